This design comes from an exercise in tuning for small area, a short achievable clock period and few clock cycles per item on the open sky130 flow, not from production work.
At most, simulation tests tie the RTL to the original design; equivalence was not proved.
Runs are listed by start time; runs that overlapped did not see each other's results, and the first one shown may already differ from the original design.
Some runs may be left out. An edit can pass the tests and still lose a function that they never use.
Only the layout flow was run in runs 2 and 5; the RTL was not checked for function there.
Power figures rest on the tool's default switching activity, not on a simulated workload.

[flow/run.sh]
#!/bin/bash
# synth_recipe.tcl (not shown) runs the flow's synth.tcl, then flattens the netlist and writes it again
# the make line also repeats each setting of config.mk as NAME=value (left out here)
make -C /OpenROAD-flow-scripts/flow DESIGN_CONFIG=/design/flow/config.mk WORK_HOME=/design/flow/orfs CLKGATE_MAP_FILE= SYNTH_SCRIPT=/design/flow/synth_recipe.tcl finish
[flow/config.mk]
export PLATFORM = sky130hd
export DESIGN_NAME = smoothed_noise_modulator
export DESIGN_NICKNAME = smoothed_noise_modulator
export VERILOG_FILES = /design/flow/design.v
export SDC_FILE = /design/flow/constraint.sdc
export NUM_CORES = 4
export LEC_CHECK = 0
export CAP_MARGIN = 20
export CORE_MARGIN = 2
export CORE_UTILIZATION = 40
export SLEW_MARGIN = 20
[flow/constraint.sdc]
create_clock -name core_clock -period 9.0 [get_ports {i_clk}]
set_input_delay 1.8000 -clock core_clock [delete_from_list [all_inputs] [get_ports {i_clk}]]
set_output_delay 1.8000 -clock core_clock [all_outputs]
set_load 0.01 [all_outputs]
[flow/design.v]
package snm_pkg;
    localparam int NUM_CHANNELS = 6;
    localparam int CH_W       = 3;
    localparam int ROW_W      = CH_W + 1;
    localparam int ACC_ROWS   = 2 ** ROW_W;
    localparam int PAR_ROWS   = 2 ** CH_W;
    localparam int ACC_W      = 32;
    localparam int NOISE_W    = 17;
    localparam int GAIN_W     = 16;
    localparam int ORD_W      = 4;
    localparam int SH_W       = ORD_W + 1;
    localparam int PROD_W     = ACC_W + GAIN_W;
    localparam int LEVEL_W    = 16;
    localparam int SLOT_W     = 6;
    localparam int VAL_W      = 8;
    localparam int GAIN_SHIFT = 13;
    localparam int CFG_IDX_W  = 2;
    localparam int CFG_DATA_W = 16;
    localparam logic [1:0] REQ_LIGHT = 2'd0;
    localparam logic [1:0] REQ_MOTOR = 2'd1;
    localparam logic [1:0] REQ_PARAM = 2'd2;
    localparam logic [CFG_IDX_W-1:0] CFG_MOTOR_GAIN  = 2'd0;
    localparam logic [CFG_IDX_W-1:0] CFG_MOTOR_ORDER = 2'd1;
    localparam logic [CFG_IDX_W-1:0] CFG_AUTO_EN     = 2'd2;
    localparam logic signed [GAIN_W-1:0]  MOTOR_GAIN_RST  = 16'sd2000;
    localparam logic [ORD_W-1:0]          MOTOR_ORDER_RST = 4'd10;
    localparam logic signed [LEVEL_W-1:0] MOTOR_OFFSET    = 16'sd512;
    localparam logic [SLOT_W-1:0]         SLOT_LIGHT_BASE = 6'd30;
    localparam logic [SLOT_W-1:0]         SLOT_MOTOR_BASE = 6'd24;
    typedef logic [4*ACC_W-1:0] t_acc_row;
    typedef struct packed {
        logic            vld;
        logic            is_motor;
        logic [CH_W-1:0] chan;
    } t_tag;
    typedef struct packed {
        logic [ORD_W-1:0]   ord_b;
        logic [ORD_W-1:0]   ord_a;
        logic [GAIN_W-1:0]  gain_b;
        logic [GAIN_W-1:0]  gain_a;
        logic [LEVEL_W-1:0] offset;
    } t_par;
    typedef struct packed {
        logic [SH_W-1:0]             k1a;
        logic [SH_W-1:0]             k2a;
        logic [SH_W-1:0]             k1b;
        logic [SH_W-1:0]             k2b;
        logic signed [GAIN_W-1:0]    gain_a;
        logic signed [GAIN_W-1:0]    gain_b;
        logic signed [LEVEL_W-1:0]   offset;
    } t_coef;
    typedef struct packed {
        logic             en;
        logic [ROW_W-1:0] row;
        t_acc_row         data;
    } t_acc_wr;
    typedef struct packed {
        t_tag                      tag;
        logic signed [ACC_W-1:0]   ya;
        logic signed [ACC_W-1:0]   yb;
        logic signed [GAIN_W-1:0]  gain_a;
        logic signed [GAIN_W-1:0]  gain_b;
        logic signed [LEVEL_W-1:0] offset;
    } t_mix_in;
    typedef struct packed {
        logic               vld;
        logic [SLOT_W-1:0]  slot;
        logic [VAL_W-1:0]   value;
        logic [LEVEL_W-1:0] level;
    } t_res;
    function automatic logic [ROW_W-1:0] row_of(input t_tag tag);
        row_of = {tag.is_motor, tag.chan};
    endfunction
endpackage
module snm_acc_mem (
    input  logic             i_clk,
    input  logic             i_rst_n,
    input  logic             i_rd_en,
    input  logic [snm_pkg::ROW_W-1:0] i_rd_row,
    output snm_pkg::t_acc_row         o_rd_data,
    input  snm_pkg::t_acc_wr          i_wr
);
    logic [127:0]          r_mem [0:snm_pkg::ACC_ROWS-1];
    snm_pkg::t_acc_row              r_rd_data;
    logic [snm_pkg::ACC_ROWS-1:0]   r_row_ok;
    logic                  r_rd_ok;
    always_ff @(posedge i_clk) begin
        if (!i_rst_n) begin
            r_row_ok <= '0;
            r_rd_ok  <= 1'b0;
        end else begin
            if (i_wr.en) begin
                r_row_ok[i_wr.row] <= 1'b1;
            end
            if (i_rd_en) begin
                r_rd_ok <= r_row_ok[i_rd_row];
            end
        end
    end
    always_ff @(posedge i_clk) begin
        if (i_wr.en) begin
            r_mem[i_wr.row] <= i_wr.data;
        end
        if (i_rd_en) begin
            r_rd_data <= r_mem[i_rd_row];
        end
    end
    assign o_rd_data = r_rd_ok ? r_rd_data : '0;
endmodule
module snm_par_mem (
    input  logic            i_clk,
    input  logic            i_rst_n,
    input  logic            i_rd_en,
    input  logic [snm_pkg::CH_W-1:0] i_rd_chan,
    output snm_pkg::t_par            o_rd_data,
    input  logic            i_wr_en,
    input  logic [snm_pkg::CH_W-1:0] i_wr_chan,
    input  snm_pkg::t_par            i_wr_data
);
    logic [55:0]           r_mem [0:snm_pkg::PAR_ROWS-1];
    snm_pkg::t_par                r_rd_data;
    logic [snm_pkg::PAR_ROWS-1:0] r_row_ok;
    logic                r_rd_ok;
    always_ff @(posedge i_clk) begin
        if (!i_rst_n) begin
            r_row_ok <= '0;
            r_rd_ok  <= 1'b0;
        end else begin
            if (i_wr_en) begin
                r_row_ok[i_wr_chan] <= 1'b1;
            end
            if (i_rd_en) begin
                r_rd_ok <= r_row_ok[i_rd_chan];
            end
        end
    end
    always_ff @(posedge i_clk) begin
        if (i_wr_en) begin
            r_mem[i_wr_chan] <= i_wr_data;
        end
        if (i_rd_en) begin
            r_rd_data <= r_mem[i_rd_chan];
        end
    end
    assign o_rd_data = r_rd_ok ? r_rd_data : '0;
endmodule
module snm_cascade (
    input  logic                      i_clk,
    input  logic                      i_rst_n,
    input  logic                      i_adv,
    input  snm_pkg::t_tag                      i_tag,
    input  snm_pkg::t_acc_row                  i_acc,
    input  logic signed [snm_pkg::NOISE_W-1:0] i_noise_a,
    input  logic signed [snm_pkg::NOISE_W-1:0] i_noise_b,
    input  snm_pkg::t_coef                     i_coef,
    output snm_pkg::t_tag                      o_p2_tag,
    output snm_pkg::t_acc_wr                   o_wr,
    output snm_pkg::t_mix_in                   o_mix
);
    function automatic logic signed [snm_pkg::ACC_W-1:0] leak(
        input logic signed [snm_pkg::ACC_W-1:0] acc,
        input logic [snm_pkg::SH_W-1:0]         k,
        input logic signed [snm_pkg::ACC_W-1:0] x
    );
        leak = acc - (acc >>> k) + x;
    endfunction
    logic signed [snm_pkg::ACC_W-1:0] na_ext, nb_ext;
    logic signed [snm_pkg::ACC_W-1:0] acc0_n, acc2_n, y1a, y1b;
    logic signed [snm_pkg::ACC_W-1:0] acc1_n, acc3_n, ya, yb;
    snm_pkg::t_tag                      r_p2_tag, r_p3_tag;
    logic signed [snm_pkg::ACC_W-1:0]   r_acc0_n, r_acc2_n, r_acc1, r_acc3, r_y1a, r_y1b;
    logic [snm_pkg::SH_W-1:0]           r_k2a, r_k2b;
    logic signed [snm_pkg::GAIN_W-1:0]  r_gain_a, r_gain_b, r_p3_gain_a, r_p3_gain_b;
    logic signed [snm_pkg::LEVEL_W-1:0] r_offset, r_p3_offset;
    logic signed [snm_pkg::ACC_W-1:0]   r_ya, r_yb;
    always_comb begin
        na_ext = 32'(i_noise_a);
        nb_ext = 32'(i_noise_b);
        acc0_n = leak($signed(i_acc[31:0]), i_coef.k1a, na_ext);
        acc2_n = leak($signed(i_acc[95:64]), i_coef.k1b, nb_ext);
        y1a    = acc0_n >>> i_coef.k1a;
        y1b    = acc2_n >>> i_coef.k1b;
    end
    always_comb begin
        acc1_n = leak(r_acc1, r_k2a, r_y1a);
        acc3_n = leak(r_acc3, r_k2b, r_y1b);
        ya     = acc1_n >>> r_k2a;
        yb     = acc3_n >>> r_k2b;
    end
    always_ff @(posedge i_clk) begin
        if (!i_rst_n) begin
            r_p2_tag <= '0;
            r_p3_tag <= '0;
        end else if (i_adv) begin
            r_p2_tag <= i_tag;
            r_p3_tag <= r_p2_tag;
        end
    end
    always_ff @(posedge i_clk) begin
        if (i_adv) begin
            r_acc0_n    <= acc0_n;
            r_acc2_n    <= acc2_n;
            r_acc1      <= $signed(i_acc[63:32]);
            r_acc3      <= $signed(i_acc[127:96]);
            r_y1a       <= y1a;
            r_y1b       <= y1b;
            r_k2a       <= i_coef.k2a;
            r_k2b       <= i_coef.k2b;
            r_gain_a    <= i_coef.gain_a;
            r_gain_b    <= i_coef.gain_b;
            r_offset    <= i_coef.offset;
            r_ya        <= ya;
            r_yb        <= yb;
            r_p3_gain_a <= r_gain_a;
            r_p3_gain_b <= r_gain_b;
            r_p3_offset <= r_offset;
        end
    end
    assign o_wr.en   = r_p2_tag.vld && i_adv;
    assign o_wr.row  = snm_pkg::row_of(r_p2_tag);
    assign o_wr.data = {acc3_n, r_acc2_n, acc1_n, r_acc0_n};
    assign o_p2_tag = r_p2_tag;
    assign o_mix.tag    = r_p3_tag;
    assign o_mix.ya     = r_ya;
    assign o_mix.yb     = r_yb;
    assign o_mix.gain_a = r_p3_gain_a;
    assign o_mix.gain_b = r_p3_gain_b;
    assign o_mix.offset = r_p3_offset;
endmodule
module snm_mix (
    input  logic    i_clk,
    input  logic    i_rst_n,
    input  logic    i_adv,
    input  snm_pkg::t_mix_in i_mix,
    output snm_pkg::t_res    o_res
);
    localparam int V_W = snm_pkg::LEVEL_W - 2;
    localparam logic signed [V_W-1:0] V_MAX       = V_W'(255);
    localparam logic signed [V_W-1:0] V_MIN_LIGHT = V_W'(0);
    localparam logic signed [V_W-1:0] V_MIN_MOTOR = V_W'(1);
    logic signed [snm_pkg::PROD_W-1:0] pa, pb;
    snm_pkg::t_tag                     r_tag;
    logic signed [snm_pkg::PROD_W-1:0] r_pa, r_pb;
    logic [snm_pkg::LEVEL_W-1:0]       r_offset;
    logic [snm_pkg::LEVEL_W-1:0]       level;
    logic signed [V_W-1:0]    v, v_min;
    logic [snm_pkg::VAL_W-1:0]         value;
    assign pa = $signed(i_mix.ya) * $signed(i_mix.gain_a);
    assign pb = $signed(i_mix.yb) * $signed(i_mix.gain_b);
    always_ff @(posedge i_clk) begin
        if (!i_rst_n) begin
            r_tag <= '0;
        end else if (i_adv) begin
            r_tag <= i_mix.tag;
        end
    end
    always_ff @(posedge i_clk) begin
        if (i_adv) begin
            r_pa     <= pa;
            r_pb     <= pb;
            r_offset <= i_mix.offset;
        end
    end
    always_comb begin
        level = r_pa[snm_pkg::GAIN_SHIFT +: snm_pkg::LEVEL_W] + r_pb[snm_pkg::GAIN_SHIFT +: snm_pkg::LEVEL_W] + r_offset;
        v     = $signed(level[snm_pkg::LEVEL_W-1:2]);
        v_min = r_tag.is_motor ? V_MIN_MOTOR : V_MIN_LIGHT;
        if (v > V_MAX) begin
            value = 8'(V_MAX);
        end else if (v < v_min) begin
            value = 8'(v_min);
        end else begin
            value = v[snm_pkg::VAL_W-1:0];
        end
    end
    assign o_res.vld   = r_tag.vld;
    assign o_res.slot  = (r_tag.is_motor ? snm_pkg::SLOT_MOTOR_BASE : snm_pkg::SLOT_LIGHT_BASE)
                         + 6'(r_tag.chan);
    assign o_res.value = value;
    assign o_res.level = level;
endmodule
module smoothed_noise_modulator (
    input  logic                  i_clk,
    input  logic                  i_rst_n,
    input  logic                  i_s_tvalid,
    output logic                  o_s_tready,
    input  logic [95:0]           i_s_tdata,
    input  logic [1:0]            i_s_tuser,
    output logic                  o_m_tvalid,
    input  logic                  i_m_tready,
    output logic [31:0]           o_m_tdata,
    input  logic                  i_cfg_valid,
    output logic                  o_cfg_ready,
    input  logic [snm_pkg::CFG_IDX_W-1:0]  i_cfg_index,
    input  logic [snm_pkg::CFG_DATA_W-1:0] i_cfg_data
);
    logic signed [snm_pkg::GAIN_W-1:0] r_motor_gain;
    logic [snm_pkg::ORD_W-1:0]         r_motor_order;
    logic                     r_auto_en;
    logic [snm_pkg::CH_W-1:0]           in_ch;
    logic signed [snm_pkg::NOISE_W-1:0] in_noise_a, in_noise_b;
    snm_pkg::t_par                      in_par_data;
    logic                      in_range, in_upd, in_par;
    snm_pkg::t_tag                      in_tag;
    logic [snm_pkg::ROW_W-1:0]          in_row;
    logic                      hazard, s_acc;
    logic                      out_free, adv;
    snm_pkg::t_tag                      r_p1_tag;
    logic signed [snm_pkg::NOISE_W-1:0] r_noise_a, r_noise_b;
    snm_pkg::t_acc_row                  acc_rd;
    snm_pkg::t_par                      par_rd;
    snm_pkg::t_coef                     coef;
    snm_pkg::t_tag                      p2_tag;
    snm_pkg::t_acc_wr                   acc_wr;
    snm_pkg::t_mix_in                   mix;
    snm_pkg::t_res                      res;
    snm_pkg::t_res                      r_out;
    assign o_cfg_ready = 1'b1;
    always_ff @(posedge i_clk) begin
        if (!i_rst_n) begin
            r_motor_gain  <= snm_pkg::MOTOR_GAIN_RST;
            r_motor_order <= snm_pkg::MOTOR_ORDER_RST;
            r_auto_en     <= 1'b1;
        end else if (i_cfg_valid) begin
            case (i_cfg_index)
                snm_pkg::CFG_MOTOR_GAIN:  r_motor_gain  <= $signed(i_cfg_data);
                snm_pkg::CFG_MOTOR_ORDER: r_motor_order <= i_cfg_data[snm_pkg::ORD_W-1:0];
                snm_pkg::CFG_AUTO_EN:     r_auto_en     <= i_cfg_data[0];
                default: begin
                end
            endcase
        end
    end
    always_comb begin
        in_ch              = i_s_tdata[2:0];
        in_noise_a         = $signed(i_s_tdata[19:3]);
        in_noise_b         = $signed(i_s_tdata[36:20]);
        in_par_data.offset = i_s_tdata[52:37];
        in_par_data.gain_a = i_s_tdata[68:53];
        in_par_data.ord_a  = i_s_tdata[72:69];
        in_par_data.gain_b = i_s_tdata[88:73];
        in_par_data.ord_b  = i_s_tdata[92:89];
        in_range = {1'b0, in_ch} < 4'(snm_pkg::NUM_CHANNELS);
        in_upd   = in_range && r_auto_en
                   && (i_s_tuser == snm_pkg::REQ_LIGHT || i_s_tuser == snm_pkg::REQ_MOTOR);
        in_par   = in_range && (i_s_tuser == snm_pkg::REQ_PARAM);
        in_tag.vld      = in_upd;
        in_tag.is_motor = (i_s_tuser == snm_pkg::REQ_MOTOR);
        in_tag.chan     = in_ch;
        in_row          = snm_pkg::row_of(in_tag);
    end
    assign hazard = in_upd && ((r_p1_tag.vld && snm_pkg::row_of(r_p1_tag) == in_row)
                               || (p2_tag.vld && snm_pkg::row_of(p2_tag) == in_row));
    assign out_free   = !r_out.vld || i_m_tready;
    assign adv        = out_free || !res.vld;
    assign o_s_tready = adv && !hazard;
    assign s_acc      = i_s_tvalid && o_s_tready;
    snm_acc_mem u_acc_mem (
        .i_clk     (i_clk),
        .i_rst_n   (i_rst_n),
        .i_rd_en   (adv),
        .i_rd_row  (in_row),
        .o_rd_data (acc_rd),
        .i_wr      (acc_wr)
    );
    snm_par_mem u_par_mem (
        .i_clk     (i_clk),
        .i_rst_n   (i_rst_n),
        .i_rd_en   (adv),
        .i_rd_chan (in_ch),
        .o_rd_data (par_rd),
        .i_wr_en   (s_acc && in_par),
        .i_wr_chan (in_ch),
        .i_wr_data (in_par_data)
    );
    always_ff @(posedge i_clk) begin
        if (!i_rst_n) begin
            r_p1_tag <= '0;
        end else if (adv) begin
            r_p1_tag.vld      <= s_acc && in_upd;
            r_p1_tag.is_motor <= in_tag.is_motor;
            r_p1_tag.chan     <= in_tag.chan;
        end
    end
    always_ff @(posedge i_clk) begin
        if (adv) begin
            r_noise_a <= in_noise_a;
            r_noise_b <= in_noise_b;
        end
    end
    always_comb begin
        if (r_p1_tag.is_motor) begin
            coef.k1a    = {1'b0, r_motor_order};
            coef.k2a    = {1'b0, r_motor_order} + 5'd1;
            coef.k1b    = {1'b0, r_motor_order};
            coef.k2b    = {1'b0, r_motor_order} + 5'd1;
            coef.gain_a = r_motor_gain;
            coef.gain_b = '0;
            coef.offset = snm_pkg::MOTOR_OFFSET;
        end else begin
            coef.k1a    = {1'b0, par_rd.ord_a};
            coef.k2a    = {1'b0, par_rd.ord_a};
            coef.k1b    = {1'b0, par_rd.ord_b};
            coef.k2b    = {1'b0, par_rd.ord_b} + 5'd1;
            coef.gain_a = $signed(par_rd.gain_a);
            coef.gain_b = $signed(par_rd.gain_b);
            coef.offset = $signed(par_rd.offset);
        end
    end
    snm_cascade u_cascade (
        .i_clk     (i_clk),
        .i_rst_n   (i_rst_n),
        .i_adv     (adv),
        .i_tag     (r_p1_tag),
        .i_acc     (acc_rd),
        .i_noise_a (r_noise_a),
        .i_noise_b (r_noise_b),
        .i_coef    (coef),
        .o_p2_tag  (p2_tag),
        .o_wr      (acc_wr),
        .o_mix     (mix)
    );
    snm_mix u_mix (
        .i_clk   (i_clk),
        .i_rst_n (i_rst_n),
        .i_adv   (adv),
        .i_mix   (mix),
        .o_res   (res)
    );
    always_ff @(posedge i_clk) begin
        if (!i_rst_n) begin
            r_out.vld <= 1'b0;
        end else if (out_free) begin
            r_out.vld <= res.vld;
        end
    end
    always_ff @(posedge i_clk) begin
        if (out_free) begin
            r_out.slot  <= res.slot;
            r_out.value <= res.value;
            r_out.level <= res.level;
        end
    end
    assign o_m_tvalid = r_out.vld;
    assign o_m_tdata  = {2'b00, r_out.level, r_out.value, r_out.slot};
endmodule
==> impl_metrics.env, run 1 <==
export IMPL_multiInputGateArea_um2=61300
export IMPL_synth_edff_count=3145
export IMPL_die_x_um=643
export IMPL_status="no timing/DRC/antenna violations"
export IMPL_cts_sinks=3213
export IMPL_timing_max_cap_violations=0
export IMPL_cts_tree="done"
export IMPL_grtUsageMet2=0.379
export IMPL_grt_use_met3=0.0295
export IMPL_critPathMaxFanout=25
export IMPL_endpoint_kind="flop"
export IMPL_finalNonFillerCells=18500
export IMPL_area_growth_pct=12.0
export IMPL_seqCellArea_um2=95800
export IMPL_num_fill_cells=36500
export IMPL_ys_seq_area_frac=0.587
export IMPL_start_util=0.402
export IMPL_synth_seq_cells=3213
export IMPL_period_share=0.842
export IMPL_whs_ps=388
export IMPL_via_per_inst=5.71
export IMPL_syn_area_um2=163000
export IMPL_cts_htree_levels=5
export IMPL_hold_buffers=0
export IMPL_fmax_mhz=132
export IMPL_clk_pin_slew_ps=60
export IMPL_finalSetupViolCount=0
export IMPL_syn_inst=12600
export IMPL_slew_violations=0
export IMPL_antenna_found_initial=27
export IMPL_cts_resized=0
export IMPL_hold_path_class="flop to flop"
export IMPL_hpwl_mm=295
export IMPL_drive_above_1_share=0.0928
export IMPL_fin_setup_tns_ps=0
export IMPL_io_pins=156
export IMPL_grt_start_max_net_pins=105
export IMPL_required_ps=9660
export IMPL_gp_congestion=0.929
export IMPL_dr_first_iter_drc_count=11500
export IMPL_cts_buffers=333
export IMPL_hold_violations=0
export IMPL_p_per_area_nw_per_um2=298
export IMPL_fin_skew_ps=60.2
export IMPL_placement_io_buffers=149
export IMPL_die_h_um=643
export IMPL_insertion_delay_ps=980
export IMPL_core_area_um2=406000
export IMPL_total_leakage_power_nw=67.2
export IMPL_path_class="flop to flop"
export IMPL_grt_util_met1=0.318
export IMPL_clk_path_buf_depth=4
export IMPL_first_global_vias=103000
export IMPL_total_power_mw=54.3
export IMPL_synth_cell_types=106
export IMPL_grt_ovfl_total=0
export IMPL_wl_mm=486
export IMPL_nets=13900
export IMPL_post_place_cells=17900
export IMPL_row_count=234
export IMPL_period_needed_ps=7580
export IMPL_syn_area_per_cell_um2=12.9
export IMPL_grt_busiest_layer="met2"
export IMPL_slew_headroom=0.232
export IMPL_finish_utilization=0.450
export IMPL_max_slew_worst_pin_slew_ps=1150
export IMPL_critPathLaunchType="flop"
export IMPL_wire_per_inst_um=26.3
export IMPL_critPathArrivalTime_ps=8240
export IMPL_postCtsSetupRepairBufs=0
export IMPL_die_area_um2=413000
export IMPL_grt_util_all_layers=0.229
export IMPL_postSynth_asyncResetShare=0
export IMPL_peakVddDrop_uv=353
export IMPL_antenna_left=0
export IMPL_ys_flop_type="edfxtp_1"
export IMPL_vias=105000
export IMPL_grt_pass1_wl_mm=707
export IMPL_yosys_warnings=5
export IMPL_first_pass_iters=5
export IMPL_clock_root_buffer="clkbuf_16"
export IMPL_drc_errors=0
export IMPL_grt_setup_unrepaired="false"
-- registers in the layout (all words and copies together), names as in the netlist, 32 cells and up --
register / count
u_acc_mem.r_rd_data: 128
u_par_mem.r_mem: 448
u_cascade.r_acc1: 32
u_cascade.r_acc3: 32
u_acc_mem.r_mem: 2048
u_cascade.r_y1a: 32
u_par_mem.r_rd_data: 56
u_cascade.r_y1b: 32
-- report_power, final --
| part | switching [mW] | total (mW) | internal (mW) |
|---|---|---|---|
| Combinational | 12.3 | 17.8 | 5.56 |
| Clock | 5.87 | 13.6 | 7.69 |
| Sequential | 1.36 | 23.0 | 21.6 |
| Total | 19.5 | 54.3 | 34.8 |
-- Yosys cell counts, drive strengths merged (105+ instances only) --
library cell | n | area (µm²)
a31oi | 105 | 657
clkbuf | 593 | 2230
a221oi | 293 | 2570
a21oi | 691 | 3470
xnor2 | 162 | 1430
nand3 | 128 | 641
mux4 | 114 | 2570
edfxtp | 3145 | 94400
a22oi | 162 | 1220
ha | 319 | 3990
mux2 | 221 | 2490
nor2 | 558 | 2090
o21ai | 615 | 3090
inv | 1060 | 3980
and2 | 433 | 2710
fa | 663 | 13300
buf | 159 | 657
a211oi | 121 | 918
nand2 | 1346 | 5050
mux2i | 574 | 5750
nor3 | 126 | 647
-- layout make-up --
type                            count  share of cell area
Sequential cell                  3213               0.525
Multi-Input combinational cell   7729               0.335
Clock buffer                      426              0.0483
Tap cell                         5428              0.0372
Timing Repair Buffer              426              0.0225
Inverter                         1065              0.0220
Clock inverter                    176             0.00998
Antenna cell                        7           0.0000959
-- logic make-up after synthesis --
family / after synthesis / synth area share
AOI/OAI and AO/OA: 2660 / 0.108
and+or+nand+nor: 2848 / 0.0788
buffers and inverters: 1817 / 0.0422
DFF: 3213 / 0.587
adders and majority gates: 982 / 0.106
xor gates and xnor gates: 215 / 0.0116
muxes: 909 / 0.0662
other: 2 / 0.0000460
-- placed cells by master (no fill, tap or decap), types with 105 or more instances in the layout --
master           count
nor3_1             114
nor2_1             533
edfxtp_1          3145
a31oi_1            105
inv_1             1053
buf_4              235
mux2_2             221
xnor2_1            157
a21oi_1            689
a211oi_1           117
a221oi_1           293
o21ai_0            595
ha_1               319
a22oi_1            160
nand3_1            128
mux2i_1            574
clkdlybuf4s50_1    145
nand2_1           1339
and2_1             429
conb_1             115
fa_1               663
mux4_2             114
clkbuf_16          338
-- worst paths after layout --
| kind | startpoint | to | slack, ps | depth (start not counted) |
|---|---|---|---|---|
| worst min register to register | u_cascade.r_p3_offset[12] | u_mix.r_offset[12] | 390 | 0 |
| worst max register to register | u_cascade.r_p3_gain_b[4] | u_mix.r_pb[28] | 1420 | 20 |
| worst min-delay path | u_cascade.r_p3_offset[12] | u_mix.r_offset[12] | 390 | 0 |
| worst max-delay path | u_cascade.r_p3_gain_b[4] | u_mix.r_pb[28] | 1420 | 20 |
-- per-stage QoR --
step | cell area [µm²] | setup slack [ps]
after CTS | 183000 | 1360
after detailed placement | 172000 | 1400
after global placement | 172000 | 1420
after global routing | 183000 | 971
final | 183000 | 1420
after floorplan | 164000 | 345
-- per-layer routing --
metal,routed length (µm),vias up,part of all wire
li1,-,46400,-
met1,206000,54200,0.42
met2,231000,4163,0.48
met3,34800,694,0.072
met4,13600,8,0.028
met5,47,-,0.000097
-- critical path: stages (launching register included) --
cell,delay [ps]
edfxtp_1,1040
and2_1,280
fa_1,400
inv_1,80
fa_1,440
fa_1,500
fa_1,540
inv_1,50
fa_1,490
fa_1,420
ha_1,300
a21oi_1,160
o221ai_1,160
a21o_1,200
a31oi_1,500
o21ai_0,420
o21ai_0,560
o2111ai_1,260
a21o_1,250
a21oi_1,180
xnor2_1,110
Testbench counts, summed over its fixed seeds: cycles 28,300, items 20,122.
==> inputs of run 2 (changes only) <==
==> flow/design.v (replaced) <==
module smoothed_noise_modulator (
    input  logic        i_clk,
    input  logic        i_rst_n,
    input  logic        i_s_tvalid,
    output logic        o_s_tready,
    input  logic [95:0] i_s_tdata,
    input  logic [1:0]  i_s_tuser,
    output logic        o_m_tvalid,
    input  logic        i_m_tready,
    output logic [31:0] o_m_tdata,
    input  logic        i_cfg_valid,
    output logic        o_cfg_ready,
    input  logic [1:0]  i_cfg_index,
    input  logic [15:0] i_cfg_data
);
    localparam int NCH = 6;
    logic [15:0] r_mgain;
    logic [3:0]  r_morder;
    logic        r_auto;
    assign o_cfg_ready = 1'b1;
    always_ff @(posedge i_clk) begin
        if (!i_rst_n) begin
            r_mgain  <= 16'd2000;
            r_morder <= 4'd10;
            r_auto   <= 1'b1;
        end else if (i_cfg_valid) begin
            case (i_cfg_index)
                2'd0: r_mgain  <= i_cfg_data;
                2'd1: r_morder <= i_cfg_data[3:0];
                2'd2: r_auto   <= i_cfg_data[0];
                default: ;
            endcase
        end
    end
    logic adv;           
    logic s_acc;
    logic [2:0] in_ch;
    logic in_range, in_upd, in_par, in_mot;
    assign in_ch    = i_s_tdata[2:0];
    assign in_range = (in_ch < 3'd6);
    assign in_mot   = (i_s_tuser == 2'd1);
    assign in_upd   = in_range && r_auto && (i_s_tuser == 2'd0 || i_s_tuser == 2'd1);
    assign in_par   = in_range && (i_s_tuser == 2'd2);
    assign o_s_tready = adv;
    assign s_acc      = i_s_tvalid && adv;
    logic [NCH*4-1:0] r_ord_a, r_ord_b;
    logic [NCH-1:0]   r_ord_ok;
    always_ff @(posedge i_clk) begin
        if (!i_rst_n) begin
            r_ord_ok <= '0;
        end else begin
            for (int c = 0; c < NCH; c++)
                if (s_acc && in_par && in_ch == c) r_ord_ok[c] <= 1'b1;
        end
    end
    always_ff @(posedge i_clk) begin
        for (int c = 0; c < NCH; c++)
            if (s_acc && in_par && in_ch == c) begin
                r_ord_a[c*4 +: 4] <= i_s_tdata[72:69];
                r_ord_b[c*4 +: 4] <= i_s_tdata[92:89];
            end
    end
    logic        r1_vld, r1_par, r1_mot;
    logic [2:0]  r1_ch;
    logic [31:0] r1_xa;
    logic [16:0] r1_xb;
    always_ff @(posedge i_clk) begin
        if (!i_rst_n) begin
            r1_vld <= 1'b0;
            r1_par <= 1'b0;
        end else if (adv) begin
            r1_vld <= s_acc && in_upd;
            r1_par <= s_acc && in_par;
        end
    end
    always_ff @(posedge i_clk) begin
        if (adv) begin
            r1_mot <= in_mot;
            r1_ch  <= in_ch;
            if (i_s_tuser == 2'd2) begin
                r1_xa <= i_s_tdata[68:37];
                r1_xb <= {1'b0, i_s_tdata[88:73]};
            end else begin
                r1_xa <= {{15{i_s_tdata[19]}}, i_s_tdata[19:3]};
                r1_xb <= i_s_tdata[36:20];
            end
        end
    end
    logic [NCH*32-1:0] r_a0, r_a1, r_a2, r_a3, r_m0, r_m1;
    logic [NCH-1:0]    r_okp_l, r_okq_l, r_okp_m, r_okq_m;
    logic [NCH-1:0] sel_al, sel_am;
    logic [31:0]    pa, pb, pa_n, pb_n;
    logic [3:0]     k1a, k1b, oa, ob;
    always_comb begin
        pa = '0;
        pb = '0;
        oa = '0;
        ob = '0;
        for (int c = 0; c < NCH; c++) begin
            sel_al[c] = r1_vld && !r1_mot && r1_ch == c;
            sel_am[c] = r1_vld &&  r1_mot && r1_ch == c;
            if (sel_al[c] && r_okp_l[c]) begin
                pa = pa | r_a0[c*32 +: 32];
                pb = pb | r_a2[c*32 +: 32];
            end
            if (sel_am[c] && r_okp_m[c]) pa = pa | r_m0[c*32 +: 32];
            if (r1_ch == c && r_ord_ok[c]) begin
                oa = oa | r_ord_a[c*4 +: 4];
                ob = ob | r_ord_b[c*4 +: 4];
            end
        end
        k1a  = !r1_vld ? 4'd0 : (r1_mot ? r_morder : oa);
        k1b  = !r1_vld ? 4'd0 : ob;
        pa_n = pa - 32'($signed(pa) >>> k1a) + r1_xa;
        pb_n = pb - 32'($signed(pb) >>> k1b) + {{15{r1_xb[16]}}, r1_xb};
    end
    always_ff @(posedge i_clk) begin
        if (!i_rst_n) begin
            r_okp_l <= '0;
            r_okp_m <= '0;
        end else if (adv) begin
            r_okp_l <= r_okp_l | sel_al;
            r_okp_m <= r_okp_m | sel_am;
        end
    end
    always_ff @(posedge i_clk) begin
        for (int c = 0; c < NCH; c++) begin
            if (adv && sel_al[c]) begin
                r_a0[c*32 +: 32] <= pa_n;
                r_a2[c*32 +: 32] <= pb_n;
            end
            if (adv && sel_am[c]) r_m0[c*32 +: 32] <= pa_n;
        end
    end
    logic        r2_vld, r2_par, r2_mot;
    logic [2:0]  r2_ch;
    logic [31:0] r2_pa, r2_pb;
    logic [3:0]  r2_k1a, r2_k1b;
    always_ff @(posedge i_clk) begin
        if (!i_rst_n) begin
            r2_vld <= 1'b0;
            r2_par <= 1'b0;
        end else if (adv) begin
            r2_vld <= r1_vld;
            r2_par <= r1_par;
        end
    end
    always_ff @(posedge i_clk) begin
        if (adv) begin
            r2_mot <= r1_mot;
            r2_ch  <= r1_ch;
            r2_pa  <= pa_n;
            r2_pb  <= pb_n;
            r2_k1a <= k1a;
            r2_k1b <= k1b;
        end
    end
    logic [NCH-1:0] sel_bl, sel_bm;
    logic [31:0]    qa, qb, qa_n, qb_n, y1a, y1b;
    logic [4:0]     k2a, k2b;
    always_comb begin
        qa = '0;
        qb = '0;
        for (int c = 0; c < NCH; c++) begin
            sel_bl[c] = r2_vld && !r2_mot && r2_ch == c;
            sel_bm[c] = r2_vld &&  r2_mot && r2_ch == c;
            if (sel_bl[c] && r_okq_l[c]) begin
                qa = qa | r_a1[c*32 +: 32];
                qb = qb | r_a3[c*32 +: 32];
            end
            if (sel_bm[c] && r_okq_m[c]) qa = qa | r_m1[c*32 +: 32];
        end
        k2a  = {1'b0, r2_k1a} + {4'd0, r2_vld && r2_mot};
        k2b  = {1'b0, r2_k1b} + {4'd0, r2_vld};
        y1a  = 32'($signed(r2_pa) >>> r2_k1a);
        y1b  = 32'($signed(r2_pb) >>> r2_k1b);
        qa_n = qa - 32'($signed(qa) >>> k2a) + y1a;
        qb_n = qb - 32'($signed(qb) >>> k2b) + y1b;
    end
    always_ff @(posedge i_clk) begin
        if (!i_rst_n) begin
            r_okq_l <= '0;
            r_okq_m <= '0;
        end else if (adv) begin
            r_okq_l <= r_okq_l | sel_bl;
            r_okq_m <= r_okq_m | sel_bm;
        end
    end
    always_ff @(posedge i_clk) begin
        for (int c = 0; c < NCH; c++) begin
            if (adv && sel_bl[c]) begin
                r_a1[c*32 +: 32] <= qa_n;
                r_a3[c*32 +: 32] <= qb_n;
            end
            if (adv && sel_bm[c]) r_m1[c*32 +: 32] <= qa_n;
        end
    end
    logic        r3_vld, r3_par, r3_mot;
    logic [2:0]  r3_ch;
    logic [31:0] r3_qa, r3_qb;
    logic [4:0]  r3_k2a, r3_k2b;
    always_ff @(posedge i_clk) begin
        if (!i_rst_n) begin
            r3_vld <= 1'b0;
            r3_par <= 1'b0;
        end else if (adv) begin
            r3_vld <= r2_vld;
            r3_par <= r2_par;
        end
    end
    always_ff @(posedge i_clk) begin
        if (adv) begin
            r3_mot <= r2_mot;
            r3_ch  <= r2_ch;
            r3_qa  <= qa_n;
            r3_qb  <= qb_n;
            r3_k2a <= k2a;
            r3_k2b <= k2b;
        end
    end
    logic [NCH*48-1:0] r_gain;      
    logic [NCH-1:0]    r_gain_ok;
    logic [47:0]       g_rd;
    logic [15:0]       ga, gb, off;
    logic [31:0]       ya, yb;
    logic [28:0]       prod_a, prod_b;
    always_comb begin
        g_rd = '0;
        for (int c = 0; c < NCH; c++)
            if (r3_ch == c && r_gain_ok[c]) g_rd = g_rd | r_gain[c*48 +: 48];
        ga  = r3_mot ? r_mgain : g_rd[31:16];
        gb  = r3_mot ? 16'd0   : g_rd[47:32];
        off = r3_mot ? 16'd512 : g_rd[15:0];
        ya  = 32'($signed(r3_qa) >>> r3_k2a);
        yb  = 32'($signed(r3_qb) >>> r3_k2b);
        prod_a = ya[28:0] * {{13{ga[15]}}, ga};
        prod_b = yb[28:0] * {{13{gb[15]}}, gb};
    end
    always_ff @(posedge i_clk) begin
        if (!i_rst_n) begin
            r_gain_ok <= '0;
        end else begin
            for (int c = 0; c < NCH; c++)
                if (adv && r3_par && r3_ch == c) r_gain_ok[c] <= 1'b1;
        end
    end
    always_ff @(posedge i_clk) begin
        for (int c = 0; c < NCH; c++)
            if (adv && r3_par && r3_ch == c) r_gain[c*48 +: 48] <= {r3_qb[15:0], r3_qa};
    end
    logic        r4_vld, r4_mot;
    logic [2:0]  r4_ch;
    logic [15:0] r4_pa, r4_pb, r4_off;
    always_ff @(posedge i_clk) begin
        if (!i_rst_n) begin
            r4_vld <= 1'b0;
        end else if (adv) begin
            r4_vld <= r3_vld;
        end
    end
    always_ff @(posedge i_clk) begin
        if (adv) begin
            r4_mot <= r3_mot;
            r4_ch  <= r3_ch;
            r4_pa  <= prod_a[28:13];
            r4_pb  <= prod_b[28:13];
            r4_off <= off;
        end
    end
    logic [15:0] level;
    logic [13:0] v;
    logic [7:0]  value;
    logic [5:0]  slot;
    logic [29:0] res;
    always_comb begin
        level = r4_pa + r4_pb + r4_off;
        v     = level[15:2];
        if (!v[13] && v[12:8] != 5'd0)      value = 8'd255;
        else if (v[13])                     value = r4_mot ? 8'd1 : 8'd0;
        else if (r4_mot && v[7:0] == 8'd0)  value = 8'd1;
        else                                value = v[7:0];
        slot = (r4_mot ? 6'd24 : 6'd30) + {3'd0, r4_ch};
        res  = {level, value, slot};
    end
    logic        r_out_vld, r_skid_vld, out_free;
    logic [29:0] r_out, r_skid;
    assign out_free = !r_out_vld || i_m_tready;
    assign adv      = !r_skid_vld;
    always_ff @(posedge i_clk) begin
        if (!i_rst_n) begin
            r_out_vld  <= 1'b0;
            r_skid_vld <= 1'b0;
        end else if (out_free) begin
            r_out_vld  <= r_skid_vld || r4_vld;
            r_skid_vld <= 1'b0;
        end else if (adv && r4_vld) begin
            r_skid_vld <= 1'b1;
        end
    end
    always_ff @(posedge i_clk) begin
        if (adv) r_skid <= res;
        if (out_free) r_out <= r_skid_vld ? r_skid : res;
    end
    assign o_m_tvalid = r_out_vld;
    assign o_m_tdata  = {2'b00, r_out};
endmodule
--- a/flow/config.mk
+++ b/flow/config.mk
@@ -5,6 +5,7 @@
 export SDC_FILE = /design/flow/constraint.sdc
 export NUM_CORES = 4
 export LEC_CHECK = 0
+export ABC_AREA = 1
 export CAP_MARGIN = 20
 export CORE_MARGIN = 2
 export CORE_UTILIZATION = 40
==> impl_metrics.env, run 2 <==
export IMPL_status="no timing/DRC/antenna violations"
export IMPL_postSynth_asyncResetShare=0
export IMPL_io_pins=156
export IMPL_peakVddDrop_uv=733
export IMPL_antenna_left=0
export IMPL_largest_reg_flops=288
export IMPL_critPathArrivalTime_ps=9110
export IMPL_p_per_area_nw_per_um2=289
export IMPL_period_needed_ps=8510
export IMPL_layout_commonest_cell="nand2_1"
export IMPL_drive_above_1_share=0.0641
export IMPL_die_x_um=531
export IMPL_synth_comb_area_leader="simple AND/OR/NAND/NOR gates"
export IMPL_critical_path_top_delay_family="adder cells"
export IMPL_synth_top_cells_by_count="3092 x nand2_1, 1777 x edfxtp_1, 1425 x inv_1"
export IMPL_max_slew_worst_pin_slew_ps=1120
export IMPL_insertion_delay_ps=890
export IMPL_wire_per_inst_um=21.1
export IMPL_finalSetupViolCount=0
export IMPL_cts_resized=0
export IMPL_total_leakage_power_nw=50.9
export IMPL_slew_headroom=0.249
export IMPL_syn_area_um2=111000
export IMPL_critPathLaunchType="flop"
export IMPL_crit_buf_inv=13
export IMPL_crit_slowest_cell="edfxtp_1"
export IMPL_synthAdderAreaFrac=0.155
export IMPL_hold_path_class="flop to flop"
export IMPL_synth_mux_area_frac=0.00261
export IMPL_synth_cell_types=66
export IMPL_synth_xor_xnor_area_share=0.0135
export IMPL_synth_top_area_frac=0.480
export IMPL_path_class="flop to flop"
export IMPL_multiInputGateArea_um2=48700
export IMPL_regMostFlops="r_gain"
export IMPL_hpwl_mm=232
export IMPL_synth_seq_cells=1873
export IMPL_wl_mm=327
export IMPL_placement_io_buffers=149
export IMPL_synth_simple_area_share=0.188
export IMPL_cts_sinks=1873
export IMPL_hold_buffers=0
export IMPL_slowest_delay_ps=640
export IMPL_synth_edff_count=1777
export IMPL_yosysTopAreaCell="edfxtp_1"
export IMPL_area_growth_pct=11.9
export IMPL_rrSetupSlack_ps=490
export IMPL_nets=12700
export IMPL_timing_max_cap_violations=0
export IMPL_via_per_inst=5.36
export IMPL_fmax_mhz=118
export IMPL_core_area_um2=276000
export IMPL_slew_violations=0
export IMPL_drc_errors=0
export IMPL_yosysMostFrequentCell="nand2_1"
export IMPL_postCtsSetupRepairBufs=0
export IMPL_syn_area_per_cell_um2=9.76
export IMPL_grt_start_max_net_pins=59
export IMPL_ys_seq_area_frac=0.497
export IMPL_fin_skew_ps=110
export IMPL_grt_pass1_wl_mm=496
export IMPL_vias=82900
export IMPL_postPlaceCellArea_um2=118000
export IMPL_antenna_found_initial=5
export IMPL_gp_congestion=0.927
export IMPL_fin_area_um2=124000
export IMPL_cts_htree_levels=4
export IMPL_crit_top_cell="inv_1"
export IMPL_fin_setup_tns_ps=0
export IMPL_dr_first_iter_drc_count=7728
export IMPL_grt_ovfl_total=0
export IMPL_grt_setup_unrepaired="false"
export IMPL_seqCellArea_um2=55300
export IMPL_synth_compound_area_frac=0.0764
export IMPL_required_ps=9600
export IMPL_num_fill_cells=26000
export IMPL_clock_root_buffer="clkbuf_16"
export IMPL_row_count=193
export IMPL_cts_buffers=196
export IMPL_critPathMaxFanout=15
export IMPL_clk_path_buf_depth=4
export IMPL_die_area_um2=282000
export IMPL_fin_ws_ps=494
export IMPL_place_ws_ps=538
export IMPL_die_h_um=531
export IMPL_ys_flop_type="edfxtp_1"
export IMPL_hold_violations=0
export IMPL_first_global_vias=81200
export IMPL_endpoint_kind="flop"
export IMPL_cts_tree="done"
export IMPL_synth_area_leaders="edfxtp_1 48%, fa_1 12%, nand2_1 10%, inv_1 4.8%, nand3_1 4.7%"
export IMPL_final_cell_mix="3089 x nand2_1, 1777 x edfxtp_1, 1418 x inv_1"
export IMPL_yosys_warnings=1
export IMPL_grt_util_all_layers=0.230
export IMPL_period_share=0.945
export IMPL_syn_inst=11400
export IMPL_first_pass_iters=6
export IMPL_start_util=0.402
export IMPL_clk_pin_slew_ps=60
==> run 2: worst reg2reg max path, delay by kind of cell (launching register included) <==
kind / cells / cell delay, ps
DFF: 1 / 640
adders and majority gates: 7 / 3330
AOI/OAI and AO/OA: 2 / 550
and+or+nand+nor: 13 / 1850
buffers and inverters: 13 / 1890
==> run 2: where the power goes <==
group          leakage [nW]  total [mW]  switching, mW  internal [mW]
logic                  30.6        15.3           10.3           5.05
clock network          3.02        7.87           3.39           4.48
registers              17.3        12.8          0.504           12.3
total                  50.9        36.0           14.2           21.8
==> run 2: cells by family after synthesis <==
| kind of cell | count (synthesis) |
|---|---|
| flip-flops | 1873 |
| AO/OA/AOI/OAI | 1362 |
| AND/OR/NAND/NOR | 5042 |
| buffers and inverters | 1934 |
| multiplexers | 29 |
| adder cells (fa/ha/maj) | 976 |
| other | 2 |
| XOR/XNOR | 171 |
==> run 2: layout make-up <==
class                      instances  share of cell area
antenna                            1           0.0000201
clock buffer                     253              0.0423
clock inverter                    97             0.00733
inverter                        1488              0.0450
multi-input combinational       7583               0.391
sequential                      1873               0.445
tap                             3705              0.0373
timing repair buffer             471              0.0321
==> run 2: path summary, 6_finish.rpt <==
| kind | cells past startpoint | end | startpoint |
|---|---|---|---|
| setup / recovery | 35 | r4_pa[15] | r3_ch[0] |
| hold / removal | 2 | r_skid[1] | r_skid[1] |
| setup reg to reg | 35 | r4_pa[15] | r3_ch[0] |
| hold reg to reg | 2 | r_skid[1] | r_skid[1] |
==> run 2: per-stage QoR <==
step                hold WS, ps  total power, mW  utilization  std cells
floorplan                   418             22.5            -      11400
global placement            439             28.0        0.427      15100
detailed placement          443             28.2        0.427      15100
CTS                         458             36.1        0.450      15500
global route                480             38.3        0.450      15500
finish                      457             36.0        0.450      15500
==> run 2: per-layer routing <==
metal,vias up,wire (µm),GRT usage
met1,40800,141000,0.317
met4,4,10400,0.0683
met2,2991,155000,0.383
met5,-,22,0
met3,546,21100,0.0246
li1,38500,-,-
==> inputs of run 3 (changes only) <==
--- a/flow/design.v
+++ b/flow/design.v
@@ -1,3 +1,1063 @@
+module snm_mul (
+    input  logic [28:0] y,
+    input  logic [15:0] g,
+    output logic [15:0] s_hi,
+    output logic [15:0] c_hi,
+    output logic        cy
+);
+    logic b_one0;
+    logic b_two0;
+    logic b_neg0;
+    logic pp1;
+    logic pp2;
+    logic pp3;
+    logic pp4;
+    logic pp5;
+    logic pp6;
+    logic pp7;
+    logic pp8;
+    logic pp9;
+    logic pp10;
+    logic pp11;
+    logic pp12;
+    logic pp13;
+    logic pp14;
+    logic pp15;
+    logic pp16;
+    logic pp17;
+    logic pp18;
+    logic pp19;
+    logic pp20;
+    logic pp21;
+    logic pp22;
+    logic pp23;
+    logic pp24;
+    logic pp25;
+    logic pp26;
+    logic pp27;
+    logic pp28;
+    logic pp29;
+    logic b_one1;
+    logic b_two1;
+    logic b_neg1;
+    logic pp30;
+    logic pp31;
+    logic pp32;
+    logic pp33;
+    logic pp34;
+    logic pp35;
+    logic pp36;
+    logic pp37;
+    logic pp38;
+    logic pp39;
+    logic pp40;
+    logic pp41;
+    logic pp42;
+    logic pp43;
+    logic pp44;
+    logic pp45;
+    logic pp46;
+    logic pp47;
+    logic pp48;
+    logic pp49;
+    logic pp50;
+    logic pp51;
+    logic pp52;
+    logic pp53;
+    logic pp54;
+    logic pp55;
+    logic pp56;
+    logic b_one2;
+    logic b_two2;
+    logic b_neg2;
+    logic pp57;
+    logic pp58;
+    logic pp59;
+    logic pp60;
+    logic pp61;
+    logic pp62;
+    logic pp63;
+    logic pp64;
+    logic pp65;
+    logic pp66;
+    logic pp67;
+    logic pp68;
+    logic pp69;
+    logic pp70;
+    logic pp71;
+    logic pp72;
+    logic pp73;
+    logic pp74;
+    logic pp75;
+    logic pp76;
+    logic pp77;
+    logic pp78;
+    logic pp79;
+    logic pp80;
+    logic pp81;
+    logic b_one3;
+    logic b_two3;
+    logic b_neg3;
+    logic pp82;
+    logic pp83;
+    logic pp84;
+    logic pp85;
+    logic pp86;
+    logic pp87;
+    logic pp88;
+    logic pp89;
+    logic pp90;
+    logic pp91;
+    logic pp92;
+    logic pp93;
+    logic pp94;
+    logic pp95;
+    logic pp96;
+    logic pp97;
+    logic pp98;
+    logic pp99;
+    logic pp100;
+    logic pp101;
+    logic pp102;
+    logic pp103;
+    logic pp104;
+    logic b_one4;
+    logic b_two4;
+    logic b_neg4;
+    logic pp105;
+    logic pp106;
+    logic pp107;
+    logic pp108;
+    logic pp109;
+    logic pp110;
+    logic pp111;
+    logic pp112;
+    logic pp113;
+    logic pp114;
+    logic pp115;
+    logic pp116;
+    logic pp117;
+    logic pp118;
+    logic pp119;
+    logic pp120;
+    logic pp121;
+    logic pp122;
+    logic pp123;
+    logic pp124;
+    logic pp125;
+    logic b_one5;
+    logic b_two5;
+    logic b_neg5;
+    logic pp126;
+    logic pp127;
+    logic pp128;
+    logic pp129;
+    logic pp130;
+    logic pp131;
+    logic pp132;
+    logic pp133;
+    logic pp134;
+    logic pp135;
+    logic pp136;
+    logic pp137;
+    logic pp138;
+    logic pp139;
+    logic pp140;
+    logic pp141;
+    logic pp142;
+    logic pp143;
+    logic pp144;
+    logic b_one6;
+    logic b_two6;
+    logic b_neg6;
+    logic pp145;
+    logic pp146;
+    logic pp147;
+    logic pp148;
+    logic pp149;
+    logic pp150;
+    logic pp151;
+    logic pp152;
+    logic pp153;
+    logic pp154;
+    logic pp155;
+    logic pp156;
+    logic pp157;
+    logic pp158;
+    logic pp159;
+    logic pp160;
+    logic pp161;
+    logic b_one7;
+    logic b_two7;
+    logic b_neg7;
+    logic pp162;
+    logic pp163;
+    logic pp164;
+    logic pp165;
+    logic pp166;
+    logic pp167;
+    logic pp168;
+    logic pp169;
+    logic pp170;
+    logic pp171;
+    logic pp172;
+    logic pp173;
+    logic pp174;
+    logic pp175;
+    logic pp176;
+    logic s177;
+    logic c178;
+    logic s179;
+    logic c180;
+    logic s181;
+    logic c182;
+    logic s183;
+    logic c184;
+    logic s185;
+    logic c186;
+    logic s187;
+    logic c188;
+    logic s189;
+    logic c190;
+    logic s191;
+    logic c192;
+    logic s193;
+    logic c194;
+    logic s195;
+    logic c196;
+    logic s197;
+    logic c198;
+    logic s199;
+    logic c200;
+    logic s201;
+    logic c202;
+    logic s203;
+    logic c204;
+    logic s205;
+    logic c206;
+    logic s207;
+    logic c208;
+    logic s209;
+    logic c210;
+    logic s211;
+    logic c212;
+    logic s213;
+    logic c214;
+    logic s215;
+    logic c216;
+    logic s217;
+    logic c218;
+    logic s219;
+    logic c220;
+    logic s221;
+    logic c222;
+    logic s223;
+    logic c224;
+    logic s225;
+    logic c226;
+    logic s227;
+    logic c228;
+    logic s229;
+    logic c230;
+    logic s231;
+    logic c232;
+    logic s233;
+    logic c234;
+    logic s235;
+    logic c236;
+    logic s237;
+    logic c238;
+    logic s239;
+    logic c240;
+    logic s241;
+    logic c242;
+    logic s243;
+    logic c244;
+    logic s245;
+    logic c246;
+    logic s247;
+    logic c248;
+    logic s249;
+    logic c250;
+    logic s251;
+    logic c252;
+    logic s253;
+    logic c254;
+    logic s255;
+    logic c256;
+    logic s257;
+    logic c258;
+    logic s259;
+    logic c260;
+    logic s261;
+    logic c262;
+    logic s263;
+    logic c264;
+    logic s265;
+    logic c266;
+    logic s267;
+    logic c268;
+    logic s269;
+    logic c270;
+    logic s271;
+    logic c272;
+    logic s273;
+    logic c274;
+    logic s275;
+    logic c276;
+    logic s277;
+    logic c278;
+    logic s279;
+    logic c280;
+    logic s281;
+    logic c282;
+    logic s283;
+    logic c284;
+    logic s285;
+    logic c286;
+    logic s287;
+    logic c288;
+    logic s289;
+    logic c290;
+    logic s291;
+    logic c292;
+    logic s293;
+    logic c294;
+    logic s295;
+    logic c296;
+    logic s297;
+    logic c298;
+    logic s299;
+    logic c300;
+    logic s301;
+    logic c302;
+    logic s303;
+    logic c304;
+    logic s305;
+    logic c306;
+    logic s307;
+    logic c308;
+    logic s309;
+    logic c310;
+    logic s311;
+    logic c312;
+    logic s313;
+    logic c314;
+    logic s315;
+    logic c316;
+    logic s317;
+    logic c318;
+    logic s319;
+    logic c320;
+    logic s321;
+    logic c322;
+    logic s323;
+    logic c324;
+    logic s325;
+    logic c326;
+    logic s327;
+    logic c328;
+    logic s329;
+    logic c330;
+    logic s331;
+    logic c332;
+    logic s333;
+    logic c334;
+    logic s335;
+    logic c336;
+    logic s337;
+    logic c338;
+    logic s339;
+    logic c340;
+    logic s341;
+    logic c342;
+    logic s343;
+    logic c344;
+    logic s345;
+    logic c346;
+    logic s347;
+    logic c348;
+    logic s349;
+    logic c350;
+    logic s351;
+    logic c352;
+    logic s353;
+    logic c354;
+    logic s355;
+    logic c356;
+    logic s357;
+    logic c358;
+    logic s359;
+    logic c360;
+    logic s361;
+    logic c362;
+    logic s363;
+    logic c364;
+    logic s365;
+    logic c366;
+    logic s367;
+    logic c368;
+    logic s369;
+    logic c370;
+    logic s371;
+    logic c372;
+    logic s373;
+    logic c374;
+    logic s375;
+    logic c376;
+    logic s377;
+    logic c378;
+    logic s379;
+    logic c380;
+    logic s381;
+    logic c382;
+    logic s383;
+    logic c384;
+    logic s385;
+    logic c386;
+    logic s387;
+    logic c388;
+    logic s389;
+    logic c390;
+    logic s391;
+    logic c392;
+    logic s393;
+    logic c394;
+    logic s395;
+    logic c396;
+    logic s397;
+    logic c398;
+    logic s399;
+    logic c400;
+    logic s401;
+    logic c402;
+    logic s403;
+    logic c404;
+    logic s405;
+    logic c406;
+    logic s407;
+    logic c408;
+    logic s409;
+    logic c410;
+    logic s411;
+    logic c412;
+    logic s413;
+    logic c414;
+    logic s415;
+    logic c416;
+    logic s417;
+    logic c418;
+    logic s419;
+    logic c420;
+    logic s421;
+    logic c422;
+    logic s423;
+    logic c424;
+    logic s425;
+    logic c426;
+    logic s427;
+    logic c428;
+    logic s429;
+    logic c430;
+    logic s431;
+    logic c432;
+    logic s433;
+    logic c434;
+    logic s435;
+    logic c436;
+    logic s437;
+    logic c438;
+    logic s439;
+    logic c440;
+    logic s441;
+    logic c442;
+    logic s443;
+    logic c444;
+    logic s445;
+    logic c446;
+    logic s447;
+    logic c448;
+    logic s449;
+    logic c450;
+    logic s451;
+    logic c452;
+    logic s453;
+    logic c454;
+    logic s455;
+    logic c456;
+    logic s457;
+    logic c458;
+    logic s459;
+    logic c460;
+    logic s461;
+    logic c462;
+    logic s463;
+    logic c464;
+    logic s465;
+    logic c466;
+    logic s467;
+    logic c468;
+    logic s469;
+    logic c470;
+    logic [28:0] ra, rb;
+    logic [13:0] lo;
+    assign b_one0 = g[0] ^ 1'b0;
+    assign b_two0 = (g[1] & ~g[0] & ~1'b0) | (~g[1] & g[0] & 1'b0);
+    assign b_neg0 = g[1];
+    assign pp1 = ((b_one0 & y[0]) | (b_two0 & 1'b0)) ^ b_neg0;
+    assign pp2 = ((b_one0 & y[1]) | (b_two0 & y[0])) ^ b_neg0;
+    assign pp3 = ((b_one0 & y[2]) | (b_two0 & y[1])) ^ b_neg0;
+    assign pp4 = ((b_one0 & y[3]) | (b_two0 & y[2])) ^ b_neg0;
+    assign pp5 = ((b_one0 & y[4]) | (b_two0 & y[3])) ^ b_neg0;
+    assign pp6 = ((b_one0 & y[5]) | (b_two0 & y[4])) ^ b_neg0;
+    assign pp7 = ((b_one0 & y[6]) | (b_two0 & y[5])) ^ b_neg0;
+    assign pp8 = ((b_one0 & y[7]) | (b_two0 & y[6])) ^ b_neg0;
+    assign pp9 = ((b_one0 & y[8]) | (b_two0 & y[7])) ^ b_neg0;
+    assign pp10 = ((b_one0 & y[9]) | (b_two0 & y[8])) ^ b_neg0;
+    assign pp11 = ((b_one0 & y[10]) | (b_two0 & y[9])) ^ b_neg0;
+    assign pp12 = ((b_one0 & y[11]) | (b_two0 & y[10])) ^ b_neg0;
+    assign pp13 = ((b_one0 & y[12]) | (b_two0 & y[11])) ^ b_neg0;
+    assign pp14 = ((b_one0 & y[13]) | (b_two0 & y[12])) ^ b_neg0;
+    assign pp15 = ((b_one0 & y[14]) | (b_two0 & y[13])) ^ b_neg0;
+    assign pp16 = ((b_one0 & y[15]) | (b_two0 & y[14])) ^ b_neg0;
+    assign pp17 = ((b_one0 & y[16]) | (b_two0 & y[15])) ^ b_neg0;
+    assign pp18 = ((b_one0 & y[17]) | (b_two0 & y[16])) ^ b_neg0;
+    assign pp19 = ((b_one0 & y[18]) | (b_two0 & y[17])) ^ b_neg0;
+    assign pp20 = ((b_one0 & y[19]) | (b_two0 & y[18])) ^ b_neg0;
+    assign pp21 = ((b_one0 & y[20]) | (b_two0 & y[19])) ^ b_neg0;
+    assign pp22 = ((b_one0 & y[21]) | (b_two0 & y[20])) ^ b_neg0;
+    assign pp23 = ((b_one0 & y[22]) | (b_two0 & y[21])) ^ b_neg0;
+    assign pp24 = ((b_one0 & y[23]) | (b_two0 & y[22])) ^ b_neg0;
+    assign pp25 = ((b_one0 & y[24]) | (b_two0 & y[23])) ^ b_neg0;
+    assign pp26 = ((b_one0 & y[25]) | (b_two0 & y[24])) ^ b_neg0;
+    assign pp27 = ((b_one0 & y[26]) | (b_two0 & y[25])) ^ b_neg0;
+    assign pp28 = ((b_one0 & y[27]) | (b_two0 & y[26])) ^ b_neg0;
+    assign pp29 = ((b_one0 & y[28]) | (b_two0 & y[27])) ^ b_neg0;
+    assign b_one1 = g[2] ^ g[1];
+    assign b_two1 = (g[3] & ~g[2] & ~g[1]) | (~g[3] & g[2] & g[1]);
+    assign b_neg1 = g[3];
+    assign pp30 = ((b_one1 & y[0]) | (b_two1 & 1'b0)) ^ b_neg1;
+    assign pp31 = ((b_one1 & y[1]) | (b_two1 & y[0])) ^ b_neg1;
+    assign pp32 = ((b_one1 & y[2]) | (b_two1 & y[1])) ^ b_neg1;
+    assign pp33 = ((b_one1 & y[3]) | (b_two1 & y[2])) ^ b_neg1;
+    assign pp34 = ((b_one1 & y[4]) | (b_two1 & y[3])) ^ b_neg1;
+    assign pp35 = ((b_one1 & y[5]) | (b_two1 & y[4])) ^ b_neg1;
+    assign pp36 = ((b_one1 & y[6]) | (b_two1 & y[5])) ^ b_neg1;
+    assign pp37 = ((b_one1 & y[7]) | (b_two1 & y[6])) ^ b_neg1;
+    assign pp38 = ((b_one1 & y[8]) | (b_two1 & y[7])) ^ b_neg1;
+    assign pp39 = ((b_one1 & y[9]) | (b_two1 & y[8])) ^ b_neg1;
+    assign pp40 = ((b_one1 & y[10]) | (b_two1 & y[9])) ^ b_neg1;
+    assign pp41 = ((b_one1 & y[11]) | (b_two1 & y[10])) ^ b_neg1;
+    assign pp42 = ((b_one1 & y[12]) | (b_two1 & y[11])) ^ b_neg1;
+    assign pp43 = ((b_one1 & y[13]) | (b_two1 & y[12])) ^ b_neg1;
+    assign pp44 = ((b_one1 & y[14]) | (b_two1 & y[13])) ^ b_neg1;
+    assign pp45 = ((b_one1 & y[15]) | (b_two1 & y[14])) ^ b_neg1;
+    assign pp46 = ((b_one1 & y[16]) | (b_two1 & y[15])) ^ b_neg1;
+    assign pp47 = ((b_one1 & y[17]) | (b_two1 & y[16])) ^ b_neg1;
+    assign pp48 = ((b_one1 & y[18]) | (b_two1 & y[17])) ^ b_neg1;
+    assign pp49 = ((b_one1 & y[19]) | (b_two1 & y[18])) ^ b_neg1;
+    assign pp50 = ((b_one1 & y[20]) | (b_two1 & y[19])) ^ b_neg1;
+    assign pp51 = ((b_one1 & y[21]) | (b_two1 & y[20])) ^ b_neg1;
+    assign pp52 = ((b_one1 & y[22]) | (b_two1 & y[21])) ^ b_neg1;
+    assign pp53 = ((b_one1 & y[23]) | (b_two1 & y[22])) ^ b_neg1;
+    assign pp54 = ((b_one1 & y[24]) | (b_two1 & y[23])) ^ b_neg1;
+    assign pp55 = ((b_one1 & y[25]) | (b_two1 & y[24])) ^ b_neg1;
+    assign pp56 = ((b_one1 & y[26]) | (b_two1 & y[25])) ^ b_neg1;
+    assign b_one2 = g[4] ^ g[3];
+    assign b_two2 = (g[5] & ~g[4] & ~g[3]) | (~g[5] & g[4] & g[3]);
+    assign b_neg2 = g[5];
+    assign pp57 = ((b_one2 & y[0]) | (b_two2 & 1'b0)) ^ b_neg2;
+    assign pp58 = ((b_one2 & y[1]) | (b_two2 & y[0])) ^ b_neg2;
+    assign pp59 = ((b_one2 & y[2]) | (b_two2 & y[1])) ^ b_neg2;
+    assign pp60 = ((b_one2 & y[3]) | (b_two2 & y[2])) ^ b_neg2;
+    assign pp61 = ((b_one2 & y[4]) | (b_two2 & y[3])) ^ b_neg2;
+    assign pp62 = ((b_one2 & y[5]) | (b_two2 & y[4])) ^ b_neg2;
+    assign pp63 = ((b_one2 & y[6]) | (b_two2 & y[5])) ^ b_neg2;
+    assign pp64 = ((b_one2 & y[7]) | (b_two2 & y[6])) ^ b_neg2;
+    assign pp65 = ((b_one2 & y[8]) | (b_two2 & y[7])) ^ b_neg2;
+    assign pp66 = ((b_one2 & y[9]) | (b_two2 & y[8])) ^ b_neg2;
+    assign pp67 = ((b_one2 & y[10]) | (b_two2 & y[9])) ^ b_neg2;
+    assign pp68 = ((b_one2 & y[11]) | (b_two2 & y[10])) ^ b_neg2;
+    assign pp69 = ((b_one2 & y[12]) | (b_two2 & y[11])) ^ b_neg2;
+    assign pp70 = ((b_one2 & y[13]) | (b_two2 & y[12])) ^ b_neg2;
+    assign pp71 = ((b_one2 & y[14]) | (b_two2 & y[13])) ^ b_neg2;
+    assign pp72 = ((b_one2 & y[15]) | (b_two2 & y[14])) ^ b_neg2;
+    assign pp73 = ((b_one2 & y[16]) | (b_two2 & y[15])) ^ b_neg2;
+    assign pp74 = ((b_one2 & y[17]) | (b_two2 & y[16])) ^ b_neg2;
+    assign pp75 = ((b_one2 & y[18]) | (b_two2 & y[17])) ^ b_neg2;
+    assign pp76 = ((b_one2 & y[19]) | (b_two2 & y[18])) ^ b_neg2;
+    assign pp77 = ((b_one2 & y[20]) | (b_two2 & y[19])) ^ b_neg2;
+    assign pp78 = ((b_one2 & y[21]) | (b_two2 & y[20])) ^ b_neg2;
+    assign pp79 = ((b_one2 & y[22]) | (b_two2 & y[21])) ^ b_neg2;
+    assign pp80 = ((b_one2 & y[23]) | (b_two2 & y[22])) ^ b_neg2;
+    assign pp81 = ((b_one2 & y[24]) | (b_two2 & y[23])) ^ b_neg2;
+    assign b_one3 = g[6] ^ g[5];
+    assign b_two3 = (g[7] & ~g[6] & ~g[5]) | (~g[7] & g[6] & g[5]);
+    assign b_neg3 = g[7];
+    assign pp82 = ((b_one3 & y[0]) | (b_two3 & 1'b0)) ^ b_neg3;
+    assign pp83 = ((b_one3 & y[1]) | (b_two3 & y[0])) ^ b_neg3;
+    assign pp84 = ((b_one3 & y[2]) | (b_two3 & y[1])) ^ b_neg3;
+    assign pp85 = ((b_one3 & y[3]) | (b_two3 & y[2])) ^ b_neg3;
+    assign pp86 = ((b_one3 & y[4]) | (b_two3 & y[3])) ^ b_neg3;
+    assign pp87 = ((b_one3 & y[5]) | (b_two3 & y[4])) ^ b_neg3;
+    assign pp88 = ((b_one3 & y[6]) | (b_two3 & y[5])) ^ b_neg3;
+    assign pp89 = ((b_one3 & y[7]) | (b_two3 & y[6])) ^ b_neg3;
+    assign pp90 = ((b_one3 & y[8]) | (b_two3 & y[7])) ^ b_neg3;
+    assign pp91 = ((b_one3 & y[9]) | (b_two3 & y[8])) ^ b_neg3;
+    assign pp92 = ((b_one3 & y[10]) | (b_two3 & y[9])) ^ b_neg3;
+    assign pp93 = ((b_one3 & y[11]) | (b_two3 & y[10])) ^ b_neg3;
+    assign pp94 = ((b_one3 & y[12]) | (b_two3 & y[11])) ^ b_neg3;
+    assign pp95 = ((b_one3 & y[13]) | (b_two3 & y[12])) ^ b_neg3;
+    assign pp96 = ((b_one3 & y[14]) | (b_two3 & y[13])) ^ b_neg3;
+    assign pp97 = ((b_one3 & y[15]) | (b_two3 & y[14])) ^ b_neg3;
+    assign pp98 = ((b_one3 & y[16]) | (b_two3 & y[15])) ^ b_neg3;
+    assign pp99 = ((b_one3 & y[17]) | (b_two3 & y[16])) ^ b_neg3;
+    assign pp100 = ((b_one3 & y[18]) | (b_two3 & y[17])) ^ b_neg3;
+    assign pp101 = ((b_one3 & y[19]) | (b_two3 & y[18])) ^ b_neg3;
+    assign pp102 = ((b_one3 & y[20]) | (b_two3 & y[19])) ^ b_neg3;
+    assign pp103 = ((b_one3 & y[21]) | (b_two3 & y[20])) ^ b_neg3;
+    assign pp104 = ((b_one3 & y[22]) | (b_two3 & y[21])) ^ b_neg3;
+    assign b_one4 = g[8] ^ g[7];
+    assign b_two4 = (g[9] & ~g[8] & ~g[7]) | (~g[9] & g[8] & g[7]);
+    assign b_neg4 = g[9];
+    assign pp105 = ((b_one4 & y[0]) | (b_two4 & 1'b0)) ^ b_neg4;
+    assign pp106 = ((b_one4 & y[1]) | (b_two4 & y[0])) ^ b_neg4;
+    assign pp107 = ((b_one4 & y[2]) | (b_two4 & y[1])) ^ b_neg4;
+    assign pp108 = ((b_one4 & y[3]) | (b_two4 & y[2])) ^ b_neg4;
+    assign pp109 = ((b_one4 & y[4]) | (b_two4 & y[3])) ^ b_neg4;
+    assign pp110 = ((b_one4 & y[5]) | (b_two4 & y[4])) ^ b_neg4;
+    assign pp111 = ((b_one4 & y[6]) | (b_two4 & y[5])) ^ b_neg4;
+    assign pp112 = ((b_one4 & y[7]) | (b_two4 & y[6])) ^ b_neg4;
+    assign pp113 = ((b_one4 & y[8]) | (b_two4 & y[7])) ^ b_neg4;
+    assign pp114 = ((b_one4 & y[9]) | (b_two4 & y[8])) ^ b_neg4;
+    assign pp115 = ((b_one4 & y[10]) | (b_two4 & y[9])) ^ b_neg4;
+    assign pp116 = ((b_one4 & y[11]) | (b_two4 & y[10])) ^ b_neg4;
+    assign pp117 = ((b_one4 & y[12]) | (b_two4 & y[11])) ^ b_neg4;
+    assign pp118 = ((b_one4 & y[13]) | (b_two4 & y[12])) ^ b_neg4;
+    assign pp119 = ((b_one4 & y[14]) | (b_two4 & y[13])) ^ b_neg4;
+    assign pp120 = ((b_one4 & y[15]) | (b_two4 & y[14])) ^ b_neg4;
+    assign pp121 = ((b_one4 & y[16]) | (b_two4 & y[15])) ^ b_neg4;
+    assign pp122 = ((b_one4 & y[17]) | (b_two4 & y[16])) ^ b_neg4;
+    assign pp123 = ((b_one4 & y[18]) | (b_two4 & y[17])) ^ b_neg4;
+    assign pp124 = ((b_one4 & y[19]) | (b_two4 & y[18])) ^ b_neg4;
+    assign pp125 = ((b_one4 & y[20]) | (b_two4 & y[19])) ^ b_neg4;
+    assign b_one5 = g[10] ^ g[9];
+    assign b_two5 = (g[11] & ~g[10] & ~g[9]) | (~g[11] & g[10] & g[9]);
+    assign b_neg5 = g[11];
+    assign pp126 = ((b_one5 & y[0]) | (b_two5 & 1'b0)) ^ b_neg5;
+    assign pp127 = ((b_one5 & y[1]) | (b_two5 & y[0])) ^ b_neg5;
+    assign pp128 = ((b_one5 & y[2]) | (b_two5 & y[1])) ^ b_neg5;
+    assign pp129 = ((b_one5 & y[3]) | (b_two5 & y[2])) ^ b_neg5;
+    assign pp130 = ((b_one5 & y[4]) | (b_two5 & y[3])) ^ b_neg5;
+    assign pp131 = ((b_one5 & y[5]) | (b_two5 & y[4])) ^ b_neg5;
+    assign pp132 = ((b_one5 & y[6]) | (b_two5 & y[5])) ^ b_neg5;
+    assign pp133 = ((b_one5 & y[7]) | (b_two5 & y[6])) ^ b_neg5;
+    assign pp134 = ((b_one5 & y[8]) | (b_two5 & y[7])) ^ b_neg5;
+    assign pp135 = ((b_one5 & y[9]) | (b_two5 & y[8])) ^ b_neg5;
+    assign pp136 = ((b_one5 & y[10]) | (b_two5 & y[9])) ^ b_neg5;
+    assign pp137 = ((b_one5 & y[11]) | (b_two5 & y[10])) ^ b_neg5;
+    assign pp138 = ((b_one5 & y[12]) | (b_two5 & y[11])) ^ b_neg5;
+    assign pp139 = ((b_one5 & y[13]) | (b_two5 & y[12])) ^ b_neg5;
+    assign pp140 = ((b_one5 & y[14]) | (b_two5 & y[13])) ^ b_neg5;
+    assign pp141 = ((b_one5 & y[15]) | (b_two5 & y[14])) ^ b_neg5;
+    assign pp142 = ((b_one5 & y[16]) | (b_two5 & y[15])) ^ b_neg5;
+    assign pp143 = ((b_one5 & y[17]) | (b_two5 & y[16])) ^ b_neg5;
+    assign pp144 = ((b_one5 & y[18]) | (b_two5 & y[17])) ^ b_neg5;
+    assign b_one6 = g[12] ^ g[11];
+    assign b_two6 = (g[13] & ~g[12] & ~g[11]) | (~g[13] & g[12] & g[11]);
+    assign b_neg6 = g[13];
+    assign pp145 = ((b_one6 & y[0]) | (b_two6 & 1'b0)) ^ b_neg6;
+    assign pp146 = ((b_one6 & y[1]) | (b_two6 & y[0])) ^ b_neg6;
+    assign pp147 = ((b_one6 & y[2]) | (b_two6 & y[1])) ^ b_neg6;
+    assign pp148 = ((b_one6 & y[3]) | (b_two6 & y[2])) ^ b_neg6;
+    assign pp149 = ((b_one6 & y[4]) | (b_two6 & y[3])) ^ b_neg6;
+    assign pp150 = ((b_one6 & y[5]) | (b_two6 & y[4])) ^ b_neg6;
+    assign pp151 = ((b_one6 & y[6]) | (b_two6 & y[5])) ^ b_neg6;
+    assign pp152 = ((b_one6 & y[7]) | (b_two6 & y[6])) ^ b_neg6;
+    assign pp153 = ((b_one6 & y[8]) | (b_two6 & y[7])) ^ b_neg6;
+    assign pp154 = ((b_one6 & y[9]) | (b_two6 & y[8])) ^ b_neg6;
+    assign pp155 = ((b_one6 & y[10]) | (b_two6 & y[9])) ^ b_neg6;
+    assign pp156 = ((b_one6 & y[11]) | (b_two6 & y[10])) ^ b_neg6;
+    assign pp157 = ((b_one6 & y[12]) | (b_two6 & y[11])) ^ b_neg6;
+    assign pp158 = ((b_one6 & y[13]) | (b_two6 & y[12])) ^ b_neg6;
+    assign pp159 = ((b_one6 & y[14]) | (b_two6 & y[13])) ^ b_neg6;
+    assign pp160 = ((b_one6 & y[15]) | (b_two6 & y[14])) ^ b_neg6;
+    assign pp161 = ((b_one6 & y[16]) | (b_two6 & y[15])) ^ b_neg6;
+    assign b_one7 = g[14] ^ g[13];
+    assign b_two7 = (g[15] & ~g[14] & ~g[13]) | (~g[15] & g[14] & g[13]);
+    assign b_neg7 = g[15];
+    assign pp162 = ((b_one7 & y[0]) | (b_two7 & 1'b0)) ^ b_neg7;
+    assign pp163 = ((b_one7 & y[1]) | (b_two7 & y[0])) ^ b_neg7;
+    assign pp164 = ((b_one7 & y[2]) | (b_two7 & y[1])) ^ b_neg7;
+    assign pp165 = ((b_one7 & y[3]) | (b_two7 & y[2])) ^ b_neg7;
+    assign pp166 = ((b_one7 & y[4]) | (b_two7 & y[3])) ^ b_neg7;
+    assign pp167 = ((b_one7 & y[5]) | (b_two7 & y[4])) ^ b_neg7;
+    assign pp168 = ((b_one7 & y[6]) | (b_two7 & y[5])) ^ b_neg7;
+    assign pp169 = ((b_one7 & y[7]) | (b_two7 & y[6])) ^ b_neg7;
+    assign pp170 = ((b_one7 & y[8]) | (b_two7 & y[7])) ^ b_neg7;
+    assign pp171 = ((b_one7 & y[9]) | (b_two7 & y[8])) ^ b_neg7;
+    assign pp172 = ((b_one7 & y[10]) | (b_two7 & y[9])) ^ b_neg7;
+    assign pp173 = ((b_one7 & y[11]) | (b_two7 & y[10])) ^ b_neg7;
+    assign pp174 = ((b_one7 & y[12]) | (b_two7 & y[11])) ^ b_neg7;
+    assign pp175 = ((b_one7 & y[13]) | (b_two7 & y[12])) ^ b_neg7;
+    assign pp176 = ((b_one7 & y[14]) | (b_two7 & y[13])) ^ b_neg7;
+    assign s177 = pp11 ^ pp38;
+    assign c178 = pp11 & pp38;
+    assign s179 = pp12 ^ pp39;
+    assign c180 = pp12 & pp39;
+    assign s181 = pp13 ^ pp40 ^ pp65;
+    assign c182 = (pp13 & pp40) | (pp13 & pp65) | (pp40 & pp65);
+    assign s183 = pp88 ^ pp109;
+    assign c184 = pp88 & pp109;
+    assign s185 = pp14 ^ pp41 ^ pp66;
+    assign c186 = (pp14 & pp41) | (pp14 & pp66) | (pp41 & pp66);
+    assign s187 = pp89 ^ pp110;
+    assign c188 = pp89 & pp110;
+    assign s189 = pp15 ^ pp42 ^ pp67;
+    assign c190 = (pp15 & pp42) | (pp15 & pp67) | (pp42 & pp67);
+    assign s191 = pp90 ^ pp111 ^ pp130;
+    assign c192 = (pp90 & pp111) | (pp90 & pp130) | (pp111 & pp130);
+    assign s193 = pp147 ^ pp162;
+    assign c194 = pp147 & pp162;
+    assign s195 = pp16 ^ pp43 ^ pp68;
+    assign c196 = (pp16 & pp43) | (pp16 & pp68) | (pp43 & pp68);
+    assign s197 = pp91 ^ pp112 ^ pp131;
+    assign c198 = (pp91 & pp112) | (pp91 & pp131) | (pp112 & pp131);
+    assign s199 = pp148 ^ pp163;
+    assign c200 = pp148 & pp163;
+    assign s201 = pp17 ^ pp44 ^ pp69;
+    assign c202 = (pp17 & pp44) | (pp17 & pp69) | (pp44 & pp69);
+    assign s203 = pp92 ^ pp113 ^ pp132;
+    assign c204 = (pp92 & pp113) | (pp92 & pp132) | (pp113 & pp132);
+    assign s205 = pp149 ^ pp164;
+    assign c206 = pp149 & pp164;
+    assign s207 = pp18 ^ pp45 ^ pp70;
+    assign c208 = (pp18 & pp45) | (pp18 & pp70) | (pp45 & pp70);
+    assign s209 = pp93 ^ pp114 ^ pp133;
+    assign c210 = (pp93 & pp114) | (pp93 & pp133) | (pp114 & pp133);
+    assign s211 = pp150 ^ pp165;
+    assign c212 = pp150 & pp165;
+    assign s213 = pp19 ^ pp46 ^ pp71;
+    assign c214 = (pp19 & pp46) | (pp19 & pp71) | (pp46 & pp71);
+    assign s215 = pp94 ^ pp115 ^ pp134;
+    assign c216 = (pp94 & pp115) | (pp94 & pp134) | (pp115 & pp134);
+    assign s217 = pp151 ^ pp166;
+    assign c218 = pp151 & pp166;
+    assign s219 = pp20 ^ pp47 ^ pp72;
+    assign c220 = (pp20 & pp47) | (pp20 & pp72) | (pp47 & pp72);
+    assign s221 = pp95 ^ pp116 ^ pp135;
+    assign c222 = (pp95 & pp116) | (pp95 & pp135) | (pp116 & pp135);
+    assign s223 = pp152 ^ pp167;
+    assign c224 = pp152 & pp167;
+    assign s225 = pp21 ^ pp48 ^ pp73;
+    assign c226 = (pp21 & pp48) | (pp21 & pp73) | (pp48 & pp73);
+    assign s227 = pp96 ^ pp117 ^ pp136;
+    assign c228 = (pp96 & pp117) | (pp96 & pp136) | (pp117 & pp136);
+    assign s229 = pp153 ^ pp168;
+    assign c230 = pp153 & pp168;
+    assign s231 = pp22 ^ pp49 ^ pp74;
+    assign c232 = (pp22 & pp49) | (pp22 & pp74) | (pp49 & pp74);
+    assign s233 = pp97 ^ pp118 ^ pp137;
+    assign c234 = (pp97 & pp118) | (pp97 & pp137) | (pp118 & pp137);
+    assign s235 = pp154 ^ pp169;
+    assign c236 = pp154 & pp169;
+    assign s237 = pp23 ^ pp50 ^ pp75;
+    assign c238 = (pp23 & pp50) | (pp23 & pp75) | (pp50 & pp75);
+    assign s239 = pp98 ^ pp119 ^ pp138;
+    assign c240 = (pp98 & pp119) | (pp98 & pp138) | (pp119 & pp138);
+    assign s241 = pp155 ^ pp170;
+    assign c242 = pp155 & pp170;
+    assign s243 = pp24 ^ pp51 ^ pp76;
+    assign c244 = (pp24 & pp51) | (pp24 & pp76) | (pp51 & pp76);
+    assign s245 = pp99 ^ pp120 ^ pp139;
+    assign c246 = (pp99 & pp120) | (pp99 & pp139) | (pp120 & pp139);
+    assign s247 = pp156 ^ pp171;
+    assign c248 = pp156 & pp171;
+    assign s249 = pp25 ^ pp52 ^ pp77;
+    assign c250 = (pp25 & pp52) | (pp25 & pp77) | (pp52 & pp77);
+    assign s251 = pp100 ^ pp121 ^ pp140;
+    assign c252 = (pp100 & pp121) | (pp100 & pp140) | (pp121 & pp140);
+    assign s253 = pp157 ^ pp172;
+    assign c254 = pp157 & pp172;
+    assign s255 = pp26 ^ pp53 ^ pp78;
+    assign c256 = (pp26 & pp53) | (pp26 & pp78) | (pp53 & pp78);
+    assign s257 = pp101 ^ pp122 ^ pp141;
+    assign c258 = (pp101 & pp122) | (pp101 & pp141) | (pp122 & pp141);
+    assign s259 = pp158 ^ pp173;
+    assign c260 = pp158 & pp173;
+    assign s261 = pp27 ^ pp54 ^ pp79;
+    assign c262 = (pp27 & pp54) | (pp27 & pp79) | (pp54 & pp79);
+    assign s263 = pp102 ^ pp123 ^ pp142;
+    assign c264 = (pp102 & pp123) | (pp102 & pp142) | (pp123 & pp142);
+    assign s265 = pp159 ^ pp174;
+    assign c266 = pp159 & pp174;
+    assign s267 = pp28 ^ pp55 ^ pp80;
+    assign c268 = (pp28 & pp55) | (pp28 & pp80) | (pp55 & pp80);
+    assign s269 = pp103 ^ pp124 ^ pp143;
+    assign c270 = (pp103 & pp124) | (pp103 & pp143) | (pp124 & pp143);
+    assign s271 = pp160 ^ pp175;
+    assign c272 = pp160 & pp175;
+    assign s273 = pp29 ^ pp56 ^ pp81;
+    assign c274 = (pp29 & pp56) | (pp29 & pp81) | (pp56 & pp81);
+    assign s275 = pp104 ^ pp125 ^ pp144;
+    assign c276 = (pp104 & pp125) | (pp104 & pp144) | (pp125 & pp144);
+    assign s277 = pp161 ^ pp176;
+    assign c278 = pp161 & pp176;
+    assign s279 = pp7 ^ pp34;
+    assign c280 = pp7 & pp34;
+    assign s281 = pp8 ^ pp35;
+    assign c282 = pp8 & pp35;
+    assign s283 = pp9 ^ pp36 ^ pp61;
+    assign c284 = (pp9 & pp36) | (pp9 & pp61) | (pp36 & pp61);
+    assign s285 = pp84 ^ pp105;
+    assign c286 = pp84 & pp105;
+    assign s287 = pp10 ^ pp37 ^ pp62;
+    assign c288 = (pp10 & pp37) | (pp10 & pp62) | (pp37 & pp62);
+    assign s289 = pp85 ^ pp106;
+    assign c290 = pp85 & pp106;
+    assign s291 = pp63 ^ pp86 ^ pp107;
+    assign c292 = (pp63 & pp86) | (pp63 & pp107) | (pp86 & pp107);
+    assign s293 = pp126 ^ b_neg5 ^ s177;
+    assign c294 = (pp126 & b_neg5) | (pp126 & s177) | (b_neg5 & s177);
+    assign s295 = pp64 ^ pp87 ^ pp108;
+    assign c296 = (pp64 & pp87) | (pp64 & pp108) | (pp87 & pp108);
+    assign s297 = pp127 ^ s179 ^ c178;
+    assign c298 = (pp127 & s179) | (pp127 & c178) | (s179 & c178);
+    assign s299 = pp128 ^ pp145 ^ b_neg6;
+    assign c300 = (pp128 & pp145) | (pp128 & b_neg6) | (pp145 & b_neg6);
+    assign s301 = s181 ^ s183 ^ c180;
+    assign c302 = (s181 & s183) | (s181 & c180) | (s183 & c180);
+    assign s303 = pp129 ^ pp146 ^ s185;
+    assign c304 = (pp129 & pp146) | (pp129 & s185) | (pp146 & s185);
+    assign s305 = s187 ^ c182 ^ c184;
+    assign c306 = (s187 & c182) | (s187 & c184) | (c182 & c184);
+    assign s307 = b_neg7 ^ s189 ^ s191;
+    assign c308 = (b_neg7 & s189) | (b_neg7 & s191) | (s189 & s191);
+    assign s309 = s193 ^ c186 ^ c188;
+    assign c310 = (s193 & c186) | (s193 & c188) | (c186 & c188);
+    assign s311 = s195 ^ s197 ^ s199;
+    assign c312 = (s195 & s197) | (s195 & s199) | (s197 & s199);
+    assign s313 = c190 ^ c192 ^ c194;
+    assign c314 = (c190 & c192) | (c190 & c194) | (c192 & c194);
+    assign s315 = s201 ^ s203 ^ s205;
+    assign c316 = (s201 & s203) | (s201 & s205) | (s203 & s205);
+    assign s317 = c196 ^ c198 ^ c200;
+    assign c318 = (c196 & c198) | (c196 & c200) | (c198 & c200);
+    assign s319 = s207 ^ s209 ^ s211;
+    assign c320 = (s207 & s209) | (s207 & s211) | (s209 & s211);
+    assign s321 = c202 ^ c204 ^ c206;
+    assign c322 = (c202 & c204) | (c202 & c206) | (c204 & c206);
+    assign s323 = s213 ^ s215 ^ s217;
+    assign c324 = (s213 & s215) | (s213 & s217) | (s215 & s217);
+    assign s325 = c208 ^ c210 ^ c212;
+    assign c326 = (c208 & c210) | (c208 & c212) | (c210 & c212);
+    assign s327 = s219 ^ s221 ^ s223;
+    assign c328 = (s219 & s221) | (s219 & s223) | (s221 & s223);
+    assign s329 = c214 ^ c216 ^ c218;
+    assign c330 = (c214 & c216) | (c214 & c218) | (c216 & c218);
+    assign s331 = s225 ^ s227 ^ s229;
+    assign c332 = (s225 & s227) | (s225 & s229) | (s227 & s229);
+    assign s333 = c220 ^ c222 ^ c224;
+    assign c334 = (c220 & c222) | (c220 & c224) | (c222 & c224);
+    assign s335 = s231 ^ s233 ^ s235;
+    assign c336 = (s231 & s233) | (s231 & s235) | (s233 & s235);
+    assign s337 = c226 ^ c228 ^ c230;
+    assign c338 = (c226 & c228) | (c226 & c230) | (c228 & c230);
+    assign s339 = s237 ^ s239 ^ s241;
+    assign c340 = (s237 & s239) | (s237 & s241) | (s239 & s241);
+    assign s341 = c232 ^ c234 ^ c236;
+    assign c342 = (c232 & c234) | (c232 & c236) | (c234 & c236);
+    assign s343 = s243 ^ s245 ^ s247;
+    assign c344 = (s243 & s245) | (s243 & s247) | (s245 & s247);
+    assign s345 = c238 ^ c240 ^ c242;
+    assign c346 = (c238 & c240) | (c238 & c242) | (c240 & c242);
+    assign s347 = s249 ^ s251 ^ s253;
+    assign c348 = (s249 & s251) | (s249 & s253) | (s251 & s253);
+    assign s349 = c244 ^ c246 ^ c248;
+    assign c350 = (c244 & c246) | (c244 & c248) | (c246 & c248);
+    assign s351 = s255 ^ s257 ^ s259;
+    assign c352 = (s255 & s257) | (s255 & s259) | (s257 & s259);
+    assign s353 = c250 ^ c252 ^ c254;
+    assign c354 = (c250 & c252) | (c250 & c254) | (c252 & c254);
+    assign s355 = s261 ^ s263 ^ s265;
+    assign c356 = (s261 & s263) | (s261 & s265) | (s263 & s265);
+    assign s357 = c256 ^ c258 ^ c260;
+    assign c358 = (c256 & c258) | (c256 & c260) | (c258 & c260);
+    assign s359 = s267 ^ s269 ^ s271;
+    assign c360 = (s267 & s269) | (s267 & s271) | (s269 & s271);
+    assign s361 = c262 ^ c264 ^ c266;
+    assign c362 = (c262 & c264) | (c262 & c266) | (c264 & c266);
+    assign s363 = s273 ^ s275 ^ s277;
+    assign c364 = (s273 & s275) | (s273 & s277) | (s275 & s277);
+    assign s365 = c268 ^ c270 ^ c272;
+    assign c366 = (c268 & c270) | (c268 & c272) | (c270 & c272);
+    assign s367 = pp5 ^ pp32;
+    assign c368 = pp5 & pp32;
+    assign s369 = pp6 ^ pp33;
+    assign c370 = pp6 & pp33;
+    assign s371 = pp59 ^ pp82 ^ b_neg3;
+    assign c372 = (pp59 & pp82) | (pp59 & b_neg3) | (pp82 & b_neg3);
+    assign s373 = pp60 ^ pp83 ^ s281;
+    assign c374 = (pp60 & pp83) | (pp60 & s281) | (pp83 & s281);
+    assign s375 = b_neg4 ^ s283 ^ s285;
+    assign c376 = (b_neg4 & s283) | (b_neg4 & s285) | (s283 & s285);
+    assign s377 = s287 ^ s289 ^ c284;
+    assign c378 = (s287 & s289) | (s287 & c284) | (s289 & c284);
+    assign s379 = s291 ^ s293 ^ c288;
+    assign c380 = (s291 & s293) | (s291 & c288) | (s293 & c288);
+    assign s381 = s295 ^ s297 ^ c292;
+    assign c382 = (s295 & s297) | (s295 & c292) | (s297 & c292);
+    assign s383 = s299 ^ s301 ^ c296;
+    assign c384 = (s299 & s301) | (s299 & c296) | (s301 & c296);
+    assign s385 = s303 ^ s305 ^ c300;
+    assign c386 = (s303 & s305) | (s303 & c300) | (s305 & c300);
+    assign s387 = s307 ^ s309 ^ c304;
+    assign c388 = (s307 & s309) | (s307 & c304) | (s309 & c304);
+    assign s389 = s311 ^ s313 ^ c308;
+    assign c390 = (s311 & s313) | (s311 & c308) | (s313 & c308);
+    assign s391 = s315 ^ s317 ^ c312;
+    assign c392 = (s315 & s317) | (s315 & c312) | (s317 & c312);
+    assign s393 = s319 ^ s321 ^ c316;
+    assign c394 = (s319 & s321) | (s319 & c316) | (s321 & c316);
+    assign s395 = s323 ^ s325 ^ c320;
+    assign c396 = (s323 & s325) | (s323 & c320) | (s325 & c320);
+    assign s397 = s327 ^ s329 ^ c324;
+    assign c398 = (s327 & s329) | (s327 & c324) | (s329 & c324);
+    assign s399 = s331 ^ s333 ^ c328;
+    assign c400 = (s331 & s333) | (s331 & c328) | (s333 & c328);
+    assign s401 = s335 ^ s337 ^ c332;
+    assign c402 = (s335 & s337) | (s335 & c332) | (s337 & c332);
+    assign s403 = s339 ^ s341 ^ c336;
+    assign c404 = (s339 & s341) | (s339 & c336) | (s341 & c336);
+    assign s405 = s343 ^ s345 ^ c340;
+    assign c406 = (s343 & s345) | (s343 & c340) | (s345 & c340);
+    assign s407 = s347 ^ s349 ^ c344;
+    assign c408 = (s347 & s349) | (s347 & c344) | (s349 & c344);
+    assign s409 = s351 ^ s353 ^ c348;
+    assign c410 = (s351 & s353) | (s351 & c348) | (s353 & c348);
+    assign s411 = s355 ^ s357 ^ c352;
+    assign c412 = (s355 & s357) | (s355 & c352) | (s357 & c352);
+    assign s413 = s359 ^ s361 ^ c356;
+    assign c414 = (s359 & s361) | (s359 & c356) | (s361 & c356);
+    assign s415 = s363 ^ s365 ^ c360;
+    assign c416 = (s363 & s365) | (s363 & c360) | (s365 & c360);
+    assign s417 = pp3 ^ pp30;
+    assign c418 = pp3 & pp30;
+    assign s419 = pp4 ^ pp31;
+    assign c420 = pp4 & pp31;
+    assign s421 = pp57 ^ b_neg2 ^ s367;
+    assign c422 = (pp57 & b_neg2) | (pp57 & s367) | (b_neg2 & s367);
+    assign s423 = pp58 ^ s369 ^ c368;
+    assign c424 = (pp58 & s369) | (pp58 & c368) | (s369 & c368);
+    assign s425 = s279 ^ s371 ^ c370;
+    assign c426 = (s279 & s371) | (s279 & c370) | (s371 & c370);
+    assign s427 = c280 ^ s373 ^ c372;
+    assign c428 = (c280 & s373) | (c280 & c372) | (s373 & c372);
+    assign s429 = c282 ^ s375 ^ c374;
+    assign c430 = (c282 & s375) | (c282 & c374) | (s375 & c374);
+    assign s431 = c286 ^ s377 ^ c376;
+    assign c432 = (c286 & s377) | (c286 & c376) | (s377 & c376);
+    assign s433 = c290 ^ s379 ^ c378;
+    assign c434 = (c290 & s379) | (c290 & c378) | (s379 & c378);
+    assign s435 = c294 ^ s381 ^ c380;
+    assign c436 = (c294 & s381) | (c294 & c380) | (s381 & c380);
+    assign s437 = c298 ^ s383 ^ c382;
+    assign c438 = (c298 & s383) | (c298 & c382) | (s383 & c382);
+    assign s439 = c302 ^ s385 ^ c384;
+    assign c440 = (c302 & s385) | (c302 & c384) | (s385 & c384);
+    assign s441 = c306 ^ s387 ^ c386;
+    assign c442 = (c306 & s387) | (c306 & c386) | (s387 & c386);
+    assign s443 = c310 ^ s389 ^ c388;
+    assign c444 = (c310 & s389) | (c310 & c388) | (s389 & c388);
+    assign s445 = c314 ^ s391 ^ c390;
+    assign c446 = (c314 & s391) | (c314 & c390) | (s391 & c390);
+    assign s447 = c318 ^ s393 ^ c392;
+    assign c448 = (c318 & s393) | (c318 & c392) | (s393 & c392);
+    assign s449 = c322 ^ s395 ^ c394;
+    assign c450 = (c322 & s395) | (c322 & c394) | (s395 & c394);
+    assign s451 = c326 ^ s397 ^ c396;
+    assign c452 = (c326 & s397) | (c326 & c396) | (s397 & c396);
+    assign s453 = c330 ^ s399 ^ c398;
+    assign c454 = (c330 & s399) | (c330 & c398) | (s399 & c398);
+    assign s455 = c334 ^ s401 ^ c400;
+    assign c456 = (c334 & s401) | (c334 & c400) | (s401 & c400);
+    assign s457 = c338 ^ s403 ^ c402;
+    assign c458 = (c338 & s403) | (c338 & c402) | (s403 & c402);
+    assign s459 = c342 ^ s405 ^ c404;
+    assign c460 = (c342 & s405) | (c342 & c404) | (s405 & c404);
+    assign s461 = c346 ^ s407 ^ c406;
+    assign c462 = (c346 & s407) | (c346 & c406) | (s407 & c406);
+    assign s463 = c350 ^ s409 ^ c408;
+    assign c464 = (c350 & s409) | (c350 & c408) | (s409 & c408);
+    assign s465 = c354 ^ s411 ^ c410;
+    assign c466 = (c354 & s411) | (c354 & c410) | (s411 & c410);
+    assign s467 = c358 ^ s413 ^ c412;
+    assign c468 = (c358 & s413) | (c358 & c412) | (s413 & c412);
+    assign s469 = c362 ^ s415 ^ c414;
+    assign c470 = (c362 & s415) | (c362 & c414) | (s415 & c414);
+    assign ra[0] = pp1;
+    assign rb[0] = b_neg0;
+    assign ra[1] = pp2;
+    assign rb[1] = 1'b0;
+    assign ra[2] = b_neg1;
+    assign rb[2] = s417;
+    assign ra[3] = s419;
+    assign rb[3] = c418;
+    assign ra[4] = s421;
+    assign rb[4] = c420;
+    assign ra[5] = s423;
+    assign rb[5] = c422;
+    assign ra[6] = s425;
+    assign rb[6] = c424;
+    assign ra[7] = s427;
+    assign rb[7] = c426;
+    assign ra[8] = s429;
+    assign rb[8] = c428;
+    assign ra[9] = s431;
+    assign rb[9] = c430;
+    assign ra[10] = s433;
+    assign rb[10] = c432;
+    assign ra[11] = s435;
+    assign rb[11] = c434;
+    assign ra[12] = s437;
+    assign rb[12] = c436;
+    assign ra[13] = s439;
+    assign rb[13] = c438;
+    assign ra[14] = s441;
+    assign rb[14] = c440;
+    assign ra[15] = s443;
+    assign rb[15] = c442;
+    assign ra[16] = s445;
+    assign rb[16] = c444;
+    assign ra[17] = s447;
+    assign rb[17] = c446;
+    assign ra[18] = s449;
+    assign rb[18] = c448;
+    assign ra[19] = s451;
+    assign rb[19] = c450;
+    assign ra[20] = s453;
+    assign rb[20] = c452;
+    assign ra[21] = s455;
+    assign rb[21] = c454;
+    assign ra[22] = s457;
+    assign rb[22] = c456;
+    assign ra[23] = s459;
+    assign rb[23] = c458;
+    assign ra[24] = s461;
+    assign rb[24] = c460;
+    assign ra[25] = s463;
+    assign rb[25] = c462;
+    assign ra[26] = s465;
+    assign rb[26] = c464;
+    assign ra[27] = s467;
+    assign rb[27] = c466;
+    assign ra[28] = s469;
+    assign rb[28] = c468;
+    assign lo   = {1'b0, ra[12:0]} + {1'b0, rb[12:0]};
+    assign cy   = lo[13];
+    assign s_hi = ra[28:13];
+    assign c_hi = rb[28:13];
+endmodule
 module smoothed_noise_modulator (
     input  logic        i_clk,
     input  logic        i_rst_n,
@@ -62,15 +1122,22 @@
     end
     logic        r1_vld, r1_par, r1_mot;
     logic [2:0]  r1_ch;
+    logic [NCH-1:0] r1_sl, r1_sm;    
     logic [31:0] r1_xa;
     logic [16:0] r1_xb;
     always_ff @(posedge i_clk) begin
         if (!i_rst_n) begin
             r1_vld <= 1'b0;
             r1_par <= 1'b0;
+            r1_sl  <= '0;
+            r1_sm  <= '0;
         end else if (adv) begin
             r1_vld <= s_acc && in_upd;
             r1_par <= s_acc && in_par;
+            for (int c = 0; c < NCH; c++) begin
+                r1_sl[c] <= s_acc && in_upd && !in_mot && in_ch == c;
+                r1_sm[c] <= s_acc && in_upd &&  in_mot && in_ch == c;
+            end
         end
     end
     always_ff @(posedge i_clk) begin
@@ -97,20 +1164,20 @@
         oa = '0;
         ob = '0;
         for (int c = 0; c < NCH; c++) begin
-            sel_al[c] = r1_vld && !r1_mot && r1_ch == c;
-            sel_am[c] = r1_vld &&  r1_mot && r1_ch == c;
+            sel_al[c] = r1_sl[c];
+            sel_am[c] = r1_sm[c];
             if (sel_al[c] && r_okp_l[c]) begin
                 pa = pa | r_a0[c*32 +: 32];
                 pb = pb | r_a2[c*32 +: 32];
             end
             if (sel_am[c] && r_okp_m[c]) pa = pa | r_m0[c*32 +: 32];
-            if (r1_ch == c && r_ord_ok[c]) begin
+            if (r1_sl[c] && r_ord_ok[c]) begin
                 oa = oa | r_ord_a[c*4 +: 4];
                 ob = ob | r_ord_b[c*4 +: 4];
             end
         end
-        k1a  = !r1_vld ? 4'd0 : (r1_mot ? r_morder : oa);
-        k1b  = !r1_vld ? 4'd0 : ob;
+        k1a  = oa | ((|r1_sm) ? r_morder : 4'd0);
+        k1b  = ob;
         pa_n = pa - 32'($signed(pa) >>> k1a) + r1_xa;
         pb_n = pb - 32'($signed(pb) >>> k1b) + {{15{r1_xb[16]}}, r1_xb};
     end
@@ -134,15 +1201,20 @@
     end
     logic        r2_vld, r2_par, r2_mot;
     logic [2:0]  r2_ch;
+    logic [NCH-1:0] r2_sl, r2_sm;
     logic [31:0] r2_pa, r2_pb;
     logic [3:0]  r2_k1a, r2_k1b;
     always_ff @(posedge i_clk) begin
         if (!i_rst_n) begin
             r2_vld <= 1'b0;
             r2_par <= 1'b0;
+            r2_sl  <= '0;
+            r2_sm  <= '0;
         end else if (adv) begin
             r2_vld <= r1_vld;
             r2_par <= r1_par;
+            r2_sl  <= r1_sl;
+            r2_sm  <= r1_sm;
         end
     end
     always_ff @(posedge i_clk) begin
@@ -162,8 +1234,8 @@
         qa = '0;
         qb = '0;
         for (int c = 0; c < NCH; c++) begin
-            sel_bl[c] = r2_vld && !r2_mot && r2_ch == c;
-            sel_bm[c] = r2_vld &&  r2_mot && r2_ch == c;
+            sel_bl[c] = r2_sl[c];
+            sel_bm[c] = r2_sm[c];
             if (sel_bl[c] && r_okq_l[c]) begin
                 qa = qa | r_a1[c*32 +: 32];
                 qb = qb | r_a3[c*32 +: 32];
@@ -223,7 +1295,8 @@
     logic [47:0]       g_rd;
     logic [15:0]       ga, gb, off;
     logic [31:0]       ya, yb;
-    logic [28:0]       prod_a, prod_b;
+    logic [15:0]       sa, ca, sb, cb;
+    logic              cya, cyb;
     always_comb begin
         g_rd = '0;
         for (int c = 0; c < NCH; c++)
@@ -233,9 +1306,9 @@
         off = r3_mot ? 16'd512 : g_rd[15:0];
         ya  = 32'($signed(r3_qa) >>> r3_k2a);
         yb  = 32'($signed(r3_qb) >>> r3_k2b);
-        prod_a = ya[28:0] * {{13{ga[15]}}, ga};
-        prod_b = yb[28:0] * {{13{gb[15]}}, gb};
     end
+    snm_mul u_mul_a (.y(ya[28:0]), .g(ga), .s_hi(sa), .c_hi(ca), .cy(cya));
+    snm_mul u_mul_b (.y(yb[28:0]), .g(gb), .s_hi(sb), .c_hi(cb), .cy(cyb));
     always_ff @(posedge i_clk) begin
         if (!i_rst_n) begin
             r_gain_ok <= '0;
@@ -250,7 +1323,8 @@
     end
     logic        r4_vld, r4_mot;
     logic [2:0]  r4_ch;
-    logic [15:0] r4_pa, r4_pb, r4_off;
+    logic [15:0] r4_sa, r4_ca, r4_sb, r4_cb, r4_off;
+    logic        r4_cya, r4_cyb;
     always_ff @(posedge i_clk) begin
         if (!i_rst_n) begin
             r4_vld <= 1'b0;
@@ -262,8 +1336,12 @@
         if (adv) begin
             r4_mot <= r3_mot;
             r4_ch  <= r3_ch;
-            r4_pa  <= prod_a[28:13];
-            r4_pb  <= prod_b[28:13];
+            r4_sa  <= sa;
+            r4_ca  <= ca;
+            r4_cya <= cya;
+            r4_sb  <= sb;
+            r4_cb  <= cb;
+            r4_cyb <= cyb;
             r4_off <= off;
         end
     end
@@ -273,7 +1351,7 @@
     logic [5:0]  slot;
     logic [29:0] res;
     always_comb begin
-        level = r4_pa + r4_pb + r4_off;
+        level = r4_sa + r4_ca + r4_sb + r4_cb + r4_off + {15'd0, r4_cya} + {15'd0, r4_cyb};
         v     = level[15:2];
         if (!v[13] && v[12:8] != 5'd0)      value = 8'd255;
         else if (v[13])                     value = r4_mot ? 8'd1 : 8'd0;
==> impl_metrics.env, run 3 <==
export IMPL_fmax_mhz=130
export IMPL_insertion_delay_ps=900
export IMPL_pwr_share_comb=0.351
export IMPL_critPathLaunchType="flop"
export IMPL_final_cell_mix="2600 x nand2_1, 1811 x edfxtp_1, 982 x inv_1"
export IMPL_grt_ovfl_total=0
export IMPL_power_switching_mw=12.4
export IMPL_postCtsSetupRepairBufs=0
export IMPL_whs_ps=418
export IMPL_power_clock_fraction=0.252
export IMPL_crit_top_cell="nand2_1"
export IMPL_die_x_um=517
export IMPL_yosysTopAreaCell="edfxtp_1"
export IMPL_io_pins=156
export IMPL_start_util=0.402
export IMPL_peakVddDrop_uv=226
export IMPL_synth_edff_count=1811
export IMPL_cts_buffers=208
export IMPL_core_area_um2=262000
export IMPL_holdCritStartpoint="r1_ch[1]"
export IMPL_hold_path_class="flop to flop"
export IMPL_largest_reg_flops=288
export IMPL_status="no timing/DRC/antenna violations"
export IMPL_clock_root_buffer="clkbuf_16"
export IMPL_synth_seq_cells=1931
export IMPL_wire_per_inst_um=22.3
export IMPL_regMostFlops="r_gain"
export IMPL_cts_htree_levels=4
export IMPL_path_class="flop to flop"
export IMPL_syn_inst=10300
export IMPL_ys_flop_type="edfxtp_1"
export IMPL_synth_cell_types=71
export IMPL_required_ps=9510
export IMPL_finalNonFillerCells=14000
export IMPL_grt_pass1_wl_mm=470
export IMPL_synth_top_cells_by_count="2600 x nand2_1, 1811 x edfxtp_1, 1008 x inv_1"
export IMPL_antenna_left=0
export IMPL_postPlaceCellArea_um2=111000
export IMPL_dr_first_iter_drc_count=7470
export IMPL_via_per_inst=5.46
export IMPL_yosys_warnings=1
export IMPL_vias=76500
export IMPL_slowest_delay_ps=840
export IMPL_synth_area_leaders="edfxtp_1 52%, nand2_1 9.3%, fa_1 7.4%, inv_1 3.6%, xor2_1 3.6%"
export IMPL_seqPwrFrac=0.397
export IMPL_placement_io_buffers=149
export IMPL_syn_area_um2=105000
export IMPL_hold_buffers=0
export IMPL_critPathMaxFanout=27
export IMPL_total_leakage_power_nw=47.6
export IMPL_row_count=188
export IMPL_post_place_cells=13600
export IMPL_fin_area_um2=118000
export IMPL_max_slew_worst_pin_slew_ps=1140
export IMPL_fin_setup_tns_ps=0
export IMPL_drive_above_1_share=0.0642
export IMPL_syn_area_per_cell_um2=10.3
export IMPL_period_share=0.858
export IMPL_die_area_um2=268000
export IMPL_critPathArrivalTime_ps=8230
export IMPL_clk_pin_slew_ps=60
export IMPL_nets=11100
export IMPL_slew_violations=0
export IMPL_period_needed_ps=7720
export IMPL_yosysMostFrequentCell="nand2_1"
export IMPL_cts_sinks=1931
export IMPL_area_growth_pct=11.8
export IMPL_postSynth_asyncResetShare=0
export IMPL_gp_congestion=0.931
export IMPL_grt_util_all_layers=0.230
export IMPL_hpwl_mm=214
export IMPL_first_pass_iters=6
export IMPL_antenna_found_initial=17
export IMPL_grt_start_max_net_pins=75
export IMPL_p_per_area_nw_per_um2=290
export IMPL_die_h_um=517
export IMPL_timing_max_cap_violations=0
export IMPL_synth_top_area_frac=0.516
export IMPL_internal_power_mw=21.8
export IMPL_finish_utilization=0.449
export IMPL_drc_errors=0
export IMPL_grt_setup_unrepaired="false"
export IMPL_first_global_vias=75000
export IMPL_switching_share=0.362
export IMPL_crit_slowest_cell="xor2_1"
export IMPL_layout_commonest_cell="nand2_1"
export IMPL_hold_violations=0
export IMPL_wl_mm=313
export IMPL_slew_headroom=0.235
export IMPL_timing_rr_start="r1_sl[5]"
export IMPL_finalSetupViolCount=0
export IMPL_ys_seq_area_frac=0.539
export IMPL_clk_path_buf_depth=4
export IMPL_cts_tree="done"
export IMPL_cp_startpoint="r1_sl[5]"
export IMPL_fin_skew_ps=105
export IMPL_cts_resized=0
export IMPL_endpoint_kind="flop"
## run 3: cell count changes in the layout (fill, tap and decap cells not counted), moves of 45 or more
cell / delta
a221oi_1: +119
buf_4: -139
fa_1: -272
ha_1: -92
inv_1: -436
nand2_1: -489
nand3_1: -413
nand4_1: -45
nor2_1: -268
o21ai_0: +134
o22ai_1: +298
xor2_1: +309
## run 3: final cells by class
cell class / count / area [µm²]
antenna: 3 / 7.51
clock buffer: 270 / 5720
clock inverter: 105 / 1150
fill: 24400 / 144000
inverter: 1061 / 4020
multi-input combinational: 6793 / 42800
sequential: 1931 / 56800
tap: 3515 / 4400
timing repair buffer: 335 / 3000
## run 3: critical path: cells and delay by family, from the launching register on
kind | cells | cell delay, ps
compound gates | 5 | 1380
xor+xnor | 1 | 840
buf+inv | 5 | 1450
simple gates | 17 | 2380
flops | 1 | 340
fa+ha+maj | 3 | 940
## run 3: cells by family after synthesis
kind of cell / Yosys count / synth area share
simple gates: 3802 / 0.148
flops: 1931 / 0.539
compound gates: 1838 / 0.109
buf+inv: 1561 / 0.0587
fa+ha+maj: 612 / 0.100
xor+xnor: 486 / 0.0404
mux: 52 / 0.00495
other cells: 2 / 0.0000712
## run 3: power groups by stage
stage	combinational, mW	sequential [mW]	clock (mW)
6_report	12.0	13.6	8.61
5_1_grt	13.5	13.6	9.07
4_1_cts	12.0	13.6	8.74
3_5_place_dp	11.9	13.8	0
3_3_place_gp	11.6	13.8	0
2_1_floorplan	7.69	13.4	0
## run 3: stage by stage
| step | power [mW] | worst slack (ps) |
|---|---|---|
| after floorplan | 21.1 | 2470 |
| after global placement | 25.4 | 1670 |
| after detailed placement | 25.7 | 1460 |
| after CTS | 34.3 | 1520 |
| after global routing | 36.2 | 774 |
| final | 34.2 | 1280 |
## run 3: routing by layer
metal,routed length [µm],track usage,up-vias
li1,-,-,35700
met1,132000,0.311,37500
met2,150000,0.388,2853
met3,20100,0.0259,457
met4,9720,0.0717,4
met5,20,0,-
## run 3: final timing paths
path                                   to  slack, ps  cells after the start
worst min-delay path             r2_ch[1]        420                      0
worst max register to register  r_m0[118]       1280                     31
worst min register to register   r2_ch[1]        420                      0
worst max-delay path            r_m0[118]       1280                     31
Testbench counts for the RTL of run 3, summed over its fixed seeds: cycles 24,038, items 20,122.
==> inputs of run 4 (changes only) <==
--- a/flow/design.v
+++ b/flow/design.v
@@ -1092,10 +1092,17 @@
             endcase
         end
     end
+    logic [NCH*32-1:0] r_a0, r_a1, r_a2, r_a3, r_m0, r_m1;    
+    logic [NCH-1:0]    r_okp_l, r_okq_l, r_okp_m, r_okq_m;    
+    logic [NCH*4-1:0]  r_ord_a, r_ord_b;                      
+    logic [NCH-1:0]    r_ord_ok;
+    logic [NCH*48-1:0] r_gain;                                
+    logic [NCH-1:0]    r_gain_ok;
     logic adv;           
     logic s_acc;
     logic [2:0] in_ch;
     logic in_range, in_upd, in_par, in_mot;
+    logic [NCH-1:0] in_sl, in_sm, in_sp;
     assign in_ch    = i_s_tdata[2:0];
     assign in_range = (in_ch < 3'd6);
     assign in_mot   = (i_s_tuser == 2'd1);
@@ -1103,28 +1110,53 @@
     assign in_par   = in_range && (i_s_tuser == 2'd2);
     assign o_s_tready = adv;
     assign s_acc      = i_s_tvalid && adv;
-    logic [NCH*4-1:0] r_ord_a, r_ord_b;
-    logic [NCH-1:0]   r_ord_ok;
+    always_comb begin
+        for (int c = 0; c < NCH; c++) begin
+            in_sl[c] = s_acc && in_upd && !in_mot && in_ch == c;
+            in_sm[c] = s_acc && in_upd &&  in_mot && in_ch == c;
+            in_sp[c] = s_acc && in_par && in_ch == c;
+        end
+    end
     always_ff @(posedge i_clk) begin
         if (!i_rst_n) begin
             r_ord_ok <= '0;
         end else begin
-            for (int c = 0; c < NCH; c++)
-                if (s_acc && in_par && in_ch == c) r_ord_ok[c] <= 1'b1;
+            r_ord_ok <= r_ord_ok | in_sp;
         end
     end
     always_ff @(posedge i_clk) begin
         for (int c = 0; c < NCH; c++)
-            if (s_acc && in_par && in_ch == c) begin
+            if (in_sp[c]) begin
                 r_ord_a[c*4 +: 4] <= i_s_tdata[72:69];
                 r_ord_b[c*4 +: 4] <= i_s_tdata[92:89];
             end
     end
-    logic        r1_vld, r1_par, r1_mot;
+    logic [31:0] rd_pa, rd_pb;
+    logic [3:0]  rd_k1a, rd_k1b;
+    always_comb begin
+        rd_pa  = '0;
+        rd_pb  = '0;
+        rd_k1a = (|in_sm) ? r_morder : 4'd0;
+        rd_k1b = '0;
+        for (int c = 0; c < NCH; c++) begin
+            if (in_sl[c] && r_okp_l[c]) begin
+                rd_pa = rd_pa | r_a0[c*32 +: 32];
+                rd_pb = rd_pb | r_a2[c*32 +: 32];
+            end
+            if (in_sm[c] && r_okp_m[c]) rd_pa = rd_pa | r_m0[c*32 +: 32];
+            if (in_sl[c] && r_ord_ok[c]) begin
+                rd_k1a = rd_k1a | r_ord_a[c*4 +: 4];
+                rd_k1b = rd_k1b | r_ord_b[c*4 +: 4];
+            end
+        end
+    end
+    logic        r1_vld, r1_par, r1_mot, r1_fwd;
     logic [2:0]  r1_ch;
     logic [NCH-1:0] r1_sl, r1_sm;    
-    logic [31:0] r1_xa;
+    logic [31:0] r1_xa, r1_pa, r1_pb;
     logic [16:0] r1_xb;
+    logic [3:0]  r1_k1a, r1_k1b;
+    logic [4:0]  r1_k2a, r1_k2b;
     always_ff @(posedge i_clk) begin
         if (!i_rst_n) begin
             r1_vld <= 1'b0;
@@ -1134,10 +1166,8 @@
         end else if (adv) begin
             r1_vld <= s_acc && in_upd;
             r1_par <= s_acc && in_par;
-            for (int c = 0; c < NCH; c++) begin
-                r1_sl[c] <= s_acc && in_upd && !in_mot && in_ch == c;
-                r1_sm[c] <= s_acc && in_upd &&  in_mot && in_ch == c;
-            end
+            r1_sl  <= in_sl;
+            r1_sm  <= in_sm;
         end
     end
     always_ff @(posedge i_clk) begin
@@ -1151,59 +1181,59 @@
                 r1_xa <= {{15{i_s_tdata[19]}}, i_s_tdata[19:3]};
                 r1_xb <= i_s_tdata[36:20];
             end
+            r1_fwd <= |{in_sl & r1_sl, in_sm & r1_sm};
+            r1_pa  <= rd_pa;
+            r1_pb  <= rd_pb;
+            r1_k1a <= rd_k1a;
+            r1_k1b <= rd_k1b;
+            r1_k2a <= {1'b0, rd_k1a} + {4'd0, |in_sm};
+            r1_k2b <= {1'b0, rd_k1b} + {4'd0, |in_sl};
         end
     end
-    logic [NCH*32-1:0] r_a0, r_a1, r_a2, r_a3, r_m0, r_m1;
-    logic [NCH-1:0]    r_okp_l, r_okq_l, r_okp_m, r_okq_m;
-    logic [NCH-1:0] sel_al, sel_am;
-    logic [31:0]    pa, pb, pa_n, pb_n;
-    logic [3:0]     k1a, k1b, oa, ob;
+    logic [31:0] r2_pa, r2_pb;
+    logic [31:0] pa, pb, pa_n, pb_n;
+    logic [31:0] rd_qa, rd_qb;
     always_comb begin
-        pa = '0;
-        pb = '0;
-        oa = '0;
-        ob = '0;
-        for (int c = 0; c < NCH; c++) begin
-            sel_al[c] = r1_sl[c];
-            sel_am[c] = r1_sm[c];
-            if (sel_al[c] && r_okp_l[c]) begin
-                pa = pa | r_a0[c*32 +: 32];
-                pb = pb | r_a2[c*32 +: 32];
-            end
-            if (sel_am[c] && r_okp_m[c]) pa = pa | r_m0[c*32 +: 32];
-            if (r1_sl[c] && r_ord_ok[c]) begin
-                oa = oa | r_ord_a[c*4 +: 4];
-                ob = ob | r_ord_b[c*4 +: 4];
-            end
-        end
-        k1a  = oa | ((|r1_sm) ? r_morder : 4'd0);
-        k1b  = ob;
-        pa_n = pa - 32'($signed(pa) >>> k1a) + r1_xa;
-        pb_n = pb - 32'($signed(pb) >>> k1b) + {{15{r1_xb[16]}}, r1_xb};
+        pa   = r1_fwd ? r2_pa : r1_pa;
+        pb   = r1_fwd ? r2_pb : r1_pb;
+        pa_n = pa - 32'($signed(pa) >>> r1_k1a) + r1_xa;
+        pb_n = pb - 32'($signed(pb) >>> r1_k1b) + {{15{r1_xb[16]}}, r1_xb};
     end
     always_ff @(posedge i_clk) begin
         if (!i_rst_n) begin
             r_okp_l <= '0;
             r_okp_m <= '0;
         end else if (adv) begin
-            r_okp_l <= r_okp_l | sel_al;
-            r_okp_m <= r_okp_m | sel_am;
+            r_okp_l <= r_okp_l | r1_sl;
+            r_okp_m <= r_okp_m | r1_sm;
         end
     end
     always_ff @(posedge i_clk) begin
         for (int c = 0; c < NCH; c++) begin
-            if (adv && sel_al[c]) begin
+            if (adv && r1_sl[c]) begin
                 r_a0[c*32 +: 32] <= pa_n;
                 r_a2[c*32 +: 32] <= pb_n;
             end
-            if (adv && sel_am[c]) r_m0[c*32 +: 32] <= pa_n;
+            if (adv && r1_sm[c]) r_m0[c*32 +: 32] <= pa_n;
         end
     end
-    logic        r2_vld, r2_par, r2_mot;
+    always_comb begin
+        rd_qa = '0;
+        rd_qb = '0;
+        for (int c = 0; c < NCH; c++) begin
+            if (r1_sl[c] && r_okq_l[c]) begin
+                rd_qa = rd_qa | r_a1[c*32 +: 32];
+                rd_qb = rd_qb | r_a3[c*32 +: 32];
+            end
+            if (r1_sm[c] && r_okq_m[c]) rd_qa = rd_qa | r_m1[c*32 +: 32];
+        end
+    end
+    logic        r2_vld, r2_par, r2_mot, r2_fwd;
     logic [2:0]  r2_ch;
     logic [NCH-1:0] r2_sl, r2_sm;
-    logic [31:0] r2_pa, r2_pb;
+    logic [31:0] r2_qa, r2_qb;
     logic [3:0]  r2_k1a, r2_k1b;
+    logic [4:0]  r2_k2a, r2_k2b;
     always_ff @(posedge i_clk) begin
         if (!i_rst_n) begin
             r2_vld <= 1'b0;
@@ -1223,53 +1253,45 @@
             r2_ch  <= r1_ch;
             r2_pa  <= pa_n;
             r2_pb  <= pb_n;
-            r2_k1a <= k1a;
-            r2_k1b <= k1b;
+            r2_k1a <= r1_k1a;
+            r2_k1b <= r1_k1b;
+            r2_k2a <= r1_k2a;
+            r2_k2b <= r1_k2b;
+            r2_fwd <= |{r1_sl & r2_sl, r1_sm & r2_sm};
+            r2_qa  <= rd_qa;
+            r2_qb  <= rd_qb;
         end
     end
-    logic [NCH-1:0] sel_bl, sel_bm;
-    logic [31:0]    qa, qb, qa_n, qb_n, y1a, y1b;
-    logic [4:0]     k2a, k2b;
+    logic [31:0] r3_qa, r3_qb;
+    logic [31:0] qa, qb, qa_n, qb_n, y1a, y1b;
     always_comb begin
-        qa = '0;
-        qb = '0;
-        for (int c = 0; c < NCH; c++) begin
-            sel_bl[c] = r2_sl[c];
-            sel_bm[c] = r2_sm[c];
-            if (sel_bl[c] && r_okq_l[c]) begin
-                qa = qa | r_a1[c*32 +: 32];
-                qb = qb | r_a3[c*32 +: 32];
-            end
-            if (sel_bm[c] && r_okq_m[c]) qa = qa | r_m1[c*32 +: 32];
-        end
-        k2a  = {1'b0, r2_k1a} + {4'd0, r2_vld && r2_mot};
-        k2b  = {1'b0, r2_k1b} + {4'd0, r2_vld};
         y1a  = 32'($signed(r2_pa) >>> r2_k1a);
         y1b  = 32'($signed(r2_pb) >>> r2_k1b);
-        qa_n = qa - 32'($signed(qa) >>> k2a) + y1a;
-        qb_n = qb - 32'($signed(qb) >>> k2b) + y1b;
+        qa   = r2_fwd ? r3_qa : r2_qa;
+        qb   = r2_fwd ? r3_qb : r2_qb;
+        qa_n = qa - 32'($signed(qa) >>> r2_k2a) + y1a;
+        qb_n = qb - 32'($signed(qb) >>> r2_k2b) + y1b;
     end
     always_ff @(posedge i_clk) begin
         if (!i_rst_n) begin
             r_okq_l <= '0;
             r_okq_m <= '0;
         end else if (adv) begin
-            r_okq_l <= r_okq_l | sel_bl;
-            r_okq_m <= r_okq_m | sel_bm;
+            r_okq_l <= r_okq_l | r2_sl;
+            r_okq_m <= r_okq_m | r2_sm;
         end
     end
     always_ff @(posedge i_clk) begin
         for (int c = 0; c < NCH; c++) begin
-            if (adv && sel_bl[c]) begin
+            if (adv && r2_sl[c]) begin
                 r_a1[c*32 +: 32] <= qa_n;
                 r_a3[c*32 +: 32] <= qb_n;
             end
-            if (adv && sel_bm[c]) r_m1[c*32 +: 32] <= qa_n;
+            if (adv && r2_sm[c]) r_m1[c*32 +: 32] <= qa_n;
         end
     end
     logic        r3_vld, r3_par, r3_mot;
     logic [2:0]  r3_ch;
-    logic [31:0] r3_qa, r3_qb;
     logic [4:0]  r3_k2a, r3_k2b;
     always_ff @(posedge i_clk) begin
         if (!i_rst_n) begin
@@ -1286,12 +1308,10 @@
             r3_ch  <= r2_ch;
             r3_qa  <= qa_n;
             r3_qb  <= qb_n;
-            r3_k2a <= k2a;
-            r3_k2b <= k2b;
+            r3_k2a <= r2_k2a;
+            r3_k2b <= r2_k2b;
         end
     end
-    logic [NCH*48-1:0] r_gain;      
-    logic [NCH-1:0]    r_gain_ok;
     logic [47:0]       g_rd;
     logic [15:0]       ga, gb, off;
     logic [31:0]       ya, yb;
==> impl_metrics.env, run 4 <==
export IMPL_timing_rr_start="r2_k1b[0]"
export IMPL_timing_max_cap_violations=0
export IMPL_path_cells="clkinv_1 -> o21ai_0 -> mux2i_1 -> nand2_1 -> o21ai_0 -> o21ai_0 -> fa_1 -> ha_1 -> nand2_1 -> nor3_1 -> nor2_1 -> o21ai_0 -> a21boi_0 -> o21ai_0 -> nand3_1 -> nand2_1 -> nand2_1 -> nand2_1 -> nand3_1 -> nand2_1 -> xor2_1"
export IMPL_endpoint_kind="flop"
export IMPL_die_h_um=530
export IMPL_grt_pass1_wl_mm=507
export IMPL_holdPathEnd="r3_ch[2]"
export IMPL_seqCellArea_um2=61500
export IMPL_crit_slowest_cell="edfxtp_1"
export IMPL_switching_share=0.362
export IMPL_cts_buffers=219
export IMPL_first_global_vias=78200
export IMPL_p_per_area_nw_per_um2=290
export IMPL_rrSetupSlack_ps=1520
export IMPL_whs_path_depth=0
export IMPL_gp_congestion=1.01
export IMPL_hpwl_mm=232
export IMPL_clk_pin_slew_ps=60
export IMPL_syn_inst=10400
export IMPL_die_x_um=530
export IMPL_grt_start_max_net_pins=159
export IMPL_drc_errors=0
export IMPL_synth_area_leaders="edfxtp_1 53%, nand2_1 7.7%, fa_1 7.1%, inv_1 3.4%, xor2_1 3.4%"
export IMPL_holdCritStartpoint="r2_ch[2]"
export IMPL_layout_commonest_cell="nand2_1"
export IMPL_seqPwrFrac=0.405
export IMPL_synth_xor_xnor_area_share=0.0383
export IMPL_synth_top_cells_by_count="2262 x nand2_1, 1969 x edfxtp_1, 1011 x inv_1"
export IMPL_crit_top_cell="nand2_1"
export IMPL_syn_area_um2=111000
export IMPL_cts_sinks=2089
export IMPL_cts_tree="done"
export IMPL_status="no timing/DRC/antenna violations"
export IMPL_grt_ovfl_total=0
export IMPL_critPathArrivalTime_ps=8100
export IMPL_largest_reg_flops=288
export IMPL_cts_htree_levels=4
export IMPL_critPathMaxFanout=37
export IMPL_area_growth_pct=12.0
export IMPL_antenna_left=0
export IMPL_fin_setup_tns_ps=0
export IMPL_cts_resized=0
export IMPL_power_clock_fraction=0.259
export IMPL_io_pins=156
export IMPL_power_switching_mw=13.0
export IMPL_hold_path_class="flop to flop"
export IMPL_die_area_um2=281000
export IMPL_grt_util_all_layers=0.241
export IMPL_slew_headroom=0.193
export IMPL_max_slew_worst_pin_slew_ps=1210
export IMPL_yosys_warnings=1
export IMPL_regMostFlops="r_gain"
export IMPL_wl_mm=346
export IMPL_core_area_um2=276000
export IMPL_wire_per_inst_um=24.2
export IMPL_grt_setup_unrepaired="false"
export IMPL_antenna_found_initial=14
export IMPL_syn_area_per_cell_um2=10.7
export IMPL_critical_path_top_delay_family="compound AO/OA/AOI/OAI gates"
export IMPL_crit_buf_inv=1
export IMPL_fin_skew_ps=96.8
export IMPL_synth_mux_area_frac=0.0158
export IMPL_path_class="flop to flop"
export IMPL_required_ps=9620
export IMPL_fmax_mhz=134
export IMPL_ys_seq_area_frac=0.555
export IMPL_period_share=0.831
export IMPL_vias=80300
export IMPL_rr_endpoint="r3_qb[22]"
export IMPL_synth_edff_count=1969
export IMPL_synth_top_area_frac=0.534
export IMPL_yosysMostFrequentCell="nand2_1"
export IMPL_period_needed_ps=7480
export IMPL_critPathLaunchType="flop"
export IMPL_hold_buffers=0
export IMPL_synth_cell_types=65
export IMPL_clk_path_buf_depth=4
export IMPL_finalSetupViolCount=0
export IMPL_postSynth_asyncResetShare=0
export IMPL_internal_power_mw=23.0
export IMPL_yosysTopAreaCell="edfxtp_1"
export IMPL_nets=11100
export IMPL_row_count=193
export IMPL_insertion_delay_ps=930
export IMPL_total_leakage_power_nw=49.7
export IMPL_first_pass_iters=7
export IMPL_slowest_delay_ps=980
export IMPL_peakVddDrop_uv=225
export IMPL_placement_io_buffers=149
export IMPL_start_util=0.401
export IMPL_multiInputGateArea_um2=43600
export IMPL_postCtsSetupRepairBufs=0
export IMPL_pwr_share_comb=0.337
export IMPL_clock_root_buffer="clkbuf_16"
export IMPL_slew_violations=0
export IMPL_dr_first_iter_drc_count=8106
export IMPL_via_per_inst=5.62
export IMPL_synthAdderAreaFrac=0.0956
export IMPL_synth_compound_area_frac=0.115
export IMPL_whs_ps=419
export IMPL_num_fill_cells=25400
export IMPL_ys_flop_type="edfxtp_1"
export IMPL_final_cell_mix="2262 x nand2_1, 1969 x edfxtp_1, 1006 x inv_1"
export IMPL_hold_violations=0
export IMPL_synth_seq_cells=2089
export IMPL_synth_simple_area_share=0.124
export IMPL_ff2ff_path_depth=21
export IMPL_drive_above_1_share=0.0618
export IMPL_synth_comb_area_leader="simple AND/OR/NAND/NOR gates"
[run 4: final cells by class]
cell class | instances | share of cell area
antenna | 9 | 0.000181
clock buffer | 268 | 0.0467
clock inverter | 136 | 0.0131
inverter | 1061 | 0.0322
multi-input combinational | 6689 | 0.351
sequential | 2089 | 0.496
tap | 3705 | 0.0373
timing repair buffer | 337 | 0.0237
[run 4: worst register-to-register path: cells and delay by family (launching register included)]
| family | cells | cell delay (ps) |
|---|---|---|
| compound gates | 6 | 2660 |
| xor+xnor | 1 | 550 |
| fa+ha+maj | 2 | 910 |
| buf+inv | 1 | 810 |
| flops | 1 | 980 |
| mux | 1 | 160 |
| simple gates | 10 | 1170 |
[run 4: worst max-delay path by stage]
stage / start / end / slack, ps / depth (start not counted)
6_report: r2_k1b[0] / r3_qb[22] / 1520 / 21
5_1_grt: r2_k1b[0] / r3_qb[24] / 930 / 19
4_1_cts: r2_k1b[0] / r3_qb[22] / 1810 / 21
3_5_place_dp: r2_k1b[0] / r_a3[118] / 1790 / 21
3_3_place_gp: r2_k1b[0] / r_a3[186] / 1850 / 21
2_1_floorplan: r_skid_vld / o_s_tready / 720 / 4
[run 4: cell families (layout without fill, tap and decap cells)]
family,count (synthesis),after routing
buffers and inverters,1584,1802
AND/OR/NAND/NOR,3350,3350
XOR/XNOR,484,484
multiplexers,175,175
other,2,12
AO/OA/AOI/OAI,2065,2065
flip-flops,2089,2089
adder cells (fa/ha/maj),612,612
[run 4: through the flow]
step,worst slack (ps),util,cell area (µm²),cells,power (mW)
after floorplan,721,-,111000,10400,22.0
after global placement,1850,0.422,117000,13900,26.4
after detailed placement,1790,0.422,117000,13900,26.7
after CTS,1810,0.449,124000,14300,36.0
after global routing,926,0.450,124000,14300,38.0
final,1520,0.450,124000,14300,36.0
[run 4: power groups by stage]
stage,clock [mW],sequential (mW),combinational [mW]
2_1_floorplan,0,14.3,7.73
3_5_place_dp,0,14.8,11.9
4_1_cts,9.45,14.6,12.0
3_3_place_gp,0,14.8,11.7
5_1_grt,9.81,14.6,13.5
6_report,9.32,14.6,12.1
[run 4: per-layer routing]
metal / routed length, µm / part of all wire / up-vias / track usage
met2: 163000 / 0.47 / 3420 / 0.397
met4: 13800 / 0.040 / 6 / 0.0927
met1: 145000 / 0.42 / 39800 / 0.326
met5: 39 / 0.00011 / - / 0
met3: 23500 / 0.068 / 630 / 0.0279
li1: - / - / 36400 / -
Testbench counts for the RTL of run 4, summed over its fixed seeds: cycles 24,038, items 20,122.
==> inputs of run 5 (changes only) <==
--- a/flow/design.v
+++ b/flow/design.v
@@ -1,9 +1,41 @@
+module snm_benc (
+    input  logic [15:0] g,
+    output logic [7:0]  one,
+    output logic [7:0]  two,
+    output logic [7:0]  neg
+);
+    assign one[0] = g[0] ^ 1'b0;
+    assign two[0] = (g[1] & ~g[0] & ~1'b0) | (~g[1] & g[0] & 1'b0);
+    assign neg[0] = g[1];
+    assign one[1] = g[2] ^ g[1];
+    assign two[1] = (g[3] & ~g[2] & ~g[1]) | (~g[3] & g[2] & g[1]);
+    assign neg[1] = g[3];
+    assign one[2] = g[4] ^ g[3];
+    assign two[2] = (g[5] & ~g[4] & ~g[3]) | (~g[5] & g[4] & g[3]);
+    assign neg[2] = g[5];
+    assign one[3] = g[6] ^ g[5];
+    assign two[3] = (g[7] & ~g[6] & ~g[5]) | (~g[7] & g[6] & g[5]);
+    assign neg[3] = g[7];
+    assign one[4] = g[8] ^ g[7];
+    assign two[4] = (g[9] & ~g[8] & ~g[7]) | (~g[9] & g[8] & g[7]);
+    assign neg[4] = g[9];
+    assign one[5] = g[10] ^ g[9];
+    assign two[5] = (g[11] & ~g[10] & ~g[9]) | (~g[11] & g[10] & g[9]);
+    assign neg[5] = g[11];
+    assign one[6] = g[12] ^ g[11];
+    assign two[6] = (g[13] & ~g[12] & ~g[11]) | (~g[13] & g[12] & g[11]);
+    assign neg[6] = g[13];
+    assign one[7] = g[14] ^ g[13];
+    assign two[7] = (g[15] & ~g[14] & ~g[13]) | (~g[15] & g[14] & g[13]);
+    assign neg[7] = g[15];
+endmodule
 module snm_mul (
     input  logic [28:0] y,
-    input  logic [15:0] g,
-    output logic [15:0] s_hi,
-    output logic [15:0] c_hi,
-    output logic        cy
+    input  logic [7:0]  one,
+    input  logic [7:0]  two,
+    input  logic [7:0]  neg,
+    output logic [28:0] ra,
+    output logic [28:0] rb
 );
     logic b_one0;
     logic b_two0;
@@ -499,11 +531,9 @@
     logic c468;
     logic s469;
     logic c470;
-    logic [28:0] ra, rb;
-    logic [13:0] lo;
-    assign b_one0 = g[0] ^ 1'b0;
-    assign b_two0 = (g[1] & ~g[0] & ~1'b0) | (~g[1] & g[0] & 1'b0);
-    assign b_neg0 = g[1];
+    assign b_one0 = one[0];
+    assign b_two0 = two[0];
+    assign b_neg0 = neg[0];
     assign pp1 = ((b_one0 & y[0]) | (b_two0 & 1'b0)) ^ b_neg0;
     assign pp2 = ((b_one0 & y[1]) | (b_two0 & y[0])) ^ b_neg0;
     assign pp3 = ((b_one0 & y[2]) | (b_two0 & y[1])) ^ b_neg0;
@@ -533,9 +563,9 @@
     assign pp27 = ((b_one0 & y[26]) | (b_two0 & y[25])) ^ b_neg0;
     assign pp28 = ((b_one0 & y[27]) | (b_two0 & y[26])) ^ b_neg0;
     assign pp29 = ((b_one0 & y[28]) | (b_two0 & y[27])) ^ b_neg0;
-    assign b_one1 = g[2] ^ g[1];
-    assign b_two1 = (g[3] & ~g[2] & ~g[1]) | (~g[3] & g[2] & g[1]);
-    assign b_neg1 = g[3];
+    assign b_one1 = one[1];
+    assign b_two1 = two[1];
+    assign b_neg1 = neg[1];
     assign pp30 = ((b_one1 & y[0]) | (b_two1 & 1'b0)) ^ b_neg1;
     assign pp31 = ((b_one1 & y[1]) | (b_two1 & y[0])) ^ b_neg1;
     assign pp32 = ((b_one1 & y[2]) | (b_two1 & y[1])) ^ b_neg1;
@@ -563,9 +593,9 @@
     assign pp54 = ((b_one1 & y[24]) | (b_two1 & y[23])) ^ b_neg1;
     assign pp55 = ((b_one1 & y[25]) | (b_two1 & y[24])) ^ b_neg1;
     assign pp56 = ((b_one1 & y[26]) | (b_two1 & y[25])) ^ b_neg1;
-    assign b_one2 = g[4] ^ g[3];
-    assign b_two2 = (g[5] & ~g[4] & ~g[3]) | (~g[5] & g[4] & g[3]);
-    assign b_neg2 = g[5];
+    assign b_one2 = one[2];
+    assign b_two2 = two[2];
+    assign b_neg2 = neg[2];
     assign pp57 = ((b_one2 & y[0]) | (b_two2 & 1'b0)) ^ b_neg2;
     assign pp58 = ((b_one2 & y[1]) | (b_two2 & y[0])) ^ b_neg2;
     assign pp59 = ((b_one2 & y[2]) | (b_two2 & y[1])) ^ b_neg2;
@@ -591,9 +621,9 @@
     assign pp79 = ((b_one2 & y[22]) | (b_two2 & y[21])) ^ b_neg2;
     assign pp80 = ((b_one2 & y[23]) | (b_two2 & y[22])) ^ b_neg2;
     assign pp81 = ((b_one2 & y[24]) | (b_two2 & y[23])) ^ b_neg2;
-    assign b_one3 = g[6] ^ g[5];
-    assign b_two3 = (g[7] & ~g[6] & ~g[5]) | (~g[7] & g[6] & g[5]);
-    assign b_neg3 = g[7];
+    assign b_one3 = one[3];
+    assign b_two3 = two[3];
+    assign b_neg3 = neg[3];
     assign pp82 = ((b_one3 & y[0]) | (b_two3 & 1'b0)) ^ b_neg3;
     assign pp83 = ((b_one3 & y[1]) | (b_two3 & y[0])) ^ b_neg3;
     assign pp84 = ((b_one3 & y[2]) | (b_two3 & y[1])) ^ b_neg3;
@@ -617,9 +647,9 @@
     assign pp102 = ((b_one3 & y[20]) | (b_two3 & y[19])) ^ b_neg3;
     assign pp103 = ((b_one3 & y[21]) | (b_two3 & y[20])) ^ b_neg3;
     assign pp104 = ((b_one3 & y[22]) | (b_two3 & y[21])) ^ b_neg3;
-    assign b_one4 = g[8] ^ g[7];
-    assign b_two4 = (g[9] & ~g[8] & ~g[7]) | (~g[9] & g[8] & g[7]);
-    assign b_neg4 = g[9];
+    assign b_one4 = one[4];
+    assign b_two4 = two[4];
+    assign b_neg4 = neg[4];
     assign pp105 = ((b_one4 & y[0]) | (b_two4 & 1'b0)) ^ b_neg4;
     assign pp106 = ((b_one4 & y[1]) | (b_two4 & y[0])) ^ b_neg4;
     assign pp107 = ((b_one4 & y[2]) | (b_two4 & y[1])) ^ b_neg4;
@@ -641,9 +671,9 @@
     assign pp123 = ((b_one4 & y[18]) | (b_two4 & y[17])) ^ b_neg4;
     assign pp124 = ((b_one4 & y[19]) | (b_two4 & y[18])) ^ b_neg4;
     assign pp125 = ((b_one4 & y[20]) | (b_two4 & y[19])) ^ b_neg4;
-    assign b_one5 = g[10] ^ g[9];
-    assign b_two5 = (g[11] & ~g[10] & ~g[9]) | (~g[11] & g[10] & g[9]);
-    assign b_neg5 = g[11];
+    assign b_one5 = one[5];
+    assign b_two5 = two[5];
+    assign b_neg5 = neg[5];
     assign pp126 = ((b_one5 & y[0]) | (b_two5 & 1'b0)) ^ b_neg5;
     assign pp127 = ((b_one5 & y[1]) | (b_two5 & y[0])) ^ b_neg5;
     assign pp128 = ((b_one5 & y[2]) | (b_two5 & y[1])) ^ b_neg5;
@@ -663,9 +693,9 @@
     assign pp142 = ((b_one5 & y[16]) | (b_two5 & y[15])) ^ b_neg5;
     assign pp143 = ((b_one5 & y[17]) | (b_two5 & y[16])) ^ b_neg5;
     assign pp144 = ((b_one5 & y[18]) | (b_two5 & y[17])) ^ b_neg5;
-    assign b_one6 = g[12] ^ g[11];
-    assign b_two6 = (g[13] & ~g[12] & ~g[11]) | (~g[13] & g[12] & g[11]);
-    assign b_neg6 = g[13];
+    assign b_one6 = one[6];
+    assign b_two6 = two[6];
+    assign b_neg6 = neg[6];
     assign pp145 = ((b_one6 & y[0]) | (b_two6 & 1'b0)) ^ b_neg6;
     assign pp146 = ((b_one6 & y[1]) | (b_two6 & y[0])) ^ b_neg6;
     assign pp147 = ((b_one6 & y[2]) | (b_two6 & y[1])) ^ b_neg6;
@@ -683,9 +713,9 @@
     assign pp159 = ((b_one6 & y[14]) | (b_two6 & y[13])) ^ b_neg6;
     assign pp160 = ((b_one6 & y[15]) | (b_two6 & y[14])) ^ b_neg6;
     assign pp161 = ((b_one6 & y[16]) | (b_two6 & y[15])) ^ b_neg6;
-    assign b_one7 = g[14] ^ g[13];
-    assign b_two7 = (g[15] & ~g[14] & ~g[13]) | (~g[15] & g[14] & g[13]);
-    assign b_neg7 = g[15];
+    assign b_one7 = one[7];
+    assign b_two7 = two[7];
+    assign b_neg7 = neg[7];
     assign pp162 = ((b_one7 & y[0]) | (b_two7 & 1'b0)) ^ b_neg7;
     assign pp163 = ((b_one7 & y[1]) | (b_two7 & y[0])) ^ b_neg7;
     assign pp164 = ((b_one7 & y[2]) | (b_two7 & y[1])) ^ b_neg7;
@@ -1053,10 +1083,6 @@
     assign rb[27] = c466;
     assign ra[28] = s469;
     assign rb[28] = c468;
-    assign lo   = {1'b0, ra[12:0]} + {1'b0, rb[12:0]};
-    assign cy   = lo[13];
-    assign s_hi = ra[28:13];
-    assign c_hi = rb[28:13];
 endmodule
 module smoothed_noise_modulator (
     input  logic        i_clk,
@@ -1099,6 +1125,8 @@
     logic [NCH*48-1:0] r_gain;                                
     logic [NCH-1:0]    r_gain_ok;
     logic adv;           
+    logic hz;            
+    logic mv0;           
     logic s_acc;
     logic [2:0] in_ch;
     logic in_range, in_upd, in_par, in_mot;
@@ -1108,8 +1136,9 @@
     assign in_mot   = (i_s_tuser == 2'd1);
     assign in_upd   = in_range && r_auto && (i_s_tuser == 2'd0 || i_s_tuser == 2'd1);
     assign in_par   = in_range && (i_s_tuser == 2'd2);
-    assign o_s_tready = adv;
-    assign s_acc      = i_s_tvalid && adv;
+    assign mv0        = adv && !hz;
+    assign o_s_tready = mv0;
+    assign s_acc      = i_s_tvalid && mv0;
     always_comb begin
         for (int c = 0; c < NCH; c++) begin
             in_sl[c] = s_acc && in_upd && !in_mot && in_ch == c;
@@ -1131,32 +1160,65 @@
                 r_ord_b[c*4 +: 4] <= i_s_tdata[92:89];
             end
     end
+    logic           r0_vld, r0_par, r0_mot;
+    logic [2:0]     r0_ch;
+    logic [NCH-1:0] r0_sl, r0_sm;    
+    logic [31:0]    r0_xa;
+    logic [16:0]    r0_xb;
+    always_ff @(posedge i_clk) begin
+        if (!i_rst_n) begin
+            r0_vld <= 1'b0;
+            r0_par <= 1'b0;
+            r0_sl  <= '0;
+            r0_sm  <= '0;
+        end else if (mv0) begin
+            r0_vld <= s_acc && in_upd;
+            r0_par <= s_acc && in_par;
+            r0_sl  <= in_sl;
+            r0_sm  <= in_sm;
+        end
+    end
+    always_ff @(posedge i_clk) begin
+        if (mv0) begin
+            r0_mot <= in_mot;
+            r0_ch  <= in_ch;
+            if (i_s_tuser == 2'd2) begin
+                r0_xa <= i_s_tdata[68:37];
+                r0_xb <= {1'b0, i_s_tdata[88:73]};
+            end else begin
+                r0_xa <= {{15{i_s_tdata[19]}}, i_s_tdata[19:3]};
+                r0_xb <= i_s_tdata[36:20];
+            end
+        end
+    end
     logic [31:0] rd_pa, rd_pb;
     logic [3:0]  rd_k1a, rd_k1b;
     always_comb begin
         rd_pa  = '0;
         rd_pb  = '0;
-        rd_k1a = (|in_sm) ? r_morder : 4'd0;
+        rd_k1a = (|r0_sm) ? r_morder : 4'd0;
         rd_k1b = '0;
         for (int c = 0; c < NCH; c++) begin
-            if (in_sl[c] && r_okp_l[c]) begin
+            if (r0_sl[c] && r_okp_l[c]) begin
                 rd_pa = rd_pa | r_a0[c*32 +: 32];
                 rd_pb = rd_pb | r_a2[c*32 +: 32];
             end
-            if (in_sm[c] && r_okp_m[c]) rd_pa = rd_pa | r_m0[c*32 +: 32];
-            if (in_sl[c] && r_ord_ok[c]) begin
+            if (r0_sm[c] && r_okp_m[c]) rd_pa = rd_pa | r_m0[c*32 +: 32];
+            if (r0_sl[c] && r_ord_ok[c]) begin
                 rd_k1a = rd_k1a | r_ord_a[c*4 +: 4];
                 rd_k1b = rd_k1b | r_ord_b[c*4 +: 4];
             end
         end
     end
-    logic        r1_vld, r1_par, r1_mot, r1_fwd;
-    logic [2:0]  r1_ch;
-    logic [NCH-1:0] r1_sl, r1_sm;    
-    logic [31:0] r1_xa, r1_pa, r1_pb;
-    logic [16:0] r1_xb;
-    logic [3:0]  r1_k1a, r1_k1b;
-    logic [4:0]  r1_k2a, r1_k2b;
+    logic           r1_vld, r1_par, r1_mot, r1_fwd;
+    logic [2:0]     r1_ch;
+    logic [NCH-1:0] r1_sl, r1_sm;
+    logic [31:0]    r1_xa, r1_pa, r1_pb;
+    logic [16:0]    r1_xb;
+    logic [3:0]     r1_k1a, r1_k1b;
+    logic [4:0]     r1_k2a, r1_k2b;
+    logic [NCH-1:0] r2_sl, r2_sm;
+    assign hz = |{r0_sl & r1_sl, r0_sm & r1_sm};
     always_ff @(posedge i_clk) begin
         if (!i_rst_n) begin
             r1_vld <= 1'b0;
@@ -1164,205 +1226,334 @@
             r1_sl  <= '0;
             r1_sm  <= '0;
         end else if (adv) begin
-            r1_vld <= s_acc && in_upd;
-            r1_par <= s_acc && in_par;
-            r1_sl  <= in_sl;
-            r1_sm  <= in_sm;
+            r1_vld <= r0_vld && !hz;
+            r1_par <= r0_par && !hz;
+            r1_sl  <= hz ? '0 : r0_sl;
+            r1_sm  <= hz ? '0 : r0_sm;
         end
     end
     always_ff @(posedge i_clk) begin
         if (adv) begin
-            r1_mot <= in_mot;
-            r1_ch  <= in_ch;
-            if (i_s_tuser == 2'd2) begin
-                r1_xa <= i_s_tdata[68:37];
-                r1_xb <= {1'b0, i_s_tdata[88:73]};
-            end else begin
-                r1_xa <= {{15{i_s_tdata[19]}}, i_s_tdata[19:3]};
-                r1_xb <= i_s_tdata[36:20];
-            end
-            r1_fwd <= |{in_sl & r1_sl, in_sm & r1_sm};
+            r1_mot <= r0_mot;
+            r1_ch  <= r0_ch;
+            r1_xa  <= r0_xa;
+            r1_xb  <= r0_xb;
+            r1_fwd <= |{r0_sl & r2_sl, r0_sm & r2_sm};
             r1_pa  <= rd_pa;
             r1_pb  <= rd_pb;
             r1_k1a <= rd_k1a;
             r1_k1b <= rd_k1b;
-            r1_k2a <= {1'b0, rd_k1a} + {4'd0, |in_sm};
-            r1_k2b <= {1'b0, rd_k1b} + {4'd0, |in_sl};
+            r1_k2a <= {1'b0, rd_k1a} + {4'd0, |r0_sm};
+            r1_k2b <= {1'b0, rd_k1b} + {4'd0, |r0_sl};
         end
     end
-    logic [31:0] r2_pa, r2_pb;
-    logic [31:0] pa, pb, pa_n, pb_n;
-    logic [31:0] rd_qa, rd_qb;
+    logic [31:0] r3_pa, r3_pb;
+    logic [31:0] pa, pb, ha, hb, xb, s1a, c1a, s1b, c1b;
     always_comb begin
-        pa   = r1_fwd ? r2_pa : r1_pa;
-        pb   = r1_fwd ? r2_pb : r1_pb;
-        pa_n = pa - 32'($signed(pa) >>> r1_k1a) + r1_xa;
-        pb_n = pb - 32'($signed(pb) >>> r1_k1b) + {{15{r1_xb[16]}}, r1_xb};
+        pa  = r1_fwd ? r3_pa : r1_pa;
+        pb  = r1_fwd ? r3_pb : r1_pb;
+        ha  = ~(32'($signed(pa) >>> r1_k1a));
+        hb  = ~(32'($signed(pb) >>> r1_k1b));
+        xb  = {{15{r1_xb[16]}}, r1_xb};
+        s1a = pa ^ ha ^ r1_xa;
+        c1a = {(pa[30:0] & ha[30:0]) | (pa[30:0] & r1_xa[30:0]) | (ha[30:0] & r1_xa[30:0]), 1'b1};
+        s1b = pb ^ hb ^ xb;
+        c1b = {(pb[30:0] & hb[30:0]) | (pb[30:0] & xb[30:0]) | (hb[30:0] & xb[30:0]), 1'b1};
+    end
+    logic           r2_vld, r2_par, r2_mot;
+    logic [2:0]     r2_ch;
+    logic [31:0]    r2_sa, r2_ca, r2_sb, r2_cb;
+    logic [3:0]     r2_k1a, r2_k1b;
+    logic [4:0]     r2_k2a, r2_k2b;
+    always_ff @(posedge i_clk) begin
+        if (!i_rst_n) begin
+            r2_vld <= 1'b0;
+            r2_par <= 1'b0;
+            r2_sl  <= '0;
+            r2_sm  <= '0;
+        end else if (adv) begin
+            r2_vld <= r1_vld;
+            r2_par <= r1_par;
+            r2_sl  <= r1_sl;
+            r2_sm  <= r1_sm;
+        end
+    end
+    always_ff @(posedge i_clk) begin
+        if (adv) begin
+            r2_mot <= r1_mot;
+            r2_ch  <= r1_ch;
+            r2_sa  <= s1a;
+            r2_ca  <= c1a;
+            r2_sb  <= s1b;
+            r2_cb  <= c1b;
+            r2_k1a <= r1_k1a;
+            r2_k1b <= r1_k1b;
+            r2_k2a <= r1_k2a;
+            r2_k2b <= r1_k2b;
+        end
     end
+    logic [31:0] pa_n, pb_n, rd_qa, rd_qb;
+    logic [NCH-1:0] r4_sl, r4_sm;
+    assign pa_n = r2_sa + r2_ca;
+    assign pb_n = r2_sb + r2_cb;
     always_ff @(posedge i_clk) begin
         if (!i_rst_n) begin
             r_okp_l <= '0;
             r_okp_m <= '0;
         end else if (adv) begin
-            r_okp_l <= r_okp_l | r1_sl;
-            r_okp_m <= r_okp_m | r1_sm;
+            r_okp_l <= r_okp_l | r2_sl;
+            r_okp_m <= r_okp_m | r2_sm;
         end
     end
     always_ff @(posedge i_clk) begin
         for (int c = 0; c < NCH; c++) begin
-            if (adv && r1_sl[c]) begin
+            if (adv && r2_sl[c]) begin
                 r_a0[c*32 +: 32] <= pa_n;
                 r_a2[c*32 +: 32] <= pb_n;
             end
-            if (adv && r1_sm[c]) r_m0[c*32 +: 32] <= pa_n;
+            if (adv && r2_sm[c]) r_m0[c*32 +: 32] <= pa_n;
         end
     end
     always_comb begin
         rd_qa = '0;
         rd_qb = '0;
         for (int c = 0; c < NCH; c++) begin
-            if (r1_sl[c] && r_okq_l[c]) begin
+            if (r2_sl[c] && r_okq_l[c]) begin
                 rd_qa = rd_qa | r_a1[c*32 +: 32];
                 rd_qb = rd_qb | r_a3[c*32 +: 32];
             end
-            if (r1_sm[c] && r_okq_m[c]) rd_qa = rd_qa | r_m1[c*32 +: 32];
+            if (r2_sm[c] && r_okq_m[c]) rd_qa = rd_qa | r_m1[c*32 +: 32];
         end
     end
-    logic        r2_vld, r2_par, r2_mot, r2_fwd;
-    logic [2:0]  r2_ch;
-    logic [NCH-1:0] r2_sl, r2_sm;
-    logic [31:0] r2_qa, r2_qb;
-    logic [3:0]  r2_k1a, r2_k1b;
-    logic [4:0]  r2_k2a, r2_k2b;
+    logic           r3_vld, r3_par, r3_mot, r3_fwd;
+    logic [2:0]     r3_ch;
+    logic [NCH-1:0] r3_sl, r3_sm;
+    logic [31:0]    r3_qa, r3_qb;
+    logic [3:0]     r3_k1a, r3_k1b;
+    logic [4:0]     r3_k2a, r3_k2b;
     always_ff @(posedge i_clk) begin
         if (!i_rst_n) begin
-            r2_vld <= 1'b0;
-            r2_par <= 1'b0;
-            r2_sl  <= '0;
-            r2_sm  <= '0;
+            r3_vld <= 1'b0;
+            r3_par <= 1'b0;
+            r3_sl  <= '0;
+            r3_sm  <= '0;
         end else if (adv) begin
-            r2_vld <= r1_vld;
-            r2_par <= r1_par;
-            r2_sl  <= r1_sl;
-            r2_sm  <= r1_sm;
+            r3_vld <= r2_vld;
+            r3_par <= r2_par;
+            r3_sl  <= r2_sl;
+            r3_sm  <= r2_sm;
         end
     end
     always_ff @(posedge i_clk) begin
         if (adv) begin
-            r2_mot <= r1_mot;
-            r2_ch  <= r1_ch;
-            r2_pa  <= pa_n;
-            r2_pb  <= pb_n;
-            r2_k1a <= r1_k1a;
-            r2_k1b <= r1_k1b;
-            r2_k2a <= r1_k2a;
-            r2_k2b <= r1_k2b;
-            r2_fwd <= |{r1_sl & r2_sl, r1_sm & r2_sm};
-            r2_qa  <= rd_qa;
-            r2_qb  <= rd_qb;
+            r3_mot <= r2_mot;
+            r3_ch  <= r2_ch;
+            r3_pa  <= pa_n;
+            r3_pb  <= pb_n;
+            r3_k1a <= r2_k1a;
+            r3_k1b <= r2_k1b;
+            r3_k2a <= r2_k2a;
+            r3_k2b <= r2_k2b;
+            r3_fwd <= |{r2_sl & r4_sl, r2_sm & r4_sm};
+            r3_qa  <= rd_qa;
+            r3_qb  <= rd_qb;
         end
     end
-    logic [31:0] r3_qa, r3_qb;
-    logic [31:0] qa, qb, qa_n, qb_n, y1a, y1b;
+    logic [31:0] r5_qa, r5_qb;
+    logic [31:0] qa, qb, gqa, gqb, y1a, y1b, s3a, c3a, s3b, c3b;
     always_comb begin
-        y1a  = 32'($signed(r2_pa) >>> r2_k1a);
-        y1b  = 32'($signed(r2_pb) >>> r2_k1b);
-        qa   = r2_fwd ? r3_qa : r2_qa;
-        qb   = r2_fwd ? r3_qb : r2_qb;
-        qa_n = qa - 32'($signed(qa) >>> r2_k2a) + y1a;
-        qb_n = qb - 32'($signed(qb) >>> r2_k2b) + y1b;
+        y1a = 32'($signed(r3_pa) >>> r3_k1a);
+        y1b = 32'($signed(r3_pb) >>> r3_k1b);
+        qa  = r3_fwd ? r5_qa : r3_qa;
+        qb  = r3_fwd ? r5_qb : r3_qb;
+        gqa = ~(32'($signed(qa) >>> r3_k2a));
+        gqb = ~(32'($signed(qb) >>> r3_k2b));
+        s3a = qa ^ gqa ^ y1a;
+        c3a = {(qa[30:0] & gqa[30:0]) | (qa[30:0] & y1a[30:0]) | (gqa[30:0] & y1a[30:0]), 1'b1};
+        s3b = qb ^ gqb ^ y1b;
+        c3b = {(qb[30:0] & gqb[30:0]) | (qb[30:0] & y1b[30:0]) | (gqb[30:0] & y1b[30:0]), 1'b1};
+    end
+    logic           r4_vld, r4_par, r4_mot;
+    logic [2:0]     r4_ch;
+    logic [31:0]    r4_sa, r4_ca, r4_sb, r4_cb;
+    logic [4:0]     r4_k2a, r4_k2b;
+    always_ff @(posedge i_clk) begin
+        if (!i_rst_n) begin
+            r4_vld <= 1'b0;
+            r4_par <= 1'b0;
+            r4_sl  <= '0;
+            r4_sm  <= '0;
+        end else if (adv) begin
+            r4_vld <= r3_vld;
+            r4_par <= r3_par;
+            r4_sl  <= r3_sl;
+            r4_sm  <= r3_sm;
+        end
     end
     always_ff @(posedge i_clk) begin
+        if (adv) begin
+            r4_mot <= r3_mot;
+            r4_ch  <= r3_ch;
+            r4_sa  <= s3a;
+            r4_ca  <= c3a;
+            r4_sb  <= s3b;
+            r4_cb  <= c3b;
+            r4_k2a <= r3_k2a;
+            r4_k2b <= r3_k2b;
+        end
+    end
+    logic [31:0] qa_n, qb_n;
+    assign qa_n = r4_sa + r4_ca;
+    assign qb_n = r4_sb + r4_cb;
+    always_ff @(posedge i_clk) begin
         if (!i_rst_n) begin
             r_okq_l <= '0;
             r_okq_m <= '0;
         end else if (adv) begin
-            r_okq_l <= r_okq_l | r2_sl;
-            r_okq_m <= r_okq_m | r2_sm;
+            r_okq_l <= r_okq_l | r4_sl;
+            r_okq_m <= r_okq_m | r4_sm;
         end
     end
     always_ff @(posedge i_clk) begin
         for (int c = 0; c < NCH; c++) begin
-            if (adv && r2_sl[c]) begin
+            if (adv && r4_sl[c]) begin
                 r_a1[c*32 +: 32] <= qa_n;
                 r_a3[c*32 +: 32] <= qb_n;
             end
-            if (adv && r2_sm[c]) r_m1[c*32 +: 32] <= qa_n;
+            if (adv && r4_sm[c]) r_m1[c*32 +: 32] <= qa_n;
         end
     end
-    logic        r3_vld, r3_par, r3_mot;
-    logic [2:0]  r3_ch;
-    logic [4:0]  r3_k2a, r3_k2b;
+    logic           r5_vld, r5_par, r5_mot;
+    logic [2:0]     r5_ch;
+    logic [4:0]     r5_k2a, r5_k2b;
     always_ff @(posedge i_clk) begin
         if (!i_rst_n) begin
-            r3_vld <= 1'b0;
-            r3_par <= 1'b0;
+            r5_vld <= 1'b0;
+            r5_par <= 1'b0;
         end else if (adv) begin
-            r3_vld <= r2_vld;
-            r3_par <= r2_par;
+            r5_vld <= r4_vld;
+            r5_par <= r4_par;
         end
     end
     always_ff @(posedge i_clk) begin
         if (adv) begin
-            r3_mot <= r2_mot;
-            r3_ch  <= r2_ch;
-            r3_qa  <= qa_n;
-            r3_qb  <= qb_n;
-            r3_k2a <= r2_k2a;
-            r3_k2b <= r2_k2b;
+            r5_mot <= r4_mot;
+            r5_ch  <= r4_ch;
+            r5_qa  <= qa_n;
+            r5_qb  <= qb_n;
+            r5_k2a <= r4_k2a;
+            r5_k2b <= r4_k2b;
         end
     end
-    logic [47:0]       g_rd;
-    logic [15:0]       ga, gb, off;
-    logic [31:0]       ya, yb;
-    logic [15:0]       sa, ca, sb, cb;
-    logic              cya, cyb;
+    logic [47:0] g_rd;
+    logic [31:0] ya, yb;
     always_comb begin
         g_rd = '0;
         for (int c = 0; c < NCH; c++)
-            if (r3_ch == c && r_gain_ok[c]) g_rd = g_rd | r_gain[c*48 +: 48];
-        ga  = r3_mot ? r_mgain : g_rd[31:16];
-        gb  = r3_mot ? 16'd0   : g_rd[47:32];
-        off = r3_mot ? 16'd512 : g_rd[15:0];
-        ya  = 32'($signed(r3_qa) >>> r3_k2a);
-        yb  = 32'($signed(r3_qb) >>> r3_k2b);
+            if (r5_ch == c && r_gain_ok[c]) g_rd = g_rd | r_gain[c*48 +: 48];
+        ya = 32'($signed(r5_qa) >>> r5_k2a);
+        yb = 32'($signed(r5_qb) >>> r5_k2b);
     end
-    snm_mul u_mul_a (.y(ya[28:0]), .g(ga), .s_hi(sa), .c_hi(ca), .cy(cya));
-    snm_mul u_mul_b (.y(yb[28:0]), .g(gb), .s_hi(sb), .c_hi(cb), .cy(cyb));
     always_ff @(posedge i_clk) begin
         if (!i_rst_n) begin
             r_gain_ok <= '0;
         end else begin
             for (int c = 0; c < NCH; c++)
-                if (adv && r3_par && r3_ch == c) r_gain_ok[c] <= 1'b1;
+                if (adv && r5_par && r5_ch == c) r_gain_ok[c] <= 1'b1;
         end
     end
     always_ff @(posedge i_clk) begin
         for (int c = 0; c < NCH; c++)
-            if (adv && r3_par && r3_ch == c) r_gain[c*48 +: 48] <= {r3_qb[15:0], r3_qa};
+            if (adv && r5_par && r5_ch == c) r_gain[c*48 +: 48] <= {r5_qb[15:0], r5_qa};
     end
-    logic        r4_vld, r4_mot;
-    logic [2:0]  r4_ch;
-    logic [15:0] r4_sa, r4_ca, r4_sb, r4_cb, r4_off;
-    logic        r4_cya, r4_cyb;
+    logic [15:0] ga, gb;
+    logic [7:0]  ea_one, ea_two, ea_neg, eb_one, eb_two, eb_neg;
+    assign ga = r5_mot ? r_mgain : g_rd[31:16];
+    assign gb = r5_mot ? 16'd0   : g_rd[47:32];
+    snm_benc u_enc_a (.g(ga), .one(ea_one), .two(ea_two), .neg(ea_neg));
+    snm_benc u_enc_b (.g(gb), .one(eb_one), .two(eb_two), .neg(eb_neg));
+    logic        r6_vld, r6_mot;
+    logic [2:0]  r6_ch;
+    logic [28:0] r6_ya, r6_yb;
+    logic [7:0]  r6_a_one, r6_a_two, r6_a_neg, r6_b_one, r6_b_two, r6_b_neg;
+    logic [15:0] r6_off;
     always_ff @(posedge i_clk) begin
         if (!i_rst_n) begin
-            r4_vld <= 1'b0;
+            r6_vld <= 1'b0;
         end else if (adv) begin
-            r4_vld <= r3_vld;
+            r6_vld <= r5_vld;
         end
     end
     always_ff @(posedge i_clk) begin
         if (adv) begin
-            r4_mot <= r3_mot;
-            r4_ch  <= r3_ch;
-            r4_sa  <= sa;
-            r4_ca  <= ca;
-            r4_cya <= cya;
-            r4_sb  <= sb;
-            r4_cb  <= cb;
-            r4_cyb <= cyb;
-            r4_off <= off;
+            r6_mot   <= r5_mot;
+            r6_ch    <= r5_ch;
+            r6_ya    <= ya[28:0];
+            r6_yb    <= yb[28:0];
+            r6_a_one <= ea_one;
+            r6_a_two <= ea_two;
+            r6_a_neg <= ea_neg;
+            r6_b_one <= eb_one;
+            r6_b_two <= eb_two;
+            r6_b_neg <= eb_neg;
+            r6_off   <= r5_mot ? 16'd512 : g_rd[15:0];
+        end
+    end
+    logic [28:0] pra, prb, pqa, pqb;
+    snm_mul u_mul_a (.y(r6_ya), .one(r6_a_one), .two(r6_a_two), .neg(r6_a_neg), .ra(pra), .rb(prb));
+    snm_mul u_mul_b (.y(r6_yb), .one(r6_b_one), .two(r6_b_two), .neg(r6_b_neg), .ra(pqa), .rb(pqb));
+    logic        r7_vld, r7_mot;
+    logic [2:0]  r7_ch;
+    logic [28:0] r7_pra, r7_prb, r7_pqa, r7_pqb;
+    logic [15:0] r7_off;
+    always_ff @(posedge i_clk) begin
+        if (!i_rst_n) begin
+            r7_vld <= 1'b0;
+        end else if (adv) begin
+            r7_vld <= r6_vld;
+        end
+    end
+    always_ff @(posedge i_clk) begin
+        if (adv) begin
+            r7_mot <= r6_mot;
+            r7_ch  <= r6_ch;
+            r7_pra <= pra;
+            r7_prb <= prb;
+            r7_pqa <= pqa;
+            r7_pqb <= pqb;
+            r7_off <= r6_off;
+        end
+    end
+    logic [13:0] lo_a, lo_b;
+    logic [15:0] m1s, m1c, m2s, m2c, m3s, m3c;
+    always_comb begin
+        lo_a = {1'b0, r7_pra[12:0]} + {1'b0, r7_prb[12:0]};
+        lo_b = {1'b0, r7_pqa[12:0]} + {1'b0, r7_pqb[12:0]};
+        m1s  = r7_pra[28:13] ^ r7_prb[28:13] ^ r7_pqa[28:13];
+        m1c  = {(r7_pra[27:13] & r7_prb[27:13]) | (r7_pra[27:13] & r7_pqa[27:13])
+                | (r7_prb[27:13] & r7_pqa[27:13]), lo_a[13]};
+        m2s  = r7_pqb[28:13] ^ r7_off ^ m1s;
+        m2c  = {(r7_pqb[27:13] & r7_off[14:0]) | (r7_pqb[27:13] & m1s[14:0])
+                | (r7_off[14:0] & m1s[14:0]), lo_b[13]};
+        m3s  = m1c ^ m2s ^ m2c;
+        m3c  = {(m1c[14:0] & m2s[14:0]) | (m1c[14:0] & m2c[14:0]) | (m2s[14:0] & m2c[14:0]), 1'b0};
+    end
+    logic        r8_vld, r8_mot;
+    logic [2:0]  r8_ch;
+    logic [15:0] r8_s, r8_c;
+    always_ff @(posedge i_clk) begin
+        if (!i_rst_n) begin
+            r8_vld <= 1'b0;
+        end else if (adv) begin
+            r8_vld <= r7_vld;
+        end
+    end
+    always_ff @(posedge i_clk) begin
+        if (adv) begin
+            r8_mot <= r7_mot;
+            r8_ch  <= r7_ch;
+            r8_s   <= m3s;
+            r8_c   <= m3c;
         end
     end
     logic [15:0] level;
@@ -1371,13 +1562,13 @@
     logic [5:0]  slot;
     logic [29:0] res;
     always_comb begin
-        level = r4_sa + r4_ca + r4_sb + r4_cb + r4_off + {15'd0, r4_cya} + {15'd0, r4_cyb};
+        level = r8_s + r8_c;
         v     = level[15:2];
         if (!v[13] && v[12:8] != 5'd0)      value = 8'd255;
-        else if (v[13])                     value = r4_mot ? 8'd1 : 8'd0;
-        else if (r4_mot && v[7:0] == 8'd0)  value = 8'd1;
+        else if (v[13])                     value = r8_mot ? 8'd1 : 8'd0;
+        else if (r8_mot && v[7:0] == 8'd0)  value = 8'd1;
         else                                value = v[7:0];
-        slot = (r4_mot ? 6'd24 : 6'd30) + {3'd0, r4_ch};
+        slot = (r8_mot ? 6'd24 : 6'd30) + {3'd0, r8_ch};
         res  = {level, value, slot};
     end
     logic        r_out_vld, r_skid_vld, out_free;
@@ -1389,9 +1580,9 @@
             r_out_vld  <= 1'b0;
             r_skid_vld <= 1'b0;
         end else if (out_free) begin
-            r_out_vld  <= r_skid_vld || r4_vld;
+            r_out_vld  <= r_skid_vld || r8_vld;
             r_skid_vld <= 1'b0;
-        end else if (adv && r4_vld) begin
+        end else if (adv && r8_vld) begin
             r_skid_vld <= 1'b1;
         end
     end
--- a/flow/config.mk
+++ b/flow/config.mk
@@ -9,4 +9,5 @@
 export CAP_MARGIN = 20
 export CORE_MARGIN = 2
 export CORE_UTILIZATION = 40
+export SETUP_SLACK_MARGIN = 5
 export SLEW_MARGIN = 20
==> impl_metrics.env, run 5 <==
export IMPL_status="no timing/DRC/antenna violations"
export IMPL_die_area_um2=331000
export IMPL_timing_max_cap_violations=0
export IMPL_postSynth_asyncResetShare=0
export IMPL_finalNonFillerCells=16200
export IMPL_synth_cell_types=69
export IMPL_place_ws_ps=4500
export IMPL_critPathMaxFanout=5
export IMPL_slew_headroom=0.200
export IMPL_hold_buffers=0
export IMPL_ys_seq_area_frac=0.605
export IMPL_clk_path_buf_depth=4
export IMPL_cts_htree_levels=5
export IMPL_period_share=0.445
export IMPL_clock_root_buffer="clkbuf_16"
export IMPL_synth_comb_area_leader="simple AND/OR/NAND/NOR gates"
export IMPL_via_per_inst=5.54
export IMPL_cp_startpoint="r0_sl[4]"
export IMPL_yosysMostFrequentCell="nand2_1"
export IMPL_yosysTopAreaCell="edfxtp_1"
export IMPL_required_ps=7200
export IMPL_hold_violations=0
export IMPL_finalSetupViolCount=0
export IMPL_rr_endpoint="r2_sb[24]"
export IMPL_die_h_um=575
export IMPL_vias=90000
export IMPL_area_growth_pct=12.2
export IMPL_antenna_found_initial=15
export IMPL_cts_buffers=295
export IMPL_grt_pass1_wl_mm=583
export IMPL_dr_first_iter_drc_count=9736
export IMPL_die_x_um=575
export IMPL_cts_tree="done"
export IMPL_largest_reg_flops=288
export IMPL_hold_path_class="flop to flop"
export IMPL_max_slew_worst_pin_slew_ps=1200
export IMPL_nets=12400
export IMPL_regMostFlops="r_gain"
export IMPL_grt_util_all_layers=0.235
export IMPL_wl_mm=398
export IMPL_io_pins=156
export IMPL_synth_edff_count=2519
export IMPL_total_leakage_power_nw=58.5
export IMPL_drc_errors=0
export IMPL_grt_start_max_net_pins=156
export IMPL_cts_sinks=2683
export IMPL_path_class="flop to output port"
export IMPL_fin_skew_ps=69.8
export IMPL_syn_inst=11600
export IMPL_timing_rr_start="r1_fwd"
export IMPL_synth_mux_area_frac=0.00709
export IMPL_critPathLaunchType="flop"
export IMPL_fin_area_um2=146000
export IMPL_wl_met2_mm=186
export IMPL_endpoint_kind="output port"
export IMPL_first_pass_iters=7
export IMPL_drive_above_1_share=0.0663
export IMPL_p_per_area_nw_per_um2=288
export IMPL_core_area_um2=325000
export IMPL_layout_commonest_cell="nand2_1"
export IMPL_whs_path_depth=0
export IMPL_synth_compound_area_frac=0.101
export IMPL_hpwl_mm=267
export IMPL_post_place_cells=15700
export IMPL_insertion_delay_ps=940
export IMPL_synth_top_area_frac=0.580
export IMPL_synth_xor_xnor_area_share=0.0327
export IMPL_fmax_mhz=250
export IMPL_wl_met3_mm=29.4
export IMPL_slew_violations=0
export IMPL_final_cell_mix="2812 x nand2_1, 2519 x edfxtp_1, 1052 x inv_1"
export IMPL_first_global_vias=88100
export IMPL_gp_congestion=0.953
export IMPL_antenna_left=0
export IMPL_placement_io_buffers=149
export IMPL_clk_pin_slew_ps=60
export IMPL_holdCritStartpoint="r2_k1b[1]"
export IMPL_start_util=0.402
export IMPL_synth_area_leaders="edfxtp_1 58%, nand2_1 8.1%, fa_1 6.1%, inv_1 3.1%, xor2_1 2.9%"
export IMPL_fin_setup_tns_ps=0
export IMPL_postPlaceCellArea_um2=137000
export IMPL_synthAdderAreaFrac=0.0810
export IMPL_synth_top_cells_by_count="2815 x nand2_1, 2519 x edfxtp_1, 1077 x inv_1"
export IMPL_top_layer_used="met5"
export IMPL_syn_area_um2=131000
export IMPL_rrSetupSlack_ps=5070
export IMPL_synth_simple_area_share=0.123
export IMPL_period_needed_ps=4010
export IMPL_synth_seq_cells=2683
export IMPL_fin_ws_ps=4990
export IMPL_ff2ff_path_depth=13
export IMPL_critPathArrivalTime_ps=2210
export IMPL_row_count=209
export IMPL_syn_area_per_cell_um2=11.2
export IMPL_wl_met1_mm=167
export IMPL_grt_ovfl_total=0
export IMPL_wire_per_inst_um=24.5
export IMPL_grt_setup_unrepaired="true"
export IMPL_ys_flop_type="edfxtp_1"
export IMPL_yosys_warnings=1
export IMPL_peakVddDrop_uv=325
export IMPL_holdPathEnd="r3_k1b[1]"
==> run 5: changes by cell type after synthesis, moves of 71 or more <==
cell / before / now
edfxtp_1: 1969 / 2519
mux2i_1: 174 / 88
o21ai_1: 8 / 93
a22oi_1: 186 / 20
o21ai_0: 705 / 609
a22o_1: 97 / 168
a221oi_1: 175 / 268
nand2_1: 2262 / 2815
==> run 5: per-layer routing <==
metal | track usage | vias up
li1 | - | 40700
met5 | 0 | -
met4 | 0.0882 | 2
met2 | 0.385 | 3777
met3 | 0.0317 | 690
met1 | 0.319 | 44800
==> run 5: how the worst max path moves through the flow <==
stage	endpoint	slack [ps]	depth (start not counted)
4_1_cts	o_s_tready	4910	7
3_5_place_dp	o_s_tready	4500	7
2_1_floorplan	r_gain[0]	3090	2
6_report	o_s_tready	4990	7
5_1_grt	o_s_tready	4920	7
3_3_place_gp	o_s_tready	4560	7
==> run 5: area by class of cell <==
class / instances / area, µm²
clock buffers: 380 / 7960
diodes: 2 / 5.00
inverters: 1158 / 4440
clock inverters: 146 / 1380
well taps: 4325 / 5410
repair buffers: 320 / 2910
repair inverters: 1 / 7.51
flip-flops and latches: 2683 / 79000
multi-input cells: 7227 / 45300
fillers: 29500 / 178000
==> run 5: worst max-delay path: stages (launching register included) <==
cell and delay, ps:
dfxtp_4 360, nand2_1 60, nand4_1 120, nor3_2 230
nand2_2 120, clkinv_4 90, buf_16 140, buf_6 120
==> run 5: power by group <==
group / switching (mW) / total [mW] / internal, mW
logic: 8.56 / 12.1 / 3.54
clock network: 5.06 / 11.8 / 6.73
registers: 1.03 / 18.2 / 17.2
==> run 5: logic make-up after synthesis <==
family | count (synthesis)
buffers and inverters | 1698
other | 2
adders and majority gates | 608
xor gates and xnor gates | 487
and+or+nand+nor | 3949
DFF | 2683
muxes | 92
AOI/OAI and AO/OA | 2088
==> run 5: metrics by stage <==
| stage | hold slack (ps) | util | power [mW] |
|---|---|---|---|
| 2_1_floorplan | 400 | - | 24.7 |
| 3_5_place_dp | 405 | 0.421 | 30.4 |
| 6_report | 399 | 0.451 | 42.1 |
| 3_3_place_gp | 400 | 0.420 | 30.1 |
| 5_1_grt | 404 | 0.451 | 44.1 |
| 4_1_cts | 398 | 0.450 | 42.2 |
==> run 5: what timing repair did <==
action | CTS | global route
endpoints found under the setup margin | 104 | 150
gates cloned | 1 | 1
gates resized for setup | 41 | 33
pin swaps | 2 | 3
setup buffers | 9 | 10
==> inputs of run 6 (changes only) <==
--- a/flow/design.v
+++ b/flow/design.v
@@ -35,7 +35,8 @@
     input  logic [7:0]  two,
     input  logic [7:0]  neg,
     output logic [28:0] ra,
-    output logic [28:0] rb
+    output logic [28:0] rb,
+    output logic [28:0] rc
 );
     logic b_one0;
     logic b_two0;
@@ -477,60 +478,6 @@
     logic c414;
     logic s415;
     logic c416;
-    logic s417;
-    logic c418;
-    logic s419;
-    logic c420;
-    logic s421;
-    logic c422;
-    logic s423;
-    logic c424;
-    logic s425;
-    logic c426;
-    logic s427;
-    logic c428;
-    logic s429;
-    logic c430;
-    logic s431;
-    logic c432;
-    logic s433;
-    logic c434;
-    logic s435;
-    logic c436;
-    logic s437;
-    logic c438;
-    logic s439;
-    logic c440;
-    logic s441;
-    logic c442;
-    logic s443;
-    logic c444;
-    logic s445;
-    logic c446;
-    logic s447;
-    logic c448;
-    logic s449;
-    logic c450;
-    logic s451;
-    logic c452;
-    logic s453;
-    logic c454;
-    logic s455;
-    logic c456;
-    logic s457;
-    logic c458;
-    logic s459;
-    logic c460;
-    logic s461;
-    logic c462;
-    logic s463;
-    logic c464;
-    logic s465;
-    logic c466;
-    logic s467;
-    logic c468;
-    logic s469;
-    logic c470;
     assign b_one0 = one[0];
     assign b_two0 = two[0];
     assign b_neg0 = neg[0];
@@ -971,118 +918,93 @@
     assign c414 = (s359 & s361) | (s359 & c356) | (s361 & c356);
     assign s415 = s363 ^ s365 ^ c360;
     assign c416 = (s363 & s365) | (s363 & c360) | (s365 & c360);
-    assign s417 = pp3 ^ pp30;
-    assign c418 = pp3 & pp30;
-    assign s419 = pp4 ^ pp31;
-    assign c420 = pp4 & pp31;
-    assign s421 = pp57 ^ b_neg2 ^ s367;
-    assign c422 = (pp57 & b_neg2) | (pp57 & s367) | (b_neg2 & s367);
-    assign s423 = pp58 ^ s369 ^ c368;
-    assign c424 = (pp58 & s369) | (pp58 & c368) | (s369 & c368);
-    assign s425 = s279 ^ s371 ^ c370;
-    assign c426 = (s279 & s371) | (s279 & c370) | (s371 & c370);
-    assign s427 = c280 ^ s373 ^ c372;
-    assign c428 = (c280 & s373) | (c280 & c372) | (s373 & c372);
-    assign s429 = c282 ^ s375 ^ c374;
-    assign c430 = (c282 & s375) | (c282 & c374) | (s375 & c374);
-    assign s431 = c286 ^ s377 ^ c376;
-    assign c432 = (c286 & s377) | (c286 & c376) | (s377 & c376);
-    assign s433 = c290 ^ s379 ^ c378;
-    assign c434 = (c290 & s379) | (c290 & c378) | (s379 & c378);
-    assign s435 = c294 ^ s381 ^ c380;
-    assign c436 = (c294 & s381) | (c294 & c380) | (s381 & c380);
-    assign s437 = c298 ^ s383 ^ c382;
-    assign c438 = (c298 & s383) | (c298 & c382) | (s383 & c382);
-    assign s439 = c302 ^ s385 ^ c384;
-    assign c440 = (c302 & s385) | (c302 & c384) | (s385 & c384);
-    assign s441 = c306 ^ s387 ^ c386;
-    assign c442 = (c306 & s387) | (c306 & c386) | (s387 & c386);
-    assign s443 = c310 ^ s389 ^ c388;
-    assign c444 = (c310 & s389) | (c310 & c388) | (s389 & c388);
-    assign s445 = c314 ^ s391 ^ c390;
-    assign c446 = (c314 & s391) | (c314 & c390) | (s391 & c390);
-    assign s447 = c318 ^ s393 ^ c392;
-    assign c448 = (c318 & s393) | (c318 & c392) | (s393 & c392);
-    assign s449 = c322 ^ s395 ^ c394;
-    assign c450 = (c322 & s395) | (c322 & c394) | (s395 & c394);
-    assign s451 = c326 ^ s397 ^ c396;
-    assign c452 = (c326 & s397) | (c326 & c396) | (s397 & c396);
-    assign s453 = c330 ^ s399 ^ c398;
-    assign c454 = (c330 & s399) | (c330 & c398) | (s399 & c398);
-    assign s455 = c334 ^ s401 ^ c400;
-    assign c456 = (c334 & s401) | (c334 & c400) | (s401 & c400);
-    assign s457 = c338 ^ s403 ^ c402;
-    assign c458 = (c338 & s403) | (c338 & c402) | (s403 & c402);
-    assign s459 = c342 ^ s405 ^ c404;
-    assign c460 = (c342 & s405) | (c342 & c404) | (s405 & c404);
-    assign s461 = c346 ^ s407 ^ c406;
-    assign c462 = (c346 & s407) | (c346 & c406) | (s407 & c406);
-    assign s463 = c350 ^ s409 ^ c408;
-    assign c464 = (c350 & s409) | (c350 & c408) | (s409 & c408);
-    assign s465 = c354 ^ s411 ^ c410;
-    assign c466 = (c354 & s411) | (c354 & c410) | (s411 & c410);
-    assign s467 = c358 ^ s413 ^ c412;
-    assign c468 = (c358 & s413) | (c358 & c412) | (s413 & c412);
-    assign s469 = c362 ^ s415 ^ c414;
-    assign c470 = (c362 & s415) | (c362 & c414) | (s415 & c414);
     assign ra[0] = pp1;
     assign rb[0] = b_neg0;
+    assign rc[0] = 1'b0;
     assign ra[1] = pp2;
     assign rb[1] = 1'b0;
-    assign ra[2] = b_neg1;
-    assign rb[2] = s417;
-    assign ra[3] = s419;
-    assign rb[3] = c418;
-    assign ra[4] = s421;
-    assign rb[4] = c420;
-    assign ra[5] = s423;
-    assign rb[5] = c422;
-    assign ra[6] = s425;
-    assign rb[6] = c424;
-    assign ra[7] = s427;
-    assign rb[7] = c426;
-    assign ra[8] = s429;
-    assign rb[8] = c428;
-    assign ra[9] = s431;
-    assign rb[9] = c430;
-    assign ra[10] = s433;
-    assign rb[10] = c432;
-    assign ra[11] = s435;
-    assign rb[11] = c434;
-    assign ra[12] = s437;
-    assign rb[12] = c436;
-    assign ra[13] = s439;
-    assign rb[13] = c438;
-    assign ra[14] = s441;
-    assign rb[14] = c440;
-    assign ra[15] = s443;
-    assign rb[15] = c442;
-    assign ra[16] = s445;
-    assign rb[16] = c444;
-    assign ra[17] = s447;
-    assign rb[17] = c446;
-    assign ra[18] = s449;
-    assign rb[18] = c448;
-    assign ra[19] = s451;
-    assign rb[19] = c450;
-    assign ra[20] = s453;
-    assign rb[20] = c452;
-    assign ra[21] = s455;
-    assign rb[21] = c454;
-    assign ra[22] = s457;
-    assign rb[22] = c456;
-    assign ra[23] = s459;
-    assign rb[23] = c458;
-    assign ra[24] = s461;
-    assign rb[24] = c460;
-    assign ra[25] = s463;
-    assign rb[25] = c462;
-    assign ra[26] = s465;
-    assign rb[26] = c464;
-    assign ra[27] = s467;
-    assign rb[27] = c466;
-    assign ra[28] = s469;
-    assign rb[28] = c468;
+    assign rc[1] = 1'b0;
+    assign ra[2] = pp3;
+    assign rb[2] = pp30;
+    assign rc[2] = b_neg1;
+    assign ra[3] = pp4;
+    assign rb[3] = pp31;
+    assign rc[3] = 1'b0;
+    assign ra[4] = pp57;
+    assign rb[4] = b_neg2;
+    assign rc[4] = s367;
+    assign ra[5] = pp58;
+    assign rb[5] = s369;
+    assign rc[5] = c368;
+    assign ra[6] = s279;
+    assign rb[6] = s371;
+    assign rc[6] = c370;
+    assign ra[7] = c280;
+    assign rb[7] = s373;
+    assign rc[7] = c372;
+    assign ra[8] = c282;
+    assign rb[8] = s375;
+    assign rc[8] = c374;
+    assign ra[9] = c286;
+    assign rb[9] = s377;
+    assign rc[9] = c376;
+    assign ra[10] = c290;
+    assign rb[10] = s379;
+    assign rc[10] = c378;
+    assign ra[11] = c294;
+    assign rb[11] = s381;
+    assign rc[11] = c380;
+    assign ra[12] = c298;
+    assign rb[12] = s383;
+    assign rc[12] = c382;
+    assign ra[13] = c302;
+    assign rb[13] = s385;
+    assign rc[13] = c384;
+    assign ra[14] = c306;
+    assign rb[14] = s387;
+    assign rc[14] = c386;
+    assign ra[15] = c310;
+    assign rb[15] = s389;
+    assign rc[15] = c388;
+    assign ra[16] = c314;
+    assign rb[16] = s391;
+    assign rc[16] = c390;
+    assign ra[17] = c318;
+    assign rb[17] = s393;
+    assign rc[17] = c392;
+    assign ra[18] = c322;
+    assign rb[18] = s395;
+    assign rc[18] = c394;
+    assign ra[19] = c326;
+    assign rb[19] = s397;
+    assign rc[19] = c396;
+    assign ra[20] = c330;
+    assign rb[20] = s399;
+    assign rc[20] = c398;
+    assign ra[21] = c334;
+    assign rb[21] = s401;
+    assign rc[21] = c400;
+    assign ra[22] = c338;
+    assign rb[22] = s403;
+    assign rc[22] = c402;
+    assign ra[23] = c342;
+    assign rb[23] = s405;
+    assign rc[23] = c404;
+    assign ra[24] = c346;
+    assign rb[24] = s407;
+    assign rc[24] = c406;
+    assign ra[25] = c350;
+    assign rb[25] = s409;
+    assign rc[25] = c408;
+    assign ra[26] = c354;
+    assign rb[26] = s411;
+    assign rc[26] = c410;
+    assign ra[27] = c358;
+    assign rb[27] = s413;
+    assign rc[27] = c412;
+    assign ra[28] = c362;
+    assign rb[28] = s415;
+    assign rc[28] = c414;
 endmodule
 module smoothed_noise_modulator (
     input  logic        i_clk,
@@ -1130,7 +1052,7 @@
     logic s_acc;
     logic [2:0] in_ch;
     logic in_range, in_upd, in_par, in_mot;
-    logic [NCH-1:0] in_sl, in_sm, in_sp;
+    logic [NCH-1:0] in_sl, in_sm;
     assign in_ch    = i_s_tdata[2:0];
     assign in_range = (in_ch < 3'd6);
     assign in_mot   = (i_s_tuser == 2'd1);
@@ -1143,28 +1065,14 @@
         for (int c = 0; c < NCH; c++) begin
             in_sl[c] = s_acc && in_upd && !in_mot && in_ch == c;
             in_sm[c] = s_acc && in_upd &&  in_mot && in_ch == c;
-            in_sp[c] = s_acc && in_par && in_ch == c;
         end
     end
-    always_ff @(posedge i_clk) begin
-        if (!i_rst_n) begin
-            r_ord_ok <= '0;
-        end else begin
-            r_ord_ok <= r_ord_ok | in_sp;
-        end
-    end
-    always_ff @(posedge i_clk) begin
-        for (int c = 0; c < NCH; c++)
-            if (in_sp[c]) begin
-                r_ord_a[c*4 +: 4] <= i_s_tdata[72:69];
-                r_ord_b[c*4 +: 4] <= i_s_tdata[92:89];
-            end
-    end
     logic           r0_vld, r0_par, r0_mot;
     logic [2:0]     r0_ch;
     logic [NCH-1:0] r0_sl, r0_sm;    
     logic [31:0]    r0_xa;
     logic [16:0]    r0_xb;
+    logic [3:0]     r0_oa, r0_ob;
     always_ff @(posedge i_clk) begin
         if (!i_rst_n) begin
             r0_vld <= 1'b0;
@@ -1182,7 +1090,9 @@
         if (mv0) begin
             r0_mot <= in_mot;
             r0_ch  <= in_ch;
-            if (i_s_tuser == 2'd2) begin
+            r0_oa  <= i_s_tdata[72:69];
+            r0_ob  <= i_s_tdata[92:89];
+            if (i_s_tuser[1]) begin
                 r0_xa <= i_s_tdata[68:37];
                 r0_xb <= {1'b0, i_s_tdata[88:73]};
             end else begin
@@ -1191,72 +1101,49 @@
             end
         end
     end
-    logic [31:0] rd_pa, rd_pb;
-    logic [3:0]  rd_k1a, rd_k1b;
-    always_comb begin
-        rd_pa  = '0;
-        rd_pb  = '0;
-        rd_k1a = (|r0_sm) ? r_morder : 4'd0;
-        rd_k1b = '0;
-        for (int c = 0; c < NCH; c++) begin
-            if (r0_sl[c] && r_okp_l[c]) begin
-                rd_pa = rd_pa | r_a0[c*32 +: 32];
-                rd_pb = rd_pb | r_a2[c*32 +: 32];
-            end
-            if (r0_sm[c] && r_okp_m[c]) rd_pa = rd_pa | r_m0[c*32 +: 32];
-            if (r0_sl[c] && r_ord_ok[c]) begin
-                rd_k1a = rd_k1a | r_ord_a[c*4 +: 4];
-                rd_k1b = rd_k1b | r_ord_b[c*4 +: 4];
-            end
-        end
-    end
-    logic           r1_vld, r1_par, r1_mot, r1_fwd;
-    logic [2:0]     r1_ch;
-    logic [NCH-1:0] r1_sl, r1_sm;
-    logic [31:0]    r1_xa, r1_pa, r1_pb;
-    logic [16:0]    r1_xb;
-    logic [3:0]     r1_k1a, r1_k1b;
-    logic [4:0]     r1_k2a, r1_k2b;
-    logic [NCH-1:0] r2_sl, r2_sm;
-    assign hz = |{r0_sl & r1_sl, r0_sm & r1_sm};
     always_ff @(posedge i_clk) begin
         if (!i_rst_n) begin
-            r1_vld <= 1'b0;
-            r1_par <= 1'b0;
-            r1_sl  <= '0;
-            r1_sm  <= '0;
-        end else if (adv) begin
-            r1_vld <= r0_vld && !hz;
-            r1_par <= r0_par && !hz;
-            r1_sl  <= hz ? '0 : r0_sl;
-            r1_sm  <= hz ? '0 : r0_sm;
+            r_ord_ok <= '0;
+        end else begin
+            for (int c = 0; c < NCH; c++)
+                if (r0_par && r0_ch == c) r_ord_ok[c] <= 1'b1;
         end
     end
     always_ff @(posedge i_clk) begin
-        if (adv) begin
-            r1_mot <= r0_mot;
-            r1_ch  <= r0_ch;
-            r1_xa  <= r0_xa;
-            r1_xb  <= r0_xb;
-            r1_fwd <= |{r0_sl & r2_sl, r0_sm & r2_sm};
-            r1_pa  <= rd_pa;
-            r1_pb  <= rd_pb;
-            r1_k1a <= rd_k1a;
-            r1_k1b <= rd_k1b;
-            r1_k2a <= {1'b0, rd_k1a} + {4'd0, |r0_sm};
-            r1_k2b <= {1'b0, rd_k1b} + {4'd0, |r0_sl};
-        end
+        for (int c = 0; c < NCH; c++)
+            if (r0_par && r0_ch == c) begin
+                r_ord_a[c*4 +: 4] <= r0_oa;
+                r_ord_b[c*4 +: 4] <= r0_ob;
+            end
     end
-    logic [31:0] r3_pa, r3_pb;
+    logic [NCH-1:0] r2_sl, r2_sm;
     logic [31:0] pa, pb, ha, hb, xb, s1a, c1a, s1b, c1b;
+    logic [3:0]  k1a, k1b;
+    logic [4:0]  k2a, k2b;
+    assign hz = |{r0_sl & r2_sl, r0_sm & r2_sm};
     always_comb begin
-        pa  = r1_fwd ? r3_pa : r1_pa;
-        pb  = r1_fwd ? r3_pb : r1_pb;
-        ha  = ~(32'($signed(pa) >>> r1_k1a));
-        hb  = ~(32'($signed(pb) >>> r1_k1b));
-        xb  = {{15{r1_xb[16]}}, r1_xb};
-        s1a = pa ^ ha ^ r1_xa;
-        c1a = {(pa[30:0] & ha[30:0]) | (pa[30:0] & r1_xa[30:0]) | (ha[30:0] & r1_xa[30:0]), 1'b1};
+        pa  = '0;
+        pb  = '0;
+        k1a = (|r0_sm) ? r_morder : 4'd0;
+        k1b = '0;
+        for (int c = 0; c < NCH; c++) begin
+            if (r0_sl[c] && r_okp_l[c]) begin
+                pa = pa | r_a0[c*32 +: 32];
+                pb = pb | r_a2[c*32 +: 32];
+            end
+            if (r0_sm[c] && r_okp_m[c]) pa = pa | r_m0[c*32 +: 32];
+            if (r0_sl[c] && r_ord_ok[c]) begin
+                k1a = k1a | r_ord_a[c*4 +: 4];
+                k1b = k1b | r_ord_b[c*4 +: 4];
+            end
+        end
+        k2a = {1'b0, k1a} + {4'd0, |r0_sm};
+        k2b = {1'b0, k1b} + {4'd0, |r0_sl};
+        ha  = ~(32'($signed(pa) >>> k1a));
+        hb  = ~(32'($signed(pb) >>> k1b));
+        xb  = {{15{r0_xb[16]}}, r0_xb};
+        s1a = pa ^ ha ^ r0_xa;
+        c1a = {(pa[30:0] & ha[30:0]) | (pa[30:0] & r0_xa[30:0]) | (ha[30:0] & r0_xa[30:0]), 1'b1};
         s1b = pb ^ hb ^ xb;
         c1b = {(pb[30:0] & hb[30:0]) | (pb[30:0] & xb[30:0]) | (hb[30:0] & xb[30:0]), 1'b1};
     end
@@ -1272,63 +1159,51 @@
             r2_sl  <= '0;
             r2_sm  <= '0;
         end else if (adv) begin
-            r2_vld <= r1_vld;
-            r2_par <= r1_par;
-            r2_sl  <= r1_sl;
-            r2_sm  <= r1_sm;
+            r2_vld <= r0_vld && !hz;
+            r2_par <= r0_par && !hz;
+            r2_sl  <= hz ? '0 : r0_sl;
+            r2_sm  <= hz ? '0 : r0_sm;
         end
     end
     always_ff @(posedge i_clk) begin
         if (adv) begin
-            r2_mot <= r1_mot;
-            r2_ch  <= r1_ch;
+            r2_mot <= r0_mot;
+            r2_ch  <= r0_ch;
             r2_sa  <= s1a;
             r2_ca  <= c1a;
             r2_sb  <= s1b;
             r2_cb  <= c1b;
-            r2_k1a <= r1_k1a;
-            r2_k1b <= r1_k1b;
-            r2_k2a <= r1_k2a;
-            r2_k2b <= r1_k2b;
+            r2_k1a <= k1a;
+            r2_k1b <= k1b;
+            r2_k2a <= k2a;
+            r2_k2b <= k2b;
         end
     end
-    logic [31:0] pa_n, pb_n, rd_qa, rd_qb;
-    logic [NCH-1:0] r4_sl, r4_sm;
+    logic [31:0] pa_n, pb_n;
     assign pa_n = r2_sa + r2_ca;
     assign pb_n = r2_sb + r2_cb;
     always_ff @(posedge i_clk) begin
         if (!i_rst_n) begin
             r_okp_l <= '0;
             r_okp_m <= '0;
-        end else if (adv) begin
+        end else begin
             r_okp_l <= r_okp_l | r2_sl;
             r_okp_m <= r_okp_m | r2_sm;
         end
     end
     always_ff @(posedge i_clk) begin
         for (int c = 0; c < NCH; c++) begin
-            if (adv && r2_sl[c]) begin
+            if (r2_sl[c]) begin
                 r_a0[c*32 +: 32] <= pa_n;
                 r_a2[c*32 +: 32] <= pb_n;
             end
-            if (adv && r2_sm[c]) r_m0[c*32 +: 32] <= pa_n;
+            if (r2_sm[c]) r_m0[c*32 +: 32] <= pa_n;
         end
     end
-    always_comb begin
-        rd_qa = '0;
-        rd_qb = '0;
-        for (int c = 0; c < NCH; c++) begin
-            if (r2_sl[c] && r_okq_l[c]) begin
-                rd_qa = rd_qa | r_a1[c*32 +: 32];
-                rd_qb = rd_qb | r_a3[c*32 +: 32];
-            end
-            if (r2_sm[c] && r_okq_m[c]) rd_qa = rd_qa | r_m1[c*32 +: 32];
-        end
-    end
-    logic           r3_vld, r3_par, r3_mot, r3_fwd;
+    logic           r3_vld, r3_par, r3_mot;
     logic [2:0]     r3_ch;
-    logic [NCH-1:0] r3_sl, r3_sm;
-    logic [31:0]    r3_qa, r3_qb;
+    logic [NCH-1:0] r3_sl, r3_sm, r4_sl, r4_sm;
+    logic [31:0]    r3_pa, r3_pb;
     logic [3:0]     r3_k1a, r3_k1b;
     logic [4:0]     r3_k2a, r3_k2b;
     always_ff @(posedge i_clk) begin
@@ -1354,18 +1229,21 @@
             r3_k1b <= r2_k1b;
             r3_k2a <= r2_k2a;
             r3_k2b <= r2_k2b;
-            r3_fwd <= |{r2_sl & r4_sl, r2_sm & r4_sm};
-            r3_qa  <= rd_qa;
-            r3_qb  <= rd_qb;
         end
     end
-    logic [31:0] r5_qa, r5_qb;
     logic [31:0] qa, qb, gqa, gqb, y1a, y1b, s3a, c3a, s3b, c3b;
     always_comb begin
         y1a = 32'($signed(r3_pa) >>> r3_k1a);
         y1b = 32'($signed(r3_pb) >>> r3_k1b);
-        qa  = r3_fwd ? r5_qa : r3_qa;
-        qb  = r3_fwd ? r5_qb : r3_qb;
+        qa  = '0;
+        qb  = '0;
+        for (int c = 0; c < NCH; c++) begin
+            if (r3_sl[c] && r_okq_l[c]) begin
+                qa = qa | r_a1[c*32 +: 32];
+                qb = qb | r_a3[c*32 +: 32];
+            end
+            if (r3_sm[c] && r_okq_m[c]) qa = qa | r_m1[c*32 +: 32];
+        end
         gqa = ~(32'($signed(qa) >>> r3_k2a));
         gqb = ~(32'($signed(qb) >>> r3_k2b));
         s3a = qa ^ gqa ^ y1a;
@@ -1409,21 +1287,22 @@
         if (!i_rst_n) begin
             r_okq_l <= '0;
             r_okq_m <= '0;
-        end else if (adv) begin
+        end else begin
             r_okq_l <= r_okq_l | r4_sl;
             r_okq_m <= r_okq_m | r4_sm;
         end
     end
     always_ff @(posedge i_clk) begin
         for (int c = 0; c < NCH; c++) begin
-            if (adv && r4_sl[c]) begin
+            if (r4_sl[c]) begin
                 r_a1[c*32 +: 32] <= qa_n;
                 r_a3[c*32 +: 32] <= qb_n;
             end
-            if (adv && r4_sm[c]) r_m1[c*32 +: 32] <= qa_n;
+            if (r4_sm[c]) r_m1[c*32 +: 32] <= qa_n;
         end
     end
     logic           r5_vld, r5_par, r5_mot;
+    logic [31:0]    r5_qa, r5_qb;
     logic [2:0]     r5_ch;
     logic [4:0]     r5_k2a, r5_k2b;
     always_ff @(posedge i_clk) begin
@@ -1459,12 +1338,12 @@
             r_gain_ok <= '0;
         end else begin
             for (int c = 0; c < NCH; c++)
-                if (adv && r5_par && r5_ch == c) r_gain_ok[c] <= 1'b1;
+                if (r5_par && r5_ch == c) r_gain_ok[c] <= 1'b1;
         end
     end
     always_ff @(posedge i_clk) begin
         for (int c = 0; c < NCH; c++)
-            if (adv && r5_par && r5_ch == c) r_gain[c*48 +: 48] <= {r5_qb[15:0], r5_qa};
+            if (r5_par && r5_ch == c) r_gain[c*48 +: 48] <= {r5_qb[15:0], r5_qa};
     end
     logic [15:0] ga, gb;
     logic [7:0]  ea_one, ea_two, ea_neg, eb_one, eb_two, eb_neg;
@@ -1499,12 +1378,14 @@
             r6_off   <= r5_mot ? 16'd512 : g_rd[15:0];
         end
     end
-    logic [28:0] pra, prb, pqa, pqb;
-    snm_mul u_mul_a (.y(r6_ya), .one(r6_a_one), .two(r6_a_two), .neg(r6_a_neg), .ra(pra), .rb(prb));
-    snm_mul u_mul_b (.y(r6_yb), .one(r6_b_one), .two(r6_b_two), .neg(r6_b_neg), .ra(pqa), .rb(pqb));
+    logic [28:0] pra, prb, prc, pqa, pqb, pqc;
+    snm_mul u_mul_a (.y(r6_ya), .one(r6_a_one), .two(r6_a_two), .neg(r6_a_neg),
+                     .ra(pra), .rb(prb), .rc(prc));
+    snm_mul u_mul_b (.y(r6_yb), .one(r6_b_one), .two(r6_b_two), .neg(r6_b_neg),
+                     .ra(pqa), .rb(pqb), .rc(pqc));
     logic        r7_vld, r7_mot;
     logic [2:0]  r7_ch;
-    logic [28:0] r7_pra, r7_prb, r7_pqa, r7_pqb;
+    logic [28:0] r7_pra, r7_prb, r7_prc, r7_pqa, r7_pqb, r7_pqc;
     logic [15:0] r7_off;
     always_ff @(posedge i_clk) begin
         if (!i_rst_n) begin
@@ -1519,21 +1400,30 @@
             r7_ch  <= r6_ch;
             r7_pra <= pra;
             r7_prb <= prb;
+            r7_prc <= prc;
             r7_pqa <= pqa;
             r7_pqb <= pqb;
+            r7_pqc <= pqc;
             r7_off <= r6_off;
         end
     end
+    logic [28:0] psa, pca, psb, pcb;
     logic [13:0] lo_a, lo_b;
     logic [15:0] m1s, m1c, m2s, m2c, m3s, m3c;
     always_comb begin
-        lo_a = {1'b0, r7_pra[12:0]} + {1'b0, r7_prb[12:0]};
-        lo_b = {1'b0, r7_pqa[12:0]} + {1'b0, r7_pqb[12:0]};
-        m1s  = r7_pra[28:13] ^ r7_prb[28:13] ^ r7_pqa[28:13];
-        m1c  = {(r7_pra[27:13] & r7_prb[27:13]) | (r7_pra[27:13] & r7_pqa[27:13])
-                | (r7_prb[27:13] & r7_pqa[27:13]), lo_a[13]};
-        m2s  = r7_pqb[28:13] ^ r7_off ^ m1s;
-        m2c  = {(r7_pqb[27:13] & r7_off[14:0]) | (r7_pqb[27:13] & m1s[14:0])
+        psa  = r7_pra ^ r7_prb ^ r7_prc;
+        pca  = {(r7_pra[27:0] & r7_prb[27:0]) | (r7_pra[27:0] & r7_prc[27:0])
+                | (r7_prb[27:0] & r7_prc[27:0]), 1'b0};
+        psb  = r7_pqa ^ r7_pqb ^ r7_pqc;
+        pcb  = {(r7_pqa[27:0] & r7_pqb[27:0]) | (r7_pqa[27:0] & r7_pqc[27:0])
+                | (r7_pqb[27:0] & r7_pqc[27:0]), 1'b0};
+        lo_a = {1'b0, psa[12:0]} + {1'b0, pca[12:0]};
+        lo_b = {1'b0, psb[12:0]} + {1'b0, pcb[12:0]};
+        m1s  = psa[28:13] ^ pca[28:13] ^ psb[28:13];
+        m1c  = {(psa[27:13] & pca[27:13]) | (psa[27:13] & psb[27:13])
+                | (pca[27:13] & psb[27:13]), lo_a[13]};
+        m2s  = pcb[28:13] ^ r7_off ^ m1s;
+        m2c  = {(pcb[27:13] & r7_off[14:0]) | (pcb[27:13] & m1s[14:0])
                 | (r7_off[14:0] & m1s[14:0]), lo_b[13]};
         m3s  = m1c ^ m2s ^ m2c;
         m3c  = {(m1c[14:0] & m2s[14:0]) | (m1c[14:0] & m2c[14:0]) | (m2s[14:0] & m2c[14:0]), 1'b0};
@@ -1571,25 +1461,30 @@
         slot = (r8_mot ? 6'd24 : 6'd30) + {3'd0, r8_ch};
         res  = {level, value, slot};
     end
-    logic        r_out_vld, r_skid_vld, out_free;
-    logic [29:0] r_out, r_skid;
-    assign out_free = !r_out_vld || i_m_tready;
-    assign adv      = !r_skid_vld;
+    logic [1:0]  r_cnt, cnt_n;
+    logic        r_full, r_head, r_tail, take, put;
+    logic [29:0] r_q0, r_q1;
+    assign take  = r_cnt != 2'd0 && i_m_tready;
+    assign put   = adv && r8_vld;
+    assign adv   = !r_full;
+    assign cnt_n = r_cnt + {1'b0, put} - {1'b0, take};
     always_ff @(posedge i_clk) begin
         if (!i_rst_n) begin
-            r_out_vld  <= 1'b0;
-            r_skid_vld <= 1'b0;
-        end else if (out_free) begin
-            r_out_vld  <= r_skid_vld || r8_vld;
-            r_skid_vld <= 1'b0;
-        end else if (adv && r8_vld) begin
-            r_skid_vld <= 1'b1;
+            r_cnt  <= 2'd0;
+            r_full <= 1'b0;
+            r_head <= 1'b0;
+            r_tail <= 1'b0;
+        end else begin
+            r_cnt  <= cnt_n;
+            r_full <= cnt_n == 2'd2;
+            if (take) r_head <= !r_head;
+            if (put)  r_tail <= !r_tail;
         end
     end
     always_ff @(posedge i_clk) begin
-        if (adv) r_skid <= res;
-        if (out_free) r_out <= r_skid_vld ? r_skid : res;
+        if (put && !r_tail) r_q0 <= res;
+        if (put &&  r_tail) r_q1 <= res;
     end
-    assign o_m_tvalid = r_out_vld;
-    assign o_m_tdata  = {2'b00, r_out};
+    assign o_m_tvalid = r_cnt != 2'd0;
+    assign o_m_tdata  = {2'b00, r_head ? r_q1 : r_q0};
 endmodule
==> impl_metrics.env, run 6 <==
export IMPL_area_growth_pct=12.0
export IMPL_synth_edff_count=2406
export IMPL_fin_skew_ps=40.4
export IMPL_drive_above_1_share=0.0640
export IMPL_power_switching_mw=24.8
export IMPL_io_pins=156
export IMPL_seqPwrFrac=0.373
export IMPL_peakVddDrop_uv=297
export IMPL_p_per_area_nw_per_um2=431
export IMPL_final_cell_mix="3453 x nand2_1, 2406 x edfxtp_1, 1035 x nand3_1"
export IMPL_critPathMaxFanout=2
export IMPL_syn_inst=12000
export IMPL_endpoint_kind="output port"
export IMPL_core_area_um2=315000
export IMPL_syn_area_um2=127000
export IMPL_clk_path_buf_depth=4
export IMPL_dr_first_iter_drc_count=8840
export IMPL_cts_buffers=283
export IMPL_postPlaceCellArea_um2=132000
export IMPL_pwr_share_comb=0.439
export IMPL_required_ps=7200
export IMPL_slowest_delay_ps=350
export IMPL_fin_ws_ps=5060
export IMPL_max_slew_worst_pin_slew_ps=1170
export IMPL_grt_ovfl_total=0
export IMPL_critPathArrivalTime_ps=2140
export IMPL_period_share=0.438
export IMPL_synth_area_leaders="edfxtp_1 57%, nand2_1 10%, fa_1 6.3%, nand3_1 4.1%, xor2_1 3.0%"
export IMPL_ys_flop_type="edfxtp_1"
export IMPL_hpwl_mm=229
export IMPL_cts_htree_levels=5
export IMPL_multiInputGateArea_um2=46000
export IMPL_slew_violations=0
export IMPL_hold_violations=0
export IMPL_crit_buf_inv=4
export IMPL_syn_area_per_cell_um2=10.6
export IMPL_grt_setup_unrepaired="true"
export IMPL_layout_commonest_cell="nand2_1"
export IMPL_slew_headroom=0.221
export IMPL_first_pass_iters=8
export IMPL_yosysMostFrequentCell="nand2_1"
export IMPL_drc_errors=0
export IMPL_grt_util_all_layers=0.211
export IMPL_status="no timing/DRC/antenna violations"
export IMPL_path_class="flop to output port"
export IMPL_crit_slowest_cell="dfxtp_4"
export IMPL_ys_seq_area_frac=0.589
export IMPL_postSynth_asyncResetShare=0
export IMPL_insertion_delay_ps=900
export IMPL_regMostFlops="r_gain"
export IMPL_yosysTopAreaCell="edfxtp_1"
export IMPL_cts_tree="done"
export IMPL_switching_share=0.405
export IMPL_start_util=0.403
export IMPL_critical_path_top_delay_family="simple AND/OR/NAND/NOR gates"
export IMPL_wl_mm=346
export IMPL_synth_top_cells_by_count="3454 x nand2_1, 2406 x edfxtp_1, 1035 x nand3_1"
export IMPL_hold_path_class="flop to flop"
export IMPL_die_h_um=567
export IMPL_num_fill_cells=29200
export IMPL_row_count=206
export IMPL_gp_congestion=0.924
export IMPL_vias=86900
export IMPL_critPathLaunchType="flop"
export IMPL_synth_top_area_frac=0.569
export IMPL_crit_top_cell="buf_12"
export IMPL_path_cells="buf_12 -> nand2_2 -> nand4_1 -> nor3_2 -> nand2_4 -> clkinv_8 -> buf_12 -> buf_6"
export IMPL_total_power_mw=61.3
export IMPL_grt_start_max_net_pins=180
export IMPL_synth_seq_cells=2529
export IMPL_cts_sinks=2529
export IMPL_antenna_left=0
export IMPL_internal_power_mw=36.5
export IMPL_finalNonFillerCells=16500
export IMPL_grt_pass1_wl_mm=521
export IMPL_placement_io_buffers=149
export IMPL_die_area_um2=322000
export IMPL_place_ws_ps=4510
export IMPL_die_x_um=567
export IMPL_total_leakage_power_nw=57.8
export IMPL_largest_reg_flops=288
export IMPL_first_global_vias=83700
export IMPL_clk_pin_slew_ps=60
export IMPL_wire_per_inst_um=21.1
export IMPL_yosys_warnings=1
export IMPL_synth_cell_types=67
export IMPL_via_per_inst=5.28
export IMPL_clock_root_buffer="clkbuf_16"
export IMPL_fin_area_um2=142000
export IMPL_hold_buffers=0
export IMPL_period_needed_ps=3940
export IMPL_nets=12800
export IMPL_fin_setup_tns_ps=0
export IMPL_seqCellArea_um2=74800
export IMPL_post_place_cells=15900
export IMPL_fmax_mhz=254
export IMPL_power_clock_fraction=0.189
export IMPL_timing_max_cap_violations=0
export IMPL_finalSetupViolCount=0
export IMPL_antenna_found_initial=12
run 6: cell count changes after synthesis, moves of 54 or more:
cell	delta
nand2_1	+639
nand3_1	+524
a221oi_1	-248
nor2_1	+182
o21ai_0	-147
a22o_1	-144
clkbuf_1	-129
inv_1	-126
buf_2	+121
edfxtp_1	-113
o21ai_1	-58
o211ai_1	-54
run 6: kinds of logic (layout without fill, tap and decap cells):
logic type | Yosys count | after routing | synth area share
simple gates | 5307 | 5307 | 0.172
flops | 2529 | 2529 | 0.589
buf+inv | 1568 | 1861 | 0.0509
compound gates | 1415 | 1415 | 0.0649
fa+ha+maj | 610 | 610 | 0.0837
xor+xnor | 514 | 514 | 0.0355
mux | 51 | 51 | 0.00406
other cells | 2 | 7 | 0.0000592
run 6: stage by stage:
stage / utilization / hold slack (ps)
floorplan: - / 400
global placement: 0.420 / 401
detailed placement: 0.420 / 405
CTS: 0.450 / 399
global route: 0.451 / 398
finish: 0.451 / 411
run 6: cell type report:
| cell class | count | area share |
|---|---|---|
| antenna | 4 | 0.0000704 |
| clock buffer | 372 | 0.0539 |
| clock inverter | 143 | 0.0113 |
| inverter | 1031 | 0.0277 |
| multi-input combinational | 7900 | 0.324 |
| sequential | 2529 | 0.526 |
| tap | 4160 | 0.0366 |
| timing repair buffer | 314 | 0.0206 |
| timing repair inverter | 1 | 0.0000528 |
run 6: path summary, 6_finish.rpt:
check / startpoint / slack, ps / endpoint / cells past startpoint
setup reg to reg: r_okq_l[2] / 5190 / r4_sa[12] / 15
hold / removal: r2_ch[0] / 410 / r3_ch[0] / 0
hold reg to reg: r2_ch[0] / 410 / r3_ch[0] / 0
setup / recovery: r2_sm[3] / 5060 / o_s_tready / 8
run 6: power groups by stage:
| stage | Combinational, mW | Sequential, mW | Clock, mW |
|---|---|---|---|
| after detailed placement | 26.6 | 23.1 | 0 |
| after floorplan | 17.7 | 22.3 | 0 |
| final | 26.9 | 22.8 | 11.6 |
| after global routing | 30.3 | 23.1 | 12.2 |
| after CTS | 26.8 | 22.8 | 11.8 |
| after global placement | 26.1 | 23.0 | 0 |
run 6: timing repair:
| item | CTS | global route |
|---|---|---|
| setup buffers | 22 | 2 |
| setup endpoints to repair | 183 | 88 |
| cloned | 3 | 0 |
| pin swaps | 2 | 0 |
| gates resized for setup | 67 | 19 |
| hold endpoints to repair | 0 | 0 |
run 6: routing by layer:
layer  vias up  share of wire  track usage
met4         0          0.030       0.0638
met1     42200           0.42        0.285
met5         -              0            0
met2      3014           0.48        0.357
li1      41000              -            -
met3       578          0.064       0.0237
Testbench counts for the RTL of run 6, summed over its fixed seeds: cycles 25,564, items 20,122.
==> inputs of run 7 (changes only) <==
--- a/flow/design.v
+++ b/flow/design.v
@@ -1049,6 +1049,7 @@
     logic adv;           
     logic hz;            
     logic mv0;           
+    logic r_rdy;         
     logic s_acc;
     logic [2:0] in_ch;
     logic in_range, in_upd, in_par, in_mot;
@@ -1058,8 +1059,8 @@
     assign in_mot   = (i_s_tuser == 2'd1);
     assign in_upd   = in_range && r_auto && (i_s_tuser == 2'd0 || i_s_tuser == 2'd1);
     assign in_par   = in_range && (i_s_tuser == 2'd2);
-    assign mv0        = adv && !hz;
-    assign o_s_tready = mv0;
+    assign mv0        = r_rdy;
+    assign o_s_tready = r_rdy;
     assign s_acc      = i_s_tvalid && mv0;
     always_comb begin
         for (int c = 0; c < NCH; c++) begin
@@ -1159,10 +1160,10 @@
             r2_sl  <= '0;
             r2_sm  <= '0;
         end else if (adv) begin
-            r2_vld <= r0_vld && !hz;
-            r2_par <= r0_par && !hz;
-            r2_sl  <= hz ? '0 : r0_sl;
-            r2_sm  <= hz ? '0 : r0_sm;
+            r2_vld <= r0_vld && r_rdy;
+            r2_par <= r0_par && r_rdy;
+            r2_sl  <= r_rdy ? r0_sl : '0;
+            r2_sm  <= r_rdy ? r0_sm : '0;
         end
     end
     always_ff @(posedge i_clk) begin
@@ -1461,30 +1462,31 @@
         slot = (r8_mot ? 6'd24 : 6'd30) + {3'd0, r8_ch};
         res  = {level, value, slot};
     end
-    logic [1:0]  r_cnt, cnt_n;
-    logic        r_full, r_head, r_tail, take, put;
-    logic [29:0] r_q0, r_q1;
-    assign take  = r_cnt != 2'd0 && i_m_tready;
-    assign put   = adv && r8_vld;
-    assign adv   = !r_full;
-    assign cnt_n = r_cnt + {1'b0, put} - {1'b0, take};
+    logic        r_out_vld, r_skid_vld, out_free, skid_n, hz_n;
+    logic [29:0] r_out, r_skid;
+    assign out_free = !r_out_vld || i_m_tready;
+    assign adv      = !r_skid_vld;
+    assign skid_n   = out_free ? 1'b0 : (r_skid_vld || (adv && r8_vld));
+    always_comb begin
+        if (!adv)      hz_n = hz;
+        else if (hz)   hz_n = 1'b0;
+        else           hz_n = |{in_sl & r0_sl, in_sm & r0_sm};
+    end
     always_ff @(posedge i_clk) begin
         if (!i_rst_n) begin
-            r_cnt  <= 2'd0;
-            r_full <= 1'b0;
-            r_head <= 1'b0;
-            r_tail <= 1'b0;
+            r_out_vld  <= 1'b0;
+            r_skid_vld <= 1'b0;
+            r_rdy      <= 1'b1;
         end else begin
-            r_cnt  <= cnt_n;
-            r_full <= cnt_n == 2'd2;
-            if (take) r_head <= !r_head;
-            if (put)  r_tail <= !r_tail;
+            if (out_free) r_out_vld <= r_skid_vld || (adv && r8_vld);
+            r_skid_vld <= skid_n;
+            r_rdy      <= !skid_n && !hz_n;
         end
     end
     always_ff @(posedge i_clk) begin
-        if (put && !r_tail) r_q0 <= res;
-        if (put &&  r_tail) r_q1 <= res;
+        if (adv) r_skid <= res;
+        if (out_free) r_out <= r_skid_vld ? r_skid : res;
     end
-    assign o_m_tvalid = r_cnt != 2'd0;
-    assign o_m_tdata  = {2'b00, r_head ? r_q1 : r_q0};
+    assign o_m_tvalid = r_out_vld;
+    assign o_m_tdata  = {2'b00, r_out};
 endmodule
==> flow/flow/run.sh (new file) <==
#!/bin/bash
set -euo pipefail
cp config.mk config.mk.orig
grep -v '^export SETUP_SLACK_MARGIN' config.mk.orig > config.mk
echo 'export SETUP_SLACK_MARGIN = 5.8' >> config.mk
cp standard.sh standard.sh.txt
bash standard.sh > standard.log 2>&1
==> flow/standard.sh (new file) <==
#!/bin/bash
# synth_recipe.tcl (not shown) runs the flow's synth.tcl, then flattens the netlist and writes it again
# the make line also repeats each setting of config.mk as NAME=value (left out here)
make -C /OpenROAD-flow-scripts/flow DESIGN_CONFIG=/design/flow/config.mk WORK_HOME=/design/flow/orfs CLKGATE_MAP_FILE= SYNTH_SCRIPT=/design/flow/synth_recipe.tcl "${@:-finish}"
--- a/flow/config.mk
+++ b/flow/config.mk
@@ -9,5 +9,5 @@
 export CAP_MARGIN = 20
 export CORE_MARGIN = 2
 export CORE_UTILIZATION = 40
-export SETUP_SLACK_MARGIN = 5
 export SLEW_MARGIN = 20
+export SETUP_SLACK_MARGIN = 5.8
removed: flow/run.sh
==> impl_metrics.env, run 7 <==
export IMPL_whs_ps=417
export IMPL_grt_ovfl_total=0
export IMPL_path_class="flop to output port"
export IMPL_syn_inst=11900
export IMPL_fin_skew_ps=92.1
export IMPL_num_fill_cells=29100
export IMPL_clock_root_buffer="clkbuf_16"
export IMPL_slowest_delay_ps=410
export IMPL_hold_buffers=0
export IMPL_wl_mm=353
export IMPL_fmax_mhz=307
export IMPL_yosysMostFrequentCell="nand2_1"
export IMPL_synth_top_cells_by_count="3326 x nand2_1, 2378 x edfxtp_1, 1093 x nand3_1"
export IMPL_wl_met2_mm=169
export IMPL_core_area_um2=314000
export IMPL_timing_max_cap_violations=0
export IMPL_postSynth_asyncResetShare=0
export IMPL_io_pins=156
export IMPL_status="no timing/DRC/antenna violations"
export IMPL_finalSetupViolCount=0
export IMPL_critPathMaxFanout=1
export IMPL_holdCritStartpoint="r6_off[12]"
export IMPL_ys_flop_type="edfxtp_1"
export IMPL_synth_edff_count=2378
export IMPL_via_per_inst=5.33
export IMPL_syn_area_um2=126000
export IMPL_grt_util_all_layers=0.213
export IMPL_period_share=0.362
export IMPL_clk_path_buf_depth=4
export IMPL_synth_area_leaders="edfxtp_1 57%, nand2_1 9.9%, fa_1 6.3%, nand3_1 4.3%, xor2_1 3.0%"
export IMPL_crit_buf_inv=1
export IMPL_wire_per_inst_um=21.4
export IMPL_die_x_um=566
export IMPL_period_needed_ps=3260
export IMPL_hold_path_class="flop to flop"
export IMPL_synth_top_area_frac=0.565
export IMPL_slew_headroom=0.282
export IMPL_critical_path_top_delay_family="flip-flops"
export IMPL_grt_setup_unrepaired="true"
export IMPL_drc_errors=0
export IMPL_vias=87900
export IMPL_required_ps=7200
export IMPL_max_slew_worst_pin_slew_ps=1080
export IMPL_endpoint_kind="output port"
export IMPL_area_growth_pct=13.8
export IMPL_cts_htree_levels=5
export IMPL_fin_setup_tns_ps=0
export IMPL_yosys_warnings=1
export IMPL_wl_met1_mm=149
export IMPL_multiInputGateArea_um2=46700
export IMPL_p_per_area_nw_per_um2=274
export IMPL_nets=12800
export IMPL_wl_met3_mm=23.8
export IMPL_path_cells="buf_2"
export IMPL_first_global_vias=82900
export IMPL_total_leakage_power_nw=58.8
export IMPL_row_count=206
export IMPL_cts_sinks=2529
export IMPL_cts_buffers=278
export IMPL_slew_violations=0
export IMPL_grt_pass1_wl_mm=524
export IMPL_clk_pin_slew_ps=60
export IMPL_timing_rr_start="r6_b_two[3]"
export IMPL_grt_start_max_net_pins=173
export IMPL_regMostFlops="r_gain"
export IMPL_critPathArrivalTime_ps=1460
export IMPL_hold_violations=0
export IMPL_antenna_left=0
export IMPL_synth_cell_types=69
export IMPL_gp_congestion=0.910
export IMPL_insertion_delay_ps=910
export IMPL_drive_above_1_share=0.0892
export IMPL_antenna_found_initial=9
export IMPL_synth_seq_cells=2529
export IMPL_cts_tree="done"
export IMPL_layout_commonest_cell="nand2_1"
export IMPL_start_util=0.402
export IMPL_first_pass_iters=6
export IMPL_critPathLaunchType="flop"
export IMPL_die_area_um2=320000
export IMPL_peakVddDrop_uv=211
export IMPL_seqCellArea_um2=74600
export IMPL_placement_io_buffers=149
export IMPL_ys_seq_area_frac=0.589
export IMPL_dr_first_iter_drc_count=9282
export IMPL_final_cell_mix="3305 x nand2_1, 2378 x edfxtp_1, 1047 x nand3_1"
export IMPL_cp_startpoint="r_out[0]"
export IMPL_die_h_um=566
export IMPL_crit_slowest_cell="edfxtp_1"
export IMPL_yosysTopAreaCell="edfxtp_1"
export IMPL_hpwl_mm=229
export IMPL_top_layer_used="met5"
export IMPL_largest_reg_flops=288
export IMPL_syn_area_per_cell_um2=10.6
-- run 7: report_power, final --
group          switching (mW)  internal [mW]  total (mW)  leakage, nW
logic                    7.42           3.36        10.8         29.8
clock network            4.72           6.64        11.4         4.43
registers               0.757           16.5        17.2         24.5
-- run 7: worst paths after layout --
| check | end | slack [ps] | cells after the start |
|---|---|---|---|
| setup / recovery | o_m_tdata[0] | 5740 | 1 |
| hold / removal | r7_off[12] | 420 | 0 |
| setup reg to reg | r7_pqb[27] | 5840 | 7 |
| hold reg to reg | r7_off[12] | 420 | 0 |
-- run 7: cell type report --
| cell class | instances | area share |
|---|---|---|
| Clock buffer | 358 | 0.0530 |
| Inverter | 1017 | 0.0294 |
| Tap cell | 4160 | 0.0362 |
| Multi-Input combinational cell | 7859 | 0.325 |
| Timing Repair Buffer | 405 | 0.0263 |
| Timing Repair inverter | 19 | 0.000993 |
| Sequential cell | 2529 | 0.519 |
| Clock inverter | 139 | 0.0102 |
| Antenna cell | 4 | 0.0000697 |
-- run 7: cells by family (layout without fill, tap and decap cells) --
family	Yosys count	in the layout	share of synthesized area
fa+ha+maj	608	608	0.0840
compound gates	1436	1436	0.0656
flops	2529	2529	0.589
buf+inv	1557	1938	0.0494
simple gates	5245	5249	0.172
xor+xnor	507	507	0.0352
mux	56	56	0.00448
other cells	2	7	0.0000595
-- run 7: worst reg2reg max path, cell delays in order, from the launching register on --
cell        delay [ps]
edfxtp_1           520
clkinvlp_4         330
o22ai_1            250
xor2_1             240
fa_1               450
inv_1              100
fa_1               480
fa_1               510
-- run 7: metal layers --
layer | global-route usage | vias to the layer above
met3 | 0.0230 | 609
li1 | - | 41200
met4 | 0.0647 | 2
met5 | 0 | -
met2 | 0.358 | 3369
met1 | 0.292 | 42800
-- run 7: what timing repair did --
action,4_1_cts,5_1_grt
setup buffers,44,73
gates resized for setup,362,201
pin swaps,11,26
setup endpoints to repair,686,571
cloned,10,15
-- run 7: stage by stage --
step | total power [mW] | utilization | instance area [µm²] | setup slack, ps | instances
global route | 41.3 | 0.457 | 144000 | 5660 | 16500
global placement | 27.6 | 0.419 | 132000 | 4480 | 15800
detailed placement | 27.9 | 0.419 | 132000 | 4500 | 15800
finish | 39.3 | 0.457 | 144000 | 5740 | 16500
floorplan | 23.5 | - | 126000 | 5210 | 11900
CTS | 39.3 | 0.452 | 142000 | 5650 | 16400
Testbench counts for the RTL of run 7, summed over its fixed seeds: cycles 25,564, items 20,122.
==> inputs of run 8 (changes only) <==
--- a/flow/design.v
+++ b/flow/design.v
@@ -1302,54 +1302,31 @@
             if (r4_sm[c]) r_m1[c*32 +: 32] <= qa_n;
         end
     end
-    logic           r5_vld, r5_par, r5_mot;
-    logic [31:0]    r5_qa, r5_qb;
-    logic [2:0]     r5_ch;
-    logic [4:0]     r5_k2a, r5_k2b;
-    always_ff @(posedge i_clk) begin
-        if (!i_rst_n) begin
-            r5_vld <= 1'b0;
-            r5_par <= 1'b0;
-        end else if (adv) begin
-            r5_vld <= r4_vld;
-            r5_par <= r4_par;
-        end
-    end
-    always_ff @(posedge i_clk) begin
-        if (adv) begin
-            r5_mot <= r4_mot;
-            r5_ch  <= r4_ch;
-            r5_qa  <= qa_n;
-            r5_qb  <= qb_n;
-            r5_k2a <= r4_k2a;
-            r5_k2b <= r4_k2b;
-        end
-    end
     logic [47:0] g_rd;
     logic [31:0] ya, yb;
     always_comb begin
         g_rd = '0;
         for (int c = 0; c < NCH; c++)
-            if (r5_ch == c && r_gain_ok[c]) g_rd = g_rd | r_gain[c*48 +: 48];
-        ya = 32'($signed(r5_qa) >>> r5_k2a);
-        yb = 32'($signed(r5_qb) >>> r5_k2b);
+            if (r4_ch == c && r_gain_ok[c]) g_rd = g_rd | r_gain[c*48 +: 48];
+        ya = 32'($signed(qa_n) >>> r4_k2a);
+        yb = 32'($signed(qb_n) >>> r4_k2b);
     end
     always_ff @(posedge i_clk) begin
         if (!i_rst_n) begin
             r_gain_ok <= '0;
         end else begin
             for (int c = 0; c < NCH; c++)
-                if (r5_par && r5_ch == c) r_gain_ok[c] <= 1'b1;
+                if (r4_par && r4_ch == c) r_gain_ok[c] <= 1'b1;
         end
     end
     always_ff @(posedge i_clk) begin
         for (int c = 0; c < NCH; c++)
-            if (r5_par && r5_ch == c) r_gain[c*48 +: 48] <= {r5_qb[15:0], r5_qa};
+            if (r4_par && r4_ch == c) r_gain[c*48 +: 48] <= {qb_n[15:0], qa_n};
     end
     logic [15:0] ga, gb;
     logic [7:0]  ea_one, ea_two, ea_neg, eb_one, eb_two, eb_neg;
-    assign ga = r5_mot ? r_mgain : g_rd[31:16];
-    assign gb = r5_mot ? 16'd0   : g_rd[47:32];
+    assign ga = r4_mot ? r_mgain : g_rd[31:16];
+    assign gb = r4_mot ? 16'd0   : g_rd[47:32];
     snm_benc u_enc_a (.g(ga), .one(ea_one), .two(ea_two), .neg(ea_neg));
     snm_benc u_enc_b (.g(gb), .one(eb_one), .two(eb_two), .neg(eb_neg));
     logic        r6_vld, r6_mot;
@@ -1361,13 +1338,13 @@
         if (!i_rst_n) begin
             r6_vld <= 1'b0;
         end else if (adv) begin
-            r6_vld <= r5_vld;
+            r6_vld <= r4_vld;
         end
     end
     always_ff @(posedge i_clk) begin
         if (adv) begin
-            r6_mot   <= r5_mot;
-            r6_ch    <= r5_ch;
+            r6_mot   <= r4_mot;
+            r6_ch    <= r4_ch;
             r6_ya    <= ya[28:0];
             r6_yb    <= yb[28:0];
             r6_a_one <= ea_one;
@@ -1376,7 +1353,7 @@
             r6_b_one <= eb_one;
             r6_b_two <= eb_two;
             r6_b_neg <= eb_neg;
-            r6_off   <= r5_mot ? 16'd512 : g_rd[15:0];
+            r6_off   <= r4_mot ? 16'd512 : g_rd[15:0];
         end
     end
     logic [28:0] pra, prb, prc, pqa, pqb, pqc;
==> impl_metrics.env, run 8 <==
export IMPL_first_global_vias=85300
export IMPL_clk_pin_slew_ps=60
export IMPL_total_leakage_power_nw=58.9
export IMPL_grt_ovfl_total=0
export IMPL_crit_buf_inv=1
export IMPL_syn_area_per_cell_um2=10.7
export IMPL_required_ps=7200
export IMPL_internal_power_mw=26.4
export IMPL_drive_above_1_share=0.114
export IMPL_crit_slowest_cell="dfxtp_4"
export IMPL_ys_flop_type="edfxtp_1"
export IMPL_endpoint="o_s_tready"
export IMPL_endpoint_kind="output port"
export IMPL_hpwl_mm=233
export IMPL_nets=12600
export IMPL_cts_tree="done"
export IMPL_fin_area_um2=143000
export IMPL_peakVddDrop_uv=278
export IMPL_first_pass_iters=6
export IMPL_switching_share=0.363
export IMPL_yosys_warnings=1
export IMPL_period_needed_ps=3300
export IMPL_power_clock_fraction=0.261
export IMPL_yosysMostFrequentCell="nand2_1"
export IMPL_dr_first_iter_drc_count=9481
export IMPL_critPathArrivalTime_ps=1500
export IMPL_p_per_area_nw_per_um2=290
export IMPL_period_share=0.367
export IMPL_drc_errors=0
export IMPL_synth_top_cells_by_count="2984 x nand2_1, 2300 x edfxtp_1, 1197 x inv_1"
export IMPL_insertion_delay_ps=930
export IMPL_slew_headroom=0.219
export IMPL_fin_setup_tns_ps=0
export IMPL_fin_skew_ps=92.9
export IMPL_whs_ps=406
export IMPL_yosysTopAreaCell="edfxtp_1"
export IMPL_timing_max_cap_violations=0
export IMPL_largest_reg_flops=288
export IMPL_synth_cell_types=74
export IMPL_critPathMaxFanout=2
export IMPL_regMostFlops="r_gain"
export IMPL_grt_util_all_layers=0.221
export IMPL_critPathLaunchType="flop"
export IMPL_row_count=204
export IMPL_clock_root_buffer="clkbuf_16"
export IMPL_finalNonFillerCells=16200
export IMPL_wl_mm=363
export IMPL_path_cells="buf_6"
export IMPL_ys_seq_area_frac=0.580
export IMPL_via_per_inst=5.43
export IMPL_synth_edff_count=2300
export IMPL_synth_area_leaders="edfxtp_1 56%, nand2_1 9.0%, fa_1 6.4%, nand3_1 4.2%, inv_1 3.6%"
export IMPL_finish_utilization=0.463
export IMPL_seqPwrFrac=0.395
export IMPL_synth_top_area_frac=0.556
export IMPL_rrSetupSlack_ps=5860
export IMPL_layout_commonest_cell="nand2_1"
export IMPL_cts_htree_levels=5
export IMPL_start_util=0.402
export IMPL_fmax_mhz=303
export IMPL_synth_seq_cells=2449
export IMPL_rr_endpoint="r7_prb[25]"
export IMPL_hold_violations=0
export IMPL_cts_sinks=2449
export IMPL_final_cell_mix="2921 x nand2_1, 2300 x edfxtp_1, 1134 x inv_1"
export IMPL_grt_start_max_net_pins=181
export IMPL_placement_io_buffers=149
export IMPL_wire_per_inst_um=22.4
export IMPL_antenna_found_initial=6
export IMPL_timing_rr_start="r6_ya[14]"
export IMPL_max_slew_worst_pin_slew_ps=1160
export IMPL_pwr_share_comb=0.344
export IMPL_slowest_delay_ps=470
export IMPL_power_switching_mw=15.1
export IMPL_clk_path_buf_depth=4
export IMPL_syn_inst=11600
export IMPL_post_place_cells=15500
export IMPL_cts_buffers=269
export IMPL_core_area_um2=309000
export IMPL_die_area_um2=315000
export IMPL_status="no timing/DRC/antenna violations"
export IMPL_syn_area_um2=124000
export IMPL_hold_buffers=0
export IMPL_die_h_um=561
export IMPL_finalSetupViolCount=0
export IMPL_worst_path_stages=1
export IMPL_num_fill_cells=28300
export IMPL_hold_path_class="flop to flop"
export IMPL_ff2ff_path_depth=7
export IMPL_vias=88300
export IMPL_path_class="flop to output port"
export IMPL_io_pins=156
export IMPL_critical_path_top_delay_family="flip-flops"
export IMPL_slew_violations=0
export IMPL_cp_startpoint="r_rdy"
export IMPL_grt_pass1_wl_mm=532
export IMPL_gp_congestion=0.921
export IMPL_grt_setup_unrepaired="true"
export IMPL_area_growth_pct=15.2
export IMPL_postSynth_asyncResetShare=0
export IMPL_die_x_um=561
export IMPL_postPlaceCellArea_um2=130000
export IMPL_antenna_left=0
[run 8: area by class of cell]
type / count / area, µm² / area share
well taps: 4120 / 5150 / 0.0360
diodes: 8 / 20.0 / 0.000140
clock buffers: 338 / 7200 / 0.0503
repair buffers: 484 / 4640 / 0.0325
clock inverters: 145 / 1450 / 0.0101
multi-input cells: 7406 / 47000 / 0.329
repair inverters: 30 / 214 / 0.00150
flip-flops and latches: 2449 / 72100 / 0.504
inverters: 1269 / 5260 / 0.0368
[run 8: worst min path at each step]
stage	start	endpoint	slack, ps	cells after the start
after floorplan	r0_mot	r2_mot	400	0
after global placement	r2_k1b[1]	r3_k1b[1]	400	0
after detailed placement	r6_off[14]	r7_off[14]	400	0
after CTS	r2_k2b[3]	r3_k2b[3]	420	0
after global routing	r6_off[3]	r7_off[3]	420	0
final	r6_off[3]	r7_off[3]	410	0
[run 8: metrics by stage]
stage	power, mW	setup WS [ps]
final	41.5	5700
after global routing	43.7	5670
after CTS	40.9	5640
after detailed placement	29.7	4110
after global placement	29.4	4280
after floorplan	24.5	5820
[run 8: cell families after synthesis]
family	after synthesis	share of synthesized area
XOR/XNOR	487	0.0343
flip-flops	2449	0.580
AO/OA/AOI/OAI	1601	0.0834
adder cells (fa/ha/maj)	608	0.0854
buffers and inverters	1780	0.0574
AND/OR/NAND/NOR	4663	0.156
other	2	0.0000605
multiplexers	40	0.00326
[run 8: worst reg2reg max path, cell delays in order (launching register included)]
cell and delay [ps]:
edfxtp_1 430, inv_1 430, o22ai_1 160, xor2_1 190, fa_1 560, inv_1 60
fa_1 530, fa_1 470
[run 8: timing repair]
item | 4_1_cts | 5_1_grt
pin swaps | 34 | 73
setup buffers | 80 | 113
setup endpoints to repair | 657 | 536
gates cloned | 24 | 26
gates resized for setup | 449 | 365
[run 8: power by group through the flow]
stage | registers (mW) | clock network, mW | logic (mW)
3_3_place_gp | 16.6 | 0 | 12.8
3_5_place_dp | 16.6 | 0 | 13.1
4_1_cts | 16.4 | 11.0 | 13.5
5_1_grt | 16.5 | 11.4 | 15.8
2_1_floorplan | 16.4 | 0 | 8.09
6_report | 16.4 | 10.8 | 14.3
[run 8: per-layer routing]
metal | part of all wire | routed length (µm) | global-route usage
met5 | 0.00011 | 40 | 0
met4 | 0.038 | 13700 | 0.0721
met3 | 0.069 | 25100 | 0.0250
met2 | 0.47 | 171000 | 0.365
met1 | 0.42 | 153000 | 0.303
Testbench counts for the RTL of run 8, summed over its fixed seeds: cycles 25,556, items 20,122.
==> inputs of run 9 (changes only) <==
--- a/flow/config.mk
+++ b/flow/config.mk
@@ -9,5 +9,7 @@
 export CAP_MARGIN = 20
 export CORE_MARGIN = 2
 export CORE_UTILIZATION = 40
+export CTS_CLUSTER_DIAMETER = 60
+export CTS_CLUSTER_SIZE = 20
 export SLEW_MARGIN = 20
 export SETUP_SLACK_MARGIN = 5.8
==> impl_metrics.env, run 9 <==
export IMPL_row_count=204
export IMPL_io_pins=156
export IMPL_vias=87800
export IMPL_grt_ovfl_total=0
export IMPL_timing_max_cap_violations=0
export IMPL_total_power_mw=39.3
export IMPL_largest_reg_flops=288
export IMPL_p_per_area_nw_per_um2=279
export IMPL_crit_buf_inv=1
export IMPL_synth_cell_types=74
export IMPL_hold_buffers=0
export IMPL_cts_buffers=185
export IMPL_insertion_delay_ps=940
export IMPL_status="no timing/DRC/antenna violations"
export IMPL_placement_io_buffers=149
export IMPL_slew_headroom=0.240
export IMPL_fin_setup_tns_ps=0
export IMPL_crit_slowest_cell="dfxtp_4"
export IMPL_timing_rr_start="r0_sl[1]"
export IMPL_via_per_inst=5.44
export IMPL_max_slew_worst_pin_slew_ps=1130
export IMPL_seqCellArea_um2=72200
export IMPL_syn_area_um2=124000
export IMPL_drive_above_1_share=0.108
export IMPL_first_global_vias=84700
export IMPL_grt_start_max_net_pins=181
export IMPL_yosysMostFrequentCell="nand2_1"
export IMPL_syn_inst=11600
export IMPL_clock_root_buffer="clkbuf_16"
export IMPL_synth_edff_count=2300
export IMPL_ff2ff_path_depth=13
export IMPL_holdCritStartpoint="r6_off[2]"
export IMPL_synth_seq_cells=2449
export IMPL_synth_top_area_frac=0.556
export IMPL_whs_path_depth=0
export IMPL_period_needed_ps=3280
export IMPL_synth_area_leaders="edfxtp_1 56%, nand2_1 9.0%, fa_1 6.4%, nand3_1 4.2%, inv_1 3.6%"
export IMPL_start_util=0.402
export IMPL_whs_ps=413
export IMPL_post_place_cells=15500
export IMPL_regMostFlops="r_gain"
export IMPL_finalSetupViolCount=0
export IMPL_grt_pass1_wl_mm=528
export IMPL_critical_path_top_delay_family="flip-flops"
export IMPL_hpwl_mm=233
export IMPL_yosys_warnings=1
export IMPL_fmax_mhz=305
export IMPL_grt_setup_unrepaired="true"
export IMPL_cts_htree_levels=4
export IMPL_fin_ws_ps=5720
export IMPL_peakVddDrop_uv=286
export IMPL_rr_endpoint="r2_sa[17]"
export IMPL_clk_path_buf_depth=4
export IMPL_clk_pin_slew_ps=80
export IMPL_critPathArrivalTime_ps=1480
export IMPL_cts_sinks=2449
export IMPL_postSynth_asyncResetShare=0
export IMPL_first_pass_iters=8
export IMPL_fin_skew_ps=112
export IMPL_hold_path_class="flop to flop"
export IMPL_grt_util_all_layers=0.219
export IMPL_dr_first_iter_drc_count=9138
export IMPL_syn_area_per_cell_um2=10.7
export IMPL_period_share=0.365
export IMPL_holdPathEnd="r7_off[2]"
export IMPL_yosysTopAreaCell="edfxtp_1"
export IMPL_hold_violations=0
export IMPL_wl_mm=362
export IMPL_cts_tree="done"
export IMPL_die_area_um2=315000
export IMPL_drc_errors=0
export IMPL_wire_per_inst_um=22.5
export IMPL_antenna_left=0
export IMPL_required_ps=7200
export IMPL_ys_flop_type="edfxtp_1"
export IMPL_ys_seq_area_frac=0.580
export IMPL_antenna_found_initial=7
export IMPL_core_area_um2=309000
export IMPL_multiInputGateArea_um2=46900
export IMPL_rrSetupSlack_ps=5870
export IMPL_finalNonFillerCells=16100
export IMPL_critPathMaxFanout=2
export IMPL_finish_utilization=0.456
export IMPL_gp_congestion=0.921
export IMPL_final_cell_mix="2924 x nand2_1, 2300 x edfxtp_1, 1128 x inv_1"
export IMPL_num_fill_cells=28400
export IMPL_path_class="flop to output port"
export IMPL_slowest_delay_ps=450
export IMPL_die_x_um=561
export IMPL_critPathLaunchType="flop"
export IMPL_synth_top_cells_by_count="2984 x nand2_1, 2300 x edfxtp_1, 1197 x inv_1"
export IMPL_fin_area_um2=141000
export IMPL_die_h_um=561
export IMPL_endpoint_kind="output port"
export IMPL_place_ws_ps=4110
export IMPL_path_cells="buf_6"
export IMPL_slew_violations=0
export IMPL_total_leakage_power_nw=57.8
export IMPL_area_growth_pct=13.4
export IMPL_postPlaceCellArea_um2=130000
export IMPL_nets=12600
export IMPL_layout_commonest_cell="nand2_1"
[run 9: cell counts after synthesis]
Identical to the previous run, type by type.
[run 9: kinds of logic after synthesis]
logic type               Yosys count  share of synthesized area
AO/OA/AOI/OAI                   1601                     0.0834
XOR/XNOR                         487                     0.0343
adder cells (fa/ha/maj)          608                     0.0854
buffers and inverters           1780                     0.0574
flip-flops                      2449                      0.580
multiplexers                      40                    0.00326
other                              2                  0.0000605
AND/OR/NAND/NOR                 4663                      0.156
[run 9: per-layer routing]
layer | wire [µm] | vias to the layer above | GRT usage
met4 | 11700 | 6 | 0.0631
li1 | - | 40500 | -
met3 | 25800 | 593 | 0.0258
met2 | 173000 | 3573 | 0.366
met5 | 54 | - | 0
met1 | 152000 | 43100 | 0.301
[run 9: where the power goes]
part,internal (mW),switching (mW)
Clock,4.37,4.26
Sequential,16.0,0.428
Combinational,4.21,10.1
Total,24.5,14.8
[run 9: worst max path at each step]
| stage | to | depth (start not counted) | startpoint | slack, ps |
|---|---|---|---|---|
| final | o_s_tready | 1 | r_rdy | 5720 |
| after global routing | o_s_tready | 1 | r_rdy | 5660 |
| after CTS | o_s_tready | 1 | r_rdy | 5610 |
| after detailed placement | r_rdy | 12 | i_s_tuser[1] | 4110 |
| after global placement | r_rdy | 12 | i_s_tuser[1] | 4280 |
| after floorplan | r_rdy | 11 | i_s_tuser[1] | 5820 |
[run 9: final cells by class]
class	count	share of cell area
clock buffers	233	0.0350
clock inverters	96	0.00897
repair buffers	516	0.0354
diodes	4	0.0000710
repair inverters	28	0.00139
multi-input cells	7407	0.333
well taps	4120	0.0366
flip-flops and latches	2449	0.512
inverters	1269	0.0375
[run 9: repair_timing]
action                                  CTS  global route
pin swaps                                36            72
gates resized for setup                 477           333
endpoints found under the setup margin  667           569
cloned                                   24            30
setup buffers                            78           142
==> inputs of run 10 (changes only) <==
--- a/flow/config.mk
+++ b/flow/config.mk
@@ -9,7 +9,7 @@
 export CAP_MARGIN = 20
 export CORE_MARGIN = 2
 export CORE_UTILIZATION = 40
-export CTS_CLUSTER_DIAMETER = 60
-export CTS_CLUSTER_SIZE = 20
+export CTS_CLUSTER_DIAMETER = 80
+export CTS_CLUSTER_SIZE = 30
 export SLEW_MARGIN = 20
 export SETUP_SLACK_MARGIN = 5.8
==> impl_metrics.env, run 10 <==
export IMPL_status="no timing/DRC/antenna violations"
export IMPL_pwr_share_comb=0.381
export IMPL_multiInputGateArea_um2=47100
export IMPL_row_count=204
export IMPL_critical_path_top_delay_family="flip-flops"
export IMPL_synth_cell_types=74
export IMPL_dr_first_iter_drc_count=9664
export IMPL_period_needed_ps=3270
export IMPL_first_pass_iters=9
export IMPL_yosys_warnings=1
export IMPL_regMostFlops="r_gain"
export IMPL_required_ps=7200
export IMPL_postSynth_asyncResetShare=0
export IMPL_peakVddDrop_uv=248
export IMPL_seqCellArea_um2=72200
export IMPL_crit_slowest_cell="dfxtp_4"
export IMPL_internal_power_mw=22.9
export IMPL_hold_buffers=0
export IMPL_hold_path_class="flop to flop"
export IMPL_syn_inst=11600
export IMPL_synth_seq_cells=2449
export IMPL_start_util=0.402
export IMPL_grt_start_max_net_pins=181
export IMPL_syn_area_per_cell_um2=10.7
export IMPL_max_slew_worst_pin_slew_ps=1150
export IMPL_hpwl_mm=233
export IMPL_synth_top_area_frac=0.556
export IMPL_synth_edff_count=2300
export IMPL_synth_top_cells_by_count="2984 x nand2_1, 2300 x edfxtp_1, 1197 x inv_1"
export IMPL_power_clock_fraction=0.181
export IMPL_drive_above_1_share=0.105
export IMPL_fmax_mhz=306
export IMPL_antennaDiodeCount=0
export IMPL_wl_mm=361
export IMPL_die_x_um=561
export IMPL_p_per_area_nw_per_um2=269
export IMPL_cts_sinks=2449
export IMPL_num_fill_cells=28600
export IMPL_switching_share=0.388
export IMPL_die_h_um=561
export IMPL_hold_violations=0
export IMPL_via_per_inst=5.46
export IMPL_endpoint_kind="output port"
export IMPL_yosysTopAreaCell="edfxtp_1"
export IMPL_fin_setup_tns_ps=0
export IMPL_clk_pin_slew_ps=110
export IMPL_timing_max_cap_violations=0
export IMPL_syn_area_um2=124000
export IMPL_nets=12500
export IMPL_fin_ws_ps=5730
export IMPL_finish_utilization=0.450
export IMPL_drc_errors=0
export IMPL_critPathLaunchType="flop"
export IMPL_layout_commonest_cell="nand2_1"
export IMPL_path_cells="buf_6"
export IMPL_seqPwrFrac=0.438
export IMPL_critPathArrivalTime_ps=1470
export IMPL_cts_htree_levels=3
export IMPL_vias=87400
export IMPL_insertion_delay_ps=860
export IMPL_area_growth_pct=12.0
export IMPL_die_area_um2=315000
export IMPL_path_class="flop to output port"
export IMPL_slew_violations=0
export IMPL_synth_area_leaders="edfxtp_1 56%, nand2_1 9.0%, fa_1 6.4%, nand3_1 4.2%, inv_1 3.6%"
export IMPL_crit_buf_inv=1
export IMPL_grt_setup_unrepaired="true"
export IMPL_antenna_found_initial=5
export IMPL_power_switching_mw=14.5
export IMPL_fin_skew_ps=107
export IMPL_yosysMostFrequentCell="nand2_1"
export IMPL_placement_io_buffers=149
export IMPL_place_ws_ps=4110
export IMPL_gp_congestion=0.921
export IMPL_cts_tree="done"
export IMPL_largest_reg_flops=288
export IMPL_clock_root_buffer="clkbuf_16"
export IMPL_ys_flop_type="edfxtp_1"
export IMPL_clk_path_buf_depth=3
export IMPL_grt_pass1_wl_mm=524
export IMPL_grt_util_all_layers=0.218
export IMPL_total_power_mw=37.4
export IMPL_io_pins=156
export IMPL_ys_seq_area_frac=0.580
export IMPL_total_leakage_power_nw=56.8
export IMPL_final_cell_mix="2908 x nand2_1, 2300 x edfxtp_1, 1128 x inv_1"
export IMPL_antenna_left=0
export IMPL_wire_per_inst_um=22.5
export IMPL_cts_buffers=117
export IMPL_core_area_um2=309000
export IMPL_finalSetupViolCount=0
export IMPL_slowest_delay_ps=460
export IMPL_grt_ovfl_total=0
export IMPL_whs_ps=398
export IMPL_first_global_vias=83700
export IMPL_slew_headroom=0.234
export IMPL_critPathMaxFanout=2
export IMPL_period_share=0.363
[run 10: what timing repair did]
item / CTS / global route
setup buffers: 81 / 127
resized for setup: 462 / 402
cloned: 25 / 32
setup endpoints to repair: 658 / 477
pin swaps: 34 / 92
[run 10: final timing paths]
kind / start / endpoint / slack (ps) / depth (start not counted)
setup / recovery: r_rdy / o_s_tready / 5730 / 1
hold / removal: r6_mot / r7_mot / 400 / 0
hold reg to reg: r6_mot / r7_mot / 400 / 0
setup reg to reg: r_okq_m[2] / r4_sa[8] / 5770 / 18
[run 10: layer usage]
layer / track usage / vias to the layer above / wire length, µm
li1: - / 40200 / -
met1: 0.302 / 43100 / 153000
met2: 0.364 / 3448 / 172000
met3: 0.0224 / 567 / 23300
met4: 0.0611 / 4 / 12400
met5: 0 / - / 32
[run 10: power groups by stage]
stage	Sequential, mW	Combinational (mW)	Clock (mW)
floorplan	16.4	8.09	0
global placement	16.6	12.8	0
CTS	16.4	13.5	6.89
detailed placement	16.6	13.1	0
global route	16.5	15.8	7.26
finish	16.4	14.3	6.76
[run 10: layout make-up]
class / count / share of cell area
sequential: 2449 / 0.519
inverter: 1269 / 0.0380
tap: 4120 / 0.0371
clock buffer: 143 / 0.0223
clock inverter: 78 / 0.00844
timing repair buffer: 506 / 0.0352
multi-input combinational: 7407 / 0.339
timing repair inverter: 30 / 0.00157
[run 10: cells by family after synthesis]
family          synth area share
buf+inv                   0.0574
other cells            0.0000605
mux                      0.00326
flops                      0.580
fa+ha+maj                 0.0854
xor+xnor                  0.0343
compound gates            0.0834
simple gates               0.156
[run 10: through the flow]
step           instance area (µm²)  instances
2_1_floorplan               124000      11600
3_3_place_gp                130000      15500
3_5_place_dp                130000      15500
4_1_cts                     136000      15800
5_1_grt                     139000      16000
6_report                    139000      16000
==> inputs of run 11 (changes only) <==
--- a/flow/config.mk
+++ b/flow/config.mk
@@ -8,8 +8,8 @@
 export ABC_AREA = 1
 export CAP_MARGIN = 20
 export CORE_MARGIN = 2
-export CORE_UTILIZATION = 40
-export CTS_CLUSTER_DIAMETER = 80
-export CTS_CLUSTER_SIZE = 30
+export CORE_UTILIZATION = 55
+export CTS_CLUSTER_DIAMETER = 60
+export CTS_CLUSTER_SIZE = 20
 export SLEW_MARGIN = 20
 export SETUP_SLACK_MARGIN = 5.8
==> impl_metrics.env, run 11 <==
export IMPL_clk_pin_slew_ps=80
export IMPL_first_pass_iters=6
export IMPL_hold_violations=0
export IMPL_seqCellArea_um2=72100
export IMPL_nets=12600
export IMPL_yosysMostFrequentCell="nand2_1"
export IMPL_timing_max_cap_violations=0
export IMPL_critPathMaxFanout=1
export IMPL_area_growth_pct=12.2
export IMPL_die_area_um2=230000
export IMPL_die_h_um=479
export IMPL_timing_rr_start="r6_b_one[3]"
export IMPL_hold_path_class="flop to flop"
export IMPL_synth_edff_count=2300
export IMPL_crit_slowest_cell="edfxtp_1"
export IMPL_grt_start_max_net_pins=171
export IMPL_syn_area_per_cell_um2=10.7
export IMPL_slew_violations=0
export IMPL_grt_ovfl_total=0
export IMPL_status="no timing/DRC/antenna violations"
export IMPL_required_ps=7200
export IMPL_wire_per_inst_um=24.1
export IMPL_fin_skew_ps=33.2
export IMPL_grt_pass1_wl_mm=525
export IMPL_hold_buffers=0
export IMPL_ys_flop_type="edfxtp_1"
export IMPL_drive_above_1_share=0.108
export IMPL_core_area_um2=225000
export IMPL_holdPathEnd="r7_off[14]"
export IMPL_regMostFlops="r_gain"
export IMPL_p_per_area_nw_per_um2=281
export IMPL_period_needed_ps=3260
export IMPL_ys_seq_area_frac=0.580
export IMPL_clk_path_buf_depth=3
export IMPL_synth_top_area_frac=0.556
export IMPL_post_place_cells=14400
export IMPL_syn_inst=11600
export IMPL_die_x_um=479
export IMPL_total_leakage_power_nw=57.8
export IMPL_gp_congestion=0.923
export IMPL_antenna_found_initial=7
export IMPL_postSynth_asyncResetShare=0
export IMPL_vias=87400
export IMPL_cts_tree="done"
export IMPL_synth_comb_area_leader="simple AND/OR/NAND/NOR gates"
export IMPL_largest_reg_flops=288
export IMPL_cts_sinks=2449
export IMPL_slowest_delay_ps=440
export IMPL_hpwl_mm=235
export IMPL_synth_area_leaders="edfxtp_1 56%, nand2_1 9.0%, fa_1 6.4%, nand3_1 4.2%, inv_1 3.6%"
export IMPL_multiInputGateArea_um2=47200
export IMPL_fin_setup_tns_ps=0
export IMPL_via_per_inst=5.84
export IMPL_synth_simple_area_share=0.156
export IMPL_placement_io_buffers=149
export IMPL_finalNonFillerCells=15000
export IMPL_grt_util_all_layers=0.305
export IMPL_max_slew_worst_pin_slew_ps=1180
export IMPL_cts_buffers=177
export IMPL_critPathArrivalTime_ps=1460
export IMPL_path_cells="buf_2"
export IMPL_synth_mux_area_frac=0.00326
export IMPL_synth_top_cells_by_count="2984 x nand2_1, 2300 x edfxtp_1, 1197 x inv_1"
export IMPL_antenna_left=0
export IMPL_clock_root_buffer="clkbuf_16"
export IMPL_layout_commonest_cell="nand2_1"
export IMPL_final_cell_mix="2925 x nand2_1, 2300 x edfxtp_1, 1135 x inv_1"
export IMPL_peakVddDrop_uv=225
export IMPL_endpoint_kind="output port"
export IMPL_holdCritStartpoint="r6_off[14]"
export IMPL_path_class="flop to output port"
export IMPL_ff2ff_path_depth=9
export IMPL_yosysTopAreaCell="edfxtp_1"
export IMPL_grt_setup_unrepaired="true"
export IMPL_finalSetupViolCount=0
export IMPL_period_share=0.362
export IMPL_start_util=0.553
export IMPL_critical_path_top_delay_family="flip-flops"
export IMPL_synth_seq_cells=2449
export IMPL_rrSetupSlack_ps=5790
export IMPL_yosys_warnings=1
export IMPL_synth_compound_area_frac=0.0834
export IMPL_synth_cell_types=74
export IMPL_num_fill_cells=18400
export IMPL_slew_headroom=0.210
export IMPL_drc_errors=0
export IMPL_critPathLaunchType="flop"
export IMPL_wl_mm=361
export IMPL_row_count=174
export IMPL_io_pins=156
export IMPL_insertion_delay_ps=860
export IMPL_whs_path_depth=0
export IMPL_crit_buf_inv=1
export IMPL_synth_xor_xnor_area_share=0.0343
export IMPL_synthAdderAreaFrac=0.0854
export IMPL_first_global_vias=83300
export IMPL_syn_area_um2=124000
export IMPL_worst_path_stages=1
export IMPL_fmax_mhz=307
export IMPL_dr_first_iter_drc_count=9314
export IMPL_rr_endpoint="r7_pqb[25]"
export IMPL_cts_htree_levels=4
==> run 11: cell counts after synthesis <==
No cell type changed its count.
==> run 11: worst max path at each step <==
stage / startpoint / to / slack [ps]
6_report: r_out[0] / o_m_tdata[0] / 5740
4_1_cts: r_out[1] / o_m_tdata[1] / 5690
3_3_place_gp: i_s_tuser[1] / r_rdy / 4320
2_1_floorplan: i_s_tuser[1] / r_rdy / 5820
5_1_grt: r6_a_one[0] / r7_prb[28] / 5660
3_5_place_dp: i_s_tuser[1] / r_rdy / 4300
==> run 11: kinds of logic after synthesis <==
group,after synthesis
AND/OR/NAND/NOR,4663
AO/OA/AOI/OAI,1601
other,2
XOR/XNOR,487
adder cells (fa/ha/maj),608
flip-flops,2449
multiplexers,40
buffers and inverters,1780
==> run 11: final cells by class <==
| type | count | share of cell area |
|---|---|---|
| inverters | 1269 | 0.0371 |
| flip-flops and latches | 2449 | 0.518 |
| multi-input cells | 7405 | 0.339 |
| repair buffers | 500 | 0.0353 |
| clock inverters | 102 | 0.00966 |
| repair inverters | 22 | 0.00110 |
| diodes | 9 | 0.000162 |
| well taps | 2992 | 0.0269 |
| clock buffers | 212 | 0.0337 |
==> run 11: stage by stage <==
| step | hold WS (ps) | util | setup slack, ps | power (mW) | area [µm²] |
|---|---|---|---|---|---|
| 3_3_place_gp | 401 | 0.571 | 4320 | 29.5 | 128000 |
| 5_1_grt | 427 | 0.620 | 5660 | 41.2 | 139000 |
| 4_1_cts | 414 | 0.607 | 5690 | 38.5 | 136000 |
| 3_5_place_dp | 405 | 0.571 | 4300 | 29.9 | 128000 |
| 6_report | 414 | 0.620 | 5740 | 39.2 | 139000 |
| 2_1_floorplan | 400 | - | 5820 | 24.5 | 124000 |
==> run 11: metal layers <==
metal	part of all wire	wire length, µm	GRT usage	vias to the layer above
li1	-	-	-	40400
met1	0.41	149000	0.416	43000
met2	0.48	175000	0.515	3342
met3	0.064	23200	0.0315	579
met4	0.037	13500	0.0979	2
met5	0.000028	10	0	-
==> run 11: power breakdown <==
| group | internal (mW) | leakage (nW) | total, mW | switching (mW) |
|---|---|---|---|---|
| registers | 16.0 | 23.7 | 16.4 | 0.446 |
| clock network | 4.22 | 2.92 | 8.46 | 4.24 |
| logic | 4.19 | 31.2 | 14.3 | 10.1 |
==> run 11: timing repair <==
| action | 4_1_cts | 5_1_grt |
|---|---|---|
| setup endpoints to repair | 575 | 542 |
| cloned | 20 | 19 |
| setup buffers | 79 | 133 |
| resized for setup | 473 | 337 |
| hold endpoints to repair | 0 | 0 |
| pin swaps | 43 | 81 |
==> inputs of run 12 (changes only) <==
--- a/flow/design.v
+++ b/flow/design.v
@@ -34,6 +34,9 @@
     input  logic [7:0]  one,
     input  logic [7:0]  two,
     input  logic [7:0]  neg,
+    input  logic [13:0] x_hi,
+    input  logic        x_lo0,
+    input  logic        x_lo1,
     output logic [28:0] ra,
     output logic [28:0] rb,
     output logic [28:0] rc
@@ -478,6 +481,8 @@
     logic c414;
     logic s415;
     logic c416;
+    logic s417;
+    logic c418;
     assign b_one0 = one[0];
     assign b_two0 = two[0];
     assign b_neg0 = neg[0];
@@ -688,236 +693,238 @@
     assign c184 = pp88 & pp109;
     assign s185 = pp14 ^ pp41 ^ pp66;
     assign c186 = (pp14 & pp41) | (pp14 & pp66) | (pp41 & pp66);
-    assign s187 = pp89 ^ pp110;
-    assign c188 = pp89 & pp110;
-    assign s189 = pp15 ^ pp42 ^ pp67;
-    assign c190 = (pp15 & pp42) | (pp15 & pp67) | (pp42 & pp67);
-    assign s191 = pp90 ^ pp111 ^ pp130;
-    assign c192 = (pp90 & pp111) | (pp90 & pp130) | (pp111 & pp130);
-    assign s193 = pp147 ^ pp162;
-    assign c194 = pp147 & pp162;
-    assign s195 = pp16 ^ pp43 ^ pp68;
-    assign c196 = (pp16 & pp43) | (pp16 & pp68) | (pp43 & pp68);
-    assign s197 = pp91 ^ pp112 ^ pp131;
-    assign c198 = (pp91 & pp112) | (pp91 & pp131) | (pp112 & pp131);
-    assign s199 = pp148 ^ pp163;
-    assign c200 = pp148 & pp163;
-    assign s201 = pp17 ^ pp44 ^ pp69;
-    assign c202 = (pp17 & pp44) | (pp17 & pp69) | (pp44 & pp69);
-    assign s203 = pp92 ^ pp113 ^ pp132;
-    assign c204 = (pp92 & pp113) | (pp92 & pp132) | (pp113 & pp132);
-    assign s205 = pp149 ^ pp164;
-    assign c206 = pp149 & pp164;
-    assign s207 = pp18 ^ pp45 ^ pp70;
-    assign c208 = (pp18 & pp45) | (pp18 & pp70) | (pp45 & pp70);
-    assign s209 = pp93 ^ pp114 ^ pp133;
-    assign c210 = (pp93 & pp114) | (pp93 & pp133) | (pp114 & pp133);
-    assign s211 = pp150 ^ pp165;
-    assign c212 = pp150 & pp165;
-    assign s213 = pp19 ^ pp46 ^ pp71;
-    assign c214 = (pp19 & pp46) | (pp19 & pp71) | (pp46 & pp71);
-    assign s215 = pp94 ^ pp115 ^ pp134;
-    assign c216 = (pp94 & pp115) | (pp94 & pp134) | (pp115 & pp134);
-    assign s217 = pp151 ^ pp166;
-    assign c218 = pp151 & pp166;
-    assign s219 = pp20 ^ pp47 ^ pp72;
-    assign c220 = (pp20 & pp47) | (pp20 & pp72) | (pp47 & pp72);
-    assign s221 = pp95 ^ pp116 ^ pp135;
-    assign c222 = (pp95 & pp116) | (pp95 & pp135) | (pp116 & pp135);
-    assign s223 = pp152 ^ pp167;
-    assign c224 = pp152 & pp167;
-    assign s225 = pp21 ^ pp48 ^ pp73;
-    assign c226 = (pp21 & pp48) | (pp21 & pp73) | (pp48 & pp73);
-    assign s227 = pp96 ^ pp117 ^ pp136;
-    assign c228 = (pp96 & pp117) | (pp96 & pp136) | (pp117 & pp136);
-    assign s229 = pp153 ^ pp168;
-    assign c230 = pp153 & pp168;
-    assign s231 = pp22 ^ pp49 ^ pp74;
-    assign c232 = (pp22 & pp49) | (pp22 & pp74) | (pp49 & pp74);
-    assign s233 = pp97 ^ pp118 ^ pp137;
-    assign c234 = (pp97 & pp118) | (pp97 & pp137) | (pp118 & pp137);
-    assign s235 = pp154 ^ pp169;
-    assign c236 = pp154 & pp169;
-    assign s237 = pp23 ^ pp50 ^ pp75;
-    assign c238 = (pp23 & pp50) | (pp23 & pp75) | (pp50 & pp75);
-    assign s239 = pp98 ^ pp119 ^ pp138;
-    assign c240 = (pp98 & pp119) | (pp98 & pp138) | (pp119 & pp138);
-    assign s241 = pp155 ^ pp170;
-    assign c242 = pp155 & pp170;
-    assign s243 = pp24 ^ pp51 ^ pp76;
-    assign c244 = (pp24 & pp51) | (pp24 & pp76) | (pp51 & pp76);
-    assign s245 = pp99 ^ pp120 ^ pp139;
-    assign c246 = (pp99 & pp120) | (pp99 & pp139) | (pp120 & pp139);
-    assign s247 = pp156 ^ pp171;
-    assign c248 = pp156 & pp171;
-    assign s249 = pp25 ^ pp52 ^ pp77;
-    assign c250 = (pp25 & pp52) | (pp25 & pp77) | (pp52 & pp77);
-    assign s251 = pp100 ^ pp121 ^ pp140;
-    assign c252 = (pp100 & pp121) | (pp100 & pp140) | (pp121 & pp140);
-    assign s253 = pp157 ^ pp172;
-    assign c254 = pp157 & pp172;
-    assign s255 = pp26 ^ pp53 ^ pp78;
-    assign c256 = (pp26 & pp53) | (pp26 & pp78) | (pp53 & pp78);
-    assign s257 = pp101 ^ pp122 ^ pp141;
-    assign c258 = (pp101 & pp122) | (pp101 & pp141) | (pp122 & pp141);
-    assign s259 = pp158 ^ pp173;
-    assign c260 = pp158 & pp173;
-    assign s261 = pp27 ^ pp54 ^ pp79;
-    assign c262 = (pp27 & pp54) | (pp27 & pp79) | (pp54 & pp79);
-    assign s263 = pp102 ^ pp123 ^ pp142;
-    assign c264 = (pp102 & pp123) | (pp102 & pp142) | (pp123 & pp142);
-    assign s265 = pp159 ^ pp174;
-    assign c266 = pp159 & pp174;
-    assign s267 = pp28 ^ pp55 ^ pp80;
-    assign c268 = (pp28 & pp55) | (pp28 & pp80) | (pp55 & pp80);
-    assign s269 = pp103 ^ pp124 ^ pp143;
-    assign c270 = (pp103 & pp124) | (pp103 & pp143) | (pp124 & pp143);
-    assign s271 = pp160 ^ pp175;
-    assign c272 = pp160 & pp175;
-    assign s273 = pp29 ^ pp56 ^ pp81;
-    assign c274 = (pp29 & pp56) | (pp29 & pp81) | (pp56 & pp81);
-    assign s275 = pp104 ^ pp125 ^ pp144;
-    assign c276 = (pp104 & pp125) | (pp104 & pp144) | (pp125 & pp144);
-    assign s277 = pp161 ^ pp176;
-    assign c278 = pp161 & pp176;
-    assign s279 = pp7 ^ pp34;
-    assign c280 = pp7 & pp34;
-    assign s281 = pp8 ^ pp35;
-    assign c282 = pp8 & pp35;
-    assign s283 = pp9 ^ pp36 ^ pp61;
-    assign c284 = (pp9 & pp36) | (pp9 & pp61) | (pp36 & pp61);
-    assign s285 = pp84 ^ pp105;
-    assign c286 = pp84 & pp105;
-    assign s287 = pp10 ^ pp37 ^ pp62;
-    assign c288 = (pp10 & pp37) | (pp10 & pp62) | (pp37 & pp62);
-    assign s289 = pp85 ^ pp106;
-    assign c290 = pp85 & pp106;
-    assign s291 = pp63 ^ pp86 ^ pp107;
-    assign c292 = (pp63 & pp86) | (pp63 & pp107) | (pp86 & pp107);
-    assign s293 = pp126 ^ b_neg5 ^ s177;
-    assign c294 = (pp126 & b_neg5) | (pp126 & s177) | (b_neg5 & s177);
-    assign s295 = pp64 ^ pp87 ^ pp108;
-    assign c296 = (pp64 & pp87) | (pp64 & pp108) | (pp87 & pp108);
-    assign s297 = pp127 ^ s179 ^ c178;
-    assign c298 = (pp127 & s179) | (pp127 & c178) | (s179 & c178);
-    assign s299 = pp128 ^ pp145 ^ b_neg6;
-    assign c300 = (pp128 & pp145) | (pp128 & b_neg6) | (pp145 & b_neg6);
-    assign s301 = s181 ^ s183 ^ c180;
-    assign c302 = (s181 & s183) | (s181 & c180) | (s183 & c180);
-    assign s303 = pp129 ^ pp146 ^ s185;
-    assign c304 = (pp129 & pp146) | (pp129 & s185) | (pp146 & s185);
-    assign s305 = s187 ^ c182 ^ c184;
-    assign c306 = (s187 & c182) | (s187 & c184) | (c182 & c184);
-    assign s307 = b_neg7 ^ s189 ^ s191;
-    assign c308 = (b_neg7 & s189) | (b_neg7 & s191) | (s189 & s191);
-    assign s309 = s193 ^ c186 ^ c188;
-    assign c310 = (s193 & c186) | (s193 & c188) | (c186 & c188);
-    assign s311 = s195 ^ s197 ^ s199;
-    assign c312 = (s195 & s197) | (s195 & s199) | (s197 & s199);
-    assign s313 = c190 ^ c192 ^ c194;
-    assign c314 = (c190 & c192) | (c190 & c194) | (c192 & c194);
-    assign s315 = s201 ^ s203 ^ s205;
-    assign c316 = (s201 & s203) | (s201 & s205) | (s203 & s205);
-    assign s317 = c196 ^ c198 ^ c200;
-    assign c318 = (c196 & c198) | (c196 & c200) | (c198 & c200);
-    assign s319 = s207 ^ s209 ^ s211;
-    assign c320 = (s207 & s209) | (s207 & s211) | (s209 & s211);
-    assign s321 = c202 ^ c204 ^ c206;
-    assign c322 = (c202 & c204) | (c202 & c206) | (c204 & c206);
-    assign s323 = s213 ^ s215 ^ s217;
-    assign c324 = (s213 & s215) | (s213 & s217) | (s215 & s217);
-    assign s325 = c208 ^ c210 ^ c212;
-    assign c326 = (c208 & c210) | (c208 & c212) | (c210 & c212);
-    assign s327 = s219 ^ s221 ^ s223;
-    assign c328 = (s219 & s221) | (s219 & s223) | (s221 & s223);
-    assign s329 = c214 ^ c216 ^ c218;
-    assign c330 = (c214 & c216) | (c214 & c218) | (c216 & c218);
-    assign s331 = s225 ^ s227 ^ s229;
-    assign c332 = (s225 & s227) | (s225 & s229) | (s227 & s229);
-    assign s333 = c220 ^ c222 ^ c224;
-    assign c334 = (c220 & c222) | (c220 & c224) | (c222 & c224);
-    assign s335 = s231 ^ s233 ^ s235;
-    assign c336 = (s231 & s233) | (s231 & s235) | (s233 & s235);
-    assign s337 = c226 ^ c228 ^ c230;
-    assign c338 = (c226 & c228) | (c226 & c230) | (c228 & c230);
-    assign s339 = s237 ^ s239 ^ s241;
-    assign c340 = (s237 & s239) | (s237 & s241) | (s239 & s241);
-    assign s341 = c232 ^ c234 ^ c236;
-    assign c342 = (c232 & c234) | (c232 & c236) | (c234 & c236);
-    assign s343 = s243 ^ s245 ^ s247;
-    assign c344 = (s243 & s245) | (s243 & s247) | (s245 & s247);
-    assign s345 = c238 ^ c240 ^ c242;
-    assign c346 = (c238 & c240) | (c238 & c242) | (c240 & c242);
-    assign s347 = s249 ^ s251 ^ s253;
-    assign c348 = (s249 & s251) | (s249 & s253) | (s251 & s253);
-    assign s349 = c244 ^ c246 ^ c248;
-    assign c350 = (c244 & c246) | (c244 & c248) | (c246 & c248);
-    assign s351 = s255 ^ s257 ^ s259;
-    assign c352 = (s255 & s257) | (s255 & s259) | (s257 & s259);
-    assign s353 = c250 ^ c252 ^ c254;
-    assign c354 = (c250 & c252) | (c250 & c254) | (c252 & c254);
-    assign s355 = s261 ^ s263 ^ s265;
-    assign c356 = (s261 & s263) | (s261 & s265) | (s263 & s265);
-    assign s357 = c256 ^ c258 ^ c260;
-    assign c358 = (c256 & c258) | (c256 & c260) | (c258 & c260);
-    assign s359 = s267 ^ s269 ^ s271;
-    assign c360 = (s267 & s269) | (s267 & s271) | (s269 & s271);
-    assign s361 = c262 ^ c264 ^ c266;
-    assign c362 = (c262 & c264) | (c262 & c266) | (c264 & c266);
-    assign s363 = s273 ^ s275 ^ s277;
-    assign c364 = (s273 & s275) | (s273 & s277) | (s275 & s277);
-    assign s365 = c268 ^ c270 ^ c272;
-    assign c366 = (c268 & c270) | (c268 & c272) | (c270 & c272);
-    assign s367 = pp5 ^ pp32;
-    assign c368 = pp5 & pp32;
-    assign s369 = pp6 ^ pp33;
-    assign c370 = pp6 & pp33;
-    assign s371 = pp59 ^ pp82 ^ b_neg3;
-    assign c372 = (pp59 & pp82) | (pp59 & b_neg3) | (pp82 & b_neg3);
-    assign s373 = pp60 ^ pp83 ^ s281;
-    assign c374 = (pp60 & pp83) | (pp60 & s281) | (pp83 & s281);
-    assign s375 = b_neg4 ^ s283 ^ s285;
-    assign c376 = (b_neg4 & s283) | (b_neg4 & s285) | (s283 & s285);
-    assign s377 = s287 ^ s289 ^ c284;
-    assign c378 = (s287 & s289) | (s287 & c284) | (s289 & c284);
-    assign s379 = s291 ^ s293 ^ c288;
-    assign c380 = (s291 & s293) | (s291 & c288) | (s293 & c288);
-    assign s381 = s295 ^ s297 ^ c292;
-    assign c382 = (s295 & s297) | (s295 & c292) | (s297 & c292);
-    assign s383 = s299 ^ s301 ^ c296;
-    assign c384 = (s299 & s301) | (s299 & c296) | (s301 & c296);
-    assign s385 = s303 ^ s305 ^ c300;
-    assign c386 = (s303 & s305) | (s303 & c300) | (s305 & c300);
-    assign s387 = s307 ^ s309 ^ c304;
-    assign c388 = (s307 & s309) | (s307 & c304) | (s309 & c304);
-    assign s389 = s311 ^ s313 ^ c308;
-    assign c390 = (s311 & s313) | (s311 & c308) | (s313 & c308);
-    assign s391 = s315 ^ s317 ^ c312;
-    assign c392 = (s315 & s317) | (s315 & c312) | (s317 & c312);
-    assign s393 = s319 ^ s321 ^ c316;
-    assign c394 = (s319 & s321) | (s319 & c316) | (s321 & c316);
-    assign s395 = s323 ^ s325 ^ c320;
-    assign c396 = (s323 & s325) | (s323 & c320) | (s325 & c320);
-    assign s397 = s327 ^ s329 ^ c324;
-    assign c398 = (s327 & s329) | (s327 & c324) | (s329 & c324);
-    assign s399 = s331 ^ s333 ^ c328;
-    assign c400 = (s331 & s333) | (s331 & c328) | (s333 & c328);
-    assign s401 = s335 ^ s337 ^ c332;
-    assign c402 = (s335 & s337) | (s335 & c332) | (s337 & c332);
-    assign s403 = s339 ^ s341 ^ c336;
-    assign c404 = (s339 & s341) | (s339 & c336) | (s341 & c336);
-    assign s405 = s343 ^ s345 ^ c340;
-    assign c406 = (s343 & s345) | (s343 & c340) | (s345 & c340);
-    assign s407 = s347 ^ s349 ^ c344;
-    assign c408 = (s347 & s349) | (s347 & c344) | (s349 & c344);
-    assign s409 = s351 ^ s353 ^ c348;
-    assign c410 = (s351 & s353) | (s351 & c348) | (s353 & c348);
-    assign s411 = s355 ^ s357 ^ c352;
-    assign c412 = (s355 & s357) | (s355 & c352) | (s357 & c352);
-    assign s413 = s359 ^ s361 ^ c356;
-    assign c414 = (s359 & s361) | (s359 & c356) | (s361 & c356);
-    assign s415 = s363 ^ s365 ^ c360;
-    assign c416 = (s363 & s365) | (s363 & c360) | (s365 & c360);
+    assign s187 = pp89 ^ pp110 ^ pp129;
+    assign c188 = (pp89 & pp110) | (pp89 & pp129) | (pp110 & pp129);
+    assign s189 = pp146 ^ x_lo0;
+    assign c190 = pp146 & x_lo0;
+    assign s191 = pp15 ^ pp42 ^ pp67;
+    assign c192 = (pp15 & pp42) | (pp15 & pp67) | (pp42 & pp67);
+    assign s193 = pp90 ^ pp111 ^ pp130;
+    assign c194 = (pp90 & pp111) | (pp90 & pp130) | (pp111 & pp130);
+    assign s195 = pp147 ^ pp162 ^ b_neg7;
+    assign c196 = (pp147 & pp162) | (pp147 & b_neg7) | (pp162 & b_neg7);
+    assign s197 = pp16 ^ pp43 ^ pp68;
+    assign c198 = (pp16 & pp43) | (pp16 & pp68) | (pp43 & pp68);
+    assign s199 = pp91 ^ pp112 ^ pp131;
+    assign c200 = (pp91 & pp112) | (pp91 & pp131) | (pp112 & pp131);
+    assign s201 = pp148 ^ pp163 ^ x_hi[0];
+    assign c202 = (pp148 & pp163) | (pp148 & x_hi[0]) | (pp163 & x_hi[0]);
+    assign s203 = pp17 ^ pp44 ^ pp69;
+    assign c204 = (pp17 & pp44) | (pp17 & pp69) | (pp44 & pp69);
+    assign s205 = pp92 ^ pp113 ^ pp132;
+    assign c206 = (pp92 & pp113) | (pp92 & pp132) | (pp113 & pp132);
+    assign s207 = pp149 ^ pp164 ^ x_hi[1];
+    assign c208 = (pp149 & pp164) | (pp149 & x_hi[1]) | (pp164 & x_hi[1]);
+    assign s209 = pp18 ^ pp45 ^ pp70;
+    assign c210 = (pp18 & pp45) | (pp18 & pp70) | (pp45 & pp70);
+    assign s211 = pp93 ^ pp114 ^ pp133;
+    assign c212 = (pp93 & pp114) | (pp93 & pp133) | (pp114 & pp133);
+    assign s213 = pp150 ^ pp165 ^ x_hi[2];
+    assign c214 = (pp150 & pp165) | (pp150 & x_hi[2]) | (pp165 & x_hi[2]);
+    assign s215 = pp19 ^ pp46 ^ pp71;
+    assign c216 = (pp19 & pp46) | (pp19 & pp71) | (pp46 & pp71);
+    assign s217 = pp94 ^ pp115 ^ pp134;
+    assign c218 = (pp94 & pp115) | (pp94 & pp134) | (pp115 & pp134);
+    assign s219 = pp151 ^ pp166 ^ x_hi[3];
+    assign c220 = (pp151 & pp166) | (pp151 & x_hi[3]) | (pp166 & x_hi[3]);
+    assign s221 = pp20 ^ pp47 ^ pp72;
+    assign c222 = (pp20 & pp47) | (pp20 & pp72) | (pp47 & pp72);
+    assign s223 = pp95 ^ pp116 ^ pp135;
+    assign c224 = (pp95 & pp116) | (pp95 & pp135) | (pp116 & pp135);
+    assign s225 = pp152 ^ pp167 ^ x_hi[4];
+    assign c226 = (pp152 & pp167) | (pp152 & x_hi[4]) | (pp167 & x_hi[4]);
+    assign s227 = pp21 ^ pp48 ^ pp73;
+    assign c228 = (pp21 & pp48) | (pp21 & pp73) | (pp48 & pp73);
+    assign s229 = pp96 ^ pp117 ^ pp136;
+    assign c230 = (pp96 & pp117) | (pp96 & pp136) | (pp117 & pp136);
+    assign s231 = pp153 ^ pp168 ^ x_hi[5];
+    assign c232 = (pp153 & pp168) | (pp153 & x_hi[5]) | (pp168 & x_hi[5]);
+    assign s233 = pp22 ^ pp49 ^ pp74;
+    assign c234 = (pp22 & pp49) | (pp22 & pp74) | (pp49 & pp74);
+    assign s235 = pp97 ^ pp118 ^ pp137;
+    assign c236 = (pp97 & pp118) | (pp97 & pp137) | (pp118 & pp137);
+    assign s237 = pp154 ^ pp169 ^ x_hi[6];
+    assign c238 = (pp154 & pp169) | (pp154 & x_hi[6]) | (pp169 & x_hi[6]);
+    assign s239 = pp23 ^ pp50 ^ pp75;
+    assign c240 = (pp23 & pp50) | (pp23 & pp75) | (pp50 & pp75);
+    assign s241 = pp98 ^ pp119 ^ pp138;
+    assign c242 = (pp98 & pp119) | (pp98 & pp138) | (pp119 & pp138);
+    assign s243 = pp155 ^ pp170 ^ x_hi[7];
+    assign c244 = (pp155 & pp170) | (pp155 & x_hi[7]) | (pp170 & x_hi[7]);
+    assign s245 = pp24 ^ pp51 ^ pp76;
+    assign c246 = (pp24 & pp51) | (pp24 & pp76) | (pp51 & pp76);
+    assign s247 = pp99 ^ pp120 ^ pp139;
+    assign c248 = (pp99 & pp120) | (pp99 & pp139) | (pp120 & pp139);
+    assign s249 = pp156 ^ pp171 ^ x_hi[8];
+    assign c250 = (pp156 & pp171) | (pp156 & x_hi[8]) | (pp171 & x_hi[8]);
+    assign s251 = pp25 ^ pp52 ^ pp77;
+    assign c252 = (pp25 & pp52) | (pp25 & pp77) | (pp52 & pp77);
+    assign s253 = pp100 ^ pp121 ^ pp140;
+    assign c254 = (pp100 & pp121) | (pp100 & pp140) | (pp121 & pp140);
+    assign s255 = pp157 ^ pp172 ^ x_hi[9];
+    assign c256 = (pp157 & pp172) | (pp157 & x_hi[9]) | (pp172 & x_hi[9]);
+    assign s257 = pp26 ^ pp53 ^ pp78;
+    assign c258 = (pp26 & pp53) | (pp26 & pp78) | (pp53 & pp78);
+    assign s259 = pp101 ^ pp122 ^ pp141;
+    assign c260 = (pp101 & pp122) | (pp101 & pp141) | (pp122 & pp141);
+    assign s261 = pp158 ^ pp173 ^ x_hi[10];
+    assign c262 = (pp158 & pp173) | (pp158 & x_hi[10]) | (pp173 & x_hi[10]);
+    assign s263 = pp27 ^ pp54 ^ pp79;
+    assign c264 = (pp27 & pp54) | (pp27 & pp79) | (pp54 & pp79);
+    assign s265 = pp102 ^ pp123 ^ pp142;
+    assign c266 = (pp102 & pp123) | (pp102 & pp142) | (pp123 & pp142);
+    assign s267 = pp159 ^ pp174 ^ x_hi[11];
+    assign c268 = (pp159 & pp174) | (pp159 & x_hi[11]) | (pp174 & x_hi[11]);
+    assign s269 = pp28 ^ pp55 ^ pp80;
+    assign c270 = (pp28 & pp55) | (pp28 & pp80) | (pp55 & pp80);
+    assign s271 = pp103 ^ pp124 ^ pp143;
+    assign c272 = (pp103 & pp124) | (pp103 & pp143) | (pp124 & pp143);
+    assign s273 = pp160 ^ pp175 ^ x_hi[12];
+    assign c274 = (pp160 & pp175) | (pp160 & x_hi[12]) | (pp175 & x_hi[12]);
+    assign s275 = pp29 ^ pp56 ^ pp81;
+    assign c276 = (pp29 & pp56) | (pp29 & pp81) | (pp56 & pp81);
+    assign s277 = pp104 ^ pp125 ^ pp144;
+    assign c278 = (pp104 & pp125) | (pp104 & pp144) | (pp125 & pp144);
+    assign s279 = pp161 ^ pp176 ^ x_hi[13];
+    assign c280 = (pp161 & pp176) | (pp161 & x_hi[13]) | (pp176 & x_hi[13]);
+    assign s281 = pp7 ^ pp34;
+    assign c282 = pp7 & pp34;
+    assign s283 = pp8 ^ pp35;
+    assign c284 = pp8 & pp35;
+    assign s285 = pp9 ^ pp36 ^ pp61;
+    assign c286 = (pp9 & pp36) | (pp9 & pp61) | (pp36 & pp61);
+    assign s287 = pp84 ^ pp105;
+    assign c288 = pp84 & pp105;
+    assign s289 = pp10 ^ pp37 ^ pp62;
+    assign c290 = (pp10 & pp37) | (pp10 & pp62) | (pp37 & pp62);
+    assign s291 = pp85 ^ pp106;
+    assign c292 = pp85 & pp106;
+    assign s293 = pp63 ^ pp86 ^ pp107;
+    assign c294 = (pp63 & pp86) | (pp63 & pp107) | (pp86 & pp107);
+    assign s295 = pp126 ^ b_neg5 ^ s177;
+    assign c296 = (pp126 & b_neg5) | (pp126 & s177) | (b_neg5 & s177);
+    assign s297 = pp64 ^ pp87 ^ pp108;
+    assign c298 = (pp64 & pp87) | (pp64 & pp108) | (pp87 & pp108);
+    assign s299 = pp127 ^ s179 ^ c178;
+    assign c300 = (pp127 & s179) | (pp127 & c178) | (s179 & c178);
+    assign s301 = pp128 ^ pp145 ^ b_neg6;
+    assign c302 = (pp128 & pp145) | (pp128 & b_neg6) | (pp145 & b_neg6);
+    assign s303 = s181 ^ s183 ^ c180;
+    assign c304 = (s181 & s183) | (s181 & c180) | (s183 & c180);
+    assign s305 = x_lo1 ^ s185 ^ s187;
+    assign c306 = (x_lo1 & s185) | (x_lo1 & s187) | (s185 & s187);
+    assign s307 = s189 ^ c182 ^ c184;
+    assign c308 = (s189 & c182) | (s189 & c184) | (c182 & c184);
+    assign s309 = s191 ^ s193 ^ s195;
+    assign c310 = (s191 & s193) | (s191 & s195) | (s193 & s195);
+    assign s311 = c186 ^ c188 ^ c190;
+    assign c312 = (c186 & c188) | (c186 & c190) | (c188 & c190);
+    assign s313 = s197 ^ s199 ^ s201;
+    assign c314 = (s197 & s199) | (s197 & s201) | (s199 & s201);
+    assign s315 = c192 ^ c194 ^ c196;
+    assign c316 = (c192 & c194) | (c192 & c196) | (c194 & c196);
+    assign s317 = s203 ^ s205 ^ s207;
+    assign c318 = (s203 & s205) | (s203 & s207) | (s205 & s207);
+    assign s319 = c198 ^ c200 ^ c202;
+    assign c320 = (c198 & c200) | (c198 & c202) | (c200 & c202);
+    assign s321 = s209 ^ s211 ^ s213;
+    assign c322 = (s209 & s211) | (s209 & s213) | (s211 & s213);
+    assign s323 = c204 ^ c206 ^ c208;
+    assign c324 = (c204 & c206) | (c204 & c208) | (c206 & c208);
+    assign s325 = s215 ^ s217 ^ s219;
+    assign c326 = (s215 & s217) | (s215 & s219) | (s217 & s219);
+    assign s327 = c210 ^ c212 ^ c214;
+    assign c328 = (c210 & c212) | (c210 & c214) | (c212 & c214);
+    assign s329 = s221 ^ s223 ^ s225;
+    assign c330 = (s221 & s223) | (s221 & s225) | (s223 & s225);
+    assign s331 = c216 ^ c218 ^ c220;
+    assign c332 = (c216 & c218) | (c216 & c220) | (c218 & c220);
+    assign s333 = s227 ^ s229 ^ s231;
+    assign c334 = (s227 & s229) | (s227 & s231) | (s229 & s231);
+    assign s335 = c222 ^ c224 ^ c226;
+    assign c336 = (c222 & c224) | (c222 & c226) | (c224 & c226);
+    assign s337 = s233 ^ s235 ^ s237;
+    assign c338 = (s233 & s235) | (s233 & s237) | (s235 & s237);
+    assign s339 = c228 ^ c230 ^ c232;
+    assign c340 = (c228 & c230) | (c228 & c232) | (c230 & c232);
+    assign s341 = s239 ^ s241 ^ s243;
+    assign c342 = (s239 & s241) | (s239 & s243) | (s241 & s243);
+    assign s343 = c234 ^ c236 ^ c238;
+    assign c344 = (c234 & c236) | (c234 & c238) | (c236 & c238);
+    assign s345 = s245 ^ s247 ^ s249;
+    assign c346 = (s245 & s247) | (s245 & s249) | (s247 & s249);
+    assign s347 = c240 ^ c242 ^ c244;
+    assign c348 = (c240 & c242) | (c240 & c244) | (c242 & c244);
+    assign s349 = s251 ^ s253 ^ s255;
+    assign c350 = (s251 & s253) | (s251 & s255) | (s253 & s255);
+    assign s351 = c246 ^ c248 ^ c250;
+    assign c352 = (c246 & c248) | (c246 & c250) | (c248 & c250);
+    assign s353 = s257 ^ s259 ^ s261;
+    assign c354 = (s257 & s259) | (s257 & s261) | (s259 & s261);
+    assign s355 = c252 ^ c254 ^ c256;
+    assign c356 = (c252 & c254) | (c252 & c256) | (c254 & c256);
+    assign s357 = s263 ^ s265 ^ s267;
+    assign c358 = (s263 & s265) | (s263 & s267) | (s265 & s267);
+    assign s359 = c258 ^ c260 ^ c262;
+    assign c360 = (c258 & c260) | (c258 & c262) | (c260 & c262);
+    assign s361 = s269 ^ s271 ^ s273;
+    assign c362 = (s269 & s271) | (s269 & s273) | (s271 & s273);
+    assign s363 = c264 ^ c266 ^ c268;
+    assign c364 = (c264 & c266) | (c264 & c268) | (c266 & c268);
+    assign s365 = s275 ^ s277 ^ s279;
+    assign c366 = (s275 & s277) | (s275 & s279) | (s277 & s279);
+    assign s367 = c270 ^ c272 ^ c274;
+    assign c368 = (c270 & c272) | (c270 & c274) | (c272 & c274);
+    assign s369 = pp5 ^ pp32;
+    assign c370 = pp5 & pp32;
+    assign s371 = pp6 ^ pp33;
+    assign c372 = pp6 & pp33;
+    assign s373 = pp59 ^ pp82 ^ b_neg3;
+    assign c374 = (pp59 & pp82) | (pp59 & b_neg3) | (pp82 & b_neg3);
+    assign s375 = pp60 ^ pp83 ^ s283;
+    assign c376 = (pp60 & pp83) | (pp60 & s283) | (pp83 & s283);
+    assign s377 = b_neg4 ^ s285 ^ s287;
+    assign c378 = (b_neg4 & s285) | (b_neg4 & s287) | (s285 & s287);
+    assign s379 = s289 ^ s291 ^ c286;
+    assign c380 = (s289 & s291) | (s289 & c286) | (s291 & c286);
+    assign s381 = s293 ^ s295 ^ c290;
+    assign c382 = (s293 & s295) | (s293 & c290) | (s295 & c290);
+    assign s383 = s297 ^ s299 ^ c294;
+    assign c384 = (s297 & s299) | (s297 & c294) | (s299 & c294);
+    assign s385 = s301 ^ s303 ^ c298;
+    assign c386 = (s301 & s303) | (s301 & c298) | (s303 & c298);
+    assign s387 = s305 ^ s307 ^ c302;
+    assign c388 = (s305 & s307) | (s305 & c302) | (s307 & c302);
+    assign s389 = s309 ^ s311 ^ c306;
+    assign c390 = (s309 & s311) | (s309 & c306) | (s311 & c306);
+    assign s391 = s313 ^ s315 ^ c310;
+    assign c392 = (s313 & s315) | (s313 & c310) | (s315 & c310);
+    assign s393 = s317 ^ s319 ^ c314;
+    assign c394 = (s317 & s319) | (s317 & c314) | (s319 & c314);
+    assign s395 = s321 ^ s323 ^ c318;
+    assign c396 = (s321 & s323) | (s321 & c318) | (s323 & c318);
+    assign s397 = s325 ^ s327 ^ c322;
+    assign c398 = (s325 & s327) | (s325 & c322) | (s327 & c322);
+    assign s399 = s329 ^ s331 ^ c326;
+    assign c400 = (s329 & s331) | (s329 & c326) | (s331 & c326);
+    assign s401 = s333 ^ s335 ^ c330;
+    assign c402 = (s333 & s335) | (s333 & c330) | (s335 & c330);
+    assign s403 = s337 ^ s339 ^ c334;
+    assign c404 = (s337 & s339) | (s337 & c334) | (s339 & c334);
+    assign s405 = s341 ^ s343 ^ c338;
+    assign c406 = (s341 & s343) | (s341 & c338) | (s343 & c338);
+    assign s407 = s345 ^ s347 ^ c342;
+    assign c408 = (s345 & s347) | (s345 & c342) | (s347 & c342);
+    assign s409 = s349 ^ s351 ^ c346;
+    assign c410 = (s349 & s351) | (s349 & c346) | (s351 & c346);
+    assign s411 = s353 ^ s355 ^ c350;
+    assign c412 = (s353 & s355) | (s353 & c350) | (s355 & c350);
+    assign s413 = s357 ^ s359 ^ c354;
+    assign c414 = (s357 & s359) | (s357 & c354) | (s359 & c354);
+    assign s415 = s361 ^ s363 ^ c358;
+    assign c416 = (s361 & s363) | (s361 & c358) | (s363 & c358);
+    assign s417 = s365 ^ s367 ^ c362;
+    assign c418 = (s365 & s367) | (s365 & c362) | (s367 & c362);
     assign ra[0] = pp1;
     assign rb[0] = b_neg0;
     assign rc[0] = 1'b0;
@@ -932,79 +939,79 @@
     assign rc[3] = 1'b0;
     assign ra[4] = pp57;
     assign rb[4] = b_neg2;
-    assign rc[4] = s367;
+    assign rc[4] = s369;
     assign ra[5] = pp58;
-    assign rb[5] = s369;
-    assign rc[5] = c368;
-    assign ra[6] = s279;
-    assign rb[6] = s371;
-    assign rc[6] = c370;
-    assign ra[7] = c280;
-    assign rb[7] = s373;
-    assign rc[7] = c372;
-    assign ra[8] = c282;
-    assign rb[8] = s375;
-    assign rc[8] = c374;
-    assign ra[9] = c286;
-    assign rb[9] = s377;
-    assign rc[9] = c376;
-    assign ra[10] = c290;
-    assign rb[10] = s379;
-    assign rc[10] = c378;
-    assign ra[11] = c294;
-    assign rb[11] = s381;
-    assign rc[11] = c380;
-    assign ra[12] = c298;
-    assign rb[12] = s383;
-    assign rc[12] = c382;
-    assign ra[13] = c302;
-    assign rb[13] = s385;
-    assign rc[13] = c384;
-    assign ra[14] = c306;
-    assign rb[14] = s387;
-    assign rc[14] = c386;
-    assign ra[15] = c310;
-    assign rb[15] = s389;
-    assign rc[15] = c388;
-    assign ra[16] = c314;
-    assign rb[16] = s391;
-    assign rc[16] = c390;
-    assign ra[17] = c318;
-    assign rb[17] = s393;
-    assign rc[17] = c392;
-    assign ra[18] = c322;
-    assign rb[18] = s395;
-    assign rc[18] = c394;
-    assign ra[19] = c326;
-    assign rb[19] = s397;
-    assign rc[19] = c396;
-    assign ra[20] = c330;
-    assign rb[20] = s399;
-    assign rc[20] = c398;
-    assign ra[21] = c334;
-    assign rb[21] = s401;
-    assign rc[21] = c400;
-    assign ra[22] = c338;
-    assign rb[22] = s403;
-    assign rc[22] = c402;
-    assign ra[23] = c342;
-    assign rb[23] = s405;
-    assign rc[23] = c404;
-    assign ra[24] = c346;
-    assign rb[24] = s407;
-    assign rc[24] = c406;
-    assign ra[25] = c350;
-    assign rb[25] = s409;
-    assign rc[25] = c408;
-    assign ra[26] = c354;
-    assign rb[26] = s411;
-    assign rc[26] = c410;
-    assign ra[27] = c358;
-    assign rb[27] = s413;
-    assign rc[27] = c412;
-    assign ra[28] = c362;
-    assign rb[28] = s415;
-    assign rc[28] = c414;
+    assign rb[5] = s371;
+    assign rc[5] = c370;
+    assign ra[6] = s281;
+    assign rb[6] = s373;
+    assign rc[6] = c372;
+    assign ra[7] = c282;
+    assign rb[7] = s375;
+    assign rc[7] = c374;
+    assign ra[8] = c284;
+    assign rb[8] = s377;
+    assign rc[8] = c376;
+    assign ra[9] = c288;
+    assign rb[9] = s379;
+    assign rc[9] = c378;
+    assign ra[10] = c292;
+    assign rb[10] = s381;
+    assign rc[10] = c380;
+    assign ra[11] = c296;
+    assign rb[11] = s383;
+    assign rc[11] = c382;
+    assign ra[12] = c300;
+    assign rb[12] = s385;
+    assign rc[12] = c384;
+    assign ra[13] = c304;
+    assign rb[13] = s387;
+    assign rc[13] = c386;
+    assign ra[14] = c308;
+    assign rb[14] = s389;
+    assign rc[14] = c388;
+    assign ra[15] = c312;
+    assign rb[15] = s391;
+    assign rc[15] = c390;
+    assign ra[16] = c316;
+    assign rb[16] = s393;
+    assign rc[16] = c392;
+    assign ra[17] = c320;
+    assign rb[17] = s395;
+    assign rc[17] = c394;
+    assign ra[18] = c324;
+    assign rb[18] = s397;
+    assign rc[18] = c396;
+    assign ra[19] = c328;
+    assign rb[19] = s399;
+    assign rc[19] = c398;
+    assign ra[20] = c332;
+    assign rb[20] = s401;
+    assign rc[20] = c400;
+    assign ra[21] = c336;
+    assign rb[21] = s403;
+    assign rc[21] = c402;
+    assign ra[22] = c340;
+    assign rb[22] = s405;
+    assign rc[22] = c404;
+    assign ra[23] = c344;
+    assign rb[23] = s407;
+    assign rc[23] = c406;
+    assign ra[24] = c348;
+    assign rb[24] = s409;
+    assign rc[24] = c408;
+    assign ra[25] = c352;
+    assign rb[25] = s411;
+    assign rc[25] = c410;
+    assign ra[26] = c356;
+    assign rb[26] = s413;
+    assign rc[26] = c412;
+    assign ra[27] = c360;
+    assign rb[27] = s415;
+    assign rc[27] = c414;
+    assign ra[28] = c364;
+    assign rb[28] = s417;
+    assign rc[28] = c416;
 endmodule
 module smoothed_noise_modulator (
     input  logic        i_clk,
@@ -1117,7 +1124,7 @@
                 r_ord_b[c*4 +: 4] <= r0_ob;
             end
     end
-    logic [NCH-1:0] r2_sl, r2_sm;
+    logic [NCH-1:0] r2_sl, r2_sm, r3_sl, r3_sm, r4_sl, r4_sm;    
     logic [31:0] pa, pb, ha, hb, xb, s1a, c1a, s1b, c1b;
     logic [3:0]  k1a, k1b;
     logic [4:0]  k2a, k2b;
@@ -1157,13 +1164,9 @@
         if (!i_rst_n) begin
             r2_vld <= 1'b0;
             r2_par <= 1'b0;
-            r2_sl  <= '0;
-            r2_sm  <= '0;
         end else if (adv) begin
             r2_vld <= r0_vld && r_rdy;
             r2_par <= r0_par && r_rdy;
-            r2_sl  <= r_rdy ? r0_sl : '0;
-            r2_sm  <= r_rdy ? r0_sm : '0;
         end
     end
     always_ff @(posedge i_clk) begin
@@ -1203,7 +1206,6 @@
     end
     logic           r3_vld, r3_par, r3_mot;
     logic [2:0]     r3_ch;
-    logic [NCH-1:0] r3_sl, r3_sm, r4_sl, r4_sm;
     logic [31:0]    r3_pa, r3_pb;
     logic [3:0]     r3_k1a, r3_k1b;
     logic [4:0]     r3_k2a, r3_k2b;
@@ -1211,13 +1213,9 @@
         if (!i_rst_n) begin
             r3_vld <= 1'b0;
             r3_par <= 1'b0;
-            r3_sl  <= '0;
-            r3_sm  <= '0;
         end else if (adv) begin
             r3_vld <= r2_vld;
             r3_par <= r2_par;
-            r3_sl  <= r2_sl;
-            r3_sm  <= r2_sm;
         end
     end
     always_ff @(posedge i_clk) begin
@@ -1260,13 +1258,9 @@
         if (!i_rst_n) begin
             r4_vld <= 1'b0;
             r4_par <= 1'b0;
-            r4_sl  <= '0;
-            r4_sm  <= '0;
         end else if (adv) begin
             r4_vld <= r3_vld;
             r4_par <= r3_par;
-            r4_sl  <= r3_sl;
-            r4_sm  <= r3_sm;
         end
     end
     always_ff @(posedge i_clk) begin
@@ -1281,6 +1275,16 @@
             r4_k2b <= r3_k2b;
         end
     end
+    always_comb begin
+        for (int c = 0; c < NCH; c++) begin
+            r2_sl[c] = r2_vld && !r2_mot && r2_ch == c;
+            r2_sm[c] = r2_vld &&  r2_mot && r2_ch == c;
+            r3_sl[c] = r3_vld && !r3_mot && r3_ch == c;
+            r3_sm[c] = r3_vld &&  r3_mot && r3_ch == c;
+            r4_sl[c] = r4_vld && !r4_mot && r4_ch == c;
+            r4_sm[c] = r4_vld &&  r4_mot && r4_ch == c;
+        end
+    end
     logic [31:0] qa_n, qb_n;
     assign qa_n = r4_sa + r4_ca;
     assign qb_n = r4_sb + r4_cb;
@@ -1358,13 +1362,14 @@
     end
     logic [28:0] pra, prb, prc, pqa, pqb, pqc;
     snm_mul u_mul_a (.y(r6_ya), .one(r6_a_one), .two(r6_a_two), .neg(r6_a_neg),
+                     .x_hi(r6_off[15:2]), .x_lo0(r6_off[0]), .x_lo1(r6_off[1]),
                      .ra(pra), .rb(prb), .rc(prc));
     snm_mul u_mul_b (.y(r6_yb), .one(r6_b_one), .two(r6_b_two), .neg(r6_b_neg),
+                     .x_hi(14'd0), .x_lo0(r6_off[1]), .x_lo1(1'b0),
                      .ra(pqa), .rb(pqb), .rc(pqc));
     logic        r7_vld, r7_mot;
     logic [2:0]  r7_ch;
     logic [28:0] r7_pra, r7_prb, r7_prc, r7_pqa, r7_pqb, r7_pqc;
-    logic [15:0] r7_off;
     always_ff @(posedge i_clk) begin
         if (!i_rst_n) begin
             r7_vld <= 1'b0;
@@ -1382,12 +1387,11 @@
             r7_pqa <= pqa;
             r7_pqb <= pqb;
             r7_pqc <= pqc;
-            r7_off <= r6_off;
         end
     end
     logic [28:0] psa, pca, psb, pcb;
     logic [13:0] lo_a, lo_b;
-    logic [15:0] m1s, m1c, m2s, m2c, m3s, m3c;
+    logic [15:0] m1s, m1c, m3s, m3c;
     always_comb begin
         psa  = r7_pra ^ r7_prb ^ r7_prc;
         pca  = {(r7_pra[27:0] & r7_prb[27:0]) | (r7_pra[27:0] & r7_prc[27:0])
@@ -1400,11 +1404,9 @@
         m1s  = psa[28:13] ^ pca[28:13] ^ psb[28:13];
         m1c  = {(psa[27:13] & pca[27:13]) | (psa[27:13] & psb[27:13])
                 | (pca[27:13] & psb[27:13]), lo_a[13]};
-        m2s  = pcb[28:13] ^ r7_off ^ m1s;
-        m2c  = {(pcb[27:13] & r7_off[14:0]) | (pcb[27:13] & m1s[14:0])
-                | (r7_off[14:0] & m1s[14:0]), lo_b[13]};
-        m3s  = m1c ^ m2s ^ m2c;
-        m3c  = {(m1c[14:0] & m2s[14:0]) | (m1c[14:0] & m2c[14:0]) | (m2s[14:0] & m2c[14:0]), 1'b0};
+        m3s  = m1s ^ m1c ^ pcb[28:13];
+        m3c  = {(m1s[14:0] & m1c[14:0]) | (m1s[14:0] & pcb[27:13]) | (m1c[14:0] & pcb[27:13]),
+                lo_b[13]};
     end
     logic        r8_vld, r8_mot;
     logic [2:0]  r8_ch;
==> impl_metrics.env, run 12 <==
export IMPL_status="no timing/DRC/antenna violations"
export IMPL_first_global_vias=84200
export IMPL_seqPwrFrac=0.418
export IMPL_final_cell_mix="3035 x nand2_1, 2285 x edfxtp_1, 1027 x inv_1"
export IMPL_period_needed_ps=3340
export IMPL_critPathMaxFanout=5
export IMPL_timing_rr_start="r3_ch[1]"
export IMPL_crit_top_cell="nand2_2"
export IMPL_pwr_share_comb=0.367
export IMPL_antenna_found_initial=13
export IMPL_total_leakage_power_nw=58.1
export IMPL_grt_util_met1=0.422
export IMPL_slowest_delay_ps=510
export IMPL_grt_util_all_layers=0.317
export IMPL_ys_flop_type="edfxtp_1"
export IMPL_grt_ovfl_total=0
export IMPL_rr_endpoint="r4_sb[2]"
export IMPL_placement_io_buffers=149
export IMPL_yosys_warnings=1
export IMPL_via_per_inst=5.85
export IMPL_hold_buffers=0
export IMPL_critPathArrivalTime_ps=3910
export IMPL_synth_top_area_frac=0.560
export IMPL_core_area_um2=222000
export IMPL_crit_buf_inv=6
export IMPL_grtUsageMet2=0.531
export IMPL_clock_root_buffer="clkbuf_16"
export IMPL_layout_commonest_cell="nand2_1"
export IMPL_die_h_um=476
export IMPL_regMostFlops="r_gain"
export IMPL_cts_htree_levels=4
export IMPL_endpoint_kind="flop"
export IMPL_hpwl_mm=235
export IMPL_finalSetupViolCount=0
export IMPL_yosysTopAreaCell="edfxtp_1"
export IMPL_syn_area_um2=122000
export IMPL_start_util=0.552
export IMPL_hold_path_class="flop to flop"
export IMPL_crit_slowest_cell="edfxtp_1"
export IMPL_die_x_um=476
export IMPL_grt_busiest_layer="met2"
export IMPL_wire_per_inst_um=24.3
export IMPL_peakVddDrop_uv=307
export IMPL_ff2ff_path_depth=19
export IMPL_clk_path_buf_depth=3
export IMPL_wl_mm=366
export IMPL_whs_path_depth=0
export IMPL_antenna_left=0
export IMPL_syn_inst=11700
export IMPL_postSynth_asyncResetShare=0
export IMPL_insertion_delay_ps=880
export IMPL_fmax_mhz=299
export IMPL_slew_violations=0
export IMPL_first_pass_iters=6
export IMPL_grt_pass1_wl_mm=532
export IMPL_grt_use_met3=0.0395
export IMPL_path_cells="buf_6 -> nor2_4 -> nand2_2 -> nor2_4 -> buf_12 -> buf_16 -> clkinvlp_4 -> buf_12 -> o22ai_4 -> inv_2 -> nand3_4 -> nand3_4 -> nand2_2 -> nand2_2 -> nand2_2 -> nand2_2 -> nand3_2 -> nand2_2 -> fa_2"
export IMPL_io_pins=156
export IMPL_dr_first_iter_drc_count=9099
export IMPL_max_slew_worst_pin_slew_ps=1150
export IMPL_p_per_area_nw_per_um2=274
export IMPL_power_clock_fraction=0.215
export IMPL_ys_seq_area_frac=0.579
export IMPL_fin_setup_tns_ps=0
export IMPL_clk_pin_slew_ps=80
export IMPL_drive_above_1_share=0.141
export IMPL_critPathLaunchType="flop"
export IMPL_hold_violations=0
export IMPL_timing_max_cap_violations=0
export IMPL_syn_area_per_cell_um2=10.5
export IMPL_synth_top_cells_by_count="3265 x nand2_1, 2285 x edfxtp_1, 1104 x inv_1"
export IMPL_yosysMostFrequentCell="nand2_1"
export IMPL_vias=88200
export IMPL_internal_power_mw=23.9
export IMPL_gp_congestion=0.944
export IMPL_worst_path_stages=19
export IMPL_synth_edff_count=2285
export IMPL_synth_seq_cells=2398
export IMPL_synth_area_leaders="edfxtp_1 56%, nand2_1 10%, fa_1 6.5%, nand3_1 4.5%, inv_1 3.4%"
export IMPL_largest_reg_flops=288
export IMPL_path_class="flop to flop"
export IMPL_cts_sinks=2398
export IMPL_grt_start_max_net_pins=117
export IMPL_die_area_um2=226000
export IMPL_grt_setup_unrepaired="true"
export IMPL_switching_share=0.382
export IMPL_nets=12700
export IMPL_power_switching_mw=14.8
export IMPL_row_count=173
export IMPL_critical_path_top_delay_family="simple AND/OR/NAND/NOR gates"
export IMPL_area_growth_pct=15.1
export IMPL_cts_buffers=176
export IMPL_holdCritStartpoint="r2_k2b[3]"
export IMPL_cts_tree="done"
export IMPL_period_share=0.371
export IMPL_required_ps=9570
export IMPL_synth_cell_types=67
export IMPL_slew_headroom=0.235
export IMPL_fin_skew_ps=50.1
export IMPL_rrSetupSlack_ps=5660
export IMPL_holdPathEnd="r3_k2b[3]"
export IMPL_total_power_mw=38.7
export IMPL_drc_errors=0
run 12: cell types whose count changed after synthesis, sizes merged, moves of 40 or more:
cell,change
a21oi,-40
nand4,+48
nand3,+56
buf,-45
nand2,+259
nor2,+48
o21ai,-43
inv,-105
a221oi,-44
run 12: layout make-up:
cell class | count | area [µm²]
fill | 17700 | 80900
sequential | 2398 | 70900
multi-input combinational | 7632 | 49300
timing repair buffer | 570 | 6160
inverter | 1165 | 4720
clock buffer | 214 | 4600
tap | 2975 | 3720
clock inverter | 105 | 1370
timing repair inverter | 16 | 135
antenna | 3 | 7.51
run 12: per-layer routing:
metal	wire length (µm)	vias up	part of all wire
met4	16900	2	0.046
li1	-	40700	-
met2	177000	3600	0.48
met3	26100	618	0.071
met1	147000	43300	0.40
met5	13	-	0.000035
run 12: worst max path at each step:
stage	start	end
after floorplan	r4_mot	r_a1[0]
after global placement	i_s_tuser[1]	r_rdy
after detailed placement	i_s_tuser[1]	r_rdy
after CTS	r3_ch[1]	r4_sa[20]
after global routing	r3_ch[2]	r4_sa[23]
final	r3_ch[1]	r4_sb[2]
run 12: kinds of logic after synthesis:
group / synth area share
adders and majority gates: 0.0851
and+or+nand+nor: 0.172
muxes: 0.00380
other: 0.0000613
buffers and inverters: 0.0529
DFF: 0.579
AOI/OAI and AO/OA: 0.0725
xor gates and xnor gates: 0.0347
run 12: repair_timing:
| action | in CTS | in global routing |
|---|---|---|
| setup buffers | 139 | 104 |
| resized for setup | 861 | 537 |
| hold endpoints to repair | 0 | 0 |
| setup endpoints to repair | 1003 | 609 |
| cloned | 33 | 17 |
| pin swaps | 249 | 192 |
run 12: per-stage QoR:
step                instances  setup WS (ps)  utilization  hold slack, ps  instance area [µm²]
floorplan               11700           4740            -             400               123000
global placement        14500           4460        0.572             400               127000
detailed placement      14500           4410        0.573             405               127000
CTS                     15000           5570        0.620             420               138000
global route            15100           5550        0.635             429               141000
finish                  15100           5660        0.635             421               141000
run 12: power groups by stage:
stage	Combinational, mW	Sequential (mW)	Clock [mW]
after floorplan	7.79	16.2	0
after global placement	12.9	16.4	0
after detailed placement	13.2	16.4	0
after CTS	13.5	16.1	8.42
after global routing	15.5	16.3	8.82
final	14.2	16.2	8.31
Testbench counts for the RTL of run 12, summed over its fixed seeds: cycles 25,556, items 20,122.
==> inputs of run 13 (changes only) <==
--- a/flow/config.mk
+++ b/flow/config.mk
@@ -8,7 +8,7 @@
 export ABC_AREA = 1
 export CAP_MARGIN = 20
 export CORE_MARGIN = 2
-export CORE_UTILIZATION = 55
+export CORE_UTILIZATION = 40
 export CTS_CLUSTER_DIAMETER = 60
 export CTS_CLUSTER_SIZE = 20
 export SLEW_MARGIN = 20
==> impl_metrics.env, run 13 <==
export IMPL_status="no timing/DRC/antenna violations"
export IMPL_rrSetupSlack_ps=5420
export IMPL_wl_mm=374
export IMPL_placement_io_buffers=149
export IMPL_synth_area_leaders="edfxtp_1 56%, nand2_1 10%, fa_1 6.5%, nand3_1 4.5%, inv_1 3.4%"
export IMPL_syn_area_per_cell_um2=10.5
export IMPL_clock_root_buffer="clkbuf_16"
export IMPL_max_slew_worst_pin_slew_ps=1130
export IMPL_critPathArrivalTime_ps=4240
export IMPL_grt_setup_unrepaired="true"
export IMPL_timing_max_cap_violations=0
export IMPL_synth_seq_cells=2398
export IMPL_insertion_delay_ps=920
export IMPL_cts_sinks=2398
export IMPL_die_h_um=557
export IMPL_path_class="flop to flop"
export IMPL_dr_first_iter_drc_count=9232
export IMPL_clk_pin_slew_ps=80
export IMPL_grt_util_all_layers=0.232
export IMPL_ys_seq_area_frac=0.579
export IMPL_ff2ff_path_depth=21
export IMPL_ys_flop_type="edfxtp_1"
export IMPL_gp_congestion=0.932
export IMPL_layout_commonest_cell="nand2_1"
export IMPL_cts_buffers=182
export IMPL_area_growth_pct=17.6
export IMPL_peakVddDrop_uv=277
export IMPL_synth_cell_types=67
export IMPL_rr_endpoint="r4_sb[21]"
export IMPL_drc_errors=0
export IMPL_period_share=0.397
export IMPL_required_ps=9660
export IMPL_whs_path_depth=0
export IMPL_fin_setup_tns_ps=0
export IMPL_slew_headroom=0.246
export IMPL_first_global_vias=85000
export IMPL_vias=89000
export IMPL_synth_top_cells_by_count="3265 x nand2_1, 2285 x edfxtp_1, 1104 x inv_1"
export IMPL_critical_path_top_delay_family="simple AND/OR/NAND/NOR gates"
export IMPL_syn_inst=11700
export IMPL_largest_reg_flops=288
export IMPL_endpoint_kind="flop"
export IMPL_grt_pass1_wl_mm=544
export IMPL_hold_violations=0
export IMPL_hold_path_class="flop to flop"
export IMPL_whs_ps=422
export IMPL_slew_violations=0
export IMPL_cts_tree="done"
export IMPL_period_needed_ps=3580
export IMPL_crit_buf_inv=8
export IMPL_first_pass_iters=8
export IMPL_final_cell_mix="3027 x nand2_1, 2285 x edfxtp_1, 1012 x inv_1"
export IMPL_die_x_um=557
export IMPL_clk_path_buf_depth=4
export IMPL_yosys_warnings=1
export IMPL_synth_edff_count=2285
export IMPL_grt_ovfl_total=0
export IMPL_die_area_um2=311000
export IMPL_start_util=0.401
export IMPL_power_switching_mw=15.0
export IMPL_slowest_delay_ps=550
export IMPL_hpwl_mm=238
export IMPL_total_leakage_power_nw=58.7
export IMPL_timing_rr_start="r3_ch[1]"
export IMPL_switching_share=0.383
export IMPL_yosysTopAreaCell="edfxtp_1"
export IMPL_drive_above_1_share=0.163
export IMPL_fin_skew_ps=81.7
export IMPL_finalSetupViolCount=0
export IMPL_antenna_left=0
export IMPL_internal_power_mw=24.2
export IMPL_holdPathEnd="r3_k2a[0]"
export IMPL_power_clock_fraction=0.218
export IMPL_grt_start_max_net_pins=150
export IMPL_antenna_found_initial=13
export IMPL_critPathLaunchType="flop"
export IMPL_postSynth_asyncResetShare=0
export IMPL_crit_slowest_cell="edfxtp_1"
export IMPL_pwr_share_comb=0.369
export IMPL_syn_area_um2=122000
export IMPL_regMostFlops="r_gain"
export IMPL_hold_buffers=0
export IMPL_cts_htree_levels=4
export IMPL_io_pins=156
export IMPL_critPathMaxFanout=7
export IMPL_nets=12800
export IMPL_seqPwrFrac=0.414
export IMPL_core_area_um2=305000
export IMPL_via_per_inst=5.45
export IMPL_row_count=203
export IMPL_synth_top_area_frac=0.560
export IMPL_p_per_area_nw_per_um2=272
export IMPL_fmax_mhz=280
export IMPL_path_cells="buf_6 -> nand3_4 -> nor3_4 -> buf_6 -> buf_8 -> buf_12 -> buf_12 -> buf_12 -> nand2_4 -> nand3_4 -> nor2_4 -> nand2_2 -> nand3_2 -> nand3_2 -> nand3_2 -> nand2_2 -> buf_6 -> nand2_4 -> nand2_4 -> fa_2 -> inv_1"
export IMPL_holdCritStartpoint="r2_k2a[0]"
export IMPL_yosysMostFrequentCell="nand2_1"
export IMPL_wire_per_inst_um=22.9
## run 13: cell counts after synthesis
Identical to the previous run, type by type.
## run 13: power by group through the flow
stage	clock [mW]	combinational, mW	sequential (mW)
final	8.54	14.5	16.2
after global placement	0	12.8	16.4
after CTS	8.68	13.5	16.2
after floorplan	0	7.79	16.2
after global routing	9.06	15.8	16.3
after detailed placement	0	13.1	16.5
## run 13: kinds of logic after synthesis
| group | after synthesis | share of synthesized area |
|---|---|---|
| other | 2 | 0.0000613 |
| AND/OR/NAND/NOR | 5083 | 0.172 |
| buffers and inverters | 1663 | 0.0529 |
| multiplexers | 46 | 0.00380 |
| AO/OA/AOI/OAI | 1419 | 0.0725 |
| XOR/XNOR | 485 | 0.0347 |
| flip-flops | 2398 | 0.579 |
| adder cells (fa/ha/maj) | 594 | 0.0851 |
## run 13: timing repair
action                     4_1_cts  5_1_grt
setup endpoints to repair      989      691
resized for setup             1103      518
pin swaps                      357      203
setup buffers                  208      150
hold endpoints to repair         0        0
cloned                          36       16
## run 13: per-stage QoR
step | area [µm²] | worst slack [ps] | total power [mW] | utilization | cells
2_1_floorplan | 123000 | 4740 | 24.0 | - | 11700
3_3_place_gp | 128000 | 4410 | 29.3 | 0.420 | 15600
3_5_place_dp | 128000 | 4450 | 29.6 | 0.421 | 15600
4_1_cts | 140000 | 5530 | 38.4 | 0.460 | 16100
5_1_grt | 144000 | 5370 | 41.2 | 0.472 | 16300
6_report | 144000 | 5420 | 39.2 | 0.472 | 16300
## run 13: area by class of cell
class	instances	area, µm²
fill	27800	161000
sequential	2398	70900
multi-input combinational	7633	50000
timing repair buffer	672	6960
tap	4100	5130
inverter	1165	4820
clock buffer	229	4760
clock inverter	98	1330
timing repair inverter	21	156
antenna	4	10.0
## run 13: worst max-delay path by stage
stage                  start   endpoint  slack (ps)  cells past startpoint
floorplan             r4_mot    r_a1[0]        4740                      4
global placement    r0_sl[4]  r2_sa[19]        4410                     15
detailed placement  r0_sl[4]  r2_sa[19]        4450                     15
CTS                 r3_ch[1]  r4_sa[25]        5530                     16
global route        r3_ch[1]  r4_sa[30]        5370                     19
finish              r3_ch[1]  r4_sb[21]        5420                     21
## run 13: worst register-to-register path, delay by kind of cell (launching register included)
| kind | cells | cell delay [ps] |
|---|---|---|
| simple gates | 12 | 1220 |
| flops | 1 | 550 |
| fa+ha+maj | 1 | 520 |
| buf+inv | 8 | 1020 |
## run 13: layer usage
| layer | vias up | wire (µm) | global-route usage |
|---|---|---|---|
| met5 | - | 27 | 0 |
| met2 | 3689 | 179000 | 0.389 |
| met3 | 649 | 27500 | 0.0297 |
| met1 | 43800 | 153000 | 0.309 |
| met4 | 4 | 14300 | 0.0795 |
| li1 | 40900 | - | - |
==> inputs of run 14 (changes only) <==
--- a/flow/design.v
+++ b/flow/design.v
@@ -1124,7 +1124,7 @@
                 r_ord_b[c*4 +: 4] <= r0_ob;
             end
     end
-    logic [NCH-1:0] r2_sl, r2_sm, r3_sl, r3_sm, r4_sl, r4_sm;    
+    logic [NCH-1:0] r2_sl, r2_sm;
     logic [31:0] pa, pb, ha, hb, xb, s1a, c1a, s1b, c1b;
     logic [3:0]  k1a, k1b;
     logic [4:0]  k2a, k2b;
@@ -1164,9 +1164,13 @@
         if (!i_rst_n) begin
             r2_vld <= 1'b0;
             r2_par <= 1'b0;
+            r2_sl  <= '0;
+            r2_sm  <= '0;
         end else if (adv) begin
             r2_vld <= r0_vld && r_rdy;
             r2_par <= r0_par && r_rdy;
+            r2_sl  <= r_rdy ? r0_sl : '0;
+            r2_sm  <= r_rdy ? r0_sm : '0;
         end
     end
     always_ff @(posedge i_clk) begin
@@ -1206,6 +1210,7 @@
     end
     logic           r3_vld, r3_par, r3_mot;
     logic [2:0]     r3_ch;
+    logic [NCH-1:0] r3_sl, r3_sm, r4_sl, r4_sm;
     logic [31:0]    r3_pa, r3_pb;
     logic [3:0]     r3_k1a, r3_k1b;
     logic [4:0]     r3_k2a, r3_k2b;
@@ -1213,9 +1218,13 @@
         if (!i_rst_n) begin
             r3_vld <= 1'b0;
             r3_par <= 1'b0;
+            r3_sl  <= '0;
+            r3_sm  <= '0;
         end else if (adv) begin
             r3_vld <= r2_vld;
             r3_par <= r2_par;
+            r3_sl  <= r2_sl;
+            r3_sm  <= r2_sm;
         end
     end
     always_ff @(posedge i_clk) begin
@@ -1258,9 +1267,13 @@
         if (!i_rst_n) begin
             r4_vld <= 1'b0;
             r4_par <= 1'b0;
+            r4_sl  <= '0;
+            r4_sm  <= '0;
         end else if (adv) begin
             r4_vld <= r3_vld;
             r4_par <= r3_par;
+            r4_sl  <= r3_sl;
+            r4_sm  <= r3_sm;
         end
     end
     always_ff @(posedge i_clk) begin
@@ -1275,16 +1288,6 @@
             r4_k2b <= r3_k2b;
         end
     end
-    always_comb begin
-        for (int c = 0; c < NCH; c++) begin
-            r2_sl[c] = r2_vld && !r2_mot && r2_ch == c;
-            r2_sm[c] = r2_vld &&  r2_mot && r2_ch == c;
-            r3_sl[c] = r3_vld && !r3_mot && r3_ch == c;
-            r3_sm[c] = r3_vld &&  r3_mot && r3_ch == c;
-            r4_sl[c] = r4_vld && !r4_mot && r4_ch == c;
-            r4_sm[c] = r4_vld &&  r4_mot && r4_ch == c;
-        end
-    end
     logic [31:0] qa_n, qb_n;
     assign qa_n = r4_sa + r4_ca;
     assign qb_n = r4_sb + r4_cb;
==> impl_metrics.env, run 14 <==
export IMPL_synth_top_cells_by_count="2970 x nand2_1, 2285 x edfxtp_1, 1136 x inv_1"
export IMPL_vias=87700
export IMPL_fin_area_um2=141000
export IMPL_critPathArrivalTime_ps=1610
export IMPL_crit_buf_inv=1
export IMPL_ys_seq_area_frac=0.580
export IMPL_critPathLaunchType="flop"
export IMPL_hpwl_mm=234
export IMPL_switching_share=0.380
export IMPL_drive_above_1_share=0.120
export IMPL_clock_root_buffer="clkbuf_16"
export IMPL_die_x_um=560
export IMPL_antenna_left=0
export IMPL_wl_mm=363
export IMPL_critPathMaxFanout=1
export IMPL_pwr_share_comb=0.366
export IMPL_grt_start_max_net_pins=99
export IMPL_yosys_warnings=1
export IMPL_nets=12500
export IMPL_dr_first_iter_drc_count=9594
export IMPL_slew_violations=0
export IMPL_total_leakage_power_nw=57.4
export IMPL_hold_violations=0
export IMPL_gp_congestion=0.926
export IMPL_clk_pin_slew_ps=80
export IMPL_synth_top_area_frac=0.555
export IMPL_slowest_delay_ps=520
export IMPL_fmax_mhz=293
export IMPL_layout_commonest_cell="nand2_1"
export IMPL_path_cells="buf_2"
export IMPL_die_h_um=560
export IMPL_yosysTopAreaCell="edfxtp_1"
export IMPL_die_area_um2=313000
export IMPL_grt_pass1_wl_mm=531
export IMPL_period_needed_ps=3410
export IMPL_postPlaceCellArea_um2=129000
export IMPL_p_per_area_nw_per_um2=284
export IMPL_row_count=204
export IMPL_hold_buffers=0
export IMPL_crit_slowest_cell="edfxtp_1"
export IMPL_period_share=0.379
export IMPL_slew_headroom=0.191
export IMPL_syn_area_per_cell_um2=10.7
export IMPL_grt_util_all_layers=0.222
export IMPL_wire_per_inst_um=22.6
export IMPL_path_class="flop to output port"
export IMPL_regMostFlops="r_gain"
export IMPL_hold_path_class="flop to flop"
export IMPL_grt_setup_unrepaired="true"
export IMPL_internal_power_mw=24.9
export IMPL_status="no timing/DRC/antenna violations"
export IMPL_largest_reg_flops=288
export IMPL_antenna_found_initial=8
export IMPL_synth_seq_cells=2434
export IMPL_fin_skew_ps=97.2
export IMPL_io_pins=156
export IMPL_total_power_mw=40.1
export IMPL_final_cell_mix="2896 x nand2_1, 2285 x edfxtp_1, 1057 x inv_1"
export IMPL_whs_ps=420
export IMPL_cts_htree_levels=4
export IMPL_yosysMostFrequentCell="nand2_1"
export IMPL_cts_buffers=192
export IMPL_first_pass_iters=8
export IMPL_synth_edff_count=2285
export IMPL_syn_inst=11600
export IMPL_first_global_vias=84800
export IMPL_syn_area_um2=124000
export IMPL_max_slew_worst_pin_slew_ps=1210
export IMPL_peakVddDrop_uv=306
export IMPL_synth_cell_types=69
export IMPL_insertion_delay_ps=930
export IMPL_cts_sinks=2434
export IMPL_core_area_um2=308000
export IMPL_synth_area_leaders="edfxtp_1 56%, nand2_1 9.0%, fa_1 6.4%, nand3_1 4.5%, inv_1 3.5%"
export IMPL_clk_path_buf_depth=4
export IMPL_area_growth_pct=14.3
export IMPL_seqPwrFrac=0.410
export IMPL_endpoint_kind="output port"
export IMPL_power_switching_mw=15.2
export IMPL_placement_io_buffers=149
export IMPL_finalSetupViolCount=0
export IMPL_power_clock_fraction=0.224
export IMPL_fin_setup_tns_ps=0
export IMPL_required_ps=7200
export IMPL_via_per_inst=5.45
export IMPL_start_util=0.401
export IMPL_timing_max_cap_violations=0
export IMPL_ys_flop_type="edfxtp_1"
export IMPL_grt_ovfl_total=0
export IMPL_cts_tree="done"
export IMPL_drc_errors=0
export IMPL_postSynth_asyncResetShare=0
export IMPL_critical_path_top_delay_family="flip-flops"
run 14: changes by cell type after synthesis, moves of 23 or more:
cell / previous run / this run
o21ai_1: 30 / 73
nor2_1: 487 / 446
nand4_1: 128 / 86
nand2_1: 3265 / 2970
a221oi_1: 114 / 147
inv_1: 1104 / 1136
buf_6: 3 / 38
a211oi_1: 3 / 26
clkbuf_1: 281 / 253
dfxtp_1: 113 / 149
run 14: cells by family (layout without fill, tap and decap cells):
kind of cell / after synthesis / after routing / share of synthesized area
AO/OA/AOI/OAI: 1562 / 1562 / 0.0817
XOR/XNOR: 486 / 486 / 0.0345
adder cells (fa/ha/maj): 594 / 594 / 0.0843
buffers and inverters: 1728 / 2123 / 0.0569
flip-flops: 2434 / 2434 / 0.580
multiplexers: 38 / 38 / 0.00312
other: 2 / 7 / 0.0000608
AND/OR/NAND/NOR: 4737 / 4738 / 0.160
run 14: worst reg2reg max path: stages, from the launching register on:
cell	delay, ps
dfxtp_4	390
nand2_8	120
clkinv_16	90
bufbuf_16	310
a221oi_4	310
nand4_1	290
nand3_1	210
nand3_1	140
nand3_1	170
nand3_1	160
nand2_1	200
fa_1	450
run 14: stage by stage:
stage	setup WS (ps)	util	instances
floorplan	5840	-	11600
global placement	4570	0.418	15400
detailed placement	4500	0.418	15400
CTS	5540	0.448	15900
global route	5560	0.459	16100
finish	5590	0.459	16100
run 14: repair_timing:
item                                    4_1_cts  5_1_grt
resized for setup                           527      428
endpoints found under the setup margin      689      617
cloned                                       28       22
pin swaps                                    44      105
setup buffers                               120      128
run 14: layout make-up:
class	count	area, µm²
clock inverters	127	1660
multi-input cells	7421	47300
well taps	4120	5150
inverters	1207	5120
flip-flops and latches	2434	71700
clock buffers	225	4990
diodes	4	10.0
repair buffers	530	5110
repair inverters	34	244
fillers	28200	167000
run 14: routing by layer:
layer  vias to the layer above  routed length [µm]  GRT usage
li1                      40400                   -          -
met3                       654               25100     0.0260
met5                         -                  13          0
met4                         2               13900     0.0781
met2                      3591              172000      0.366
met1                     43100              152000      0.302
run 14: worst paths after layout:
check | end | slack [ps] | startpoint | depth (start not counted)
setup reg to reg | r4_sb[1] | 5840 | r3_sl[4] | 11
hold reg to reg | r3_mot | 420 | r2_mot | 0
setup / recovery | o_m_tdata[0] | 5590 | r_out[0] | 1
hold / removal | r3_mot | 420 | r2_mot | 0
run 14: power by group through the flow:
stage | Combinational (mW) | Clock, mW | Sequential [mW]
6_report | 14.7 | 9.01 | 16.5
5_1_grt | 16.1 | 9.56 | 16.5
4_1_cts | 13.9 | 9.19 | 16.4
3_5_place_dp | 13.3 | 0 | 16.7
3_3_place_gp | 13.0 | 0 | 16.7
2_1_floorplan | 8.06 | 0 | 16.5
Testbench counts for the RTL of run 14, summed over its fixed seeds: cycles 25,556, items 20,122.
==> inputs of run 15 (changes only) <==
==> flow/design.v: back to that of run 8 <==
==> flow/flow/run.sh (replaced) <==
#!/bin/bash
set -euo pipefail
cp config.mk config.mk.orig
grep -v '^export SETUP_SLACK_MARGIN' config.mk.orig > config.mk
echo 'export SETUP_SLACK_MARGIN = 5.65' >> config.mk
cp standard.sh standard.sh.txt
bash standard.sh > standard.log 2>&1
--- a/flow/config.mk
+++ b/flow/config.mk
@@ -12,4 +12,4 @@
 export CTS_CLUSTER_DIAMETER = 60
 export CTS_CLUSTER_SIZE = 20
 export SLEW_MARGIN = 20
-export SETUP_SLACK_MARGIN = 5.8
+export SETUP_SLACK_MARGIN = 5.65
==> impl_metrics.env, run 15 <==
export IMPL_die_area_um2=315000
export IMPL_synth_cell_types=74
export IMPL_fin_skew_ps=89.0
export IMPL_endpoint_kind="flop"
export IMPL_cts_buffers=188
export IMPL_drc_errors=0
export IMPL_gp_congestion=0.924
export IMPL_whs_path_depth=0
export IMPL_hold_buffers=0
export IMPL_cts_tree="done"
export IMPL_synth_seq_cells=2449
export IMPL_timing_max_cap_violations=0
export IMPL_io_pins=156
export IMPL_row_count=204
export IMPL_top_layer_used="met4"
export IMPL_holdPathEnd="r7_off[7]"
export IMPL_period_needed_ps=3370
export IMPL_via_per_inst=5.40
export IMPL_grt_pass1_wl_mm=524
export IMPL_grt_ovfl_total=0
export IMPL_place_ws_ps=3980
export IMPL_antenna_left=0
export IMPL_first_global_vias=83300
export IMPL_wl_met3_mm=23.4
export IMPL_finish_utilization=0.450
export IMPL_slew_headroom=0.258
export IMPL_required_ps=9570
export IMPL_fin_ws_ps=5630
export IMPL_first_pass_iters=9
export IMPL_ys_seq_area_frac=0.580
export IMPL_die_x_um=561
export IMPL_grt_util_all_layers=0.217
export IMPL_peakVddDrop_uv=270
export IMPL_insertion_delay_ps=930
export IMPL_hold_violations=0
export IMPL_start_util=0.402
export IMPL_hpwl_mm=233
export IMPL_clk_pin_slew_ps=80
export IMPL_synth_area_leaders="edfxtp_1 56%, nand2_1 9.0%, fa_1 6.4%, nand3_1 4.2%, inv_1 3.6%"
export IMPL_wl_met1_mm=153
export IMPL_wl_mm=355
export IMPL_ff2ff_path_depth=11
export IMPL_path_class="flop to flop"
export IMPL_syn_inst=11600
export IMPL_vias=86400
export IMPL_wl_met2_mm=169
export IMPL_area_growth_pct=11.9
export IMPL_finalSetupViolCount=0
export IMPL_p_per_area_nw_per_um2=280
export IMPL_rrSetupSlack_ps=5630
export IMPL_num_fill_cells=28500
export IMPL_layout_commonest_cell="nand2_1"
export IMPL_core_area_um2=309000
export IMPL_whs_ps=414
export IMPL_ys_flop_type="edfxtp_1"
export IMPL_synth_top_cells_by_count="2984 x nand2_1, 2300 x edfxtp_1, 1197 x inv_1"
export IMPL_grt_setup_unrepaired="true"
export IMPL_postPlaceCellArea_um2=130000
export IMPL_yosysMostFrequentCell="nand2_1"
export IMPL_max_slew_worst_pin_slew_ps=1110
export IMPL_largest_reg_flops=288
export IMPL_clock_root_buffer="clkbuf_16"
export IMPL_dr_first_iter_drc_count=9307
export IMPL_die_h_um=561
export IMPL_crit_slowest_cell="edfxtp_1"
export IMPL_fin_setup_tns_ps=0
export IMPL_timing_rr_start="r6_a_one[3]"
export IMPL_yosysTopAreaCell="edfxtp_1"
export IMPL_hold_path_class="flop to flop"
export IMPL_drive_above_1_share=0.0843
export IMPL_postSynth_asyncResetShare=0
export IMPL_regMostFlops="r_gain"
export IMPL_holdCritStartpoint="r6_off[7]"
export IMPL_status="no timing/DRC/antenna violations"
export IMPL_nets=12400
export IMPL_grt_start_max_net_pins=177
export IMPL_syn_area_um2=124000
export IMPL_cts_htree_levels=4
export IMPL_wire_per_inst_um=22.2
export IMPL_yosys_warnings=1
export IMPL_slowest_delay_ps=570
export IMPL_rr_endpoint="r7_prb[28]"
export IMPL_critPathMaxFanout=11
export IMPL_critPathArrivalTime_ps=3940
export IMPL_fin_area_um2=139000
export IMPL_placement_io_buffers=149
export IMPL_synth_top_area_frac=0.556
export IMPL_clk_path_buf_depth=4
export IMPL_antenna_found_initial=9
export IMPL_fmax_mhz=297
export IMPL_final_cell_mix="2954 x nand2_1, 2300 x edfxtp_1, 1153 x inv_1"
export IMPL_slew_violations=0
export IMPL_path_cells="clkinvlp_4 -> o22ai_1 -> xor2_1 -> fa_1 -> inv_1 -> fa_1 -> xnor2_1 -> xnor2_1 -> xor2_1 -> nand3b_1 -> nand2_1"
export IMPL_synth_edff_count=2300
export IMPL_total_leakage_power_nw=57.0
export IMPL_critPathLaunchType="flop"
export IMPL_cts_sinks=2449
export IMPL_syn_area_per_cell_um2=10.7
export IMPL_period_share=0.374
==> run 15: changes by cell type after synthesis, sizes merged, moves of 15 or more <==
| cell | previous run | this run |
|---|---|---|
| nand3 | 1104 | 1041 |
| edfxtp | 2285 | 2300 |
| nand2 | 2994 | 3009 |
| inv | 1188 | 1244 |
| o21ai | 431 | 446 |
==> run 15: metrics by stage <==
step                      instances  power (mW)
after floorplan               11600        24.5
after CTS                     15900        38.7
final                         16000        38.9
after global routing          16000        41.0
after global placement        15500        29.4
after detailed placement      15500        29.7
==> run 15: cell families (layout without fill, tap and decap cells) <==
group,Yosys count,in the layout,share of synthesized area
flip-flops,2449,2449,0.580
buffers and inverters,1780,2014,0.0574
adder cells (fa/ha/maj),608,608,0.0854
AND/OR/NAND/NOR,4663,4666,0.156
XOR/XNOR,487,487,0.0343
other,2,9,0.0000605
AO/OA/AOI/OAI,1601,1601,0.0834
multiplexers,40,40,0.00326
==> run 15: critical path, delay by kind of cell (launching register included) <==
family,cells,cell delay [ps]
AOI/OAI and AO/OA,1,300
xor gates and xnor gates,4,680
adders and majority gates,2,880
buffers and inverters,2,420
DFF,1,570
and+or+nand+nor,2,240
==> run 15: cell type report <==
class | instances | area, µm² | area share
flip-flops and latches | 2449 | 72100 | 0.519
multi-input cells | 7405 | 46300 | 0.333
inverters | 1269 | 5200 | 0.0374
well taps | 4120 | 5150 | 0.0371
clock buffers | 239 | 4980 | 0.0358
repair buffers | 384 | 3710 | 0.0267
clock inverters | 104 | 1430 | 0.0103
repair inverters | 18 | 115 | 0.000828
diodes | 6 | 15.0 | 0.000108
==> run 15: how the worst max path moves through the flow <==
| stage | cells after the start | start | endpoint | slack [ps] |
|---|---|---|---|---|
| 2_1_floorplan | 8 | r6_a_neg[4] | r7_prb[15] | 5730 |
| 3_3_place_gp | 14 | r3_sl[5] | r4_sa[10] | 4020 |
| 3_5_place_dp | 13 | r3_sl[5] | r4_sb[18] | 3980 |
| 4_1_cts | 1 | r_rdy | o_s_tready | 5600 |
| 5_1_grt | 10 | r6_a_two[2] | r7_prb[28] | 5520 |
| 6_report | 11 | r6_a_one[3] | r7_prb[28] | 5630 |
==> run 15: layer usage <==
metal  vias to the layer above  track usage
met2                      3175        0.361
met5                         -            0
met3                       455       0.0234
met4                         0       0.0548
met1                     42600        0.305
li1                      40200            -
==> run 15: power by group <==
group	internal [mW]	switching (mW)	leakage, nW
Sequential	16.0	0.424	23.7
Clock	4.40	4.40	3.06
Combinational	3.90	9.81	30.3
==> run 15: repair_timing <==
action                                  4_1_cts  5_1_grt
endpoints found under the setup margin      570      665
pin swaps                                    16       25
resized for setup                           309      217
setup buffers                                50       58
gates cloned                                 10       18
Testbench counts for the RTL of run 15, summed over its fixed seeds: cycles 25,556, items 20,122.

-- re-timing with driven ports --
In the flow no input, the clock included, has a driving cell. The finished layouts below were timed again as built, in two steps. Step 1 sets driving cells, clkbuf_16 on the clock port and buf_2 on the other inputs (assumed; they add their load-dependent delay and slew). Step 2, shift: input delay + t, output delay - t, t = (earliest + latest rising clock arrival at the registers) / 2. This alone moves slack from input paths to output paths. Three values: ideal ports, drivers, drivers and shift; two values: the first two.
run | t, ns | slack for setup (ns) | worst hold slack (ns) | latest minus earliest clock arrival (ns)
run 1 | 1.045 | 1.422 / 1.422 / 1.422 | 0.388 / 0.388 / 0.388 | 0.069 / 0.070
run 2 | 0.926 | 0.494 / 0.494 / 0.494 | 0.457 / 0.457 / 0.457 | 0.128 / 0.128
run 3 | 0.948 | 1.278 / 1.278 / 1.278 | 0.418 / 0.418 / 0.418 | 0.129 / 0.129
run 4 | 0.985 | 1.523 / 1.523 / 1.523 | 0.419 / 0.419 / 0.419 | 0.116 / 0.116
run 5 | 1.002 | 4.994 / 4.893 / 4.700 | 0.399 / 0.399 / 0.399 | 0.075 / 0.075
run 6 | 0.980 | 5.057 / 4.957 / 5.024 | 0.411 / 0.411 / 0.411 | 0.047 / 0.047
run 7 | 0.976 | 5.744 / 5.638 / 4.933 | 0.417 / 0.417 / 0.417 | 0.096 / 0.096
run 8 | 0.981 | 5.696 / 5.588 / 5.126 | 0.406 / 0.406 / 0.406 | 0.119 / 0.120
run 9 | 0.988 | 5.717 / 5.616 / 5.023 | 0.413 / 0.413 / 0.413 | 0.119 / 0.118
run 10 | 0.918 | 5.733 / 5.631 / 5.083 | 0.398 / 0.398 / 0.398 | 0.129 / 0.129
run 11 | 0.939 | 5.742 / 5.646 / 5.023 | 0.414 / 0.414 / 0.414 | 0.042 / 0.043
run 12 | 0.943 | 5.659 / 5.636 / 5.135 | 0.421 / 0.421 / 0.421 | 0.068 / 0.068
run 13 | 0.984 | 5.423 / 5.423 / 5.053 | 0.422 / 0.422 / 0.422 | 0.100 / 0.101
run 14 | 0.984 | 5.592 / 5.489 / 5.099 | 0.420 / 0.420 / 0.420 | 0.115 / 0.115
run 15 | 0.980 | 5.630 / 5.587 / 4.942 | 0.414 / 0.414 / 0.414 | 0.096 / 0.096
After both steps setup and hold are still met in every run listed. For run 7, which loses most, drivers alone change the setup slack by -0.106 ns; drivers and shift together by -0.811 ns.
